Source: an optimization exercise on an open RTL-to-GDS flow (aim: small area, a short achievable clock period and few clock cycles per item). Production flows keep margins and buffers that such runs may drop.
RTL that was checked went through simulation tests only; none was proved equivalent to the original.
Runs are listed by start time; runs that overlapped did not see each other's results, and the first one shown may already differ from the original design.
The series may have gaps, and a smaller design here may also do less where the tests do not look.
The RTL of runs 3, 4, 6, 23, 24, 27 and 32 to 35 was laid out without a check of its function.

[flow/design.v]
module riscv_multicycle #(
  parameter int unsigned  N        = 32,
  parameter logic [N-1:0] RESET_PC = '0
) (
  input  logic                clk,
  input  logic                rst,
  output logic                mem_req,
  output logic                mem_we,
  output logic [N-1:0]        mem_addr,
  output logic [N-1:0]        mem_wdata,
  input  logic [N-1:0]        mem_rdata,
  input  logic                mem_ready,
  output logic                retire,
  output logic                trap,
  output logic [N-1:0]        pc_out
);
  typedef enum logic [3:0] {
    FETCH, DECODE, MEMADR, MEMRD, MEMWB, MEMWR,
    EXEC_R, EXEC_I, ALUWB, BRANCH, JAL, TRAP
  } state_t;
  localparam logic [6:0] OP_LOAD   = 7'b0000011;
  localparam logic [6:0] OP_STORE  = 7'b0100011;
  localparam logic [6:0] OP_R      = 7'b0110011;
  localparam logic [6:0] OP_IMM    = 7'b0010011;
  localparam logic [6:0] OP_BRANCH = 7'b1100011;
  localparam logic [6:0] OP_JAL    = 7'b1101111;
  state_t       r_state, w_next, w_dec_next;
  logic [N-1:0] r_pc, r_oldpc, r_a, r_b, r_aluout, r_data;
  logic [31:0]  r_ir;
  logic [N-1:0] r_rf [32];
  logic [6:0]   w_opcode, w_funct7;
  logic [2:0]   w_funct3;
  logic [4:0]   w_rd, w_rs1, w_rs2;
  logic [N-1:0] w_imm_i, w_imm_s, w_imm_b, w_imm_j;
  logic [N-1:0] w_op2, w_alu, w_rf_wdata;
  logic         w_rf_we;
  assign w_opcode = r_ir[6:0];
  assign w_rd     = r_ir[11:7];
  assign w_funct3 = r_ir[14:12];
  assign w_rs1    = r_ir[19:15];
  assign w_rs2    = r_ir[24:20];
  assign w_funct7 = r_ir[31:25];
  assign w_imm_i = {{(N-12){r_ir[31]}}, r_ir[31:20]};
  assign w_imm_s = {{(N-12){r_ir[31]}}, r_ir[31:25], r_ir[11:7]};
  assign w_imm_b = {{(N-13){r_ir[31]}}, r_ir[31], r_ir[7], r_ir[30:25], r_ir[11:8], 1'b0};
  assign w_imm_j = {{(N-21){r_ir[31]}}, r_ir[31], r_ir[19:12], r_ir[20], r_ir[30:21], 1'b0};
  assign pc_out = r_pc;
  always_comb begin
    w_op2 = (r_state == EXEC_R) ? r_b : w_imm_i;
    w_alu = '0;
    case (w_funct3)
      3'b000:  w_alu = (r_state == EXEC_R && w_funct7[5]) ? r_a - w_op2 : r_a + w_op2;
      3'b111:  w_alu = r_a & w_op2;
      3'b110:  w_alu = r_a | w_op2;
      3'b010:  w_alu = {{(N-1){1'b0}}, ($signed(r_a) < $signed(w_op2))};
      default: w_alu = '0;
    endcase
  end
  always_comb begin
    w_dec_next = TRAP;
    case (w_opcode)
      OP_LOAD, OP_STORE:
        if (w_funct3 == 3'b010) w_dec_next = MEMADR;
      OP_R:
        if ((w_funct7 == 7'b0000000 && (w_funct3 == 3'b000 || w_funct3 == 3'b111 ||
                                         w_funct3 == 3'b110 || w_funct3 == 3'b010)) ||
            (w_funct7 == 7'b0100000 && w_funct3 == 3'b000))
          w_dec_next = EXEC_R;
      OP_IMM:
        if (w_funct3 == 3'b000 || w_funct3 == 3'b111 || w_funct3 == 3'b110 || w_funct3 == 3'b010)
          w_dec_next = EXEC_I;
      OP_BRANCH:
        if (w_funct3 == 3'b000) w_dec_next = BRANCH;
      OP_JAL:  w_dec_next = JAL;
      default: w_dec_next = TRAP;
    endcase
  end
  always_ff @(posedge clk or negedge rst) begin
    if (!rst) r_state <= FETCH;
    else      r_state <= w_next;
  end
  always_comb begin
    w_next            = r_state;
    mem_req   = 1'b0;
    mem_we    = 1'b0;
    mem_addr  = r_pc;
    mem_wdata = r_b;
    retire            = 1'b0;
    trap              = 1'b0;
    w_rf_we           = 1'b0;
    w_rf_wdata        = r_aluout;
    case (r_state)
      FETCH: begin
        mem_req = 1'b1;
        if (mem_ready) w_next = DECODE;
      end
      DECODE: w_next = w_dec_next;
      MEMADR: w_next = w_opcode[5] ? MEMWR : MEMRD;
      MEMRD: begin
        mem_req  = 1'b1;
        mem_addr = r_aluout;
        if (mem_ready) w_next = MEMWB;
      end
      MEMWB: begin
        retire     = 1'b1;
        w_rf_we    = 1'b1;
        w_rf_wdata = r_data;
        w_next     = FETCH;
      end
      MEMWR: begin
        mem_req  = 1'b1;
        mem_we   = 1'b1;
        mem_addr = r_aluout;
        if (mem_ready) begin
          retire = 1'b1;
          w_next = FETCH;
        end
      end
      EXEC_R, EXEC_I: w_next = ALUWB;
      ALUWB: begin
        retire  = 1'b1;
        w_rf_we = 1'b1;
        w_next  = FETCH;
      end
      BRANCH: begin
        retire = 1'b1;
        w_next = FETCH;
      end
      JAL: begin
        retire     = 1'b1;
        w_rf_we    = 1'b1;
        w_rf_wdata = r_oldpc + N'(4);
        w_next     = FETCH;
      end
      TRAP: trap = 1'b1;
      default: w_next = FETCH;
    endcase
  end
  always_ff @(posedge clk or negedge rst) begin
    if (!rst) begin
      r_pc     <= RESET_PC;
      r_oldpc  <= '0;
      r_ir     <= '0;
      r_a      <= '0;
      r_b      <= '0;
      r_aluout <= '0;
      r_data   <= '0;
      for (int unsigned i = 0; i < 32; i++) r_rf[i] <= '0;
    end else begin
      case (r_state)
        FETCH:
          if (mem_ready) begin
            r_ir    <= mem_rdata[31:0];
            r_oldpc <= r_pc;
            r_pc    <= r_pc + N'(4);
          end
        DECODE: begin
          r_a      <= r_rf[w_rs1];
          r_b      <= r_rf[w_rs2];
          r_aluout <= r_oldpc + w_imm_b;
        end
        MEMADR:         r_aluout <= r_a + (w_opcode[5] ? w_imm_s : w_imm_i);
        MEMRD:          if (mem_ready) r_data <= mem_rdata;
        EXEC_R, EXEC_I: r_aluout <= w_alu;
        BRANCH:         if (r_a == r_b) r_pc <= r_aluout;
        JAL:            r_pc <= r_oldpc + w_imm_j;
        default: ;
      endcase
      if (w_rf_we && w_rd != 5'd0) r_rf[w_rd] <= w_rf_wdata;
    end
  end
endmodule
[flow/run.sh]
#!/bin/bash
# synth_recipe.tcl (not shown) runs the flow's synth.tcl, then flattens the netlist and writes it again
# the make line also repeats each setting of config.mk as NAME=value (left out here)
make -C /OpenROAD-flow-scripts/flow DESIGN_CONFIG=/design/flow/config.mk WORK_HOME=/design/flow/orfs CLKGATE_MAP_FILE= SYNTH_SCRIPT=/design/flow/synth_recipe.tcl finish
[flow/constraint.sdc]
create_clock -name core_clock -period 9.0 [get_ports {clk}]
set_input_delay 1.8000 -clock core_clock [delete_from_list [all_inputs] [get_ports {clk}]]
set_output_delay 1.8000 -clock core_clock [all_outputs]
set_load 0.01 [all_outputs]
[flow/config.mk]
export PLATFORM = sky130hd
export DESIGN_NAME = riscv_multicycle
export DESIGN_NICKNAME = riscv_multicycle
export VERILOG_FILES = /design/flow/design.v
export SDC_FILE = /design/flow/constraint.sdc
export NUM_CORES = 4
export LEC_CHECK = 0
export CAP_MARGIN = 20
export CELL_PAD_IN_SITES_DETAIL_PLACEMENT = 1
export CORE_MARGIN = 2
export CORE_UTILIZATION = 25
export PLACE_DENSITY = 0.32
export SLEW_MARGIN = 20
==> results.ini, run 1 <==
[cells_and_area]
drive_gt1_frac = 0.115
layoutNonFillerInstCount = 11000
final_util = 0.298
nets = 7560
area_growth_pct = 18.5
design_area_um2 = 80100

[critical_path]
path_class = flip-flop to flip-flop
worstPathCellList = nand2b_1, nor2_4, mux2_2, ha_1, fa_1, a221o_1, a21oi_1, a21oi_1, a221oi_1, o21ai_0, a31oi_1, mux2i_1, nand2_1, o32a_1
start_kind = flip-flop
path_buf_inv = 0
end_kind = flip-flop
critPathRequiredTime_ns = 9.71
slowest_delay_ns = 0.92
arrival_ns = 6.79
path_common_cell = a21oi_1
crit_fanout = 20
crit_path_top_delay_cell = a221oi_1
cp_top_family = compound AO/OA/AOI/OAI gates

[floorplanning]
die_y_um = 524
pin_count = 135
row_count = 190
core_um2 = 268000
die_x_um = 524
die-area_um2 = 274000
start_util = 0.252

[timing]
fin_tns_setup_ns = 0
post-route-period-util = 0.676
fin_crit_ns = 6.08
slew_headroom = 0.0731
skew_ns = 0.0795
hold_viol_final = 0
rsz0062_at_grt = no
fmax_mhz = 164
finalSetupViolCount = 0
final_max_slew_viol_count = 0
worst_pin_slew_ns = 1.39

[logic_synthesis]
synth_seq_cells = 1252
synth_area_leaders = dfrtp_1 46%, o21ai_0 5.8%, a221oi_1 5.3%
synth_area_leader_cell = dfrtp_1
synth-edff-count = 0
synthFlopType = dfrtp_1
syn_inst = 7453
synthArstFlopShare = 1.00
postSynthAreaPerCell_um2 = 9.06
ys_warn_count = 2
synth_area_um2 = 67600
ys_types = 83
ys_seq_area_frac = 0.464
synth_top_cell_area_share = 0.464

[clock_network]
root_buffer = clkbuf_16
worstSkewPairLatency_ns = 0.87
holdBufCountCts = 0
cts.sinks = 1252
cts_buffers = 160
clk_pin_slew_ns = 0.06
htreeDepth = 4
cts_tree = built
cts_max_path_buffers = 3
cts_resized = 0
cts_setup_buffers = 0

[place]
dp_hpwl_um = 289000
io_buffers = 134
globalplace.congestion = 0.917
placed_area_um2 = 74400
placed_cells = 10700

[route]
wl_um = 450000
vias = 66500
drt-vias-per-instance = 6.02
wire_per_inst_um = 40.8
firstDrtPassIters = 7
antenna_left = 0
drt_iter0_markers = 7194
post-route-drc-count = 0

[global_route]
grt_pass1_wl_um = 609000
overflow = 0
grt_pass1_vias = 66400
antenna_found_initial = 34
grt_usage = 0.323
grt_max_degree = 150

[outcome]
outcome = finished clean

[worst_hold_path]
hold_path.class = flip-flop to flip-flop

[job]
cap_violations = 0

==> routing by layer <==
layer  part of all wire  GRT usage  up-vias
li1                   -          -    27300
met1               0.43      0.433    35200
met2               0.45      0.513     3027
met3              0.063     0.0509      868
met4              0.048      0.141        4
met5           0.000067          0        -
==> layout by cell type (no fill, tap or decap), drive strengths merged, types with 10 or more instances in the layout <==
cell and instances:
dfrtp 1252, nand2 861, o21ai 789, nor2 715, a21oi 650, a221oi 411, a22o 347, a22oi 275
buf 269, clkbuf 230, ha 173, nand4 156, mux2 145, clkdlybuf4s50 133, inv 121, xnor2 115
nand3 112, xor2 62, a21o 62, o32ai 55, nor3 52, clkinv 37, a31oi 36, nand2b 33
o221ai 29, nor2b 28, and3 27, or3 24, a211oi 23, o22ai 22, diode 19, o31ai 17
o21a 15, bufinv 15, and2 14, o211ai 14, o21bai 12, nor4 11, or2 10
==> synthesized netlist by cell type, types with 33 or more instances <==
master	instances
xnor2_1	115
nand2b_1	33
a22oi_1	275
a31oi_1	36
ha_1	173
nand2_1	861
a22o_1	347
a21o_1	58
dfrtp_1	1252
inv_1	116
o32ai_1	55
mux2_2	145
nor2_1	715
a21oi_1	649
nand4_1	156
a221oi_1	410
xor2_1	62
nor3_1	52
nand3_1	112
o21ai_0	787
clkbuf_1	638
==> flip-flops by register name (all words and copies together), names as in the netlist <==
register,cells
r_rf,1024
r_a,32
r_aluout,32
r_b,32
r_data,32
r_ir,32
r_oldpc,32
r_pc,32
r_state,4
==> area by class of cell <==
class	count	area (µm²)
Fill cell	30300	188000
Timing Repair Buffer	402	3520
Inverter	116	435
Clock buffer	230	4670
Sequential cell	1252	31300
Clock inverter	61	938
Antenna cell	19	47.5
Multi-Input combinational cell	5415	34700
Tap cell	3552	4440
==> logic make-up (layout without fill, tap and decap cells) <==
| group | Yosys count | after routing | synth area share |
|---|---|---|---|
| simple gates | 2081 | 2081 | 0.132 |
| mux | 152 | 152 | 0.0252 |
| other cells | 0 | 19 | 0 |
| compound gates | 2827 | 2827 | 0.278 |
| flops | 1252 | 1252 | 0.464 |
| xor+xnor | 177 | 177 | 0.0229 |
| buf+inv | 786 | 809 | 0.0442 |
| fa+ha+maj | 178 | 178 | 0.0335 |
==> final timing paths <==
| path | slack (ns) | to | cells after the start | from |
|---|---|---|---|---|
| worst max-delay path | 2.92 | r_aluout[30] | 14 | r_state[1] |
| worst min-delay path | 0.41 | r_rf[0][29] | 0 | r_rf[0][29] |
| worst max register to register | 2.92 | r_aluout[30] | 14 | r_state[1] |
| worst min register to register | 0.41 | r_rf[0][29] | 0 | r_rf[0][29] |
| max in group asynchronous | 5.88 | r_rf[9][10] | 3 | rst |
| min in group asynchronous | 0.82 | r_pc[26] | 1 | rst |
==> stage by stage <==
step	hold WS, ns	setup WS [ns]
floorplan	0.451	4.60
global placement	0.387	3.11
detailed placement	0.394	3.03
CTS	0.407	3.00
global route	0.421	2.63
finish	0.411	2.92
Testbench counts, summed over its fixed seeds: cycles 280,250, retired 72,013.
Power of run 1 is not shown: the default activity estimate is doubtful for this run.
==> run 2, diff against run 1 <==
==> flow/design.v (replaced) <==
module riscv_multicycle #(
  parameter int unsigned  N        = 32,
  parameter logic [N-1:0] RESET_PC = '0
) (
  input  logic                clk,
  input  logic                rst,
  output logic                mem_req,
  output logic                mem_we,
  output logic [N-1:0]        mem_addr,
  output logic [N-1:0]        mem_wdata,
  input  logic [N-1:0]        mem_rdata,
  input  logic                mem_ready,
  output logic                retire,
  output logic                trap,
  output logic [N-1:0]        pc_out
);
  localparam logic [6:0] OP_LOAD   = 7'b0000011;
  localparam logic [6:0] OP_STORE  = 7'b0100011;
  localparam logic [6:0] OP_R      = 7'b0110011;
  localparam logic [6:0] OP_IMM    = 7'b0010011;
  localparam logic [6:0] OP_BRANCH = 7'b1100011;
  localparam logic [6:0] OP_JAL    = 7'b1101111;
  localparam logic [N-1:0] PC_INIT = RESET_PC - N'(4);
  logic [N-1:1] r_pc;      
  logic [N-1:0] r_a;       
  logic [N-1:0] r_b;       
  logic [20:0]  r_imm;     
  logic [4:0]   r_rd;
  logic         r_st, r_ld, r_br, r_jal, r_wb, r_sub, r_and, r_or, r_slt;
  logic         r_dm;      
  logic         r_ret;     
  logic         r_ill;     
  logic [N-1:0] r_rf [1:31];
  logic [31:1]  r_v;       
  logic [N-1:0] w_imm, w_pc, w_pc4, w_tgt, w_daddr, w_npc;
  logic [N-1:0] w_sum, w_alu, w_res;
  logic         w_take, w_lt;
  assign w_imm   = {{(N-21){r_imm[20]}}, r_imm};
  assign w_pc    = {r_pc, 1'b0};
  assign w_pc4   = w_pc + N'(4);
  assign w_tgt   = w_pc + {w_imm[N-1:1], 1'b0};
  assign w_daddr = r_a + w_imm;
  assign w_take  = r_jal | (r_br & (r_a == r_b));
  assign w_npc   = w_take ? w_tgt : w_pc4;
  assign w_sum = r_a + (r_sub ? ~r_b : r_b) + N'(r_sub);
  assign w_lt  = (r_a[N-1] ^ r_b[N-1]) ? r_a[N-1] : w_sum[N-1];
  always_comb begin
    if (r_and)      w_alu = r_a & r_b;
    else if (r_or)  w_alu = r_a | r_b;
    else if (r_slt) w_alu = {{(N-1){1'b0}}, w_lt};
    else            w_alu = w_sum;
  end
  assign w_res = r_jal ? w_pc4 : w_alu;
  assign mem_req   = ~r_ill;
  assign mem_we    = r_dm & r_st;
  assign mem_addr  = r_dm ? w_daddr : w_npc;
  assign mem_wdata = r_b;
  assign retire    = r_ret;
  assign trap      = r_ill;
  assign pc_out    = w_pc4;
  logic w_facc, w_dacc;
  assign w_facc = mem_ready & ~r_dm & ~r_ill;
  assign w_dacc = mem_ready & r_dm;
  logic [6:0] d_op, d_f7;
  logic [2:0] d_f3;
  logic [4:0] d_rd, d_rs1, d_rs2;
  logic       d_ld, d_st, d_r, d_i, d_br, d_jal, d_alu3, d_legal;
  logic [20:0] d_imm;
  logic [N-1:0] d_immi;
  assign d_op  = mem_rdata[6:0];
  assign d_rd  = mem_rdata[11:7];
  assign d_f3  = mem_rdata[14:12];
  assign d_rs1 = mem_rdata[19:15];
  assign d_rs2 = mem_rdata[24:20];
  assign d_f7  = mem_rdata[31:25];
  assign d_alu3  = (d_f3 == 3'b000) || (d_f3 == 3'b111) || (d_f3 == 3'b110) || (d_f3 == 3'b010);
  assign d_ld    = (d_op == OP_LOAD)  && (d_f3 == 3'b010);
  assign d_st    = (d_op == OP_STORE) && (d_f3 == 3'b010);
  assign d_r     = (d_op == OP_R) && (((d_f7 == 7'b0000000) && d_alu3) ||
                                      ((d_f7 == 7'b0100000) && (d_f3 == 3'b000)));
  assign d_i     = (d_op == OP_IMM) && d_alu3;
  assign d_br    = (d_op == OP_BRANCH) && (d_f3 == 3'b000);
  assign d_jal   = (d_op == OP_JAL);
  assign d_legal = d_ld | d_st | d_r | d_i | d_br | d_jal;
  assign d_immi = {{(N-12){mem_rdata[31]}}, mem_rdata[31:20]};
  always_comb begin
    if (d_st)       d_imm = {{9{mem_rdata[31]}}, mem_rdata[31:25], mem_rdata[11:7]};
    else if (d_br)  d_imm = {{8{mem_rdata[31]}}, mem_rdata[31], mem_rdata[7], mem_rdata[30:25],
                             mem_rdata[11:8], 1'b0};
    else if (d_jal) d_imm = {mem_rdata[31], mem_rdata[19:12], mem_rdata[20], mem_rdata[30:21], 1'b0};
    else            d_imm = {{9{mem_rdata[31]}}, mem_rdata[31:20]};
  end
  logic         w_fwd1, w_fwd2;
  logic [31:1]  w_oh1, w_oh2;
  logic [N-1:0] w_opa, w_opb;
  assign w_fwd1 = r_wb && (d_rs1 == r_rd);
  assign w_fwd2 = r_wb && (d_rs2 == r_rd);
  always_comb begin
    for (int k = 1; k < 32; k++) begin
      w_oh1[k] = (d_rs1 == 5'(k)) && r_v[k] && !w_fwd1;
      w_oh2[k] = (d_rs2 == 5'(k)) && r_v[k] && !w_fwd2 && !d_i;
    end
    w_opa = {N{w_fwd1}} & w_res;
    w_opb = ({N{w_fwd2 && !d_i}} & w_res) | ({N{d_i}} & d_immi);
    for (int k = 1; k < 32; k++) begin
      w_opa = w_opa | ({N{w_oh1[k]}} & r_rf[k]);
      w_opb = w_opb | ({N{w_oh2[k]}} & r_rf[k]);
    end
  end
  logic         w_we;
  logic [N-1:0] w_wd;
  assign w_we = r_wb | (r_ld & w_dacc);
  assign w_wd = r_dm ? mem_rdata : w_res;
  always_ff @(posedge clk) begin
    for (int k = 1; k < 32; k++)
      if (w_we && r_rd == 5'(k)) r_rf[k] <= w_wd;
  end
  always_ff @(posedge clk or negedge rst) begin
    if (!rst) r_v <= '0;
    else
      for (int k = 1; k < 32; k++)
        if (w_we && r_rd == 5'(k)) r_v[k] <= 1'b1;
  end
  always_ff @(posedge clk) begin
    if (w_facc) begin
      r_a   <= w_opa;
      r_b   <= w_opb;
      r_imm <= d_imm;
      r_rd  <= d_rd;
    end
  end
  always_ff @(posedge clk or negedge rst) begin
    if (!rst) begin
      r_pc  <= PC_INIT[N-1:1];
      r_st  <= 1'b0;
      r_ld  <= 1'b0;
      r_br  <= 1'b0;
      r_jal <= 1'b0;
      r_wb  <= 1'b0;
      r_sub <= 1'b0;
      r_and <= 1'b0;
      r_or  <= 1'b0;
      r_slt <= 1'b0;
      r_dm  <= 1'b0;
      r_ret <= 1'b0;
      r_ill <= 1'b0;
    end else begin
      r_ret <= 1'b0;
      if (w_facc) begin
        r_pc  <= w_npc[N-1:1];
        r_st  <= d_st;
        r_ld  <= d_ld;
        r_br  <= d_br;
        r_jal <= d_jal;
        r_wb  <= (d_r | d_i | d_jal) && (d_rd != 5'd0);
        r_sub <= (d_r && d_f7[5]) || (d_f3 == 3'b010);
        r_and <= (d_f3 == 3'b111);
        r_or  <= (d_f3 == 3'b110);
        r_slt <= (d_f3 == 3'b010);
        r_dm  <= d_ld | d_st;
        r_ret <= d_r | d_i | d_br | d_jal;
        r_ill <= !d_legal;
      end else if (w_dacc) begin
        r_dm  <= 1'b0;
        r_ret <= 1'b1;
      end
    end
  end
endmodule
==> run 2 against run 1 <==
  * Utilization grew 0.31 points
  * Critical path depth shrank 2
  * Routed wire length shrank 13%
  * Register-to-register slack gained 0.09 ns
  * Die area shrank 16%
  * Area after synthesis shrank 16%
  * Sequential share of layout area grew 12 points
  * Non-clock buffer count shrank 19
  * Worst hold slack gained 0.076 ns
  * Global-route usage grew 0.59 points
  * Synthesized cell count shrank 39%
  * Highest routed layer unchanged
==> results.ini, run 2 <==
[outcome]
outcome = finished clean

[route]
wl_um = 391000
post-route-drc-count = 0
drt_iter0_markers = 8899
drt-vias-per-instance = 6.45
firstDrtPassIters = 10
wire_per_inst_um = 49.7
antenna_left = 0
vias = 50800

[timing]
rsz0062_at_grt = no
fmax_mhz = 136
skew_ns = 0.0419
worst_pin_slew_ns = 1.34
fin_crit_ns = 7.38
finalSetupViolCount = 0
post-route-period-util = 0.820
final_max_slew_viol_count = 0
hold_viol_final = 0
slew_headroom = 0.0988
fin_tns_setup_ns = 0
worst_slack_ns = 1.62

[logic_synthesis]
synth_area_leader_cell = edfxtp_1
ys_seq_area_frac = 0.605
synthXorXnorAreaFrac = 0.0204
synthArstFlopShare = 0.0640
ys_warn_count = 2
synth_seq_cells = 1156
syn_inst = 4528
synth_commonest_cells = 1082 x edfxtp_1, 532 x a22oi_1, 270 x nand2_1
synth_area_um2 = 56800
postSynthAreaPerCell_um2 = 12.5
synth-edff-count = 1082
synth_area_leaders = edfxtp_1 57%, a22oi_1 7.0%, ha_1 3.5%
synth-simple-area-share = 0.0962
ys_types = 87
synth_top_cell_area_share = 0.572
synth_comb_area_leader = compound AO/OA/AOI/OAI gates
synthFlopType = edfxtp_1
synth_most_common_cell = edfxtp_1
synth_adder_area_share = 0.0357
synth.mux.area_fraction = 0.00798
synth_compound_area_frac = 0.202

[cells_and_area]
final_common_cell = edfxtp_1
reg_top3 = r_rf (992), r_a (32), r_b (32)
top_register = r_rf
area_growth_pct = 19.6
design_area_um2 = 67900
largest_reg_flops = 992
drive_gt1_frac = 0.147
nets = 4937
fillers = 24100
layout_common_cells = 1082 x edfxtp_1, 532 x a22oi_1, 270 x nand2_1

[clock_network]
worstSkewPairLatency_ns = 0.85
holdBufCountCts = 0
cts_buffers = 143
cts_resized = 0
cts_tree = built
clk_pin_slew_ns = 0.06
htreeDepth = 4
root_buffer = clkbuf_16
cts.sinks = 1156
cts_setup_buffers = 0
cts_max_path_buffers = 3

[global_route]
grt_pass1_vias = 49700
grt_max_degree = 45
grt_pass1_wl_um = 503000
antenna_found_initial = 35
grt_usage = 0.329
overflow = 0

[floorplanning]
pin_count = 135
die_y_um = 481
start_util = 0.252
core_um2 = 225000
die_x_um = 481
die-area_um2 = 231000
row_count = 174

[place]
io_buffers = 133
place_ws_ns = 1.53
dp_hpwl_um = 262000
globalplace.congestion = 0.945
placed_area_um2 = 63300

[critical_path]
critPathRequiredTime_ns = 7.20
path_class = flip-flop to output port
start_kind = flip-flop
endpoint = mem_addr[31]
crit_fanout = 6
reg2reg_to = r_a[0]
r2r_cells = 13
arrival_ns = 5.58
r2r-start = r_sub
end_kind = output port
startpoint = r_a[11]
r2r_slack_ns = 3.01

[job]
cap_violations = 0

[worst_hold_path]
hold_path.class = flip-flop to flip-flop

==> run 2: cell count changes after synthesis, sizes merged, moves of 465 or more <==
cell    previous run  this run
nand2            861       270
clkbuf           639       174
edfxtp             0      1082
nor2             715       165
dfrtp           1252        44
o21ai            789       178
a21oi            650       161
==> run 2: worst min-delay path by stage <==
stage | startpoint | end | slack [ns] | depth (start not counted)
after floorplan | r_br | r_br | 0.44 | 2
after global placement | r_br | r_br | 0.47 | 2
after detailed placement | r_br | r_br | 0.48 | 2
after CTS | r_br | r_br | 0.50 | 2
after global routing | r_pc[10] | r_pc[10] | 0.54 | 2
final | r_br | r_br | 0.49 | 2
==> run 2: layout make-up <==
type                            count  area, µm²  share of cell area
Antenna cell                       17       42.5            0.000626
Clock buffer                      177       3770              0.0555
Clock inverter                     86        777              0.0114
Inverter                          119        450             0.00663
Multi-Input combinational cell   2939      21300               0.314
Sequential cell                  1156      34400               0.506
Tap cell                         2992       3740              0.0551
Timing Repair Buffer              383       3400              0.0501
==> run 2: routing by layer <==
metal  routed length (µm)  track usage
met5                   81            0
met4                26800        0.191
met3                36000       0.0777
met2               178000        0.526
met1               150000        0.404
==> run 2: logic make-up after synthesis <==
family          Yosys count
compound gates         1536
fa+ha+maj               160
simple gates           1067
other cells               1
mux                      43
buf+inv                 433
xor+xnor                132
flops                  1156
==> run 2: metrics by stage <==
| step | utilization | instances | hold WS, ns |
|---|---|---|---|
| 5_1_grt | 0.301 | 7857 | 0.543 |
| 3_3_place_gp | 0.280 | 7580 | 0.475 |
| 3_5_place_dp | 0.281 | 7589 | 0.483 |
| 2_1_floorplan | - | 4528 | 0.442 |
| 4_1_cts | 0.301 | 7852 | 0.495 |
| 6_report | 0.301 | 7869 | 0.487 |
==> run 2: critical path: stages, from the launching register on <==
cell and delay (ns):
edfxtp_1 0.69, ha_1 0.54, o21ai_0 0.16, a2111oi_0 0.88
nor3b_1 0.14, a21oi_1 0.24, a31oi_1 0.27, nor3_1 0.37
o41a_1 0.27, nand3_1 0.13, mux2i_1 0.14, a31oi_1 0.30
clkdlybuf4s50_1 0.62
Testbench counts for the RTL of run 2, summed over its fixed seeds: cycles 90,843, retired 72,013.
Power of run 2 is not shown: the default activity estimate is doubtful for this run.
==> run 3, diff against run 2 <==
--- a/flow/design.v
+++ b/flow/design.v
@@ -22,10 +22,10 @@
   localparam logic [6:0] OP_JAL    = 7'b1101111;
-  localparam logic [N-1:0] PC_INIT = RESET_PC - N'(4);
-  logic [N-1:1] r_pc;      
+  logic [N-1:0] r_addr;    
+  logic [N-1:0] r_pc4;     
   logic [N-1:0] r_a;       
   logic [N-1:0] r_b;       
-  logic [20:0]  r_imm;     
   logic [4:0]   r_rd;
-  logic         r_st, r_ld, r_br, r_jal, r_wb, r_sub, r_and, r_or, r_slt;
+  logic         r_ld, r_jal, r_wb, r_sub, r_and, r_or, r_slt;
   logic         r_dm;      
+  logic         r_we;      
   logic         r_ret;     
@@ -34,13 +34,5 @@
   logic [31:1]  r_v;       
-  logic [N-1:0] w_imm, w_pc, w_pc4, w_tgt, w_daddr, w_npc;
   logic [N-1:0] w_sum, w_alu, w_res;
-  logic         w_take, w_lt;
-  assign w_imm   = {{(N-21){r_imm[20]}}, r_imm};
-  assign w_pc    = {r_pc, 1'b0};
-  assign w_pc4   = w_pc + N'(4);
-  assign w_tgt   = w_pc + {w_imm[N-1:1], 1'b0};
-  assign w_daddr = r_a + w_imm;
-  assign w_take  = r_jal | (r_br & (r_a == r_b));
-  assign w_npc   = w_take ? w_tgt : w_pc4;
-  assign w_sum = r_a + (r_sub ? ~r_b : r_b) + N'(r_sub);
+  logic         w_lt;
+  rv_add #(.N(N)) u_alu (.a(r_a), .b(r_sub ? ~r_b : r_b), .cin(r_sub), .s(w_sum));
   assign w_lt  = (r_a[N-1] ^ r_b[N-1]) ? r_a[N-1] : w_sum[N-1];
@@ -52,6 +44,6 @@
   end
-  assign w_res = r_jal ? w_pc4 : w_alu;
+  assign w_res = r_jal ? r_pc4 : w_alu;
   assign mem_req   = ~r_ill;
-  assign mem_we    = r_dm & r_st;
-  assign mem_addr  = r_dm ? w_daddr : w_npc;
+  assign mem_we    = r_we;
+  assign mem_addr  = r_addr;
   assign mem_wdata = r_b;
@@ -59,3 +51,3 @@
   assign trap      = r_ill;
-  assign pc_out    = w_pc4;
+  assign pc_out    = r_pc4;
   logic w_facc, w_dacc;
@@ -67,4 +59,3 @@
   logic       d_ld, d_st, d_r, d_i, d_br, d_jal, d_alu3, d_legal;
-  logic [20:0] d_imm;
-  logic [N-1:0] d_immi;
+  logic [N-1:0] d_immi, d_imms, d_immb, d_immj;
   assign d_op  = mem_rdata[6:0];
@@ -85,9 +76,7 @@
   assign d_immi = {{(N-12){mem_rdata[31]}}, mem_rdata[31:20]};
-  always_comb begin
-    if (d_st)       d_imm = {{9{mem_rdata[31]}}, mem_rdata[31:25], mem_rdata[11:7]};
-    else if (d_br)  d_imm = {{8{mem_rdata[31]}}, mem_rdata[31], mem_rdata[7], mem_rdata[30:25],
-                             mem_rdata[11:8], 1'b0};
-    else if (d_jal) d_imm = {mem_rdata[31], mem_rdata[19:12], mem_rdata[20], mem_rdata[30:21], 1'b0};
-    else            d_imm = {{9{mem_rdata[31]}}, mem_rdata[31:20]};
-  end
+  assign d_imms = {{(N-12){mem_rdata[31]}}, mem_rdata[31:25], mem_rdata[11:7]};
+  assign d_immb = {{(N-13){mem_rdata[31]}}, mem_rdata[31], mem_rdata[7], mem_rdata[30:25],
+                   mem_rdata[11:8], 1'b0};
+  assign d_immj = {{(N-21){mem_rdata[31]}}, mem_rdata[31], mem_rdata[19:12], mem_rdata[20],
+                   mem_rdata[30:21], 1'b0};
   logic         w_fwd1, w_fwd2;
@@ -100,6 +89,6 @@
       w_oh1[k] = (d_rs1 == 5'(k)) && r_v[k] && !w_fwd1;
-      w_oh2[k] = (d_rs2 == 5'(k)) && r_v[k] && !w_fwd2 && !d_i;
+      w_oh2[k] = (d_rs2 == 5'(k)) && r_v[k] && !w_fwd2;
     end
     w_opa = {N{w_fwd1}} & w_res;
-    w_opb = ({N{w_fwd2 && !d_i}} & w_res) | ({N{d_i}} & d_immi);
+    w_opb = {N{w_fwd2}} & w_res;
     for (int k = 1; k < 32; k++) begin
@@ -108,2 +97,13 @@
     end
+  end
+  logic [N-1:0] w_fa4, w_tgt, w_daddr, w_next;
+  logic         w_take;
+  assign w_fa4   = r_addr + N'(4);
+  rv_add #(.N(N)) u_tgt (.a(r_addr), .b(d_jal ? d_immj : d_immb), .cin(1'b0), .s(w_tgt));
+  rv_add #(.N(N)) u_daddr (.a(w_opa), .b(d_st ? d_imms : d_immi), .cin(1'b0), .s(w_daddr));
+  assign w_take  = d_jal | (d_br && (w_opa == w_opb));
+  always_comb begin
+    if (d_ld | d_st) w_next = w_daddr;
+    else if (w_take) w_next = w_tgt;
+    else             w_next = w_fa4;
   end
@@ -126,5 +126,5 @@
       r_a   <= w_opa;
-      r_b   <= w_opb;
-      r_imm <= d_imm;
+      r_b   <= d_i ? d_immi : w_opb;
       r_rd  <= d_rd;
+      r_pc4 <= w_fa4;
     end
@@ -133,15 +133,14 @@
     if (!rst) begin
-      r_pc  <= PC_INIT[N-1:1];
-      r_st  <= 1'b0;
-      r_ld  <= 1'b0;
-      r_br  <= 1'b0;
-      r_jal <= 1'b0;
-      r_wb  <= 1'b0;
-      r_sub <= 1'b0;
-      r_and <= 1'b0;
-      r_or  <= 1'b0;
-      r_slt <= 1'b0;
-      r_dm  <= 1'b0;
-      r_ret <= 1'b0;
-      r_ill <= 1'b0;
+      r_addr <= RESET_PC;
+      r_ld   <= 1'b0;
+      r_jal  <= 1'b0;
+      r_wb   <= 1'b0;
+      r_sub  <= 1'b0;
+      r_and  <= 1'b0;
+      r_or   <= 1'b0;
+      r_slt  <= 1'b0;
+      r_dm   <= 1'b0;
+      r_we   <= 1'b0;
+      r_ret  <= 1'b0;
+      r_ill  <= 1'b0;
     end else begin
@@ -149,18 +148,19 @@
       if (w_facc) begin
-        r_pc  <= w_npc[N-1:1];
-        r_st  <= d_st;
-        r_ld  <= d_ld;
-        r_br  <= d_br;
-        r_jal <= d_jal;
-        r_wb  <= (d_r | d_i | d_jal) && (d_rd != 5'd0);
-        r_sub <= (d_r && d_f7[5]) || (d_f3 == 3'b010);
-        r_and <= (d_f3 == 3'b111);
-        r_or  <= (d_f3 == 3'b110);
-        r_slt <= (d_f3 == 3'b010);
-        r_dm  <= d_ld | d_st;
-        r_ret <= d_r | d_i | d_br | d_jal;
-        r_ill <= !d_legal;
+        r_addr <= w_next;
+        r_ld   <= d_ld;
+        r_jal  <= d_jal;
+        r_wb   <= (d_r | d_i | d_jal) && (d_rd != 5'd0);
+        r_sub  <= (d_r && d_f7[5]) || (d_f3 == 3'b010);
+        r_and  <= (d_f3 == 3'b111);
+        r_or   <= (d_f3 == 3'b110);
+        r_slt  <= (d_f3 == 3'b010);
+        r_dm   <= d_ld | d_st;
+        r_we   <= d_st;
+        r_ret  <= d_r | d_i | d_br | d_jal;
+        r_ill  <= !d_legal;
       end else if (w_dacc) begin
-        r_dm  <= 1'b0;
-        r_ret <= 1'b1;
+        r_addr <= r_pc4;
+        r_dm   <= 1'b0;
+        r_we   <= 1'b0;
+        r_ret  <= 1'b1;
       end
@@ -169 +169,23 @@
 endmodule
+module rv_add #(
+  parameter int unsigned N = 32
+) (
+  input  logic [N-1:0] a,
+  input  logic [N-1:0] b,
+  input  logic         cin,
+  output logic [N-1:0] s
+);
+  logic [N-1:0] p, g, t;
+  always_comb begin
+    p = a ^ b;
+    g = a;
+    t = p;
+    g[0] = p[0] ? cin : a[0];
+    for (int d = 1; d < N; d = d * 2)
+      for (int i = N - 1; i >= d; i = i - 1) begin
+        g[i] = t[i] ? g[i-d] : g[i];
+        t[i] = t[i] & t[i-d];
+      end
+    s = p ^ {g[N-2:0], cin};
+  end
+endmodule
--- a/flow/config.mk
+++ b/flow/config.mk
@@ -10,4 +10,6 @@
 export CORE_MARGIN = 2
-export CORE_UTILIZATION = 25
-export PLACE_DENSITY = 0.32
+export CORE_UTILIZATION = 45
+export PLACE_DENSITY = 0.55
+export SETUP_SLACK_MARGIN = 5
 export SLEW_MARGIN = 20
+export SYNTH_HIERARCHICAL = 1
==> run 3 against run 2 <==
  * The run now fails in global routing (5_1_grt)
  * Synthesized cell count increased by 19%
  * Area after synthesis increased by 8.1%
==> results.ini, run 3 <==
[outcome]
outcome = aborted with a tool error
lastStage = global routing (5_1_grt)
error_line = [ERROR GRT-0232] Routing congestion too high. Check the congestion heatmap in the GUI.

[logic_synthesis]
ys_seq_area_frac = 0.565
ys_warn_count = 9
synth_area_leaders = edfxtp_1 53%, a22oi_1 3.6%, dfrtp_1 3.0%
ys_types = 104
synth_seq_cells = 1167
syn_inst = 5399
synth_top_cell_area_share = 0.535
synth-edff-count = 1093
synth_area_leader_cell = edfxtp_1
synth_most_common_cell = edfxtp_1
synth_area_um2 = 61400
synthArstFlopShare = 0.0634
postSynthAreaPerCell_um2 = 11.4
synthFlopType = edfxtp_1
synth_commonest_cells = 1093 x edfxtp_1, 493 x nand2_1, 295 x a22oi_1

[floorplanning]
row_count = 135
pin_count = 135
die_y_um = 373
start_util = 0.453
die_x_um = 373

[place]
globalplace.congestion = 1.16
placed_area_um2 = 67600
dp_hpwl_um = 279000
place_ws_ns = 0.983
io_buffers = 134

[clock_network]
cts.sinks = 1167
cts_buffers = 132
cts_max_path_buffers = 3
root_buffer = clkbuf_16
holdBufCountCts = 0
htreeDepth = 4

[global_route]
grt_max_degree = 108
grt_usage = 0.638
overflow = 4

run 3: changes by cell type after synthesis, moves of 43 or more:
cell,delta
a22oi_1,-237
nand2_1,+223
ha_1,-154
nand3_1,+114
a21oi_1,+113
xnor2_1,+110
nor2_1,+96
clkbuf_1,+93
a32oi_1,+67
xor2_1,+57
a31oi_1,+54
inv_1,-53
buf_2,-43
run 3: logic make-up after synthesis:
logic type | synth area share
flops | 0.565
fa+ha+maj | 0.00477
mux | 0.0117
xor+xnor | 0.0435
simple gates | 0.140
other cells | 0.0000611
compound gates | 0.205
buf+inv | 0.0308
run 3: routing by layer:
layer | GRT usage | GRT overflow
met1 | 0.676 | 4
met3 | 0.424 | 0
met5 | 0.187 | 0
met2 | 0.820 | 0
met4 | 0.602 | 0
run 3: metrics by stage:
| stage | std cells | hold slack [ns] |
|---|---|---|
| after detailed placement | 7322 | 0.473 |
| after global placement | 7321 | 0.464 |
| after CTS | 7865 | 0.485 |
| after floorplan | 5404 | 0.449 |
run 3: worst max-delay path by stage:
| stage | to | slack, ns | from | cells after the start |
|---|---|---|---|---|
| after floorplan | r_addr[0] | 3.18 | mem_rdata[15] | 16 |
| after global placement | r_addr[23] | 0.84 | mem_rdata[18] | 20 |
| after detailed placement | r_addr[27] | 0.98 | mem_rdata[18] | 20 |
| after CTS | r_addr[21] | 3.13 | r_sub | 31 |
run 3: what timing repair did:
action / in CTS
cloned: 17
setup buffers: 283
setup endpoints to repair: 1715
pin swaps: 178
resized for setup: 663
==> run 4, diff against run 3 <==
--- a/flow/design.v
+++ b/flow/design.v
@@ -26,4 +26,6 @@
   logic [N-1:0] r_b;       
+  logic [11:0]  r_imm;     
   logic [4:0]   r_rd;
   logic         r_ld, r_jal, r_wb, r_sub, r_and, r_or, r_slt;
+  logic         r_ag;      
   logic         r_dm;      
@@ -34,14 +36,11 @@
   logic [31:1]  r_v;       
-  logic [N-1:0] w_sum, w_alu, w_res;
-  logic         w_lt;
-  rv_add #(.N(N)) u_alu (.a(r_a), .b(r_sub ? ~r_b : r_b), .cin(r_sub), .s(w_sum));
-  assign w_lt  = (r_a[N-1] ^ r_b[N-1]) ? r_a[N-1] : w_sum[N-1];
-  always_comb begin
-    if (r_and)      w_alu = r_a & r_b;
-    else if (r_or)  w_alu = r_a | r_b;
-    else if (r_slt) w_alu = {{(N-1){1'b0}}, w_lt};
-    else            w_alu = w_sum;
-  end
-  assign w_res = r_jal ? r_pc4 : w_alu;
-  assign mem_req   = ~r_ill;
+  logic [31*N-1:0] w_rf;
+  always_comb
+    for (int k = 1; k < 32; k++) w_rf[(k-1)*N +: N] = r_rf[k];
+  logic [N-1:0] w_res;
+  rv_alu #(.N(N)) u_alu (
+    .a(r_a), .b(r_b), .sub(r_sub), .op_and(r_and), .op_or(r_or), .op_slt(r_slt),
+    .op_jal(r_jal), .pc4(r_pc4), .res(w_res)
+  );
+  assign mem_req   = ~r_ill & ~r_ag;
   assign mem_we    = r_we;
@@ -54,3 +53,3 @@
   assign w_facc = mem_ready & ~r_dm & ~r_ill;
-  assign w_dacc = mem_ready & r_dm;
+  assign w_dacc = mem_ready & r_dm & ~r_ag;
   logic [6:0] d_op, d_f7;
@@ -81,30 +80,34 @@
                    mem_rdata[30:21], 1'b0};
-  logic         w_fwd1, w_fwd2;
-  logic [31:1]  w_oh1, w_oh2;
-  logic [N-1:0] w_opa, w_opb;
+  logic         w_fwd1, w_fwd2, w_haz;
+  logic [N-1:0] w_rfa, w_rfb, w_opa, w_opb;
   assign w_fwd1 = r_wb && (d_rs1 == r_rd);
   assign w_fwd2 = r_wb && (d_rs2 == r_rd);
-  always_comb begin
-    for (int k = 1; k < 32; k++) begin
-      w_oh1[k] = (d_rs1 == 5'(k)) && r_v[k] && !w_fwd1;
-      w_oh2[k] = (d_rs2 == 5'(k)) && r_v[k] && !w_fwd2;
-    end
-    w_opa = {N{w_fwd1}} & w_res;
-    w_opb = {N{w_fwd2}} & w_res;
-    for (int k = 1; k < 32; k++) begin
-      w_opa = w_opa | ({N{w_oh1[k]}} & r_rf[k]);
-      w_opb = w_opb | ({N{w_oh2[k]}} & r_rf[k]);
-    end
-  end
-  logic [N-1:0] w_fa4, w_tgt, w_daddr, w_next;
-  logic         w_take;
-  assign w_fa4   = r_addr + N'(4);
-  rv_add #(.N(N)) u_tgt (.a(r_addr), .b(d_jal ? d_immj : d_immb), .cin(1'b0), .s(w_tgt));
-  rv_add #(.N(N)) u_daddr (.a(w_opa), .b(d_st ? d_imms : d_immi), .cin(1'b0), .s(w_daddr));
-  assign w_take  = d_jal | (d_br && (w_opa == w_opb));
-  always_comb begin
-    if (d_ld | d_st) w_next = w_daddr;
-    else if (w_take) w_next = w_tgt;
-    else             w_next = w_fa4;
-  end
+  assign w_haz  = (d_ld | d_st) && w_fwd1;
+  rv_rdport #(.N(N)) u_rda (
+    .sel(d_rs1), .valid(r_v), .regs(w_rf), .ovr(r_ag), .alt(r_a), .q(w_rfa)
+  );
+  rv_rdport #(.N(N)) u_rdb (
+    .sel(d_rs2), .valid(r_v), .regs(w_rf), .ovr(1'b0), .alt({N{1'b0}}), .q(w_rfb)
+  );
+  assign w_opa = w_fwd1 ? w_res : w_rfa;
+  assign w_opb = w_fwd2 ? w_res : w_rfb;
+  logic [N-1:0] w_fa4, w_tgt, w_daddr, w_next, w_offs;
+  logic         w_eq, w_take;
+  logic d_kmem, d_kjal, d_kbr;
+  assign d_kmem = ~d_op[6] & ~d_op[4];    
+  assign d_kjal = d_op[6] & d_op[2];      
+  assign d_kbr  = d_op[6] & ~d_op[2];     
+  always_comb begin
+    if (r_ag)          w_offs = {{(N-12){r_imm[11]}}, r_imm};
+    else if (d_op[5])  w_offs = d_imms;
+    else               w_offs = d_immi;
+  end
+  assign w_fa4 = r_addr + N'(4);
+  rv_add #(.N(N)) u_tgt (.a(r_addr), .b(d_op[2] ? d_immj : d_immb), .cin(1'b0), .s(w_tgt));
+  rv_add #(.N(N)) u_dad (.a(w_rfa), .b(w_offs), .cin(1'b0), .s(w_daddr));
+  rv_eq  #(.N(N)) u_eq  (.a(w_opa), .b(w_opb), .eq(w_eq));
+  assign w_take = d_kjal | (d_kbr & w_eq);
+  rv_sel3 #(.N(N)) u_next (
+    .m(r_ag | d_kmem), .d(w_daddr), .t(w_take), .x(w_tgt), .y(w_fa4), .q(w_next)
+  );
   logic         w_we;
@@ -127,2 +130,3 @@
       r_b   <= d_i ? d_immi : w_opb;
+      r_imm <= d_st ? d_imms[11:0] : d_immi[11:0];
       r_rd  <= d_rd;
@@ -141,2 +145,3 @@
       r_slt  <= 1'b0;
+      r_ag   <= 1'b0;
       r_dm   <= 1'b0;
@@ -156,2 +161,3 @@
         r_slt  <= (d_f3 == 3'b010);
+        r_ag   <= w_haz;
         r_dm   <= d_ld | d_st;
@@ -160,2 +166,5 @@
         r_ill  <= !d_legal;
+      end else if (r_ag) begin
+        r_addr <= w_next;
+        r_ag   <= 1'b0;
       end else if (w_dacc) begin
@@ -168,2 +177,52 @@
   end
+endmodule
+module rv_alu #(
+  parameter int unsigned N = 32
+) (
+  input  logic [N-1:0] a,
+  input  logic [N-1:0] b,
+  input  logic         sub,
+  input  logic         op_and,
+  input  logic         op_or,
+  input  logic         op_slt,
+  input  logic         op_jal,
+  input  logic [N-1:0] pc4,
+  output logic [N-1:0] res
+);
+  logic [N-1:0] sum;
+  logic         lt;
+  rv_add #(.N(N)) u_add (.a(a), .b(sub ? ~b : b), .cin(sub), .s(sum));
+  assign lt = (a[N-1] ^ b[N-1]) ? a[N-1] : sum[N-1];
+  always_comb begin
+    if (op_jal)      res = pc4;
+    else if (op_and) res = a & b;
+    else if (op_or)  res = a | b;
+    else if (op_slt) res = {{(N-1){1'b0}}, lt};
+    else             res = sum;
+  end
+endmodule
+module rv_rdport #(
+  parameter int unsigned N = 32
+) (
+  input  logic [4:0]      sel,
+  input  logic [31:1]     valid,
+  input  logic [31*N-1:0] regs,
+  input  logic            ovr,
+  input  logic [N-1:0]    alt,
+  output logic [N-1:0]    q
+);
+  always_comb begin
+    q = {N{ovr}} & alt;
+    for (int k = 1; k < 32; k++)
+      q = q | ({N{(sel == 5'(k)) && valid[k] && !ovr}} & regs[(k-1)*N +: N]);
+  end
+endmodule
+module rv_eq #(
+  parameter int unsigned N = 32
+) (
+  input  logic [N-1:0] a,
+  input  logic [N-1:0] b,
+  output logic         eq
+);
+  assign eq = (a == b);
 endmodule
@@ -191 +250,13 @@
 endmodule
+module rv_sel3 #(
+  parameter int unsigned N = 32
+) (
+  input  logic         m,
+  input  logic [N-1:0] d,
+  input  logic         t,
+  input  logic [N-1:0] x,
+  input  logic [N-1:0] y,
+  output logic [N-1:0] q
+);
+  assign q = m ? d : (t ? x : y);
+endmodule
--- a/flow/config.mk
+++ b/flow/config.mk
@@ -10,4 +10,4 @@
 export CORE_MARGIN = 2
-export CORE_UTILIZATION = 45
-export PLACE_DENSITY = 0.55
+export CORE_UTILIZATION = 30
+export PLACE_DENSITY = 0.4
 export SETUP_SLACK_MARGIN = 5
==> run 4 against run 3 <==
  * The layout now fails its checks (max-capacitance violations, max-slew violations)
  * Area after synthesis up 5.4%
  * Synthesized cell count is 3.5% higher
==> results.ini, run 4 <==
[outcome]
outcome = complete, but fails checks
check-failures = max-capacitance violations, max-slew violations

[logic_synthesis]
synth_adder_area_share = 0.00453
synth_comb_area_leader = compound AO/OA/AOI/OAI gates
ys_seq_area_frac = 0.542
synth_most_common_cell = edfxtp_1
synth_area_um2 = 64700
synth-simple-area-share = 0.142
ys_types = 103
synth_compound_area_frac = 0.201
synth_top_cell_area_share = 0.513
synth.mux.area_fraction = 0.0323
synthXorXnorAreaFrac = 0.0418
synth_commonest_cells = 1105 x edfxtp_1, 518 x a22oi_1, 378 x nand2_1
synthFlopType = edfxtp_1
synth_seq_cells = 1180
synth_area_leader_cell = edfxtp_1
ys_warn_count = 11
syn_inst = 5586
synth-edff-count = 1105
synthArstFlopShare = 0.0636
synth_area_leaders = edfxtp_1 51%, a22oi_1 6.0%, dfrtp_1 2.9%
postSynthAreaPerCell_um2 = 11.6

[timing]
fin_crit_ns = 5.99
fmax_mhz = 167
worst_slack_ns = 3.01
rsz0062_at_grt = yes
post-route-period-util = 0.665
fin_tns_setup_ns = 0
final_max_slew_viol_count = 14
slew_headroom = -0.0519
hold_viol_final = 0
worst_pin_slew_ns = 1.57
skew_ns = 0.0424
finalSetupViolCount = 0
timing.hold.ws_ns = 0.505

[critical_path]
path_common_cell = buf_6
reg2reg_to = r_addr[12]
r2r-start = r_sub
arrival_ns = 6.67
r2r_slack_ns = 3.48
path_buf_inv = 4
cp_top_family = simple AND/OR/NAND/NOR gates
slowest_delay_ns = 0.72
crit_path_top_delay_cell = or4_4
critPathRequiredTime_ns = 9.68
r2r_cells = 27
crit_fanout = 15
end_kind = flip-flop
start_kind = primary input
path_class = primary input to flip-flop
worstPathCellList = buf_16, buf_6, nor2b_1, a32oi_1, a2bb2oi_1, nand4b_1, or4_4, mux2_4, xor2_4, nor4_2, nand4_1, nor2_2, o21a_4, buf_6, buf_12, mux2i_2, o21ai_2, nand2_1, o21ai_1

[floorplanning]
row_count = 170
die_x_um = 468
core_um2 = 214000
die_y_um = 468
pin_count = 135
die-area_um2 = 219000
start_util = 0.302

[cells_and_area]
nets = 6391
drive_gt1_frac = 0.293
area_growth_pct = 33.5
largest_reg_flops = 992
final_common_cell = edfxtp_1
top_register = r_rf
layout_common_cells = 1105 x edfxtp_1, 528 x buf_4, 472 x a22oi_1
final_util = 0.403

[worst_hold_path]
min_path_cells = 1
min_to = r_we
min_from = r_we
hold_path.class = flip-flop to flip-flop

[route]
post-route-drc-count = 0
firstDrtPassIters = 9
antenna_left = 0
vias = 64300
drt-vias-per-instance = 6.87
wl_um = 450000
wire_per_inst_um = 48.1
drt_iter0_markers = 11400

[clock_network]
clk_pin_slew_ns = 0.06
cts.sinks = 1180
cts_buffers = 147
worstSkewPairLatency_ns = 0.87
htreeDepth = 4
cts_max_path_buffers = 3
cts_tree = built
root_buffer = clkbuf_16

[global_route]
grt_usage = 0.389
grt_pass1_wl_um = 569000
antenna_found_initial = 64
use_met1 = 0.492
met2_usage = 0.551
grt_use_met3 = 0.154
grt_pass1_vias = 58900
overflow = 0
grt.busiest_layer = met2
grt_max_degree = 114

[place]
io_buffers = 134
globalplace.congestion = 0.997
dp_hpwl_um = 282000
place_ws_ns = 0.507

[job]
cap_violations = 1

-- run 4: cell count changes after synthesis, moves of 79 or more --
cell | previous run | this run
a22oi_1 | 295 | 518
nand2_1 | 493 | 378
buf_2 | 73 | 170
mux2_2 | 22 | 105
a221oi_1 | 114 | 35
nand3_1 | 227 | 306
-- run 4: worst max path at each step --
stage / end / cells after the start / slack (ns) / startpoint
5_1_grt: r_addr[17] / 21 / 3.18 / mem_rdata[16]
3_5_place_dp: r_addr[31] / 18 / 0.51 / mem_rdata[17]
4_1_cts: r_addr[12] / 21 / 3.47 / mem_rdata[20]
6_report: r_addr[12] / 19 / 3.01 / mem_rdata[15]
2_1_floorplan: r_addr[12] / 21 / 3.79 / mem_rdata[15]
3_3_place_gp: r_addr[31] / 19 / 0.43 / mem_rdata[17]
-- run 4: area by class of cell --
class	instances	area, µm²
multi-input cells	4016	32300
repair buffers	956	10500
diodes	37	92.6
inverters	52	198
clock inverters	67	606
fillers	22500	128000
well taps	2838	3550
clock buffers	202	4010
flip-flops and latches	1180	35100
-- run 4: per-layer routing --
| layer | part of all wire | vias up |
|---|---|---|
| li1 | - | 24000 |
| met1 | 0.38 | 33400 |
| met2 | 0.40 | 5458 |
| met3 | 0.14 | 1406 |
| met4 | 0.076 | 44 |
| met5 | 0.0018 | - |
-- run 4: cells by family after synthesis --
family,count (synthesis)
mux,186
flops,1180
compound gates,1732
other cells,1
xor+xnor,306
fa+ha+maj,27
simple gates,1669
buf+inv,485
-- run 4: timing repair --
action                                  4_1_cts  5_1_grt
pin swaps                                   176      159
hold buffers                                  0        0
gates resized for setup                     744      282
setup buffers                               335      140
endpoints found under the setup margin     2109      985
gates cloned                                 63       26
-- run 4: worst register-to-register path, cell delays in order (launching register included) --
cell     delay, ns
dfrtp_4       0.52
buf_12        0.17
buf_12        0.14
xor2_4        0.23
and2_4        0.21
o21ai_4       0.05
buf_6         0.11
a22o_4        0.26
a211o_4       0.42
buf_6         0.16
a21oi_4       0.25
o32ai_2       0.14
xnor2_1       0.18
a21oi_2       0.25
o41ai_4       0.08
buf_4         0.20
mux2_4        0.30
xor2_2        0.21
nor4_2        0.22
nand4_1       0.15
nor2_2        0.15
o21a_4        0.21
buf_6         0.15
buf_12        0.14
mux2i_2       0.24
o21ai_2       0.08
nand2_1       0.08
o21ai_1       0.09
-- run 4: metrics by stage --
step / cell area, µm² / std cells
finish: 86400 / 9348
global route: 86300 / 9317
CTS: 83100 / 9145
detailed placement: 70800 / 8478
global placement: 70800 / 8477
floorplan: 65800 / 5627
Power of run 4 is not shown: the default activity estimate is doubtful for this run.
==> run 5, diff against run 4 <==
--- a/flow/design.v
+++ b/flow/design.v
@@ -22,4 +22,6 @@
   localparam logic [6:0] OP_JAL    = 7'b1101111;
-  logic [N-1:0] r_addr;    
   logic [N-1:0] r_pc4;     
+  logic [N-1:0] r_tgt;     
+  logic [N-1:0] r_dad;     
+  logic         r_take;    
   logic [N-1:0] r_a;       
@@ -44,5 +46,9 @@
   );
+  logic [N-1:0] w_fa;      
+  rv_sel3 #(.N(N)) u_bus (
+    .m(r_dm), .d(r_dad), .t(r_take), .x(r_tgt), .y(r_pc4), .q(w_fa)
+  );
   assign mem_req   = ~r_ill & ~r_ag;
   assign mem_we    = r_we;
-  assign mem_addr  = r_addr;
+  assign mem_addr  = w_fa;
   assign mem_wdata = r_b;
@@ -93,21 +99,13 @@
   assign w_opb = w_fwd2 ? w_res : w_rfb;
-  logic [N-1:0] w_fa4, w_tgt, w_daddr, w_next, w_offs;
-  logic         w_eq, w_take;
-  logic d_kmem, d_kjal, d_kbr;
-  assign d_kmem = ~d_op[6] & ~d_op[4];    
-  assign d_kjal = d_op[6] & d_op[2];      
-  assign d_kbr  = d_op[6] & ~d_op[2];     
-  always_comb begin
-    if (r_ag)          w_offs = {{(N-12){r_imm[11]}}, r_imm};
-    else if (d_op[5])  w_offs = d_imms;
-    else               w_offs = d_immi;
-  end
-  assign w_fa4 = r_addr + N'(4);
-  rv_add #(.N(N)) u_tgt (.a(r_addr), .b(d_op[2] ? d_immj : d_immb), .cin(1'b0), .s(w_tgt));
-  rv_add #(.N(N)) u_dad (.a(w_rfa), .b(w_offs), .cin(1'b0), .s(w_daddr));
-  rv_eq  #(.N(N)) u_eq  (.a(w_opa), .b(w_opb), .eq(w_eq));
-  assign w_take = d_kjal | (d_kbr & w_eq);
-  rv_sel3 #(.N(N)) u_next (
-    .m(r_ag | d_kmem), .d(w_daddr), .t(w_take), .x(w_tgt), .y(w_fa4), .q(w_next)
-  );
+  logic [N-1:0] w_tgt, w_daddr;
+  logic [11:0]  w_offs;
+  logic         w_eq;
+  always_comb begin
+    if (r_ag)          w_offs = r_imm;
+    else if (d_op[5])  w_offs = d_imms[11:0];
+    else               w_offs = d_immi[11:0];
+  end
+  assign w_tgt = w_fa + (d_op[2] ? d_immj : d_immb);
+  rv_add  #(.N(N)) u_dad (.a(w_rfa), .b({{(N-12){w_offs[11]}}, w_offs}), .cin(1'b0), .s(w_daddr));
+  rv_eq   #(.N(N)) u_eq  (.a(w_opa), .b(w_opb), .eq(w_eq));
   logic         w_we;
@@ -130,6 +128,7 @@
       r_b   <= d_i ? d_immi : w_opb;
-      r_imm <= d_st ? d_imms[11:0] : d_immi[11:0];
+      r_imm <= w_offs;
       r_rd  <= d_rd;
-      r_pc4 <= w_fa4;
+      r_tgt <= w_tgt;
     end
+    if (w_facc | r_ag) r_dad <= w_daddr;
   end
@@ -137,3 +136,4 @@
     if (!rst) begin
-      r_addr <= RESET_PC;
+      r_pc4  <= RESET_PC;
+      r_take <= 1'b0;
       r_ld   <= 1'b0;
@@ -153,3 +153,4 @@
       if (w_facc) begin
-        r_addr <= w_next;
+        r_pc4  <= w_fa + N'(4);
+        r_take <= d_jal | (d_br & w_eq);
         r_ld   <= d_ld;
@@ -167,6 +168,4 @@
       end else if (r_ag) begin
-        r_addr <= w_next;
         r_ag   <= 1'b0;
       end else if (w_dacc) begin
-        r_addr <= r_pc4;
         r_dm   <= 1'b0;
@@ -213,7 +212,28 @@
 );
-  always_comb begin
-    q = {N{ovr}} & alt;
-    for (int k = 1; k < 32; k++)
-      q = q | ({N{(sel == 5'(k)) && valid[k] && !ovr}} & regs[(k-1)*N +: N]);
-  end
+  logic [31:0]     oh;
+  logic [32*N-1:0] d;
+  logic [4*N-1:0]  gq;
+  always_comb begin
+    oh[0] = ovr;
+    for (int k = 1; k < 32; k++) oh[k] = (sel == 5'(k)) && valid[k] && !ovr;
+  end
+  assign d = {regs, alt};
+  for (genvar g = 0; g < 4; g++) begin : grp
+    rv_ao8n #(.N(N)) u_ao (.s(oh[8*g +: 8]), .d(d[8*g*N +: 8*N]), .qn(gq[g*N +: N]));
+  end
+  assign q = ~(gq[0 +: N] & gq[N +: N] & gq[2*N +: N] & gq[3*N +: N]);
+endmodule
+module rv_ao8n #(
+  parameter int unsigned N = 32
+) (
+  input  logic [7:0]     s,
+  input  logic [8*N-1:0] d,
+  output logic [N-1:0]   qn
+);
+  logic [N-1:0] q;
+  always_comb begin
+    q = '0;
+    for (int j = 0; j < 8; j++) q = q | ({N{s[j]}} & d[j*N +: N]);
+  end
+  assign qn = ~q;
 endmodule
@@ -227,2 +247,14 @@
   assign eq = (a == b);
+endmodule
+module rv_sel3 #(
+  parameter int unsigned N = 32
+) (
+  input  logic         m,
+  input  logic [N-1:0] d,
+  input  logic         t,
+  input  logic [N-1:0] x,
+  input  logic [N-1:0] y,
+  output logic [N-1:0] q
+);
+  assign q = m ? d : (t ? x : y);
 endmodule
@@ -250,13 +282 @@
 endmodule
-module rv_sel3 #(
-  parameter int unsigned N = 32
-) (
-  input  logic         m,
-  input  logic [N-1:0] d,
-  input  logic         t,
-  input  logic [N-1:0] x,
-  input  logic [N-1:0] y,
-  output logic [N-1:0] q
-);
-  assign q = m ? d : (t ? x : y);
-endmodule
--- a/flow/config.mk
+++ b/flow/config.mk
@@ -15 +15,2 @@
 export SYNTH_HIERARCHICAL = 1
+export TNS_END_PERCENT = 10
==> run 5 against run 4 <==
  * The run now finishes clean
  * Global-route usage shrank 13 points
  * First-iteration DRC count decreased by 58%
  * Via count down 26%
  * Routed wire length down 38%
  * Clock skew shrank 0.016 ns
  * Non-clock buffer count shrank 317
  * Sequential share of layout area is 5.1 points higher
  * Register-to-register slack improved by 0.54 ns
  * Count of clock-buffer cells in the layout shrank 29
  * Synthesized cell count down 16%
  * Largest cell class unchanged
==> results.ini, run 5 <==
[route]
firstDrtPassIters = 7
post-route-drc-count = 0
wl_um = 280000
antenna_left = 0
drt_iter0_markers = 4745
wire_per_inst_um = 35.0
vias = 47800
drt-vias-per-instance = 5.98

[floorplanning]
die-area_um2 = 207000
die_y_um = 455
die_x_um = 455
row_count = 165
start_util = 0.302
core_um2 = 202000
pin_count = 135

[critical_path]
crit_path_top_delay_cell = buf_4
end_kind = flip-flop
slowest_delay_ns = 0.45
critPathRequiredTime_ns = 9.73
arrival_ns = 5.79
start_kind = primary input
crit_fanout = 24
worstPathCellList = buf_6, buf_4, buf_6, nor4b_4, and3_2, buf_4, a22oi_1, and4_1, nand4_1, mux2_2, xor2_1, nor4_1, nand4_1, nor2_4, a21oi_2, o21ai_1
path_class = primary input to flip-flop

[timing]
skew_ns = 0.0261
slew_headroom = 0.153
fin_tns_setup_ns = 0
fmax_mhz = 198
worst_pin_slew_ns = 1.27
hold_viol_final = 0
finalSetupViolCount = 0
post-route-period-util = 0.563
rsz0062_at_grt = yes
fin_crit_ns = 5.06
final_max_slew_viol_count = 0
timing.hold.ws_ns = 0.495

[cells_and_area]
layout_common_cells = 1137 x edfxtp_1, 978 x a22oi_1, 294 x buf_4
nets = 5281
top_register = r_rf
largest_reg_flops = 992
final_common_cell = edfxtp_1
drive_gt1_frac = 0.290
area_growth_pct = 29.1

[global_route]
grt_max_degree = 109
overflow = 0
grt_pass1_wl_um = 375000
antenna_found_initial = 10
grt_usage = 0.255
grt_pass1_vias = 48000

[clock_network]
cts_buffers = 143
cts.sinks = 1213
cts_max_path_buffers = 3
htreeDepth = 4
root_buffer = clkbuf_16
worstSkewPairLatency_ns = 0.82
clk_pin_slew_ns = 0.06
cts_tree = built

[logic_synthesis]
synth_most_common_cell = edfxtp_1
ys_types = 94
syn_inst = 4687
synth_area_leader_cell = edfxtp_1
synthArstFlopShare = 0.0627
synth_top_cell_area_share = 0.559
synth_commonest_cells = 1137 x edfxtp_1, 1026 x a22oi_1, 265 x and4_1
ys_seq_area_frac = 0.590
synth_seq_cells = 1213
postSynthAreaPerCell_um2 = 13.0
synth_area_um2 = 61100
ys_warn_count = 12
synth-edff-count = 1137
synthFlopType = edfxtp_1
synth_area_leaders = edfxtp_1 56%, a22oi_1 13%, and4_1 3.8%

[place]
globalplace.congestion = 0.912
dp_hpwl_um = 181000
io_buffers = 134

[outcome]
outcome = finished clean

[worst_hold_path]
hold_path.class = flip-flop to flip-flop

[job]
cap_violations = 0

## run 5: changes by cell type in the layout (fill, tap and decap cells not counted), sizes merged, moves of 103 or more
cell   before   now
a22o      108     5
buf       809   500
nand2     378   246
and4       34   268
nand3     306    38
a22oi     518  1026
## run 5: layout make-up
cell class	count	area, µm²
fill	20700	123000
multi-input combinational	3172	27400
clock inverter	83	917
sequential	1213	36100
antenna	2	5.00
clock buffer	173	3760
inverter	43	166
tap	2672	3340
timing repair buffer	639	7150
## run 5: path summary, 6_finish.rpt
check	slack [ns]	from	cells after the start	to
max	3.94	mem_rdata[24]	16	r_take
min	0.50	r_ld	2	r_ld
max reg2reg	4.02	r_sub	20	r_take
min reg2reg	0.50	r_ld	2	r_ld
max in group asynchronous	6.89	rst	2	r_sub
min in group asynchronous	0.96	rst	1	r_pc4[0]
## run 5: critical path, delay by kind of cell
family	cells	cell delay, ns
buffers and inverters	4	0.95
muxes	1	0.24
and+or+nand+nor	7	2.12
xor gates and xnor gates	1	0.22
AOI/OAI and AO/OA	3	0.38
## run 5: metal layers
metal  vias up  track usage  share of wire
met5         -            0        0.00012
met4         4        0.101          0.042
met3       512       0.0372          0.059
met2      1947        0.424           0.48
met1     25200        0.334           0.42
li1      20100            -              -
## run 5: metrics by stage
step / area [µm²] / std cells / util / setup slack (ns)
floorplan: 61200 / 4726 / - / 4.09
global placement: 65400 / 7355 / 0.323 / 1.49
detailed placement: 65400 / 7355 / 0.323 / 1.55
CTS: 76400 / 7878 / 0.378 / 4.18
global route: 78800 / 7995 / 0.390 / 3.97
finish: 78800 / 7997 / 0.390 / 3.94
## run 5: cell families (layout without fill, tap and decap cells)
kind of cell / after synthesis / count (layout) / synth area share
compound gates: 1538 / 1538 / 0.184
xor+xnor: 268 / 268 / 0.0387
fa+ha+maj: 50 / 50 / 0.00988
buf+inv: 358 / 938 / 0.0322
flops: 1213 / 1213 / 0.590
mux: 184 / 195 / 0.0349
other cells: 1 / 42 / 0.0000614
simple gates: 1075 / 1081 / 0.110
## run 5: timing repair
action | 4_1_cts | 5_1_grt
setup buffers | 245 | 96
resized for setup | 892 | 224
gates cloned | 22 | 21
setup endpoints to repair | 1915 | 1730
hold buffers | 0 | 0
pin swaps | 216 | 120
Testbench counts for the RTL of run 5, summed over its fixed seeds: cycles 90,854, retired 72,013.
Power of run 5 is not shown: the default activity estimate is doubtful for this run.
==> run 6, diff against run 5 <==
--- a/flow/design.v
+++ b/flow/design.v
@@ -24,3 +24,6 @@
   logic [N-1:0] r_tgt;     
-  logic [N-1:0] r_dad;     
+  logic [11:0]  r_dlo;     
+  logic [N-13:0] r_dhi;    
+  logic [N-13:0] r_dalt;   
+  logic         r_dsel;    
   logic         r_take;    
@@ -47,4 +50,5 @@
   logic [N-1:0] w_fa;      
-  rv_sel3 #(.N(N)) u_bus (
-    .m(r_dm), .d(r_dad), .t(r_take), .x(r_tgt), .y(r_pc4), .q(w_fa)
+  rv_bus #(.N(N)) u_bus (
+    .m(r_dm), .dsel(r_dsel), .dlo(r_dlo), .dhi(r_dhi), .dalt(r_dalt),
+    .t(r_take), .x(r_tgt), .y(r_pc4), .q(w_fa)
   );
@@ -99,3 +103,6 @@
   assign w_opb = w_fwd2 ? w_res : w_rfb;
-  logic [N-1:0] w_tgt, w_daddr;
+  logic [N-1:0] w_tgt;
+  logic [11:0]  w_dlo;
+  logic [N-13:0] w_dalt;
+  logic         w_dsel;
   logic [11:0]  w_offs;
@@ -108,3 +115,3 @@
   assign w_tgt = w_fa + (d_op[2] ? d_immj : d_immb);
-  rv_add  #(.N(N)) u_dad (.a(w_rfa), .b({{(N-12){w_offs[11]}}, w_offs}), .cin(1'b0), .s(w_daddr));
+  rv_agen #(.N(N)) u_dad (.a(w_rfa), .off(w_offs), .lo(w_dlo), .alt(w_dalt), .sel(w_dsel));
   rv_eq   #(.N(N)) u_eq  (.a(w_opa), .b(w_opb), .eq(w_eq));
@@ -132,3 +139,8 @@
     end
-    if (w_facc | r_ag) r_dad <= w_daddr;
+    if (w_facc | r_ag) begin
+      r_dlo  <= w_dlo;
+      r_dhi  <= w_rfa[N-1:12];
+      r_dalt <= w_dalt;
+      r_dsel <= w_dsel;
+    end
   end
@@ -248,13 +260,41 @@
 endmodule
-module rv_sel3 #(
+module rv_bus #(
+  parameter int unsigned N = 32
+) (
+  input  logic          m,
+  input  logic          dsel,
+  input  logic [11:0]   dlo,
+  input  logic [N-13:0] dhi,
+  input  logic [N-13:0] dalt,
+  input  logic          t,
+  input  logic [N-1:0]  x,
+  input  logic [N-1:0]  y,
+  output logic [N-1:0]  q
+);
+  assign q = m ? {dsel ? dalt : dhi, dlo} : (t ? x : y);
+endmodule
+module rv_agen #(
   parameter int unsigned N = 32
 ) (
-  input  logic         m,
-  input  logic [N-1:0] d,
-  input  logic         t,
-  input  logic [N-1:0] x,
-  input  logic [N-1:0] y,
-  output logic [N-1:0] q
+  input  logic [N-1:0]  a,
+  input  logic [11:0]   off,
+  output logic [11:0]   lo,
+  output logic [N-13:0] alt,
+  output logic          sel
 );
-  assign q = m ? d : (t ? x : y);
+  localparam int unsigned H = N - 12;
+  logic [12:0]  s13;
+  logic [H-1:0] h, k, z;
+  rv_addgp #(.N(13)) u_lo (.a({1'b0, a[11:0]}), .b({1'b0, off}), .s(s13));
+  assign lo  = s13[11:0];
+  assign sel = s13[12] ^ off[11];
+  always_comb begin
+    h = a[N-1:12];
+    k = h ^ {H{off[11]}};
+    z = k;
+    for (int d = 1; d < H; d = d * 2)
+      for (int i = H - 1; i >= d; i = i - 1)
+        z[i] = z[i] & z[i-d];
+    alt = h ^ {z[H-2:0], 1'b1};
+  end
 endmodule
@@ -281,2 +321,23 @@
   end
+endmodule
+module rv_addgp #(
+  parameter int unsigned N = 32
+) (
+  input  logic [N-1:0] a,
+  input  logic [N-1:0] b,
+  output logic [N-1:0] s
+);
+  logic [N-1:0] p, g, gg, pp;
+  always_comb begin
+    p = a ^ b;
+    g = a & b;
+    gg = g;
+    pp = p;
+    for (int d = 1; d < N; d = d * 2)
+      for (int i = N - 1; i >= d; i = i - 1) begin
+        gg[i] = gg[i] | (pp[i] & gg[i-d]);
+        pp[i] = pp[i] & pp[i-d];
+      end
+    s = p ^ {gg[N-2:0], 1'b0};
+  end
 endmodule
==> run 6 against run 5 <==
  * Sequential cell count is 21 higher
  * Area after synthesis down 0.43%
  * Design area decreased by 2.5%
  * Critical path depth decreased by 2
  * Sequential share of layout area up 2.0 points
  * Utilization is 0.91 points lower
  * Still clean on timing, DRC and antenna
  * Fmax increased by 4.0%
  * Setup slack improved by 0.20 ns
  * Global-route usage grew 1.4 points
  * Worst hold slack got worse by 0.017 ns
==> results.ini, run 6 <==
[route]
drt-vias-per-instance = 6.00
post-route-drc-count = 0
drt_iter0_markers = 5022
routed.top_layer = met5
wire_per_inst_um = 36.7
wl_um = 287000
wl_met3_um = 17400
wl_met2_um = 138000
firstDrtPassIters = 6
vias = 47000
met1_length_um = 119000
antenna_left = 0

[cells_and_area]
area_growth_pct = 26.3
final_common_cell = edfxtp_1
top_register = r_rf
drive_gt1_frac = 0.276
layout_common_cells = 1158 x edfxtp_1, 990 x a22oi_1, 340 x buf_4
nets = 5107
fillers = 20700
largest_reg_flops = 992

[floorplanning]
pin_count = 135
row_count = 165
start_util = 0.301
core_um2 = 202000
die_y_um = 454
die-area_um2 = 206000
die_x_um = 454

[critical_path]
path_common_cell = nand4_1
critPathRequiredTime_ns = 9.73
crit_fanout = 12
arrival_ns = 5.59
end_kind = flip-flop
worstPathCellList = clkdlybuf4s18_2, and2_4, and3_2, buf_4, a22oi_1, and4_1, nand4_1, mux2_2, xor2_4, nor4_2, nand4_1, nor2_2, a21oi_2, o21ai_1
path_class = primary input to flip-flop
start_kind = primary input
slowest_delay_ns = 0.43
crit_path_top_delay_cell = mux2_2

[timing]
finalSetupViolCount = 0
rsz0062_at_grt = yes
post-route-period-util = 0.541
hold_viol_final = 0
worst_pin_slew_ns = 1.01
fin_tns_setup_ns = 0
slew_headroom = 0.327
fin_crit_ns = 4.87
fmax_mhz = 205
skew_ns = 0.0330
final_max_slew_viol_count = 0

[job]
cap_violations = 0

[logic_synthesis]
synth.mux.area_fraction = 0.0416
synth_compound_area_frac = 0.173
synth_comb_area_leader = compound AO/OA/AOI/OAI gates
syn_inst = 4520
synthXorXnorAreaFrac = 0.0338
ys_seq_area_frac = 0.603
synth_commonest_cells = 1158 x edfxtp_1, 1025 x a22oi_1, 265 x and4_1
postSynthAreaPerCell_um2 = 13.5
synthFlopType = edfxtp_1
synthArstFlopShare = 0.0616
synth_most_common_cell = edfxtp_1
synth_top_cell_area_share = 0.572
synth-simple-area-share = 0.106
synth-edff-count = 1158
ys_warn_count = 14
synth_area_um2 = 60800
synth_area_leaders = edfxtp_1 57%, a22oi_1 13%, and4_1 3.8%
synth_area_leader_cell = edfxtp_1
synth_adder_area_share = 0.0113
synth_seq_cells = 1234
ys_types = 109

[clock_network]
worstSkewPairLatency_ns = 0.82
cts.sinks = 1234
root_buffer = clkbuf_16
htreeDepth = 4
cts_buffers = 147
cts_tree = built
clk_pin_slew_ns = 0.05
cts_max_path_buffers = 3

[global_route]
overflow = 0
grt_pass1_wl_um = 389000
grt_pass1_vias = 47000
grt_usage = 0.269
antenna_found_initial = 22
grt_max_degree = 63

[worst_hold_path]
hold_path.class = flip-flop to flip-flop

[outcome]
outcome = finished clean

[place]
io_buffers = 134
dp_hpwl_um = 184000
globalplace.congestion = 0.879

## run 6: cells by family after synthesis
logic type	count (synthesis)
adder cells (fa/ha/maj)	55
multiplexers	223
AND/OR/NAND/NOR	1004
flip-flops	1234
buffers and inverters	341
XOR/XNOR	234
other	2
AO/OA/AOI/OAI	1427
## run 6: per-stage QoR
step / utilization / setup WS [ns] / instance area, µm² / hold WS [ns] / cells
after floorplan: - / 4.48 / 61000 / 0.446 / 4558
after global placement: 0.324 / 1.90 / 65400 / 0.465 / 7219
after detailed placement: 0.324 / 1.86 / 65400 / 0.466 / 7219
after CTS: 0.375 / 4.33 / 75800 / 0.479 / 7751
after global routing: 0.380 / 4.14 / 76800 / 0.517 / 7813
final: 0.381 / 4.13 / 76800 / 0.479 / 7819
## run 6: final timing paths
kind	startpoint	to	slack, ns	cells after the start
max	mem_rdata[20]	r_take	4.13	14
min	r_ld	r_ld	0.48	2
max reg2reg	r_sub	r_take	4.23	17
min reg2reg	r_ld	r_ld	0.48	2
max in group asynchronous	rst	r_v[31]	6.88	2
min in group asynchronous	rst	r_pc4[8]	0.95	1
## run 6: critical path, delay by kind of cell
kind	cells	cell delay [ns]
multiplexers	1	0.43
AND/OR/NAND/NOR	7	2.02
XOR/XNOR	1	0.24
AO/OA/AOI/OAI	3	0.39
buffers and inverters	2	0.67
## run 6: per-layer routing
layer	GRT usage	vias to the layer above
met5	0	-
met4	0.106	8
met3	0.0370	458
met2	0.453	1918
met1	0.348	25000
li1	-	19600
## run 6: layout make-up
cell class / instances / area [µm²] / area share
Tap cell: 2672 / 3340 / 0.0435
Sequential cell: 1234 / 36700 / 0.478
Clock inverter: 89 / 851 / 0.0111
Inverter: 32 / 125 / 0.00163
Antenna cell: 6 / 15.0 / 0.000195
Multi-Input combinational cell: 3014 / 25900 / 0.337
Clock buffer: 176 / 3860 / 0.0503
Timing Repair Buffer: 596 / 6090 / 0.0793
## run 6: repair_timing
action                                  CTS  global route
resized for setup                       716           148
setup endpoints to repair              1827          1474
cloned                                   37             8
endpoints found under the hold margin     0             0
setup buffers                           230            54
hold buffers                              0             0
pin swaps                               182            43
Power of run 6 is not shown: the default activity estimate is doubtful for this run.
==> run 7, diff against run 6 <==
--- a/flow/design.v
+++ b/flow/design.v
@@ -31,2 +31,3 @@
   logic [N-1:0] r_b;       
+  logic [N-1:0] r_p, r_g;  
   logic [11:0]  r_imm;     
@@ -46,3 +47,3 @@
   rv_alu #(.N(N)) u_alu (
-    .a(r_a), .b(r_b), .sub(r_sub), .op_and(r_and), .op_or(r_or), .op_slt(r_slt),
+    .p(r_p), .g(r_g), .cin(r_sub), .op_and(r_and), .op_or(r_or), .op_slt(r_slt),
     .op_jal(r_jal), .pc4(r_pc4), .res(w_res)
@@ -103,2 +104,7 @@
   assign w_opb = w_fwd2 ? w_res : w_rfb;
+  logic         d_sub;
+  logic [N-1:0] w_bsel, w_bx;
+  assign d_sub  = (d_r && d_f7[5] && (d_f3 == 3'b000)) || ((d_r || d_i) && (d_f3 == 3'b010));
+  assign w_bsel = d_i ? d_immi : w_opb;
+  assign w_bx   = d_sub ? ~w_bsel : w_bsel;
   logic [N-1:0] w_tgt;
@@ -134,3 +140,5 @@
       r_a   <= w_opa;
-      r_b   <= d_i ? d_immi : w_opb;
+      r_b   <= w_bsel;
+      r_p   <= w_opa ^ w_bx;
+      r_g   <= w_opa & w_bx;
       r_imm <= w_offs;
@@ -170,3 +178,3 @@
         r_wb   <= (d_r | d_i | d_jal) && (d_rd != 5'd0);
-        r_sub  <= (d_r && d_f7[5]) || (d_f3 == 3'b010);
+        r_sub  <= d_sub;
         r_and  <= (d_f3 == 3'b111);
@@ -192,5 +200,5 @@
 ) (
-  input  logic [N-1:0] a,
-  input  logic [N-1:0] b,
-  input  logic         sub,
+  input  logic [N-1:0] p,
+  input  logic [N-1:0] g,
+  input  logic         cin,
   input  logic         op_and,
@@ -202,10 +210,18 @@
 );
-  logic [N-1:0] sum;
+  logic [N-1:0] gg, pp, sum;
   logic         lt;
-  rv_add #(.N(N)) u_add (.a(a), .b(sub ? ~b : b), .cin(sub), .s(sum));
-  assign lt = (a[N-1] ^ b[N-1]) ? a[N-1] : sum[N-1];
   always_comb begin
+    gg = g;
+    pp = p;
+    gg[0] = g[0] | (p[0] & cin);
+    for (int d = 1; d < N; d = d * 2)
+      for (int i = N - 1; i >= d; i = i - 1) begin
+        gg[i] = gg[i] | (pp[i] & gg[i-d]);
+        pp[i] = pp[i] & pp[i-d];
+      end
+    sum = p ^ {gg[N-2:0], cin};
+    lt  = p[N-1] ? sum[N-1] : g[N-1];
     if (op_jal)      res = pc4;
-    else if (op_and) res = a & b;
-    else if (op_or)  res = a | b;
+    else if (op_and) res = g;
+    else if (op_or)  res = p | g;
     else if (op_slt) res = {{(N-1){1'b0}}, lt};
--- a/flow/config.mk
+++ b/flow/config.mk
@@ -12,3 +12,3 @@
 export PLACE_DENSITY = 0.4
-export SETUP_SLACK_MARGIN = 5
+export SETUP_SLACK_MARGIN = 4.5
 export SLEW_MARGIN = 20
==> run 7 against run 6 <==
  * Cell count down 2.9%
  * Sequential share of layout area up 4.9 points
  * Design area decreased by 4.6%
  * Die area up 2.3%
  * Synthesized cell count is 0.91% lower
  * First-iteration DRC count shrank 15%
  * Area after synthesis rose by 2.3%
  * Via count shrank 5.2%
  * Clock skew grew 0.00096 ns
  * Routed wire length down 10%
  * Fmax is 4.5% higher
  * Largest cell class unchanged
  * Highest routed layer unchanged
==> results.ini, run 7 <==
[logic_synthesis]
ys_warn_count = 13
synth.mux.area_fraction = 0.0441
synthXorXnorAreaFrac = 0.0245
synth_area_um2 = 62200
synth-simple-area-share = 0.0991
synth_area_leaders = edfxtp_1 59%, a22oi_1 12%, and4_1 3.7%
synth_most_common_cell = edfxtp_1
synth_seq_cells = 1298
synth_top_cell_area_share = 0.590
synthArstFlopShare = 0.0586
syn_inst = 4479
synth_area_leader_cell = edfxtp_1
synth_commonest_cells = 1222 x edfxtp_1, 1034 x a22oi_1, 263 x and4_1
postSynthAreaPerCell_um2 = 13.9
synth_adder_area_share = 0.0161
synth_compound_area_frac = 0.162
synth_comb_area_leader = compound AO/OA/AOI/OAI gates
synthFlopType = edfxtp_1
synth-edff-count = 1222
ys_seq_area_frac = 0.621
ys_types = 118

[worst_hold_path]
min_from = r_v[8]
min_to = r_v[8]
hold_path.class = flip-flop to flip-flop
min_path_cells = 1

[cells_and_area]
final-seq-area_um2 = 38600
multiInputGateArea_um2 = 22600
final_common_cell = edfxtp_1
top_register = r_rf
largest_reg_flops = 992
design_area_um2 = 73300
drive_gt1_frac = 0.192
fillers = 21400
area_growth_pct = 17.9
layout_common_cells = 1222 x edfxtp_1, 1030 x a22oi_1, 222 x buf_4
nets = 4877

[route]
wire_per_inst_um = 33.8
post-route-drc-count = 0
vias = 44500
drt-vias-per-instance = 5.86
firstDrtPassIters = 6
wl_um = 257000
antenna_left = 0
drt_iter0_markers = 4289

[critical_path]
arrival_ns = 5.37
crit_fanout = 12
end_kind = flip-flop
start_kind = primary input
r2r_cells = 19
reg2reg_to = r_take
r2r_slack_ns = 4.56
r2r-start = r_p[0]
critPathRequiredTime_ns = 9.72
path_class = primary input to flip-flop

[timing]
final_max_slew_viol_count = 0
skew_ns = 0.0340
rsz0062_at_grt = yes
hold_viol_final = 0
slew_headroom = 0.280
finalSetupViolCount = 0
fin_crit_ns = 4.66
post-route-period-util = 0.518
fmax_mhz = 215
fin_tns_setup_ns = 0
worst_pin_slew_ns = 1.08
timing.hold.ws_ns = 0.492

[global_route]
overflow = 0
grt_pass1_wl_um = 356000
grt_usage = 0.237
antenna_found_initial = 15
grt_pass1_vias = 45100
grt_max_degree = 85

[clock_network]
worstSkewPairLatency_ns = 0.82
cts_buffers = 149
cts_max_path_buffers = 3
clk_pin_slew_ns = 0.06
cts.sinks = 1298
htreeDepth = 4
root_buffer = clkbuf_16
cts_tree = built

[floorplanning]
start_util = 0.301
die_y_um = 459
pin_count = 135
core_um2 = 207000
die-area_um2 = 211000
die_x_um = 459
row_count = 167

[place]
io_buffers = 134
dp_hpwl_um = 175000
globalplace.congestion = 0.900
placed_area_um2 = 66600

[outcome]
outcome = finished clean

[job]
cap_violations = 0

==> run 7: layout make-up <==
class,count,share of cell area
Sequential cell,1298,0.527
Antenna cell,4,0.000137
Clock buffer,188,0.0553
Clock inverter,84,0.0112
Inverter,36,0.00195
Multi-Input combinational cell,2882,0.309
Tap cell,2704,0.0462
Timing Repair Buffer,396,0.0500
==> run 7: cell families (layout without fill, tap and decap cells) <==
| logic type | Yosys count | count (layout) |
|---|---|---|
| AO/OA/AOI/OAI | 1396 | 1396 |
| AND/OR/NAND/NOR | 958 | 961 |
| buffers and inverters | 340 | 704 |
| adder cells (fa/ha/maj) | 79 | 79 |
| multiplexers | 232 | 232 |
| XOR/XNOR | 174 | 174 |
| other | 2 | 44 |
| flip-flops | 1298 | 1298 |
==> run 7: worst max path at each step <==
stage | to | start | slack (ns) | cells after the start
2_1_floorplan | r_dsel | mem_rdata[19] | 4.40 | 14
4_1_cts | r_take | r_g[3] | 4.33 | 16
3_3_place_gp | r_take | mem_rdata[19] | 1.78 | 15
5_1_grt | r_take | mem_rdata[20] | 4.37 | 15
3_5_place_dp | r_take | mem_rdata[19] | 1.83 | 14
6_report | r_take | mem_rdata[20] | 4.34 | 16
==> run 7: what timing repair did <==
action                     CTS  global route
gates resized for setup    260            88
pin swaps                   59            29
setup buffers               80            16
cloned                       4             0
hold buffers                 0             0
setup endpoints to repair  460           199
==> run 7: stage by stage <==
| stage | worst slack [ns] | instances | utilization |
|---|---|---|---|
| 3_3_place_gp | 1.78 | 7216 | 0.323 |
| 2_1_floorplan | 4.40 | 4517 | - |
| 3_5_place_dp | 1.83 | 7216 | 0.323 |
| 5_1_grt | 4.37 | 7589 | 0.355 |
| 6_report | 4.34 | 7592 | 0.355 |
| 4_1_cts | 4.33 | 7572 | 0.353 |
==> run 7: routing by layer <==
metal	vias to the layer above	GRT usage	part of all wire
met1	23600	0.318	0.43
met2	1661	0.394	0.48
met5	-	0	0.00017
li1	18900	-	-
met4	6	0.0745	0.032
met3	350	0.0347	0.056
==> run 7: worst max-delay path: stages <==
cell     delay [ns]
buf_2          0.17
buf_12         0.17
nor2b_4        0.15
buf_4          0.19
and3_4         0.26
buf_4          0.24
a22oi_1        0.21
and4_1         0.29
nand4_1        0.35
mux2_4         0.43
xor2_2         0.26
nor4_1         0.32
nand4_1        0.13
nor2_1         0.13
a21oi_1        0.07
o21ai_0        0.16
Testbench counts for the RTL of run 7, summed over its fixed seeds: cycles 90,854, retired 72,013.
Power of run 7 is not shown: the default activity estimate is doubtful for this run.
==> run 8, diff against run 7 <==
--- a/flow/design.v
+++ b/flow/design.v
@@ -47,3 +47,3 @@
   rv_alu #(.N(N)) u_alu (
-    .p(r_p), .g(r_g), .cin(r_sub), .op_and(r_and), .op_or(r_or), .op_slt(r_slt),
+    .p(r_p), .g(r_g), .op_and(r_and), .op_or(r_or), .op_slt(r_slt),
     .op_jal(r_jal), .pc4(r_pc4), .res(w_res)
@@ -109,2 +109,5 @@
   assign w_bx   = d_sub ? ~w_bsel : w_bsel;
+  logic [N-1:0] w_ap, w_ag;
+  assign w_ap   = w_opa ^ w_bx;
+  assign w_ag   = w_opa & w_bx;
   logic [N-1:0] w_tgt;
@@ -120,3 +123,5 @@
   end
-  assign w_tgt = w_fa + (d_op[2] ? d_immj : d_immb);
+  logic [N-1:0] w_timm;
+  assign w_timm = d_op[2] ? d_immj : d_immb;
+  rv_addpg #(.N(N)) u_tgt (.p(w_fa ^ w_timm), .g(w_fa & w_timm), .s(w_tgt));
   rv_agen #(.N(N)) u_dad (.a(w_rfa), .off(w_offs), .lo(w_dlo), .alt(w_dalt), .sel(w_dsel));
@@ -141,4 +146,4 @@
       r_b   <= w_bsel;
-      r_p   <= w_opa ^ w_bx;
-      r_g   <= w_opa & w_bx;
+      r_p   <= w_ap ^ {{(N-1){1'b0}}, d_sub};
+      r_g   <= w_ag | {{(N-1){1'b0}}, w_ap[0] & d_sub};
       r_imm <= w_offs;
@@ -202,3 +207,2 @@
   input  logic [N-1:0] g,
-  input  logic         cin,
   input  logic         op_and,
@@ -210,15 +214,7 @@
 );
-  logic [N-1:0] gg, pp, sum;
+  logic [N-1:0] sum;
   logic         lt;
+  rv_addpg #(.N(N)) u_add (.p(p), .g(g), .s(sum));
+  assign lt = p[N-1] ? sum[N-1] : g[N-1];
   always_comb begin
-    gg = g;
-    pp = p;
-    gg[0] = g[0] | (p[0] & cin);
-    for (int d = 1; d < N; d = d * 2)
-      for (int i = N - 1; i >= d; i = i - 1) begin
-        gg[i] = gg[i] | (pp[i] & gg[i-d]);
-        pp[i] = pp[i] & pp[i-d];
-      end
-    sum = p ^ {gg[N-2:0], cin};
-    lt  = p[N-1] ? sum[N-1] : g[N-1];
     if (op_jal)      res = pc4;
@@ -230,2 +226,21 @@
 endmodule
+module rv_addpg #(
+  parameter int unsigned N = 32
+) (
+  input  logic [N-1:0] p,
+  input  logic [N-1:0] g,
+  output logic [N-1:0] s
+);
+  logic [N-1:0] c, t;
+  always_comb begin
+    c = g;
+    t = p;
+    for (int d = 1; d < N; d = d * 2)
+      for (int i = N - 1; i >= d; i = i - 1) begin
+        c[i] = t[i] ? c[i-d] : c[i];
+        t[i] = t[i] & t[i-d];
+      end
+    s = p ^ {c[N-2:0], 1'b0};
+  end
+endmodule
 module rv_rdport #(
@@ -303,3 +318,3 @@
   logic [H-1:0] h, k, z;
-  rv_addgp #(.N(13)) u_lo (.a({1'b0, a[11:0]}), .b({1'b0, off}), .s(s13));
+  rv_addpg #(.N(13)) u_lo (.p({1'b0, a[11:0] ^ off}), .g({1'b0, a[11:0] & off}), .s(s13));
   assign lo  = s13[11:0];
@@ -315,45 +330,2 @@
   end
-endmodule
-module rv_add #(
-  parameter int unsigned N = 32
-) (
-  input  logic [N-1:0] a,
-  input  logic [N-1:0] b,
-  input  logic         cin,
-  output logic [N-1:0] s
-);
-  logic [N-1:0] p, g, t;
-  always_comb begin
-    p = a ^ b;
-    g = a;
-    t = p;
-    g[0] = p[0] ? cin : a[0];
-    for (int d = 1; d < N; d = d * 2)
-      for (int i = N - 1; i >= d; i = i - 1) begin
-        g[i] = t[i] ? g[i-d] : g[i];
-        t[i] = t[i] & t[i-d];
-      end
-    s = p ^ {g[N-2:0], cin};
-  end
-endmodule
-module rv_addgp #(
-  parameter int unsigned N = 32
-) (
-  input  logic [N-1:0] a,
-  input  logic [N-1:0] b,
-  output logic [N-1:0] s
-);
-  logic [N-1:0] p, g, gg, pp;
-  always_comb begin
-    p = a ^ b;
-    g = a & b;
-    gg = g;
-    pp = p;
-    for (int d = 1; d < N; d = d * 2)
-      for (int i = N - 1; i >= d; i = i - 1) begin
-        gg[i] = gg[i] | (pp[i] & gg[i-d]);
-        pp[i] = pp[i] & pp[i-d];
-      end
-    s = p ^ {gg[N-2:0], 1'b0};
-  end
 endmodule
==> run 8 against run 7 <==
  * Non-clock buffer count up 153
  * Global-route usage increased by 3.2 points
  * First-iteration DRC count grew 18%
  * Register-to-register slack lost 0.16 ns
  * Routed wire length increased by 16%
  * Utilization increased by 1.3 points
  * Area after synthesis increased by 1.6%
  * Fmax is 1.3% lower
  * Clock skew is 0.0024 ns higher
  * Critical endpoint is now r_rf[15][18]
==> results.ini, run 8 <==
[place]
placed_area_um2 = 68100
globalplace.congestion = 0.905
io_buffers = 134
dp_hpwl_um = 197000

[timing]
worst_pin_slew_ns = 1.23
skew_ns = 0.0364
post-route-period-util = 0.524
timing.hold.ws_ns = 0.505
fmax_mhz = 212
final_max_slew_viol_count = 0
fin_tns_setup_ns = 0
fin_crit_ns = 4.72
finalSetupViolCount = 0
slew_headroom = 0.170
hold_viol_final = 0
rsz0062_at_grt = yes

[route]
wl_um = 299000
post-route-drc-count = 0
antenna_left = 0
firstDrtPassIters = 6
drt-vias-per-instance = 6.01
wire_per_inst_um = 37.0
drt_iter0_markers = 5067
vias = 48600

[outcome]
outcome = finished clean

[global_route]
overflow = 0
met2_usage = 0.432
grt_max_degree = 121
grt_pass1_wl_um = 406000
grt_pass1_vias = 48100
grt_use_met3 = 0.0478
antenna_found_initial = 11
grt_usage = 0.269
grt.busiest_layer = met2
use_met1 = 0.354

[worst_hold_path]
hold_path.class = flip-flop to flip-flop
min_from = r_ld

[clock_network]
cts_max_path_buffers = 3
clk_pin_slew_ns = 0.06
cts.sinks = 1297
cts_buffers = 157
cts_tree = built
root_buffer = clkbuf_16
htreeDepth = 4
worstSkewPairLatency_ns = 0.83

[cells_and_area]
drive_gt1_frac = 0.226
nets = 5250
final_util = 0.368
largest_reg_flops = 992
layout_common_cells = 1222 x edfxtp_1, 1019 x a22oi_1, 350 x buf_4
final_common_cell = edfxtp_1
top_register = r_rf
area_growth_pct = 22.0
design_area_um2 = 77100

[critical_path]
cp_top_family = simple AND/OR/NAND/NOR gates
path_class = primary input to flip-flop
slowest_delay_ns = 0.89
critPathRequiredTime_ns = 9.47
r2r-start = r_p[13]
end_kind = flip-flop
arrival_ns = 5.19
path_buf_inv = 2
worstPathCellList = clkdlybuf4s50_1, a41oi_1, nand3b_1, nor2_4, buf_4
crit_path_top_delay_cell = nand3b_1
crit_fanout = 21
start_kind = primary input
startpoint = mem_ready

[logic_synthesis]
postSynthAreaPerCell_um2 = 13.4
ys_seq_area_frac = 0.610
synth_most_common_cell = edfxtp_1
ys_warn_count = 14
synth_area_leader_cell = edfxtp_1
synth_commonest_cells = 1222 x edfxtp_1, 1026 x a22oi_1, 264 x and4_1
synth_area_leaders = edfxtp_1 58%, a22oi_1 12%, and4_1 3.7%
synth_seq_cells = 1297
synth_area_um2 = 63200
ys_types = 98
synthArstFlopShare = 0.0578
synth-edff-count = 1222
synth_top_cell_area_share = 0.581
synthFlopType = edfxtp_1
syn_inst = 4710

[floorplanning]
row_count = 168
core_um2 = 210000
start_util = 0.302
die_y_um = 463
pin_count = 135
die-area_um2 = 214000
die_x_um = 463

[job]
cap_violations = 0

run 8: changes by cell type after synthesis, sizes merged, moves of 34 or more:
cell / previous run / this run
mux2: 144 / 79
a31oi: 8 / 63
nand2: 189 / 243
nand2b: 14 / 64
xnor2: 58 / 108
nand4: 89 / 133
buf: 244 / 280
o31ai: 10 / 44
run 8: kinds of logic (layout without fill, tap and decap cells):
logic type / count (synthesis) / in the layout / synth area share
AO/OA/AOI/OAI: 1475 / 1475 / 0.173
flip-flops: 1297 / 1297 / 0.610
AND/OR/NAND/NOR: 1119 / 1145 / 0.112
buffers and inverters: 370 / 865 / 0.0333
XOR/XNOR: 199 / 199 / 0.0277
multiplexers: 173 / 173 / 0.0292
adder cells (fa/ha/maj): 75 / 75 / 0.0148
other: 2 / 46 / 0.000119
run 8: final cells by class:
type                    count  area (µm²)
well taps                2805        3510
diodes                      5        12.5
inverters                  27         109
fillers                 21800      132000
clock buffers             200        4240
clock inverters            89         812
multi-input cells        3108       24700
flip-flops and latches   1297       38600
repair buffers            549        5200
run 8: per-layer routing:
layer | routed length (µm) | up-vias
met5 | 59 | -
li1 | - | 20100
met1 | 124000 | 25500
met2 | 138000 | 2389
met3 | 21400 | 573
met4 | 15400 | 8
run 8: per-stage QoR:
step                instances  setup slack (ns)
CTS                      8002              4.34
finish                   8080              4.28
detailed placement       7541              1.65
global placement         7539              1.72
floorplan                4749              4.30
global route             8075              4.22
run 8: worst min-delay path: cells and delay by family (launching register included):
family,cells,cell delay (ns)
flops,1,0.35
compound gates,1,0.06
simple gates,1,0.05
run 8: worst paths after layout:
kind / end / slack (ns) / cells past startpoint
max: r_rf[15][18] / 4.28 / 5
min: r_ld / 0.51 / 2
max reg2reg: r_take / 4.40 / 19
min reg2reg: r_ld / 0.51 / 2
max in group asynchronous: r_dm / 6.89 / 2
min in group asynchronous: r_pc4[6] / 0.96 / 1
run 8: timing repair:
item,CTS,global route
resized for setup,369,120
endpoints found under the setup margin,538,149
setup buffers,146,70
hold buffers,0,0
pin swaps,87,53
gates cloned,26,3
Testbench counts for the RTL of run 8, summed over its fixed seeds: cycles 90,854, retired 72,013.
Power of run 8 is not shown: the default activity estimate is doubtful for this run.
==> run 9, diff against run 8 <==
--- a/flow/config.mk
+++ b/flow/config.mk
@@ -12,3 +12,3 @@
 export PLACE_DENSITY = 0.4
-export SETUP_SLACK_MARGIN = 4.5
+export SETUP_SLACK_MARGIN = 4.0
 export SLEW_MARGIN = 20
==> run 9 against run 8 <==
  * Clock skew is 0.0033 ns lower
  * Routed wire length is 11% lower
  * Largest cell class unchanged
  * Critical endpoint is now r_dsel
  * Non-clock buffer count is 163 lower
  * Synthesized cell count stayed put
  * Global-route usage is 2.8 points lower
==> results.ini, run 9 <==
[clock_network]
root_buffer = clkbuf_16
cts_tree = built
htreeDepth = 4
cts_max_path_buffers = 3
cts.sinks = 1297
cts_buffers = 152
worstSkewPairLatency_ns = 0.83
clk_pin_slew_ns = 0.06

[critical_path]
path_class = primary input to flip-flop
worstPathCellList = clkdlybuf4s18_2, buf_4, and2_4, and3_2, buf_4, a22oi_1, and4_1, nand4_1, buf_4, ha_1, mux2i_4, o221ai_4, nor2_4, a211oi_2, xor2_1, xor2_1
start_kind = primary input
path_common_cell = buf_4
crit_fanout = 13
arrival_ns = 5.69
crit_path_top_delay_cell = mux2i_4
critPathRequiredTime_ns = 9.58
slowest_delay_ns = 0.40
end_kind = flip-flop

[floorplanning]
die-area_um2 = 214000
die_y_um = 463
start_util = 0.302
core_um2 = 210000
pin_count = 135
row_count = 168
die_x_um = 463

[timing]
fin_tns_setup_ns = 0
finalSetupViolCount = 0
worst_pin_slew_ns = 1.07
worst_slack_ns = 3.88
final_max_slew_viol_count = 0
hold_viol_final = 0
post-route-period-util = 0.568
skew_ns = 0.0331
fmax_mhz = 195
slew_headroom = 0.287
rsz0062_at_grt = yes
fin_crit_ns = 5.12

[logic_synthesis]
synth_commonest_cells = 1222 x edfxtp_1, 1026 x a22oi_1, 264 x and4_1
synth_top_cell_area_share = 0.581
synth_most_common_cell = edfxtp_1
synth_area_leader_cell = edfxtp_1
postSynthAreaPerCell_um2 = 13.4
synthArstFlopShare = 0.0578
syn_inst = 4710
ys_types = 98
ys_seq_area_frac = 0.610
synth_area_um2 = 63200
synth_area_leaders = edfxtp_1 58%, a22oi_1 12%, and4_1 3.7%
synth-edff-count = 1222
ys_warn_count = 14
synthFlopType = edfxtp_1
synth_seq_cells = 1297

[route]
post-route-drc-count = 0
firstDrtPassIters = 5
drt_iter0_markers = 4844
antenna_left = 0
wl_um = 266000
drt-vias-per-instance = 5.82
wire_per_inst_um = 33.7
vias = 45800

[global_route]
grt_usage = 0.241
grt_pass1_wl_um = 371000
grt_max_degree = 136
overflow = 0
grt_pass1_vias = 46500
antenna_found_initial = 12

[place]
place_ws_ns = 1.49
dp_hpwl_um = 186000
io_buffers = 134
globalplace.congestion = 0.899
placed_cells = 7532

[job]
cap_violations = 0

[cells_and_area]
final_common_cell = edfxtp_1
nets = 5056
top_register = r_rf
largest_reg_flops = 992
drive_gt1_frac = 0.161
layout_common_cells = 1222 x edfxtp_1, 1026 x a22oi_1, 256 x and4_1
multiInputGateArea_um2 = 23200
final_util = 0.351
area_growth_pct = 16.4
layoutNonFillerInstCount = 7881
fillers = 21900
final-seq-area_um2 = 38600

[outcome]
outcome = finished clean

[worst_hold_path]
hold_path.class = flip-flop to flip-flop

## run 9: final cells by class
| type | count | area share |
|---|---|---|
| Timing Repair Buffer | 386 | 0.0454 |
| Inverter | 27 | 0.00148 |
| Clock inverter | 86 | 0.00920 |
| Sequential cell | 1297 | 0.524 |
| Antenna cell | 2 | 0.0000680 |
| Tap cell | 2805 | 0.0477 |
| Multi-Input combinational cell | 3082 | 0.316 |
| Clock buffer | 196 | 0.0562 |
## run 9: cells by family after synthesis
logic type,synth area share
buffers and inverters,0.0333
other,0.000119
AND/OR/NAND/NOR,0.112
multiplexers,0.0292
flip-flops,0.610
XOR/XNOR,0.0277
adder cells (fa/ha/maj),0.0148
AO/OA/AOI/OAI,0.173
## run 9: path summary, 6_finish.rpt
| path | slack (ns) | from | endpoint | cells after the start |
|---|---|---|---|---|
| worst min-delay path | 0.49 | r_v[7] | r_v[7] | 1 |
| max in group asynchronous | 6.85 | rst | r_dm | 2 |
| worst max-delay path | 3.88 | mem_rdata[16] | r_dsel | 16 |
| worst max register to register | 4.11 | r_ag | r_take | 14 |
| min in group asynchronous | 0.93 | rst | r_pc4[0] | 1 |
| worst min register to register | 0.49 | r_v[7] | r_v[7] | 1 |
## run 9: critical path: cells and delay by family
family / cells / cell delay, ns
xor+xnor: 2 / 0.32
compound gates: 3 / 0.48
fa+ha+maj: 1 / 0.38
mux: 1 / 0.40
simple gates: 5 / 1.21
buf+inv: 4 / 1.03
## run 9: layer usage
layer,global-route usage,share of wire
met1,0.322,0.44
met2,0.401,0.48
met3,0.0319,0.049
met4,0.0815,0.036
met5,0,0.00012
## run 9: metrics by stage
stage               hold slack [ns]  cell area (µm²)
floorplan                     0.439            63400
global placement              0.473            68000
detailed placement            0.470            68000
CTS                           0.487            73300
global route                  0.509            73600
finish                        0.490            73600
## run 9: repair_timing
action / 4_1_cts / 5_1_grt
hold buffers: 0 / 0
setup endpoints to repair: 183 / 39
pin swaps: 27 / 16
gates resized for setup: 105 / 40
setup buffers: 38 / 27
Power of run 9 is not shown: the default activity estimate is doubtful for this run.
==> run 10, diff against run 9 <==
--- a/flow/design.v
+++ b/flow/design.v
@@ -27,7 +27,7 @@
   logic [N-13:0] r_dalt;   
-  logic         r_dsel;    
-  logic         r_take;    
+  logic         r_bdh, r_bda, r_bt, r_bs;
   logic [N-1:0] r_a;       
   logic [N-1:0] r_b;       
-  logic [N-1:0] r_p, r_g;  
+  logic [N-1:0] r_p;       
+  logic         r_c0;      
   logic [11:0]  r_imm;     
@@ -47,3 +47,3 @@
   rv_alu #(.N(N)) u_alu (
-    .p(r_p), .g(r_g), .op_and(r_and), .op_or(r_or), .op_slt(r_slt),
+    .p(r_p), .a(r_a), .c0(r_c0), .op_and(r_and), .op_or(r_or), .op_slt(r_slt),
     .op_jal(r_jal), .pc4(r_pc4), .res(w_res)
@@ -52,4 +52,4 @@
   rv_bus #(.N(N)) u_bus (
-    .m(r_dm), .dsel(r_dsel), .dlo(r_dlo), .dhi(r_dhi), .dalt(r_dalt),
-    .t(r_take), .x(r_tgt), .y(r_pc4), .q(w_fa)
+    .sdh(r_bdh), .sda(r_bda), .sdl(r_dm), .st(r_bt), .ss(r_bs),
+    .dlo(r_dlo), .dhi(r_dhi), .dalt(r_dalt), .x(r_tgt), .y(r_pc4), .q(w_fa)
   );
@@ -85,2 +85,6 @@
   assign d_legal = d_ld | d_st | d_r | d_i | d_br | d_jal;
+  logic d_kmem, d_kjal, d_kbr;
+  assign d_kmem = ~d_op[6] & ~d_op[4];    
+  assign d_kjal = d_op[6] & d_op[2];      
+  assign d_kbr  = d_op[6] & ~d_op[2];     
   assign d_immi = {{(N-12){mem_rdata[31]}}, mem_rdata[31:20]};
@@ -109,5 +113,4 @@
   assign w_bx   = d_sub ? ~w_bsel : w_bsel;
-  logic [N-1:0] w_ap, w_ag;
+  logic [N-1:0] w_ap;
   assign w_ap   = w_opa ^ w_bx;
-  assign w_ag   = w_opa & w_bx;
   logic [N-1:0] w_tgt;
@@ -115,3 +118,2 @@
   logic [N-13:0] w_dalt;
-  logic         w_dsel;
   logic [11:0]  w_offs;
@@ -125,8 +127,23 @@
   assign w_timm = d_op[2] ? d_immj : d_immb;
-  rv_addpg #(.N(N)) u_tgt (.p(w_fa ^ w_timm), .g(w_fa & w_timm), .s(w_tgt));
-  rv_agen #(.N(N)) u_dad (.a(w_rfa), .off(w_offs), .lo(w_dlo), .alt(w_dalt), .sel(w_dsel));
-  rv_eq   #(.N(N)) u_eq  (.a(w_opa), .b(w_opb), .eq(w_eq));
+  rv_addpg #(.N(N)) u_tgt (.p(w_fa ^ w_timm), .k({w_fa[N-1:1], w_fa[0] & w_timm[0]}),
+                           .s(w_tgt), .co());
+  logic w_bdh, w_bda;
+  rv_agen #(.N(N)) u_dad (.a(w_rfa), .off(w_offs), .en(r_ag | d_kmem), .lo(w_dlo), .alt(w_dalt),
+                          .sh(w_bdh), .sa(w_bda));
+  logic w_eq0, w_eq1, w_eq2, w_take;
+  rv_eq   #(.N(N)) u_eq0 (.a(w_rfa), .b(w_rfb), .eq(w_eq0));
+  rv_eq   #(.N(N)) u_eq1 (.a(w_res), .b(w_rfb), .eq(w_eq1));
+  rv_eq   #(.N(N)) u_eq2 (.a(w_rfa), .b(w_res), .eq(w_eq2));
+  always_comb begin
+    case ({w_fwd1, w_fwd2})
+      2'b00:   w_eq = w_eq0;
+      2'b10:   w_eq = w_eq1;
+      2'b01:   w_eq = w_eq2;
+      default: w_eq = 1'b1;
+    endcase
+  end
+  assign w_take = d_kjal | (d_kbr & w_eq);
   logic         w_we;
   logic [N-1:0] w_wd;
-  assign w_we = r_wb | (r_ld & w_dacc);
+  assign w_we = r_wb | (r_ld & r_dm);
   assign w_wd = r_dm ? mem_rdata : w_res;
@@ -147,3 +164,3 @@
       r_p   <= w_ap ^ {{(N-1){1'b0}}, d_sub};
-      r_g   <= w_ag | {{(N-1){1'b0}}, w_ap[0] & d_sub};
+      r_c0  <= w_ap[0] ? d_sub : w_opa[0];
       r_imm <= w_offs;
@@ -156,3 +173,2 @@
       r_dalt <= w_dalt;
-      r_dsel <= w_dsel;
     end
@@ -162,3 +178,6 @@
       r_pc4  <= RESET_PC;
-      r_take <= 1'b0;
+      r_bdh  <= 1'b0;
+      r_bda  <= 1'b0;
+      r_bt   <= 1'b0;
+      r_bs   <= 1'b1;
       r_ld   <= 1'b0;
@@ -179,3 +198,6 @@
         r_pc4  <= w_fa + N'(4);
-        r_take <= d_jal | (d_br & w_eq);
+        r_bt   <= w_take;
+        r_bs   <= ~(d_kmem | w_take);
+        r_bdh  <= w_bdh;
+        r_bda  <= w_bda;
         r_ld   <= d_ld;
@@ -194,3 +216,8 @@
         r_ag   <= 1'b0;
+        r_bdh  <= w_bdh;
+        r_bda  <= w_bda;
       end else if (w_dacc) begin
+        r_bdh  <= 1'b0;
+        r_bda  <= 1'b0;
+        r_bs   <= 1'b1;
         r_dm   <= 1'b0;
@@ -206,3 +233,4 @@
   input  logic [N-1:0] p,
-  input  logic [N-1:0] g,
+  input  logic [N-1:0] a,
+  input  logic         c0,
   input  logic         op_and,
@@ -216,10 +244,10 @@
   logic         lt;
-  rv_addpg #(.N(N)) u_add (.p(p), .g(g), .s(sum));
-  assign lt = p[N-1] ? sum[N-1] : g[N-1];
+  rv_addpg #(.N(N)) u_add (.p({p[N-1:1], 1'b0}), .k({a[N-1:1], c0}), .s(sum), .co());
+  assign lt = p[N-1] ? sum[N-1] : a[N-1];
   always_comb begin
     if (op_jal)      res = pc4;
-    else if (op_and) res = g;
-    else if (op_or)  res = p | g;
+    else if (op_and) res = a & ~p;
+    else if (op_or)  res = a | p;
     else if (op_slt) res = {{(N-1){1'b0}}, lt};
-    else             res = sum;
+    else             res = {sum[N-1:1], p[0]};
   end
@@ -230,4 +258,5 @@
   input  logic [N-1:0] p,
-  input  logic [N-1:0] g,
-  output logic [N-1:0] s
+  input  logic [N-1:0] k,
+  output logic [N-1:0] s,
+  output logic         co
 );
@@ -235,3 +264,3 @@
   always_comb begin
-    c = g;
+    c = k;
     t = p;
@@ -242,3 +271,4 @@
       end
-    s = p ^ {c[N-2:0], 1'b0};
+    s  = p ^ {c[N-2:0], 1'b0};
+    co = c[N-1];
   end
@@ -294,4 +324,7 @@
 ) (
-  input  logic          m,
-  input  logic          dsel,
+  input  logic          sdh,
+  input  logic          sda,
+  input  logic          sdl,
+  input  logic          st,
+  input  logic          ss,
   input  logic [11:0]   dlo,
@@ -299,3 +332,2 @@
   input  logic [N-13:0] dalt,
-  input  logic          t,
   input  logic [N-1:0]  x,
@@ -304,3 +336,5 @@
 );
-  assign q = m ? {dsel ? dalt : dhi, dlo} : (t ? x : y);
+  assign q[11:0]   = ({12{sdl}} & dlo) | ({12{st}} & x[11:0]) | ({12{ss}} & y[11:0]);
+  assign q[N-1:12] = ({(N-12){sdh}} & dhi) | ({(N-12){sda}} & dalt) |
+                     ({(N-12){st}} & x[N-1:12]) | ({(N-12){ss}} & y[N-1:12]);
 endmodule
@@ -311,12 +345,14 @@
   input  logic [11:0]   off,
+  input  logic          en,
   output logic [11:0]   lo,
   output logic [N-13:0] alt,
-  output logic          sel
+  output logic          sh,
+  output logic          sa
 );
   localparam int unsigned H = N - 12;
-  logic [12:0]  s13;
+  logic         co;
   logic [H-1:0] h, k, z;
-  rv_addpg #(.N(13)) u_lo (.p({1'b0, a[11:0] ^ off}), .g({1'b0, a[11:0] & off}), .s(s13));
-  assign lo  = s13[11:0];
-  assign sel = s13[12] ^ off[11];
+  rv_addpg #(.N(12)) u_lo (.p(a[11:0] ^ off), .k({a[11:1], a[0] & off[0]}), .s(lo), .co(co));
+  assign sa  = en & (co ^ off[11]);
+  assign sh  = en & ~(co ^ off[11]);
   always_comb begin
--- a/flow/config.mk
+++ b/flow/config.mk
@@ -12,3 +12,3 @@
 export PLACE_DENSITY = 0.4
-export SETUP_SLACK_MARGIN = 4.0
+export SETUP_SLACK_MARGIN = 4.5
 export SLEW_MARGIN = 20
==> run 10 against run 9 <==
  * Die area decreased by 1.0%
  * Count of clock-buffer cells in the layout decreased by 13
  * Cell count increased by 1.7%
  * Via count increased by 3.9%
  * First-iteration DRC count increased by 3.1%
  * Setup slack improved by 0.52 ns
  * Critical path type unchanged
==> results.ini, run 10 <==
[critical_path]
critPathRequiredTime_ns = 9.54
end_kind = flip-flop
start_kind = primary input
path_class = primary input to flip-flop
arrival_ns = 5.14
crit_fanout = 8

[place]
globalplace.congestion = 0.884
io_buffers = 134
place_ws_ns = 1.76
dp_hpwl_um = 192000

[cells_and_area]
area_growth_pct = 21.7
final_common_cell = edfxtp_1
layout_common_cells = 1190 x edfxtp_1, 1050 x a22oi_1, 305 x buf_4
largest_reg_flops = 992
nets = 5138
top_register = r_rf
drive_gt1_frac = 0.216

[logic_synthesis]
ys_warn_count = 14
postSynthAreaPerCell_um2 = 13.3
syn_inst = 4692
synth_area_um2 = 62600

[global_route]
grt_pass1_wl_um = 389000
overflow = 0
use_met1 = 0.354
grt.busiest_layer = met2
met2_usage = 0.422
grt_use_met3 = 0.0378
grt_max_degree = 54
antenna_found_initial = 15
grt_usage = 0.260
grt_pass1_vias = 47400

[timing]
fmax_mhz = 218
final_max_slew_viol_count = 0
hold_viol_final = 0
worst_slack_ns = 4.41
finalSetupViolCount = 0
rsz0062_at_grt = yes
skew_ns = 0.0365
post-route-period-util = 0.510
slew_headroom = 0.277
fin_tns_setup_ns = 0
fin_crit_ns = 4.59
worst_pin_slew_ns = 1.09

[floorplanning]
pin_count = 135
core_um2 = 207000
row_count = 167
start_util = 0.302
die-area_um2 = 212000
die_y_um = 461
die_x_um = 461

[clock_network]
root_buffer = clkbuf_16
cts.sinks = 1268
clk_pin_slew_ns = 0.07
cts_max_path_buffers = 3
cts_buffers = 154
worstSkewPairLatency_ns = 0.83
htreeDepth = 4
cts_tree = built

[route]
wire_per_inst_um = 35.5
vias = 47600
antenna_left = 0
drt_iter0_markers = 4996
wl_um = 284000
firstDrtPassIters = 6
drt-vias-per-instance = 5.94
post-route-drc-count = 0

[job]
cap_violations = 0

[worst_hold_path]
hold_path.class = flip-flop to flip-flop

[outcome]
outcome = finished clean

run 10: final timing paths:
path	start	endpoint	slack, ns	cells past startpoint
worst min register to register	r_ld	r_ld	0.52	2
max in group asynchronous	rst	r_bt	6.75	2
worst min-delay path	r_ld	r_ld	0.52	2
worst max-delay path	mem_rdata[30]	r_tgt[25]	4.41	8
min in group asynchronous	rst	r_pc4[22]	0.96	1
worst max register to register	r_p[1]	r_bs	4.54	17
run 10: cell type report:
| class | instances | area, µm² |
|---|---|---|
| clock buffer | 183 | 3980 |
| tap | 2788 | 3490 |
| antenna | 2 | 5.00 |
| timing repair buffer | 545 | 5480 |
| multi-input combinational | 3059 | 24300 |
| inverter | 73 | 279 |
| fill | 21600 | 131000 |
| clock inverter | 97 | 912 |
| sequential | 1268 | 37700 |
run 10: through the flow:
step	instance area, µm²	hold WS (ns)	utilization	std cells
final	76100	0.519	0.367	8015
after global routing	76100	0.548	0.367	8013
after CTS	74600	0.515	0.360	7926
after detailed placement	66900	0.501	0.323	7463
after global placement	66900	0.489	0.323	7463
after floorplan	62700	0.445	-	4731
run 10: worst max-delay path, stage by stage:
cell             delay [ns]
clkdlybuf4s50_1        0.89
xor2_1                 0.67
mux2i_1                0.59
a31oi_1                0.21
a2bb2oi_2              0.40
a21oi_1                0.19
a21oi_1                0.26
xnor2_1                0.11
run 10: routing by layer:
metal	share of wire	vias to the layer above
li1	-	19900
met2	0.47	1948
met1	0.44	25300
met5	0.000095	-
met4	0.035	4
met3	0.060	453
run 10: timing repair:
action / CTS / global route
pin swaps: 102 / 50
hold buffers: 0 / 0
gates resized for setup: 310 / 157
setup buffers: 177 / 82
cloned: 6 / 5
endpoints found under the setup margin: 525 / 81
Testbench counts for the RTL of run 10, summed over its fixed seeds: cycles 90,854, retired 72,013.
Power of run 10 is not shown: the default activity estimate is doubtful for this run.
==> run 11, diff against run 10 <==
--- a/flow/config.mk
+++ b/flow/config.mk
@@ -12,5 +12,5 @@
 export PLACE_DENSITY = 0.4
-export SETUP_SLACK_MARGIN = 4.5
+export SETUP_SLACK_MARGIN = 5
 export SLEW_MARGIN = 20
 export SYNTH_HIERARCHICAL = 1
-export TNS_END_PERCENT = 10
+export TNS_END_PERCENT = 5
==> run 11 against run 10 <==
  * Count of clock-buffer cells in the layout is the same
  * Register-to-register slack gained 0.22 ns
  * Highest routed layer unchanged
  * Non-clock buffer count is 222 higher
  * Still clean on timing, DRC and antenna
  * Sequential share of layout area fell by 2.3 points
  * First-iteration DRC count rose by 6.4%
  * Cell count grew 2.8%
  * Routed wire length rose by 2.9%
  * Synthesized cell count stayed put
  * Critical path type unchanged
  * Via count is 2.9% higher
  * Critical path depth grew 10
  * Die area stayed put
==> results.ini, run 11 <==
[logic_synthesis]
postSynthAreaPerCell_um2 = 13.3
ys_warn_count = 14
synth_area_um2 = 62600
syn_inst = 4692

[worst_hold_path]
min_from = r_ld
min_to = r_ld
hold_path.class = flip-flop to flip-flop
min_path_cells = 2

[clock_network]
cts.sinks = 1268
cts_max_path_buffers = 3
cts_buffers = 154
htreeDepth = 4
root_buffer = clkbuf_16
cts_tree = built
clk_pin_slew_ns = 0.05
worstSkewPairLatency_ns = 0.83
holdBufCountCts = 0

[critical_path]
path_class = primary input to flip-flop
r2r_slack_ns = 4.76
arrival_ns = 5.13
r2r_cells = 18
end_kind = flip-flop
r2r-start = r_a[3]
reg2reg_to = r_bs
start_kind = primary input
critPathRequiredTime_ns = 9.75
crit_fanout = 9

[route]
drt-vias-per-instance = 5.94
post-route-drc-count = 0
met1_length_um = 125000
drt_iter0_markers = 5317
wire_per_inst_um = 35.5
antenna_left = 0
vias = 49000
wl_um = 293000
wl_met3_um = 18600
routed.top_layer = met5
firstDrtPassIters = 6
wl_met2_um = 138000

[timing]
post-route-period-util = 0.487
final_max_slew_viol_count = 0
worst_slack_ns = 4.61
fin_tns_setup_ns = 0
skew_ns = 0.0387
slew_headroom = 0.271
fmax_mhz = 228
finalSetupViolCount = 0
rsz0062_at_grt = yes
hold_viol_final = 0
worst_pin_slew_ns = 1.09
fin_crit_ns = 4.39

[cells_and_area]
layout_common_cells = 1190 x edfxtp_1, 999 x a22oi_1, 443 x buf_4
top_register = r_rf
area_growth_pct = 27.6
nets = 5365
largest_reg_flops = 992
final_common_cell = edfxtp_1
design_area_um2 = 79800
drive_gt1_frac = 0.285

[outcome]
outcome = finished clean

[floorplanning]
die_x_um = 461
die_y_um = 461
pin_count = 135
row_count = 167
core_um2 = 207000
start_util = 0.302
die-area_um2 = 212000

[global_route]
overflow = 0
grt_pass1_wl_um = 401000
grt_max_degree = 54
grt_pass1_vias = 48800
antenna_found_initial = 19
grt_usage = 0.269

[place]
dp_hpwl_um = 192000
place_ws_ns = 1.76
placed_area_um2 = 66900
globalplace.congestion = 0.884
io_buffers = 134

[job]
cap_violations = 0

## run 11: area by class of cell
cell class	count	area, µm²
multi-input cells	3064	25400
repair buffers	767	8050
inverters	73	279
flip-flops and latches	1268	37700
fillers	21400	127000
clock inverters	97	912
clock buffers	183	3980
diodes	3	7.51
well taps	2788	3490
## run 11: critical path: stages
cell and delay [ns]:
buf_8 0.14, buf_6 0.16, and4bb_4 0.21, and3_4 0.27, buf_12 0.16, buf_16 0.14
a22oi_2 0.15, and4_4 0.28, nand4_1 0.15, buf_6 0.18, buf_4 0.15, xor2_1 0.14
nor4_1 0.32, nand4_1 0.16, nor2_1 0.14, a32o_1 0.18, o2bb2ai_2 0.10, a31o_2 0.24
## run 11: layer usage
metal,vias to the layer above,global-route usage
li1,20400,-
met1,25900,0.360
met2,2119,0.442
met3,516,0.0403
met4,10,0.0939
met5,-,0
## run 11: stage by stage
step | util | std cells | hold slack, ns
after floorplan | - | 4731 | 0.445
after global placement | 0.323 | 7463 | 0.489
after detailed placement | 0.323 | 7463 | 0.501
after CTS | 0.378 | 8128 | 0.515
after global routing | 0.385 | 8241 | 0.548
final | 0.385 | 8243 | 0.509
## run 11: repair_timing
action                                  4_1_cts  5_1_grt
gates cloned                                 24        2
gates resized for setup                     724      152
setup buffers                               361      110
endpoints found under the setup margin      803      564
pin swaps                                   210       86
hold endpoints to repair                      0        0
## run 11: worst max-delay path by stage
stage                   from         end  slack, ns  depth (start not counted)
2_1_floorplan  mem_rdata[19]       r_bda       4.23                         18
3_3_place_gp   mem_rdata[18]  r_dalt[19]       1.78                         13
3_5_place_dp   mem_rdata[19]        r_bs       1.76                         14
4_1_cts        mem_rdata[27]   r_tgt[31]       4.68                         10
5_1_grt        mem_rdata[22]        r_bs       4.63                         18
6_report       mem_rdata[17]        r_bs       4.61                         18
Power of run 11 is not shown: the default activity estimate is doubtful for this run.
==> run 12, diff against run 11 <==
--- a/flow/design.v
+++ b/flow/design.v
@@ -29,6 +29,4 @@
   logic [N-1:0] r_a;       
-  logic [N-1:0] r_b;       
   logic [N-1:0] r_p;       
   logic         r_c0;      
-  logic [11:0]  r_imm;     
   logic [4:0]   r_rd;
@@ -58,3 +56,3 @@
   assign mem_addr  = w_fa;
-  assign mem_wdata = r_b;
+  assign mem_wdata = r_p;
   assign retire    = r_ret;
@@ -121,3 +119,3 @@
   always_comb begin
-    if (r_ag)          w_offs = r_imm;
+    if (r_ag)          w_offs = r_tgt[11:0];
     else if (d_op[5])  w_offs = d_imms[11:0];
@@ -162,8 +160,6 @@
       r_a   <= w_opa;
-      r_b   <= w_bsel;
-      r_p   <= w_ap ^ {{(N-1){1'b0}}, d_sub};
+      r_p   <= d_st ? w_opb : (w_ap ^ {{(N-1){1'b0}}, d_sub});
       r_c0  <= w_ap[0] ? d_sub : w_opa[0];
-      r_imm <= w_offs;
       r_rd  <= d_rd;
-      r_tgt <= w_tgt;
+      r_tgt <= {w_tgt[N-1:12], w_haz ? w_offs : w_tgt[11:0]};
     end
--- a/flow/config.mk
+++ b/flow/config.mk
@@ -12,3 +12,3 @@
 export PLACE_DENSITY = 0.4
-export SETUP_SLACK_MARGIN = 5
+export SETUP_SLACK_MARGIN = 4.75
 export SLEW_MARGIN = 20
==> run 12 against run 11 <==
  * Still clean on timing, DRC and antenna
  * Setup slack got worse by 0.25 ns
  * Utilization rose by 0.38 points
  * Fmax fell by 5.4%
  * Via count up 9.2%
  * Design area is essentially flat
  * Routed wire length increased by 18%
  * First-iteration DRC count is 28% higher
  * Sequential share of layout area down 1.6 points
  * Area after synthesis fell by 0.76%
  * Global-route usage grew 4.8 points
  * Register-to-register slack got worse by 0.23 ns
  * Highest routed layer unchanged
==> results.ini, run 12 <==
[outcome]
outcome = finished clean

[global_route]
use_met1 = 0.398
met2_usage = 0.476
grt.busiest_layer = met2
antenna_found_initial = 30
grt_max_degree = 64
grt_pass1_vias = 52300
grt_pass1_wl_um = 460000
grt_usage = 0.317
grt_use_met3 = 0.0835
overflow = 0

[critical_path]
worstPathCellList = buf_8, and4bb_4, and3_4, buf_4, a22oi_1, and4_4, nand4_1, xor2_1, nor4_2, nand4_1, nor2_1, and3_1, a211o_1, a21oi_2, or3b_4
crit_fanout = 15
slowest_delay_ns = 0.42
path_common_cell = nand4_1
end_kind = flip-flop
start_kind = primary input
critPathRequiredTime_ns = 9.71
arrival_ns = 5.34
crit_path_top_delay_cell = nor4_2
path_class = primary input to flip-flop

[clock_network]
root_buffer = clkbuf_16
cts_tree = built
htreeDepth = 4
cts.sinks = 1224
clk_pin_slew_ns = 0.06
cts_max_path_buffers = 3
cts_buffers = 150
worstSkewPairLatency_ns = 0.84

[route]
drt-vias-per-instance = 6.34
drt_iter0_markers = 6827
post-route-drc-count = 0
firstDrtPassIters = 8
wl_um = 346000
wire_per_inst_um = 41.0
antenna_left = 0
vias = 53500

[floorplanning]
pin_count = 135
die_y_um = 459
row_count = 166
start_util = 0.303
core_um2 = 205000
die-area_um2 = 211000
die_x_um = 459

[timing]
fmax_mhz = 216
fin_tns_setup_ns = 0
hold_viol_final = 0
fin_crit_ns = 4.63
worst_pin_slew_ns = 1.20
final_max_slew_viol_count = 0
skew_ns = 0.0649
rsz0062_at_grt = yes
finalSetupViolCount = 0
post-route-period-util = 0.515
slew_headroom = 0.200
worst_slack_ns = 4.37

[cells_and_area]
design_area_um2 = 79800
drive_gt1_frac = 0.279
top_register = r_rf
layout_common_cells = 1146 x edfxtp_1, 997 x a22oi_1, 493 x buf_4
largest_reg_flops = 992
final_util = 0.389
fillers = 21400
final_common_cell = edfxtp_1
nets = 5655
area_growth_pct = 28.6

[place]
io_buffers = 134
globalplace.congestion = 0.930
dp_hpwl_um = 210000
place_ws_ns = 1.38
placed_area_um2 = 66800

[worst_hold_path]
hold_path.class = flip-flop to flip-flop

[job]
cap_violations = 0

[logic_synthesis]
synth_area_um2 = 62100
postSynthAreaPerCell_um2 = 12.6
ys_warn_count = 14
syn_inst = 4924

## run 12: repair_timing
action	CTS	global route
gates resized for setup	672	157
setup buffers	395	78
endpoints found under the setup margin	342	196
pin swaps	213	114
cloned	40	10
hold buffers	0	0
## run 12: critical path, delay by kind of cell
| family | cells | cell delay [ns] |
|---|---|---|
| AND/OR/NAND/NOR | 9 | 2.45 |
| buffers and inverters | 2 | 0.40 |
| AO/OA/AOI/OAI | 3 | 0.39 |
| XOR/XNOR | 1 | 0.26 |
## run 12: worst paths after layout
path                               startpoint        end  slack (ns)  cells past startpoint
max in group asynchronous                 rst    r_v[30]        6.87                      2
worst max register to register         r_p[1]       r_bs        4.53                     21
worst max-delay path            mem_rdata[24]       r_bs        4.37                     15
worst min-delay path                   r_v[8]     r_v[8]        0.51                      1
min in group asynchronous                 rst  r_pc4[22]        1.05                      1
worst min register to register         r_v[8]     r_v[8]        0.51                      1
## run 12: layer usage
layer | routed length [µm] | vias up | share of wire
met5 | 126 | - | 0.00036
met4 | 28300 | 18 | 0.082
met3 | 34100 | 866 | 0.098
met2 | 150000 | 3214 | 0.43
met1 | 134000 | 27900 | 0.39
li1 | - | 21500 | -
## run 12: metrics by stage
step,hold WS [ns],cells
floorplan,0.443,4963
global placement,0.462,7631
detailed placement,0.466,7631
CTS,0.502,8339
global route,0.527,8430
finish,0.514,8440
## run 12: cell type report
| type | count | area (µm²) | area share |
|---|---|---|---|
| Timing Repair Buffer | 823 | 8700 | 0.109 |
| Multi-Input combinational cell | 3348 | 25900 | 0.325 |
| Sequential cell | 1224 | 36400 | 0.456 |
| Clock buffer | 178 | 3900 | 0.0488 |
| Clock inverter | 95 | 1220 | 0.0153 |
| Inverter | 71 | 277 | 0.00346 |
| Tap cell | 2688 | 3360 | 0.0421 |
| Antenna cell | 13 | 32.5 | 0.000408 |
Testbench counts for the RTL of run 12, summed over its fixed seeds: cycles 90,854, retired 72,013.
Power of run 12 is not shown: the default activity estimate is doubtful for this run.
==> run 13, diff against run 12 <==
--- a/flow/design.v
+++ b/flow/design.v
@@ -27,3 +27,3 @@
   logic [N-13:0] r_dalt;   
-  logic         r_bdh, r_bda, r_bt, r_bs;
+  logic         r_bdh, r_bda, r_bdl, r_bt, r_bs;
   logic [N-1:0] r_a;       
@@ -50,8 +50,8 @@
   rv_bus #(.N(N)) u_bus (
-    .sdh(r_bdh), .sda(r_bda), .sdl(r_dm), .st(r_bt), .ss(r_bs),
-    .dlo(r_dlo), .dhi(r_dhi), .dalt(r_dalt), .x(r_tgt), .y(r_pc4), .q(w_fa)
+    .sdh(r_bdh), .sda(r_bda), .sdl(r_bdl), .st(r_bt), .ss(r_bs),
+    .dlo(r_dlo), .dhi(r_dhi), .dalt(r_dalt), .x(r_tgt), .y(r_pc4), .q(mem_addr)
   );
+  assign w_fa = r_bt ? r_tgt : r_pc4;
   assign mem_req   = ~r_ill & ~r_ag;
   assign mem_we    = r_we;
-  assign mem_addr  = w_fa;
   assign mem_wdata = r_p;
@@ -146,3 +146,3 @@
   assign w_we = r_wb | (r_ld & r_dm);
-  assign w_wd = r_dm ? mem_rdata : w_res;
+  assign w_wd = r_ld ? mem_rdata : w_res;
   always_ff @(posedge clk) begin
@@ -176,2 +176,3 @@
       r_bda  <= 1'b0;
+      r_bdl  <= 1'b0;
       r_bt   <= 1'b0;
@@ -198,2 +199,3 @@
         r_bda  <= w_bda;
+        r_bdl  <= d_kmem;
         r_ld   <= d_ld;
@@ -217,2 +219,3 @@
         r_bda  <= 1'b0;
+        r_bdl  <= 1'b0;
         r_bs   <= 1'b1;
==> run 13 against run 12 <==
  * Die area up 0.81%
  * Worst hold slack worse by 0.014 ns
  * Count of clock-buffer cells in the layout fell by 2
  * Global-route usage shrank 2.8 points
  * Sequential share of layout area is 0.53 points higher
  * Area after synthesis is 0.82% higher
  * Non-clock buffer count fell by 132
  * Cell count hardly changed
  * Register-to-register slack is essentially flat
  * Critical path type unchanged
  * Highest routed layer unchanged
==> results.ini, run 13 <==
[route]
wl_um = 314000
drt-vias-per-instance = 6.10
firstDrtPassIters = 6
drt_iter0_markers = 6080
vias = 51500
post-route-drc-count = 0
wl_met2_um = 149000
routed.top_layer = met5
met1_length_um = 128000
antenna_left = 0
wire_per_inst_um = 37.3
wl_met3_um = 20900

[timing]
worst_pin_slew_ns = 1.23
fmax_mhz = 218
finalSetupViolCount = 0
slew_headroom = 0.174
final_max_slew_viol_count = 0
timing.hold.ws_ns = 0.500
fin_tns_setup_ns = 0
fin_crit_ns = 4.59
post-route-period-util = 0.510
hold_viol_final = 0
rsz0062_at_grt = yes
skew_ns = 0.0407
worst_slack_ns = 4.41

[floorplanning]
die_y_um = 461
start_util = 0.302
core_um2 = 207000
pin_count = 135
die_x_um = 461
row_count = 167
die-area_um2 = 212000

[clock_network]
worstSkewPairLatency_ns = 0.84
cts_buffers = 151
htreeDepth = 4
cts.sinks = 1225
cts_max_path_buffers = 3
clk_pin_slew_ns = 0.06
cts_tree = built
root_buffer = clkbuf_16
holdBufCountCts = 0

[critical_path]
end_kind = flip-flop
arrival_ns = 5.31
path_class = primary input to flip-flop
start_kind = primary input
r2r_cells = 17
critPathRequiredTime_ns = 9.72
crit_fanout = 7

[cells_and_area]
layout_common_cells = 1146 x edfxtp_1, 1031 x a22oi_1, 409 x buf_4
top_register = r_rf
area_growth_pct = 26.1
final_common_cell = edfxtp_1
fillers = 21600
design_area_um2 = 79000
final-seq-area_um2 = 36400
nets = 5558
multiInputGateArea_um2 = 26400
drive_gt1_frac = 0.250
largest_reg_flops = 992

[place]
place_ws_ns = 1.55
placed_area_um2 = 67700
io_buffers = 134
dp_hpwl_um = 203000
globalplace.congestion = 0.877

[global_route]
grt_max_degree = 76
grt_usage = 0.289
grt_pass1_vias = 50900
grt_pass1_wl_um = 427000
antenna_found_initial = 10
overflow = 0

[worst_hold_path]
hold_path.class = flip-flop to flip-flop
min_path_cells = 1

[outcome]
outcome = finished clean

[logic_synthesis]
synth_area_um2 = 62600
syn_inst = 4979
postSynthAreaPerCell_um2 = 12.6
ys_warn_count = 14

[job]
cap_violations = 0

run 13: cell types whose count changed in the layout (fill, tap and decap cells not counted), moves of 36 or more:
cell / before / now
buf_4: 493 / 409
and4_1: 109 / 173
inv_1: 61 / 123
nand3_1: 101 / 40
and4_4: 117 / 62
mux2i_1: 24 / 76
o21ai_0: 114 / 163
xor2_1: 166 / 118
buf_12: 124 / 85
xnor2_1: 78 / 116
and3_1: 56 / 19
nand3b_1: 54 / 18
run 13: final cells by class:
class / count / share of cell area
sequential: 1225 / 0.461
multi-input combinational: 3328 / 0.335
timing repair buffer: 691 / 0.0892
clock buffer: 176 / 0.0501
tap: 2788 / 0.0442
clock inverter: 100 / 0.0147
inverter: 124 / 0.00593
antenna: 6 / 0.000190
run 13: path summary, 6_finish.rpt:
kind	startpoint	endpoint	slack [ns]
min in group asynchronous	rst	r_pc4[27]	0.88
hold reg to reg	r_v[2]	r_v[2]	0.50
hold / removal	r_v[2]	r_v[2]	0.50
setup reg to reg	r_p[1]	r_bt	4.54
max in group asynchronous	rst	r_bt	6.74
setup / recovery	mem_rdata[16]	r_bda	4.41
run 13: critical path, cell delays in order:
cell     delay (ns)
buf_6          0.10
buf_12         0.14
and2b_4        0.23
buf_6          0.14
buf_12         0.14
and3_4         0.26
buf_6          0.18
a22oi_1        0.15
and4_1         0.36
nand4_1        0.13
buf_4          0.19
buf_4          0.17
xor2_2         0.23
nand4_1        0.21
a21oi_2        0.18
o22ai_2        0.09
xor2_1         0.18
and2_1         0.19
a22o_1         0.20
run 13: timing repair:
| item | in CTS | in global routing |
|---|---|---|
| setup buffers | 290 | 41 |
| cloned | 24 | 0 |
| gates resized for setup | 611 | 74 |
| pin swaps | 183 | 39 |
| setup endpoints to repair | 558 | 178 |
run 13: metal layers:
metal,GRT usage,vias up
met4,0.131,4
met5,0,-
met3,0.0442,532
li1,-,21200
met2,0.478,2356
met1,0.371,27400
run 13: per-stage QoR:
stage	std cells	util
after detailed placement	7800	0.327
after global placement	7800	0.327
after global routing	8433	0.381
final	8438	0.381
after floorplan	5018	-
after CTS	8390	0.378
Testbench counts for the RTL of run 13, summed over its fixed seeds: cycles 90,854, retired 72,013.
Power of run 13 is not shown: the default activity estimate is doubtful for this run.
==> run 14, diff against run 13 <==
==> flow/design.v: back to that of run 7 <==
--- a/flow/config.mk
+++ b/flow/config.mk
@@ -10,7 +10,7 @@
 export CORE_MARGIN = 2
-export CORE_UTILIZATION = 30
-export PLACE_DENSITY = 0.4
-export SETUP_SLACK_MARGIN = 4.75
+export CORE_UTILIZATION = 35
+export PLACE_DENSITY = 0.45
+export SETUP_SLACK_MARGIN = 4.5
 export SLEW_MARGIN = 20
 export SYNTH_HIERARCHICAL = 1
-export TNS_END_PERCENT = 5
+export TNS_END_PERCENT = 10
==> run 14 against run 13 <==
  * Design area fell by 7.5%
  * Worst hold slack lost 0.014 ns
  * Non-clock buffer count shrank 324
  * Via count fell by 13%
  * Clock skew shrank 0.013 ns
  * Routed wire length decreased by 22%
  * Cell count down 15%
  * Critical endpoint is now r_take
  * Still clean on timing, DRC and antenna
  * Highest routed layer unchanged
  * Largest cell class unchanged
==> results.ini, run 14 <==
[logic_synthesis]
synthArstFlopShare = 0.0586
synth-edff-count = 1222
ys_warn_count = 13
synth_comb_area_leader = compound AO/OA/AOI/OAI gates
synth_area_leaders = edfxtp_1 59%, a22oi_1 12%, and4_1 3.7%
synthFlopType = edfxtp_1
synth_commonest_cells = 1222 x edfxtp_1, 1034 x a22oi_1, 263 x and4_1
syn_inst = 4479
postSynthAreaPerCell_um2 = 13.9
synth-simple-area-share = 0.0991
synth_most_common_cell = edfxtp_1
ys_seq_area_frac = 0.621
synth_area_um2 = 62200
ys_types = 118
synth_top_cell_area_share = 0.590
synth_seq_cells = 1298
synthXorXnorAreaFrac = 0.0245
synth_compound_area_frac = 0.162
synth_area_leader_cell = edfxtp_1
synth_adder_area_share = 0.0161
synth.mux.area_fraction = 0.0441

[critical_path]
cp_top_family = simple AND/OR/NAND/NOR gates
slowest_delay_ns = 0.44
path_common_cell = nand4_1
crit_fanout = 20
end_kind = flip-flop
worstPathCellList = clkbuf_4, and2b_4, and3_2, buf_4, a22oi_1, and4_1, nand4_1, mux2_4, xor2_4, nor4_2, nand4_1, nor2_2, a21oi_2, o21ai_1
crit_path_top_delay_cell = mux2_4
critPathRequiredTime_ns = 9.72
start_kind = primary input
path_class = primary input to flip-flop
arrival_ns = 5.41
path_buf_inv = 2

[floorplanning]
pin_count = 135
core_um2 = 176000
row_count = 154
die-area_um2 = 181000
start_util = 0.353
die_y_um = 426
die_x_um = 426

[place]
globalplace.congestion = 0.881
dp_hpwl_um = 165000
io_buffers = 134

[worst_hold_path]
hold_path.class = flip-flop to flip-flop

[timing]
fmax_mhz = 214
finalSetupViolCount = 0
rsz0062_at_grt = yes
hold_viol_final = 0
post-route-period-util = 0.520
fin_tns_setup_ns = 0
worst_pin_slew_ns = 1.01
slew_headroom = 0.320
fin_crit_ns = 4.68
skew_ns = 0.0279
final_max_slew_viol_count = 0

[route]
firstDrtPassIters = 7
antenna_left = 0
wire_per_inst_um = 34.1
wl_um = 246000
drt_iter0_markers = 4668
post-route-drc-count = 0
vias = 44600
drt-vias-per-instance = 6.19

[global_route]
overflow = 0
grt_usage = 0.264
grt_pass1_vias = 44500
grt_max_degree = 123
antenna_found_initial = 13
grt_pass1_wl_um = 342000

[clock_network]
cts_max_path_buffers = 3
holdBufCountCts = 0
cts.sinks = 1298
root_buffer = clkbuf_16
htreeDepth = 4
worstSkewPairLatency_ns = 0.82
cts_buffers = 149
cts_tree = built
clk_pin_slew_ns = 0.06

[cells_and_area]
final_common_cell = edfxtp_1
top_register = r_rf
fillers = 17900
largest_reg_flops = 992
layout_common_cells = 1222 x edfxtp_1, 1031 x a22oi_1, 209 x and4_1
drive_gt1_frac = 0.193
area_growth_pct = 17.4
nets = 4846

[outcome]
outcome = finished clean

[job]
cap_violations = 0

## run 14: cells by family (layout without fill, tap and decap cells)
kind of cell             count (synthesis)  in the layout
AO/OA/AOI/OAI                         1396           1396
XOR/XNOR                               174            174
adder cells (fa/ha/maj)                 79             79
buffers and inverters                  340            677
flip-flops                            1298           1298
multiplexers                           232            232
other                                    2             45
AND/OR/NAND/NOR                        958            959
## run 14: path summary, 6_finish.rpt
| path | startpoint | slack [ns] | end | depth (start not counted) |
|---|---|---|---|---|
| max in group asynchronous | rst | 6.92 | r_dm | 2 |
| max | mem_rdata[20] | 4.32 | r_take | 14 |
| max reg2reg | r_p[0] | 4.55 | r_take | 19 |
| min reg2reg | r_jal | 0.49 | r_jal | 2 |
| min in group asynchronous | rst | 0.96 | r_pc4[7] | 1 |
| min | r_jal | 0.49 | r_jal | 2 |
## run 14: worst register-to-register path: stages (launching register included)
cell and delay (ns):
edfxtp_1 0.40, ha_1 0.24, or2_2 0.30, ha_1 0.20
o211ai_1 0.24, a21oi_2 0.15, o22ai_4 0.26, o2111a_2 0.30
o31a_1 0.21, o21ai_2 0.08, mux2i_1 0.14, a2bb2oi_2 0.17
o31ai_4 0.39, mux2_4 0.25, xor2_2 0.36, nor4_4 0.11
nand4_1 0.15, nor2_2 0.06, a21oi_2 0.21, o21ai_1 0.08
## run 14: layout make-up
type	instances	area, µm²	area share
tap	2340	2930	0.0401
antenna	5	12.5	0.000171
clock inverter	89	833	0.0114
timing repair buffer	367	3620	0.0496
inverter	36	143	0.00195
clock buffer	185	3960	0.0542
sequential	1298	38600	0.529
multi-input combinational	2880	22900	0.314
## run 14: timing repair
item,in CTS,in global routing
pin swaps,41,45
endpoints found under the setup margin,292,176
setup buffers,55,41
gates cloned,0,3
resized for setup,334,112
## run 14: through the flow
stage,area (µm²),cells,util,setup slack [ns],hold slack (ns)
floorplan,62400,4517,-,4.40,0.445
global placement,65900,6821,0.374,1.28,0.463
detailed placement,65900,6822,0.374,1.22,0.468
CTS,72200,7151,0.410,4.38,0.485
global route,73000,7196,0.414,4.35,0.503
finish,73000,7200,0.414,4.32,0.486
## run 14: layer usage
layer	wire [µm]	GRT usage
met3	18200	0.0464
met4	7450	0.0808
met2	114000	0.426
met5	55	0
met1	106000	0.362
Testbench counts for the RTL of run 14, summed over its fixed seeds: cycles 90,854, retired 72,013.
Power of run 14 is not shown: the default activity estimate is doubtful for this run.
==> run 15, diff against run 14 <==
==> flow/design.v: back to that of run 13 <==
--- a/flow/config.mk
+++ b/flow/config.mk
@@ -10,4 +10,4 @@
 export CORE_MARGIN = 2
-export CORE_UTILIZATION = 35
-export PLACE_DENSITY = 0.45
+export CORE_UTILIZATION = 30
+export PLACE_DENSITY = 0.4
 export SETUP_SLACK_MARGIN = 4.5
==> run 15 against run 14 <==
  * First-iteration DRC count up 42%
  * Critical path depth up 4
  * Setup slack better by 0.049 ns
  * Design area up 7.6%
  * Utilization down 3.5 points
  * Cell count up 18%
  * Still clean
  * Global-route usage up 2.5 points
  * Routed wire length up 30%
  * Register-to-register slack worse by 0.04 ns
  * Die area up 17%
==> results.ini, run 15 <==
[global_route]
grt_max_degree = 97
overflow = 0
grt_usage = 0.289
antenna_found_initial = 23
grt_pass1_vias = 51300
grt_pass1_wl_um = 427000

[timing]
worst_pin_slew_ns = 1.17
finalSetupViolCount = 0
hold_viol_final = 0
final_max_slew_viol_count = 0
fmax_mhz = 216
slew_headroom = 0.215
fin_tns_setup_ns = 0
post-route-period-util = 0.515
fin_crit_ns = 4.63
rsz0062_at_grt = yes
skew_ns = 0.0388

[worst_hold_path]
hold_path.class = flip-flop to flip-flop
min_from = r_v[10]
min_to = r_v[10]
min_path_cells = 1

[critical_path]
r2r-start = r_p[6]
startpoint = mem_rdata[18]
path_class = primary input to flip-flop
start_kind = primary input
r2r_cells = 20
end_kind = flip-flop
r2r_slack_ns = 4.51
critPathRequiredTime_ns = 9.75
crit_fanout = 8
arrival_ns = 5.38
crit_path_top_delay_cell = and4_1
reg2reg_to = r_bt
worstPathCellList = buf_8, buf_12, and4bb_4, and3_4, buf_12, buf_4, a22oi_1, and4_1, nand4_1, buf_4, xor2_1, nor4_1, nand4_1, nor2_2, a2111oi_4, a31oi_4, o21ai_2, o21ai_1
slowest_delay_ns = 0.42

[route]
drt-vias-per-instance = 6.10
vias = 52000
wire_per_inst_um = 37.4
drt_iter0_markers = 6609
antenna_left = 0
post-route-drc-count = 0
wl_um = 319000
firstDrtPassIters = 8

[cells_and_area]
area_growth_pct = 25.5
design_area_um2 = 78600
largest_reg_flops = 992
drive_gt1_frac = 0.247
layout_common_cells = 1146 x edfxtp_1, 1056 x a22oi_1, 525 x buf_4
final_util = 0.379
fillers = 21800
top_register = r_rf
final_common_cell = edfxtp_1
nets = 5649

[floorplanning]
die_y_um = 461
start_util = 0.302
die_x_um = 461
pin_count = 135
die-area_um2 = 212000
row_count = 167
core_um2 = 207000

[clock_network]
clk_pin_slew_ns = 0.06
cts_tree = built
worstSkewPairLatency_ns = 0.84
cts.sinks = 1225
cts_max_path_buffers = 3
cts_buffers = 151
root_buffer = clkbuf_16
htreeDepth = 4

[logic_synthesis]
ys_warn_count = 14
synth_area_um2 = 62600
syn_inst = 4979
postSynthAreaPerCell_um2 = 12.6

[place]
placed_area_um2 = 67700
io_buffers = 134
globalplace.congestion = 0.911
dp_hpwl_um = 203000

[outcome]
outcome = finished clean

[job]
cap_violations = 0

[run 15: final cells by class]
| type | count | area, µm² | share of cell area |
|---|---|---|---|
| clock buffers | 196 | 4060 | 0.0517 |
| well taps | 2788 | 3490 | 0.0444 |
| multi-input cells | 3337 | 25900 | 0.330 |
| flip-flops and latches | 1225 | 36400 | 0.463 |
| inverters | 124 | 468 | 0.00596 |
| repair buffers | 773 | 7420 | 0.0944 |
| clock inverters | 76 | 762 | 0.00970 |
| diodes | 11 | 27.5 | 0.000350 |
[run 15: worst max-delay path, delay by kind of cell]
| family | cells | cell delay (ns) |
|---|---|---|
| xor gates and xnor gates | 1 | 0.14 |
| and+or+nand+nor | 7 | 1.83 |
| AOI/OAI and AO/OA | 5 | 0.73 |
| buffers and inverters | 5 | 0.80 |
[run 15: stage by stage]
stage | worst slack [ns] | instances | hold WS, ns
finish | 4.37 | 8530 | 0.506
global route | 4.37 | 8520 | 0.516
CTS | 4.41 | 8375 | 0.492
detailed placement | 1.42 | 7791 | 0.466
global placement | 1.49 | 7791 | 0.464
floorplan | 4.36 | 5018 | 0.446
[run 15: what timing repair did]
item / 4_1_cts / 5_1_grt
endpoints found under the setup margin: 557 / 132
gates resized for setup: 344 / 157
hold buffers: 0 / 0
pin swaps: 143 / 67
setup buffers: 287 / 135
cloned: 25 / 8
[run 15: worst max-delay path by stage]
stage	end	slack, ns	cells past startpoint
2_1_floorplan	r_bdh	4.36	17
3_3_place_gp	r_bt	1.49	15
3_5_place_dp	r_bda	1.42	16
4_1_cts	mem_req	4.41	3
5_1_grt	r_bt	4.37	20
6_report	r_bt	4.37	18
[run 15: layer usage]
layer  vias to the layer above  wire (µm)  track usage  share of wire
met1                     27400     130000        0.374           0.41
met2                      2523     149000        0.467           0.47
met4                         4      17600        0.142          0.055
li1                      21400          -            -              -
met5                         -         27            0       0.000085
met3                       612      22100       0.0483          0.069
Testbench counts for the RTL of run 15, summed over its fixed seeds: cycles 90,854, retired 72,013.
Power of run 15 is not shown: the default activity estimate is doubtful for this run.
==> run 16, diff against run 15 <==
--- a/flow/config.mk
+++ b/flow/config.mk
@@ -12,3 +12,3 @@
 export PLACE_DENSITY = 0.4
-export SETUP_SLACK_MARGIN = 4.5
+export SETUP_SLACK_MARGIN = 4.25
 export SLEW_MARGIN = 20
==> run 16 against run 15 <==
  * Still clean on timing, DRC and antenna
  * Non-clock buffer count down 241
  * Count of clock-buffer cells in the layout decreased by 7
  * First-iteration DRC count decreased by 19%
  * Critical path type unchanged
==> results.ini, run 16 <==
[outcome]
outcome = finished clean

[logic_synthesis]
postSynthAreaPerCell_um2 = 12.6
synth_area_um2 = 62600
syn_inst = 4979
ys_warn_count = 14

[cells_and_area]
multiInputGateArea_um2 = 25400
final-seq-area_um2 = 36400
layout_common_cells = 1146 x edfxtp_1, 1061 x a22oi_1, 294 x buf_4
nets = 5394
area_growth_pct = 21.4
fillers = 21800
design_area_um2 = 76000
final_common_cell = edfxtp_1
layoutNonFillerInstCount = 8275
drive_gt1_frac = 0.196
top_register = r_rf
largest_reg_flops = 992

[route]
drt_iter0_markers = 5357
wire_per_inst_um = 35.9
wl_um = 297000
post-route-drc-count = 0
drt-vias-per-instance = 6.07
vias = 50200
antenna_left = 0
firstDrtPassIters = 5

[critical_path]
critPathRequiredTime_ns = 9.51
arrival_ns = 5.33
r2r_cells = 17
start_kind = primary input
path_class = primary input to flip-flop
end_kind = flip-flop
crit_fanout = 10

[clock_network]
htreeDepth = 4
holdBufCountCts = 0
cts.sinks = 1225
cts_buffers = 148
cts_tree = built
worstSkewPairLatency_ns = 0.83
root_buffer = clkbuf_16
clk_pin_slew_ns = 0.06
cts_max_path_buffers = 3

[timing]
fin_tns_setup_ns = 0
skew_ns = 0.0520
slew_headroom = 0.215
worst_pin_slew_ns = 1.18
worst_slack_ns = 4.18
fin_crit_ns = 4.82
hold_viol_final = 0
fmax_mhz = 207
finalSetupViolCount = 0
post-route-period-util = 0.536
rsz0062_at_grt = yes
final_max_slew_viol_count = 0

[floorplanning]
die_y_um = 461
die-area_um2 = 212000
pin_count = 135
die_x_um = 461
core_um2 = 207000
row_count = 167
start_util = 0.302

[global_route]
overflow = 0
grt_pass1_wl_um = 409000
antenna_found_initial = 14
grt_usage = 0.273
grt_pass1_vias = 49800
grt_max_degree = 64

[place]
io_buffers = 134
placed_cells = 7766
place_ws_ns = 1.44
globalplace.congestion = 0.903
placed_area_um2 = 67400
dp_hpwl_um = 197000

[worst_hold_path]
hold_path.class = flip-flop to flip-flop
min_path_cells = 2

[job]
cap_violations = 0

==> run 16: changes by cell type in the layout (fill, tap and decap cells not counted), sizes merged, moves of 3 or more <==
cell	previous run	this run
inv	134	130
clkinv	49	59
clkinvlp	8	4
and3	90	78
diode	11	7
bufinv	9	15
clkbuf	200	194
buf	645	400
bufbuf	1	4
clkdlybuf4s50	117	123
dlymetal6s2s	3	0
==> run 16: path summary, 6_finish.rpt <==
| check | start | end | slack [ns] |
|---|---|---|---|
| min in group asynchronous | rst | r_pc4[29] | 0.99 |
| min | r_bs | r_bs | 0.48 |
| max reg2reg | r_p[1] | r_bt | 4.34 |
| max in group asynchronous | rst | r_bt | 6.76 |
| min reg2reg | r_bs | r_bs | 0.48 |
| max | mem_rdata[7] | r_tgt[26] | 4.18 |
==> run 16: final cells by class <==
type / count / area share
Sequential cell: 1225 / 0.479
Multi-Input combinational cell: 3326 / 0.334
Timing Repair Buffer: 532 / 0.0707
Clock buffer: 189 / 0.0512
Tap cell: 2788 / 0.0459
Clock inverter: 84 / 0.0132
Inverter: 124 / 0.00616
Antenna cell: 7 / 0.000230
==> run 16: routing by layer <==
metal | wire length, µm | part of all wire | track usage
met3 | 19900 | 0.067 | 0.0444
met1 | 124000 | 0.42 | 0.358
met4 | 14100 | 0.047 | 0.117
met2 | 139000 | 0.47 | 0.444
met5 | 26 | 0.000088 | 0
==> run 16: worst max-delay path, cell delays in order <==
cell and delay (ns):
clkdlybuf4s50_1 0.79, mux2i_1 0.17, xnor2_1 0.76, nor2_1 0.11, or4b_1 0.61, a21oi_2 0.33
nor2_1 0.10, o32ai_2 0.28, o41ai_4 0.18, xnor2_1 0.19
==> run 16: what timing repair did <==
item,4_1_cts,5_1_grt
resized for setup,344,56
pin swaps,111,16
gates cloned,20,2
setup endpoints to repair,401,61
setup buffers,181,26
==> run 16: metrics by stage <==
stage,hold WS (ns),utilization
CTS,0.481,0.364
detailed placement,0.464,0.325
floorplan,0.446,-
finish,0.480,0.367
global placement,0.465,0.325
global route,0.503,0.367
Power of run 16 is not shown: the default activity estimate is doubtful for this run.
==> run 17, diff against run 16 <==
--- a/flow/design.v
+++ b/flow/design.v
@@ -27,3 +27,4 @@
   logic [N-13:0] r_dalt;   
-  logic         r_bdh, r_bda, r_bdl, r_bt, r_bs;
+  logic         r_dsel;    
+  logic         r_take;    
   logic [N-1:0] r_a;       
@@ -50,8 +51,8 @@
   rv_bus #(.N(N)) u_bus (
-    .sdh(r_bdh), .sda(r_bda), .sdl(r_bdl), .st(r_bt), .ss(r_bs),
-    .dlo(r_dlo), .dhi(r_dhi), .dalt(r_dalt), .x(r_tgt), .y(r_pc4), .q(mem_addr)
+    .m(r_dm), .dsel(r_dsel), .dlo(r_dlo), .dhi(r_dhi), .dalt(r_dalt),
+    .t(r_take), .x(r_tgt), .y(r_pc4), .q(w_fa)
   );
-  assign w_fa = r_bt ? r_tgt : r_pc4;
   assign mem_req   = ~r_ill & ~r_ag;
   assign mem_we    = r_we;
+  assign mem_addr  = w_fa;
   assign mem_wdata = r_p;
@@ -83,6 +84,2 @@
   assign d_legal = d_ld | d_st | d_r | d_i | d_br | d_jal;
-  logic d_kmem, d_kjal, d_kbr;
-  assign d_kmem = ~d_op[6] & ~d_op[4];    
-  assign d_kjal = d_op[6] & d_op[2];      
-  assign d_kbr  = d_op[6] & ~d_op[2];     
   assign d_immi = {{(N-12){mem_rdata[31]}}, mem_rdata[31:20]};
@@ -116,2 +113,3 @@
   logic [N-13:0] w_dalt;
+  logic         w_dsel;
   logic [11:0]  w_offs;
@@ -123,22 +121,5 @@
   end
-  logic [N-1:0] w_timm;
-  assign w_timm = d_op[2] ? d_immj : d_immb;
-  rv_addpg #(.N(N)) u_tgt (.p(w_fa ^ w_timm), .k({w_fa[N-1:1], w_fa[0] & w_timm[0]}),
-                           .s(w_tgt), .co());
-  logic w_bdh, w_bda;
-  rv_agen #(.N(N)) u_dad (.a(w_rfa), .off(w_offs), .en(r_ag | d_kmem), .lo(w_dlo), .alt(w_dalt),
-                          .sh(w_bdh), .sa(w_bda));
-  logic w_eq0, w_eq1, w_eq2, w_take;
-  rv_eq   #(.N(N)) u_eq0 (.a(w_rfa), .b(w_rfb), .eq(w_eq0));
-  rv_eq   #(.N(N)) u_eq1 (.a(w_res), .b(w_rfb), .eq(w_eq1));
-  rv_eq   #(.N(N)) u_eq2 (.a(w_rfa), .b(w_res), .eq(w_eq2));
-  always_comb begin
-    case ({w_fwd1, w_fwd2})
-      2'b00:   w_eq = w_eq0;
-      2'b10:   w_eq = w_eq1;
-      2'b01:   w_eq = w_eq2;
-      default: w_eq = 1'b1;
-    endcase
-  end
-  assign w_take = d_kjal | (d_kbr & w_eq);
+  assign w_tgt = w_fa + (d_op[2] ? d_immj : d_immb);
+  rv_agen #(.N(N)) u_dad (.a(w_rfa), .off(w_offs), .lo(w_dlo), .alt(w_dalt), .sel(w_dsel));
+  rv_eq   #(.N(N)) u_eq  (.a(w_opa), .b(w_opb), .eq(w_eq));
   logic         w_we;
@@ -169,2 +150,3 @@
       r_dalt <= w_dalt;
+      r_dsel <= w_dsel;
     end
@@ -174,7 +156,3 @@
       r_pc4  <= RESET_PC;
-      r_bdh  <= 1'b0;
-      r_bda  <= 1'b0;
-      r_bdl  <= 1'b0;
-      r_bt   <= 1'b0;
-      r_bs   <= 1'b1;
+      r_take <= 1'b0;
       r_ld   <= 1'b0;
@@ -195,7 +173,3 @@
         r_pc4  <= w_fa + N'(4);
-        r_bt   <= w_take;
-        r_bs   <= ~(d_kmem | w_take);
-        r_bdh  <= w_bdh;
-        r_bda  <= w_bda;
-        r_bdl  <= d_kmem;
+        r_take <= d_jal | (d_br & w_eq);
         r_ld   <= d_ld;
@@ -214,9 +188,3 @@
         r_ag   <= 1'b0;
-        r_bdh  <= w_bdh;
-        r_bda  <= w_bda;
       end else if (w_dacc) begin
-        r_bdh  <= 1'b0;
-        r_bda  <= 1'b0;
-        r_bdl  <= 1'b0;
-        r_bs   <= 1'b1;
         r_dm   <= 1'b0;
@@ -323,7 +291,4 @@
 ) (
-  input  logic          sdh,
-  input  logic          sda,
-  input  logic          sdl,
-  input  logic          st,
-  input  logic          ss,
+  input  logic          m,
+  input  logic          dsel,
   input  logic [11:0]   dlo,
@@ -331,2 +296,3 @@
   input  logic [N-13:0] dalt,
+  input  logic          t,
   input  logic [N-1:0]  x,
@@ -335,5 +301,3 @@
 );
-  assign q[11:0]   = ({12{sdl}} & dlo) | ({12{st}} & x[11:0]) | ({12{ss}} & y[11:0]);
-  assign q[N-1:12] = ({(N-12){sdh}} & dhi) | ({(N-12){sda}} & dalt) |
-                     ({(N-12){st}} & x[N-1:12]) | ({(N-12){ss}} & y[N-1:12]);
+  assign q = m ? {dsel ? dalt : dhi, dlo} : (t ? x : y);
 endmodule
@@ -344,7 +308,5 @@
   input  logic [11:0]   off,
-  input  logic          en,
   output logic [11:0]   lo,
   output logic [N-13:0] alt,
-  output logic          sh,
-  output logic          sa
+  output logic          sel
 );
@@ -354,4 +316,3 @@
   rv_addpg #(.N(12)) u_lo (.p(a[11:0] ^ off), .k({a[11:1], a[0] & off[0]}), .s(lo), .co(co));
-  assign sa  = en & (co ^ off[11]);
-  assign sh  = en & ~(co ^ off[11]);
+  assign sel = co ^ off[11];
   always_comb begin
--- a/flow/config.mk
+++ b/flow/config.mk
@@ -12,3 +12,3 @@
 export PLACE_DENSITY = 0.4
-export SETUP_SLACK_MARGIN = 4.25
+export SETUP_SLACK_MARGIN = 4.5
 export SLEW_MARGIN = 20
==> run 17 against run 16 <==
  * Routed wire length down 10%
  * Critical path depth rose by 7
  * Global-route usage fell by 2.2 points
  * Clock skew down 0.014 ns
==> results.ini, run 17 <==
[floorplanning]
core_um2 = 200000
start_util = 0.303
die_x_um = 453
pin_count = 135
die-area_um2 = 206000
row_count = 164
die_y_um = 453

[worst_hold_path]
min_from = r_and
hold_path.class = flip-flop to flip-flop
min_path_cells = 2
min_to = r_and

[cells_and_area]
final_common_cell = edfxtp_1
area_growth_pct = 21.3
drive_gt1_frac = 0.223
largest_reg_flops = 992
nets = 5077
final_util = 0.367
layout_common_cells = 1147 x edfxtp_1, 1004 x a22oi_1, 334 x buf_4
top_register = r_rf
fillers = 20800

[clock_network]
clk_pin_slew_ns = 0.06
root_buffer = clkbuf_16
cts_tree = built
holdBufCountCts = 0
cts_max_path_buffers = 3
cts_buffers = 144
worstSkewPairLatency_ns = 0.82
htreeDepth = 4
cts.sinks = 1222

[place]
io_buffers = 134
dp_hpwl_um = 184000
globalplace.congestion = 0.866
place_ws_ns = 1.25

[critical_path]
reg2reg_to = r_take
r2r_slack_ns = 4.34
r2r_cells = 20
start_kind = primary input
path_class = primary input to flip-flop
r2r-start = r_p[15]
critPathRequiredTime_ns = 9.71
end_kind = flip-flop
crit_fanout = 8
arrival_ns = 5.47

[logic_synthesis]
syn_inst = 4583
synth_area_um2 = 60600
postSynthAreaPerCell_um2 = 13.2
ys_warn_count = 14

[global_route]
grt_usage = 0.251
grt_pass1_vias = 46100
antenna_found_initial = 14
grt_pass1_wl_um = 367000
overflow = 0
grt_max_degree = 77

[job]
cap_violations = 0

[timing]
post-route-period-util = 0.528
fmax_mhz = 210
timing.hold.ws_ns = 0.492
hold_viol_final = 0
worst_slack_ns = 4.25
fin_tns_setup_ns = 0
fin_crit_ns = 4.75
final_max_slew_viol_count = 0
worst_pin_slew_ns = 1.17
skew_ns = 0.0385
rsz0062_at_grt = yes
finalSetupViolCount = 0
slew_headroom = 0.219

[route]
wl_um = 267000
drt_iter0_markers = 4542
drt-vias-per-instance = 5.88
antenna_left = 0
post-route-drc-count = 0
firstDrtPassIters = 6
wire_per_inst_um = 34.4
vias = 45700

[outcome]
outcome = finished clean

run 17: worst max-delay path by stage:
stage	startpoint	to	slack, ns	cells past startpoint
after floorplan	mem_rdata[19]	r_take	4.42	16
after global placement	mem_rdata[19]	r_take	0.93	16
after detailed placement	mem_rdata[19]	r_take	1.25	16
after CTS	r_a[1]	r_take	4.36	18
after global routing	r_p[8]	r_take	4.21	22
final	mem_rdata[18]	r_take	4.25	17
run 17: final cells by class:
cell class | instances | area (µm²) | share of cell area
sequential | 1222 | 36300 | 0.494
inverter | 106 | 400 | 0.00545
multi-input combinational | 2983 | 23600 | 0.322
antenna | 1 | 2.50 | 0.0000341
timing repair buffer | 552 | 5230 | 0.0712
clock buffer | 174 | 3790 | 0.0516
tap | 2656 | 3320 | 0.0452
clock inverter | 81 | 757 | 0.0103
run 17: what timing repair did:
action | 4_1_cts | 5_1_grt
cloned | 5 | 6
setup buffers | 162 | 45
pin swaps | 101 | 46
endpoints found under the hold margin | 0 | 0
resized for setup | 432 | 99
setup endpoints to repair | 396 | 71
run 17: worst max-delay path, stage by stage:
cell,delay (ns)
buf_4,0.15
bufbuf_16,0.30
and4bb_2,0.26
and3_4,0.25
buf_12,0.17
a22oi_1,0.15
and4_1,0.37
nand4_1,0.33
mux2i_1,0.31
inv_1,0.11
xor2_1,0.25
nor4_1,0.29
nand4_1,0.14
nor2_1,0.15
inv_1,0.05
o21a_1,0.19
o31ai_2,0.17
run 17: metrics by stage:
stage | instances | instance area (µm²)
after detailed placement | 7301 | 65300
final | 7775 | 73500
after CTS | 7723 | 72600
after global routing | 7774 | 73500
after floorplan | 4620 | 60700
after global placement | 7300 | 65200
run 17: per-layer routing:
metal	GRT usage	routed length, µm
met1	0.332	114000
met2	0.423	129000
met3	0.0342	14300
met4	0.0848	9300
met5	0	46
Testbench counts for the RTL of run 17, summed over its fixed seeds: cycles 90,854, retired 72,013.
Power of run 17 is not shown: the default activity estimate is doubtful for this run.
==> run 18, diff against run 17 <==
--- a/flow/config.mk
+++ b/flow/config.mk
@@ -12,3 +12,3 @@
 export PLACE_DENSITY = 0.4
-export SETUP_SLACK_MARGIN = 4.5
+export SETUP_SLACK_MARGIN = 4.25
 export SLEW_MARGIN = 20
==> run 18 against run 17 <==
  * Non-clock buffer count down 61
  * Clock skew decreased by 0.0024 ns
  * Fmax is 2.9% lower
  * Sequential cell count stayed put
  * Die area stayed put
  * Sequential share of layout area increased by 0.83 points
  * Register-to-register slack got worse by 0.13 ns
  * Synthesized cell count unchanged
==> results.ini, run 18 <==
[clock_network]
cts_tree = built
cts.sinks = 1222
cts_buffers = 144
clk_pin_slew_ns = 0.06
htreeDepth = 4
holdBufCountCts = 0
root_buffer = clkbuf_16
worstSkewPairLatency_ns = 0.82
cts_max_path_buffers = 3

[timing]
rsz0062_at_grt = yes
worst_pin_slew_ns = 1.15
fmax_mhz = 204
slew_headroom = 0.232
fin_tns_setup_ns = 0
fin_crit_ns = 4.90
finalSetupViolCount = 0
skew_ns = 0.0360
post-route-period-util = 0.544
hold_viol_final = 0
final_max_slew_viol_count = 0

[route]
wire_per_inst_um = 34.2
firstDrtPassIters = 6
drt-vias-per-instance = 5.89
post-route-drc-count = 0
vias = 45500
wl_um = 264000
drt_iter0_markers = 4274
antenna_left = 0

[floorplanning]
die_x_um = 453
pin_count = 135
die_y_um = 453
core_um2 = 200000
start_util = 0.303
row_count = 164
die-area_um2 = 206000

[critical_path]
worstPathCellList = clkbuf_4, and2b_4, and3_1, buf_4, a22oi_1, and4_2, nand4_1, mux2i_2, inv_2, xor2_4, nor4_4, nand4_1, nor2_1, inv_1, o21a_1, o31ai_2
path_common_cell = nand4_1
r2r-start = r_a[1]
arrival_ns = 5.61
crit_cells = 16
start_kind = primary input
path_class = primary input to flip-flop
r2r_cells = 21
path_buf_inv = 4
reg2reg_to = r_take
end_kind = flip-flop
startpoint = mem_rdata[20]
slowest_delay_ns = 0.46
crit_fanout = 32
r2r_slack_ns = 4.21
endpoint = r_take
cp_top_family = simple AND/OR/NAND/NOR gates
crit_path_top_delay_cell = nor4_4
critPathRequiredTime_ns = 9.71

[global_route]
grt_pass1_vias = 45800
grt_pass1_wl_um = 364000
grt_max_degree = 77
overflow = 0
antenna_found_initial = 12
grt_usage = 0.249

[cells_and_area]
final-seq-area_um2 = 36300
area_growth_pct = 19.3
multiInputGateArea_um2 = 23200
layout_common_cells = 1147 x edfxtp_1, 1014 x a22oi_1, 304 x buf_4
largest_reg_flops = 992
final_common_cell = edfxtp_1
fillers = 20900
top_register = r_rf
drive_gt1_frac = 0.202
nets = 5012

[place]
io_buffers = 134
globalplace.congestion = 0.866
dp_hpwl_um = 184000

[logic_synthesis]
postSynthAreaPerCell_um2 = 13.2
ys_warn_count = 14
syn_inst = 4583
synth_area_um2 = 60600

[worst_hold_path]
hold_path.class = flip-flop to flip-flop

[outcome]
outcome = finished clean

[job]
cap_violations = 0

-- run 18: stage by stage --
step                      cell area, µm²  worst slack (ns)  hold WS, ns   util  cells
final                              72300              4.10        0.494  0.361   7713
after global routing               72200              4.02        0.508  0.361   7709
after CTS                          71800              4.07        0.489  0.359   7693
after detailed placement           65300              1.25        0.464  0.326   7301
after global placement             65200             0.926        0.462  0.326   7300
after floorplan                    60700              4.42        0.446      -   4620
-- run 18: what timing repair did --
action | in CTS | in global routing
setup buffers | 134 | 14
setup endpoints to repair | 208 | 72
pin swaps | 73 | 22
gates cloned | 3 | 2
gates resized for setup | 297 | 71
-- run 18: layout make-up --
type,instances,area share
tap,2656,0.0460
clock buffer,174,0.0524
multi-input combinational,2979,0.321
inverter,106,0.00554
antenna,4,0.000139
sequential,1222,0.503
clock inverter,81,0.0105
timing repair buffer,491,0.0615
-- run 18: how the worst min path moves through the flow --
stage	cells after the start	startpoint	slack [ns]	endpoint
finish	2	r_and	0.49	r_and
CTS	1	r_v[5]	0.49	r_v[5]
detailed placement	1	r_v[5]	0.46	r_v[5]
global route	1	r_v[5]	0.51	r_v[5]
floorplan	1	r_v[10]	0.45	r_v[10]
global placement	2	r_and	0.46	r_and
-- run 18: worst min-delay path: cells and delay by family (launching register included) --
kind               cells  cell delay, ns
DFF                    1            0.35
and+or+nand+nor        1            0.05
AOI/OAI and AO/OA      1            0.06
-- run 18: per-layer routing --
| metal | routed length (µm) | GRT usage |
|---|---|---|
| met1 | 113000 | 0.330 |
| met2 | 127000 | 0.418 |
| met3 | 14600 | 0.0344 |
| met4 | 8690 | 0.0826 |
| met5 | 37 | 0 |
Power of run 18 is not shown: the default activity estimate is doubtful for this run.
==> run 19, diff against run 18 <==
--- a/flow/config.mk
+++ b/flow/config.mk
@@ -12,3 +12,3 @@
 export PLACE_DENSITY = 0.4
-export SETUP_SLACK_MARGIN = 4.25
+export SETUP_SLACK_MARGIN = 4.75
 export SLEW_MARGIN = 20
==> run 19 against run 18 <==
  * Routed wire length rose by 2.4%
  * Highest routed layer unchanged
  * Sequential share of layout area fell by 1.7 points
  * Via count rose by 1.6%
  * Clock skew fell by 0.0029 ns
  * Sequential cell count did not move
  * Fmax rose by 2.6%
  * Utilization rose by 1.3 points
==> results.ini, run 19 <==
[floorplanning]
die_x_um = 453
core_um2 = 200000
die_y_um = 453
row_count = 164
start_util = 0.303
die-area_um2 = 206000
pin_count = 135

[global_route]
grt_usage = 0.256
overflow = 0
grt_max_degree = 77
grt_pass1_vias = 46700
antenna_found_initial = 14
grt_pass1_wl_um = 373000

[outcome]
outcome = finished clean

[timing]
rsz0062_at_grt = yes
skew_ns = 0.0332
fin_tns_setup_ns = 0
post-route-period-util = 0.531
timing.hold.ws_ns = 0.492
finalSetupViolCount = 0
slew_headroom = 0.216
final_max_slew_viol_count = 0
fmax_mhz = 209
worst_pin_slew_ns = 1.18
fin_crit_ns = 4.78
hold_viol_final = 0

[route]
drt_iter0_markers = 4534
antenna_left = 0
vias = 46200
post-route-drc-count = 0
wl_um = 270000
firstDrtPassIters = 6
wire_per_inst_um = 34.5
drt-vias-per-instance = 5.90

[clock_network]
htreeDepth = 4
clk_pin_slew_ns = 0.06
cts.sinks = 1222
cts_buffers = 144
cts_tree = built
holdBufCountCts = 0
worstSkewPairLatency_ns = 0.82
root_buffer = clkbuf_16
cts_max_path_buffers = 3

[critical_path]
crit_fanout = 8
slowest_delay_ns = 0.45
start_kind = primary input
path_class = primary input to flip-flop
end_kind = flip-flop
worstPathCellList = buf_6, buf_6, and4bb_2, and3_4, buf_12, buf_12, a22oi_2, and4_4, nand4_1, mux2i_2, inv_2, xor2_4, nor4_4, nand4_1, nor2_1, inv_1, o21a_1, o31ai_2
critPathRequiredTime_ns = 9.71
arrival_ns = 5.48
crit_path_top_delay_cell = nor4_4
r2r_slack_ns = 4.41

[logic_synthesis]
ys_warn_count = 14
syn_inst = 4583
postSynthAreaPerCell_um2 = 13.2
synth_area_um2 = 60600

[cells_and_area]
area_growth_pct = 23.5
largest_reg_flops = 992
drive_gt1_frac = 0.245
final_common_cell = edfxtp_1
top_register = r_rf
layout_common_cells = 1147 x edfxtp_1, 981 x a22oi_1, 342 x buf_4
final_util = 0.374
nets = 5132

[place]
io_buffers = 134
globalplace.congestion = 0.866
dp_hpwl_um = 184000

[worst_hold_path]
hold_path.class = flip-flop to flip-flop

[job]
cap_violations = 0

## run 19: layout make-up
cell class,instances,area [µm²]
Fill cell,20700,125000
Sequential cell,1222,36300
Multi-Input combinational cell,2981,24100
Timing Repair Buffer,609,6130
Clock buffer,174,3790
Tap cell,2656,3320
Clock inverter,81,757
Inverter,106,400
Antenna cell,3,7.51
## run 19: per-layer routing
layer | vias up | GRT usage | share of wire
li1 | 19600 | - | -
met1 | 24600 | 0.333 | 0.42
met2 | 1660 | 0.435 | 0.49
met3 | 361 | 0.0351 | 0.054
met4 | 4 | 0.0860 | 0.036
met5 | - | 0 | 0.00012
## run 19: stage by stage
stage	worst slack (ns)	area [µm²]	std cells
2_1_floorplan	4.42	60700	4620
3_3_place_gp	0.926	65200	7300
3_5_place_dp	1.25	65300	7301
4_1_cts	4.39	74200	7798
5_1_grt	4.22	74800	7829
6_report	4.22	74800	7832
## run 19: path summary, 6_finish.rpt
path                                    start        to  cells past startpoint
worst max-delay path            mem_rdata[22]    r_take                     18
worst min-delay path                    r_and     r_and                      2
worst max register to register         r_a[1]    r_take                     18
worst min register to register          r_and     r_and                      2
max in group asynchronous                 rst    r_take                      2
min in group asynchronous                 rst  r_pc4[8]                      1
## run 19: worst max-delay path: cells and delay by family
family,cells,cell delay (ns)
simple gates,7,1.85
compound gates,3,0.52
mux,1,0.35
xor+xnor,1,0.20
buf+inv,6,0.72
## run 19: what timing repair did
action	in CTS	in global routing
gates resized for setup	625	82
cloned	13	2
endpoints found under the setup margin	595	116
setup buffers	229	29
pin swaps	150	39
Power of run 19 is not shown: the default activity estimate is doubtful for this run.
==> run 20, diff against run 19 <==
--- a/flow/config.mk
+++ b/flow/config.mk
@@ -11,4 +11,6 @@
 export CORE_UTILIZATION = 30
+export CTS_CLUSTER_DIAMETER = 60
+export CTS_CLUSTER_SIZE = 20
 export PLACE_DENSITY = 0.4
-export SETUP_SLACK_MARGIN = 4.75
+export SETUP_SLACK_MARGIN = 4.5
 export SLEW_MARGIN = 20
==> run 20 against run 19 <==
  * First-iteration DRC count decreased by 1.6%
  * Worst hold slack got worse by 0.0026 ns
  * Via count down 1.1%
  * Clock skew up 0.0087 ns
  * Utilization down 0.80 points
  * Sequential cell count unchanged
  * Critical path type unchanged
==> results.ini, run 20 <==
[outcome]
outcome = finished clean

[route]
routed.top_layer = met5
vias = 45700
drt-vias-per-instance = 5.90
drt_iter0_markers = 4460
antenna_left = 0
met1_length_um = 114000
wl_um = 266000
wl_met2_um = 127000
post-route-drc-count = 0
wl_met3_um = 14800
firstDrtPassIters = 6
wire_per_inst_um = 34.4

[timing]
finalSetupViolCount = 0
final_max_slew_viol_count = 0
slew_headroom = 0.228
fin_tns_setup_ns = 0
fin_crit_ns = 4.73
worst_pin_slew_ns = 1.16
post-route-period-util = 0.525
rsz0062_at_grt = yes
hold_viol_final = 0
fmax_mhz = 211
skew_ns = 0.0418

[critical_path]
r2r_slack_ns = 4.32
worstPathCellList = buf_6, buf_12, and4b_2, and3_4, buf_12, a22oi_2, and4_4, nand4_1, mux2i_2, inv_2, xor2_4, nor4_4, nand4_1, nor2_1, inv_1, o21a_1, o31ai_2
path_class = primary input to flip-flop
start_kind = primary input
crit_fanout = 12
critPathRequiredTime_ns = 9.69
path_buf_inv = 5
cp_top_family = simple AND/OR/NAND/NOR gates
end_kind = flip-flop
arrival_ns = 5.42
slowest_delay_ns = 0.43
crit_path_top_delay_cell = nor4_4

[cells_and_area]
layout_common_cells = 1147 x edfxtp_1, 1008 x a22oi_1, 335 x buf_4
design_area_um2 = 73200
final_util = 0.366
drive_gt1_frac = 0.223
final_common_cell = edfxtp_1
nets = 5053
area_growth_pct = 20.9
largest_reg_flops = 992
top_register = r_rf

[place]
io_buffers = 134
globalplace.congestion = 0.866
placed_area_um2 = 65300
dp_hpwl_um = 184000

[floorplanning]
pin_count = 135
die_y_um = 453
core_um2 = 200000
die_x_um = 453
row_count = 164
start_util = 0.303
die-area_um2 = 206000

[clock_network]
holdBufCountCts = 0
cts_buffers = 133
cts_max_path_buffers = 3
root_buffer = clkbuf_16
htreeDepth = 4
cts_tree = built
cts.sinks = 1222
worstSkewPairLatency_ns = 0.81
clk_pin_slew_ns = 0.05

[global_route]
overflow = 0
grt_pass1_vias = 46000
grt_max_degree = 77
antenna_found_initial = 8
grt_usage = 0.251
grt_pass1_wl_um = 367000

[logic_synthesis]
postSynthAreaPerCell_um2 = 13.2
synth_area_um2 = 60600
ys_warn_count = 14
syn_inst = 4583

[worst_hold_path]
hold_path.class = flip-flop to flip-flop

[job]
cap_violations = 0

run 20: timing repair:
item / in CTS / in global routing
endpoints found under the setup margin: 379 / 73
setup buffers: 163 / 33
endpoints found under the hold margin: 0 / 0
pin swaps: 97 / 47
gates resized for setup: 408 / 105
gates cloned: 5 / 4
run 20: cell type report:
cell class,count,area [µm²]
fillers,20800,127000
flip-flops and latches,1222,36300
multi-input cells,2981,23600
repair buffers,541,5040
clock buffers,158,3590
well taps,2656,3320
clock inverters,80,1000
inverters,106,400
diodes,1,2.50
run 20: path summary, 6_finish.rpt:
kind / start / to / cells after the start
max: mem_rdata[23] / r_take / 17
min: r_and / r_and / 2
max reg2reg: r_a[1] / r_take / 18
min reg2reg: r_and / r_and / 2
max in group asynchronous: rst / r_take / 2
min in group asynchronous: rst / r_pc4[8] / 1
run 20: per-layer routing:
layer | track usage | vias up
li1 | - | 19400
met1 | 0.332 | 24200
met2 | 0.422 | 1642
met3 | 0.0338 | 374
met4 | 0.0869 | 6
met5 | 0 | -
run 20: per-stage QoR:
step	instances	worst slack [ns]	hold slack [ns]
after floorplan	4620	4.42	0.446
after global placement	7300	0.926	0.462
after detailed placement	7301	1.25	0.464
after CTS	7707	4.33	0.493
after global routing	7744	4.21	0.510
final	7745	4.27	0.490
run 20: worst register-to-register path, delay by kind of cell, from the launching register on:
kind | cells | cell delay (ns)
AO/OA/AOI/OAI | 9 | 2.44
AND/OR/NAND/NOR | 3 | 0.72
flip-flops | 1 | 0.50
multiplexers | 2 | 0.46
XOR/XNOR | 2 | 0.29
buffers and inverters | 2 | 0.18
Power of run 20 is not shown: the default activity estimate is doubtful for this run.
==> run 21, diff against run 20 <==
--- a/flow/config.mk
+++ b/flow/config.mk
@@ -11,4 +11,2 @@
 export CORE_UTILIZATION = 30
-export CTS_CLUSTER_DIAMETER = 60
-export CTS_CLUSTER_SIZE = 20
 export PLACE_DENSITY = 0.4
@@ -17,2 +15,2 @@
 export SYNTH_HIERARCHICAL = 1
-export TNS_END_PERCENT = 10
+export TNS_END_PERCENT = 2
==> run 21 against run 20 <==
  * Still clean on timing, DRC and antenna
  * Worst hold slack improved by 0.00058 ns
  * Fmax decreased by 0.42%
  * Via count about the same
  * Utilization decreased by 0.13 points
  * Sequential cell count unchanged
  * Design area decreased by 0.36%
  * Count of clock-buffer cells in the layout increased by 16
  * Global-route usage decreased by 0.067 points
  * Clock skew decreased by 0.0060 ns
  * Non-clock buffer count decreased by 13
  * Highest routed layer unchanged
==> results.ini, run 21 <==
[timing]
skew_ns = 0.0359
final_max_slew_viol_count = 0
post-route-period-util = 0.528
fin_crit_ns = 4.75
rsz0062_at_grt = yes
finalSetupViolCount = 0
fin_tns_setup_ns = 0
fmax_mhz = 211
worst_pin_slew_ns = 1.16
slew_headroom = 0.225
hold_viol_final = 0
timing.hold.ws_ns = 0.490

[logic_synthesis]
postSynthAreaPerCell_um2 = 13.2
synth_area_um2 = 60600
ys_warn_count = 14
syn_inst = 4583

[route]
drt-vias-per-instance = 5.89
antenna_left = 0
vias = 45600
post-route-drc-count = 0
wire_per_inst_um = 34.2
firstDrtPassIters = 6
wl_um = 265000
drt_iter0_markers = 4319

[place]
globalplace.congestion = 0.866
io_buffers = 134
dp_hpwl_um = 184000

[worst_hold_path]
min_path_cells = 2
hold_path.class = flip-flop to flip-flop

[global_route]
grt_usage = 0.251
overflow = 0
grt_max_degree = 77
grt_pass1_wl_um = 366000
antenna_found_initial = 14
grt_pass1_vias = 46100

[critical_path]
crit_fanout = 15
crit_cells = 18
critPathRequiredTime_ns = 9.71
worstPathCellList = buf_4, buf_6, and4bb_2, and3_4, buf_12, buf_12, a22oi_2, and4_4, nand4_1, mux2i_2, inv_2, xor2_4, nor4_4, nand4_1, nor2_1, inv_1, o21a_1, o31ai_2
slowest_delay_ns = 0.44
cp_top_family = simple AND/OR/NAND/NOR gates
crit_path_top_delay_cell = nor4_4
arrival_ns = 5.46
path_class = primary input to flip-flop
path_buf_inv = 6
end_kind = flip-flop
start_kind = primary input
r2r_slack_ns = 4.37
r2r_cells = 19

[clock_network]
clk_pin_slew_ns = 0.06
worstSkewPairLatency_ns = 0.82
cts_buffers = 144
cts_tree = built
htreeDepth = 4
cts_max_path_buffers = 3
cts.sinks = 1222
root_buffer = clkbuf_16
holdBufCountCts = 0

[cells_and_area]
drive_gt1_frac = 0.216
nets = 5049
layout_common_cells = 1147 x edfxtp_1, 1007 x a22oi_1, 324 x buf_4
final_common_cell = edfxtp_1
area_growth_pct = 20.5
largest_reg_flops = 992
top_register = r_rf

[floorplanning]
start_util = 0.303
die-area_um2 = 206000
die_x_um = 453
core_um2 = 200000
die_y_um = 453
pin_count = 135
row_count = 164

[job]
cap_violations = 0

[outcome]
outcome = finished clean

[run 21: per-stage QoR]
stage          setup slack, ns  instance area (µm²)  utilization  std cells
2_1_floorplan             4.42                60700            -       4620
3_3_place_gp             0.926                65200        0.326       7300
3_5_place_dp              1.25                65300        0.326       7301
4_1_cts                   4.36                72500        0.362       7720
5_1_grt                   4.19                73000        0.364       7746
6_report                  4.25                73000        0.364       7749
[run 21: area by class of cell]
type                    count  area [µm²]
inverters                 106         400
diodes                      3        7.51
fillers                 20900      127000
clock inverters            81         757
clock buffers             174        3790
repair buffers            528        4880
well taps                2656        3320
flip-flops and latches   1222       36300
multi-input cells        2979       23500
[run 21: layer usage]
layer	vias up	share of wire	global-route usage
li1	19400	-	-
met1	24200	0.43	0.332
met2	1644	0.48	0.422
met3	354	0.054	0.0342
met4	8	0.034	0.0828
met5	-	0.00017	0
[run 21: worst paths after layout]
path	start	endpoint
worst max-delay path	mem_rdata[22]	r_take
worst min-delay path	r_and	r_and
worst max register to register	r_p[15]	r_take
worst min register to register	r_and	r_and
max in group asynchronous	rst	r_take
min in group asynchronous	rst	r_pc4[8]
[run 21: what timing repair did]
action / in CTS / in global routing
setup buffers: 160 / 25
gates cloned: 4 / 1
resized for setup: 420 / 57
endpoints found under the setup margin: 396 / 74
pin swaps: 98 / 31
[run 21: worst register-to-register path, delay by kind of cell, from the launching register on]
family                 cells  cell delay (ns)
XOR/XNOR                   2             0.29
AO/OA/AOI/OAI              8             1.93
flip-flops                 1             0.65
buffers and inverters      3             0.41
multiplexers               1             0.16
AND/OR/NAND/NOR            5             1.10
Power of run 21 is not shown: the default activity estimate is doubtful for this run.
==> run 22, diff against run 21 <==
==> flow/design.v: back to that of run 7 <==
==> run 22 against run 21 <==
  * First-iteration DRC count down 2.5%
  * Worst hold slack better by 0.0024 ns
  * Critical path depth fell by 3
  * Non-clock buffer count shrank 133
  * Clock skew decreased by 0.0053 ns
  * Synthesized cell count down 2.3%
  * Count of clock-buffer cells in the layout up 14
  * Design area grew 0.53%
  * Via count fell by 2.1%
  * Sequential cell count is 76 higher
  * Critical path type unchanged
  * Critical endpoint unchanged
==> results.ini, run 22 <==
[outcome]
outcome = finished clean

[critical_path]
arrival_ns = 5.31
r2r-start = r_p[6]
r2r_slack_ns = 4.54
endpoint = r_take
crit_fanout = 11
startpoint = mem_rdata[24]
critPathRequiredTime_ns = 9.66
end_kind = flip-flop
reg2reg_to = r_take
r2r_cells = 16
start_kind = primary input
path_class = primary input to flip-flop

[logic_synthesis]
postSynthAreaPerCell_um2 = 13.9
synth_area_leaders = edfxtp_1 59%, a22oi_1 12%, and4_1 3.7%
ys_seq_area_frac = 0.621
synth_seq_cells = 1298
synth_area_leader_cell = edfxtp_1
ys_warn_count = 13
syn_inst = 4479
synthFlopType = edfxtp_1
synth_top_cell_area_share = 0.590
synth_most_common_cell = edfxtp_1
synth_area_um2 = 62200
ys_types = 118
synthArstFlopShare = 0.0586
synth_commonest_cells = 1222 x edfxtp_1, 1034 x a22oi_1, 263 x and4_1
synth-edff-count = 1222

[route]
drt-vias-per-instance = 5.89
post-route-drc-count = 0
antenna_left = 0
drt_iter0_markers = 4212
wire_per_inst_um = 33.9
firstDrtPassIters = 6
vias = 44700
wl_um = 257000

[clock_network]
root_buffer = clkbuf_16
htreeDepth = 4
cts_tree = built
cts_max_path_buffers = 3
clk_pin_slew_ns = 0.06
cts.sinks = 1298
cts_buffers = 149
worstSkewPairLatency_ns = 0.82
holdBufCountCts = 0

[global_route]
antenna_found_initial = 14
grt.busiest_layer = met2
use_met1 = 0.316
overflow = 0
grt_max_degree = 85
met2_usage = 0.391
grt_pass1_vias = 44900
grt_usage = 0.236
grt_pass1_wl_um = 354000
grt_use_met3 = 0.0352

[floorplanning]
pin_count = 135
die-area_um2 = 211000
die_x_um = 459
row_count = 167
start_util = 0.301
core_um2 = 207000
die_y_um = 459

[cells_and_area]
final_common_cell = edfxtp_1
area_growth_pct = 18.0
layout_common_cells = 1222 x edfxtp_1, 1029 x a22oi_1, 225 x buf_4
top_register = r_rf
nets = 4875
largest_reg_flops = 992
drive_gt1_frac = 0.198

[worst_hold_path]
min_path_cells = 1
hold_path.class = flip-flop to flip-flop

[job]
cap_violations = 0

[place]
dp_hpwl_um = 175000
globalplace.congestion = 0.900
io_buffers = 134

[timing]
rsz0062_at_grt = yes
worst_pin_slew_ns = 1.02
fmax_mhz = 215
skew_ns = 0.0305
final_max_slew_viol_count = 0
slew_headroom = 0.317
fin_tns_setup_ns = 0
hold_viol_final = 0
finalSetupViolCount = 0
post-route-period-util = 0.517
fin_crit_ns = 4.65

run 22: changes by cell type in the layout (fill, tap and decap cells not counted), sizes merged, moves of 45 or more:
cell    before   now
buf        402   269
edfxtp    1147  1222
inv        118    43
mux2        80   144
mux2i      137    88
ha          32    77
run 22: cell type report:
cell class | count | area (µm²)
Antenna cell | 2 | 5.00
Clock buffer | 188 | 4050
Clock inverter | 84 | 818
Fill cell | 21400 | 133000
Inverter | 36 | 143
Multi-Input combinational cell | 2881 | 22700
Sequential cell | 1298 | 38600
Tap cell | 2704 | 3380
Timing Repair Buffer | 395 | 3670
run 22: routing by layer:
metal	vias to the layer above	share of wire
met1	23600	0.43
met4	10	0.032
li1	18900	-
met5	-	0.00024
met3	367	0.061
met2	1780	0.48
run 22: cells by family after synthesis:
logic type	Yosys count	synth area share
and+or+nand+nor	958	0.0991
xor gates and xnor gates	174	0.0245
muxes	232	0.0441
other	2	0.000121
DFF	1298	0.621
adders and majority gates	79	0.0161
AOI/OAI and AO/OA	1396	0.162
buffers and inverters	340	0.0337
run 22: metrics by stage:
stage | worst slack [ns] | cells | utilization | hold WS, ns | instance area (µm²)
floorplan | 4.40 | 4517 | - | 0.445 | 62400
global placement | 1.78 | 7216 | 0.323 | 0.469 | 66600
detailed placement | 1.83 | 7216 | 0.323 | 0.469 | 66600
CTS | 4.31 | 7561 | 0.352 | 0.483 | 72700
global route | 4.36 | 7587 | 0.355 | 0.516 | 73400
finish | 4.35 | 7588 | 0.355 | 0.493 | 73400
run 22: worst min path at each step:
| stage | startpoint | endpoint | slack (ns) |
|---|---|---|---|
| finish | r_v[8] | r_v[8] | 0.49 |
| CTS | r_v[23] | r_v[23] | 0.48 |
| floorplan | r_slt | r_slt | 0.44 |
| global placement | r_v[14] | r_v[14] | 0.47 |
| detailed placement | r_v[23] | r_v[23] | 0.47 |
| global route | r_jal | r_jal | 0.52 |
run 22: worst max-delay path, cell delays in order:
cell and delay [ns]:
buf_2 0.29, nor4_4 0.51, and4_4 0.44, buf_4 0.29, buf_4 0.22, a22oi_1 0.11
and4_1 0.21, nand4_1 0.17, mux2_4 0.22, xor2_2 0.51, nor4_2 0.13, nand4_1 0.12
nor2_1 0.05, a21oi_1 0.13, o21ai_1 0.07
run 22: timing repair:
item | 4_1_cts | 5_1_grt
endpoints found under the setup margin | 460 | 235
resized for setup | 232 | 146
cloned | 2 | 3
setup buffers | 71 | 22
pin swaps | 51 | 46
Testbench counts for the RTL of run 22, summed over its fixed seeds: cycles 90,854, retired 72,013.
Power of run 22 is not shown: the default activity estimate is doubtful for this run.
==> run 23, diff against run 22 <==
--- a/flow/design.v
+++ b/flow/design.v
@@ -30,5 +30,4 @@
   logic [N-1:0] r_a;       
-  logic [N-1:0] r_b;       
-  logic [N-1:0] r_p, r_g;  
-  logic [11:0]  r_imm;     
+  logic [N-1:0] r_p;       
+  logic         r_c0;      
   logic [4:0]   r_rd;
@@ -47,3 +46,3 @@
   rv_alu #(.N(N)) u_alu (
-    .p(r_p), .g(r_g), .cin(r_sub), .op_and(r_and), .op_or(r_or), .op_slt(r_slt),
+    .p(r_p), .a(r_a), .c0(r_c0), .op_and(r_and), .op_or(r_or), .op_slt(r_slt),
     .op_jal(r_jal), .pc4(r_pc4), .res(w_res)
@@ -58,3 +57,3 @@
   assign mem_addr  = w_fa;
-  assign mem_wdata = r_b;
+  assign mem_wdata = r_p;
   assign retire    = r_ret;
@@ -109,2 +108,4 @@
   assign w_bx   = d_sub ? ~w_bsel : w_bsel;
+  logic [N-1:0] w_ap;
+  assign w_ap   = w_opa ^ w_bx;
   logic [N-1:0] w_tgt;
@@ -114,5 +115,4 @@
   logic [11:0]  w_offs;
-  logic         w_eq;
   always_comb begin
-    if (r_ag)          w_offs = r_imm;
+    if (r_ag)          w_offs = r_tgt[11:0];
     else if (d_op[5])  w_offs = d_imms[11:0];
@@ -122,7 +122,12 @@
   rv_agen #(.N(N)) u_dad (.a(w_rfa), .off(w_offs), .lo(w_dlo), .alt(w_dalt), .sel(w_dsel));
-  rv_eq   #(.N(N)) u_eq  (.a(w_opa), .b(w_opb), .eq(w_eq));
+  logic w_eq0, w_eq1, w_eq2, w_take;
+  rv_eq   #(.N(N)) u_eq0 (.a(w_rfa), .b(w_rfb), .eq(w_eq0));
+  rv_eq   #(.N(N)) u_eq1 (.a(w_res), .b(w_rfb), .eq(w_eq1));
+  rv_eq   #(.N(N)) u_eq2 (.a(w_rfa), .b(w_res), .eq(w_eq2));
+  rv_take u_take (.eq0(w_eq0), .eq1(w_eq1), .eq2(w_eq2), .fwd1(w_fwd1), .fwd2(w_fwd2),
+                  .jal(d_op[6] & d_op[2]), .br(d_op[6] & ~d_op[2]), .take(w_take));
   logic         w_we;
   logic [N-1:0] w_wd;
-  assign w_we = r_wb | (r_ld & w_dacc);
-  assign w_wd = r_dm ? mem_rdata : w_res;
+  assign w_we = r_wb | (r_ld & r_dm);
+  assign w_wd = r_ld ? mem_rdata : w_res;
   always_ff @(posedge clk) begin
@@ -140,8 +145,6 @@
       r_a   <= w_opa;
-      r_b   <= w_bsel;
-      r_p   <= w_opa ^ w_bx;
-      r_g   <= w_opa & w_bx;
-      r_imm <= w_offs;
+      r_p   <= d_st ? w_opb : (w_ap ^ {{(N-1){1'b0}}, d_sub});
+      r_c0  <= w_ap[0] ? d_sub : w_opa[0];
       r_rd  <= d_rd;
-      r_tgt <= w_tgt;
+      r_tgt <= {w_tgt[N-1:12], w_haz ? w_offs : w_tgt[11:0]};
     end
@@ -174,3 +177,3 @@
         r_pc4  <= w_fa + N'(4);
-        r_take <= d_jal | (d_br & w_eq);
+        r_take <= w_take;
         r_ld   <= d_ld;
@@ -201,4 +204,4 @@
   input  logic [N-1:0] p,
-  input  logic [N-1:0] g,
-  input  logic         cin,
+  input  logic [N-1:0] a,
+  input  logic         c0,
   input  logic         op_and,
@@ -210,20 +213,33 @@
 );
-  logic [N-1:0] gg, pp, sum;
+  logic [N-1:0] sum;
   logic         lt;
+  rv_addpg #(.N(N)) u_add (.p({p[N-1:1], 1'b0}), .k({a[N-1:1], c0}), .s(sum), .co());
+  assign lt = p[N-1] ? sum[N-1] : a[N-1];
   always_comb begin
-    gg = g;
-    pp = p;
-    gg[0] = g[0] | (p[0] & cin);
+    if (op_jal)      res = pc4;
+    else if (op_and) res = a & ~p;
+    else if (op_or)  res = a | p;
+    else if (op_slt) res = {{(N-1){1'b0}}, lt};
+    else             res = {sum[N-1:1], p[0]};
+  end
+endmodule
+module rv_addpg #(
+  parameter int unsigned N = 32
+) (
+  input  logic [N-1:0] p,
+  input  logic [N-1:0] k,
+  output logic [N-1:0] s,
+  output logic         co
+);
+  logic [N-1:0] c, t;
+  always_comb begin
+    c = k;
+    t = p;
     for (int d = 1; d < N; d = d * 2)
       for (int i = N - 1; i >= d; i = i - 1) begin
-        gg[i] = gg[i] | (pp[i] & gg[i-d]);
-        pp[i] = pp[i] & pp[i-d];
+        c[i] = t[i] ? c[i-d] : c[i];
+        t[i] = t[i] & t[i-d];
       end
-    sum = p ^ {gg[N-2:0], cin};
-    lt  = p[N-1] ? sum[N-1] : g[N-1];
-    if (op_jal)      res = pc4;
-    else if (op_and) res = g;
-    else if (op_or)  res = p | g;
-    else if (op_slt) res = {{(N-1){1'b0}}, lt};
-    else             res = sum;
+    s  = p ^ {c[N-2:0], 1'b0};
+    co = c[N-1];
   end
@@ -276,2 +292,23 @@
 endmodule
+module rv_take (
+  input  logic eq0,
+  input  logic eq1,
+  input  logic eq2,
+  input  logic fwd1,
+  input  logic fwd2,
+  input  logic jal,
+  input  logic br,
+  output logic take
+);
+  logic eq;
+  always_comb begin
+    case ({fwd1, fwd2})
+      2'b00:   eq = eq0;
+      2'b10:   eq = eq1;
+      2'b01:   eq = eq2;
+      default: eq = 1'b1;
+    endcase
+    take = jal | (br & eq);
+  end
+endmodule
 module rv_bus #(
@@ -301,7 +338,6 @@
   localparam int unsigned H = N - 12;
-  logic [12:0]  s13;
+  logic         co;
   logic [H-1:0] h, k, z;
-  rv_addgp #(.N(13)) u_lo (.a({1'b0, a[11:0]}), .b({1'b0, off}), .s(s13));
-  assign lo  = s13[11:0];
-  assign sel = s13[12] ^ off[11];
+  rv_addpg #(.N(12)) u_lo (.p(a[11:0] ^ off), .k({a[11:1], a[0] & off[0]}), .s(lo), .co(co));
+  assign sel = co ^ off[11];
   always_comb begin
@@ -315,45 +351,2 @@
   end
-endmodule
-module rv_add #(
-  parameter int unsigned N = 32
-) (
-  input  logic [N-1:0] a,
-  input  logic [N-1:0] b,
-  input  logic         cin,
-  output logic [N-1:0] s
-);
-  logic [N-1:0] p, g, t;
-  always_comb begin
-    p = a ^ b;
-    g = a;
-    t = p;
-    g[0] = p[0] ? cin : a[0];
-    for (int d = 1; d < N; d = d * 2)
-      for (int i = N - 1; i >= d; i = i - 1) begin
-        g[i] = t[i] ? g[i-d] : g[i];
-        t[i] = t[i] & t[i-d];
-      end
-    s = p ^ {g[N-2:0], cin};
-  end
-endmodule
-module rv_addgp #(
-  parameter int unsigned N = 32
-) (
-  input  logic [N-1:0] a,
-  input  logic [N-1:0] b,
-  output logic [N-1:0] s
-);
-  logic [N-1:0] p, g, gg, pp;
-  always_comb begin
-    p = a ^ b;
-    g = a & b;
-    gg = g;
-    pp = p;
-    for (int d = 1; d < N; d = d * 2)
-      for (int i = N - 1; i >= d; i = i - 1) begin
-        gg[i] = gg[i] | (pp[i] & gg[i-d]);
-        pp[i] = pp[i] & pp[i-d];
-      end
-    s = p ^ {gg[N-2:0], 1'b0};
-  end
 endmodule
--- a/flow/config.mk
+++ b/flow/config.mk
@@ -15,2 +15,2 @@
 export SYNTH_HIERARCHICAL = 1
-export TNS_END_PERCENT = 2
+export TNS_END_PERCENT = 10
==> run 23 against run 22 <==
  * Via count up 4.9%
  * Synthesized cell count grew 4.5%
  * Routed wire length grew 6.4%
  * Sequential share of layout area shrank 4.4 points
  * Non-clock buffer count is 200 higher
  * Global-route usage grew 1.3 points
  * Register-to-register slack improved by 0.12 ns
  * Design area rose by 2.6%
  * Utilization is 1.7 points higher
  * Critical path depth down 11
  * Area after synthesis down 1.7%
  * Setup slack better by 0.035 ns
==> results.ini, run 23 <==
[job]
cap_violations = 0

[clock_network]
cts.sinks = 1222
htreeDepth = 4
clk_pin_slew_ns = 0.06
root_buffer = clkbuf_16
holdBufCountCts = 0
worstSkewPairLatency_ns = 0.82
cts_tree = built
cts_max_path_buffers = 3
cts_buffers = 150

[floorplanning]
pin_count = 135
start_util = 0.302
core_um2 = 202000
die_y_um = 455
row_count = 165
die-area_um2 = 207000
die_x_um = 455

[critical_path]
crit_fanout = 20
slowest_delay_ns = 0.53
start_kind = flip-flop
crit_path_top_delay_cell = clkdlybuf4s50_1
arrival_ns = 2.81
cp_top_family = buffers and inverters
path_buf_inv = 2
end_kind = output port
worstPathCellList = clkbuf_8, mux2i_1, mux2i_2, clkdlybuf4s50_1
path_class = flip-flop to output port
critPathRequiredTime_ns = 7.20

[timing]
worst_pin_slew_ns = 1.07
final_max_slew_viol_count = 0
fin_crit_ns = 4.61
finalSetupViolCount = 0
skew_ns = 0.0375
hold_viol_final = 0
rsz0062_at_grt = yes
slew_headroom = 0.289
post-route-period-util = 0.513
fmax_mhz = 217
worst_slack_ns = 4.39
fin_tns_setup_ns = 0

[place]
place_ws_ns = 1.83
io_buffers = 134
dp_hpwl_um = 184000
placed_cells = 7379
globalplace.congestion = 0.870

[route]
drt_iter0_markers = 4990
wl_um = 274000
vias = 46900
antenna_left = 0
drt-vias-per-instance = 5.90
wire_per_inst_um = 34.5
post-route-drc-count = 0
firstDrtPassIters = 5

[cells_and_area]
drive_gt1_frac = 0.219
layout_common_cells = 1147 x edfxtp_1, 993 x a22oi_1, 347 x buf_4
largest_reg_flops = 992
fillers = 21000
layoutNonFillerInstCount = 7949
final_common_cell = edfxtp_1
top_register = r_rf
area_growth_pct = 23.1
nets = 5217

[logic_synthesis]
synth_area_um2 = 61200
syn_inst = 4679
ys_warn_count = 15
postSynthAreaPerCell_um2 = 13.1

[global_route]
antenna_found_initial = 10
grt_usage = 0.249
grt_max_degree = 78
grt_pass1_vias = 46900
overflow = 0
grt_pass1_wl_um = 371000

[worst_hold_path]
hold_path.class = flip-flop to flip-flop

[outcome]
outcome = finished clean

[run 23: worst paths after layout]
kind | endpoint | slack [ns] | depth (start not counted) | start
min reg2reg | r_v[19] | 0.50 | 1 | r_v[19]
max | mem_addr[27] | 4.39 | 4 | r_dsel
max reg2reg | r_take | 4.66 | 20 | r_p[1]
min | r_v[19] | 0.50 | 1 | r_v[19]
min in group asynchronous | r_pc4[24] | 1.01 | 1 | rst
max in group asynchronous | r_v[31] | 6.87 | 2 | rst
[run 23: layout make-up]
type	count	area (µm²)	share of cell area
Sequential cell	1222	36300	0.483
Multi-Input combinational cell	3104	24300	0.323
Timing Repair Buffer	595	6110	0.0811
Clock buffer	185	4040	0.0537
Tap cell	2672	3340	0.0444
Clock inverter	91	883	0.0117
Inverter	76	288	0.00382
Antenna cell	4	10.0	0.000133
[run 23: stage by stage]
| step | hold WS (ns) | utilization | area [µm²] |
|---|---|---|---|
| after floorplan | 0.446 | - | 61300 |
| after detailed placement | 0.466 | 0.325 | 65700 |
| after global placement | 0.467 | 0.325 | 65700 |
| after global routing | 0.519 | 0.372 | 75300 |
| final | 0.498 | 0.372 | 75300 |
| after CTS | 0.488 | 0.360 | 72900 |
[run 23: metal layers]
layer | vias to the layer above | global-route usage | wire [µm]
met1 | 24700 | 0.333 | 117000
li1 | 19900 | - | -
met3 | 447 | 0.0331 | 14600
met2 | 1792 | 0.408 | 131000
met5 | - | 0 | 27
met4 | 4 | 0.0987 | 11100
[run 23: what timing repair did]
item | in CTS | in global routing
setup buffers | 150 | 120
setup endpoints to repair | 478 | 94
pin swaps | 86 | 73
gates cloned | 2 | 18
resized for setup | 337 | 210
Power of run 23 is not shown: the default activity estimate is doubtful for this run.
==> run 24, diff against run 23 <==
--- a/flow/design.v
+++ b/flow/design.v
@@ -30,4 +30,5 @@
   logic [N-1:0] r_a;       
-  logic [N-1:0] r_p;       
-  logic         r_c0;      
+  logic [N-1:0] r_b;       
+  logic [N-1:0] r_p, r_g;  
+  logic [11:0]  r_imm;     
   logic [4:0]   r_rd;
@@ -46,3 +47,3 @@
   rv_alu #(.N(N)) u_alu (
-    .p(r_p), .a(r_a), .c0(r_c0), .op_and(r_and), .op_or(r_or), .op_slt(r_slt),
+    .p(r_p), .g(r_g), .cin(r_sub), .op_and(r_and), .op_or(r_or), .op_slt(r_slt),
     .op_jal(r_jal), .pc4(r_pc4), .res(w_res)
@@ -57,3 +58,3 @@
   assign mem_addr  = w_fa;
-  assign mem_wdata = r_p;
+  assign mem_wdata = r_b;
   assign retire    = r_ret;
@@ -108,4 +109,2 @@
   assign w_bx   = d_sub ? ~w_bsel : w_bsel;
-  logic [N-1:0] w_ap;
-  assign w_ap   = w_opa ^ w_bx;
   logic [N-1:0] w_tgt;
@@ -115,4 +114,5 @@
   logic [11:0]  w_offs;
+  logic         w_eq;
   always_comb begin
-    if (r_ag)          w_offs = r_tgt[11:0];
+    if (r_ag)          w_offs = r_imm;
     else if (d_op[5])  w_offs = d_imms[11:0];
@@ -122,3 +122,3 @@
   rv_agen #(.N(N)) u_dad (.a(w_rfa), .off(w_offs), .lo(w_dlo), .alt(w_dalt), .sel(w_dsel));
-  logic w_eq0, w_eq1, w_eq2, w_take;
+  logic w_eq0, w_eq1, w_eq2;
   rv_eq   #(.N(N)) u_eq0 (.a(w_rfa), .b(w_rfb), .eq(w_eq0));
@@ -126,8 +126,14 @@
   rv_eq   #(.N(N)) u_eq2 (.a(w_rfa), .b(w_res), .eq(w_eq2));
-  rv_take u_take (.eq0(w_eq0), .eq1(w_eq1), .eq2(w_eq2), .fwd1(w_fwd1), .fwd2(w_fwd2),
-                  .jal(d_op[6] & d_op[2]), .br(d_op[6] & ~d_op[2]), .take(w_take));
+  always_comb begin
+    case ({w_fwd1, w_fwd2})
+      2'b00:   w_eq = w_eq0;
+      2'b10:   w_eq = w_eq1;
+      2'b01:   w_eq = w_eq2;
+      default: w_eq = 1'b1;
+    endcase
+  end
   logic         w_we;
   logic [N-1:0] w_wd;
-  assign w_we = r_wb | (r_ld & r_dm);
-  assign w_wd = r_ld ? mem_rdata : w_res;
+  assign w_we = r_wb | (r_ld & w_dacc);
+  assign w_wd = r_dm ? mem_rdata : w_res;
   always_ff @(posedge clk) begin
@@ -145,6 +151,8 @@
       r_a   <= w_opa;
-      r_p   <= d_st ? w_opb : (w_ap ^ {{(N-1){1'b0}}, d_sub});
-      r_c0  <= w_ap[0] ? d_sub : w_opa[0];
+      r_b   <= w_bsel;
+      r_p   <= w_opa ^ w_bx;
+      r_g   <= w_opa & w_bx;
+      r_imm <= w_offs;
       r_rd  <= d_rd;
-      r_tgt <= {w_tgt[N-1:12], w_haz ? w_offs : w_tgt[11:0]};
+      r_tgt <= w_tgt;
     end
@@ -177,3 +185,3 @@
         r_pc4  <= w_fa + N'(4);
-        r_take <= w_take;
+        r_take <= d_jal | (d_br & w_eq);
         r_ld   <= d_ld;
@@ -204,4 +212,4 @@
   input  logic [N-1:0] p,
-  input  logic [N-1:0] a,
-  input  logic         c0,
+  input  logic [N-1:0] g,
+  input  logic         cin,
   input  logic         op_and,
@@ -213,33 +221,20 @@
 );
-  logic [N-1:0] sum;
+  logic [N-1:0] gg, pp, sum;
   logic         lt;
-  rv_addpg #(.N(N)) u_add (.p({p[N-1:1], 1'b0}), .k({a[N-1:1], c0}), .s(sum), .co());
-  assign lt = p[N-1] ? sum[N-1] : a[N-1];
   always_comb begin
-    if (op_jal)      res = pc4;
-    else if (op_and) res = a & ~p;
-    else if (op_or)  res = a | p;
-    else if (op_slt) res = {{(N-1){1'b0}}, lt};
-    else             res = {sum[N-1:1], p[0]};
-  end
-endmodule
-module rv_addpg #(
-  parameter int unsigned N = 32
-) (
-  input  logic [N-1:0] p,
-  input  logic [N-1:0] k,
-  output logic [N-1:0] s,
-  output logic         co
-);
-  logic [N-1:0] c, t;
-  always_comb begin
-    c = k;
-    t = p;
+    gg = g;
+    pp = p;
+    gg[0] = g[0] | (p[0] & cin);
     for (int d = 1; d < N; d = d * 2)
       for (int i = N - 1; i >= d; i = i - 1) begin
-        c[i] = t[i] ? c[i-d] : c[i];
-        t[i] = t[i] & t[i-d];
+        gg[i] = gg[i] | (pp[i] & gg[i-d]);
+        pp[i] = pp[i] & pp[i-d];
       end
-    s  = p ^ {c[N-2:0], 1'b0};
-    co = c[N-1];
+    sum = p ^ {gg[N-2:0], cin};
+    lt  = p[N-1] ? sum[N-1] : g[N-1];
+    if (op_jal)      res = pc4;
+    else if (op_and) res = g;
+    else if (op_or)  res = p | g;
+    else if (op_slt) res = {{(N-1){1'b0}}, lt};
+    else             res = sum;
   end
@@ -292,23 +287,2 @@
 endmodule
-module rv_take (
-  input  logic eq0,
-  input  logic eq1,
-  input  logic eq2,
-  input  logic fwd1,
-  input  logic fwd2,
-  input  logic jal,
-  input  logic br,
-  output logic take
-);
-  logic eq;
-  always_comb begin
-    case ({fwd1, fwd2})
-      2'b00:   eq = eq0;
-      2'b10:   eq = eq1;
-      2'b01:   eq = eq2;
-      default: eq = 1'b1;
-    endcase
-    take = jal | (br & eq);
-  end
-endmodule
 module rv_bus #(
@@ -338,6 +312,7 @@
   localparam int unsigned H = N - 12;
-  logic         co;
+  logic [12:0]  s13;
   logic [H-1:0] h, k, z;
-  rv_addpg #(.N(12)) u_lo (.p(a[11:0] ^ off), .k({a[11:1], a[0] & off[0]}), .s(lo), .co(co));
-  assign sel = co ^ off[11];
+  rv_addgp #(.N(13)) u_lo (.a({1'b0, a[11:0]}), .b({1'b0, off}), .s(s13));
+  assign lo  = s13[11:0];
+  assign sel = s13[12] ^ off[11];
   always_comb begin
@@ -351,2 +326,45 @@
   end
+endmodule
+module rv_add #(
+  parameter int unsigned N = 32
+) (
+  input  logic [N-1:0] a,
+  input  logic [N-1:0] b,
+  input  logic         cin,
+  output logic [N-1:0] s
+);
+  logic [N-1:0] p, g, t;
+  always_comb begin
+    p = a ^ b;
+    g = a;
+    t = p;
+    g[0] = p[0] ? cin : a[0];
+    for (int d = 1; d < N; d = d * 2)
+      for (int i = N - 1; i >= d; i = i - 1) begin
+        g[i] = t[i] ? g[i-d] : g[i];
+        t[i] = t[i] & t[i-d];
+      end
+    s = p ^ {g[N-2:0], cin};
+  end
+endmodule
+module rv_addgp #(
+  parameter int unsigned N = 32
+) (
+  input  logic [N-1:0] a,
+  input  logic [N-1:0] b,
+  output logic [N-1:0] s
+);
+  logic [N-1:0] p, g, gg, pp;
+  always_comb begin
+    p = a ^ b;
+    g = a & b;
+    gg = g;
+    pp = p;
+    for (int d = 1; d < N; d = d * 2)
+      for (int i = N - 1; i >= d; i = i - 1) begin
+        gg[i] = gg[i] | (pp[i] & gg[i-d]);
+        pp[i] = pp[i] & pp[i-d];
+      end
+    s = p ^ {gg[N-2:0], 1'b0};
+  end
 endmodule
==> run 24 against run 23 <==
  * First-iteration DRC count up 4.7%
  * Cell count down 0.75%
  * Sequential share of layout area increased by 3.5 points
  * Critical path type is now primary input to flip-flop
  * Setup slack got worse by 0.18 ns
  * Register-to-register slack worse by 0.39 ns
  * Via count down 0.68%
  * Synthesized cell count decreased by 1.4%
  * Critical endpoint is now r_take
  * Clock skew shrank 0.00061 ns
==> results.ini, run 24 <==
[timing]
fin_tns_setup_ns = 0
rsz0062_at_grt = yes
post-route-period-util = 0.533
worst_slack_ns = 4.21
fmax_mhz = 209
slew_headroom = 0.203
hold_viol_final = 0
skew_ns = 0.0369
fin_crit_ns = 4.79
final_max_slew_viol_count = 0
worst_pin_slew_ns = 1.19
finalSetupViolCount = 0

[route]
vias = 46500
antenna_left = 0
drt-vias-per-instance = 5.90
wire_per_inst_um = 35.9
firstDrtPassIters = 7
wl_um = 283000
drt_iter0_markers = 5227
post-route-drc-count = 0

[logic_synthesis]
synthArstFlopShare = 0.0586
ys_types = 114
synth_area_um2 = 62600
postSynthAreaPerCell_um2 = 13.6
syn_inst = 4612
ys_seq_area_frac = 0.616
synth_commonest_cells = 1222 x edfxtp_1, 1032 x a22oi_1, 262 x and4_1
synth_area_leaders = edfxtp_1 59%, a22oi_1 12%, and4_1 3.7%
ys_warn_count = 13
synth_top_cell_area_share = 0.586
synth_seq_cells = 1298
synth_area_leader_cell = edfxtp_1
synthFlopType = edfxtp_1
synth-edff-count = 1222
synth_most_common_cell = edfxtp_1

[clock_network]
clk_pin_slew_ns = 0.06
worstSkewPairLatency_ns = 0.83
holdBufCountCts = 0
cts_buffers = 155
cts_tree = built
root_buffer = clkbuf_16
htreeDepth = 4
cts_max_path_buffers = 3
cts.sinks = 1298

[place]
place_ws_ns = 1.37
io_buffers = 134
dp_hpwl_um = 192000
globalplace.congestion = 0.904

[global_route]
grt_max_degree = 89
antenna_found_initial = 17
overflow = 0
grt_pass1_wl_um = 387000
grt_pass1_vias = 46600
grt_usage = 0.261

[floorplanning]
row_count = 167
pin_count = 135
die-area_um2 = 212000
die_x_um = 461
die_y_um = 461
start_util = 0.302
core_um2 = 207000

[cells_and_area]
area_growth_pct = 19.2
nets = 5090
final_common_cell = edfxtp_1
fillers = 21600
layout_common_cells = 1222 x edfxtp_1, 1031 x a22oi_1, 287 x buf_4
drive_gt1_frac = 0.185
top_register = r_rf
largest_reg_flops = 992

[critical_path]
critPathRequiredTime_ns = 9.72
arrival_ns = 5.51
crit_fanout = 32
path_class = primary input to flip-flop
end_kind = flip-flop
start_kind = primary input

[job]
cap_violations = 0

[worst_hold_path]
hold_path.class = flip-flop to flip-flop

[outcome]
outcome = finished clean

run 24: layout make-up:
| type | instances | area (µm²) | share of cell area |
|---|---|---|---|
| timing repair buffer | 471 | 4350 | 0.0583 |
| antenna | 4 | 10.0 | 0.000134 |
| multi-input combinational | 3009 | 23100 | 0.310 |
| tap | 2788 | 3490 | 0.0467 |
| clock buffer | 185 | 4050 | 0.0543 |
| inverter | 41 | 161 | 0.00216 |
| clock inverter | 93 | 867 | 0.0116 |
| sequential | 1298 | 38600 | 0.517 |
run 24: what timing repair did:
item                       CTS  global route
gates resized for setup    235            44
pin swaps                   72            14
gates cloned                 4             0
setup endpoints to repair  445           310
setup buffers              121            22
run 24: metal layers:
layer / GRT usage / wire, µm
met5: 0 / 47
met4: 0.0939 / 11200
met3: 0.0429 / 17800
met2: 0.429 / 133000
met1: 0.345 / 120000
run 24: final timing paths:
| kind | startpoint | end | slack [ns] | cells after the start |
|---|---|---|---|---|
| max | mem_rdata[17] | r_take | 4.21 | 15 |
| max reg2reg | r_p[4] | r_take | 4.27 | 16 |
| max in group asynchronous | rst | r_take | 6.89 | 2 |
| min | r_ld | r_ld | 0.49 | 2 |
| min reg2reg | r_ld | r_ld | 0.49 | 2 |
| min in group asynchronous | rst | r_pc4[8] | 0.86 | 1 |
run 24: logic make-up (layout without fill, tap and decap cells):
logic type	after synthesis	in the layout	synth area share
AO/OA/AOI/OAI	1440	1440	0.169
other	2	44	0.000120
multiplexers	169	169	0.0288
adder cells (fa/ha/maj)	79	79	0.0160
XOR/XNOR	238	238	0.0333
buffers and inverters	345	790	0.0326
AND/OR/NAND/NOR	1041	1043	0.104
flip-flops	1298	1298	0.616
run 24: stage by stage:
stage	cells	cell area, µm²	util	hold slack, ns
3_5_place_dp	7460	67500	0.326	0.483
4_1_cts	7863	74300	0.358	0.496
2_1_floorplan	4650	62900	-	0.446
6_report	7889	74700	0.360	0.491
5_1_grt	7887	74700	0.360	0.521
3_3_place_gp	7460	67500	0.326	0.472
run 24: worst max-delay path: stages:
cell and delay (ns):
buf_4 0.16, buf_12 0.16, nor2b_1 0.37, and3_4 0.70, a22oi_1 0.25, and4_1 0.33, nand4_1 0.29, buf_4 0.22
xor2_1 0.47, nor4_1 0.10, nand4_1 0.11, nor2_1 0.05, mux2i_1 0.13, a211oi_1 0.09, o22a_1 0.20
Power of run 24 is not shown: the default activity estimate is doubtful for this run.
==> run 25, diff against run 24 <==
--- a/flow/design.v
+++ b/flow/design.v
@@ -122,14 +122,3 @@
   rv_agen #(.N(N)) u_dad (.a(w_rfa), .off(w_offs), .lo(w_dlo), .alt(w_dalt), .sel(w_dsel));
-  logic w_eq0, w_eq1, w_eq2;
-  rv_eq   #(.N(N)) u_eq0 (.a(w_rfa), .b(w_rfb), .eq(w_eq0));
-  rv_eq   #(.N(N)) u_eq1 (.a(w_res), .b(w_rfb), .eq(w_eq1));
-  rv_eq   #(.N(N)) u_eq2 (.a(w_rfa), .b(w_res), .eq(w_eq2));
-  always_comb begin
-    case ({w_fwd1, w_fwd2})
-      2'b00:   w_eq = w_eq0;
-      2'b10:   w_eq = w_eq1;
-      2'b01:   w_eq = w_eq2;
-      default: w_eq = 1'b1;
-    endcase
-  end
+  rv_eq   #(.N(N)) u_eq  (.a(w_opa), .b(w_opb), .eq(w_eq));
   logic         w_we;
--- a/flow/config.mk
+++ b/flow/config.mk
@@ -7,4 +7,4 @@
 export LEC_CHECK = 0
-export CAP_MARGIN = 20
-export CELL_PAD_IN_SITES_DETAIL_PLACEMENT = 1
+export CAP_MARGIN = 10
+export CELL_PAD_IN_SITES_DETAIL_PLACEMENT = 0
 export CORE_MARGIN = 2
@@ -13,3 +13,3 @@
 export SETUP_SLACK_MARGIN = 4.5
-export SLEW_MARGIN = 20
+export SLEW_MARGIN = 10
 export SYNTH_HIERARCHICAL = 1
==> run 25 against run 24 <==
  * Global-route usage fell by 2.9 points
  * Cell count decreased by 3.7%
  * Setup slack gained 0.14 ns
  * Clock skew decreased by 0.0023 ns
  * Area after synthesis decreased by 0.71%
  * Critical path depth unchanged
  * Sequential cell count is the same
  * Die area decreased by 0.70%
  * Routed wire length is 11% lower
  * First-iteration DRC count down 3.8%
  * Critical endpoint unchanged
  * Utilization is 0.59 points lower
==> results.ini, run 25 <==
[route]
wire_per_inst_um = 33.0
wl_um = 251000
antenna_left = 0
drt-vias-per-instance = 5.83
post-route-drc-count = 0
vias = 44300
firstDrtPassIters = 8
drt_iter0_markers = 5028

[timing]
fin_crit_ns = 4.65
timing.hold.ws_ns = 0.492
skew_ns = 0.0346
post-route-period-util = 0.517
hold_viol_final = 0
final_max_slew_viol_count = 0
fin_tns_setup_ns = 0
fmax_mhz = 215
rsz0062_at_grt = yes
finalSetupViolCount = 0
slew_headroom = 0.292
worst_pin_slew_ns = 1.05

[cells_and_area]
final_common_cell = edfxtp_1
largest_reg_flops = 992
drive_gt1_frac = 0.195
top_register = r_rf
area_growth_pct = 17.7
final_util = 0.354
design_area_um2 = 73200
nets = 4875
fillers = 19900
layout_common_cells = 1222 x edfxtp_1, 1029 x a22oi_1, 212 x buf_4

[place]
placed_area_um2 = 66600
globalplace.congestion = 0.900
dp_hpwl_um = 171000
io_buffers = 134

[clock_network]
holdBufCountCts = 0
htreeDepth = 4
root_buffer = clkbuf_16
cts_tree = built
worstSkewPairLatency_ns = 0.82
cts.sinks = 1298
cts_buffers = 151
cts_max_path_buffers = 3
clk_pin_slew_ns = 0.06

[floorplanning]
pin_count = 135
die_x_um = 459
die_y_um = 459
row_count = 167
die-area_um2 = 211000
core_um2 = 207000
start_util = 0.301

[logic_synthesis]
synthArstFlopShare = 0.0586
synthFlopType = edfxtp_1
synth_most_common_cell = edfxtp_1
synth_top_cell_area_share = 0.590
ys_warn_count = 13
ys_types = 118
synth_area_leader_cell = edfxtp_1
synth_seq_cells = 1298
synth_commonest_cells = 1222 x edfxtp_1, 1034 x a22oi_1, 263 x and4_1
ys_seq_area_frac = 0.621
syn_inst = 4479
postSynthAreaPerCell_um2 = 13.9
synth_area_leaders = edfxtp_1 59%, a22oi_1 12%, and4_1 3.7%
synth-edff-count = 1222
synth_area_um2 = 62200

[critical_path]
r2r_slack_ns = 4.57
r2r-start = r_p[0]
cp_top_family = simple AND/OR/NAND/NOR gates
crit_cells = 15
end_kind = flip-flop
worstPathCellList = buf_2, buf_12, and2b_4, and3_1, buf_4, a22oi_1, and4_4, nand4_1, mux2_4, xor2_1, nor4_1, nand4_1, nor2_1, a21oi_1, o21ai_0
crit_fanout = 20
path_class = primary input to flip-flop
r2r_cells = 19
path_buf_inv = 3
slowest_delay_ns = 0.43
arrival_ns = 5.37
crit_path_top_delay_cell = mux2_4
start_kind = primary input
critPathRequiredTime_ns = 9.72
reg2reg_to = r_take
path_common_cell = nand4_1

[global_route]
grt_max_degree = 85
met2_usage = 0.380
use_met1 = 0.315
overflow = 0
grt_pass1_wl_um = 346000
grt_usage = 0.232
grt_use_met3 = 0.0363
grt_pass1_vias = 43100
grt.busiest_layer = met2
antenna_found_initial = 13

[outcome]
outcome = finished clean

[worst_hold_path]
min_path_cells = 1
hold_path.class = flip-flop to flip-flop
min_from = r_v[18]
min_to = r_v[18]

[job]
cap_violations = 0

## run 25: how the worst max path moves through the flow
stage / endpoint / startpoint
detailed placement: r_dalt[18] / mem_rdata[19]
floorplan: r_dsel / mem_rdata[19]
CTS: mem_addr[30] / r_dsel
global route: mem_addr[10] / r_take
global placement: r_take / mem_rdata[19]
finish: r_take / mem_rdata[20]
## run 25: cell families (layout without fill, tap and decap cells)
family | after synthesis | in the layout | share of synthesized area
DFF | 1298 | 1298 | 0.621
xor gates and xnor gates | 174 | 174 | 0.0245
muxes | 232 | 232 | 0.0441
adders and majority gates | 79 | 79 | 0.0161
AOI/OAI and AO/OA | 1396 | 1396 | 0.162
other | 2 | 46 | 0.000121
and+or+nand+nor | 958 | 961 | 0.0991
buffers and inverters | 340 | 706 | 0.0337
## run 25: cell type report
class                      count  area [µm²]  area share
timing repair buffer         392        3650      0.0498
tap                         2704        3380      0.0462
multi-input combinational   2882       22600       0.309
sequential                  1298       38600       0.527
clock inverter                96         862      0.0118
antenna                        6        15.0    0.000205
clock buffer                 182        3960      0.0540
inverter                      36         143     0.00195
## run 25: routing by layer
metal	wire length (µm)	share of wire
met4	7500	0.030
met5	21	0.000084
met3	16700	0.067
met1	108000	0.43
met2	119000	0.47
## run 25: timing repair
action	4_1_cts	5_1_grt
resized for setup	291	54
pin swaps	60	20
endpoints found under the hold margin	0	0
setup endpoints to repair	433	85
gates cloned	4	0
setup buffers	82	10
## run 25: stage by stage
stage | worst slack, ns | cells
floorplan | 4.40 | 4517
global placement | 1.78 | 7216
detailed placement | 1.83 | 7216
CTS | 4.36 | 7580
global route | 4.36 | 7591
finish | 4.35 | 7596
Testbench counts for the RTL of run 25, summed over its fixed seeds: cycles 90,854, retired 72,013.
Power of run 25 is not shown: the default activity estimate is doubtful for this run.
==> run 26, diff against run 25 <==
--- a/flow/config.mk
+++ b/flow/config.mk
@@ -7,9 +7,10 @@
 export LEC_CHECK = 0
-export CAP_MARGIN = 10
-export CELL_PAD_IN_SITES_DETAIL_PLACEMENT = 0
+export CAP_MARGIN = 20
+export CELL_PAD_IN_SITES_DETAIL_PLACEMENT = 1
 export CORE_MARGIN = 2
 export CORE_UTILIZATION = 30
+export GPL_ROUTABILITY_DRIVEN = 0
 export PLACE_DENSITY = 0.4
 export SETUP_SLACK_MARGIN = 4.5
-export SLEW_MARGIN = 10
+export SLEW_MARGIN = 20
 export SYNTH_HIERARCHICAL = 1
==> run 26 against run 25 <==
  * Utilization rose by 0.60 points
  * Setup slack improved by 0.019 ns
  * Register-to-register slack got worse by 0.09 ns
  * Area after synthesis is the same
  * Count of clock-buffer cells in the layout up 4
  * Still clean on timing, DRC and antenna
  * Sequential share of layout area fell by 0.89 points
  * First-iteration DRC count fell by 13%
  * Critical path depth up 1
  * Worst hold slack worse by 0.013 ns
  * Largest cell class unchanged
==> results.ini, run 26 <==
[outcome]
outcome = finished clean

[route]
drt_iter0_markers = 4379
antenna_left = 0
wire_per_inst_um = 33.8
wl_met2_um = 123000
met1_length_um = 113000
vias = 44600
drt-vias-per-instance = 5.83
wl_um = 259000
firstDrtPassIters = 5
routed.top_layer = met5
wl_met3_um = 13700
post-route-drc-count = 0

[worst_hold_path]
hold_path.class = flip-flop to flip-flop
min_to = r_v[9]
min_path_cells = 1
min_from = r_v[9]

[clock_network]
worstSkewPairLatency_ns = 0.81
holdBufCountCts = 0
cts.sinks = 1298
cts_tree = built
cts_buffers = 152
htreeDepth = 4
cts_max_path_buffers = 3
clk_pin_slew_ns = 0.06
root_buffer = clkbuf_16

[logic_synthesis]
synthFlopType = edfxtp_1
syn_inst = 4479
synthArstFlopShare = 0.0586
synth_area_leader_cell = edfxtp_1
postSynthAreaPerCell_um2 = 13.9
synth_most_common_cell = edfxtp_1
ys_warn_count = 13
ys_seq_area_frac = 0.621
synth_area_leaders = edfxtp_1 59%, a22oi_1 12%, and4_1 3.7%
ys_types = 118
synth-edff-count = 1222
synth_top_cell_area_share = 0.590
synth_area_um2 = 62200
synth_seq_cells = 1298
synth_commonest_cells = 1222 x edfxtp_1, 1034 x a22oi_1, 263 x and4_1

[critical_path]
start_kind = primary input
reg2reg_to = r_take
critPathRequiredTime_ns = 9.63
r2r_slack_ns = 4.48
path_buf_inv = 4
startpoint = mem_rdata[24]
cp_top_family = simple AND/OR/NAND/NOR gates
slowest_delay_ns = 0.42
arrival_ns = 5.26
crit_path_top_delay_cell = mux2_4
r2r_cells = 16
r2r-start = r_p[6]
path_class = primary input to flip-flop
worstPathCellList = clkbuf_4, nor4b_4, buf_4, and4_4, buf_12, buf_4, a22oi_1, and4_1, nand4_1, mux2_4, xor2_2, nor4_1, nand4_1, nor2_2, a21oi_1, o21ai_1
crit_fanout = 11
end_kind = flip-flop

[global_route]
grt_usage = 0.238
overflow = 0
grt_pass1_vias = 45000
grt_max_degree = 124
antenna_found_initial = 11
grt_pass1_wl_um = 357000

[timing]
hold_viol_final = 0
fin_crit_ns = 4.63
final_max_slew_viol_count = 0
post-route-period-util = 0.514
worst_pin_slew_ns = 1.10
fin_tns_setup_ns = 0
fmax_mhz = 216
slew_headroom = 0.266
skew_ns = 0.0349
finalSetupViolCount = 0
rsz0062_at_grt = yes

[cells_and_area]
drive_gt1_frac = 0.215
largest_reg_flops = 992
top_register = r_rf
area_growth_pct = 19.7
nets = 4930
layout_common_cells = 1222 x edfxtp_1, 1014 x a22oi_1, 241 x buf_4
final_common_cell = edfxtp_1

[floorplanning]
die_x_um = 459
die-area_um2 = 211000
pin_count = 135
core_um2 = 207000
die_y_um = 459
start_util = 0.301
row_count = 167

[place]
io_buffers = 134
dp_hpwl_um = 175000

[job]
cap_violations = 0

-- run 26: kinds of logic (layout without fill, tap and decap cells) --
group,after synthesis,count (layout),synth area share
AO/OA/AOI/OAI,1396,1396,0.162
XOR/XNOR,174,174,0.0245
adder cells (fa/ha/maj),79,79,0.0161
buffers and inverters,340,754,0.0337
flip-flops,1298,1298,0.621
multiplexers,232,232,0.0441
other,2,42,0.000121
AND/OR/NAND/NOR,958,965,0.0991
-- run 26: area by class of cell --
type                    instances  area (µm²)
diodes                          2        5.00
well taps                    2704        3380
inverters                      36         143
repair buffers                442        4320
clock inverters                90         818
multi-input cells            2886       23100
fillers                     21300      132000
flip-flops and latches       1298       38600
clock buffers                 186        4130
-- run 26: worst register-to-register path, stage by stage, from the launching register on --
cell	delay, ns
edfxtp_1	0.50
a21oi_1	0.16
o21ai_1	0.11
a31oi_2	0.47
a21oi_1	0.25
o311ai_1	0.62
a21oi_1	0.21
nor2_1	0.17
a21oi_2	0.11
o31ai_1	0.48
mux2_2	0.32
xor2_1	0.40
nor4_1	0.10
nand4_1	0.13
nor2_2	0.05
a21oi_1	0.17
o21ai_1	0.08
-- run 26: worst max-delay path by stage --
| stage | to | slack, ns | cells past startpoint |
|---|---|---|---|
| detailed placement | r_take | 1.88 | 14 |
| CTS | r_take | 4.28 | 19 |
| global route | r_take | 4.35 | 19 |
| global placement | r_take | 1.88 | 14 |
| finish | r_take | 4.37 | 16 |
| floorplan | r_dsel | 4.40 | 14 |
-- run 26: layer usage --
| layer | GRT usage | vias to the layer above |
|---|---|---|
| met5 | 0 | - |
| met4 | 0.0725 | 10 |
| met3 | 0.0305 | 338 |
| met2 | 0.394 | 1589 |
| met1 | 0.324 | 23600 |
| li1 | - | 19100 |
-- run 26: per-stage QoR --
stage | instances | setup WS, ns | cell area, µm² | util | hold slack [ns]
after floorplan | 4517 | 4.40 | 62400 | - | 0.445
after global placement | 7214 | 1.88 | 66700 | 0.323 | 0.463
after detailed placement | 7215 | 1.88 | 66700 | 0.323 | 0.462
final | 7644 | 4.37 | 74500 | 0.360 | 0.479
after global routing | 7642 | 4.35 | 74500 | 0.360 | 0.496
after CTS | 7607 | 4.28 | 73700 | 0.357 | 0.481
-- run 26: repair_timing --
item / in CTS / in global routing
setup buffers: 107 / 33
endpoints found under the setup margin: 346 / 238
pin swaps: 95 / 50
gates resized for setup: 361 / 130
cloned: 9 / 2
Power of run 26 is not shown: the default activity estimate is doubtful for this run.
==> run 27, diff against run 26 <==
--- a/flow/design.v
+++ b/flow/design.v
@@ -27,8 +27,6 @@
   logic [N-13:0] r_dalt;   
-  logic         r_dsel;    
-  logic         r_take;    
+  logic         r_bdh, r_bda, r_bdl, r_bt, r_bs;
   logic [N-1:0] r_a;       
-  logic [N-1:0] r_b;       
-  logic [N-1:0] r_p, r_g;  
-  logic [11:0]  r_imm;     
+  logic [N-1:0] r_p;       
+  logic         r_c0;      
   logic [4:0]   r_rd;
@@ -47,3 +45,3 @@
   rv_alu #(.N(N)) u_alu (
-    .p(r_p), .g(r_g), .cin(r_sub), .op_and(r_and), .op_or(r_or), .op_slt(r_slt),
+    .p(r_p), .a(r_a), .c0(r_c0), .op_and(r_and), .op_or(r_or), .op_slt(r_slt),
     .op_jal(r_jal), .pc4(r_pc4), .res(w_res)
@@ -52,9 +50,9 @@
   rv_bus #(.N(N)) u_bus (
-    .m(r_dm), .dsel(r_dsel), .dlo(r_dlo), .dhi(r_dhi), .dalt(r_dalt),
-    .t(r_take), .x(r_tgt), .y(r_pc4), .q(w_fa)
+    .sdh(r_bdh), .sda(r_bda), .sdl(r_bdl), .st(r_bt), .ss(r_bs),
+    .dlo(r_dlo), .dhi(r_dhi), .dalt(r_dalt), .x(r_tgt), .y(r_pc4), .q(mem_addr)
   );
+  assign w_fa = r_bt ? r_tgt : r_pc4;
   assign mem_req   = ~r_ill & ~r_ag;
   assign mem_we    = r_we;
-  assign mem_addr  = w_fa;
-  assign mem_wdata = r_b;
+  assign mem_wdata = r_p;
   assign retire    = r_ret;
@@ -85,2 +83,4 @@
   assign d_legal = d_ld | d_st | d_r | d_i | d_br | d_jal;
+  logic d_kmem;
+  assign d_kmem = ~d_op[6] & ~d_op[4];    
   assign d_immi = {{(N-12){mem_rdata[31]}}, mem_rdata[31:20]};
@@ -109,2 +109,4 @@
   assign w_bx   = d_sub ? ~w_bsel : w_bsel;
+  logic [N-1:0] w_ap;
+  assign w_ap   = w_opa ^ w_bx;
   logic [N-1:0] w_tgt;
@@ -112,7 +114,6 @@
   logic [N-13:0] w_dalt;
-  logic         w_dsel;
+  logic         w_bdh, w_bda;
   logic [11:0]  w_offs;
-  logic         w_eq;
   always_comb begin
-    if (r_ag)          w_offs = r_imm;
+    if (r_ag)          w_offs = r_tgt[11:0];
     else if (d_op[5])  w_offs = d_imms[11:0];
@@ -121,8 +122,14 @@
   assign w_tgt = w_fa + (d_op[2] ? d_immj : d_immb);
-  rv_agen #(.N(N)) u_dad (.a(w_rfa), .off(w_offs), .lo(w_dlo), .alt(w_dalt), .sel(w_dsel));
-  rv_eq   #(.N(N)) u_eq  (.a(w_opa), .b(w_opb), .eq(w_eq));
+  rv_agen #(.N(N)) u_dad (.a(w_rfa), .off(w_offs), .en(r_ag | d_kmem), .lo(w_dlo), .alt(w_dalt),
+                          .sh(w_bdh), .sa(w_bda));
+  logic w_eq0, w_eq1, w_eq2, w_take;
+  rv_eq   #(.N(N)) u_eq0 (.a(w_rfa), .b(w_rfb), .eq(w_eq0));
+  rv_eq   #(.N(N)) u_eq1 (.a(w_res), .b(w_rfb), .eq(w_eq1));
+  rv_eq   #(.N(N)) u_eq2 (.a(w_rfa), .b(w_res), .eq(w_eq2));
+  rv_take u_take (.eq0(w_eq0), .eq1(w_eq1), .eq2(w_eq2), .fwd1(w_fwd1), .fwd2(w_fwd2),
+                  .jal(d_op[6] & d_op[2]), .br(d_op[6] & ~d_op[2]), .take(w_take));
   logic         w_we;
   logic [N-1:0] w_wd;
-  assign w_we = r_wb | (r_ld & w_dacc);
-  assign w_wd = r_dm ? mem_rdata : w_res;
+  assign w_we = r_wb | (r_ld & r_dm);
+  assign w_wd = r_ld ? mem_rdata : w_res;
   always_ff @(posedge clk) begin
@@ -140,8 +147,6 @@
       r_a   <= w_opa;
-      r_b   <= w_bsel;
-      r_p   <= w_opa ^ w_bx;
-      r_g   <= w_opa & w_bx;
-      r_imm <= w_offs;
+      r_p   <= d_st ? w_opb : (w_ap ^ {{(N-1){1'b0}}, d_sub});
+      r_c0  <= w_ap[0] ? d_sub : w_opa[0];
       r_rd  <= d_rd;
-      r_tgt <= w_tgt;
+      r_tgt <= {w_tgt[N-1:12], w_haz ? w_offs : w_tgt[11:0]};
     end
@@ -151,3 +156,2 @@
       r_dalt <= w_dalt;
-      r_dsel <= w_dsel;
     end
@@ -157,3 +161,7 @@
       r_pc4  <= RESET_PC;
-      r_take <= 1'b0;
+      r_bdh  <= 1'b0;
+      r_bda  <= 1'b0;
+      r_bdl  <= 1'b0;
+      r_bt   <= 1'b0;
+      r_bs   <= 1'b1;
       r_ld   <= 1'b0;
@@ -174,3 +182,7 @@
         r_pc4  <= w_fa + N'(4);
-        r_take <= d_jal | (d_br & w_eq);
+        r_bt   <= w_take;
+        r_bs   <= ~(d_kmem | w_take);
+        r_bdh  <= w_bdh;
+        r_bda  <= w_bda;
+        r_bdl  <= d_kmem;
         r_ld   <= d_ld;
@@ -189,3 +201,9 @@
         r_ag   <= 1'b0;
+        r_bdh  <= w_bdh;
+        r_bda  <= w_bda;
       end else if (w_dacc) begin
+        r_bdh  <= 1'b0;
+        r_bda  <= 1'b0;
+        r_bdl  <= 1'b0;
+        r_bs   <= 1'b1;
         r_dm   <= 1'b0;
@@ -201,4 +219,4 @@
   input  logic [N-1:0] p,
-  input  logic [N-1:0] g,
-  input  logic         cin,
+  input  logic [N-1:0] a,
+  input  logic         c0,
   input  logic         op_and,
@@ -210,20 +228,33 @@
 );
-  logic [N-1:0] gg, pp, sum;
+  logic [N-1:0] sum;
   logic         lt;
+  rv_addpg #(.N(N)) u_add (.p({p[N-1:1], 1'b0}), .k({a[N-1:1], c0}), .s(sum), .co());
+  assign lt = p[N-1] ? sum[N-1] : a[N-1];
   always_comb begin
-    gg = g;
-    pp = p;
-    gg[0] = g[0] | (p[0] & cin);
+    if (op_jal)      res = pc4;
+    else if (op_and) res = a & ~p;
+    else if (op_or)  res = a | p;
+    else if (op_slt) res = {{(N-1){1'b0}}, lt};
+    else             res = {sum[N-1:1], p[0]};
+  end
+endmodule
+module rv_addpg #(
+  parameter int unsigned N = 32
+) (
+  input  logic [N-1:0] p,
+  input  logic [N-1:0] k,
+  output logic [N-1:0] s,
+  output logic         co
+);
+  logic [N-1:0] c, t;
+  always_comb begin
+    c = k;
+    t = p;
     for (int d = 1; d < N; d = d * 2)
       for (int i = N - 1; i >= d; i = i - 1) begin
-        gg[i] = gg[i] | (pp[i] & gg[i-d]);
-        pp[i] = pp[i] & pp[i-d];
+        c[i] = t[i] ? c[i-d] : c[i];
+        t[i] = t[i] & t[i-d];
       end
-    sum = p ^ {gg[N-2:0], cin};
-    lt  = p[N-1] ? sum[N-1] : g[N-1];
-    if (op_jal)      res = pc4;
-    else if (op_and) res = g;
-    else if (op_or)  res = p | g;
-    else if (op_slt) res = {{(N-1){1'b0}}, lt};
-    else             res = sum;
+    s  = p ^ {c[N-2:0], 1'b0};
+    co = c[N-1];
   end
@@ -276,2 +307,23 @@
 endmodule
+module rv_take (
+  input  logic eq0,
+  input  logic eq1,
+  input  logic eq2,
+  input  logic fwd1,
+  input  logic fwd2,
+  input  logic jal,
+  input  logic br,
+  output logic take
+);
+  logic eq;
+  always_comb begin
+    case ({fwd1, fwd2})
+      2'b00:   eq = eq0;
+      2'b10:   eq = eq1;
+      2'b01:   eq = eq2;
+      default: eq = 1'b1;
+    endcase
+    take = jal | (br & eq);
+  end
+endmodule
 module rv_bus #(
@@ -279,4 +331,7 @@
 ) (
-  input  logic          m,
-  input  logic          dsel,
+  input  logic          sdh,
+  input  logic          sda,
+  input  logic          sdl,
+  input  logic          st,
+  input  logic          ss,
   input  logic [11:0]   dlo,
@@ -284,3 +339,2 @@
   input  logic [N-13:0] dalt,
-  input  logic          t,
   input  logic [N-1:0]  x,
@@ -289,3 +343,5 @@
 );
-  assign q = m ? {dsel ? dalt : dhi, dlo} : (t ? x : y);
+  assign q[11:0]   = ({12{sdl}} & dlo) | ({12{st}} & x[11:0]) | ({12{ss}} & y[11:0]);
+  assign q[N-1:12] = ({(N-12){sdh}} & dhi) | ({(N-12){sda}} & dalt) |
+                     ({(N-12){st}} & x[N-1:12]) | ({(N-12){ss}} & y[N-1:12]);
 endmodule
@@ -296,12 +352,14 @@
   input  logic [11:0]   off,
+  input  logic          en,
   output logic [11:0]   lo,
   output logic [N-13:0] alt,
-  output logic          sel
+  output logic          sh,
+  output logic          sa
 );
   localparam int unsigned H = N - 12;
-  logic [12:0]  s13;
+  logic         co;
   logic [H-1:0] h, k, z;
-  rv_addgp #(.N(13)) u_lo (.a({1'b0, a[11:0]}), .b({1'b0, off}), .s(s13));
-  assign lo  = s13[11:0];
-  assign sel = s13[12] ^ off[11];
+  rv_addpg #(.N(12)) u_lo (.p(a[11:0] ^ off), .k({a[11:1], a[0] & off[0]}), .s(lo), .co(co));
+  assign sa  = en & (co ^ off[11]);
+  assign sh  = en & ~(co ^ off[11]);
   always_comb begin
@@ -315,45 +373,2 @@
   end
-endmodule
-module rv_add #(
-  parameter int unsigned N = 32
-) (
-  input  logic [N-1:0] a,
-  input  logic [N-1:0] b,
-  input  logic         cin,
-  output logic [N-1:0] s
-);
-  logic [N-1:0] p, g, t;
-  always_comb begin
-    p = a ^ b;
-    g = a;
-    t = p;
-    g[0] = p[0] ? cin : a[0];
-    for (int d = 1; d < N; d = d * 2)
-      for (int i = N - 1; i >= d; i = i - 1) begin
-        g[i] = t[i] ? g[i-d] : g[i];
-        t[i] = t[i] & t[i-d];
-      end
-    s = p ^ {g[N-2:0], cin};
-  end
-endmodule
-module rv_addgp #(
-  parameter int unsigned N = 32
-) (
-  input  logic [N-1:0] a,
-  input  logic [N-1:0] b,
-  output logic [N-1:0] s
-);
-  logic [N-1:0] p, g, gg, pp;
-  always_comb begin
-    p = a ^ b;
-    g = a & b;
-    gg = g;
-    pp = p;
-    for (int d = 1; d < N; d = d * 2)
-      for (int i = N - 1; i >= d; i = i - 1) begin
-        gg[i] = gg[i] | (pp[i] & gg[i-d]);
-        pp[i] = pp[i] & pp[i-d];
-      end
-    s = p ^ {gg[N-2:0], 1'b0};
-  end
 endmodule
--- a/flow/config.mk
+++ b/flow/config.mk
@@ -11,3 +11,2 @@
 export CORE_UTILIZATION = 30
-export GPL_ROUTABILITY_DRIVEN = 0
 export PLACE_DENSITY = 0.4
==> run 27 against run 26 <==
  * Clock skew fell by 0.0042 ns
  * Register-to-register slack better by 0.09 ns
  * Sequential cell count decreased by 73
  * Via count increased by 10%
  * Cell count up 5.7%
  * Setup slack barely moved
  * Highest routed layer unchanged
==> results.ini, run 27 <==
[clock_network]
clk_pin_slew_ns = 0.06
cts.sinks = 1225
root_buffer = clkbuf_16
worstSkewPairLatency_ns = 0.82
cts_tree = built
cts_buffers = 144
cts_max_path_buffers = 3
holdBufCountCts = 0
htreeDepth = 4

[global_route]
overflow = 0
antenna_found_initial = 15
grt_usage = 0.274
grt_pass1_wl_um = 403000
grt_max_degree = 65
grt_pass1_vias = 48600

[cells_and_area]
layout_common_cells = 1146 x edfxtp_1, 1050 x a22oi_1, 382 x buf_4
nets = 5348
drive_gt1_frac = 0.233
area_growth_pct = 24.5
top_register = r_rf
fillers = 21300
largest_reg_flops = 992
multiInputGateArea_um2 = 24700
final_common_cell = edfxtp_1
final-seq-area_um2 = 36400

[floorplanning]
start_util = 0.301
pin_count = 135
die-area_um2 = 208000
die_y_um = 456
die_x_um = 456
core_um2 = 204000
row_count = 166

[place]
dp_hpwl_um = 190000
globalplace.congestion = 0.903
place_ws_ns = 1.17
io_buffers = 134

[critical_path]
path_class = primary input to flip-flop
critPathRequiredTime_ns = 9.74
r2r_slack_ns = 4.57
crit_path_top_delay_cell = nor4_1
end_kind = flip-flop
reg2reg_to = r_bs
endpoint = r_bs
path_common_cell = nand4_1
crit_fanout = 32
worstPathCellList = buf_8, nor4b_4, and3_1, buf_12, a22oi_1, and4_2, nand4_1, buf_4, xor2_1, nor4_1, nand4_1, nor2_1, mux2i_1, o311ai_2, o21ai_1, o21a_1
arrival_ns = 5.37
slowest_delay_ns = 0.38
r2r-start = r_p[1]
startpoint = mem_rdata[24]
r2r_cells = 18
path_buf_inv = 3
crit_cells = 16
start_kind = primary input
cp_top_family = simple AND/OR/NAND/NOR gates

[route]
drt-vias-per-instance = 6.09
routed.top_layer = met5
wire_per_inst_um = 36.9
drt_iter0_markers = 5550
wl_um = 298000
firstDrtPassIters = 6
vias = 49200
wl_met2_um = 139000
wl_met3_um = 21000
met1_length_um = 124000
post-route-drc-count = 0
antenna_left = 0

[timing]
fmax_mhz = 216
worst_slack_ns = 4.37
final_max_slew_viol_count = 0
hold_viol_final = 0
post-route-period-util = 0.514
slew_headroom = 0.332
worst_pin_slew_ns = 1.00
skew_ns = 0.0307
finalSetupViolCount = 0
fin_crit_ns = 4.63
rsz0062_at_grt = yes
fin_tns_setup_ns = 0

[worst_hold_path]
min_path_cells = 2
hold_path.class = flip-flop to flip-flop

[logic_synthesis]
postSynthAreaPerCell_um2 = 13.0
synth_area_um2 = 61400
syn_inst = 4731
ys_warn_count = 15

[outcome]
outcome = finished clean

[job]
cap_violations = 0

[run 27: worst min-delay path by stage]
stage	startpoint	end	slack (ns)
after global placement	r_and	r_and	0.46
after global routing	r_v[18]	r_v[18]	0.52
after floorplan	r_jal	r_jal	0.44
final	r_and	r_and	0.49
after CTS	r_and	r_and	0.49
after detailed placement	r_v[5]	r_v[5]	0.47
[run 27: area by class of cell]
| cell class | count | share of cell area |
|---|---|---|
| clock buffers | 172 | 0.0495 |
| multi-input cells | 3145 | 0.323 |
| clock inverters | 85 | 0.0103 |
| flip-flops and latches | 1225 | 0.476 |
| well taps | 2688 | 0.0440 |
| diodes | 3 | 0.0000982 |
| inverters | 93 | 0.00460 |
| repair buffers | 671 | 0.0919 |
[run 27: metal layers]
layer  vias to the layer above  GRT usage
met5                         -          0
met2                      2315      0.440
met1                     26000      0.366
li1                      20300          -
met3                       540     0.0427
met4                        12      0.118
[run 27: worst register-to-register path, cell delays in order, from the launching register on]
cell      delay (ns)
edfxtp_1        0.46
mux2i_4         0.25
o221a_2         0.30
a21oi_2         0.29
a21oi_4         0.19
o41ai_2         0.49
a311oi_1        0.22
xnor2_1         0.17
a21boi_1        0.24
o31ai_4         0.11
buf_12          0.18
xor2_1          0.15
nor4_2          0.45
nand4_1         0.15
nor2_1          0.17
o211ai_1        0.13
o311ai_2        0.16
o21ai_1         0.10
o21a_1          0.15
[run 27: through the flow]
| stage | hold slack (ns) | instances | util | cell area (µm²) |
|---|---|---|---|---|
| detailed placement | 0.471 | 7434 | 0.324 | 66000 |
| CTS | 0.487 | 7978 | 0.365 | 74400 |
| finish | 0.490 | 8082 | 0.375 | 76400 |
| floorplan | 0.445 | 4768 | - | 61700 |
| global route | 0.521 | 8081 | 0.375 | 76400 |
| global placement | 0.464 | 7433 | 0.324 | 66000 |
[run 27: what timing repair did]
| item | 4_1_cts | 5_1_grt |
|---|---|---|
| gates cloned | 19 | 10 |
| pin swaps | 117 | 76 |
| setup endpoints to repair | 493 | 142 |
| resized for setup | 293 | 252 |
| setup buffers | 268 | 91 |
Power of run 27 is not shown: the default activity estimate is doubtful for this run.
==> run 28, diff against run 27 <==
==> flow/design.v: back to that of run 7 <==
--- a/flow/config.mk
+++ b/flow/config.mk
@@ -12,3 +12,3 @@
 export PLACE_DENSITY = 0.4
-export SETUP_SLACK_MARGIN = 4.5
+export SETUP_SLACK_MARGIN = 4.65
 export SLEW_MARGIN = 20
==> run 28 against run 27 <==
  * Still clean
  * Setup slack improved by 0.092 ns
  * Synthesized cell count is 5.3% lower
  * Fmax grew 2.0%
  * Cell count is 5.7% lower
  * Register-to-register slack better by 0.06 ns
  * Via count shrank 9.3%
  * Sequential cell count up 73
  * Routed wire length is 13% lower
  * Count of clock-buffer cells in the layout up 16
  * Clock skew up 0.0030 ns
  * Non-clock buffer count down 241
==> results.ini, run 28 <==
[logic_synthesis]
synth_top_cell_area_share = 0.590
synthFlopType = edfxtp_1
ys_warn_count = 13
syn_inst = 4479
synth_area_leaders = edfxtp_1 59%, a22oi_1 12%, and4_1 3.7%
ys_seq_area_frac = 0.621
synth_seq_cells = 1298
synth_most_common_cell = edfxtp_1
ys_types = 118
synth_area_um2 = 62200
synth-edff-count = 1222
synthArstFlopShare = 0.0586
synth_commonest_cells = 1222 x edfxtp_1, 1034 x a22oi_1, 263 x and4_1
synth_area_leader_cell = edfxtp_1
postSynthAreaPerCell_um2 = 13.9

[timing]
fin_tns_setup_ns = 0
fmax_mhz = 220
slew_headroom = 0.296
skew_ns = 0.0337
post-route-period-util = 0.504
fin_crit_ns = 4.54
finalSetupViolCount = 0
worst_slack_ns = 4.46
hold_viol_final = 0
final_max_slew_viol_count = 0
timing.hold.ws_ns = 0.492
worst_pin_slew_ns = 1.05
rsz0062_at_grt = yes

[floorplanning]
die_x_um = 459
start_util = 0.301
pin_count = 135
die_y_um = 459
row_count = 167
core_um2 = 207000
die-area_um2 = 211000

[global_route]
grt_pass1_wl_um = 357000
met2_usage = 0.397
antenna_found_initial = 15
grt_use_met3 = 0.0361
grt.busiest_layer = met2
use_met1 = 0.317
grt_usage = 0.238
overflow = 0
grt_max_degree = 85
grt_pass1_vias = 45200

[clock_network]
holdBufCountCts = 0
root_buffer = clkbuf_16
clk_pin_slew_ns = 0.06
htreeDepth = 4
cts_max_path_buffers = 3
cts.sinks = 1298
cts_buffers = 149
worstSkewPairLatency_ns = 0.82
cts_tree = built

[cells_and_area]
nets = 4911
largest_reg_flops = 992
layoutNonFillerInstCount = 7625
top_register = r_rf
layout_common_cells = 1222 x edfxtp_1, 1027 x a22oi_1, 232 x buf_4
area_growth_pct = 19.0
final_common_cell = edfxtp_1
drive_gt1_frac = 0.204

[job]
cap_violations = 0

[place]
place_ws_ns = 1.83
dp_hpwl_um = 175000
io_buffers = 134
placed_cells = 7216
globalplace.congestion = 0.900

[outcome]
outcome = finished clean

[critical_path]
end_kind = flip-flop
critPathRequiredTime_ns = 9.66
crit_fanout = 20
r2r_slack_ns = 4.63
arrival_ns = 5.19
start_kind = primary input
path_class = primary input to flip-flop

[route]
antenna_left = 0
vias = 44600
firstDrtPassIters = 5
drt_iter0_markers = 4362
post-route-drc-count = 0
drt-vias-per-instance = 5.85
wire_per_inst_um = 33.9
wl_um = 259000

[worst_hold_path]
hold_path.class = flip-flop to flip-flop

==> run 28: path summary, 6_finish.rpt <==
| check | startpoint | cells past startpoint | to |
|---|---|---|---|
| min in group asynchronous | rst | 1 | r_pc4[8] |
| setup / recovery | mem_rdata[23] | 15 | r_take |
| hold / removal | r_jal | 2 | r_jal |
| hold reg to reg | r_jal | 2 | r_jal |
| setup reg to reg | r_p[0] | 16 | r_p[26] |
| max in group asynchronous | rst | 2 | r_dm |
==> run 28: area by class of cell <==
cell class,count,area [µm²]
antenna,3,7.51
clock buffer,188,4050
clock inverter,84,818
fill,21400,133000
inverter,36,143
multi-input combinational,2882,22800
sequential,1298,38600
tap,2704,3380
timing repair buffer,430,4170
==> run 28: layer usage <==
| layer | vias up | wire, µm |
|---|---|---|
| li1 | 19000 | - |
| met1 | 23700 | 112000 |
| met2 | 1552 | 124000 |
| met3 | 358 | 14900 |
| met4 | 10 | 8020 |
| met5 | - | 57 |
==> run 28: cell families (layout without fill, tap and decap cells) <==
| group | after synthesis | in the layout | share of synthesized area |
|---|---|---|---|
| other | 2 | 43 | 0.000121 |
| AO/OA/AOI/OAI | 1396 | 1396 | 0.162 |
| flip-flops | 1298 | 1298 | 0.621 |
| XOR/XNOR | 174 | 174 | 0.0245 |
| multiplexers | 232 | 232 | 0.0441 |
| buffers and inverters | 340 | 738 | 0.0337 |
| AND/OR/NAND/NOR | 958 | 961 | 0.0991 |
| adder cells (fa/ha/maj) | 79 | 79 | 0.0161 |
==> run 28: through the flow <==
stage,utilization,cell area (µm²)
3_3_place_gp,0.323,66600
3_5_place_dp,0.323,66600
4_1_cts,0.355,73300
5_1_grt,0.358,74000
6_report,0.358,74000
2_1_floorplan,-,62400
==> run 28: critical path, cell delays in order <==
cell	delay [ns]
buf_4	0.16
bufbuf_16	0.30
and4bb_2	0.24
and3_1	0.21
buf_4	0.27
a22oi_1	0.21
and4_1	0.26
nand4_1	0.35
mux2_4	0.41
xor2_1	0.49
nor4_1	0.10
nand4_1	0.09
nor2_1	0.05
a21oi_1	0.13
o21ai_1	0.07
==> run 28: timing repair <==
action,in CTS,in global routing
setup buffers,93,32
cloned,5,4
pin swaps,67,35
gates resized for setup,351,99
endpoints found under the hold margin,0,0
endpoints found under the setup margin,672,381
Testbench counts for the RTL of run 28, summed over its fixed seeds: cycles 90,854, retired 72,013.
Power of run 28 is not shown: the default activity estimate is doubtful for this run.
==> run 29, diff against run 28 <==
--- a/flow/config.mk
+++ b/flow/config.mk
@@ -12,3 +12,3 @@
 export PLACE_DENSITY = 0.4
-export SETUP_SLACK_MARGIN = 4.65
+export SETUP_SLACK_MARGIN = 4.8
 export SLEW_MARGIN = 20
==> run 29 against run 28 <==
  * Non-clock buffer count grew 54
  * Critical path depth down 1
  * Count of clock-buffer cells in the layout stayed put
  * First-iteration DRC count decreased by 2.5%
  * Largest cell class unchanged
  * Utilization is 0.45 points higher
  * Register-to-register slack about the same
  * Clock skew up 0.00072 ns
  * Sequential cell count unchanged
  * Sequential share of layout area shrank 0.64 points
  * Worst hold slack improved by 0.0011 ns
  * Critical endpoint unchanged
  * Fmax is 0.62% higher
==> results.ini, run 29 <==
[timing]
skew_ns = 0.0344
fin_tns_setup_ns = 0
final_max_slew_viol_count = 0
slew_headroom = 0.292
hold_viol_final = 0
finalSetupViolCount = 0
fmax_mhz = 222
worst_pin_slew_ns = 1.06
fin_crit_ns = 4.51
rsz0062_at_grt = yes
post-route-period-util = 0.501

[cells_and_area]
top_register = r_rf
layout_common_cells = 1222 x edfxtp_1, 1010 x a22oi_1, 253 x buf_4
area_growth_pct = 20.5
largest_reg_flops = 992
design_area_um2 = 74900
nets = 4966
drive_gt1_frac = 0.219
final_common_cell = edfxtp_1

[route]
antenna_left = 0
drt_iter0_markers = 4254
firstDrtPassIters = 6
post-route-drc-count = 0
vias = 45000
drt-vias-per-instance = 5.86
wire_per_inst_um = 34.0
wl_um = 261000

[critical_path]
crit_fanout = 12
end_kind = flip-flop
arrival_ns = 5.17
slowest_delay_ns = 0.55
crit_path_top_delay_cell = and4b_4
start_kind = primary input
path_class = primary input to flip-flop
startpoint = mem_rdata[24]
critPathRequiredTime_ns = 9.66
r2r-start = r_sub
worstPathCellList = buf_4, nor4_4, and4b_4, buf_4, a22oi_1, and4_1, nand4_1, mux2_4, xor2_2, nor4_1, nand4_1, nor2_1, a21oi_1, o21ai_0

[logic_synthesis]
synthArstFlopShare = 0.0586
syn_inst = 4479
synth_area_um2 = 62200
ys_warn_count = 13
synth_top_cell_area_share = 0.590
synth_area_leaders = edfxtp_1 59%, a22oi_1 12%, and4_1 3.7%
synth_most_common_cell = edfxtp_1
synth-edff-count = 1222
synth_seq_cells = 1298
synth_area_leader_cell = edfxtp_1
postSynthAreaPerCell_um2 = 13.9
ys_seq_area_frac = 0.621
synth_commonest_cells = 1222 x edfxtp_1, 1034 x a22oi_1, 263 x and4_1
ys_types = 118
synthFlopType = edfxtp_1

[global_route]
antenna_found_initial = 14
grt_usage = 0.242
overflow = 0
grt_pass1_vias = 45700
grt_max_degree = 85
grt_pass1_wl_um = 362000

[floorplanning]
pin_count = 135
die_y_um = 459
die-area_um2 = 211000
core_um2 = 207000
row_count = 167
start_util = 0.301
die_x_um = 459

[clock_network]
cts.sinks = 1298
cts_tree = built
clk_pin_slew_ns = 0.06
worstSkewPairLatency_ns = 0.83
holdBufCountCts = 0
root_buffer = clkbuf_16
cts_buffers = 149
htreeDepth = 4
cts_max_path_buffers = 3

[place]
io_buffers = 134
placed_area_um2 = 66600
globalplace.congestion = 0.900
dp_hpwl_um = 175000

[outcome]
outcome = finished clean

[worst_hold_path]
min_from = r_jal
hold_path.class = flip-flop to flip-flop

[job]
cap_violations = 0

-- run 29: cell counts after synthesis --
Identical to the previous run, type by type.
-- run 29: final timing paths --
path	to	slack (ns)	depth (start not counted)
min in group asynchronous	r_pc4[8]	0.96	1
worst min-delay path	r_jal	0.49	2
worst max register to register	r_take	4.63	17
max in group asynchronous	r_dm	6.85	2
worst min register to register	r_jal	0.49	2
worst max-delay path	r_take	4.49	14
-- run 29: area by class of cell --
cell class	instances	area (µm²)
fill	21300	132000
sequential	1298	38600
multi-input combinational	2883	23000
timing repair buffer	484	4940
clock buffer	188	4050
tap	2704	3380
clock inverter	84	818
inverter	36	143
antenna	6	15.0
-- run 29: timing repair --
item	CTS	global route
setup endpoints to repair	746	423
setup buffers	166	10
gates resized for setup	508	41
pin swaps	123	17
cloned	13	0
-- run 29: kinds of logic (layout without fill, tap and decap cells) --
group,Yosys count,after routing,synth area share
DFF,1298,1298,0.621
AOI/OAI and AO/OA,1396,1396,0.162
muxes,232,232,0.0441
and+or+nand+nor,958,962,0.0991
buffers and inverters,340,792,0.0337
adders and majority gates,79,79,0.0161
other,2,46,0.000121
xor gates and xnor gates,174,174,0.0245
-- run 29: metal layers --
layer / global-route usage / up-vias / part of all wire
met1: 0.322 / 23800 / 0.43
li1: - / 19100 / -
met5: 0 / - / 0.00023
met3: 0.0357 / 372 / 0.057
met2: 0.404 / 1656 / 0.48
met4: 0.0775 / 10 / 0.033
-- run 29: stage by stage --
stage                     instances  setup slack, ns  utilization  hold slack [ns]
after floorplan                4517             4.40            -            0.445
after global placement         7216             1.78        0.323            0.469
after detailed placement       7216             1.83        0.323            0.469
after CTS                      7667             4.52        0.362            0.493
after global routing           7678             4.44        0.363            0.516
final                          7683             4.49        0.363            0.493
-- run 29: worst max-delay path: cells and delay by family --
family | cells | cell delay, ns
XOR/XNOR | 1 | 0.45
AND/OR/NAND/NOR | 7 | 1.90
buffers and inverters | 2 | 0.45
multiplexers | 1 | 0.25
AO/OA/AOI/OAI | 3 | 0.28
Power of run 29 is not shown: the default activity estimate is doubtful for this run.
==> run 30, diff against run 29 <==
--- a/flow/design.v
+++ b/flow/design.v
@@ -29,4 +29,2 @@
   logic         r_take;    
-  logic [N-1:0] r_a;       
-  logic [N-1:0] r_b;       
   logic [N-1:0] r_p, r_g;  
@@ -58,3 +56,3 @@
   assign mem_addr  = w_fa;
-  assign mem_wdata = r_b;
+  assign mem_wdata = r_g;
   assign retire    = r_ret;
@@ -85,2 +83,4 @@
   assign d_legal = d_ld | d_st | d_r | d_i | d_br | d_jal;
+  logic d_kmem;
+  assign d_kmem = ~d_op[6] & ~d_op[4];    
   assign d_immi = {{(N-12){mem_rdata[31]}}, mem_rdata[31:20]};
@@ -97,3 +97,3 @@
   rv_rdport #(.N(N)) u_rda (
-    .sel(d_rs1), .valid(r_v), .regs(w_rf), .ovr(r_ag), .alt(r_a), .q(w_rfa)
+    .sel(d_rs1), .valid(r_v), .regs(w_rf), .ovr(r_ag), .alt(r_p), .q(w_rfa)
   );
@@ -107,3 +107,3 @@
   assign d_sub  = (d_r && d_f7[5] && (d_f3 == 3'b000)) || ((d_r || d_i) && (d_f3 == 3'b010));
-  assign w_bsel = d_i ? d_immi : w_opb;
+  assign w_bsel = d_i ? d_immi : (d_kmem ? {N{1'b0}} : w_opb);
   assign w_bx   = d_sub ? ~w_bsel : w_bsel;
@@ -139,6 +139,4 @@
     if (w_facc) begin
-      r_a   <= w_opa;
-      r_b   <= w_bsel;
       r_p   <= w_opa ^ w_bx;
-      r_g   <= w_opa & w_bx;
+      r_g   <= d_kmem ? w_opb : (w_opa & w_bx);
       r_imm <= w_offs;
==> run 30 against run 29 <==
  * Still clean on timing, DRC and antenna
  * Setup slack worse by 0.033 ns
  * Worst hold slack better by 0.0095 ns
  * Register-to-register slack worse by 0.07 ns
  * Critical path type unchanged
==> results.ini, run 30 <==
[timing]
fin_crit_ns = 4.54
timing.hold.ws_ns = 0.502
post-route-period-util = 0.505
rsz0062_at_grt = yes
slew_headroom = 0.299
final_max_slew_viol_count = 0
finalSetupViolCount = 0
skew_ns = 0.0348
fmax_mhz = 220
fin_tns_setup_ns = 0
worst_pin_slew_ns = 1.05
worst_slack_ns = 4.46
hold_viol_final = 0

[route]
firstDrtPassIters = 5
wl_um = 274000
vias = 45600
drt-vias-per-instance = 5.95
antenna_left = 0
post-route-drc-count = 0
wire_per_inst_um = 35.7
drt_iter0_markers = 5051

[clock_network]
clk_pin_slew_ns = 0.06
holdBufCountCts = 0
htreeDepth = 4
cts_tree = built
worstSkewPairLatency_ns = 0.82
root_buffer = clkbuf_16
cts.sinks = 1234
cts_buffers = 145
cts_max_path_buffers = 3

[cells_and_area]
area_growth_pct = 22.9
top_register = r_rf
layout_common_cells = 1158 x edfxtp_1, 1018 x a22oi_1, 292 x buf_4
drive_gt1_frac = 0.244
nets = 4996
final_common_cell = edfxtp_1
largest_reg_flops = 992

[critical_path]
slowest_delay_ns = 0.43
path_common_cell = nand4_1
start_kind = primary input
worstPathCellList = buf_8, and4bb_2, and3_4, buf_6, buf_4, a22oi_1, and4_1, nand4_1, mux2_4, xor2_1, nor4_4, nand4_1, nor2_2, nand2_1, a31oi_1
end_kind = flip-flop
cp_top_family = simple AND/OR/NAND/NOR gates
crit_path_top_delay_cell = mux2_4
crit_fanout = 13
path_class = primary input to flip-flop
critPathRequiredTime_ns = 9.72
arrival_ns = 5.26
path_buf_inv = 3

[global_route]
overflow = 0
antenna_found_initial = 11
grt_usage = 0.260
grt_pass1_wl_um = 376000
grt_pass1_vias = 46100
grt_max_degree = 72

[floorplanning]
core_um2 = 200000
die_y_um = 452
start_util = 0.302
pin_count = 135
row_count = 164
die-area_um2 = 205000
die_x_um = 452

[outcome]
outcome = finished clean

[logic_synthesis]
synth_most_common_cell = edfxtp_1
ys_warn_count = 13
synth-edff-count = 1158
synth_seq_cells = 1234
synth_top_cell_area_share = 0.576
synth_area_leader_cell = edfxtp_1
syn_inst = 4444
synthFlopType = edfxtp_1
ys_seq_area_frac = 0.608
synthArstFlopShare = 0.0616
synth_area_leaders = edfxtp_1 58%, a22oi_1 13%, and4_1 3.8%
ys_types = 113
synth_commonest_cells = 1158 x edfxtp_1, 1034 x a22oi_1, 262 x and4_1
synth_area_um2 = 60300
postSynthAreaPerCell_um2 = 13.6

[place]
place_ws_ns = 1.52
io_buffers = 134
dp_hpwl_um = 183000
globalplace.congestion = 0.883

[worst_hold_path]
hold_path.class = flip-flop to flip-flop

[job]
cap_violations = 0

## run 30: changes by cell type after synthesis, moves of 9 or more
cell	change
clkbuf_1	-9
buf_2	+12
edfxtp_1	-64
mux2_4	-30
a21oi_1	+9
a21oi_2	+21
a22oi_2	+9
xor2_1	-35
mux2_2	+29
xnor2_1	+35
## run 30: final cells by class
| class | count | area (µm²) |
|---|---|---|
| Sequential cell | 1234 | 36700 |
| Inverter | 42 | 163 |
| Tap cell | 2656 | 3320 |
| Clock buffer | 183 | 3900 |
| Multi-Input combinational cell | 2917 | 23600 |
| Fill cell | 20700 | 126000 |
| Clock inverter | 82 | 873 |
| Timing Repair Buffer | 542 | 5560 |
| Antenna cell | 6 | 15.0 |
## run 30: what timing repair did
action | in CTS | in global routing
pin swaps | 145 | 62
setup buffers | 205 | 36
cloned | 15 | 7
gates resized for setup | 548 | 81
endpoints found under the setup margin | 705 | 690
## run 30: worst paths after layout
| check | start | slack, ns | cells past startpoint | endpoint |
|---|---|---|---|---|
| max in group asynchronous | rst | 6.87 | 2 | r_ag |
| worst min-delay path | r_ld | 0.50 | 2 | r_ld |
| min in group asynchronous | rst | 0.97 | 1 | r_pc4[9] |
| worst max-delay path | mem_rdata[24] | 4.46 | 15 | r_take |
| worst min register to register | r_ld | 0.50 | 2 | r_ld |
| worst max register to register | r_p[0] | 4.56 | 20 | r_take |
## run 30: kinds of logic after synthesis
logic type                 after synthesis  share of synthesized area
AOI/OAI and AO/OA                     1432                      0.172
DFF                                   1234                      0.608
and+or+nand+nor                        950                      0.101
buffers and inverters                  341                     0.0338
muxes                                  232                     0.0435
xor gates and xnor gates               174                     0.0253
adders and majority gates               79                     0.0166
other                                    2                   0.000124
## run 30: stage by stage
stage	instance area, µm²	cells	utilization
2_1_floorplan	60500	4482	-
3_3_place_gp	64700	7128	0.324
3_5_place_dp	64700	7128	0.324
4_1_cts	73400	7613	0.367
5_1_grt	74100	7658	0.371
6_report	74200	7662	0.371
## run 30: tightest hold or removal path, cell delays in order (launching register included)
cell and delay, ns:
dfrtp_1 0.35, nand2_1 0.05, o21ai_0 0.06
## run 30: per-layer routing
layer / vias to the layer above / wire length [µm] / GRT usage / part of all wire
met5: - / 13 / 0 / 0.000047
met4: 2 / 11100 / 0.0953 / 0.041
met3: 428 / 15300 / 0.0328 / 0.056
met2: 1896 / 130000 / 0.431 / 0.48
met1: 24100 / 117000 / 0.346 / 0.43
li1: 19100 / - / - / -
Testbench counts for the RTL of run 30, summed over its fixed seeds: cycles 90,854, retired 72,013.
Power of run 30 is not shown: the default activity estimate is doubtful for this run.
==> run 31, diff against run 30 <==
--- a/flow/config.mk
+++ b/flow/config.mk
@@ -12,3 +12,3 @@
 export PLACE_DENSITY = 0.4
-export SETUP_SLACK_MARGIN = 4.8
+export SETUP_SLACK_MARGIN = 4.65
 export SLEW_MARGIN = 20
==> run 31 against run 30 <==
  * Still clean on timing, DRC and antenna
  * Sequential cell count stayed put
  * Worst hold slack worse by 0.0096 ns
  * Setup slack worse by 0.041 ns
  * Fmax is 0.89% lower
  * Critical path depth is 1 lower
  * Synthesized cell count stayed put
  * Non-clock buffer count is 76 lower
  * Critical endpoint unchanged
==> results.ini, run 31 <==
[place]
globalplace.congestion = 0.883
io_buffers = 134
dp_hpwl_um = 183000

[floorplanning]
pin_count = 135
die_x_um = 452
row_count = 164
start_util = 0.302
core_um2 = 200000
die_y_um = 452
die-area_um2 = 205000

[clock_network]
cts.sinks = 1234
worstSkewPairLatency_ns = 0.83
cts_buffers = 145
clk_pin_slew_ns = 0.06
cts_tree = built
htreeDepth = 4
cts_max_path_buffers = 3
root_buffer = clkbuf_16

[critical_path]
cp_top_family = simple AND/OR/NAND/NOR gates
path_buf_inv = 2
startpoint = mem_rdata[22]
r2r_cells = 20
crit_path_top_delay_cell = mux2_4
reg2reg_to = r_take
path_class = primary input to flip-flop
r2r_slack_ns = 4.56
slowest_delay_ns = 0.42
end_kind = flip-flop
critPathRequiredTime_ns = 9.72
arrival_ns = 5.30
crit_fanout = 12
path_common_cell = nand4_1
r2r-start = r_p[0]
worstPathCellList = buf_6, and4b_2, and3_4, buf_4, a22oi_1, and4_2, nand4_1, mux2_4, xor2_4, nor4_4, nand4_1, nor2_2, nand2_1, a31oi_1
start_kind = primary input

[timing]
rsz0062_at_grt = yes
fmax_mhz = 218
final_max_slew_viol_count = 0
timing.hold.ws_ns = 0.493
slew_headroom = 0.305
fin_crit_ns = 4.58
worst_pin_slew_ns = 1.04
fin_tns_setup_ns = 0
hold_viol_final = 0
finalSetupViolCount = 0
post-route-period-util = 0.509
skew_ns = 0.0362

[logic_synthesis]
synth_area_leaders = edfxtp_1 58%, a22oi_1 13%, and4_1 3.8%
syn_inst = 4444
synth_top_cell_area_share = 0.576
ys_warn_count = 13
ys_types = 113
synth_commonest_cells = 1158 x edfxtp_1, 1034 x a22oi_1, 262 x and4_1
ys_seq_area_frac = 0.608
synth_seq_cells = 1234
synthArstFlopShare = 0.0616
synth-edff-count = 1158
synth_area_leader_cell = edfxtp_1
synth_most_common_cell = edfxtp_1
synthFlopType = edfxtp_1
postSynthAreaPerCell_um2 = 13.6
synth_area_um2 = 60300

[cells_and_area]
largest_reg_flops = 992
top_register = r_rf
nets = 4915
area_growth_pct = 20.7
fillers = 20700
layout_common_cells = 1158 x edfxtp_1, 1022 x a22oi_1, 254 x buf_4
final_common_cell = edfxtp_1
drive_gt1_frac = 0.223

[global_route]
grt_usage = 0.256
grt_pass1_wl_um = 371000
overflow = 0
grt_max_degree = 72
antenna_found_initial = 10
grt_pass1_vias = 45500

[route]
wl_um = 269000
antenna_left = 0
post-route-drc-count = 0
drt-vias-per-instance = 5.92
vias = 44900
drt_iter0_markers = 4659
wire_per_inst_um = 35.5
firstDrtPassIters = 5

[worst_hold_path]
min_from = r_v[3]
min_path_cells = 1
min_to = r_v[3]
hold_path.class = flip-flop to flip-flop

[job]
cap_violations = 0

[outcome]
outcome = finished clean

run 31: cell counts after synthesis:
Identical to the previous run, type by type.
run 31: layer usage:
layer | track usage | routed length [µm] | vias to the layer above
met5 | 0 | 12 | -
met3 | 0.0345 | 15800 | 381
met2 | 0.429 | 129000 | 1785
li1 | - | - | 18900
met4 | 0.0826 | 9250 | 2
met1 | 0.342 | 115000 | 23800
run 31: how the worst max path moves through the flow:
| stage | end | slack [ns] | cells after the start |
|---|---|---|---|
| global placement | r_take | 1.59 | 15 |
| finish | r_take | 4.42 | 14 |
| detailed placement | r_take | 1.52 | 15 |
| global route | r_take | 4.42 | 20 |
| CTS | mem_addr[17] | 4.45 | 4 |
| floorplan | r_dsel | 4.16 | 14 |
run 31: cell families (layout without fill, tap and decap cells):
| family | Yosys count | after routing | share of synthesized area |
|---|---|---|---|
| compound gates | 1432 | 1432 | 0.172 |
| flops | 1234 | 1234 | 0.608 |
| simple gates | 950 | 955 | 0.101 |
| buf+inv | 341 | 773 | 0.0338 |
| mux | 232 | 232 | 0.0435 |
| xor+xnor | 174 | 174 | 0.0253 |
| fa+ha+maj | 79 | 79 | 0.0166 |
| other cells | 2 | 44 | 0.000124 |
run 31: final cells by class:
type | instances | area [µm²] | share of cell area
sequential | 1234 | 36700 | 0.504
antenna | 4 | 10.0 | 0.000137
multi-input combinational | 2912 | 23300 | 0.320
tap | 2656 | 3320 | 0.0456
clock inverter | 82 | 873 | 0.0120
clock buffer | 183 | 3900 | 0.0535
inverter | 42 | 163 | 0.00223
timing repair buffer | 466 | 4600 | 0.0632
run 31: what timing repair did:
item                                    in CTS  in global routing
pin swaps                                   97                 50
resized for setup                          398                 97
setup buffers                              140                 29
hold buffers                                 0                  0
endpoints found under the setup margin     456                357
cloned                                      10                  3
run 31: stage by stage:
step	utilization	std cells	cell area, µm²	setup WS (ns)
6_report	0.364	7579	72800	4.42
5_1_grt	0.364	7577	72800	4.42
4_1_cts	0.361	7543	72200	4.45
3_5_place_dp	0.324	7128	64700	1.52
3_3_place_gp	0.324	7128	64700	1.59
2_1_floorplan	-	4482	60500	4.16
Power of run 31 is not shown: the default activity estimate is doubtful for this run.
==> run 32, diff against run 31 <==
--- a/flow/design.v
+++ b/flow/design.v
@@ -30,3 +30,2 @@
   logic [N-1:0] r_p, r_g;  
-  logic [11:0]  r_imm;     
   logic [4:0]   r_rd;
@@ -116,3 +115,3 @@
   always_comb begin
-    if (r_ag)          w_offs = r_imm;
+    if (r_ag)          w_offs = r_dhi[11:0];
     else if (d_op[5])  w_offs = d_imms[11:0];
@@ -141,3 +140,2 @@
       r_g   <= d_kmem ? w_opb : (w_opa & w_bx);
-      r_imm <= w_offs;
       r_rd  <= d_rd;
@@ -147,3 +145,3 @@
       r_dlo  <= w_dlo;
-      r_dhi  <= w_rfa[N-1:12];
+      r_dhi  <= {w_rfa[N-1:24], (w_haz & ~r_ag) ? w_offs : w_rfa[23:12]};
       r_dalt <= w_dalt;
==> run 32 against run 31 <==
  * Cell count shrank 0.49%
  * Clock skew grew 0.0038 ns
  * Design area shrank 1.0%
  * Utilization shrank 0.27 points
  * Sequential cell count shrank 12
  * Critical endpoint unchanged
  * Largest cell class unchanged
==> results.ini, run 32 <==
[logic_synthesis]
ys_types = 110
ys_warn_count = 13
ys_seq_area_frac = 0.605
synthFlopType = edfxtp_1
synthArstFlopShare = 0.0622
synth_area_leaders = edfxtp_1 57%, a22oi_1 13%, and4_1 3.8%
syn_inst = 4467
synth_most_common_cell = edfxtp_1
synth_area_leader_cell = edfxtp_1
synth_area_um2 = 60000
synth_top_cell_area_share = 0.573
synth_seq_cells = 1222
postSynthAreaPerCell_um2 = 13.4
synth_commonest_cells = 1146 x edfxtp_1, 1043 x a22oi_1, 261 x and4_1
synth-edff-count = 1146

[critical_path]
crit_path_top_delay_cell = mux2_4
crit_fanout = 22
r2r_cells = 17
end_kind = flip-flop
r2r-start = r_p[0]
path_common_cell = nand4_1
worstPathCellList = buf_4, and4bb_2, and3_4, buf_6, a22oi_1, and4_4, nand4_1, mux2_4, xor2_1, nor4_4, nand4_1, nor2_2, nand2_1, a31oi_1
start_kind = primary input
r2r_slack_ns = 4.50
reg2reg_to = r_take
critPathRequiredTime_ns = 9.72
arrival_ns = 5.43
path_class = primary input to flip-flop
slowest_delay_ns = 0.42

[timing]
worst_slack_ns = 4.29
post-route-period-util = 0.523
rsz0062_at_grt = yes
hold_viol_final = 0
fin_tns_setup_ns = 0
fin_crit_ns = 4.71
skew_ns = 0.0401
worst_pin_slew_ns = 1.01
final_max_slew_viol_count = 0
finalSetupViolCount = 0
fmax_mhz = 212
slew_headroom = 0.324

[floorplanning]
pin_count = 135
start_util = 0.301
core_um2 = 199000
die_y_um = 451
row_count = 164
die-area_um2 = 204000
die_x_um = 451

[clock_network]
clk_pin_slew_ns = 0.06
cts_buffers = 146
htreeDepth = 4
root_buffer = clkbuf_16
cts_tree = built
cts.sinks = 1222
holdBufCountCts = 0
cts_max_path_buffers = 3
worstSkewPairLatency_ns = 0.81

[cells_and_area]
area_growth_pct = 20.1
drive_gt1_frac = 0.210
nets = 4887
layout_common_cells = 1146 x edfxtp_1, 1035 x a22oi_1, 196 x buf_4
largest_reg_flops = 992
top_register = r_rf
final_common_cell = edfxtp_1

[global_route]
overflow = 0
grt_max_degree = 75
grt_pass1_wl_um = 376000
antenna_found_initial = 13
grt_pass1_vias = 45500
grt_usage = 0.261

[outcome]
outcome = finished clean

[worst_hold_path]
hold_path.class = flip-flop to flip-flop
min_path_cells = 1
min_from = r_v[10]
min_to = r_v[10]

[place]
place_ws_ns = 1.78
globalplace.congestion = 0.892
io_buffers = 134
dp_hpwl_um = 176000

[route]
drt_iter0_markers = 4742
post-route-drc-count = 0
wire_per_inst_um = 36.3
drt-vias-per-instance = 6.02
antenna_left = 0
vias = 45400
firstDrtPassIters = 6
wl_um = 274000

[job]
cap_violations = 0

[run 32: worst max-delay path by stage]
stage	startpoint	to	slack, ns	depth (start not counted)
4_1_cts	mem_rdata[24]	r_take	4.36	15
3_3_place_gp	mem_rdata[19]	r_take	1.71	14
2_1_floorplan	mem_rdata[19]	r_dsel	4.17	14
3_5_place_dp	mem_rdata[19]	r_take	1.78	14
5_1_grt	mem_rdata[22]	r_take	4.38	15
6_report	mem_rdata[24]	r_take	4.29	14
[run 32: kinds of logic after synthesis]
family | after synthesis | share of synthesized area
DFF | 1222 | 0.605
muxes | 250 | 0.0460
adders and majority gates | 79 | 0.0167
xor gates and xnor gates | 172 | 0.0251
other | 2 | 0.000125
and+or+nand+nor | 958 | 0.102
buffers and inverters | 350 | 0.0341
AOI/OAI and AO/OA | 1434 | 0.171
[run 32: critical path, delay by kind of cell]
| kind | cells | cell delay [ns] |
|---|---|---|
| xor+xnor | 1 | 0.20 |
| buf+inv | 2 | 0.43 |
| compound gates | 2 | 0.41 |
| simple gates | 8 | 2.10 |
| mux | 1 | 0.42 |
[run 32: per-stage QoR]
stage	util	hold slack (ns)	cell area, µm²	instances
after floorplan	-	0.437	60200	4505
after global placement	0.323	0.464	64300	7120
after detailed placement	0.323	0.466	64300	7120
after CTS	0.359	0.485	71500	7510
after global routing	0.362	0.515	72100	7539
final	0.362	0.494	72100	7542
[run 32: per-layer routing]
metal  track usage  routed length, µm  vias up
met4        0.0881               9580        4
met5             0                 27        -
met2         0.421             128000     1719
li1              -                  -    18900
met3        0.0403              16100      409
met1         0.357             121000    24300
[run 32: repair_timing]
item | in CTS | in global routing
cloned | 27 | 3
setup buffers | 105 | 26
resized for setup | 442 | 88
pin swaps | 85 | 47
setup endpoints to repair | 573 | 420
[run 32: cell type report]
cell class | count | area, µm²
sequential | 1222 | 36300
tap | 2656 | 3320
inverter | 41 | 156
fill | 20700 | 127000
timing repair buffer | 409 | 4260
clock buffer | 197 | 3990
clock inverter | 61 | 562
antenna | 3 | 7.51
multi-input combinational | 2953 | 23500
Power of run 32 is not shown: the default activity estimate is doubtful for this run.
==> run 33, diff against run 32 <==
--- a/flow/config.mk
+++ b/flow/config.mk
@@ -12,3 +12,3 @@
 export PLACE_DENSITY = 0.4
-export SETUP_SLACK_MARGIN = 4.65
+export SETUP_SLACK_MARGIN = 4.9
 export SLEW_MARGIN = 20
==> run 33 against run 32 <==
  * Register-to-register slack hardly changed
  * Count of clock-buffer cells in the layout fell by 9
  * Sequential share of layout area down 2.1 points
  * Non-clock buffer count rose by 189
  * First-iteration DRC count rose by 9.0%
  * Critical path type unchanged
==> results.ini, run 33 <==
[outcome]
outcome = finished clean

[cells_and_area]
top_register = r_rf
largest_reg_flops = 992
area_growth_pct = 25.3
fillers = 20500
layoutNonFillerInstCount = 7758
layout_common_cells = 1146 x edfxtp_1, 987 x a22oi_1, 336 x buf_4
nets = 5090
drive_gt1_frac = 0.270
final_common_cell = edfxtp_1

[critical_path]
critPathRequiredTime_ns = 9.72
end_kind = flip-flop
slowest_delay_ns = 0.48
reg2reg_to = r_take
crit_fanout = 12
path_common_cell = nand4_1
r2r_slack_ns = 4.49
path_class = primary input to flip-flop
crit_path_top_delay_cell = nor4_4
r2r-start = r_p[0]
r2r_cells = 20
worstPathCellList = buf_12, buf_8, and4bb_2, and3_4, buf_4, a22oi_1, and4_4, nand4_1, mux2_4, xor2_2, nor4_4, nand4_1, nor2_1, nand2_1, a31oi_1
start_kind = primary input
arrival_ns = 5.33

[logic_synthesis]
synth_area_leaders = edfxtp_1 57%, a22oi_1 13%, and4_1 3.8%
synthFlopType = edfxtp_1
ys_types = 110
synth_area_um2 = 60000
syn_inst = 4467
postSynthAreaPerCell_um2 = 13.4
synth_commonest_cells = 1146 x edfxtp_1, 1043 x a22oi_1, 261 x and4_1
synth-edff-count = 1146
synth_most_common_cell = edfxtp_1
synth_seq_cells = 1222
synth_area_leader_cell = edfxtp_1
ys_seq_area_frac = 0.605
ys_warn_count = 13
synth_top_cell_area_share = 0.573
synthArstFlopShare = 0.0622

[worst_hold_path]
min_to = r_v[17]
hold_path.class = flip-flop to flip-flop
min_path_cells = 1
min_from = r_v[17]

[timing]
fin_tns_setup_ns = 0
worst_pin_slew_ns = 0.975
post-route-period-util = 0.512
slew_headroom = 0.343
fmax_mhz = 217
final_max_slew_viol_count = 0
hold_viol_final = 0
rsz0062_at_grt = yes
fin_crit_ns = 4.61
skew_ns = 0.0430
finalSetupViolCount = 0

[job]
cap_violations = 0

[route]
antenna_left = 0
drt-vias-per-instance = 6.05
wl_um = 295000
drt_iter0_markers = 5167
wire_per_inst_um = 38.0
vias = 47000
post-route-drc-count = 0
firstDrtPassIters = 8

[global_route]
grt.busiest_layer = met2
overflow = 0
met2_usage = 0.457
use_met1 = 0.351
antenna_found_initial = 12
grt_pass1_wl_um = 398000
grt_usage = 0.280
grt_pass1_vias = 47400
grt_max_degree = 71
grt_use_met3 = 0.0553

[floorplanning]
core_um2 = 199000
start_util = 0.301
die-area_um2 = 204000
pin_count = 135
row_count = 164
die_y_um = 451
die_x_um = 451

[clock_network]
cts_tree = built
cts_max_path_buffers = 3
cts_buffers = 146
clk_pin_slew_ns = 0.06
holdBufCountCts = 0
root_buffer = clkbuf_16
worstSkewPairLatency_ns = 0.82
cts.sinks = 1222
htreeDepth = 4

[place]
placed_cells = 7142
io_buffers = 134
dp_hpwl_um = 185000
globalplace.congestion = 0.894

[run 33: how the worst max path moves through the flow]
stage	slack, ns	start	cells after the start	end
after detailed placement	1.71	mem_rdata[24]	15	r_take
after floorplan	4.54	mem_rdata[19]	14	r_dsel
after global routing	4.36	r_p[2]	17	r_take
after CTS	4.43	r_take	4	mem_addr[7]
after global placement	1.70	mem_rdata[24]	15	r_take
final	4.39	mem_rdata[24]	15	r_take
[run 33: layout make-up]
type / count / area [µm²] / area share
well taps: 2656 / 3320 / 0.0442
clock inverters: 78 / 820 / 0.0109
repair buffers: 598 / 6240 / 0.0830
diodes: 8 / 20.0 / 0.000266
clock buffers: 188 / 3950 / 0.0525
inverters: 41 / 156 / 0.00208
multi-input cells: 2967 / 24400 / 0.324
flip-flops and latches: 1222 / 36300 / 0.483
[run 33: routing by layer]
layer | share of wire | wire (µm) | vias to the layer above
li1 | - | - | 19400
met1 | 0.40 | 118000 | 24900
met2 | 0.47 | 139000 | 2130
met4 | 0.059 | 17300 | 0
met3 | 0.071 | 21100 | 571
met5 | 0 | 0 | -
[run 33: kinds of logic after synthesis]
logic type	share of synthesized area
xor gates and xnor gates	0.0251
adders and majority gates	0.0167
other	0.000125
buffers and inverters	0.0341
muxes	0.0460
and+or+nand+nor	0.102
DFF	0.605
AOI/OAI and AO/OA	0.171
[run 33: repair_timing]
action                     4_1_cts  5_1_grt
setup endpoints to repair     1175     1058
setup buffers                  235       54
gates resized for setup        748       92
pin swaps                      200       57
cloned                          50        3
[run 33: metrics by stage]
step / utilization / setup slack, ns / instance area [µm²] / hold slack, ns
floorplan: - / 4.54 / 60500 / 0.437
finish: 0.377 / 4.39 / 75200 / 0.489
detailed placement: 0.324 / 1.71 / 64600 / 0.476
global placement: 0.324 / 1.70 / 64600 / 0.468
global route: 0.377 / 4.36 / 75200 / 0.510
CTS: 0.373 / 4.43 / 74300 / 0.501
[run 33: worst max-delay path: cells and delay by family]
kind	cells	cell delay (ns)
compound gates	2	0.39
xor+xnor	1	0.28
buf+inv	3	0.51
simple gates	8	1.92
mux	1	0.37
Power of run 33 is not shown: the default activity estimate is doubtful for this run.
==> run 34, diff against run 33 <==
--- a/flow/design.v
+++ b/flow/design.v
@@ -27,5 +27,5 @@
   logic [N-13:0] r_dalt;   
-  logic         r_dsel;    
-  logic         r_take;    
+  logic         r_bdh, r_bda, r_bdl, r_bt, r_bs;
   logic [N-1:0] r_p, r_g;  
+  logic [11:0]  r_imm;     
   logic [4:0]   r_rd;
@@ -49,8 +49,8 @@
   rv_bus #(.N(N)) u_bus (
-    .m(r_dm), .dsel(r_dsel), .dlo(r_dlo), .dhi(r_dhi), .dalt(r_dalt),
-    .t(r_take), .x(r_tgt), .y(r_pc4), .q(w_fa)
+    .sdh(r_bdh), .sda(r_bda), .sdl(r_bdl), .st(r_bt), .ss(r_bs),
+    .dlo(r_dlo), .dhi(r_dhi), .dalt(r_dalt), .x(r_tgt), .y(r_pc4), .q(mem_addr)
   );
+  assign w_fa = r_bt ? r_tgt : r_pc4;
   assign mem_req   = ~r_ill & ~r_ag;
   assign mem_we    = r_we;
-  assign mem_addr  = w_fa;
   assign mem_wdata = r_g;
@@ -111,3 +111,3 @@
   logic [N-13:0] w_dalt;
-  logic         w_dsel;
+  logic         w_bdh, w_bda, w_take;
   logic [11:0]  w_offs;
@@ -115,3 +115,3 @@
   always_comb begin
-    if (r_ag)          w_offs = r_dhi[11:0];
+    if (r_ag)          w_offs = r_imm;
     else if (d_op[5])  w_offs = d_imms[11:0];
@@ -120,4 +120,6 @@
   assign w_tgt = w_fa + (d_op[2] ? d_immj : d_immb);
-  rv_agen #(.N(N)) u_dad (.a(w_rfa), .off(w_offs), .lo(w_dlo), .alt(w_dalt), .sel(w_dsel));
+  rv_agen #(.N(N)) u_dad (.a(w_rfa), .off(w_offs), .en(r_ag | d_kmem), .lo(w_dlo), .alt(w_dalt),
+                          .sh(w_bdh), .sa(w_bda));
   rv_eq   #(.N(N)) u_eq  (.a(w_opa), .b(w_opb), .eq(w_eq));
+  assign w_take = (d_op[6] & d_op[2]) | (d_op[6] & ~d_op[2] & w_eq);
   logic         w_we;
@@ -140,2 +142,3 @@
       r_g   <= d_kmem ? w_opb : (w_opa & w_bx);
+      r_imm <= w_offs;
       r_rd  <= d_rd;
@@ -145,5 +148,4 @@
       r_dlo  <= w_dlo;
-      r_dhi  <= {w_rfa[N-1:24], (w_haz & ~r_ag) ? w_offs : w_rfa[23:12]};
+      r_dhi  <= w_rfa[N-1:12];
       r_dalt <= w_dalt;
-      r_dsel <= w_dsel;
     end
@@ -153,3 +155,7 @@
       r_pc4  <= RESET_PC;
-      r_take <= 1'b0;
+      r_bdh  <= 1'b0;
+      r_bda  <= 1'b0;
+      r_bdl  <= 1'b0;
+      r_bt   <= 1'b0;
+      r_bs   <= 1'b1;
       r_ld   <= 1'b0;
@@ -170,3 +176,7 @@
         r_pc4  <= w_fa + N'(4);
-        r_take <= d_jal | (d_br & w_eq);
+        r_bt   <= w_take;
+        r_bs   <= ~(d_kmem | w_take);
+        r_bdh  <= w_bdh;
+        r_bda  <= w_bda;
+        r_bdl  <= d_kmem;
         r_ld   <= d_ld;
@@ -185,3 +195,9 @@
         r_ag   <= 1'b0;
+        r_bdh  <= w_bdh;
+        r_bda  <= w_bda;
       end else if (w_dacc) begin
+        r_bdh  <= 1'b0;
+        r_bda  <= 1'b0;
+        r_bdl  <= 1'b0;
+        r_bs   <= 1'b1;
         r_dm   <= 1'b0;
@@ -275,4 +291,7 @@
 ) (
-  input  logic          m,
-  input  logic          dsel,
+  input  logic          sdh,
+  input  logic          sda,
+  input  logic          sdl,
+  input  logic          st,
+  input  logic          ss,
   input  logic [11:0]   dlo,
@@ -280,3 +299,2 @@
   input  logic [N-13:0] dalt,
-  input  logic          t,
   input  logic [N-1:0]  x,
@@ -285,3 +303,5 @@
 );
-  assign q = m ? {dsel ? dalt : dhi, dlo} : (t ? x : y);
+  assign q[11:0]   = ({12{sdl}} & dlo) | ({12{st}} & x[11:0]) | ({12{ss}} & y[11:0]);
+  assign q[N-1:12] = ({(N-12){sdh}} & dhi) | ({(N-12){sda}} & dalt) |
+                     ({(N-12){st}} & x[N-1:12]) | ({(N-12){ss}} & y[N-1:12]);
 endmodule
@@ -292,12 +312,14 @@
   input  logic [11:0]   off,
+  input  logic          en,
   output logic [11:0]   lo,
   output logic [N-13:0] alt,
-  output logic          sel
+  output logic          sh,
+  output logic          sa
 );
   localparam int unsigned H = N - 12;
-  logic [12:0]  s13;
+  logic         co;
   logic [H-1:0] h, k, z;
-  rv_addgp #(.N(13)) u_lo (.a({1'b0, a[11:0]}), .b({1'b0, off}), .s(s13));
-  assign lo  = s13[11:0];
-  assign sel = s13[12] ^ off[11];
+  rv_addpg #(.N(12)) u_lo (.p(a[11:0] ^ off), .k({a[11:1], a[0] & off[0]}), .s(lo), .co(co));
+  assign sa  = en & (co ^ off[11]);
+  assign sh  = en & ~(co ^ off[11]);
   always_comb begin
@@ -312,43 +334,21 @@
 endmodule
-module rv_add #(
+module rv_addpg #(
   parameter int unsigned N = 32
 ) (
-  input  logic [N-1:0] a,
-  input  logic [N-1:0] b,
-  input  logic         cin,
-  output logic [N-1:0] s
+  input  logic [N-1:0] p,
+  input  logic [N-1:0] k,
+  output logic [N-1:0] s,
+  output logic         co
 );
-  logic [N-1:0] p, g, t;
+  logic [N-1:0] c, t;
   always_comb begin
-    p = a ^ b;
-    g = a;
+    c = k;
     t = p;
-    g[0] = p[0] ? cin : a[0];
     for (int d = 1; d < N; d = d * 2)
       for (int i = N - 1; i >= d; i = i - 1) begin
-        g[i] = t[i] ? g[i-d] : g[i];
+        c[i] = t[i] ? c[i-d] : c[i];
         t[i] = t[i] & t[i-d];
       end
-    s = p ^ {g[N-2:0], cin};
-  end
-endmodule
-module rv_addgp #(
-  parameter int unsigned N = 32
-) (
-  input  logic [N-1:0] a,
-  input  logic [N-1:0] b,
-  output logic [N-1:0] s
-);
-  logic [N-1:0] p, g, gg, pp;
-  always_comb begin
-    p = a ^ b;
-    g = a & b;
-    gg = g;
-    pp = p;
-    for (int d = 1; d < N; d = d * 2)
-      for (int i = N - 1; i >= d; i = i - 1) begin
-        gg[i] = gg[i] | (pp[i] & gg[i-d]);
-        pp[i] = pp[i] & pp[i-d];
-      end
-    s = p ^ {gg[N-2:0], 1'b0};
+    s  = p ^ {c[N-2:0], 1'b0};
+    co = c[N-1];
   end
--- a/flow/config.mk
+++ b/flow/config.mk
@@ -12,3 +12,3 @@
 export PLACE_DENSITY = 0.4
-export SETUP_SLACK_MARGIN = 4.9
+export SETUP_SLACK_MARGIN = 4.65
 export SLEW_MARGIN = 20
==> run 34 against run 33 <==
  * Critical path depth unchanged
  * Non-clock buffer count increased by 10
  * Clock skew decreased by 0.012 ns
  * Setup slack got worse by 0.13 ns
  * Fmax decreased by 2.8%
  * Sequential cell count increased by 15
  * Die area increased by 1.6%
  * Design area decreased by 0.15%
  * Cell count increased by 2.2%
  * Register-to-register slack got worse by 0.06 ns
  * Critical path type unchanged
  * Highest routed layer is now met5
==> results.ini, run 34 <==
[clock_network]
root_buffer = clkbuf_16
cts.sinks = 1237
cts_tree = built
worstSkewPairLatency_ns = 0.82
htreeDepth = 4
cts_buffers = 146
holdBufCountCts = 0
clk_pin_slew_ns = 0.06
cts_max_path_buffers = 3

[route]
antenna_left = 0
drt-vias-per-instance = 6.16
wire_per_inst_um = 38.2
wl_um = 303000
drt_iter0_markers = 6205
vias = 48800
post-route-drc-count = 0
firstDrtPassIters = 7

[cells_and_area]
final_common_cell = edfxtp_1
largest_reg_flops = 992
design_area_um2 = 75100
nets = 5239
fillers = 21100
layout_common_cells = 1157 x edfxtp_1, 1065 x a22oi_1, 373 x buf_4
top_register = r_rf
drive_gt1_frac = 0.234
final-seq-area_um2 = 36800
area_growth_pct = 23.1
final_util = 0.371
multiInputGateArea_um2 = 24000

[timing]
fin_tns_setup_ns = 0
fmax_mhz = 211
post-route-period-util = 0.527
skew_ns = 0.0306
slew_headroom = 0.236
finalSetupViolCount = 0
fin_crit_ns = 4.74
hold_viol_final = 0
worst_slack_ns = 4.26
worst_pin_slew_ns = 1.15
final_max_slew_viol_count = 0
rsz0062_at_grt = yes

[logic_synthesis]
ys_types = 118
synth_most_common_cell = edfxtp_1
syn_inst = 4640
synth_area_leaders = edfxtp_1 57%, a22oi_1 13%, and4_1 3.8%
synth_seq_cells = 1237
synth-edff-count = 1157
ys_warn_count = 13
synth_area_leader_cell = edfxtp_1
synthFlopType = edfxtp_1
postSynthAreaPerCell_um2 = 13.1
ys_seq_area_frac = 0.603
synth_top_cell_area_share = 0.570
synthArstFlopShare = 0.0647
synth_commonest_cells = 1157 x edfxtp_1, 1083 x a22oi_1, 301 x nand2_1
synth_area_um2 = 61000

[critical_path]
start_kind = primary input
crit_fanout = 17
cp_top_family = simple AND/OR/NAND/NOR gates
critPathRequiredTime_ns = 9.72
path_class = primary input to flip-flop
startpoint = mem_rdata[22]
r2r_cells = 21
r2r-start = r_p[0]
end_kind = flip-flop
path_buf_inv = 2
worstPathCellList = buf_6, and4bb_2, and3_4, buf_6, a22oi_1, and4_2, nand4_1, mux2_4, xor2_1, nor4_2, nand4_1, nor2_2, nor2_2, a211oi_2, a21oi_1
arrival_ns = 5.46
reg2reg_to = r_bs
crit_path_top_delay_cell = mux2_4
r2r_slack_ns = 4.43
slowest_delay_ns = 0.44

[floorplanning]
die_y_um = 455
die_x_um = 455
core_um2 = 202000
row_count = 165
pin_count = 135
die-area_um2 = 207000
start_util = 0.302

[global_route]
overflow = 0
grt_usage = 0.285
grt_max_degree = 49
grt_pass1_vias = 48600
grt_pass1_wl_um = 410000
antenna_found_initial = 15

[worst_hold_path]
min_path_cells = 2
min_to = r_ld
min_from = r_ld
hold_path.class = flip-flop to flip-flop

[job]
cap_violations = 0

[place]
place_ws_ns = 1.41
globalplace.congestion = 0.979
dp_hpwl_um = 196000
placed_area_um2 = 65800
io_buffers = 134

[outcome]
outcome = finished clean

[run 34: worst max-delay path by stage]
stage                        to  cells after the start
after floorplan           r_bda                     18
after global placement     r_bs                     15
after detailed placement   r_bs                     16
after CTS                  r_bs                     21
after global routing       r_bs                     20
final                      r_bs                     15
[run 34: kinds of logic (layout without fill, tap and decap cells)]
family | Yosys count | in the layout | share of synthesized area
buffers and inverters | 392 | 937 | 0.0359
adders and majority gates | 67 | 67 | 0.0139
AOI/OAI and AO/OA | 1512 | 1512 | 0.180
and+or+nand+nor | 1084 | 1114 | 0.110
other | 1 | 44 | 0.0000615
xor gates and xnor gates | 182 | 182 | 0.0261
DFF | 1237 | 1237 | 0.603
muxes | 165 | 165 | 0.0312
[run 34: final cells by class]
| cell class | count | share of cell area |
|---|---|---|
| flip-flops and latches | 1237 | 0.490 |
| multi-input cells | 3078 | 0.320 |
| repair buffers | 608 | 0.0793 |
| clock buffers | 176 | 0.0523 |
| well taps | 2672 | 0.0445 |
| clock inverters | 87 | 0.0107 |
| inverters | 66 | 0.00337 |
| diodes | 6 | 0.000200 |
[run 34: through the flow]
step                      instances  hold WS (ns)
after floorplan                4677         0.437
after global placement         7347         0.468
after detailed placement       7349         0.475
after CTS                      7866         0.513
after global routing           7924         0.525
final                          7930         0.520
[run 34: what timing repair did]
action | CTS | global route
resized for setup | 389 | 86
endpoints found under the setup margin | 578 | 238
setup buffers | 224 | 55
pin swaps | 131 | 43
gates cloned | 30 | 3
[run 34: tightest hold or removal path: stages (launching register included)]
cell and delay, ns:
dfrtp_1 0.35, nand2_1 0.05, o21ai_0 0.07
[run 34: per-layer routing]
| metal | global-route usage | routed length [µm] | share of wire |
|---|---|---|---|
| met2 | 0.467 | 142000 | 0.47 |
| met4 | 0.140 | 16700 | 0.055 |
| met3 | 0.0493 | 21000 | 0.069 |
| met5 | 0 | 38 | 0.00013 |
| met1 | 0.363 | 123000 | 0.41 |
Power of run 34 is not shown: the default activity estimate is doubtful for this run.
==> run 35, diff against run 34 <==
--- a/flow/config.mk
+++ b/flow/config.mk
@@ -12,3 +12,3 @@
 export PLACE_DENSITY = 0.4
-export SETUP_SLACK_MARGIN = 4.65
+export SETUP_SLACK_MARGIN = 4.8
 export SLEW_MARGIN = 20
==> run 35 against run 34 <==
  * Setup slack better by 0.071 ns
  * Non-clock buffer count is 59 higher
  * Global-route usage rose by 0.18 points
  * Sequential share of layout area shrank 0.62 points
  * First-iteration DRC count rose by 0.35%
  * Area after synthesis did not move
  * Sequential cell count unchanged
  * Via count rose by 0.46%
  * Fmax grew 1.5%
  * Critical path type unchanged
==> results.ini, run 35 <==
[outcome]
outcome = finished clean

[cells_and_area]
final_common_cell = edfxtp_1
area_growth_pct = 24.7
final_util = 0.376
largest_reg_flops = 992
layout_common_cells = 1157 x edfxtp_1, 1052 x a22oi_1, 409 x buf_4
drive_gt1_frac = 0.252
nets = 5300
top_register = r_rf

[logic_synthesis]
ys_types = 118
synth-edff-count = 1157
synth_most_common_cell = edfxtp_1
synth_commonest_cells = 1157 x edfxtp_1, 1083 x a22oi_1, 301 x nand2_1
synth_area_leader_cell = edfxtp_1
synth_area_um2 = 61000
synth_top_cell_area_share = 0.570
synth_area_leaders = edfxtp_1 57%, a22oi_1 13%, and4_1 3.8%
ys_seq_area_frac = 0.603
postSynthAreaPerCell_um2 = 13.1
syn_inst = 4640
ys_warn_count = 13
synthFlopType = edfxtp_1
synth_seq_cells = 1237
synthArstFlopShare = 0.0647

[critical_path]
worstPathCellList = buf_4, and2_4, and3_2, buf_12, a22oi_1, and4_1, nand4_1, mux2_4, xor2_1, nor4_2, nand4_1, nor2_2, nor2_2, a211oi_2, a21oi_1
path_class = primary input to flip-flop
crit_path_top_delay_cell = mux2_4
start_kind = primary input
crit_fanout = 11
arrival_ns = 5.39
end_kind = flip-flop
r2r_slack_ns = 4.44
slowest_delay_ns = 0.43
critPathRequiredTime_ns = 9.72

[job]
cap_violations = 0

[floorplanning]
core_um2 = 202000
start_util = 0.302
die_y_um = 455
row_count = 165
die_x_um = 455
pin_count = 135
die-area_um2 = 207000

[clock_network]
cts_max_path_buffers = 3
worstSkewPairLatency_ns = 0.82
htreeDepth = 4
cts.sinks = 1237
cts_tree = built
clk_pin_slew_ns = 0.06
root_buffer = clkbuf_16
cts_buffers = 146

[global_route]
antenna_found_initial = 14
grt_pass1_wl_um = 412000
grt_usage = 0.287
grt_pass1_vias = 48900
grt_max_degree = 49
overflow = 0

[route]
antenna_left = 0
drt_iter0_markers = 6227
post-route-drc-count = 0
wl_um = 306000
wire_per_inst_um = 38.3
vias = 49100
drt-vias-per-instance = 6.14
firstDrtPassIters = 7

[timing]
hold_viol_final = 0
post-route-period-util = 0.519
fin_crit_ns = 4.67
fmax_mhz = 214
final_max_slew_viol_count = 0
fin_tns_setup_ns = 0
worst_pin_slew_ns = 1.12
rsz0062_at_grt = yes
skew_ns = 0.0327
finalSetupViolCount = 0
slew_headroom = 0.251

[worst_hold_path]
hold_path.class = flip-flop to flip-flop

[place]
globalplace.congestion = 0.979
dp_hpwl_um = 196000
io_buffers = 134

run 35: area by class of cell:
class	instances	area, µm²
Sequential cell	1237	36800
Clock inverter	87	805
Antenna cell	2	5.00
Tap cell	2672	3340
Clock buffer	176	3920
Fill cell	21000	126000
Multi-Input combinational cell	3080	24300
Inverter	66	253
Timing Repair Buffer	667	6670
run 35: per-stage QoR:
stage                     hold WS (ns)  worst slack, ns  instance area [µm²]  cells
after global routing             0.540             4.26                76000   7985
after global placement           0.468             1.36                65800   7347
after CTS                        0.513             4.51                74900   7907
after detailed placement         0.475             1.41                65800   7349
final                            0.529             4.33                76100   7987
after floorplan                  0.437             4.50                61300   4677
run 35: what timing repair did:
action | CTS | global route
hold buffers | 0 | 0
resized for setup | 475 | 117
cloned | 33 | 5
setup buffers | 262 | 73
endpoints found under the setup margin | 727 | 498
pin swaps | 152 | 67
run 35: cells by family after synthesis:
| logic type | after synthesis | synth area share |
|---|---|---|
| AOI/OAI and AO/OA | 1512 | 0.180 |
| xor gates and xnor gates | 182 | 0.0261 |
| adders and majority gates | 67 | 0.0139 |
| buffers and inverters | 392 | 0.0359 |
| DFF | 1237 | 0.603 |
| muxes | 165 | 0.0312 |
| other | 1 | 0.0000615 |
| and+or+nand+nor | 1084 | 0.110 |
run 35: worst paths after layout:
kind | start | endpoint | cells past startpoint
worst max-delay path | mem_rdata[21] | r_bs | 15
min in group asynchronous | rst | r_pc4[8] | 1
worst min-delay path | r_v[23] | r_v[23] | 1
worst max register to register | r_p[0] | r_bs | 19
max in group asynchronous | rst | r_ag | 2
worst min register to register | r_v[23] | r_v[23] | 1
run 35: per-layer routing:
layer / vias to the layer above / wire length (µm) / track usage
li1: 20100 / - / -
met1: 25800 / 123000 / 0.363
met2: 2447 / 143000 / 0.471
met3: 694 / 21700 / 0.0508
met4: 6 / 18000 / 0.144
met5: - / 35 / 0
run 35: critical path, delay by kind of cell:
kind / cells / cell delay (ns)
xor+xnor: 1 / 0.18
buf+inv: 2 / 0.39
simple gates: 8 / 2.12
mux: 1 / 0.43
compound gates: 3 / 0.43
Power of run 35 is not shown: the default activity estimate is doubtful for this run.
==> run 36, diff against run 35 <==
==> flow/design.v: back to that of run 30 <==
--- a/flow/config.mk
+++ b/flow/config.mk
@@ -10,5 +10,5 @@
 export CORE_MARGIN = 2
-export CORE_UTILIZATION = 30
-export PLACE_DENSITY = 0.4
-export SETUP_SLACK_MARGIN = 4.8
+export CORE_UTILIZATION = 32
+export PLACE_DENSITY = 0.42
+export SETUP_SLACK_MARGIN = 4.65
 export SLEW_MARGIN = 20
==> run 36 against run 35 <==
  * Setup slack gained 0.032 ns
  * Synthesized cell count shrank 4.2%
  * Design area fell by 3.1%
  * Critical path type unchanged
  * Highest routed layer unchanged
==> results.ini, run 36 <==
[route]
firstDrtPassIters = 6
drt-vias-per-instance = 6.14
antenna_left = 0
post-route-drc-count = 0
vias = 45800
drt_iter0_markers = 5076
wire_per_inst_um = 36.7
wl_um = 274000

[critical_path]
critPathRequiredTime_ns = 9.70
start_kind = primary input
path_class = primary input to flip-flop
end_kind = flip-flop
arrival_ns = 5.34
crit_fanout = 17

[logic_synthesis]
ys_types = 113
postSynthAreaPerCell_um2 = 13.6
syn_inst = 4444
synth_seq_cells = 1234
synth_area_leaders = edfxtp_1 58%, a22oi_1 13%, and4_1 3.8%
synth_most_common_cell = edfxtp_1
synth_commonest_cells = 1158 x edfxtp_1, 1034 x a22oi_1, 262 x and4_1
synthFlopType = edfxtp_1
ys_seq_area_frac = 0.608
synth-simple-area-share = 0.101
synth-edff-count = 1158
synth_area_um2 = 60300
synth_top_cell_area_share = 0.576
synthArstFlopShare = 0.0616
synthXorXnorAreaFrac = 0.0253
synth_adder_area_share = 0.0166
synth_compound_area_frac = 0.172
ys_warn_count = 13
synth_comb_area_leader = compound AO/OA/AOI/OAI gates
synth.mux.area_fraction = 0.0435
synth_area_leader_cell = edfxtp_1

[clock_network]
htreeDepth = 4
clk_pin_slew_ns = 0.06
root_buffer = clkbuf_16
cts_max_path_buffers = 3
worstSkewPairLatency_ns = 0.82
cts_tree = built
cts_buffers = 141
cts.sinks = 1234

[timing]
hold_viol_final = 0
fmax_mhz = 216
rsz0062_at_grt = yes
fin_crit_ns = 4.64
slew_headroom = 0.310
final_max_slew_viol_count = 0
fin_tns_setup_ns = 0
skew_ns = 0.0301
post-route-period-util = 0.515
finalSetupViolCount = 0
worst_pin_slew_ns = 1.03

[floorplanning]
die_y_um = 438
pin_count = 135
die_x_um = 438
start_util = 0.322
row_count = 159
die-area_um2 = 192000
core_um2 = 188000

[global_route]
antenna_found_initial = 15
grt_pass1_wl_um = 378000
met2_usage = 0.464
grt_usage = 0.280
grt_pass1_vias = 46400
overflow = 0
grt_use_met3 = 0.0539
use_met1 = 0.362
grt_max_degree = 75
grt.busiest_layer = met2

[cells_and_area]
largest_reg_flops = 992
nets = 4967
top_register = r_rf
area_growth_pct = 22.2
layout_common_cells = 1158 x edfxtp_1, 993 x a22oi_1, 299 x buf_4
drive_gt1_frac = 0.236
final_common_cell = edfxtp_1

[outcome]
outcome = finished clean

[worst_hold_path]
hold_path.class = flip-flop to flip-flop

[place]
io_buffers = 134
globalplace.congestion = 0.914
dp_hpwl_um = 183000

[job]
cap_violations = 0

## run 36: repair_timing
item	in CTS	in global routing
setup buffers	177	8
pin swaps	180	6
endpoints found under the setup margin	778	482
hold buffers	0	0
cloned	23	0
gates resized for setup	561	22
## run 36: cell type report
type	count	area, µm²
Antenna cell	1	2.50
Clock buffer	176	3810
Clock inverter	83	878
Fill cell	19200	114000
Inverter	42	163
Multi-Input combinational cell	2910	23600
Sequential cell	1234	36700
Tap cell	2495	3120
Timing Repair Buffer	524	5490
## run 36: worst paths after layout
kind | startpoint | endpoint | slack, ns | cells past startpoint
setup / recovery | mem_rdata[20] | r_take | 4.36 | 14
hold / removal | r_sub | r_sub | 0.49 | 2
setup reg to reg | r_p[0] | r_take | 4.59 | 21
hold reg to reg | r_sub | r_sub | 0.49 | 2
max in group asynchronous | rst | r_ag | 6.76 | 2
min in group asynchronous | rst | r_pc4[9] | 0.86 | 1
## run 36: logic make-up (layout without fill, tap and decap cells)
family / Yosys count / after routing
mux: 232 / 232
xor+xnor: 174 / 174
other cells: 2 / 41
simple gates: 950 / 953
compound gates: 1432 / 1432
fa+ha+maj: 79 / 79
buf+inv: 341 / 825
flops: 1234 / 1234
## run 36: per-layer routing
| metal | routed length (µm) | up-vias |
|---|---|---|
| met4 | 10200 | 8 |
| met2 | 131000 | 2037 |
| met3 | 19800 | 449 |
| met5 | 56 | - |
| met1 | 113000 | 24300 |
| li1 | - | 19000 |
## run 36: metrics by stage
stage | std cells | cell area (µm²) | setup slack [ns] | util | hold WS [ns]
floorplan | 4482 | 60500 | 4.16 | - | 0.437
global placement | 6996 | 64900 | 1.72 | 0.346 | 0.464
detailed placement | 6996 | 64900 | 1.68 | 0.346 | 0.469
CTS | 7455 | 73500 | 4.13 | 0.392 | 0.489
global route | 7464 | 73700 | 4.29 | 0.393 | 0.518
finish | 7465 | 73700 | 4.36 | 0.393 | 0.490
## run 36: worst max-delay path: stages
cell and delay, ns:
buf_4 0.21, and2b_4 0.29, and3_4 0.30, buf_4 0.24, a22oi_1 0.17, and4_1 0.34, nand4_1 0.45, mux2_4 0.48
xor2_4 0.20, nor4_2 0.25, nand4_1 0.13, nor2_1 0.16, nand2_1 0.08, a31oi_1 0.22
Testbench counts for the RTL of run 36, summed over its fixed seeds: cycles 90,854, retired 72,013.
Power of run 36 is not shown: the default activity estimate is doubtful for this run.
==> run 37, diff against run 36 <==
--- a/flow/config.mk
+++ b/flow/config.mk
@@ -10,4 +10,4 @@
 export CORE_MARGIN = 2
-export CORE_UTILIZATION = 32
-export PLACE_DENSITY = 0.42
+export CORE_UTILIZATION = 30
+export PLACE_DENSITY = 0.4
 export SETUP_SLACK_MARGIN = 4.65
@@ -15,2 +15,2 @@
 export SYNTH_HIERARCHICAL = 1
-export TNS_END_PERCENT = 10
+export TNS_END_PERCENT = 20
==> run 37 against run 36 <==
  * Still clean
  * Sequential cell count did not move
  * Via count rose by 0.40%
  * Clock skew rose by 0.0094 ns
  * Sequential share of layout area rose by 0.72 points
  * Die area rose by 6.6%
  * Critical endpoint unchanged
  * Highest routed layer unchanged
==> results.ini, run 37 <==
[clock_network]
clk_pin_slew_ns = 0.06
cts_max_path_buffers = 3
htreeDepth = 4
worstSkewPairLatency_ns = 0.83
holdBufCountCts = 0
cts.sinks = 1234
root_buffer = clkbuf_16
cts_buffers = 147
cts_tree = built

[route]
firstDrtPassIters = 5
drt-vias-per-instance = 6.06
wl_um = 282000
post-route-drc-count = 0
antenna_left = 0
wire_per_inst_um = 37.1
drt_iter0_markers = 5173
vias = 46000

[cells_and_area]
top_register = r_rf
drive_gt1_frac = 0.218
nets = 4925
largest_reg_flops = 992
final_common_cell = edfxtp_1
layout_common_cells = 1158 x edfxtp_1, 1024 x a22oi_1, 258 x buf_4
fillers = 20700
final_util = 0.364
multiInputGateArea_um2 = 23300
final-seq-area_um2 = 36700
area_growth_pct = 20.5

[timing]
final_max_slew_viol_count = 0
rsz0062_at_grt = yes
fin_crit_ns = 4.67
fmax_mhz = 214
post-route-period-util = 0.519
finalSetupViolCount = 0
timing.hold.ws_ns = 0.500
skew_ns = 0.0396
hold_viol_final = 0
slew_headroom = 0.380
fin_tns_setup_ns = 0
worst_pin_slew_ns = 0.928

[floorplanning]
pin_count = 135
core_um2 = 200000
start_util = 0.302
die_x_um = 452
die_y_um = 452
row_count = 164
die-area_um2 = 205000

[logic_synthesis]
synth_seq_cells = 1234
synth_area_leaders = edfxtp_1 58%, a22oi_1 13%, and4_1 3.8%
synthFlopType = edfxtp_1
synth_most_common_cell = edfxtp_1
postSynthAreaPerCell_um2 = 13.6
synth_area_um2 = 60300
synth_area_leader_cell = edfxtp_1
syn_inst = 4444
synth_top_cell_area_share = 0.576
synthArstFlopShare = 0.0616
ys_warn_count = 13
ys_seq_area_frac = 0.608
ys_types = 113
synth-edff-count = 1158
synth_commonest_cells = 1158 x edfxtp_1, 1034 x a22oi_1, 262 x and4_1

[critical_path]
cp_top_family = simple AND/OR/NAND/NOR gates
path_buf_inv = 4
crit_path_top_delay_cell = nor4_2
arrival_ns = 5.41
start_kind = primary input
critPathRequiredTime_ns = 9.74
slowest_delay_ns = 0.47
end_kind = flip-flop
path_common_cell = buf_4
path_class = primary input to flip-flop
crit_fanout = 20
worstPathCellList = buf_4, buf_4, nor4b_4, and3_1, buf_4, buf_8, a22oi_1, and4_2, nand4_1, mux2_4, xor2_1, nor4_2, nand4_1, nor2_1, nand2_1, a31oi_1

[worst_hold_path]
hold_path.class = flip-flop to flip-flop

[global_route]
grt_pass1_wl_um = 383000
grt_max_degree = 70
antenna_found_initial = 18
grt_usage = 0.266
overflow = 0
grt_pass1_vias = 46000

[place]
globalplace.congestion = 0.871
dp_hpwl_um = 185000
io_buffers = 134

[job]
cap_violations = 0

[outcome]
outcome = finished clean

[run 37: cells by family after synthesis]
logic type                 share of synthesized area
AOI/OAI and AO/OA                              0.172
muxes                                         0.0435
xor gates and xnor gates                      0.0253
and+or+nand+nor                                0.101
DFF                                            0.608
adders and majority gates                     0.0166
buffers and inverters                         0.0338
other                                       0.000124
[run 37: path summary, 6_finish.rpt]
check                                   start  endpoint  slack [ns]  cells after the start
worst max-delay path            mem_rdata[22]    r_take        4.33                     16
worst min-delay path                     r_ld      r_ld        0.50                      2
worst max register to register         r_p[0]    r_take        4.38                     19
worst min register to register           r_ld      r_ld        0.50                      2
max in group asynchronous                 rst      r_dm        6.86                      2
min in group asynchronous                 rst  r_pc4[1]        0.96                      1
[run 37: worst reg2reg max path: stages (launching register included)]
cell and delay [ns]:
edfxtp_1 0.43, ha_2 0.23, or2_2 0.30, ha_2 0.19, o211ai_1 0.26, a21oi_2 0.17, o22ai_4 0.34, o2111a_2 0.32
nor3_1 0.08, o22ai_2 0.21, xnor2_1 0.15, o22ai_1 0.10, mux2_4 0.30, mux2_4 0.30, xor2_2 0.23, nor4_4 0.35
nand4_1 0.14, nor2_1 0.18, nand2_1 0.08, a31oi_1 0.17
[run 37: area by class of cell]
cell class / instances / area share
repair buffers: 463 / 0.0623
multi-input cells: 2923 / 0.320
clock buffers: 182 / 0.0535
clock inverters: 89 / 0.0112
inverters: 42 / 0.00224
diodes: 4 / 0.000138
well taps: 2656 / 0.0457
flip-flops and latches: 1234 / 0.505
[run 37: through the flow]
| stage | setup slack, ns | instances | cell area (µm²) |
|---|---|---|---|
| finish | 4.33 | 7593 | 72700 |
| global route | 4.26 | 7590 | 72700 |
| CTS | 4.42 | 7563 | 72100 |
| detailed placement | 1.79 | 7134 | 64900 |
| global placement | 1.84 | 7133 | 64900 |
| floorplan | 4.45 | 4482 | 60600 |
[run 37: what timing repair did]
item / CTS / global route
setup endpoints to repair: 616 / 574
pin swaps: 96 / 32
gates resized for setup: 371 / 69
gates cloned: 17 / 6
setup buffers: 141 / 20
[run 37: routing by layer]
metal  vias to the layer above  track usage  part of all wire
met5                         -            0           0.00014
met4                         6        0.103             0.044
met3                       467       0.0449             0.071
met2                      2160        0.436              0.47
met1                     24400        0.351              0.42
li1                      19000            -                 -
Power of run 37 is not shown: the default activity estimate is doubtful for this run.
==> run 38, diff against run 37 <==
--- a/flow/config.mk
+++ b/flow/config.mk
@@ -12,5 +12,5 @@
 export PLACE_DENSITY = 0.4
-export SETUP_SLACK_MARGIN = 4.65
+export SETUP_SLACK_MARGIN = 4.55
 export SLEW_MARGIN = 20
 export SYNTH_HIERARCHICAL = 1
-export TNS_END_PERCENT = 20
+export TNS_END_PERCENT = 10
==> run 38 against run 37 <==
  * Cell count fell by 0.83%
  * Critical path type unchanged
  * Still clean on timing, DRC and antenna
  * Critical path depth fell by 2
  * Routed wire length fell by 5.9%
  * Critical endpoint unchanged
  * Largest cell class unchanged
  * Register-to-register slack improved by 0.11 ns
==> results.ini, run 38 <==
[outcome]
outcome = finished clean

[logic_synthesis]
postSynthAreaPerCell_um2 = 13.6
synth_area_um2 = 60300
synth_seq_cells = 1234
synthArstFlopShare = 0.0616
ys_types = 113
ys_seq_area_frac = 0.608
synthFlopType = edfxtp_1
synth_most_common_cell = edfxtp_1
synth-edff-count = 1158
synth_area_leader_cell = edfxtp_1
synth_top_cell_area_share = 0.576
synth_area_leaders = edfxtp_1 58%, a22oi_1 13%, and4_1 3.8%
synth_commonest_cells = 1158 x edfxtp_1, 1034 x a22oi_1, 262 x and4_1
syn_inst = 4444
ys_warn_count = 13

[cells_and_area]
nets = 4863
top_register = r_rf
layout_common_cells = 1158 x edfxtp_1, 1031 x a22oi_1, 228 x buf_4
area_growth_pct = 19.2
layoutNonFillerInstCount = 7530
drive_gt1_frac = 0.207
final_common_cell = edfxtp_1
largest_reg_flops = 992
design_area_um2 = 71900

[route]
antenna_left = 0
drt_iter0_markers = 4645
drt-vias-per-instance = 5.93
wire_per_inst_um = 35.2
wl_um = 265000
post-route-drc-count = 0
vias = 44600
firstDrtPassIters = 6

[worst_hold_path]
hold_path.class = flip-flop to flip-flop
min_path_cells = 2

[floorplanning]
start_util = 0.302
die-area_um2 = 205000
core_um2 = 200000
die_y_um = 452
die_x_um = 452
row_count = 164
pin_count = 135

[clock_network]
cts_tree = built
root_buffer = clkbuf_16
worstSkewPairLatency_ns = 0.82
cts_buffers = 145
clk_pin_slew_ns = 0.06
cts.sinks = 1234
cts_max_path_buffers = 3
holdBufCountCts = 0
htreeDepth = 4

[place]
globalplace.congestion = 0.883
placed_cells = 7128
placed_area_um2 = 64700
io_buffers = 134
dp_hpwl_um = 183000

[timing]
fin_tns_setup_ns = 0
skew_ns = 0.0362
rsz0062_at_grt = yes
fin_crit_ns = 4.68
post-route-period-util = 0.520
hold_viol_final = 0
timing.hold.ws_ns = 0.496
fmax_mhz = 214
worst_pin_slew_ns = 1.04
finalSetupViolCount = 0
slew_headroom = 0.305
final_max_slew_viol_count = 0

[critical_path]
start_kind = primary input
r2r_cells = 20
path_class = primary input to flip-flop
critPathRequiredTime_ns = 9.72
crit_fanout = 28
arrival_ns = 5.39
end_kind = flip-flop

[job]
cap_violations = 0

[global_route]
grt_max_degree = 72
antenna_found_initial = 10
grt_pass1_vias = 45200
grt_usage = 0.253
overflow = 0
grt_pass1_wl_um = 368000

-- run 38: area by class of cell --
cell class / count / area, µm²
Multi-Input combinational cell: 2910 / 23000
Tap cell: 2656 / 3320
Clock inverter: 82 / 873
Clock buffer: 183 / 3900
Inverter: 42 / 163
Fill cell: 20800 / 128000
Antenna cell: 7 / 17.5
Timing Repair Buffer: 416 / 3910
Sequential cell: 1234 / 36700
-- run 38: cell families (layout without fill, tap and decap cells) --
family | count (synthesis) | count (layout) | share of synthesized area
other | 2 | 47 | 0.000124
XOR/XNOR | 174 | 174 | 0.0253
flip-flops | 1234 | 1234 | 0.608
AO/OA/AOI/OAI | 1432 | 1432 | 0.172
AND/OR/NAND/NOR | 950 | 953 | 0.101
adder cells (fa/ha/maj) | 79 | 79 | 0.0166
buffers and inverters | 341 | 723 | 0.0338
multiplexers | 232 | 232 | 0.0435
-- run 38: final timing paths --
path | startpoint | to | slack (ns)
min in group asynchronous | rst | r_pc4[2] | 0.97
max in group asynchronous | rst | r_dm | 6.88
setup / recovery | mem_rdata[23] | r_take | 4.32
hold reg to reg | r_ld | r_ld | 0.50
setup reg to reg | r_p[0] | r_take | 4.49
hold / removal | r_ld | r_ld | 0.50
-- run 38: routing by layer --
metal | track usage | wire length [µm] | vias up
met5 | 0 | 7 | -
met4 | 0.0780 | 8180 | 2
met3 | 0.0338 | 14800 | 357
met2 | 0.423 | 127000 | 1782
met1 | 0.340 | 115000 | 23600
li1 | - | - | 18900
-- run 38: what timing repair did --
item,in CTS,in global routing
setup buffers,108,17
gates cloned,4,1
gates resized for setup,335,67
pin swaps,79,36
setup endpoints to repair,406,184
-- run 38: worst max-delay path, stage by stage --
cell and delay, ns:
buf_6 0.19, and4bb_2 0.30, and3_2 0.33, buf_12 0.23
a22oi_1 0.19, and4_1 0.36, nand4_1 0.31, mux2_4 0.40
xor2_1 0.22, nor4_2 0.40, nand4_1 0.18, nor2_2 0.16
nand2_1 0.07, a31oi_1 0.17
-- run 38: stage by stage --
stage          utilization  setup slack (ns)
5_1_grt              0.360              4.40
6_report             0.360              4.32
3_5_place_dp         0.324              1.52
3_3_place_gp         0.324              1.59
4_1_cts              0.358              4.45
2_1_floorplan            -              4.16
Power of run 38 is not shown: the default activity estimate is doubtful for this run.
==> run 39, diff against run 38 <==
--- a/flow/config.mk
+++ b/flow/config.mk
@@ -12,3 +12,3 @@
 export PLACE_DENSITY = 0.4
-export SETUP_SLACK_MARGIN = 4.55
+export SETUP_SLACK_MARGIN = 4.75
 export SLEW_MARGIN = 20
==> run 39 against run 38 <==
  * Sequential cell count is the same
  * Still clean
  * Cell count grew 1.3%
  * First-iteration DRC count grew 8.9%
  * Die area is the same
  * Critical path type unchanged
  * Area after synthesis is the same
  * Worst hold slack gained 0.0012 ns
  * Fmax grew 2.4%
==> results.ini, run 39 <==
[outcome]
outcome = finished clean

[clock_network]
cts_tree = built
cts.sinks = 1234
clk_pin_slew_ns = 0.06
worstSkewPairLatency_ns = 0.81
cts_max_path_buffers = 3
root_buffer = clkbuf_16
htreeDepth = 4
cts_buffers = 145

[critical_path]
r2r_cells = 20
reg2reg_to = r_take
arrival_ns = 5.28
slowest_delay_ns = 0.40
r2r_slack_ns = 4.53
path_common_cell = nand4_1
critPathRequiredTime_ns = 9.71
path_class = primary input to flip-flop
crit_fanout = 20
r2r-start = r_p[0]
worstPathCellList = buf_4, and2b_4, and3_1, buf_6, a22oi_1, and4_1, nand4_1, mux2_4, xor2_1, nor4_2, nand4_1, nor2_2, nand2_1, a31oi_1
crit_path_top_delay_cell = and4_1
end_kind = flip-flop
start_kind = primary input

[cells_and_area]
multiInputGateArea_um2 = 23500
final_common_cell = edfxtp_1
area_growth_pct = 22.0
largest_reg_flops = 992
layout_common_cells = 1158 x edfxtp_1, 1024 x a22oi_1, 284 x buf_4
fillers = 20700
final-seq-area_um2 = 36700
nets = 4966
design_area_um2 = 73600
drive_gt1_frac = 0.233
top_register = r_rf

[global_route]
grt_usage = 0.259
overflow = 0
met2_usage = 0.428
grt_pass1_vias = 45900
antenna_found_initial = 14
grt_max_degree = 72
grt_pass1_wl_um = 375000
grt.busiest_layer = met2
use_met1 = 0.346
grt_use_met3 = 0.0333

[logic_synthesis]
ys_warn_count = 13
synth_top_cell_area_share = 0.576
ys_types = 113
synth_area_leader_cell = edfxtp_1
ys_seq_area_frac = 0.608
synthArstFlopShare = 0.0616
synth_commonest_cells = 1158 x edfxtp_1, 1034 x a22oi_1, 262 x and4_1
synth_area_leaders = edfxtp_1 58%, a22oi_1 13%, and4_1 3.8%
postSynthAreaPerCell_um2 = 13.6
synthFlopType = edfxtp_1
synth-edff-count = 1158
synth_most_common_cell = edfxtp_1
syn_inst = 4444
synth_seq_cells = 1234
synth_area_um2 = 60300

[timing]
fin_crit_ns = 4.57
hold_viol_final = 0
final_max_slew_viol_count = 0
finalSetupViolCount = 0
timing.hold.ws_ns = 0.498
slew_headroom = 0.296
post-route-period-util = 0.508
fin_tns_setup_ns = 0
worst_pin_slew_ns = 1.06
fmax_mhz = 219
skew_ns = 0.0344
rsz0062_at_grt = yes

[floorplanning]
die_y_um = 452
core_um2 = 200000
die_x_um = 452
start_util = 0.302
die-area_um2 = 205000
row_count = 164
pin_count = 135

[route]
firstDrtPassIters = 6
antenna_left = 0
post-route-drc-count = 0
vias = 45300
wl_um = 272000
wire_per_inst_um = 35.7
drt-vias-per-instance = 5.94
drt_iter0_markers = 5058

[place]
io_buffers = 134
globalplace.congestion = 0.883
placed_area_um2 = 64700
dp_hpwl_um = 183000

[job]
cap_violations = 0

[worst_hold_path]
min_from = r_ld
hold_path.class = flip-flop to flip-flop
min_to = r_ld
min_path_cells = 2

[run 39: cell counts after synthesis]
No cell type changed its count.
[run 39: cells by family (layout without fill, tap and decap cells)]
| logic type | count (synthesis) | in the layout | share of synthesized area |
|---|---|---|---|
| flops | 1234 | 1234 | 0.608 |
| compound gates | 1432 | 1432 | 0.172 |
| mux | 232 | 232 | 0.0435 |
| fa+ha+maj | 79 | 79 | 0.0166 |
| simple gates | 950 | 958 | 0.101 |
| other cells | 2 | 43 | 0.000124 |
| xor+xnor | 174 | 174 | 0.0253 |
| buf+inv | 341 | 821 | 0.0338 |
[run 39: cell type report]
class | count | share of cell area
clock inverters | 82 | 0.0119
diodes | 3 | 0.000102
repair buffers | 514 | 0.0706
flip-flops and latches | 1234 | 0.498
inverters | 42 | 0.00221
well taps | 2656 | 0.0451
clock buffers | 183 | 0.0529
multi-input cells | 2915 | 0.319
[run 39: worst max path at each step]
stage | startpoint | to | cells after the start
floorplan | mem_rdata[19] | r_dsel | 14
global placement | mem_rdata[19] | r_take | 15
detailed placement | mem_rdata[19] | r_take | 15
CTS | mem_rdata[2] | r_tgt[25] | 13
global route | r_p[0] | r_take | 20
finish | mem_rdata[20] | r_take | 14
[run 39: layer usage]
metal	wire length [µm]	vias up
met5	45	-
met1	118000	24100
met3	14600	420
met2	129000	1773
met4	10500	6
li1	-	19100
[run 39: critical path: cells and delay by family]
kind                      cells  cell delay (ns)
muxes                         1             0.40
and+or+nand+nor               8             2.06
buffers and inverters         2             0.43
AOI/OAI and AO/OA             2             0.36
xor gates and xnor gates      1             0.19
[run 39: what timing repair did]
action                                  CTS  global route
cloned                                   15             3
pin swaps                               131            30
hold buffers                              0             0
gates resized for setup                 522            49
setup buffers                           193            22
endpoints found under the setup margin  630           398
[run 39: through the flow]
| step | utilization | setup WS [ns] | cells |
|---|---|---|---|
| 3_3_place_gp | 0.324 | 1.59 | 7128 |
| 3_5_place_dp | 0.324 | 1.52 | 7128 |
| 5_1_grt | 0.368 | 4.43 | 7628 |
| 4_1_cts | 0.366 | 4.49 | 7601 |
| 2_1_floorplan | - | 4.16 | 4482 |
| 6_report | 0.368 | 4.43 | 7629 |
Power of run 39 is not shown: the default activity estimate is doubtful for this run.

==> afterwards: timing with drivers on the ports <==
Ports are ideal in the flow. The routed layouts listed here were re-timed in OpenROAD.
Step 1 assumes that a clkbuf_16 drives the clock port and a buf_2 every other input.
Step 2 adds t to the input delays and takes it off the output delays; t is the mean of the earliest and latest rising clock arrival at the registers after step 1. Input paths then give back, and output paths get back, about the clock's delay inside the block.
a / b / c = ideal / step 1 / step 2; a / b = the first two.
run | shift t [ns] | setup slack, ns | worst hold slack (ns) | pins driven straight from the clock port
run 1 | 0.927 | 2.917 / 2.917 / 2.917 | 0.411 / 0.411 / 0.411 | 1
run 2 | 0.915 | 1.621 / 1.532 / 1.180 | 0.487 / 0.487 / 0.487 | 1
run 4 | 0.938 | 3.011 / 2.646 / 1.708 | 0.505 / 0.505 / 0.505 | 1
run 5 | 0.907 | 3.937 / 4.000 / 3.093 | 0.495 / 0.495 / 0.495 | 1
run 6 | 0.901 | 4.133 / 4.201 / 3.300 | 0.479 / 0.479 / 0.479 | 1
run 7 | 0.885 | 4.342 / 4.389 / 3.517 | 0.492 / 0.492 / 0.492 | 1
run 8 | 0.906 | 4.280 / 4.261 / 3.355 | 0.505 / 0.505 / 0.505 | 1
run 9 | 0.901 | 3.885 / 3.871 / 3.047 | 0.490 / 0.490 / 0.490 | 1
run 10 | 0.901 | 4.406 / 4.331 / 3.561 | 0.519 / 0.519 / 0.519 | 1
run 11 | 0.908 | 4.614 / 4.654 / 3.746 | 0.509 / 0.509 / 0.509 | 1
run 12 | 0.891 | 4.366 / 4.351 / 3.460 | 0.514 / 0.514 / 0.514 | 1
run 13 | 0.909 | 4.410 / 4.458 / 3.549 | 0.500 / 0.500 / 0.500 | 1
run 14 | 0.893 | 4.317 / 4.335 / 3.478 | 0.486 / 0.486 / 0.486 | 1
run 15 | 0.903 | 4.366 / 4.384 / 3.481 | 0.506 / 0.506 / 0.506 | 1
run 16 | 0.885 | 4.180 / 4.201 / 3.316 | 0.480 / 0.480 / 0.480 | 1
run 17 | 0.900 | 4.245 / 4.310 / 3.410 | 0.492 / 0.492 / 0.492 | 1
run 18 | 0.895 | 4.101 / 4.089 / 3.264 | 0.494 / 0.494 / 0.494 | 1
run 19 | 0.891 | 4.225 / 4.271 / 3.380 | 0.492 / 0.492 / 0.492 | 1
run 20 | 0.887 | 4.271 / 4.283 / 3.445 | 0.490 / 0.490 / 0.490 | 1
run 21 | 0.895 | 4.251 / 4.310 / 3.422 | 0.490 / 0.490 / 0.490 | 1
run 22 | 0.887 | 4.351 / 4.334 / 3.530 | 0.493 / 0.493 / 0.493 | 1
run 23 | 0.897 | 4.386 / 4.292 / 3.412 | 0.498 / 0.498 / 0.498 | 1
run 24 | 0.898 | 4.207 / 4.259 / 3.361 | 0.491 / 0.491 / 0.491 | 1
run 25 | 0.889 | 4.351 / 4.364 / 3.524 | 0.492 / 0.492 / 0.492 | 1
run 26 | 0.884 | 4.370 / 4.367 / 3.551 | 0.479 / 0.479 / 0.479 | 1
run 27 | 0.892 | 4.370 / 4.311 / 3.419 | 0.490 / 0.490 / 0.490 | 1
run 28 | 0.888 | 4.462 / 4.443 / 3.604 | 0.492 / 0.492 / 0.492 | 1
run 29 | 0.897 | 4.490 / 4.486 / 3.658 | 0.493 / 0.493 / 0.493 | 1
run 30 | 0.886 | 4.458 / 4.493 / 3.607 | 0.502 / 0.502 / 0.502 | 1
run 31 | 0.891 | 4.417 / 4.416 / 3.577 | 0.493 / 0.493 / 0.493 | 1
run 32 | 0.884 | 4.293 / 4.350 / 3.466 | 0.494 / 0.494 / 0.494 | 1
run 33 | 0.885 | 4.394 / 4.363 / 3.478 | 0.489 / 0.489 / 0.489 | 1
run 34 | 0.909 | 4.261 / 4.319 / 3.410 | 0.520 / 0.520 / 0.520 | 1
run 35 | 0.905 | 4.332 / 4.389 / 3.484 | 0.529 / 0.529 / 0.529 | 1
run 36 | 0.891 | 4.364 / 4.287 / 3.534 | 0.490 / 0.490 / 0.490 | 1
run 37 | 0.893 | 4.328 / 4.381 / 3.493 | 0.500 / 0.500 / 0.500 | 1
run 38 | 0.885 | 4.320 / 4.355 / 3.470 | 0.496 / 0.496 / 0.496 | 1
run 39 | 0.883 | 4.431 / 4.465 / 3.583 | 0.498 / 0.498 / 0.498 | 1
For run 4, which loses most, drivers alone change the setup slack by -0.365 ns; drivers and shift together by -1.303 ns.
